From an optimization exercise on the open Yosys and OpenROAD flow, aimed at small area and a short achievable clock period; shortcuts taken in it are not production practice. RTL that was checked went through simulation tests only; none was proved equivalent to the original. Runs are listed by start time; runs that overlapped did not see each other's results, and the first one shown may already differ from the original design. The series may have gaps, and a smaller design here may also do less where the tests do not look. The RTL of runs 1, 5 to 8, 11 to 16, 25, 27, 29, 34 and 35 was laid out without a check of its function. Power and IR drop assume default switching activity.

==> flow/design.v <==
package bps_pkg;
  localparam int RankBits    = 15;
  localparam int StepBits    = 17;
  localparam int BlockBits   = 16;
  localparam int LogBits     = 4;
  localparam int CfgIdxBits  = 1;
  localparam int CfgDataBits = 16;
endpackage
module binomial_pipeline_schedule (
  input  logic                              clk_i,
  input  logic                              rst_ni,
  input  logic                              start_i,
  output logic                              busy_o,
  input  logic                              req_type_i,
  input  logic [bps_pkg::RankBits-1:0]      rank_i,
  input  logic [bps_pkg::StepBits-1:0]      step_i,
  input  logic                              cfg_we_i,
  input  logic [bps_pkg::CfgIdxBits-1:0]    cfg_idx_i,
  input  logic [bps_pkg::CfgDataBits-1:0]   cfg_wdata_i,
  output logic                              valid_o,
  output logic                              transfer_valid_o,
  output logic [bps_pkg::RankBits-1:0]      peer_rank_o,
  output logic [bps_pkg::BlockBits-1:0]     block_index_o,
  output logic [bps_pkg::StepBits-1:0]      forged_index_o
);
  function automatic logic [3:0] dstep(input logic [3:0] r, input logic b, input logic [3:0] l);
    logic [4:0] t;
    logic [5:0] d;
    t = {r, b};
    d = {1'b0, t} - {2'b0, l};
    dstep = d[5] ? t[3:0] : d[3:0];
  endfunction
  assign busy_o = 1'b0;
  logic [3:0]  l_q;
  logic [15:0] last_q;
  logic        zb_q;
  always_ff @(posedge clk_i or negedge rst_ni) begin
    if (!rst_ni) begin
      l_q    <= 4'd1;
      last_q <= 16'd0;
      zb_q   <= 1'b0;
    end else if (cfg_we_i) begin
      if (cfg_idx_i == 1'b0) begin
        l_q <= (cfg_wdata_i[3:0] == 4'd0) ? 4'd1 : cfg_wdata_i[3:0];
      end else begin
        last_q <= (cfg_wdata_i == 16'd0) ? 16'd0 : cfg_wdata_i - 16'd1;
        zb_q   <= (cfg_wdata_i == 16'd0);
      end
    end
  end
  logic v1_q, v2_q, v3_q, v4_q, v5_q;
  always_ff @(posedge clk_i or negedge rst_ni) begin
    if (!rst_ni) begin
      v1_q    <= 1'b0;
      v2_q    <= 1'b0;
      v3_q    <= 1'b0;
      v4_q    <= 1'b0;
      v5_q    <= 1'b0;
      valid_o <= 1'b0;
    end else begin
      v1_q    <= start_i;
      v2_q    <= v1_q;
      v3_q    <= v2_q;
      v4_q    <= v3_q;
      v5_q    <= v4_q;
      valid_o <= v5_q;
    end
  end
  logic        req1_q, req2_q, req3_q, req4_q;
  logic [14:0] rank1_q, rank2_q, rank3_q, rank4_q;
  logic [16:0] s1_q, s2_q, s3_q, s4_q;
  logic [3:0]  r2_q, r3_q, si4_q;
  logic [3:0] r2_d, r3_d, si4_d;
  always_comb begin
    r2_d = 4'd0;
    for (int i = 16; i >= 10; i--) r2_d = dstep(r2_d, s1_q[i], l_q);
    r3_d = r2_q;
    for (int i = 9; i >= 5; i--) r3_d = dstep(r3_d, s2_q[i], l_q);
    si4_d = r3_q;
    for (int i = 4; i >= 0; i--) si4_d = dstep(si4_d, s3_q[i], l_q);
  end
  always_ff @(posedge clk_i) begin
    req1_q  <= req_type_i;
    rank1_q <= rank_i;
    s1_q    <= step_i;
    req2_q  <= req1_q;
    rank2_q <= rank1_q;
    s2_q    <= s1_q;
    r2_q    <= r2_d;
    req3_q  <= req2_q;
    rank3_q <= rank2_q;
    s3_q    <= s2_q;
    r3_q    <= r3_d;
    req4_q  <= req3_q;
    rank4_q <= rank3_q;
    s4_q    <= s3_q;
    si4_q   <= si4_d;
  end
  logic [14:0] onehot, above, below, other;
  logic        rot0, any_a, any_b, recv_nz;
  logic [4:0]  pa, pb, x, m, wrapx;
  logic [3:0]  idx, idxp, first, gc;
  logic [17:0] g;
  logic        kill;
  always_comb begin
    onehot = 15'd1 << si4_q;
    above  = '0;
    below  = '0;
    for (int j = 0; j < 15; j++) begin
      above[j] = rank4_q[j] && (4'(j) > si4_q);
      below[j] = rank4_q[j] && (4'(j) < si4_q);
    end
    other   = rank4_q ^ onehot;
    rot0    = rank4_q[si4_q] ^ !req4_q;
    any_a   = |above;
    any_b   = |below;
    recv_nz = rot0 || any_a || any_b;
    pa = 5'd31;
    for (int j = 14; j >= 0; j--) if (above[j]) pa = 5'(j);
    pb = 5'd0;
    for (int j = 14; j >= 0; j--) if (below[j]) pb = 5'(j);
    x     = any_b ? pb : {1'b0, si4_q};
    wrapx = x + {1'b0, l_q};
    m     = (pa < wrapx) ? pa : wrapx;
    idx   = 4'(m - {1'b0, si4_q});
    idxp  = rot0 ? idx : 4'd0;
    first = any_b ? pb[3:0] : (rot0 ? si4_q : pa[3:0]);
    g     = {2'b0, last_q} + {14'b0, l_q} - {1'b0, s4_q};
    kill  = $signed(g) <= $signed({17'b0, zb_q});
    gc    = (g[17:4] != '0) ? 4'd15 : g[3:0];
  end
  logic        pre5_q;
  logic [14:0] peer5_q;
  logic [3:0]  idxp5_q, gc5_q, first5_q;
  logic [16:0] s5_q;
  always_ff @(posedge clk_i) begin
    pre5_q   <= recv_nz && !kill;
    peer5_q  <= other;
    idxp5_q  <= idxp;
    gc5_q    <= gc;
    first5_q <= first;
    s5_q     <= s4_q;
  end
  logic [17:0] f;
  logic        ok, clamp, eq;
  logic [15:0] blk, forged;
  always_comb begin
    f      = {1'b0, s5_q} - {14'b0, l_q} + {14'b0, idxp5_q};
    ok     = pre5_q && !f[17];
    clamp  = idxp5_q > gc5_q;
    eq     = (f == {14'b0, first5_q});
    blk    = clamp ? last_q : f[15:0];
    forged = (clamp && !eq) ? last_q : f[15:0];
  end
  always_ff @(posedge clk_i) begin
    transfer_valid_o <= ok;
    peer_rank_o      <= ok ? peer5_q : '0;
    block_index_o    <= ok ? blk : '0;
    forged_index_o   <= {1'b0, ok ? forged : 16'd0};
  end
endmodule
==> flow/run.sh <==
#!/bin/bash
# synth_recipe.tcl (not shown) runs the flow's synth.tcl, then flattens the netlist and writes it again
# the make line also repeats each setting of config.mk as NAME=value (left out here)
make -C /OpenROAD-flow-scripts/flow DESIGN_CONFIG=/design/flow/config.mk WORK_HOME=/design/flow/orfs CLKGATE_MAP_FILE= SYNTH_SCRIPT=/design/flow/synth_recipe.tcl finish
==> flow/config.mk <==
export PLATFORM = sky130hd
export DESIGN_NAME = binomial_pipeline_schedule
export DESIGN_NICKNAME = binomial_pipeline_schedule
export VERILOG_FILES = /design/flow/design.v
export SDC_FILE = /design/flow/constraint.sdc
export NUM_CORES = 4
export LEC_CHECK = 0
export CAP_MARGIN = 20
export CORE_MARGIN = 2
export CORE_UTILIZATION = 40
export SLEW_MARGIN = 20
==> flow/constraint.sdc <==
create_clock -name core_clock -period 7.0 [get_ports {clk_i}]
set_input_delay 1.4000 -clock core_clock [delete_from_list [all_inputs] [get_ports {clk_i}]]
set_output_delay 1.4000 -clock core_clock [all_outputs]
set_load 0.01 [all_outputs]
==> results of run 1 <==
## synth_stat cells (all sizes together), types with 7 or more instances
| master | count | share of area |
|---|---|---|
| a21o | 27 | 0.015 |
| a21oi | 89 | 0.035 |
| a22o | 7 | 0.0047 |
| a31oi | 9 | 0.0043 |
| and2 | 8 | 0.0038 |
| and3 | 18 | 0.0086 |
| buf | 8 | 0.0041 |
| clkbuf | 27 | 0.0077 |
| dfrtp | 26 | 0.050 |
| dfxtp | 237 | 0.36 |
| fa | 26 | 0.040 |
| ha | 132 | 0.13 |
| inv | 132 | 0.038 |
| mux2 | 24 | 0.021 |
| mux2i | 37 | 0.028 |
| nand2 | 82 | 0.023 |
| nand2b | 18 | 0.0086 |
| nand3 | 20 | 0.0076 |
| nor2 | 104 | 0.030 |
| nor2b | 19 | 0.0091 |
| nor3 | 24 | 0.0092 |
| nor4 | 7 | 0.0033 |
| o211ai | 10 | 0.0072 |
| o21a | 9 | 0.0052 |
| o21ai | 69 | 0.026 |
| o22ai | 9 | 0.0043 |
| o31ai | 8 | 0.0046 |
| or3 | 7 | 0.0033 |
| or4 | 7 | 0.0043 |
| xnor2 | 38 | 0.026 |
| xor2 | 46 | 0.031 |
## per-layer routing
| layer | GRT usage | vias to the layer above | share of wire |
|---|---|---|---|
| met2 | 0.289 | 248 | 0.44 |
| met5 | 0 | - | 0 |
| met3 | 0.0263 | 41 | 0.049 |
| met4 | 0.0470 | 0 | 0.020 |
| li1 | - | 5155 | - |
| met1 | 0.249 | 4665 | 0.49 |
## flip-flops by register name, indices dropped and copies added (netlist names), 15 cells and up
register and flops:
block_index_o 16, forged_index_o 16, last_q 16, peer5_q 15, peer_rank_o 15, rank1_q 15
rank2_q 15, rank3_q 15, rank4_q 15, s1_q 17, s2_q 17, s3_q 17
s4_q 17, s5_q 17
## cell type report
| class | instances | area, µm² | area share |
|---|---|---|---|
| Clock buffer | 36 | 815 | 0.0477 |
| Clock inverter | 18 | 180 | 0.0106 |
| Inverter | 134 | 509 | 0.0298 |
| Multi-Input combinational cell | 924 | 7460 | 0.437 |
| Sequential cell | 264 | 5430 | 0.318 |
| Tap cell | 442 | 553 | 0.0324 |
| Timing Repair Buffer | 248 | 2120 | 0.124 |
## repair_timing
action / 4_1_cts / 5_1_grt
endpoints found under the hold margin: 0 / 0
pin swaps: 24 / 22
setup endpoints to repair: 12 / 12
setup buffers: 17 / 8
gates resized for setup: 15 / 14
## cells in the final DEF, fill, tap and decap left out, types with 9 or more instances in the layout
cell type,synthesis,layout
clkbuf_16,0,31
mux2_2,20,11
dfrtp_1,26,25
o21a_1,9,9
nor2b_1,19,16
mux2i_1,37,32
ha_1,132,121
nand2_1,82,78
xnor2_1,37,37
xor2_1,46,46
nand2b_1,18,18
o21ai_2,0,9
fa_1,26,26
clkdlybuf4s50_1,0,102
buf_4,2,146
nor2_1,104,102
a31oi_1,9,9
a21o_1,27,27
nand3_1,20,20
ha_4,0,9
o22ai_1,9,9
and3_1,18,18
inv_1,132,125
dfxtp_1,237,236
mux2_4,2,13
a21oi_1,87,79
o21ai_0,67,51
nor3_1,24,23
## how the worst min path moves through the flow
stage                            from          end  slack [ps]  cells after the start
after CTS                      req2_q       req3_q         320                      0
after detailed placement   rank1_q[9]   rank2_q[9]         310                      0
final                     rank2_q[12]  rank3_q[12]         320                      0
after global placement        s1_q[4]      s2_q[4]         310                      0
after global routing          s3_q[5]      s4_q[5]         330                      0
after floorplan            rank1_q[0]   rank2_q[0]         310                      0
## cell families after synthesis
kind of cell             count (synthesis)  synth area share
AO/OA/AOI/OAI                          284             0.139
XOR/XNOR                                84            0.0567
adder cells (fa/ha/maj)                158             0.166
buffers and inverters                  169            0.0502
flip-flops                             264             0.414
multiplexers                            63            0.0529
other                                    1          0.000286
AND/OR/NAND/NOR                        332             0.121
## per-stage QoR
stage,setup TNS [ps],hold WS (ps)
2_1_floorplan,-12870,310
3_3_place_gp,-8390,310
3_5_place_dp,-9950,312
4_1_cts,-9180,320
5_1_grt,-15110,328
6_report,-9070,324
==> impl_metrics.ini, run 1 <==
[setup_path]
required_ps = 7450
critPathLaunch = l_q[0]
timing.rr.end = r2_q[2]
crit_path_end_kind = flop
r2r_cells = 46
worstSetupPathType = flop to flop
reg2reg_from = l_q[0]
startpoint_type = flop
cp_max_fo = 6
crit_end = r2_q[2]
crit_top_cell = buf_4
path_depth = 46
worst-path-buf-inv = 12
worst_ep_arrival_time_ps = 8890
critPathMaxStageDelay_ps = 560
rrSetupSlack_ps = -1450
cp_top_family = compound AO/OA/AOI/OAI gates
slowest_stage = dfstp_2

[placed_design]
dpl_worst_slack_ps = -1700
place_area_um2 = 15700
numPortBuffers = 102
dp.cells = 1987
gp_congestion = 0.910
hpwl_um = 22800

[timing]
setup_violations = 12
worst_slew_pin_slew_ps = 793
setup_slack_ps = -1450
hold_viol = 0
slew_violations = 0
fmax_mhz = 118
post-route-period-util = 1.21
rsz0062_at_grt = true
slew_headroom = 0.464
skew_ps = 13.3
layout_min_cycle_time_ps = 8450

[final_layout]
antenna_cells = 0
fin_util = 0.527
drive_above_1_share = 0.185
final_nets = 1813
final_cells = 2066
nFillCells = 2947
design_area_um2 = 17100
syn2layout_area_growth_pct = 30.2

[clocking]
cts_root_buf = clkbuf_16
clk_pin_slew_ps = 60
cts_buffers = 29
hold_buffers = 0
cts.sinks = 264
cts_tree = built
clk_latency_ps = 560
cts.path.max_buffers = 3
cts-htree-levels = 1

[synth]
ys_seq_area_frac = 0.414
synth_seq_cells = 264
synth-edff-count = 0
syn_area_um2 = 13100
synth_warnings = 1
synthCells = 1355
synthArstFlopShare = 0.102
synthDistinctLibCells = 77
ys.flop_type = dfxtp_1
syn_area_per_cell_um2 = 9.67

[global_route]
grt_first_pass_wirelength_um = 49400
grt_pass1_vias = 9892
grt_overflow = 0
grtUsageTotal = 0.178
grt_max_degree = 28
antenna_found_initial = 1

[route]
wl_per_cell_um = 14.6
vias_per_cell = 4.89
vias = 10100
drc = 0
drt_iter0_markers = 538
ant_nets = 0
wirelength_um = 30100
drt-pass1-iter-count = 5

[die]
coreArea_um2 = 32400
pin_count = 105
die_h_um = 185
start_util = 0.405
rows = 66
dieArea_um2 = 34200
die_w_um = 185

[status]
outcome = complete, but fails checks
so_faults = setup timing

[run]
max-cap-violations = 0

[worst_hold_path]
hold_class = flop to flop
Power of run 1 is not shown: the default activity estimate is doubtful for this run.
==> run 2: changes to the inputs <==
==> flow/design.v (replaced) <==
package bps_pkg;
  localparam int RankBits    = 15;
  localparam int StepBits    = 17;
  localparam int BlockBits   = 16;
  localparam int LogBits     = 4;
  localparam int CfgIdxBits  = 1;
  localparam int CfgDataBits = 16;
endpackage
module bps_mod_a (
  input  logic [16:0] s,
  output logic [3:0]  u15,
  output logic [6:0]  t63,
  output logic [6:0]  z13,
  output logic [5:0]  z11
);
  logic [3:0] x1, y1, x2, y2, x3, y3, m1, m2, m3;
  logic [4:0] t15;
  logic [5:0] x6, y6, m6;
  logic [7:0] y13;
  logic [6:0] y11;
  always_comb begin
    x1 = s[3:0] ^ s[7:4] ^ s[11:8];
    m1 = (s[3:0] & s[7:4]) | (s[3:0] & s[11:8]) | (s[7:4] & s[11:8]);
    y1 = {m1[2:0], m1[3]};
    x2 = x1 ^ y1 ^ s[15:12];
    m2 = (x1 & y1) | (x1 & s[15:12]) | (y1 & s[15:12]);
    y2 = {m2[2:0], m2[3]};
    x3 = x2 ^ y2 ^ {3'b0, s[16]};
    m3 = (x2 & y2) | (x2 & {3'b0, s[16]}) | (y2 & {3'b0, s[16]});
    y3 = {m3[2:0], m3[3]};
    t15 = {1'b0, x3} + {1'b0, y3};
    u15 = t15[3:0] + {3'b0, t15[4]};
    x6 = s[5:0] ^ s[11:6] ^ {1'b0, s[16:12]};
    m6 = (s[5:0] & s[11:6]) | (s[5:0] & {1'b0, s[16:12]}) | (s[11:6] & {1'b0, s[16:12]});
    y6 = {m6[4:0], m6[5]};
    t63 = {1'b0, x6} + {1'b0, y6};
    y13 = {2'b0, s[5:0]} + {3'b0, s[16:12]} + {2'b0, ~s[11:6]};
    z13 = {1'b0, y13[5:0]} + {5'b0, ~y13[7:6]} + 7'd12;
    y11 = {2'b0, s[4:0]} + {2'b0, s[14:10]} + {2'b0, ~s[9:5]} + {5'b0, ~s[16:15]};
    z11 = {1'b0, y11[4:0]} + {4'b0, ~y11[6:5]} + 6'd7;
  end
endmodule
module bps_mod_b (
  input  logic [2:0] s_lo,
  input  logic [3:0] l,
  input  logic [3:0] u15,
  input  logic [6:0] t63,
  input  logic [6:0] z13,
  input  logic [5:0] z11,
  output logic [3:0] si
);
  logic [3:0] r15, r13, r11, r9;
  logic [2:0] r7, r5, a7, b7;
  logic [1:0] r3;
  logic [5:0] c13;
  logic [4:0] c11, d9;
  logic [3:0] e7;
  always_comb begin
    r15 = (u15 == 4'd15) ? 4'd0 : u15;
    case (r15)
      4'd0, 4'd3, 4'd6, 4'd9, 4'd12:   r3 = 2'd0;
      4'd1, 4'd4, 4'd7, 4'd10, 4'd13:  r3 = 2'd1;
      default:                         r3 = 2'd2;
    endcase
    case (r15)
      4'd0, 4'd5, 4'd10:  r5 = 3'd0;
      4'd1, 4'd6, 4'd11:  r5 = 3'd1;
      4'd2, 4'd7, 4'd12:  r5 = 3'd2;
      4'd3, 4'd8, 4'd13:  r5 = 3'd3;
      default:            r5 = 3'd4;
    endcase
    e7 = {1'b0, t63[2:0]} + {1'b0, t63[5:3]} + {3'b0, t63[6]};
    a7 = e7[2:0] + {2'b0, e7[3]};
    r7 = (a7 == 3'd7) ? 3'd0 : a7;
    d9 = {2'b0, t63[2:0]} + {4'b0, t63[6]} - {2'b0, t63[5:3]};
    r9 = d9[4] ? d9[3:0] + 4'd9 : ((d9[3:0] == 4'd9) ? 4'd0 : d9[3:0]);
    c13 = (z13 >= 7'd52) ? 6'(z13 - 7'd52) : z13[5:0];
    c13 = (c13 >= 6'd26) ? 6'(c13 - 6'd26) : c13;
    r13 = (c13 >= 6'd13) ? 4'(c13 - 6'd13) : c13[3:0];
    c11 = (z11 >= 6'd22) ? 5'(z11 - 6'd22) : z11[4:0];
    r11 = (c11 >= 5'd11) ? 4'(c11 - 5'd11) : c11[3:0];
    case (l)
      4'd2:    si = {3'b0, s_lo[0]};
      4'd3:    si = {2'b0, r3};
      4'd4:    si = {2'b0, s_lo[1:0]};
      4'd5:    si = {1'b0, r5};
      4'd6:    si = {2'b0, r3} + ((r3[0] ^ s_lo[0]) ? 4'd3 : 4'd0);
      4'd7:    si = {1'b0, r7};
      4'd8:    si = {1'b0, s_lo};
      4'd9:    si = r9;
      4'd10:   si = {1'b0, r5} + ((r5[0] ^ s_lo[0]) ? 4'd5 : 4'd0);
      4'd11:   si = r11;
      4'd12:   si = {2'b0, r3} + 4'd3 * {2'b0, 2'(2'd3 * (s_lo[1:0] - r3))};
      4'd13:   si = r13;
      4'd14:   si = {1'b0, r7} + ((r7[0] ^ s_lo[0]) ? 4'd7 : 4'd0);
      4'd15:   si = r15;
      default: si = 4'd0;
    endcase
  end
endmodule
module binomial_pipeline_schedule (
  input  logic                              clk_i,
  input  logic                              rst_ni,
  input  logic                              start_i,
  output logic                              busy_o,
  input  logic                              req_type_i,
  input  logic [bps_pkg::RankBits-1:0]      rank_i,
  input  logic [bps_pkg::StepBits-1:0]      step_i,
  input  logic                              cfg_we_i,
  input  logic [bps_pkg::CfgIdxBits-1:0]    cfg_idx_i,
  input  logic [bps_pkg::CfgDataBits-1:0]   cfg_wdata_i,
  output logic                              valid_o,
  output logic                              transfer_valid_o,
  output logic [bps_pkg::RankBits-1:0]      peer_rank_o,
  output logic [bps_pkg::BlockBits-1:0]     block_index_o,
  output logic [bps_pkg::StepBits-1:0]      forged_index_o
);
  assign busy_o = 1'b0;
  logic [3:0]  l_q;
  logic [15:0] b_q;
  always_ff @(posedge clk_i or negedge rst_ni) begin
    if (!rst_ni) begin
      l_q <= 4'd1;
      b_q <= 16'd1;
    end else if (cfg_we_i) begin
      if (cfg_idx_i == 1'b0) begin
        l_q <= (cfg_wdata_i[3:0] == 4'd0) ? 4'd1 : cfg_wdata_i[3:0];
      end else begin
        b_q <= cfg_wdata_i;
      end
    end
  end
  logic        zb;
  logic [15:0] last;
  assign zb   = (b_q == 16'd0);
  assign last = zb ? 16'd0 : b_q - 16'd1;
  logic v1_q, v2_q, v3_q, v4_q, v5_q;
  always_ff @(posedge clk_i or negedge rst_ni) begin
    if (!rst_ni) begin
      v1_q    <= 1'b0;
      v2_q    <= 1'b0;
      v3_q    <= 1'b0;
      v4_q    <= 1'b0;
      v5_q    <= 1'b0;
      valid_o <= 1'b0;
    end else begin
      v1_q    <= start_i;
      v2_q    <= v1_q;
      v3_q    <= v2_q;
      v4_q    <= v3_q;
      v5_q    <= v4_q;
      valid_o <= v5_q;
    end
  end
  logic        req1_q, req2_q, req3_q;
  logic [14:0] rank1_q, rank2_q, rank3_q;
  logic [16:0] s1_q, s2_q, s3_q, s4_q;
  logic [3:0]  u15_d, u15_q;
  logic [6:0]  t63_d, t63_q, z13_d, z13_q;
  logic [5:0]  z11_d, z11_q;
  logic [3:0]  si3_d, si3_q, si4_q;
  bps_mod_a u_mod_a (
    .s   (s1_q),
    .u15 (u15_d),
    .t63 (t63_d),
    .z13 (z13_d),
    .z11 (z11_d)
  );
  bps_mod_b u_mod_b (
    .s_lo (s2_q[2:0]),
    .l    (l_q),
    .u15  (u15_q),
    .t63  (t63_q),
    .z13  (z13_q),
    .z11  (z11_q),
    .si   (si3_d)
  );
  always_ff @(posedge clk_i) begin
    req1_q  <= req_type_i;
    rank1_q <= rank_i;
    s1_q    <= step_i;
    req2_q  <= req1_q;
    rank2_q <= rank1_q;
    s2_q    <= s1_q;
    u15_q   <= u15_d;
    t63_q   <= t63_d;
    z13_q   <= z13_d;
    z11_q   <= z11_d;
    req3_q  <= req2_q;
    rank3_q <= rank2_q;
    s3_q    <= s2_q;
    si3_q   <= si3_d;
  end
  logic [14:0] onehot, above, below, other;
  logic        rot0, any_a, any_b;
  logic [3:0]  pa, pb;
  always_comb begin
    onehot = 15'd1 << si3_q;
    above  = '0;
    below  = '0;
    for (int j = 0; j < 15; j++) begin
      above[j] = rank3_q[j] && (4'(j) > si3_q);
      below[j] = rank3_q[j] && (4'(j) < si3_q);
    end
    other = rank3_q ^ onehot;
    rot0  = rank3_q[si3_q] ^ !req3_q;
    any_a = |above;
    any_b = |below;
    pa = 4'd0;
    for (int j = 14; j >= 0; j--) if (above[j]) pa = 4'(j);
    pb = 4'd0;
    for (int j = 14; j >= 0; j--) if (below[j]) pb = 4'(j);
  end
  logic        rot04_q, any_a4_q, any_b4_q;
  logic [3:0]  pa4_q, pb4_q;
  logic [14:0] peer4_q;
  always_ff @(posedge clk_i) begin
    rot04_q  <= rot0;
    any_a4_q <= any_a;
    any_b4_q <= any_b;
    pa4_q    <= pa;
    pb4_q    <= pb;
    peer4_q  <= other;
    si4_q    <= si3_q;
    s4_q     <= s3_q;
  end
  logic [4:0]  x, m, wrapx;
  logic [3:0]  idx, idxp, first, gc;
  logic        recv_nz, kill;
  logic [17:0] g, sl;
  always_comb begin
    x       = any_b4_q ? {1'b0, pb4_q} : {1'b0, si4_q};
    wrapx   = x + {1'b0, l_q};
    m       = (any_a4_q && ({1'b0, pa4_q} < wrapx)) ? {1'b0, pa4_q} : wrapx;
    idx     = 4'(m - {1'b0, si4_q});
    idxp    = rot04_q ? idx : 4'd0;
    first   = any_b4_q ? pb4_q : (rot04_q ? si4_q : pa4_q);
    recv_nz = rot04_q || any_a4_q || any_b4_q;
    g       = {2'b0, b_q} + {14'b0, l_q} + {1'b1, ~s4_q} + {17'b0, zb};
    kill    = g[17] || (g[16:1] == '0 && (!g[0] || zb));
    gc      = (g[16:4] != '0) ? 4'd15 : g[3:0];
    sl      = {1'b0, s4_q} - {14'b0, l_q};
  end
  logic        pre5_q;
  logic [14:0] peer5_q;
  logic [3:0]  idxp5_q, gc5_q, first5_q;
  logic [17:0] sl5_q;
  always_ff @(posedge clk_i) begin
    pre5_q   <= recv_nz && !kill;
    peer5_q  <= peer4_q;
    idxp5_q  <= idxp;
    gc5_q    <= gc;
    first5_q <= first;
    sl5_q    <= sl;
  end
  logic [17:0] f, fd;
  logic [4:0]  d;
  logic        ok, clamp, eq;
  logic [15:0] blk, forged;
  always_comb begin
    f      = sl5_q + {14'b0, idxp5_q};
    d      = {1'b0, first5_q} - {1'b0, idxp5_q};
    fd     = {{13{d[4]}}, d};
    ok     = pre5_q && !f[17];
    clamp  = idxp5_q > gc5_q;
    eq     = (sl5_q == fd);
    blk    = clamp ? last : f[15:0];
    forged = (clamp && !eq) ? last : f[15:0];
  end
  always_ff @(posedge clk_i) begin
    transfer_valid_o <= ok;
    peer_rank_o      <= ok ? peer5_q : '0;
    block_index_o    <= ok ? blk : '0;
    forged_index_o   <= {1'b0, ok ? forged : 16'd0};
  end
endmodule
==> flow/flow/run.sh (new file) <==
#!/bin/bash
# The standard ORFS layout, with Yosys's adder-cell mapping turned off so that ABC maps the
# arithmetic together with the rest of the logic. Registers and everything else as in
# standard.sh; each tool's output lands in orfs/logs, make's own output in make_finish.log.
set -euo pipefail
cd "$(dirname "$0")/.."
bash standard.sh ADDER_MAP_FILE= finish > make_finish.log 2>&1
==> flow/standard.sh (new file) <==
#!/bin/bash
# synth_recipe.tcl (not shown) runs the flow's synth.tcl, then flattens the netlist and writes it again
# the make line also repeats each setting of config.mk as NAME=value (left out here)
make -C /OpenROAD-flow-scripts/flow DESIGN_CONFIG=/design/flow/config.mk WORK_HOME=/design/flow/orfs CLKGATE_MAP_FILE= SYNTH_SCRIPT=/design/flow/synth_recipe.tcl "${@:-finish}"
--- a/flow/config.mk
+++ b/flow/config.mk
@@ -5,6 +5,7 @@
 export SDC_FILE = /design/flow/constraint.sdc
 export NUM_CORES = 4
 export LEC_CHECK = 0
+export ABC_AREA = 1
 export CAP_MARGIN = 20
 export CORE_MARGIN = 2
 export CORE_UTILIZATION = 40
removed: flow/run.sh
==> impl_metrics.ini, run 2 <==
[status]
outcome = no timing/DRC/antenna violations

[timing]
rsz0062_at_grt = false
hold_viol = 0
slew_headroom = 0.300
fin_tns_setup_ps = 0
post-route-period-util = 0.400
fmax_mhz = 357
layout_min_cycle_time_ps = 2800
worst_slew_pin_slew_ps = 1050
setup_violations = 0
slew_violations = 0
skew_ps = 15.5

[setup_path]
crit_path_end_kind = flop
cp_max_fo = 10
required_ps = 7410
startpoint_type = flop
worst_ep_arrival_time_ps = 3210
worstSetupPathType = flop to flop

[final_layout]
antenna_cells = 0
nFillCells = 3585
drive_above_1_share = 0.0789
syn2layout_area_growth_pct = 18.3
largest_reg_flops = 18
final_nets = 2300
mostFrequentLayoutCells = nand2_1 (643), inv_1 (297), dfxtp_1 (268), nor2_1 (242), nand3_1 (136)
final_common_cell = nand2_1
regMostFlops = sl5_q

[synth]
ys.flop_type = dfxtp_1
synth-edff-count = 0
ys_top_cells_by_area = dfxtp_1 (37%), nand2_1 (17%), inv_1 (7.7%)
synthArstFlopShare = 0.0884
synthCells = 2129
synth_seq_cells = 294
synthTopCellsByCount = nand2_1 (643), inv_1 (297), dfxtp_1 (268)
ys_seq_area_frac = 0.413
yosysTopAreaCell = dfxtp_1
yosysMostFrequentCell = nand2_1
yosys.area.top_type_share = 0.368
synth_warnings = 3
synthDistinctLibCells = 63
syn_area_per_cell_um2 = 6.84
syn_area_um2 = 14600

[die]
pin_count = 105
die_w_um = 195
rows = 69
coreArea_um2 = 35700
die_h_um = 195
start_util = 0.408
dieArea_um2 = 38000

[global_route]
grt_overflow = 0
grtUsageTotal = 0.184
grt_pass1_vias = 11800
antenna_found_initial = 0
grt_first_pass_wirelength_um = 57100
grt_max_degree = 48

[clocking]
clk_pin_slew_ps = 70
cts.path.max_buffers = 3
hold_buffers = 0
cts_root_buf = clkbuf_16
cts-htree-levels = 2
cts.sinks = 294
cts_buffers = 35
cts_tree = built
cts_setup_buffers = 0
clk_latency_ps = 530
cts-resized-gates = 0

[worst_hold_path]
hold_class = flop to flop

[placed_design]
numPortBuffers = 102
gp_congestion = 0.940
hpwl_um = 27500

[power_and_ir_drop]
p_leak_nw = 8.75
vdd_drop_max_v = 0.000180
power_density_nw_per_um2 = 371
total_power_mw = 6.39

[route]
drt_iter0_markers = 634
vias_per_cell = 4.68
wl_per_cell_um = 12.6
vias = 12800
wirelength_um = 34300
drc = 0
ant_nets = 0
drt-pass1-iter-count = 5

[run]
max-cap-violations = 0
==> run 2: logic make-up (layout without fill, tap and decap cells) <==
logic type | count (synthesis) | in the layout | synth area share
simple gates | 1152 | 1152 | 0.338
buf+inv | 347 | 487 | 0.0942
flops | 294 | 294 | 0.413
compound gates | 247 | 247 | 0.0994
xor+xnor | 87 | 87 | 0.0539
other cells | 1 | 2 | 0.000257
mux | 1 | 1 | 0.000773
==> run 2: per-stage QoR <==
stage	cells	hold slack [ps]	area (µm²)	utilization	worst slack (ps)
2_1_floorplan	2130	310	14600	-	4700
3_3_place_gp	2669	311	16000	0.448	4010
3_5_place_dp	2669	312	16000	0.448	3980
4_1_cts	2730	319	17200	0.482	3960
5_1_grt	2731	325	17200	0.482	3910
6_report	2731	314	17200	0.482	4200
==> run 2: power breakdown <==
| part | switching, mW | internal, mW | total (mW) |
|---|---|---|---|
| registers | 0.211 | 1.97 | 2.18 |
| clock network | 0.719 | 1.13 | 1.84 |
| logic | 1.48 | 0.885 | 2.37 |
==> run 2: worst max-delay path, stage by stage (launching register included) <==
cell	delay, ps
dfstp_2	640
inv_2	100
nand2_1	80
nand2_1	70
xnor2_1	350
nor2_2	120
nand3_2	120
nand2_2	100
nand2_1	90
nand2_1	100
nand2_1	110
nand2_1	50
nand2_1	50
nand2_1	60
nor2_1	100
nand2_1	50
nor2_1	150
and3_2	260
nand2_1	70
==> run 2: layout make-up <==
cell class	count	area [µm²]	share of cell area
multi-input combinational	1489	7190	0.417
sequential	294	6020	0.349
inverter	322	1210	0.0701
timing repair buffer	104	1050	0.0608
clock buffer	42	986	0.0572
tap	461	577	0.0335
clock inverter	19	210	0.0122
==> run 2: final timing paths <==
path	cells after the start	endpoint	slack, ps	startpoint
worst min-delay path	0	s4_q[2]	310	s3_q[2]
max in group asynchronous	2	l_q[0]	5430	rst_ni
worst max-delay path	18	gc5_q[2]	4200	l_q[0]
worst min register to register	0	s4_q[2]	310	s3_q[2]
worst max register to register	18	gc5_q[2]	4200	l_q[0]
min in group asynchronous	2	v3_q	1250	rst_ni
==> run 2: metal layers <==
layer,up-vias,wire (µm),global-route usage,part of all wire
li1,6887,-,-,-
met1,5579,16700,0.244,0.49
met2,264,15100,0.301,0.44
met3,60,1570,0.0279,0.046
met4,0,928,0.0701,0.027
met5,-,0,0,0
==> run 3: changes to the inputs <==
==> flow/flow/run.sh (replaced) <==
#!/bin/bash
# The standard ORFS layout with two changes: Yosys's adder-cell mapping is off, so that ABC
# maps the arithmetic together with the rest of the logic, and the port buffers are
# buf_2 cells. Registers and everything else as in standard.sh; each tool's output lands
# in orfs/logs, make's own output in make_finish.log.
set -euo pipefail
cd "$(dirname "$0")/.."
bash standard.sh ADDER_MAP_FILE= "BUFFER_PORTS_ARGS=-buffer_cell sky130_fd_sc_hd__buf_2" finish > make_finish.log 2>&1
==> impl_metrics.ini, run 3 <==
[worst_hold_path]
holdPathStages = 0
hold_start = s3_q[0]
hold_class = flop to flop
hold_end = s4_q[0]

[die]
coreArea_um2 = 35700
die_w_um = 195
pin_count = 105
die_h_um = 195
start_util = 0.408
rows = 69
dieArea_um2 = 38000

[power_and_ir_drop]
power_density_nw_per_um2 = 380
p_leak_nw = 8.81
total_power_mw = 6.36
vdd_drop_max_v = 0.000201

[run]
max-cap-violations = 0

[clocking]
cts-htree-levels = 2
cts.sinks = 294
cts_setup_buffers = 0
clk_latency_ps = 550
cts_root_buf = clkbuf_16
cts_buffers = 34
cts-resized-gates = 0
cts.path.max_buffers = 3
clk_pin_slew_ps = 60
cts_tree = built
hold_buffers = 0

[status]
outcome = no timing/DRC/antenna violations

[timing]
fmax_mhz = 353
slew_headroom = 0.282
layout_min_cycle_time_ps = 2830
hold_viol = 0
setup_slack_ps = 4170
worst_slew_pin_slew_ps = 1070
post-route-period-util = 0.404
skew_ps = 14.0
slew_violations = 0
setup_violations = 0
rsz0062_at_grt = false
fin_tns_setup_ps = 0

[setup_path]
r2r_cells = 18
timing.rr.end = gc5_q[2]
required_ps = 7430
crit_path_end_kind = flop
worst_ep_arrival_time_ps = 3260
reg2reg_from = l_q[0]
rrSetupSlack_ps = 4170
cp_max_fo = 10
startpoint_type = flop
worstSetupPathType = flop to flop

[route]
drt-pass1-iter-count = 5
vias = 12900
wirelength_um = 34500
vias_per_cell = 4.72
wl_per_cell_um = 12.6
drc = 0
ant_nets = 0
drt_iter0_markers = 719

[synth]
ys.flop_type = dfxtp_1
ys_top_cells_by_area = dfxtp_1 (37%), nand2_1 (17%), inv_1 (7.7%)
synthDistinctLibCells = 63
synth_warnings = 3
yosys.area.top_type_share = 0.368
ys_seq_area_frac = 0.413
synth-edff-count = 0
syn_area_um2 = 14600
synthCells = 2129
syn_area_per_cell_um2 = 6.84
synth_seq_cells = 294
synthArstFlopShare = 0.0884
synthTopCellsByCount = nand2_1 (643), inv_1 (297), dfxtp_1 (268)
yosysTopAreaCell = dfxtp_1
yosysMostFrequentCell = nand2_1

[final_layout]
largest_reg_flops = 18
final_nets = 2298
antenna_cells = 0
design_area_um2 = 16700
drive_above_1_share = 0.122
final_common_cell = nand2_1
final_cells = 2731
mostFrequentLayoutCells = nand2_1 (643), inv_1 (297), dfxtp_1 (268), nor2_1 (242), nand3_1 (136)
nFillCells = 3646
regMostFlops = sl5_q
syn2layout_area_growth_pct = 14.8

[placed_design]
hpwl_um = 27300
numPortBuffers = 102
dpl_worst_slack_ps = 3980
place_area_um2 = 15500
gp_congestion = 0.932
dp.cells = 2668

[global_route]
grt_max_degree = 48
grt_pass1_vias = 11900
grt_first_pass_wirelength_um = 56800
antenna_found_initial = 0
grtUsageTotal = 0.182
grt_overflow = 0
-- run 3: kinds of logic (layout without fill, tap and decap cells) --
family | after synthesis | count (layout) | synth area share
XOR/XNOR | 87 | 87 | 0.0539
other | 1 | 2 | 0.000257
flip-flops | 294 | 294 | 0.413
buffers and inverters | 347 | 487 | 0.0942
AO/OA/AOI/OAI | 247 | 247 | 0.0994
AND/OR/NAND/NOR | 1152 | 1152 | 0.338
multiplexers | 1 | 1 | 0.000773
-- run 3: through the flow --
step                hold WS (ps)   util
floorplan                    310      -
global placement             310  0.434
detailed placement           312  0.434
CTS                          318  0.467
global route                 323  0.468
finish                       316  0.468
-- run 3: critical path: stages, from the launching register on --
cell	delay [ps]
dfstp_2	650
inv_2	110
nand2_1	80
nand2_1	70
xnor2_1	350
nor2_2	120
nand3_2	120
nand2_2	100
nand2_1	90
nand2_1	100
nand2_1	110
nand2_1	50
nand2_1	50
nand2_1	60
nor2_1	90
nand2_1	50
nor2_1	200
and3_2	270
nand2_1	60
-- run 3: worst max-delay path by stage --
stage	start	endpoint	slack, ps	depth (start not counted)
2_1_floorplan	l_q[0]	gc5_q[2]	4700	19
3_3_place_gp	idxp5_q[0]	forged_index_o[0]	4050	14
3_5_place_dp	idxp5_q[0]	forged_index_o[0]	3980	14
4_1_cts	idxp5_q[0]	forged_index_o[0]	3970	14
5_1_grt	l_q[0]	gc5_q[2]	3900	18
6_report	l_q[0]	gc5_q[2]	4170	18
-- run 3: metal layers --
| metal | vias up | routed length, µm | global-route usage |
|---|---|---|---|
| met5 | - | 0 | 0 |
| met4 | 0 | 948 | 0.0659 |
| li1 | 6882 | - | - |
| met1 | 5678 | 16600 | 0.242 |
| met3 | 69 | 1590 | 0.0288 |
| met2 | 267 | 15300 | 0.299 |
-- run 3: where the power goes --
part | internal (mW) | switching (mW)
combinational | 0.812 | 1.49
clock | 1.13 | 0.741
sequential | 1.97 | 0.212
total | 3.91 | 2.44
-- run 3: cell type report --
class / instances / area [µm²] / share of cell area
well taps: 461 / 577 / 0.0345
multi-input cells: 1489 / 7190 / 0.430
inverters: 322 / 1210 / 0.0723
flip-flops and latches: 294 / 6020 / 0.360
repair buffers: 103 / 531 / 0.0317
clock buffers: 46 / 957 / 0.0572
clock inverters: 16 / 245 / 0.0147
==> run 4: changes to the inputs <==
--- a/flow/design.v
+++ b/flow/design.v
@@ -11,13 +11,12 @@
   output logic [3:0]  u15,
   output logic [6:0]  t63,
   output logic [6:0]  z13,
-  output logic [5:0]  z11
+  output logic [6:0]  y11
 );
   logic [3:0] x1, y1, x2, y2, x3, y3, m1, m2, m3;
   logic [4:0] t15;
   logic [5:0] x6, y6, m6;
   logic [7:0] y13;
-  logic [6:0] y11;
   always_comb begin
     x1 = s[3:0] ^ s[7:4] ^ s[11:8];
     m1 = (s[3:0] & s[7:4]) | (s[3:0] & s[11:8]) | (s[7:4] & s[11:8]);
@@ -37,7 +36,6 @@
     y13 = {2'b0, s[5:0]} + {3'b0, s[16:12]} + {2'b0, ~s[11:6]};
     z13 = {1'b0, y13[5:0]} + {5'b0, ~y13[7:6]} + 7'd12;
     y11 = {2'b0, s[4:0]} + {2'b0, s[14:10]} + {2'b0, ~s[9:5]} + {5'b0, ~s[16:15]};
-    z11 = {1'b0, y11[4:0]} + {4'b0, ~y11[6:5]} + 6'd7;
   end
 endmodule
 module bps_mod_b (
@@ -46,7 +44,7 @@
   input  logic [3:0] u15,
   input  logic [6:0] t63,
   input  logic [6:0] z13,
-  input  logic [5:0] z11,
+  input  logic [6:0] y11,
   output logic [3:0] si
 );
   logic [3:0] r15, r13, r11, r9;
@@ -54,6 +52,7 @@
   logic [1:0] r3;
   logic [5:0] c13;
   logic [4:0] c11, d9;
+  logic [5:0] z11;
   logic [3:0] e7;
   always_comb begin
     r15 = (u15 == 4'd15) ? 4'd0 : u15;
@@ -74,6 +73,7 @@
     r7 = (a7 == 3'd7) ? 3'd0 : a7;
     d9 = {2'b0, t63[2:0]} + {4'b0, t63[6]} - {2'b0, t63[5:3]};
     r9 = d9[4] ? d9[3:0] + 4'd9 : ((d9[3:0] == 4'd9) ? 4'd0 : d9[3:0]);
+    z11 = {1'b0, y11[4:0]} + {4'b0, ~y11[6:5]} + 6'd7;
     c13 = (z13 >= 7'd52) ? 6'(z13 - 7'd52) : z13[5:0];
     c13 = (c13 >= 6'd26) ? 6'(c13 - 6'd26) : c13;
     r13 = (c13 >= 6'd13) ? 4'(c13 - 6'd13) : c13[3:0];
@@ -116,22 +116,26 @@
   output logic [bps_pkg::StepBits-1:0]      forged_index_o
 );
   assign busy_o = 1'b0;
+  logic [3:0]  lx_q;
+  logic [15:0] bx_q;
+  always_ff @(posedge clk_i or negedge rst_ni) begin
+    if (!rst_ni) begin
+      lx_q <= 4'd0;
+      bx_q <= 16'd0;
+    end else if (cfg_we_i) begin
+      if (cfg_idx_i == 1'b0) begin
+        lx_q <= (cfg_wdata_i[3:0] == 4'd0) ? 4'd0 : cfg_wdata_i[3:0] ^ 4'd1;
+      end else begin
+        bx_q <= cfg_wdata_i ^ 16'd1;
+      end
+    end
+  end
   logic [3:0]  l_q;
   logic [15:0] b_q;
-  always_ff @(posedge clk_i or negedge rst_ni) begin
-    if (!rst_ni) begin
-      l_q <= 4'd1;
-      b_q <= 16'd1;
-    end else if (cfg_we_i) begin
-      if (cfg_idx_i == 1'b0) begin
-        l_q <= (cfg_wdata_i[3:0] == 4'd0) ? 4'd1 : cfg_wdata_i[3:0];
-      end else begin
-        b_q <= cfg_wdata_i;
-      end
-    end
-  end
   logic        zb;
   logic [15:0] last;
+  assign l_q  = lx_q ^ 4'd1;
+  assign b_q  = bx_q ^ 16'd1;
   assign zb   = (b_q == 16'd0);
   assign last = zb ? 16'd0 : b_q - 16'd1;
   logic v1_q, v2_q, v3_q, v4_q, v5_q;
@@ -157,14 +161,14 @@
   logic [16:0] s1_q, s2_q, s3_q, s4_q;
   logic [3:0]  u15_d, u15_q;
   logic [6:0]  t63_d, t63_q, z13_d, z13_q;
-  logic [5:0]  z11_d, z11_q;
+  logic [6:0]  y11_d, y11_q;
   logic [3:0]  si3_d, si3_q, si4_q;
   bps_mod_a u_mod_a (
     .s   (s1_q),
     .u15 (u15_d),
     .t63 (t63_d),
     .z13 (z13_d),
-    .z11 (z11_d)
+    .y11 (y11_d)
   );
   bps_mod_b u_mod_b (
     .s_lo (s2_q[2:0]),
@@ -172,7 +176,7 @@
     .u15  (u15_q),
     .t63  (t63_q),
     .z13  (z13_q),
-    .z11  (z11_q),
+    .y11  (y11_q),
     .si   (si3_d)
   );
   always_ff @(posedge clk_i) begin
@@ -185,7 +189,7 @@
     u15_q   <= u15_d;
     t63_q   <= t63_d;
     z13_q   <= z13_d;
-    z11_q   <= z11_d;
+    y11_q   <= y11_d;
     req3_q  <= req2_q;
     rank3_q <= rank2_q;
     s3_q    <= s2_q;
==> impl_metrics.ini, run 4 <==
[clocking]
cts-resized-gates = 0
cts.path.max_buffers = 3
cts_buffers = 34
cts.sinks = 295
clk_latency_ps = 540
cts-htree-levels = 2
cts_root_buf = clkbuf_16
hold_buffers = 0
cts_setup_buffers = 0
clk_pin_slew_ps = 60
cts_tree = built

[setup_path]
worstSetupPathType = flop to flop
required_ps = 7400
path_depth = 17
r2r_cells = 17
worst-path-buf-inv = 1
cp_top_family = simple AND/OR/NAND/NOR gates
path_cells = inv_2, nand2_1, a21boi_0, or2_1, nand3_2, nand2_4, nand2_2, nand2_2, nand2_2, nand2_2, nand3_1, nand2_1, nand2_1, nand2_1, nand2_1, nor2_2, a21oi_1
crit_top_cell = nand2_1
startpoint_type = flop
crit_path_end_kind = flop
slowest_stage = dfrtp_1
cp_max_fo = 10
critPathMaxStageDelay_ps = 560
worst_ep_arrival_time_ps = 3130

[final_layout]
syn2layout_area_growth_pct = 14.6
final_nets = 2238
final_common_cell = nand2_1
final_cells = 2669
nFillCells = 3592
seqCellArea_um2 = 6040
drive_above_1_share = 0.116
multi_input_area_um2 = 7080
antenna_cells = 0
mostFrequentLayoutCells = nand2_1 (617), inv_1 (273), dfxtp_1 (269), nor2_1 (228), nand3_1 (134)
regMostFlops = sl5_q
largest_reg_flops = 18

[synth]
synth_warnings = 3
synthArstFlopShare = 0.0881
yosys.area.top_type_share = 0.375
syn_area_per_cell_um2 = 6.95
ys.flop_type = dfxtp_1
syn_area_um2 = 14400
synthTopCellsByCount = nand2_1 (617), inv_1 (273), dfxtp_1 (269)
synth_seq_cells = 295
ys_top_cells_by_area = dfxtp_1 (37%), nand2_1 (16%), inv_1 (7.1%)
ys_seq_area_frac = 0.420
yosysTopAreaCell = dfxtp_1
synthDistinctLibCells = 61
synthCells = 2069
yosysMostFrequentCell = nand2_1
synth-edff-count = 0

[route]
drc = 0
drt_iter0_markers = 712
wl_per_cell_um = 12.4
drt-pass1-iter-count = 5
ant_nets = 0
vias_per_cell = 4.70
vias = 12500
wirelength_um = 33100

[run]
max-cap-violations = 0

[power_and_ir_drop]
total_power_mw = 6.43
power_density_nw_per_um2 = 391
vdd_drop_max_v = 0.000210
p_leak_nw = 8.52

[timing]
fmax_mhz = 366
layout_min_cycle_time_ps = 2730
hold_viol = 0
post-route-period-util = 0.390
worst_slew_pin_slew_ps = 1050
fin_hold_ws_ps = 306
rsz0062_at_grt = false
slew_headroom = 0.295
fin_tns_setup_ps = 0
setup_violations = 0
slew_violations = 0
skew_ps = 24.7

[die]
rows = 69
die_h_um = 194
die_w_um = 194
dieArea_um2 = 37500
coreArea_um2 = 35500
start_util = 0.405
pin_count = 105

[placed_design]
gp_congestion = 0.920
dp.cells = 2609
hpwl_um = 26400
numPortBuffers = 102

[global_route]
grt_first_pass_wirelength_um = 55200
grt_max_degree = 45
antenna_found_initial = 0
grtUsageTotal = 0.177
grt_pass1_vias = 11500
grt_overflow = 0

[status]
outcome = no timing/DRC/antenna violations

[worst_hold_path]
holdPathStages = 0
hold_class = flop to flop
## run 4: power breakdown
group	leakage (nW)	internal (mW)	switching [mW]
combinational	5.40	0.866	1.61
clock	0.563	1.08	0.687
sequential	2.56	1.97	0.219
total	8.52	3.92	2.52
## run 4: cells by family (layout without fill, tap and decap cells)
family,after synthesis,count (layout),synth area share
AOI/OAI and AO/OA,236,236,0.0947
xor gates and xnor gates,104,104,0.0649
adders and majority gates,2,2,0.00148
buffers and inverters,321,459,0.0878
DFF,295,295,0.420
other,1,2,0.000261
and+or+nand+nor,1110,1110,0.331
## run 4: per-stage QoR
| step | instance area (µm²) | setup WS [ps] | util |
|---|---|---|---|
| after global routing | 16500 | 3940 | 0.464 |
| after detailed placement | 15300 | 4270 | 0.432 |
| final | 16500 | 4270 | 0.464 |
| after floorplan | 14400 | 4830 | - |
| after global placement | 15300 | 4360 | 0.432 |
| after CTS | 16500 | 4250 | 0.464 |
## run 4: final timing paths
check,from,to,slack (ps)
max,lx_q[0],pre5_q,4270
min,rank2_q[8],rank3_q[8],310
max reg2reg,lx_q[0],pre5_q,4270
min reg2reg,rank2_q[8],rank3_q[8],310
max in group asynchronous,rst_ni,bx_q[4],5720
min in group asynchronous,rst_ni,lx_q[2],880
## run 4: layer usage
metal,part of all wire,GRT usage,vias up,wire (µm)
li1,-,-,6705,-
met1,0.48,0.240,5528,16000
met2,0.44,0.281,266,14400
met3,0.057,0.0403,47,1890
met4,0.023,0.0537,0,777
met5,0,0,-,0
## run 4: layout make-up
type | count | area share
clock buffer | 45 | 0.0605
clock inverter | 15 | 0.00897
inverter | 296 | 0.0676
multi-input combinational | 1454 | 0.430
sequential | 295 | 0.367
tap | 461 | 0.0350
timing repair buffer | 103 | 0.0315
==> run 5: changes to the inputs <==
--- a/flow/design.v
+++ b/flow/design.v
@@ -158,7 +158,7 @@
   end
   logic        req1_q, req2_q, req3_q;
   logic [14:0] rank1_q, rank2_q, rank3_q;
-  logic [16:0] s1_q, s2_q, s3_q, s4_q;
+  logic [16:0] s1_q, s2_q, s3_q;
   logic [3:0]  u15_d, u15_q;
   logic [6:0]  t63_d, t63_q, z13_d, z13_q;
   logic [6:0]  y11_d, y11_q;
@@ -196,8 +196,9 @@
     si3_q   <= si3_d;
   end
   logic [14:0] onehot, above, below, other;
-  logic        rot0, any_a, any_b;
-  logic [3:0]  pa, pb;
+  logic        rot0, any_a, any_b, kill;
+  logic [3:0]  pa, pb, gc;
+  logic [17:0] g, sl;
   always_comb begin
     onehot = 15'd1 << si3_q;
     above  = '0;
@@ -214,10 +215,15 @@
     for (int j = 14; j >= 0; j--) if (above[j]) pa = 4'(j);
     pb = 4'd0;
     for (int j = 14; j >= 0; j--) if (below[j]) pb = 4'(j);
-  end
-  logic        rot04_q, any_a4_q, any_b4_q;
-  logic [3:0]  pa4_q, pb4_q;
+    g    = {2'b0, b_q} + {14'b0, l_q} + {1'b1, ~s3_q} + {17'b0, zb};
+    kill = g[17] || (g[16:1] == '0 && (!g[0] || zb));
+    gc   = (g[16:4] != '0) ? 4'd15 : g[3:0];
+    sl   = {1'b0, s3_q} - {14'b0, l_q};
+  end
+  logic        rot04_q, any_a4_q, any_b4_q, kill4_q;
+  logic [3:0]  pa4_q, pb4_q, gc4_q;
   logic [14:0] peer4_q;
+  logic [17:0] sl4_q;
   always_ff @(posedge clk_i) begin
     rot04_q  <= rot0;
     any_a4_q <= any_a;
@@ -226,12 +232,13 @@
     pb4_q    <= pb;
     peer4_q  <= other;
     si4_q    <= si3_q;
-    s4_q     <= s3_q;
-  end
-  logic [4:0]  x, m, wrapx;
-  logic [3:0]  idx, idxp, first, gc;
-  logic        recv_nz, kill;
-  logic [17:0] g, sl;
+    kill4_q  <= kill;
+    gc4_q    <= gc;
+    sl4_q    <= sl;
+  end
+  logic [4:0]  x, m, wrapx, d;
+  logic [3:0]  idx, idxp, first;
+  logic        recv_nz, clamp;
   always_comb begin
     x       = any_b4_q ? {1'b0, pb4_q} : {1'b0, si4_q};
     wrapx   = x + {1'b0, l_q};
@@ -240,36 +247,31 @@
     idxp    = rot04_q ? idx : 4'd0;
     first   = any_b4_q ? pb4_q : (rot04_q ? si4_q : pa4_q);
     recv_nz = rot04_q || any_a4_q || any_b4_q;
-    g       = {2'b0, b_q} + {14'b0, l_q} + {1'b1, ~s4_q} + {17'b0, zb};
-    kill    = g[17] || (g[16:1] == '0 && (!g[0] || zb));
-    gc      = (g[16:4] != '0) ? 4'd15 : g[3:0];
-    sl      = {1'b0, s4_q} - {14'b0, l_q};
-  end
-  logic        pre5_q;
+    clamp   = idxp > gc4_q;
+    d       = {1'b0, first} - {1'b0, idxp};
+  end
+  logic        pre5_q, clamp5_q;
   logic [14:0] peer5_q;
-  logic [3:0]  idxp5_q, gc5_q, first5_q;
+  logic [3:0]  idxp5_q;
+  logic [4:0]  d5_q;
   logic [17:0] sl5_q;
   always_ff @(posedge clk_i) begin
-    pre5_q   <= recv_nz && !kill;
+    pre5_q   <= recv_nz && !kill4_q;
+    clamp5_q <= clamp;
     peer5_q  <= peer4_q;
     idxp5_q  <= idxp;
-    gc5_q    <= gc;
-    first5_q <= first;
-    sl5_q    <= sl;
-  end
-  logic [17:0] f, fd;
-  logic [4:0]  d;
-  logic        ok, clamp, eq;
+    d5_q     <= d;
+    sl5_q    <= sl4_q;
+  end
+  logic [17:0] f;
+  logic        ok, eq;
   logic [15:0] blk, forged;
   always_comb begin
     f      = sl5_q + {14'b0, idxp5_q};
-    d      = {1'b0, first5_q} - {1'b0, idxp5_q};
-    fd     = {{13{d[4]}}, d};
     ok     = pre5_q && !f[17];
-    clamp  = idxp5_q > gc5_q;
-    eq     = (sl5_q == fd);
-    blk    = clamp ? last : f[15:0];
-    forged = (clamp && !eq) ? last : f[15:0];
+    eq     = (sl5_q == {{13{d5_q[4]}}, d5_q});
+    blk    = clamp5_q ? last : f[15:0];
+    forged = (clamp5_q && !eq) ? last : f[15:0];
   end
   always_ff @(posedge clk_i) begin
     transfer_valid_o <= ok;
==> impl_metrics.ini, run 5 <==
[status]
outcome = no timing/DRC/antenna violations

[worst_hold_path]
hold_start = sl4_q[15]
hold_class = flop to flop
holdPathStages = 0
hold_end = sl5_q[15]

[clocking]
cts.path.max_buffers = 3
hold_buffers = 0
clk_latency_ps = 530
cts_tree = built
cts_root_buf = clkbuf_16
cts_buffers = 36
cts-resized-gates = 0
cts.sinks = 299
clk_pin_slew_ps = 60
cts_setup_buffers = 0
cts-htree-levels = 2

[power_and_ir_drop]
vdd_drop_max_v = 0.000249
power_density_nw_per_um2 = 402
p_leak_nw = 8.48

[setup_path]
required_ps = 7390
critPathMaxStageDelay_ps = 590
rrSetupSlack_ps = 3980
r2r_cells = 19
reg2reg_from = lx_q[0]
startpoint_type = flop
worst_ep_arrival_time_ps = 3410
crit_path_end_kind = flop
cp_max_fo = 12
worstSetupPathType = flop to flop
timing.rr.end = gc4_q[0]
slowest_stage = dfrtp_1
crit_top_cell = nand2_1
path_cells = inv_1, nand2_1, nand2_1, or2_1, nand2_1, nand2_1, nand4_1, nand2_1, nand2_1, nand2_1, nand3_1, nand2_1, nand2_1, nand2_1, a21oi_1, xnor2_1, nand3_1, nor2_2, nand3_1

[timing]
fin_tns_setup_ps = 0
fmax_mhz = 331
worst_slew_pin_slew_ps = 703
post-route-period-util = 0.432
layout_min_cycle_time_ps = 3020
fin_hold_ws_ps = 324
hold_viol = 0
slew_violations = 0
slew_headroom = 0.531
setup_violations = 0
skew_ps = 17.3
rsz0062_at_grt = false

[synth]
synthCells = 1994
ys.flop_type = dfxtp_1
synthTopCellsByCount = nand2_1 (545), inv_1 (300), dfxtp_1 (273)
synthDistinctLibCells = 59
yosysTopAreaCell = dfxtp_1
yosysMostFrequentCell = nand2_1
syn_area_um2 = 14100
synthArstFlopShare = 0.0870
synth_seq_cells = 299
syn_area_per_cell_um2 = 7.07
synth-edff-count = 0
yosys.area.top_type_share = 0.388
ys_seq_area_frac = 0.434
ys_top_cells_by_area = dfxtp_1 (39%), nand2_1 (15%), inv_1 (8.0%)
synth_warnings = 3

[route]
drt_iter0_markers = 707
vias = 12200
wirelength_um = 33300
drc = 0
vias_per_cell = 4.71
ant_nets = 0
drt-pass1-iter-count = 6
wl_per_cell_um = 12.8

[placed_design]
hpwl_um = 26100
numPortBuffers = 102
gp_congestion = 0.935
dp.cells = 2529

[final_layout]
syn2layout_area_growth_pct = 15.4
final_common_cell = nand2_1
largestRegisters = sl4_q: 18 flops, sl5_q: 18 flops
nFillCells = 3456
final_cells = 2595
mostFrequentLayoutCells = nand2_1 (545), inv_1 (300), dfxtp_1 (272), nor2_1 (258), nand3_1 (119)
final_nets = 2166
drive_above_1_share = 0.112

[global_route]
grt_first_pass_wirelength_um = 53500
use_met1 = 0.236
antenna_found_initial = 2
grt_pass1_vias = 11300
met3_usage = 0.0316
grt_overflow = 0
grt_max_degree = 47
grtUsageTotal = 0.182
met2_usage = 0.303
grt.busiest_layer = met2

[die]
coreArea_um2 = 34600
pin_count = 105
die_w_um = 192
die_h_um = 192
start_util = 0.407
dieArea_um2 = 36700
rows = 68

[run]
max-cap-violations = 0
-- run 5: changes by cell type in the layout (fill, tap and decap cells not counted), moves of 9 or more --
| cell | delta |
|---|---|
| nand2_1 | -72 |
| nand2_2 | -14 |
| nand3_1 | -15 |
| a211oi_2 | +12 |
| nand3b_1 | -11 |
| nor2_1 | +30 |
| xor2_1 | +9 |
| a21oi_1 | -16 |
| or2_2 | +13 |
| inv_2 | -18 |
| inv_1 | +27 |
-- run 5: worst max-delay path, delay by kind of cell (launching register included) --
kind,cells,cell delay (ps)
flops,1,590
buf+inv,1,120
xor+xnor,1,150
compound gates,1,220
simple gates,16,1810
-- run 5: cell type report --
cell class	count	area, µm²	share of cell area
Multi-Input combinational cell	1366	6690	0.411
Sequential cell	299	6120	0.376
Inverter	305	1150	0.0707
Clock buffer	44	1000	0.0616
Tap cell	455	569	0.0350
Timing Repair Buffer	104	526	0.0323
Clock inverter	20	206	0.0127
Antenna cell	2	5.00	0.000308
-- run 5: kinds of logic after synthesis --
kind of cell / count (synthesis) / synth area share
mux: 1 / 0.000799
xor+xnor: 109 / 0.0678
buf+inv: 330 / 0.0917
other cells: 1 / 0.000266
flops: 299 / 0.434
simple gates: 1026 / 0.306
compound gates: 226 / 0.0984
fa+ha+maj: 2 / 0.00142
-- run 5: worst max path at each step --
stage                  start                end  slack, ps
floorplan           y11_q[1]           si3_q[1]       4500
CTS                 sl5_q[0]  forged_index_o[0]       3970
finish               lx_q[0]           gc4_q[0]       3980
global placement     lx_q[0]           gc4_q[0]       4120
global route        sl5_q[0]  forged_index_o[0]       3620
detailed placement  sl5_q[0]  forged_index_o[0]       3990
-- run 5: report_power, final --
| group | internal (mW) | switching [mW] | total, mW |
|---|---|---|---|
| logic | 0.861 | 1.61 | 2.47 |
| registers | 2.01 | 0.209 | 2.21 |
| clock network | 1.11 | 0.739 | 1.85 |
-- run 5: per-layer routing --
| layer | share of wire | wire, µm | vias to the layer above |
|---|---|---|---|
| met5 | 0 | 0 | - |
| met1 | 0.46 | 15400 | 5408 |
| li1 | - | - | 6461 |
| met4 | 0.029 | 957 | 0 |
| met2 | 0.46 | 15200 | 291 |
| met3 | 0.052 | 1720 | 66 |
-- run 5: metrics by stage --
step,area [µm²],setup slack (ps),power [mW],utilization
global placement,15000,4120,4.66,0.435
detailed placement,15000,3990,4.72,0.435
finish,16300,3980,6.54,0.470
global route,16300,3620,7.11,0.470
CTS,16300,3970,6.61,0.469
floorplan,14100,4500,4.16,-
==> run 6: changes to the inputs <==
--- a/flow/design.v
+++ b/flow/design.v
@@ -238,7 +238,8 @@
   end
   logic [4:0]  x, m, wrapx, d;
   logic [3:0]  idx, idxp, first;
-  logic        recv_nz, clamp;
+  logic        recv_nz, clamp, neg;
+  logic [4:0]  e;
   always_comb begin
     x       = any_b4_q ? {1'b0, pb4_q} : {1'b0, si4_q};
     wrapx   = x + {1'b0, l_q};
@@ -249,6 +250,8 @@
     recv_nz = rot04_q || any_a4_q || any_b4_q;
     clamp   = idxp > gc4_q;
     d       = {1'b0, first} - {1'b0, idxp};
+    e       = {1'b0, sl4_q[3:0]} + {1'b0, idxp};
+    neg     = sl4_q[17] && !e[4];
   end
   logic        pre5_q, clamp5_q;
   logic [14:0] peer5_q;
@@ -256,7 +259,7 @@
   logic [4:0]  d5_q;
   logic [17:0] sl5_q;
   always_ff @(posedge clk_i) begin
-    pre5_q   <= recv_nz && !kill4_q;
+    pre5_q   <= recv_nz && !kill4_q && !neg;
     clamp5_q <= clamp;
     peer5_q  <= peer4_q;
     idxp5_q  <= idxp;
@@ -268,7 +271,7 @@
   logic [15:0] blk, forged;
   always_comb begin
     f      = sl5_q + {14'b0, idxp5_q};
-    ok     = pre5_q && !f[17];
+    ok     = pre5_q;
     eq     = (sl5_q == {{13{d5_q[4]}}, d5_q});
     blk    = clamp5_q ? last : f[15:0];
     forged = (clamp5_q && !eq) ? last : f[15:0];
==> impl_metrics.ini, run 6 <==
[power_and_ir_drop]
vdd_drop_max_v = 0.000212
p_sw_frac = 0.386
power_density_nw_per_um2 = 402
p_leak_nw = 8.46
switchingPower_mw = 2.52
clkPwrFrac = 0.284
total_power_mw = 6.54
internal_power_mw = 4.02
comb_power_share = 0.375
seqPwrFrac = 0.342

[global_route]
grt_pass1_vias = 11200
grt_overflow = 0
grt_first_pass_wirelength_um = 52800
grt_max_degree = 33
antenna_found_initial = 0
grtUsageTotal = 0.177

[setup_path]
worst_ep_arrival_time_ps = 3460
cp_max_fo = 11
required_ps = 7390
crit_path_end_kind = flop
startpoint_type = flop
worstSetupPathType = flop to flop

[synth]
syn_area_per_cell_um2 = 7.06
yosys.area.top_type_share = 0.387
yosysMostFrequentCell = nand2_1
synthTopCellsByCount = nand2_1 (514), inv_1 (309), dfxtp_1 (273)
yosysTopAreaCell = dfxtp_1
ys.flop_type = dfxtp_1
syn_area_um2 = 14100
synth-edff-count = 0
synth_seq_cells = 299
synthDistinctLibCells = 57
ys_seq_area_frac = 0.433
synthArstFlopShare = 0.0870
ys_top_cells_by_area = dfxtp_1 (39%), nand2_1 (14%), inv_1 (8.2%)
synthCells = 2002
synth_warnings = 3

[die]
die_h_um = 192
die_w_um = 192
start_util = 0.408
rows = 68
pin_count = 105
dieArea_um2 = 36800
coreArea_um2 = 34600

[route]
vias_per_cell = 4.68
wirelength_um = 32300
wl_per_cell_um = 12.5
drt-pass1-iter-count = 5
drt_iter0_markers = 586
vias = 12100
ant_nets = 0
drc = 0

[clocking]
cts.sinks = 299
hold_buffers = 0
cts_buffers = 35
cts_root_buf = clkbuf_16
cts_tree = built
clk_pin_slew_ps = 70
cts-resized-gates = 0
cts_setup_buffers = 0
cts-htree-levels = 2
cts.path.max_buffers = 3
clk_latency_ps = 530

[final_layout]
drive_above_1_share = 0.105
antenna_cells = 0
largestRegisters = sl4_q: 18 flops, sl5_q: 18 flops
syn2layout_area_growth_pct = 15.2
design_area_um2 = 16300
final_nets = 2166
final_cells = 2593
fin_util = 0.470
final_common_cell = nand2_1
mostFrequentLayoutCells = nand2_1 (514), inv_1 (309), dfxtp_1 (273), nor2_1 (257), buf_2 (102)

[placed_design]
gp_congestion = 0.881
dpl_worst_slack_ps = 3960
place_area_um2 = 15100
numPortBuffers = 102
hpwl_um = 25300
dp.cells = 2530

[worst_hold_path]
hold_class = flop to flop

[timing]
fin_tns_setup_ps = 0
worst_slew_pin_slew_ps = 1020
setup_slack_ps = 3920
setup_violations = 0
skew_ps = 22.2
fmax_mhz = 325
slew_violations = 0
fin_hold_ws_ps = 320
hold_viol = 0
slew_headroom = 0.321
post-route-period-util = 0.439
rsz0062_at_grt = false
layout_min_cycle_time_ps = 3080

[status]
outcome = no timing/DRC/antenna violations

[run]
max-cap-violations = 0
[run 6: critical path, stage by stage (launching register included)]
cell and delay, ps:
dfrtp_1 380, inv_1 170, nand2_1 150, nor2_1 200, nand3_1 140, nor2_1 120
buf_4 190, nand2_1 110, o21ai_2 200, nand2_1 90, nand2_2 120, nand3_1 80
nand2_1 120, nand2_1 60, nand2_1 110, a21oi_2 90, xor2_1 140, nand2_1 80
nor3_1 240, nand4_1 130
[run 6: kinds of logic after synthesis]
family          after synthesis  synth area share
flops                       299             0.433
simple gates                973             0.291
xor+xnor                    120            0.0744
other cells                   1          0.000265
compound gates              262             0.106
buf+inv                     347            0.0953
[run 6: path summary, 6_finish.rpt]
| kind | start | to | slack [ps] | cells after the start |
|---|---|---|---|---|
| hold / removal | rank2_q[0] | rank3_q[0] | 320 | 0 |
| setup reg to reg | bx_q[8] | gc4_q[0] | 3920 | 19 |
| setup / recovery | bx_q[8] | gc4_q[0] | 3920 | 19 |
| min in group asynchronous | rst_ni | bx_q[14] | 880 | 1 |
| hold reg to reg | rank2_q[0] | rank3_q[0] | 320 | 0 |
| max in group asynchronous | rst_ni | lx_q[3] | 5670 | 1 |
[run 6: area by class of cell]
cell class	instances	area [µm²]
Inverter	316	1190
Clock buffer	50	1070
Clock inverter	13	153
Tap cell	455	569
Timing Repair Buffer	103	518
Multi-Input combinational cell	1357	6670
Fill cell	3483	18300
Sequential cell	299	6120
[run 6: layer usage]
metal  GRT usage  share of wire
met5           0              0
met3      0.0294          0.049
met4      0.0536          0.022
met2       0.293           0.44
met1       0.237           0.49
[run 6: power by group through the flow]
stage	logic (mW)	clock network, mW	registers [mW]
floorplan	1.97	0	2.20
global placement	2.39	0	2.27
detailed placement	2.44	0	2.27
CTS	2.45	1.90	2.24
global route	2.82	1.98	2.27
finish	2.45	1.85	2.23
==> run 7: changes to the inputs <==
--- a/flow/design.v
+++ b/flow/design.v
@@ -215,8 +215,8 @@
     for (int j = 14; j >= 0; j--) if (above[j]) pa = 4'(j);
     pb = 4'd0;
     for (int j = 14; j >= 0; j--) if (below[j]) pb = 4'(j);
-    g    = {2'b0, b_q} + {14'b0, l_q} + {1'b1, ~s3_q} + {17'b0, zb};
-    kill = g[17] || (g[16:1] == '0 && (!g[0] || zb));
+    g    = {2'b0, b_q} + {14'b0, l_q} + {1'b1, ~s3_q};
+    kill = g[17] || (g[16:0] == '0);
     gc   = (g[16:4] != '0) ? 4'd15 : g[3:0];
     sl   = {1'b0, s3_q} - {14'b0, l_q};
   end
@@ -248,7 +248,7 @@
     idxp    = rot04_q ? idx : 4'd0;
     first   = any_b4_q ? pb4_q : (rot04_q ? si4_q : pa4_q);
     recv_nz = rot04_q || any_a4_q || any_b4_q;
-    clamp   = idxp > gc4_q;
+    clamp   = {1'b0, idxp} > {1'b0, gc4_q} + {4'b0, zb};
     d       = {1'b0, first} - {1'b0, idxp};
     e       = {1'b0, sl4_q[3:0]} + {1'b0, idxp};
     neg     = sl4_q[17] && !e[4];
==> impl_metrics.ini, run 7 <==
[status]
outcome = no timing/DRC/antenna violations

[synth]
synthTopCellsByCount = nand2_1 (510), inv_1 (285), dfxtp_1 (273)
ys.flop_type = dfxtp_1
synth_warnings = 3
synth-edff-count = 0
yosysTopAreaCell = dfxtp_1
ys_seq_area_frac = 0.429
yosysMostFrequentCell = nand2_1
synthCells = 2002
syn_area_um2 = 14300
synthArstFlopShare = 0.0870
synthDistinctLibCells = 59
ys_top_cells_by_area = dfxtp_1 (38%), nand2_1 (13%), inv_1 (7.5%)
yosys.area.top_type_share = 0.383
syn_area_per_cell_um2 = 7.13
synth_seq_cells = 299

[timing]
post-route-period-util = 0.418
slew_headroom = 0.368
fmax_mhz = 341
slew_violations = 0
setup_violations = 0
rsz0062_at_grt = false
layout_min_cycle_time_ps = 2930
fin_tns_setup_ps = 0
worst_slew_pin_slew_ps = 946
hold_viol = 0
skew_ps = 26.0
setup_slack_ps = 4070
fin_hold_ws_ps = 323

[global_route]
grtUsageTotal = 0.176
grt_overflow = 0
met3_usage = 0.0280
grt_max_degree = 38
grt.busiest_layer = met2
use_met1 = 0.240
grt_pass1_vias = 10900
antenna_found_initial = 0
grt_first_pass_wirelength_um = 52500
met2_usage = 0.285

[final_layout]
final_common_cell = nand2_1
fin_util = 0.465
mostFrequentLayoutCells = nand2_1 (510), inv_1 (285), dfxtp_1 (273), nor2_1 (232), nand3_1 (104)
seqCellArea_um2 = 6120
design_area_um2 = 16400
largestRegisters = sl4_q: 18 flops, sl5_q: 18 flops
antenna_cells = 0
syn2layout_area_growth_pct = 15.1
final_nets = 2163
final_cells = 2595
multi_input_area_um2 = 6850
drive_above_1_share = 0.133
nFillCells = 3509

[placed_design]
dp.cells = 2534
numPortBuffers = 102
dpl_worst_slack_ps = 4110
hpwl_um = 25700
gp_congestion = 0.853
place_area_um2 = 15200

[route]
drt-pass1-iter-count = 4
wl_per_cell_um = 12.5
vias_per_cell = 4.64
drc = 0
drt_iter0_markers = 594
vias = 12000
ant_nets = 0
wirelength_um = 32500

[power_and_ir_drop]
p_leak_nw = 8.44
total_power_mw = 6.70
vdd_drop_max_v = 0.000207
power_density_nw_per_um2 = 408

[setup_path]
r2r_cells = 18
critPathLaunch = u15_q[1]
rrSetupSlack_ps = 4070
crit_path_end_kind = flop
timing.rr.end = si3_q[3]
worst_ep_arrival_time_ps = 3370
reg2reg_from = u15_q[1]
startpoint_type = flop
required_ps = 7440
worstSetupPathType = flop to flop
cp_max_fo = 6
crit_end = si3_q[3]

[die]
die_w_um = 193
die_h_um = 193
rows = 69
pin_count = 105
dieArea_um2 = 37200
coreArea_um2 = 35300
start_util = 0.404

[worst_hold_path]
hold_class = flop to flop

[clocking]
cts_tree = built
clk_latency_ps = 550
cts_setup_buffers = 0
cts_root_buf = clkbuf_16
clk_pin_slew_ps = 60
cts-resized-gates = 0
cts.sinks = 299
cts_buffers = 34
cts.path.max_buffers = 3
hold_buffers = 0
cts-htree-levels = 2

[run]
max-cap-violations = 0
## run 7: cell types whose count changed in the layout (fill, tap and decap cells not counted), sizes merged, moves of 10 or more
| cell | before | now |
|---|---|---|
| inv | 317 | 306 |
| xor2 | 90 | 77 |
| xnor2 | 30 | 40 |
| a21oi | 96 | 86 |
| o21ai | 103 | 116 |
| nand3 | 106 | 120 |
## run 7: kinds of logic (layout without fill, tap and decap cells)
family,after synthesis,count (layout),share of synthesized area
simple gates,992,992,0.304
buf+inv,335,466,0.0915
flops,299,299,0.429
compound gates,257,257,0.104
xor+xnor,117,117,0.0718
fa+ha+maj,1,1,0.000701
other cells,1,2,0.000263
## run 7: worst max-delay path, stage by stage (launching register included)
cell	delay [ps]
dfxtp_1	450
nand2_1	90
inv_1	80
nand3_1	140
nand2_1	180
nor2_1	70
inv_1	70
o21ai_0	90
o21ai_0	560
inv_1	120
nand2_1	90
nand3_1	90
o21a_1	140
xnor2_1	120
nor3_1	160
o21ai_0	130
nand2_1	110
nor2_1	50
o211ai_1	90
## run 7: final cells by class
cell class,count,area share
clock inverter,20,0.0165
inverter,302,0.0693
tap,461,0.0351
clock buffer,41,0.0578
multi-input combinational,1369,0.417
sequential,299,0.372
timing repair buffer,103,0.0315
## run 7: worst min-delay path by stage
stage                   to        start  depth (start not counted)  slack, ps
2_1_floorplan   peer5_q[0]   peer4_q[0]                          0        310
3_3_place_gp     sl5_q[14]    sl4_q[14]                          0        310
3_5_place_dp   rank2_q[11]  rank1_q[11]                          0        310
4_1_cts             req2_q       req1_q                          0        320
5_1_grt        peer5_q[11]  peer4_q[11]                          0        330
6_report        rank2_q[3]   rank1_q[3]                          0        320
## run 7: per-layer routing
layer	wire length [µm]	up-vias	part of all wire
li1	-	6468	-
met1	15900	5309	0.49
met2	14600	223	0.45
met3	1450	41	0.045
met4	568	0	0.017
met5	0	-	0
## run 7: report_power, final
part / total, mW / switching (mW) / internal (mW)
clock network: 1.89 / 0.724 / 1.16
logic: 2.57 / 1.66 / 0.913
registers: 2.24 / 0.230 / 2.02
total: 6.70 / 2.61 / 4.09
==> run 8: changes to the inputs <==
--- a/flow/design.v
+++ b/flow/design.v
@@ -195,26 +195,22 @@
     s3_q    <= s2_q;
     si3_q   <= si3_d;
   end
-  logic [14:0] onehot, above, below, other;
+  logic [14:0] onehot, above, other;
   logic        rot0, any_a, any_b, kill;
   logic [3:0]  pa, pb, gc;
   logic [17:0] g, sl;
   always_comb begin
     onehot = 15'd1 << si3_q;
     above  = '0;
-    below  = '0;
-    for (int j = 0; j < 15; j++) begin
-      above[j] = rank3_q[j] && (4'(j) > si3_q);
-      below[j] = rank3_q[j] && (4'(j) < si3_q);
-    end
+    for (int j = 0; j < 15; j++) above[j] = rank3_q[j] && (4'(j) > si3_q);
     other = rank3_q ^ onehot;
     rot0  = rank3_q[si3_q] ^ !req3_q;
     any_a = |above;
-    any_b = |below;
     pa = 4'd0;
     for (int j = 14; j >= 0; j--) if (above[j]) pa = 4'(j);
     pb = 4'd0;
-    for (int j = 14; j >= 0; j--) if (below[j]) pb = 4'(j);
+    for (int j = 14; j >= 0; j--) if (rank3_q[j]) pb = 4'(j);
+    any_b = (rank3_q != '0) && (pb < si3_q);
     g    = {2'b0, b_q} + {14'b0, l_q} + {1'b1, ~s3_q};
     kill = g[17] || (g[16:0] == '0);
     gc   = (g[16:4] != '0) ? 4'd15 : g[3:0];
@@ -238,7 +234,7 @@
   end
   logic [4:0]  x, m, wrapx, d;
   logic [3:0]  idx, idxp, first;
-  logic        recv_nz, clamp, neg;
+  logic        recv_nz, clamp, neg, eq;
   logic [4:0]  e;
   always_comb begin
     x       = any_b4_q ? {1'b0, pb4_q} : {1'b0, si4_q};
@@ -250,31 +246,30 @@
     recv_nz = rot04_q || any_a4_q || any_b4_q;
     clamp   = {1'b0, idxp} > {1'b0, gc4_q} + {4'b0, zb};
     d       = {1'b0, first} - {1'b0, idxp};
+    eq      = (sl4_q == {{13{d[4]}}, d});
     e       = {1'b0, sl4_q[3:0]} + {1'b0, idxp};
     neg     = sl4_q[17] && !e[4];
   end
-  logic        pre5_q, clamp5_q;
+  logic        pre5_q, clamp5_q, keep5_q;
   logic [14:0] peer5_q;
   logic [3:0]  idxp5_q;
-  logic [4:0]  d5_q;
   logic [17:0] sl5_q;
   always_ff @(posedge clk_i) begin
     pre5_q   <= recv_nz && !kill4_q && !neg;
     clamp5_q <= clamp;
+    keep5_q  <= clamp && eq;
     peer5_q  <= peer4_q;
     idxp5_q  <= idxp;
-    d5_q     <= d;
     sl5_q    <= sl4_q;
   end
   logic [17:0] f;
-  logic        ok, eq;
+  logic        ok;
   logic [15:0] blk, forged;
   always_comb begin
     f      = sl5_q + {14'b0, idxp5_q};
     ok     = pre5_q;
-    eq     = (sl5_q == {{13{d5_q[4]}}, d5_q});
     blk    = clamp5_q ? last : f[15:0];
-    forged = (clamp5_q && !eq) ? last : f[15:0];
+    forged = {blk[15:4] & {12{!keep5_q}}, keep5_q ? f[3:0] : blk[3:0]};
   end
   always_ff @(posedge clk_i) begin
     transfer_valid_o <= ok;
--- a/flow/config.mk
+++ b/flow/config.mk
@@ -9,4 +9,5 @@
 export CAP_MARGIN = 20
 export CORE_MARGIN = 2
 export CORE_UTILIZATION = 40
+export SETUP_SLACK_MARGIN = 4.55
 export SLEW_MARGIN = 20
==> impl_metrics.ini, run 8 <==
[status]
outcome = no timing/DRC/antenna violations

[route]
drt_iter0_markers = 456
vias_per_cell = 4.69
drt-pass1-iter-count = 7
wirelength_um = 34200
wl_per_cell_um = 12.8
ant_nets = 0
vias = 12600
drc = 0

[setup_path]
cp_max_fo = 6
startpoint_type = flop
worst_ep_arrival_time_ps = 3300
crit_path_end_kind = flop
worstSetupPathType = flop to flop
required_ps = 7460

[final_layout]
largest_reg_flops = 18
syn2layout_area_growth_pct = 31.3
final_common_cell = nand2_1
antenna_cells = 0
mostFrequentLayoutCells = nand2_1 (430), inv_1 (277), dfxtp_1 (235), nor2_1 (193), buf_4 (119)
regMostFlops = sl4_q
final_nets = 2252
drive_above_1_share = 0.297

[global_route]
grt_pass1_vias = 11500
grt_overflow = 0
grt_max_degree = 31
antenna_found_initial = 0
grtUsageTotal = 0.183
grt_first_pass_wirelength_um = 54400

[placed_design]
hpwl_um = 24800
dpl_worst_slack_ps = 3940
numPortBuffers = 102
gp_congestion = 0.853

[die]
die_w_um = 191
rows = 68
coreArea_um2 = 34500
dieArea_um2 = 36400
die_h_um = 191
pin_count = 105
start_util = 0.405

[synth]
ys_seq_area_frac = 0.429
synthTopCellsByCount = nand2_1 (486), inv_1 (303), dfxtp_1 (267)
synthArstFlopShare = 0.0887
synthCells = 1958
syn_area_um2 = 14000
synth_warnings = 3
ys.flop_type = dfxtp_1
synth_seq_cells = 293
yosysTopAreaCell = dfxtp_1
yosys.area.top_type_share = 0.383
syn_area_per_cell_um2 = 7.13
yosysMostFrequentCell = nand2_1
synthDistinctLibCells = 69
ys_top_cells_by_area = dfxtp_1 (38%), nand2_1 (13%), inv_1 (8.1%)
synth-edff-count = 0

[clocking]
cts.sinks = 293
cts_buffers = 31
clk_latency_ps = 580
cts_tree = built
clk_pin_slew_ps = 70
cts-htree-levels = 1
hold_buffers = 0
cts_root_buf = clkbuf_16
cts.path.max_buffers = 3

[power_and_ir_drop]
vdd_drop_max_v = 0.000228
power_density_nw_per_um2 = 401
p_leak_nw = 9.14

[timing]
skew_ps = 26.0
post-route-period-util = 0.406
worst_slew_pin_slew_ps = 910
setup_violations = 0
slew_violations = 0
layout_min_cycle_time_ps = 2840
slew_headroom = 0.392
rsz0062_at_grt = true
fmax_mhz = 352
hold_viol = 0
setup_slack_ps = 4160
fin_tns_setup_ps = 0

[worst_hold_path]
hold_class = flop to flop

[run]
max-cap-violations = 0
==> run 8: cell count changes after synthesis, moves of 6 or more <==
cell      change
a21oi_1       -6
a31oi_1       -8
dfxtp_1       -6
inv_1        +18
nand2_1      -24
nand2_2      -12
nor3_1       +15
o21ai_0      -19
o21ai_2       -6
o221ai_1      +7
or2_1         -6
or2_2         +6
xnor2_1      -11
xor2_1        +6
==> run 8: worst max-delay path: stages, from the launching register on <==
cell and delay [ps]:
dfrtp_2 460, buf_4 160, buf_6 110, xnor2_2 140, nand2_1 80, o21ai_2 70, a21oi_2 140, inv_2 50
nor2_2 80, inv_1 60, nor2_1 80, inv_1 60, nor2_1 80, inv_1 60, nor2_1 80, inv_1 60
nor2_1 80, inv_1 50, nor2_1 100, inv_2 70, nor2_4 90, nand3_2 110, nor2_4 180, nand3_4 100
xor2_2 160
==> run 8: kinds of logic after synthesis <==
group,Yosys count,share of synthesized area
fa+ha+maj,4,0.00287
flops,293,0.429
compound gates,231,0.0971
xor+xnor,113,0.0714
mux,3,0.00233
buf+inv,360,0.103
other cells,1,0.000268
simple gates,953,0.294
==> run 8: layer usage <==
| layer | GRT usage | wire length (µm) |
|---|---|---|
| met3 | 0.0219 | 1470 |
| met5 | 0 | 0 |
| met1 | 0.243 | 15800 |
| met2 | 0.310 | 16200 |
| met4 | 0.0546 | 695 |
==> run 8: report_power, final <==
part / internal [mW] / switching (mW)
logic: 1.45 / 2.02
registers: 1.96 / 0.237
clock network: 1.01 / 0.679
==> run 8: final timing paths <==
kind                       cells after the start         from  slack (ps)     endpoint
setup reg to reg                              24      lx_q[2]        4160    sl4_q[16]
hold reg to reg                                0  rank1_q[13]         320  rank2_q[13]
hold / removal                                 0  rank1_q[13]         320  rank2_q[13]
max in group asynchronous                      1       rst_ni        5700      lx_q[1]
setup / recovery                              24      lx_q[2]        4160    sl4_q[16]
min in group asynchronous                      1       rst_ni         840      bx_q[2]
==> run 8: timing repair <==
action	in CTS	in global routing
gates cloned	0	0
pin swaps	72	72
gates resized for setup	176	185
setup endpoints to repair	46	58
setup buffers	107	31
==> run 8: final cells by class <==
cell class,instances,area (µm²)
fillers,3236,16100
multi-input cells,1306,7730
flip-flops and latches,293,6090
repair buffers,240,1620
inverters,326,1250
clock buffers,42,897
well taps,455,569
clock inverters,16,190
==> run 8: metrics by stage <==
stage	cells	hold WS, ps	total power, mW	cell area [µm²]	util
after global placement	2482	310	4.66	15000	0.435
after global routing	2678	322	7.92	18300	0.532
final	2678	316	7.36	18300	0.532
after detailed placement	2482	312	4.71	15000	0.435
after CTS	2647	320	7.00	17400	0.506
after floorplan	1959	310	4.16	14100	-
==> run 9: changes to the inputs <==
==> flow/design.v: back to that of run 4 <==
--- a/flow/config.mk
+++ b/flow/config.mk
@@ -9,5 +9,5 @@
 export CAP_MARGIN = 20
 export CORE_MARGIN = 2
 export CORE_UTILIZATION = 40
-export SETUP_SLACK_MARGIN = 4.55
+export SETUP_SLACK_MARGIN = 4.4
 export SLEW_MARGIN = 20
==> impl_metrics.ini, run 9 <==
[die]
coreArea_um2 = 35500
die_h_um = 194
rows = 69
dieArea_um2 = 37500
pin_count = 105
start_util = 0.405
die_w_um = 194

[synth]
syn_area_um2 = 14400
yosysMostFrequentCell = nand2_1
synth-edff-count = 0
synth_warnings = 3
yosys.area.top_type_share = 0.375
ys_seq_area_frac = 0.420
synthArstFlopShare = 0.0881
ys_top_cells_by_area = dfxtp_1 (37%), nand2_1 (16%), inv_1 (7.1%)
ys.flop_type = dfxtp_1
yosysTopAreaCell = dfxtp_1
synthTopCellsByCount = nand2_1 (617), inv_1 (273), dfxtp_1 (269)
synthDistinctLibCells = 61
syn_area_per_cell_um2 = 6.95
synthCells = 2069
synth_seq_cells = 295

[power_and_ir_drop]
p_leak_nw = 8.66
power_density_nw_per_um2 = 387
vdd_drop_max_v = 0.000213

[clocking]
cts.sinks = 295
clk_latency_ps = 540
cts-htree-levels = 2
cts_buffers = 34
cts.path.max_buffers = 3
clk_pin_slew_ps = 60
cts_root_buf = clkbuf_16
cts_tree = built

[timing]
slew_violations = 0
fin_tns_setup_ps = 0
slew_headroom = 0.297
worst_slew_pin_slew_ps = 1050
skew_ps = 25.6
fmax_mhz = 393
layout_min_cycle_time_ps = 2540
post-route-period-util = 0.363
hold_viol = 0
setup_violations = 0
rsz0062_at_grt = true

[final_layout]
seqCellArea_um2 = 6070
design_area_um2 = 17000
nFillCells = 3554
syn2layout_area_growth_pct = 18.2
final_nets = 2267
drive_above_1_share = 0.161
antenna_cells = 0
largest_reg_flops = 18
final_common_cell = nand2_1
multi_input_area_um2 = 7320
regMostFlops = sl5_q
final_cells = 2698
mostFrequentLayoutCells = nand2_1 (607), inv_1 (265), dfxtp_1 (249), nor2_1 (215), nand3_1 (127)

[setup_path]
worst-path-buf-inv = 2
slowest_stage = nor4_1
crit_path_end_kind = flop
required_ps = 7410
cp_top_family = simple AND/OR/NAND/NOR gates
crit_top_cell = nand2_1
cp_max_fo = 5
worstSetupPathType = flop to flop
critPathMaxStageDelay_ps = 560
worst_ep_arrival_time_ps = 2950
path_cells = inv_2, nor2_1, nor2_1, inv_1, nand2_1, nand2_1, nor4_1, a21oi_1, nand2_1, nand2_1, nand2_1, nand2_2, nor2_4, nand3b_1
startpoint_type = flop

[route]
wl_per_cell_um = 12.5
wirelength_um = 33800
vias_per_cell = 4.72
drc = 0
drt_iter0_markers = 700
ant_nets = 0
vias = 12700
drt-pass1-iter-count = 8

[placed_design]
hpwl_um = 26400
numPortBuffers = 102
dp.cells = 2609
gp_congestion = 0.920
place_area_um2 = 15300

[worst_hold_path]
hold_class = flop to flop

[global_route]
antenna_found_initial = 0
grt_first_pass_wirelength_um = 55200
grtUsageTotal = 0.177
grt_max_degree = 45
grt_overflow = 0
grt_pass1_vias = 11500

[run]
max-cap-violations = 0

[status]
outcome = no timing/DRC/antenna violations
==> run 9: cell type report <==
cell class | count | area share
multi-input cells | 1454 | 0.431
flip-flops and latches | 295 | 0.358
inverters | 296 | 0.0661
clock buffers | 45 | 0.0586
repair buffers | 132 | 0.0441
well taps | 461 | 0.0340
clock inverters | 15 | 0.00869
==> run 9: where the power goes <==
part           switching (mW)  total (mW)  internal (mW)
Sequential              0.219        2.19           1.97
Combinational            1.68        2.62          0.933
Clock                   0.687        1.77           1.08
==> run 9: cell families (layout without fill, tap and decap cells) <==
family	count (synthesis)	count (layout)	synth area share
simple gates	1110	1110	0.331
buf+inv	321	488	0.0878
flops	295	295	0.420
compound gates	236	236	0.0947
xor+xnor	104	104	0.0649
fa+ha+maj	2	2	0.00148
other cells	1	2	0.000261
==> run 9: worst paths after layout <==
path                                  from         end  slack (ps)  cells past startpoint
worst max-delay path              bx_q[11]    gc5_q[2]        4460                     14
worst min-delay path            rank2_q[8]  rank3_q[8]         300                      0
worst max register to register    bx_q[11]    gc5_q[2]        4460                     14
worst min register to register  rank2_q[8]  rank3_q[8]         300                      0
max in group asynchronous           rst_ni    bx_q[13]        5680                      1
min in group asynchronous           rst_ni     bx_q[2]         880                      1
==> run 9: routing by layer <==
metal  track usage  vias up  part of all wire
met3        0.0403       54             0.052
li1              -     6754                 -
met4        0.0557        0             0.025
met5             0        -                 0
met1         0.240     5674              0.48
met2         0.280      259              0.44
==> run 9: per-stage QoR <==
step	setup WS (ps)	power (mW)	hold slack, ps	utilization
finish	4460	6.58	305	0.479
CTS	4410	6.49	315	0.465
global route	4330	7.13	323	0.479
detailed placement	4270	4.69	312	0.432
floorplan	4830	4.15	310	-
global placement	4360	4.62	310	0.432
==> run 9: repair_timing <==
action | CTS | global route
cloned | 0 | 0
resized for setup | 3 | 100
pin swaps | 1 | 23
setup buffers | 1 | 28
hold buffers | 0 | 0
endpoints found under the setup margin | 5 | 70
==> run 10: changes to the inputs <==
--- a/flow/config.mk
+++ b/flow/config.mk
@@ -9,5 +9,6 @@
 export CAP_MARGIN = 20
 export CORE_MARGIN = 2
 export CORE_UTILIZATION = 40
+export CTS_BUF_LIST = sky130_fd_sc_hd__clkbuf_4 sky130_fd_sc_hd__clkbuf_8
 export SETUP_SLACK_MARGIN = 4.4
 export SLEW_MARGIN = 20
==> impl_metrics.ini, run 10 <==
[status]
outcome = no timing/DRC/antenna violations

[route]
drt-pass1-iter-count = 5
wirelength_um = 33900
vias_per_cell = 4.72
vias = 12900
wl_per_cell_um = 12.5
ant_nets = 0
drc = 0
drt_iter0_markers = 682

[synth]
yosysTopAreaCell = dfxtp_1
synthTopCellsByCount = nand2_1 (617), inv_1 (273), dfxtp_1 (269)
yosysMostFrequentCell = nand2_1
synth-edff-count = 0
syn_area_um2 = 14400
ys_seq_area_frac = 0.420
ys_top_cells_by_area = dfxtp_1 (37%), nand2_1 (16%), inv_1 (7.1%)
syn_area_per_cell_um2 = 6.95
synth_seq_cells = 295
synthCells = 2069
ys.flop_type = dfxtp_1
synth_warnings = 3
synthArstFlopShare = 0.0881
synthDistinctLibCells = 61
yosys.area.top_type_share = 0.375

[placed_design]
gp_congestion = 0.920
place_area_um2 = 15300
numPortBuffers = 102
hpwl_um = 26400

[setup_path]
required_ps = 7490
worst_ep_arrival_time_ps = 3080
critPathLaunch = bx_q[11]
cp_max_fo = 5
startpoint_type = flop
reg2reg_from = bx_q[11]
crit_path_end_kind = flop
worstSetupPathType = flop to flop

[final_layout]
multi_input_area_um2 = 7290
drive_above_1_share = 0.168
largest_reg_flops = 18
mostFrequentLayoutCells = nand2_1 (607), inv_1 (269), dfxtp_1 (250), nor2_1 (217), nand3_1 (127)
design_area_um2 = 16900
final_nets = 2277
fin_util = 0.475
antenna_cells = 0
regMostFlops = sl5_q
syn2layout_area_growth_pct = 17.3
seqCellArea_um2 = 6070
final_common_cell = nand2_1
nFillCells = 3569

[run]
max-cap-violations = 0

[power_and_ir_drop]
internal_power_mw = 3.83
p_sw_frac = 0.405
switchingPower_mw = 2.61
vdd_drop_max_v = 0.000163
clkPwrFrac = 0.256
p_leak_nw = 8.65
power_density_nw_per_um2 = 382
total_power_mw = 6.44
seqPwrFrac = 0.340
comb_power_share = 0.404

[timing]
layout_min_cycle_time_ps = 2590
post-route-period-util = 0.370
hold_viol = 0
rsz0062_at_grt = true
slew_headroom = 0.307
setup_violations = 0
fin_tns_setup_ps = 0
fmax_mhz = 386
fin_hold_ws_ps = 316
skew_ps = 33.0
slew_violations = 0
worst_slew_pin_slew_ps = 1040

[die]
rows = 69
coreArea_um2 = 35500
dieArea_um2 = 37500
die_h_um = 194
start_util = 0.405
die_w_um = 194
pin_count = 105

[clocking]
cts-htree-levels = 2
cts_root_buf = clkbuf_8
cts_buffers = 49
hold_buffers = 0
clk_latency_ps = 640
cts_tree = built
clk_pin_slew_ps = 70
cts.path.max_buffers = 3
cts.sinks = 295

[global_route]
grtUsageTotal = 0.178
grt_overflow = 0
grt_max_degree = 45
antenna_found_initial = 0
grt_first_pass_wirelength_um = 55400
grt_pass1_vias = 11700

[worst_hold_path]
hold_start = s3_q[7]
hold_class = flop to flop
==> run 10: stage by stage <==
step | std cells | worst slack, ps
global placement | 2609 | 4360
CTS | 2698 | 4400
detailed placement | 2609 | 4270
global route | 2721 | 4300
finish | 2721 | 4410
floorplan | 2070 | 4830
==> run 10: area by class of cell <==
type / instances / share of cell area
sequential: 295 / 0.360
timing repair buffer: 127 / 0.0421
multi-input combinational: 1454 / 0.433
inverter: 296 / 0.0666
tap: 461 / 0.0342
clock buffer: 63 / 0.0488
clock inverter: 25 / 0.0156
==> run 10: timing repair <==
item                                    in CTS  in global routing
endpoints found under the hold margin        0                  0
gates resized for setup                      4                 86
pin swaps                                    1                 19
endpoints found under the setup margin       5                 70
setup buffers                                1                 23
==> run 10: cell families after synthesis <==
| kind of cell | after synthesis | share of synthesized area |
|---|---|---|
| adder cells (fa/ha/maj) | 2 | 0.00148 |
| AND/OR/NAND/NOR | 1110 | 0.331 |
| flip-flops | 295 | 0.420 |
| XOR/XNOR | 104 | 0.0649 |
| buffers and inverters | 321 | 0.0878 |
| other | 1 | 0.000261 |
| AO/OA/AOI/OAI | 236 | 0.0947 |
==> run 10: worst max-delay path, stage by stage, from the launching register on <==
cell,delay [ps]
dfrtp_2,450
inv_1,180
nor2_1,90
nor2_1,150
inv_1,70
nand2_1,50
nand2_1,140
nor4_1,530
a21oi_1,190
nand2_1,90
nand2_1,70
nand2_1,70
nand2_2,70
nor2_4,190
nand3_1,100
==> run 10: power groups by stage <==
| stage | Combinational, mW | Clock, mW | Sequential, mW |
|---|---|---|---|
| after floorplan | 1.98 | 0 | 2.17 |
| after global placement | 2.41 | 0 | 2.22 |
| after detailed placement | 2.47 | 0 | 2.22 |
| after CTS | 2.48 | 1.70 | 2.19 |
| after global routing | 2.99 | 1.78 | 2.23 |
| final | 2.60 | 1.65 | 2.19 |
==> run 10: final timing paths <==
| check | end | slack, ps | cells past startpoint |
|---|---|---|---|
| setup / recovery | gc5_q[3] | 4410 | 14 |
| hold / removal | s4_q[7] | 320 | 0 |
| setup reg to reg | gc5_q[3] | 4410 | 14 |
| hold reg to reg | s4_q[7] | 320 | 0 |
| max in group asynchronous | bx_q[11] | 5780 | 1 |
| min in group asynchronous | bx_q[0] | 780 | 1 |
==> run 10: layer usage <==
layer	vias up	wire length [µm]	track usage
li1	6792	-	-
met1	5724	16200	0.240
met2	283	15000	0.283
met3	51	1860	0.0345
met4	0	787	0.0650
met5	-	0	0
==> run 11: changes to the inputs <==
==> flow/design.v (replaced) <==
package bps_pkg;
  localparam int RankBits    = 15;
  localparam int StepBits    = 17;
  localparam int BlockBits   = 16;
  localparam int LogBits     = 4;
  localparam int CfgIdxBits  = 1;
  localparam int CfgDataBits = 16;
endpackage
module bps_add #(
  parameter int W = 8
) (
  input  logic [W-1:0] a,
  input  logic [W-1:0] b,
  input  logic         cin,
  output logic [W:0]   sum
);
  localparam int Levels = $clog2(W + 1);
  logic [W:0] g [Levels+1];
  logic [W:0] p [Levels+1];
  always_comb begin
    g[0][0] = cin;
    p[0][0] = 1'b0;
    for (int k = 0; k < W; k++) begin
      g[0][k+1] = a[k] & b[k];
      p[0][k+1] = a[k] ^ b[k];
    end
    for (int i = 0; i < Levels; i++) begin
      for (int k = 0; k <= W; k++) begin
        if (((k >> i) & 1) == 1) begin
          g[i+1][k] = g[i][k] | (p[i][k] & g[i][((k >> i) << i) - 1]);
          p[i+1][k] = p[i][k] & p[i][((k >> i) << i) - 1];
        end else begin
          g[i+1][k] = g[i][k];
          p[i+1][k] = p[i][k];
        end
      end
    end
    for (int k = 0; k < W; k++) sum[k] = p[0][k+1] ^ g[Levels][k];
    sum[W] = g[Levels][W];
  end
endmodule
module bps_mod_a (
  input  logic [16:0] s,
  output logic [6:0]  t63,
  output logic [6:0]  w65,
  output logic [6:0]  y11
);
  logic [12:0] t;
  logic [12:0] x;
  bps_add #(.W(12)) u_t   (.a(s[11:0]), .b({7'b0, s[16:12]}), .cin(1'b0), .sum(t));
  bps_add #(.W(12)) u_x   (.a(t[11:0]), .b(12'b0), .cin(t[12]), .sum(x));
  bps_add #(.W(6))  u_t63 (.a(x[5:0]), .b(x[11:6]), .cin(1'b0), .sum(t63));
  bps_add #(.W(6))  u_w65 (.a(x[5:0]), .b(~x[11:6]), .cin(1'b0), .sum(w65));
  always_comb begin
    y11 = {2'b0, s[4:0]} + {2'b0, s[14:10]} + {2'b0, ~s[9:5]} + {5'b0, ~s[16:15]};
  end
endmodule
module bps_mod_b (
  input  logic [2:0] s_lo,
  input  logic [3:0] l,
  input  logic [6:0] t63,
  input  logic [6:0] w65,
  input  logic [6:0] y11,
  output logic [3:0] si
);
  logic [3:0] r15, r13, r11, r9;
  logic [2:0] r7, r5, a7;
  logic [1:0] r3;
  logic [6:0] v65;
  logic [5:0] c13, z11;
  logic [4:0] c11, d9, c5;
  logic [3:0] e7;
  always_comb begin
    e7 = {1'b0, t63[2:0]} + {1'b0, t63[5:3]} + {3'b0, t63[6]};
    a7 = e7[2:0] + {2'b0, e7[3]};
    r7 = (a7 == 3'd7) ? 3'd0 : a7;
    d9 = {2'b0, t63[2:0]} + {4'b0, t63[6]} - {2'b0, t63[5:3]};
    r9 = d9[4] ? d9[3:0] + 4'd9 : ((d9[3:0] == 4'd9) ? 4'd0 : d9[3:0]);
    case (r9)
      4'd0, 4'd3, 4'd6: r3 = 2'd0;
      4'd1, 4'd4, 4'd7: r3 = 2'd1;
      default:          r3 = 2'd2;
    endcase
    v65 = w65[5:0] + 7'd2 + (w65[6] ? 7'd12 : 7'd0);
    c13 = (v65 >= 7'd52) ? 6'(v65 - 7'd52) : v65[5:0];
    c13 = (c13 >= 6'd26) ? 6'(c13 - 6'd26) : c13;
    r13 = (c13 >= 6'd13) ? 4'(c13 - 6'd13) : c13[3:0];
    c5 = {3'b0, w65[5:4]} + {1'b0, w65[3:0]} + (w65[6] ? 5'd6 : 5'd2);
    r5 = (c5 >= 5'd20) ? 3'(c5 - 5'd20) : (c5 >= 5'd15) ? 3'(c5 - 5'd15) : (c5 >= 5'd10) ? 3'(c5 - 5'd10) :
         (c5 >= 5'd5) ? 3'(c5 - 5'd5) : c5[2:0];
    z11 = {1'b0, y11[4:0]} + {4'b0, ~y11[6:5]} + 6'd7;
    c11 = (z11 >= 6'd22) ? 5'(z11 - 6'd22) : z11[4:0];
    r11 = (c11 >= 5'd11) ? 4'(c11 - 5'd11) : c11[3:0];
    case ({r3, r5})
      5'b00000: r15 = 4'd0;
      5'b00001: r15 = 4'd6;
      5'b00010: r15 = 4'd12;
      5'b00011: r15 = 4'd3;
      5'b00100: r15 = 4'd9;
      5'b01000: r15 = 4'd10;
      5'b01001: r15 = 4'd1;
      5'b01010: r15 = 4'd7;
      5'b01011: r15 = 4'd13;
      5'b01100: r15 = 4'd4;
      5'b10000: r15 = 4'd5;
      5'b10001: r15 = 4'd11;
      5'b10010: r15 = 4'd2;
      5'b10011: r15 = 4'd8;
      5'b10100: r15 = 4'd14;
      default: r15 = 4'd0;
    endcase
    case (l)
      4'd2:    si = {3'b0, s_lo[0]};
      4'd3:    si = {2'b0, r3};
      4'd4:    si = {2'b0, s_lo[1:0]};
      4'd5:    si = {1'b0, r5};
      4'd6:    si = {2'b0, r3} + ((r3[0] ^ s_lo[0]) ? 4'd3 : 4'd0);
      4'd7:    si = {1'b0, r7};
      4'd8:    si = {1'b0, s_lo};
      4'd9:    si = r9;
      4'd10:   si = {1'b0, r5} + ((r5[0] ^ s_lo[0]) ? 4'd5 : 4'd0);
      4'd11:   si = r11;
      4'd12:   si = {2'b0, r3} + 4'd3 * {2'b0, 2'(2'd3 * (s_lo[1:0] - r3))};
      4'd13:   si = r13;
      4'd14:   si = {1'b0, r7} + ((r7[0] ^ s_lo[0]) ? 4'd7 : 4'd0);
      4'd15:   si = r15;
      default: si = 4'd0;
    endcase
  end
endmodule
module binomial_pipeline_schedule (
  input  logic                              clk_i,
  input  logic                              rst_ni,
  input  logic                              start_i,
  output logic                              busy_o,
  input  logic                              req_type_i,
  input  logic [bps_pkg::RankBits-1:0]      rank_i,
  input  logic [bps_pkg::StepBits-1:0]      step_i,
  input  logic                              cfg_we_i,
  input  logic [bps_pkg::CfgIdxBits-1:0]    cfg_idx_i,
  input  logic [bps_pkg::CfgDataBits-1:0]   cfg_wdata_i,
  output logic                              valid_o,
  output logic                              transfer_valid_o,
  output logic [bps_pkg::RankBits-1:0]      peer_rank_o,
  output logic [bps_pkg::BlockBits-1:0]     block_index_o,
  output logic [bps_pkg::StepBits-1:0]      forged_index_o
);
  assign busy_o = 1'b0;
  logic [3:0]  lx_q;
  logic [15:0] bx_q;
  always_ff @(posedge clk_i or negedge rst_ni) begin
    if (!rst_ni) begin
      lx_q <= 4'd0;
      bx_q <= 16'd0;
    end else if (cfg_we_i) begin
      if (cfg_idx_i == 1'b0) begin
        lx_q <= (cfg_wdata_i[3:0] == 4'd0) ? 4'd0 : cfg_wdata_i[3:0] ^ 4'd1;
      end else begin
        bx_q <= cfg_wdata_i ^ 16'd1;
      end
    end
  end
  logic [3:0]  l_q;
  logic [15:0] b_q;
  logic        zb;
  logic [15:0] last;
  assign l_q  = lx_q ^ 4'd1;
  assign b_q  = bx_q ^ 16'd1;
  assign zb   = (b_q == 16'd0);
  logic [16:0] bm1;
  bps_add #(.W(16)) u_bm1 (.a(b_q), .b(16'hffff), .cin(1'b0), .sum(bm1));
  assign last = zb ? 16'd0 : bm1[15:0];
  logic v1_q, v2_q, v3_q, v4_q, v5_q;
  always_ff @(posedge clk_i or negedge rst_ni) begin
    if (!rst_ni) begin
      v1_q    <= 1'b0;
      v2_q    <= 1'b0;
      v3_q    <= 1'b0;
      v4_q    <= 1'b0;
      v5_q    <= 1'b0;
      valid_o <= 1'b0;
    end else begin
      v1_q    <= start_i;
      v2_q    <= v1_q;
      v3_q    <= v2_q;
      v4_q    <= v3_q;
      v5_q    <= v4_q;
      valid_o <= v5_q;
    end
  end
  logic        req1_q, req2_q, req3_q;
  logic [14:0] rank1_q, rank2_q, rank3_q;
  logic [16:0] s1_q, s2_q, s3_q;
  logic [6:0]  t63_d, t63_q, w65_d, w65_q, y11_d, y11_q;
  logic [3:0]  si3_d, si3_q, si4_q;
  bps_mod_a u_mod_a (
    .s   (s1_q),
    .t63 (t63_d),
    .w65 (w65_d),
    .y11 (y11_d)
  );
  bps_mod_b u_mod_b (
    .s_lo (s2_q[2:0]),
    .l    (l_q),
    .t63  (t63_q),
    .w65  (w65_q),
    .y11  (y11_q),
    .si   (si3_d)
  );
  always_ff @(posedge clk_i) begin
    req1_q  <= req_type_i;
    rank1_q <= rank_i;
    s1_q    <= step_i;
    req2_q  <= req1_q;
    rank2_q <= rank1_q;
    s2_q    <= s1_q;
    t63_q   <= t63_d;
    w65_q   <= w65_d;
    y11_q   <= y11_d;
    req3_q  <= req2_q;
    rank3_q <= rank2_q;
    s3_q    <= s2_q;
    si3_q   <= si3_d;
  end
  logic [14:0] onehot, above, other;
  logic        rot0, any_a, any_b, kill;
  logic [3:0]  pa, pb, gc;
  logic [17:0] g, sl;
  always_comb begin
    onehot = 15'd1 << si3_q;
    above  = '0;
    for (int j = 0; j < 15; j++) above[j] = rank3_q[j] && (4'(j) > si3_q);
    other = rank3_q ^ onehot;
    rot0  = rank3_q[si3_q] ^ !req3_q;
    any_a = |above;
    pa = 4'd0;
    for (int j = 14; j >= 0; j--) if (above[j]) pa = 4'(j);
    pb = 4'd0;
    for (int j = 14; j >= 0; j--) if (rank3_q[j]) pb = 4'(j);
    any_b = (rank3_q != '0) && (pb < si3_q);
    kill = g[17] || (g[16:0] == '0);
    gc   = (g[16:4] != '0) ? 4'd15 : g[3:0];
  end
  logic [17:0] gx, gy;
  logic [18:0] g_sum, sl_sum;
  assign gx = {2'b0, b_q} ^ {14'b0, l_q} ^ {1'b1, ~s3_q};
  assign gy = {(({1'b0, b_q[15:0]} & {13'b0, l_q}) | ({1'b0, b_q[15:0]} & ~s3_q) |
                ({13'b0, l_q} & ~s3_q)), 1'b0};
  bps_add #(.W(18)) u_g  (.a(gx), .b(gy), .cin(1'b0), .sum(g_sum));
  bps_add #(.W(18)) u_sl (.a({1'b0, s3_q}), .b(~{14'b0, l_q}), .cin(1'b1), .sum(sl_sum));
  assign g  = g_sum[17:0];
  assign sl = sl_sum[17:0];
  logic        rot04_q, any_a4_q, any_b4_q, kill4_q;
  logic [3:0]  pa4_q, pb4_q, gc4_q;
  logic [14:0] peer4_q;
  logic [17:0] sl4_q;
  always_ff @(posedge clk_i) begin
    rot04_q  <= rot0;
    any_a4_q <= any_a;
    any_b4_q <= any_b;
    pa4_q    <= pa;
    pb4_q    <= pb;
    peer4_q  <= other;
    si4_q    <= si3_q;
    kill4_q  <= kill;
    gc4_q    <= gc;
    sl4_q    <= sl;
  end
  logic [4:0]  x, m, wrapx, d;
  logic [3:0]  idx, idxp, first;
  logic        recv_nz, clamp, neg, eq;
  logic [4:0]  e;
  always_comb begin
    x       = any_b4_q ? {1'b0, pb4_q} : {1'b0, si4_q};
    wrapx   = x + {1'b0, l_q};
    m       = (any_a4_q && ({1'b0, pa4_q} < wrapx)) ? {1'b0, pa4_q} : wrapx;
    idx     = 4'(m - {1'b0, si4_q});
    idxp    = rot04_q ? idx : 4'd0;
    first   = any_b4_q ? pb4_q : (rot04_q ? si4_q : pa4_q);
    recv_nz = rot04_q || any_a4_q || any_b4_q;
    clamp   = {1'b0, idxp} > {1'b0, gc4_q} + {4'b0, zb};
    d       = {1'b0, first} - {1'b0, idxp};
    eq      = (sl4_q == {{13{d[4]}}, d});
    e       = {1'b0, sl4_q[3:0]} + {1'b0, idxp};
    neg     = sl4_q[17] && !e[4];
  end
  logic        pre5_q, clamp5_q, keep5_q;
  logic [14:0] peer5_q;
  logic [3:0]  idxp5_q;
  logic [17:0] sl5_q;
  always_ff @(posedge clk_i) begin
    pre5_q   <= recv_nz && !kill4_q && !neg;
    clamp5_q <= clamp;
    keep5_q  <= clamp && eq;
    peer5_q  <= peer4_q;
    idxp5_q  <= idxp;
    sl5_q    <= sl4_q;
  end
  logic [17:0] f;
  logic [18:0] f_sum;
  logic        ok;
  logic [15:0] blk, forged;
  bps_add #(.W(18)) u_f (.a(sl5_q), .b({14'b0, idxp5_q}), .cin(1'b0), .sum(f_sum));
  always_comb begin
    f      = f_sum[17:0];
    ok     = pre5_q;
    blk    = clamp5_q ? last : f[15:0];
    forged = {blk[15:4] & {12{!keep5_q}}, keep5_q ? f[3:0] : blk[3:0]};
  end
  always_ff @(posedge clk_i) begin
    transfer_valid_o <= ok;
    peer_rank_o      <= ok ? peer5_q : '0;
    block_index_o    <= ok ? blk : '0;
    forged_index_o   <= {1'b0, ok ? forged : 16'd0};
  end
endmodule
--- a/flow/config.mk
+++ b/flow/config.mk
@@ -9,6 +9,5 @@
 export CAP_MARGIN = 20
 export CORE_MARGIN = 2
 export CORE_UTILIZATION = 40
-export CTS_BUF_LIST = sky130_fd_sc_hd__clkbuf_4 sky130_fd_sc_hd__clkbuf_8
 export SETUP_SLACK_MARGIN = 4.4
 export SLEW_MARGIN = 20
==> impl_metrics.ini, run 11 <==
[final_layout]
largest_reg_flops = 18
final_common_cell = nand2_1
fin_util = 0.562
mostFrequentLayoutCells = nand2_1 (416), inv_1 (253), dfxtp_1 (243), nor2_1 (174), buf_4 (128)
design_area_um2 = 18800
syn2layout_area_growth_pct = 38.9
multi_input_area_um2 = 7890
regMostFlops = sl4_q
nFillCells = 3039
seqCellArea_um2 = 5970
final_nets = 2270
antenna_cells = 0
drive_above_1_share = 0.328

[setup_path]
cp_max_fo = 8
crit_path_end_kind = flop
startpoint_type = flop
slowest_stage = dfxtp_4
cp_top_family = simple AND/OR/NAND/NOR gates
critPathMaxStageDelay_ps = 450
worst-path-buf-inv = 5
required_ps = 7480
worst_ep_arrival_time_ps = 3490
worstSetupPathType = flop to flop
crit_top_cell = nand2_1

[timing]
slew_headroom = 0.315
post-route-period-util = 0.430
skew_ps = 28.2
fmax_mhz = 332
setup_slack_ps = 3990
fin_tns_setup_ps = 0
worst_slew_pin_slew_ps = 1030
layout_min_cycle_time_ps = 3010
setup_violations = 0
hold_viol = 0
slew_violations = 0
rsz0062_at_grt = true

[global_route]
grt_pass1_vias = 12100
grtUsageTotal = 0.192
grt_first_pass_wirelength_um = 55800
antenna_found_initial = 2
grt_overflow = 0
grt_max_degree = 33

[synth]
syn_area_um2 = 13500
synthCells = 1914
ys_top_cells_by_area = dfxtp_1 (39%), nand2_1 (15%), inv_1 (8.2%)
synth_warnings = 15
synthDistinctLibCells = 60
synth_seq_cells = 289
yosys.area.top_type_share = 0.389
yosysTopAreaCell = dfxtp_1
synth-edff-count = 0
synthTopCellsByCount = nand2_1 (528), inv_1 (297), dfxtp_1 (263)
syn_area_per_cell_um2 = 7.07
synthArstFlopShare = 0.0900
ys.flop_type = dfxtp_1
ys_seq_area_frac = 0.437
yosysMostFrequentCell = nand2_1

[route]
drt_iter0_markers = 693
wirelength_um = 36200
vias = 13000
vias_per_cell = 4.83
drc = 0
ant_nets = 0
drt-pass1-iter-count = 6
wl_per_cell_um = 13.5

[power_and_ir_drop]
vdd_drop_max_v = 0.000238
p_leak_nw = 9.46
switchingPower_mw = 3.42
p_sw_frac = 0.424
seqPwrFrac = 0.265
total_power_mw = 8.08
clkPwrFrac = 0.220
power_density_nw_per_um2 = 430
comb_power_share = 0.515
internal_power_mw = 4.66

[die]
pin_count = 105
rows = 67
die_w_um = 188
start_util = 0.405
dieArea_um2 = 35300
coreArea_um2 = 33400
die_h_um = 188

[placed_design]
hpwl_um = 24400
place_area_um2 = 14600
dpl_worst_slack_ps = 3770
gp_congestion = 0.909
numPortBuffers = 102

[clocking]
cts-htree-levels = 2
cts_tree = built
cts_root_buf = clkbuf_16
cts.sinks = 289
cts_buffers = 34
clk_latency_ps = 560
clk_pin_slew_ps = 60
cts.path.max_buffers = 3

[status]
outcome = no timing/DRC/antenna violations

[run]
max-cap-violations = 0

[worst_hold_path]
hold_class = flop to flop
## run 11: cell count changes in the layout (fill, tap and decap cells not counted), sizes merged, moves of 7 or more
cell    change
xor2       -20
clkbuf     -22
clkinv      -7
nand3      -18
nand2      -90
nor2       -25
inv         +9
buf       +156
a21boi      -7
o21ai      -12
nor3       +26
a21oi      -25
## run 11: what timing repair did
| action | CTS | global route |
|---|---|---|
| pin swaps | 56 | 140 |
| setup buffers | 126 | 55 |
| cloned | 0 | 1 |
| hold buffers | 0 | 0 |
| resized for setup | 146 | 347 |
| setup endpoints to repair | 37 | 63 |
## run 11: final timing paths
path                          start       end  slack, ps  cells after the start
min                         s2_q[5]   s3_q[5]        310                      0
max                        any_b4_q   keep5_q       3990                     25
max reg2reg                any_b4_q   keep5_q       3990                     25
min in group asynchronous    rst_ni  bx_q[14]        860                      1
max in group asynchronous    rst_ni   bx_q[1]       5660                      1
min reg2reg                 s2_q[5]   s3_q[5]        310                      0
## run 11: stage by stage
stage,instances,hold WS (ps)
global route,2690,323
detailed placement,2446,312
CTS,2634,309
global placement,2446,310
floorplan,1915,310
finish,2690,306
## run 11: final cells by class
class / instances / area share
clock buffer: 41 / 0.0505
clock inverter: 21 / 0.0108
inverter: 300 / 0.0610
multi-input combinational: 1307 / 0.420
sequential: 289 / 0.317
tap: 448 / 0.0298
timing repair buffer: 283 / 0.110
timing repair inverter: 1 / 0.000333
## run 11: logic make-up (layout without fill, tap and decap cells)
logic type / after synthesis / in the layout / synth area share
XOR/XNOR: 87 / 87 / 0.0568
flip-flops: 289 / 289 / 0.437
buffers and inverters: 319 / 646 / 0.0905
AND/OR/NAND/NOR: 1011 / 1011 / 0.324
adder cells (fa/ha/maj): 1 / 1 / 0.000739
AO/OA/AOI/OAI: 206 / 206 / 0.0903
other: 1 / 2 / 0.000277
## run 11: metal layers
layer / wire length [µm] / part of all wire / vias to the layer above / track usage
met4: 1110 / 0.031 / 4 / 0.0839
met3: 1810 / 0.050 / 74 / 0.0326
met2: 17500 / 0.48 / 323 / 0.326
met1: 15800 / 0.44 / 5970 / 0.240
met5: 23 / 0.00063 / - / 0
li1: - / - / 6629 / -
## run 11: power groups by stage
stage	Combinational, mW	Clock [mW]	Sequential [mW]
5_1_grt	4.62	1.89	2.18
3_3_place_gp	2.73	0	2.14
2_1_floorplan	2.26	0	2.08
4_1_cts	3.30	1.82	2.11
6_report	4.16	1.78	2.14
3_5_place_dp	2.78	0	2.14
==> run 12: changes to the inputs <==
--- a/flow/design.v
+++ b/flow/design.v
@@ -6,39 +6,6 @@
   localparam int CfgIdxBits  = 1;
   localparam int CfgDataBits = 16;
 endpackage
-module bps_add #(
-  parameter int W = 8
-) (
-  input  logic [W-1:0] a,
-  input  logic [W-1:0] b,
-  input  logic         cin,
-  output logic [W:0]   sum
-);
-  localparam int Levels = $clog2(W + 1);
-  logic [W:0] g [Levels+1];
-  logic [W:0] p [Levels+1];
-  always_comb begin
-    g[0][0] = cin;
-    p[0][0] = 1'b0;
-    for (int k = 0; k < W; k++) begin
-      g[0][k+1] = a[k] & b[k];
-      p[0][k+1] = a[k] ^ b[k];
-    end
-    for (int i = 0; i < Levels; i++) begin
-      for (int k = 0; k <= W; k++) begin
-        if (((k >> i) & 1) == 1) begin
-          g[i+1][k] = g[i][k] | (p[i][k] & g[i][((k >> i) << i) - 1]);
-          p[i+1][k] = p[i][k] & p[i][((k >> i) << i) - 1];
-        end else begin
-          g[i+1][k] = g[i][k];
-          p[i+1][k] = p[i][k];
-        end
-      end
-    end
-    for (int k = 0; k < W; k++) sum[k] = p[0][k+1] ^ g[Levels][k];
-    sum[W] = g[Levels][W];
-  end
-endmodule
 module bps_mod_a (
   input  logic [16:0] s,
   output logic [6:0]  t63,
@@ -46,12 +13,12 @@
   output logic [6:0]  y11
 );
   logic [12:0] t;
-  logic [12:0] x;
-  bps_add #(.W(12)) u_t   (.a(s[11:0]), .b({7'b0, s[16:12]}), .cin(1'b0), .sum(t));
-  bps_add #(.W(12)) u_x   (.a(t[11:0]), .b(12'b0), .cin(t[12]), .sum(x));
-  bps_add #(.W(6))  u_t63 (.a(x[5:0]), .b(x[11:6]), .cin(1'b0), .sum(t63));
-  bps_add #(.W(6))  u_w65 (.a(x[5:0]), .b(~x[11:6]), .cin(1'b0), .sum(w65));
-  always_comb begin
+  logic [11:0] x;
+  always_comb begin
+    t   = {1'b0, s[11:0]} + {8'b0, s[16:12]};
+    x   = t[11:0] + {11'b0, t[12]};
+    t63 = {1'b0, x[5:0]} + {1'b0, x[11:6]};
+    w65 = {1'b0, x[5:0]} + {1'b0, ~x[11:6]};
     y11 = {2'b0, s[4:0]} + {2'b0, s[14:10]} + {2'b0, ~s[9:5]} + {5'b0, ~s[16:15]};
   end
 endmodule
@@ -167,9 +134,7 @@
   assign l_q  = lx_q ^ 4'd1;
   assign b_q  = bx_q ^ 16'd1;
   assign zb   = (b_q == 16'd0);
-  logic [16:0] bm1;
-  bps_add #(.W(16)) u_bm1 (.a(b_q), .b(16'hffff), .cin(1'b0), .sum(bm1));
-  assign last = zb ? 16'd0 : bm1[15:0];
+  assign last = zb ? 16'd0 : b_q - 16'd1;
   logic v1_q, v2_q, v3_q, v4_q, v5_q;
   always_ff @(posedge clk_i or negedge rst_ni) begin
     if (!rst_ni) begin
@@ -238,18 +203,11 @@
     pb = 4'd0;
     for (int j = 14; j >= 0; j--) if (rank3_q[j]) pb = 4'(j);
     any_b = (rank3_q != '0) && (pb < si3_q);
+    g    = {2'b0, b_q} + {14'b0, l_q} + {1'b1, ~s3_q};
     kill = g[17] || (g[16:0] == '0);
     gc   = (g[16:4] != '0) ? 4'd15 : g[3:0];
-  end
-  logic [17:0] gx, gy;
-  logic [18:0] g_sum, sl_sum;
-  assign gx = {2'b0, b_q} ^ {14'b0, l_q} ^ {1'b1, ~s3_q};
-  assign gy = {(({1'b0, b_q[15:0]} & {13'b0, l_q}) | ({1'b0, b_q[15:0]} & ~s3_q) |
-                ({13'b0, l_q} & ~s3_q)), 1'b0};
-  bps_add #(.W(18)) u_g  (.a(gx), .b(gy), .cin(1'b0), .sum(g_sum));
-  bps_add #(.W(18)) u_sl (.a({1'b0, s3_q}), .b(~{14'b0, l_q}), .cin(1'b1), .sum(sl_sum));
-  assign g  = g_sum[17:0];
-  assign sl = sl_sum[17:0];
+    sl   = {1'b0, s3_q} - {14'b0, l_q};
+  end
   logic        rot04_q, any_a4_q, any_b4_q, kill4_q;
   logic [3:0]  pa4_q, pb4_q, gc4_q;
   logic [14:0] peer4_q;
@@ -297,12 +255,10 @@
     sl5_q    <= sl4_q;
   end
   logic [17:0] f;
-  logic [18:0] f_sum;
   logic        ok;
   logic [15:0] blk, forged;
-  bps_add #(.W(18)) u_f (.a(sl5_q), .b({14'b0, idxp5_q}), .cin(1'b0), .sum(f_sum));
-  always_comb begin
-    f      = f_sum[17:0];
+  always_comb begin
+    f      = sl5_q + {14'b0, idxp5_q};
     ok     = pre5_q;
     blk    = clamp5_q ? last : f[15:0];
     forged = {blk[15:4] & {12{!keep5_q}}, keep5_q ? f[3:0] : blk[3:0]};
==> impl_metrics.ini, run 12 <==
[run]
max-cap-violations = 0

[synth]
yosysMostFrequentCell = nand2_1
syn_area_per_cell_um2 = 7.12
synth-edff-count = 0
synth_comb_area_leader = simple AND/OR/NAND/NOR gates
synth_xor_area_frac = 0.0577
synth_seq_cells = 289
synth_fa_ha_area_frac = 0.000736
syn_area_um2 = 13600
ys_seq_area_frac = 0.435
yosys.area.top_type_share = 0.387
synthDistinctLibCells = 60
synth_compound_area_frac = 0.0965
ys_top_cells_by_area = dfxtp_1 (39%), nand2_1 (14%), inv_1 (7.6%)
synthMuxAreaShare = 0.00166
yosys.area_share.simple = 0.318
yosysTopAreaCell = dfxtp_1
synthTopCellsByCount = nand2_1 (510), inv_1 (274), dfxtp_1 (263)
synth_warnings = 3
synthCells = 1910
ys.flop_type = dfxtp_1
synthArstFlopShare = 0.0900

[route]
wirelength_um = 37200
ant_nets = 0
drt-pass1-iter-count = 5
drt_iter0_markers = 740
drc = 0
wl_per_cell_um = 13.7
vias_per_cell = 4.84
vias = 13100

[setup_path]
cp_max_fo = 6
startpoint_type = flop
required_ps = 7460
worstSetupPathType = flop to flop
rrSetupSlack_ps = 3920
crit_top_cell = nand2_2
crit_path_end_kind = flop
critPathMaxStageDelay_ps = 460
slowest_stage = dfrtp_2
worst_ep_arrival_time_ps = 3540
path_cells = inv_4, nand2_2, nand2_2, xor2_2, xor2_1, inv_1, nand2_2, nand2_2, nand2_2, nand2_2, nand2_4, o21bai_4, nand2_1, nand2_2, nand2_2, nand2_2, nand2_1, nand2_1, xor2_1, nor2_1, nand3_2, nor4_4, nand2_1

[final_layout]
largest_reg_flops = 18
regMostFlops = sl4_q
drive_above_1_share = 0.356
final_nets = 2294
final_cells = 2714
fin_util = 0.569
syn2layout_area_growth_pct = 40.2
final_common_cell = nand2_1
mostFrequentLayoutCells = nand2_1 (402), inv_1 (244), dfxtp_1 (239), nor2_1 (172), buf_4 (156)

[clocking]
clk_latency_ps = 570
cts.sinks = 289
hold_buffers = 0
cts_buffers = 31
clk_pin_slew_ps = 70
cts_root_buf = clkbuf_16
cts_tree = built
cts-htree-levels = 1
cts.path.max_buffers = 3

[global_route]
grtUsageTotal = 0.191
grt_first_pass_wirelength_um = 56300
grt_overflow = 0
grt_max_degree = 31
antenna_found_initial = 2
grt_pass1_vias = 12300

[die]
coreArea_um2 = 33500
die_h_um = 188
rows = 67
pin_count = 105
die_w_um = 188
dieArea_um2 = 35500
start_util = 0.406

[power_and_ir_drop]
vdd_drop_max_v = 0.000240
total_power_mw = 8.26
power_density_nw_per_um2 = 433
p_leak_nw = 9.50

[timing]
layout_min_cycle_time_ps = 3080
slew_violations = 0
worst_slew_pin_slew_ps = 916
fin_tns_setup_ps = 0
skew_ps = 22.9
setup_violations = 0
post-route-period-util = 0.441
hold_viol = 0
fin_hold_ws_ps = 319
slew_headroom = 0.388
rsz0062_at_grt = true
fmax_mhz = 324

[placed_design]
gp_congestion = 0.912
dp.cells = 2442
numPortBuffers = 102
hpwl_um = 24400

[worst_hold_path]
hold_class = flop to flop

[status]
outcome = no timing/DRC/antenna violations
-- run 12: changes by cell type after synthesis, moves of 6 or more --
cell	previous run	this run
nand3_1	117	102
inv_1	297	274
o21ai_0	64	76
nor3_1	39	30
inv_2	2	28
nand2_2	20	35
nand2_1	528	510
nor2_2	4	10
-- run 12: cell type report --
| type | instances | area (µm²) |
|---|---|---|
| tap | 448 | 561 |
| multi-input combinational | 1299 | 7950 |
| timing repair buffer | 316 | 2330 |
| clock inverter | 19 | 234 |
| inverter | 303 | 1160 |
| sequential | 289 | 5980 |
| clock buffer | 38 | 842 |
| antenna | 2 | 5.00 |
| fill | 2981 | 14500 |
-- run 12: critical path, delay by kind of cell (launching register included) --
kind / cells / cell delay [ps]
AND/OR/NAND/NOR: 17 / 1720
AO/OA/AOI/OAI: 1 / 70
buffers and inverters: 2 / 170
XOR/XNOR: 3 / 560
flip-flops: 1 / 460
-- run 12: logic make-up after synthesis --
family | Yosys count
xor+xnor | 88
fa+ha+maj | 1
other cells | 1
flops | 289
buf+inv | 323
compound gates | 219
mux | 2
simple gates | 987
-- run 12: metrics by stage --
| step | worst slack [ps] | instance area, µm² |
|---|---|---|
| floorplan | 4220 | 13600 |
| finish | 3920 | 19100 |
| global placement | 3760 | 14600 |
| global route | 3720 | 19100 |
| CTS | 4080 | 17400 |
| detailed placement | 3710 | 14600 |
-- run 12: worst paths after layout --
check                               to   startpoint  cells after the start
max                           gc4_q[1]      lx_q[2]                     23
min in group asynchronous     bx_q[12]       rst_ni                      1
max reg2reg                   gc4_q[1]      lx_q[2]                     23
max in group asynchronous      lx_q[1]       rst_ni                      1
min                        peer5_q[14]  peer4_q[14]                      0
min reg2reg                peer5_q[14]  peer4_q[14]                      0
-- run 12: repair_timing --
item | in CTS | in global routing
setup endpoints to repair | 63 | 70
setup buffers | 148 | 65
pin swaps | 110 | 159
resized for setup | 195 | 309
-- run 12: routing by layer --
layer,track usage,routed length [µm],share of wire,vias to the layer above
li1,-,-,-,6671
met1,0.238,16100,0.43,6012
met2,0.333,18200,0.49,376
met3,0.0296,1900,0.051,79
met4,0.0706,1080,0.029,0
met5,0,0,0,-
-- run 12: where the power goes --
| group | internal [mW] | switching (mW) | total, mW | leakage, nW |
|---|---|---|---|---|
| registers | 1.92 | 0.226 | 2.14 | 2.50 |
| logic | 1.82 | 2.61 | 4.43 | 6.48 |
| clock network | 1.01 | 0.676 | 1.69 | 0.515 |
==> run 13: changes to the inputs <==
--- a/flow/design.v
+++ b/flow/design.v
@@ -8,53 +8,58 @@
 endpackage
 module bps_mod_a (
   input  logic [16:0] s,
-  output logic [6:0]  t63,
-  output logic [6:0]  w65,
+  output logic [7:0]  t63,
+  output logic [7:0]  w65,
   output logic [6:0]  y11
 );
-  logic [12:0] t;
-  logic [11:0] x;
-  always_comb begin
-    t   = {1'b0, s[11:0]} + {8'b0, s[16:12]};
-    x   = t[11:0] + {11'b0, t[12]};
-    t63 = {1'b0, x[5:0]} + {1'b0, x[11:6]};
-    w65 = {1'b0, x[5:0]} + {1'b0, ~x[11:6]};
+  logic [5:0] a, b, c;
+  always_comb begin
+    a   = s[5:0];
+    b   = s[11:6];
+    c   = {1'b0, s[16:12]};
+    t63 = {2'b0, a} + {2'b0, b} + {2'b0, c};
+    w65 = {2'b0, a} + {2'b0, c} + {2'b0, ~b};
     y11 = {2'b0, s[4:0]} + {2'b0, s[14:10]} + {2'b0, ~s[9:5]} + {5'b0, ~s[16:15]};
   end
 endmodule
 module bps_mod_b (
   input  logic [2:0] s_lo,
-  input  logic [3:0] l,
-  input  logic [6:0] t63,
-  input  logic [6:0] w65,
+  input  logic [3:0] lm1,
+  input  logic [7:0] t63,
+  input  logic [7:0] w65,
   input  logic [6:0] y11,
   output logic [3:0] si
 );
   logic [3:0] r15, r13, r11, r9;
-  logic [2:0] r7, r5, a7;
+  logic [2:0] r7, r5;
+  logic [3:0] a7;
   logic [1:0] r3;
-  logic [6:0] v65;
+  logic [6:0] v13;
   logic [5:0] c13, z11;
-  logic [4:0] c11, d9, c5;
-  logic [3:0] e7;
-  always_comb begin
-    e7 = {1'b0, t63[2:0]} + {1'b0, t63[5:3]} + {3'b0, t63[6]};
-    a7 = e7[2:0] + {2'b0, e7[3]};
-    r7 = (a7 == 3'd7) ? 3'd0 : a7;
-    d9 = {2'b0, t63[2:0]} + {4'b0, t63[6]} - {2'b0, t63[5:3]};
-    r9 = d9[4] ? d9[3:0] + 4'd9 : ((d9[3:0] == 4'd9) ? 4'd0 : d9[3:0]);
+  logic [4:0] c11, d9, c5, e7;
+  always_comb begin
+    e7 = {2'b0, t63[2:0]} + {2'b0, t63[5:3]} + {3'b0, t63[7:6]};
+    a7 = {1'b0, e7[2:0]} + {2'b0, e7[4:3]};
+    r7 = (a7 >= 4'd7) ? 3'(a7 - 4'd7) : a7[2:0];
+    d9 = {2'b0, t63[2:0]} + {3'b0, t63[7:6]} - {2'b0, t63[5:3]};
+    r9 = d9[4] ? d9[3:0] + 4'd9 : ((d9[3:0] >= 4'd9) ? d9[3:0] - 4'd9 : d9[3:0]);
     case (r9)
       4'd0, 4'd3, 4'd6: r3 = 2'd0;
       4'd1, 4'd4, 4'd7: r3 = 2'd1;
       default:          r3 = 2'd2;
     endcase
-    v65 = w65[5:0] + 7'd2 + (w65[6] ? 7'd12 : 7'd0);
-    c13 = (v65 >= 7'd52) ? 6'(v65 - 7'd52) : v65[5:0];
+    v13 = {1'b0, w65[5:0]} + 7'd2 + {2'b0, w65[7:6], 2'b0} + {3'b0, w65[7:6], 3'b0};
+    c13 = (v13 >= 7'd52) ? 6'(v13 - 7'd52) : v13[5:0];
     c13 = (c13 >= 6'd26) ? 6'(c13 - 6'd26) : c13;
     r13 = (c13 >= 6'd13) ? 4'(c13 - 6'd13) : c13[3:0];
-    c5 = {3'b0, w65[5:4]} + {1'b0, w65[3:0]} + (w65[6] ? 5'd6 : 5'd2);
-    r5 = (c5 >= 5'd20) ? 3'(c5 - 5'd20) : (c5 >= 5'd15) ? 3'(c5 - 5'd15) : (c5 >= 5'd10) ? 3'(c5 - 5'd10) :
-         (c5 >= 5'd5) ? 3'(c5 - 5'd5) : c5[2:0];
+    c5 = {3'b0, w65[5:4]} + {1'b0, w65[3:0]} + 5'd7 - {3'b0, w65[7:6]};
+    case (c5)
+      5'd5, 5'd10, 5'd15, 5'd20, 5'd25:  r5 = 3'd0;
+      5'd6, 5'd11, 5'd16, 5'd21:         r5 = 3'd1;
+      5'd7, 5'd12, 5'd17, 5'd22:         r5 = 3'd2;
+      5'd8, 5'd13, 5'd18, 5'd23:         r5 = 3'd3;
+      default:                           r5 = 3'd4;
+    endcase
     z11 = {1'b0, y11[4:0]} + {4'b0, ~y11[6:5]} + 6'd7;
     c11 = (z11 >= 6'd22) ? 5'(z11 - 6'd22) : z11[4:0];
     r11 = (c11 >= 5'd11) ? 4'(c11 - 5'd11) : c11[3:0];
@@ -74,23 +79,23 @@
       5'b10010: r15 = 4'd2;
       5'b10011: r15 = 4'd8;
       5'b10100: r15 = 4'd14;
-      default: r15 = 4'd0;
-    endcase
-    case (l)
-      4'd2:    si = {3'b0, s_lo[0]};
-      4'd3:    si = {2'b0, r3};
-      4'd4:    si = {2'b0, s_lo[1:0]};
-      4'd5:    si = {1'b0, r5};
-      4'd6:    si = {2'b0, r3} + ((r3[0] ^ s_lo[0]) ? 4'd3 : 4'd0);
-      4'd7:    si = {1'b0, r7};
-      4'd8:    si = {1'b0, s_lo};
-      4'd9:    si = r9;
-      4'd10:   si = {1'b0, r5} + ((r5[0] ^ s_lo[0]) ? 4'd5 : 4'd0);
-      4'd11:   si = r11;
-      4'd12:   si = {2'b0, r3} + 4'd3 * {2'b0, 2'(2'd3 * (s_lo[1:0] - r3))};
-      4'd13:   si = r13;
-      4'd14:   si = {1'b0, r7} + ((r7[0] ^ s_lo[0]) ? 4'd7 : 4'd0);
-      4'd15:   si = r15;
+      default:  r15 = 4'd0;
+    endcase
+    case (lm1)
+      4'd1:    si = {3'b0, s_lo[0]};
+      4'd2:    si = {2'b0, r3};
+      4'd3:    si = {2'b0, s_lo[1:0]};
+      4'd4:    si = {1'b0, r5};
+      4'd5:    si = {2'b0, r3} + ((r3[0] ^ s_lo[0]) ? 4'd3 : 4'd0);
+      4'd6:    si = {1'b0, r7};
+      4'd7:    si = {1'b0, s_lo};
+      4'd8:    si = r9;
+      4'd9:    si = {1'b0, r5} + ((r5[0] ^ s_lo[0]) ? 4'd5 : 4'd0);
+      4'd10:   si = r11;
+      4'd11:   si = {2'b0, r3} + 4'd3 * {2'b0, 2'(2'd3 * (s_lo[1:0] - r3))};
+      4'd12:   si = r13;
+      4'd13:   si = {1'b0, r7} + ((r7[0] ^ s_lo[0]) ? 4'd7 : 4'd0);
+      4'd14:   si = r15;
       default: si = 4'd0;
     endcase
   end
@@ -113,28 +118,30 @@
   output logic [bps_pkg::StepBits-1:0]      forged_index_o
 );
   assign busy_o = 1'b0;
-  logic [3:0]  lx_q;
+  logic [3:0]  lm1_q;
   logic [15:0] bx_q;
   always_ff @(posedge clk_i or negedge rst_ni) begin
     if (!rst_ni) begin
-      lx_q <= 4'd0;
-      bx_q <= 16'd0;
+      lm1_q <= 4'd0;
+      bx_q  <= 16'd0;
     end else if (cfg_we_i) begin
       if (cfg_idx_i == 1'b0) begin
-        lx_q <= (cfg_wdata_i[3:0] == 4'd0) ? 4'd0 : cfg_wdata_i[3:0] ^ 4'd1;
+        lm1_q <= (cfg_wdata_i[3:0] == 4'd0) ? 4'd0 : cfg_wdata_i[3:0] - 4'd1;
       end else begin
         bx_q <= cfg_wdata_i ^ 16'd1;
       end
     end
   end
-  logic [3:0]  l_q;
   logic [15:0] b_q;
   logic        zb;
   logic [15:0] last;
-  assign l_q  = lx_q ^ 4'd1;
   assign b_q  = bx_q ^ 16'd1;
   assign zb   = (b_q == 16'd0);
   assign last = zb ? 16'd0 : b_q - 16'd1;
+  logic [16:0] tl_q;
+  always_ff @(posedge clk_i) begin
+    tl_q <= zb ? {13'b0, lm1_q} + 17'd1 : {1'b0, b_q} + {13'b0, lm1_q};
+  end
   logic v1_q, v2_q, v3_q, v4_q, v5_q;
   always_ff @(posedge clk_i or negedge rst_ni) begin
     if (!rst_ni) begin
@@ -156,7 +163,8 @@
   logic        req1_q, req2_q, req3_q;
   logic [14:0] rank1_q, rank2_q, rank3_q;
   logic [16:0] s1_q, s2_q, s3_q;
-  logic [6:0]  t63_d, t63_q, w65_d, w65_q, y11_d, y11_q;
+  logic [7:0]  t63_d, t63_q, w65_d, w65_q;
+  logic [6:0]  y11_d, y11_q;
   logic [3:0]  si3_d, si3_q, si4_q;
   bps_mod_a u_mod_a (
     .s   (s1_q),
@@ -166,7 +174,7 @@
   );
   bps_mod_b u_mod_b (
     .s_lo (s2_q[2:0]),
-    .l    (l_q),
+    .lm1  (lm1_q),
     .t63  (t63_q),
     .w65  (w65_q),
     .y11  (y11_q),
@@ -188,9 +196,9 @@
     si3_q   <= si3_d;
   end
   logic [14:0] onehot, above, other;
-  logic        rot0, any_a, any_b, kill;
-  logic [3:0]  pa, pb, gc;
-  logic [17:0] g, sl;
+  logic        rot0, any_a, any_b, kill, hs;
+  logic [3:0]  pa, pb;
+  logic [17:0] h, sl;
   always_comb begin
     onehot = 15'd1 << si3_q;
     above  = '0;
@@ -203,13 +211,13 @@
     pb = 4'd0;
     for (int j = 14; j >= 0; j--) if (rank3_q[j]) pb = 4'(j);
     any_b = (rank3_q != '0) && (pb < si3_q);
-    g    = {2'b0, b_q} + {14'b0, l_q} + {1'b1, ~s3_q};
-    kill = g[17] || (g[16:0] == '0);
-    gc   = (g[16:4] != '0) ? 4'd15 : g[3:0];
-    sl   = {1'b0, s3_q} - {14'b0, l_q};
-  end
-  logic        rot04_q, any_a4_q, any_b4_q, kill4_q;
-  logic [3:0]  pa4_q, pb4_q, gc4_q;
+    h    = {1'b0, s3_q} - {1'b0, tl_q};
+    hs   = (h[17:4] == '1);
+    kill = !h[17] || (zb && hs && h[3:0] == 4'hf);
+    sl   = {1'b0, s3_q} + {14'h3fff, ~lm1_q};
+  end
+  logic        rot04_q, any_a4_q, any_b4_q, kill4_q, hs4_q;
+  logic [3:0]  pa4_q, pb4_q, h4_q;
   logic [14:0] peer4_q;
   logic [17:0] sl4_q;
   always_ff @(posedge clk_i) begin
@@ -221,24 +229,27 @@
     peer4_q  <= other;
     si4_q    <= si3_q;
     kill4_q  <= kill;
-    gc4_q    <= gc;
+    hs4_q    <= hs;
+    h4_q     <= h[3:0];
     sl4_q    <= sl;
   end
   logic [4:0]  x, m, wrapx, d;
   logic [3:0]  idx, idxp, first;
   logic        recv_nz, clamp, neg, eq;
+  logic [4:0]  hi;
   logic [4:0]  e;
   always_comb begin
     x       = any_b4_q ? {1'b0, pb4_q} : {1'b0, si4_q};
-    wrapx   = x + {1'b0, l_q};
+    wrapx   = x + {1'b0, lm1_q} + 5'd1;
     m       = (any_a4_q && ({1'b0, pa4_q} < wrapx)) ? {1'b0, pa4_q} : wrapx;
     idx     = 4'(m - {1'b0, si4_q});
     idxp    = rot04_q ? idx : 4'd0;
     first   = any_b4_q ? pb4_q : (rot04_q ? si4_q : pa4_q);
     recv_nz = rot04_q || any_a4_q || any_b4_q;
-    clamp   = {1'b0, idxp} > {1'b0, gc4_q} + {4'b0, zb};
+    hi      = {1'b0, idxp} + {1'b0, h4_q};
+    clamp   = hs4_q && hi[4] && (hi[3:0] != 4'd0);
     d       = {1'b0, first} - {1'b0, idxp};
-    eq      = (sl4_q == {{13{d[4]}}, d});
+    eq      = (d[4] ? (sl4_q[17:5] == '1) : (sl4_q[17:5] == '0)) && (sl4_q[4:0] == d);
     e       = {1'b0, sl4_q[3:0]} + {1'b0, idxp};
     neg     = sl4_q[17] && !e[4];
   end
--- a/flow/config.mk
+++ b/flow/config.mk
@@ -9,5 +9,4 @@
 export CAP_MARGIN = 20
 export CORE_MARGIN = 2
 export CORE_UTILIZATION = 40
-export SETUP_SLACK_MARGIN = 4.4
 export SLEW_MARGIN = 20
==> impl_metrics.ini, run 13 <==
[status]
outcome = no timing/DRC/antenna violations

[setup_path]
critPathMaxStageDelay_ps = 560
slowest_stage = dfrtp_1
reg2reg_from = lm1_q[1]
r2r_cells = 26
required_ps = 7480
crit_path_end_kind = flop
worst_ep_arrival_time_ps = 3610
timing.rr.end = keep5_q
rrSetupSlack_ps = 3860
worstSetupPathType = flop to flop
cp_max_fo = 9
startpoint_type = flop
crit_top_cell = nand2_1

[timing]
layout_min_cycle_time_ps = 3140
fin_hold_ws_ps = 308
setup_violations = 0
skew_ps = 24.1
hold_viol = 0
post-route-period-util = 0.448
fin_tns_setup_ps = 0
slew_violations = 0
rsz0062_at_grt = false
slew_headroom = 0.484
fmax_mhz = 319
worst_slew_pin_slew_ps = 773

[final_layout]
antenna_cells = 0
final_nets = 2205
regMostFlops = sl4_q
final_cells = 2638
final_common_cell = nand2_1
nFillCells = 3594
drive_above_1_share = 0.128
syn2layout_area_growth_pct = 15.2
largest_reg_flops = 18
mostFrequentLayoutCells = nand2_1 (530), dfxtp_1 (283), inv_1 (280), nor2_1 (275), nand3_1 (115)
fin_util = 0.469

[clocking]
cts.path.max_buffers = 3
cts_root_buf = clkbuf_16
cts-htree-levels = 2
cts-resized-gates = 0
clk_latency_ps = 550
cts.sinks = 309
cts_setup_buffers = 0
clk_pin_slew_ps = 60
cts_tree = built
cts_buffers = 35
hold_buffers = 0

[route]
drc = 0
wl_per_cell_um = 12.6
ant_nets = 0
vias = 12400
vias_per_cell = 4.69
drt_iter0_markers = 755
drt-pass1-iter-count = 6
wirelength_um = 33200

[die]
start_util = 0.407
pin_count = 105
rows = 69
dieArea_um2 = 37700
coreArea_um2 = 35600
die_w_um = 194
die_h_um = 194

[global_route]
grt_pass1_vias = 11400
grt_overflow = 0
grt_first_pass_wirelength_um = 55200
antenna_found_initial = 0
grt_max_degree = 30
grtUsageTotal = 0.177

[worst_hold_path]
hold_class = flop to flop
hold_start = rank1_q[7]
hold_end = rank2_q[7]
holdPathStages = 0

[power_and_ir_drop]
vdd_drop_max_v = 0.000258
p_leak_nw = 8.55
total_power_mw = 7.64
power_density_nw_per_um2 = 458

[placed_design]
gp_congestion = 0.873
numPortBuffers = 102
dp.cells = 2575
hpwl_um = 25900

[synth]
synthDistinctLibCells = 65
synth-edff-count = 0
syn_area_um2 = 14500
yosysTopAreaCell = dfxtp_1
synth_seq_cells = 309
syn_area_per_cell_um2 = 7.11
synthTopCellsByCount = nand2_1 (530), dfxtp_1 (283), inv_1 (280)
ys_top_cells_by_area = dfxtp_1 (39%), nand2_1 (14%), inv_1 (7.3%)
yosys.area.top_type_share = 0.392
synthCells = 2034
ys_seq_area_frac = 0.436
ys.flop_type = dfxtp_1
synthArstFlopShare = 0.0841
yosysMostFrequentCell = nand2_1
synth_warnings = 3

[run]
max-cap-violations = 0
[run 13: worst max-delay path by stage]
stage             start           endpoint  slack, ps  cells past startpoint
6_report       lm1_q[1]            keep5_q       3860                     26
5_1_grt        lm1_q[1]            keep5_q       3450                     26
4_1_cts         bx_q[1]  forged_index_o[7]       3870                     18
3_5_place_dp    bx_q[1]  forged_index_o[7]       3880                     18
3_3_place_gp    bx_q[1]  forged_index_o[7]       3920                     18
2_1_floorplan  w65_q[1]           si3_q[2]       4330                     22
[run 13: critical path: cells and delay by family (launching register included)]
kind / cells / cell delay, ps
DFF: 1 / 560
and+or+nand+nor: 24 / 2230
buffers and inverters: 2 / 260
[run 13: layout make-up]
cell class	count	area, µm²	area share
sequential	309	6320	0.379
inverter	310	1170	0.0703
timing repair buffer	104	526	0.0315
clock buffer	44	970	0.0581
clock inverter	19	260	0.0156
tap	461	577	0.0346
multi-input combinational	1391	6860	0.411
[run 13: power by group]
group	leakage [nW]	total (mW)	switching (mW)	internal (mW)
clock	0.596	1.92	0.736	1.18
sequential	2.67	2.28	0.231	2.05
combinational	5.29	3.44	2.27	1.18
total	8.55	7.64	3.23	4.41
[run 13: cells by family after synthesis]
kind of cell | after synthesis | share of synthesized area
muxes | 3 | 0.00233
xor gates and xnor gates | 102 | 0.0630
buffers and inverters | 335 | 0.0900
other | 1 | 0.000259
and+or+nand+nor | 1067 | 0.318
adders and majority gates | 4 | 0.00277
AOI/OAI and AO/OA | 213 | 0.0870
DFF | 309 | 0.436
[run 13: stage by stage]
| step | area, µm² | worst slack (ps) |
|---|---|---|
| final | 16700 | 3860 |
| after global routing | 16700 | 3450 |
| after CTS | 16700 | 3870 |
| after detailed placement | 15400 | 3880 |
| after global placement | 15400 | 3920 |
| after floorplan | 14500 | 4330 |
[run 13: metal layers]
layer | up-vias | GRT usage | part of all wire
met2 | 288 | 0.280 | 0.43
met5 | - | 0 | 0
met3 | 54 | 0.0358 | 0.056
li1 | 6602 | - | -
met4 | 0 | 0.0553 | 0.024
met1 | 5433 | 0.243 | 0.49
==> run 14: changes to the inputs <==
--- a/flow/config.mk
+++ b/flow/config.mk
@@ -9,4 +9,5 @@
 export CAP_MARGIN = 20
 export CORE_MARGIN = 2
 export CORE_UTILIZATION = 40
+export SETUP_SLACK_MARGIN = 4.4
 export SLEW_MARGIN = 20
==> impl_metrics.ini, run 14 <==
[setup_path]
r2r_cells = 27
reg2reg_from = lm1_q[1]
critPathMaxStageDelay_ps = 490
timing.rr.end = sl4_q[16]
rrSetupSlack_ps = 3900
required_ps = 7440
cp_top_family = simple AND/OR/NAND/NOR gates
worst_ep_arrival_time_ps = 3540
worst-path-buf-inv = 9
cp_max_fo = 6
slowest_stage = dfrtp_2
worstSetupPathType = flop to flop
startpoint_type = flop
crit_path_end_kind = flop

[synth]
ys.flop_type = dfxtp_1
yosysMostFrequentCell = nand2_1
synthTopCellsByCount = nand2_1 (530), dfxtp_1 (283), inv_1 (280)
synthDistinctLibCells = 65
syn_area_um2 = 14500
synthArstFlopShare = 0.0841
synth-edff-count = 0
synthCells = 2034
ys_top_cells_by_area = dfxtp_1 (39%), nand2_1 (14%), inv_1 (7.3%)
syn_area_per_cell_um2 = 7.11
synth_warnings = 3
ys_seq_area_frac = 0.436
synth_seq_cells = 309
yosys.area.top_type_share = 0.392
yosysTopAreaCell = dfxtp_1

[timing]
setup_violations = 0
slew_violations = 0
post-route-period-util = 0.443
slew_headroom = 0.228
skew_ps = 31.4
layout_min_cycle_time_ps = 3100
worst_slew_pin_slew_ps = 1160
setup_slack_ps = 3900
rsz0062_at_grt = true
fin_tns_setup_ps = 0
hold_viol = 0
fin_hold_ws_ps = 325
fmax_mhz = 323

[worst_hold_path]
hold_start = peer4_q[5]
hold_class = flop to flop
holdPathStages = 0
hold_end = peer5_q[5]

[final_layout]
final_cells = 2860
final_common_cell = nand2_1
design_area_um2 = 20300
syn2layout_area_growth_pct = 40.1
fin_util = 0.570
largest_reg_flops = 18
nFillCells = 3202
antenna_cells = 0
drive_above_1_share = 0.361
regMostFlops = sl4_q
mostFrequentLayoutCells = nand2_1 (414), dfxtp_1 (250), inv_1 (242), nor2_1 (231), buf_4 (170)
final_nets = 2429

[die]
rows = 69
pin_count = 105
die_w_um = 194
coreArea_um2 = 35600
start_util = 0.407
dieArea_um2 = 37700
die_h_um = 194

[route]
wirelength_um = 39500
drt-pass1-iter-count = 6
wl_per_cell_um = 13.8
vias_per_cell = 4.82
ant_nets = 0
drc = 0
vias = 13800
drt_iter0_markers = 649

[placed_design]
dpl_worst_slack_ps = 3870
numPortBuffers = 102
hpwl_um = 26000
place_area_um2 = 15500
dp.cells = 2575
gp_congestion = 0.902

[clocking]
cts-htree-levels = 2
hold_buffers = 0
clk_latency_ps = 550
cts_root_buf = clkbuf_16
cts.sinks = 309
clk_pin_slew_ps = 60
cts_buffers = 34
cts.path.max_buffers = 3
cts_tree = built

[status]
outcome = no timing/DRC/antenna violations

[power_and_ir_drop]
total_power_mw = 9.48
p_leak_nw = 10.1
power_density_nw_per_um2 = 468
vdd_drop_max_v = 0.000346

[global_route]
grt_first_pass_wirelength_um = 61200
grtUsageTotal = 0.196
antenna_found_initial = 0
grt_overflow = 0
grt_pass1_vias = 12900
grt_max_degree = 30

[run]
max-cap-violations = 0
## run 14: cell count changes in the layout (fill, tap and decap cells not counted), moves of 27 or more
cell | before | now
inv_1 | 280 | 242
inv_2 | 25 | 52
nand2_2 | 19 | 107
nand3_1 | 115 | 78
buf_4 | 2 | 170
nand2_1 | 530 | 414
buf_6 | 0 | 56
dfxtp_1 | 283 | 250
nor2_1 | 275 | 231
## run 14: final cells by class
type	count	area [µm²]	share of cell area
tap	461	577	0.0284
clock inverter	14	140	0.00691
inverter	310	1210	0.0597
sequential	309	6380	0.315
timing repair buffer	328	2420	0.119
multi-input combinational	1392	8550	0.422
clock buffer	46	997	0.0492
## run 14: worst register-to-register path: stages, from the launching register on
cell	delay, ps
dfrtp_2	490
buf_6	140
nand2_2	50
nand2_4	70
o21ai_4	70
nand2_2	70
o21ai_2	60
o21bai_2	140
inv_2	60
nor2_2	100
inv_1	60
nor2_1	80
inv_1	60
nor2_1	110
inv_1	70
nor2_1	170
inv_2	80
nor2_2	100
inv_2	60
nor2_4	80
nand2_2	70
nor2_1	120
inv_1	70
nor2_2	120
inv_2	70
nor2_4	140
nand3_4	120
xor2_1	160
## run 14: how the worst max path moves through the flow
stage / startpoint / end / slack (ps) / cells past startpoint
global placement: bx_q[1] / forged_index_o[7] / 3900 / 18
finish: lm1_q[1] / sl4_q[16] / 3900 / 27
detailed placement: bx_q[0] / forged_index_o[7] / 3870 / 19
CTS: w65_q[1] / si3_q[2] / 4170 / 24
global route: lm1_q[1] / sl4_q[16] / 3690 / 27
floorplan: w65_q[7] / si3_q[2] / 4380 / 24
## run 14: layer usage
metal	global-route usage	share of wire	vias up
li1	-	-	7053
met1	0.257	0.45	6298
met2	0.325	0.47	345
met3	0.0334	0.052	93
met4	0.0699	0.029	0
met5	0	0	-
## run 14: what timing repair did
action | in CTS | in global routing
setup buffers | 155 | 69
pin swaps | 105 | 153
setup endpoints to repair | 51 | 70
resized for setup | 227 | 331
cloned | 1 | 0
## run 14: where the power goes
| group | internal (mW) | switching (mW) |
|---|---|---|
| clock | 1.05 | 0.744 |
| sequential | 2.06 | 0.261 |
| combinational | 2.21 | 3.15 |
| total | 5.33 | 4.16 |
## run 14: kinds of logic (layout without fill, tap and decap cells)
family	after synthesis	count (layout)	share of synthesized area
buf+inv	335	698	0.0900
mux	3	3	0.00233
simple gates	1067	1068	0.318
fa+ha+maj	4	4	0.00277
xor+xnor	102	102	0.0630
compound gates	213	213	0.0870
flops	309	309	0.436
other cells	1	2	0.000259
==> run 15: changes to the inputs <==
--- a/flow/design.v
+++ b/flow/design.v
@@ -120,15 +120,18 @@
   assign busy_o = 1'b0;
   logic [3:0]  lm1_q;
   logic [15:0] bx_q;
+  logic        zb_q;
   always_ff @(posedge clk_i or negedge rst_ni) begin
     if (!rst_ni) begin
       lm1_q <= 4'd0;
       bx_q  <= 16'd0;
+      zb_q  <= 1'b0;
     end else if (cfg_we_i) begin
       if (cfg_idx_i == 1'b0) begin
         lm1_q <= (cfg_wdata_i[3:0] == 4'd0) ? 4'd0 : cfg_wdata_i[3:0] - 4'd1;
       end else begin
         bx_q <= cfg_wdata_i ^ 16'd1;
+        zb_q <= (cfg_wdata_i == 16'd0);
       end
     end
   end
@@ -136,7 +139,7 @@
   logic        zb;
   logic [15:0] last;
   assign b_q  = bx_q ^ 16'd1;
-  assign zb   = (b_q == 16'd0);
+  assign zb   = zb_q;
   assign last = zb ? 16'd0 : b_q - 16'd1;
   logic [16:0] tl_q;
   always_ff @(posedge clk_i) begin
@@ -233,11 +236,9 @@
     h4_q     <= h[3:0];
     sl4_q    <= sl;
   end
-  logic [4:0]  x, m, wrapx, d;
+  logic [4:0]  x, m, wrapx;
   logic [3:0]  idx, idxp, first;
-  logic        recv_nz, clamp, neg, eq;
-  logic [4:0]  hi;
-  logic [4:0]  e;
+  logic        recv_nz;
   always_comb begin
     x       = any_b4_q ? {1'b0, pb4_q} : {1'b0, si4_q};
     wrapx   = x + {1'b0, lm1_q} + 5'd1;
@@ -246,33 +247,35 @@
     idxp    = rot04_q ? idx : 4'd0;
     first   = any_b4_q ? pb4_q : (rot04_q ? si4_q : pa4_q);
     recv_nz = rot04_q || any_a4_q || any_b4_q;
-    hi      = {1'b0, idxp} + {1'b0, h4_q};
-    clamp   = hs4_q && hi[4] && (hi[3:0] != 4'd0);
-    d       = {1'b0, first} - {1'b0, idxp};
-    eq      = (d[4] ? (sl4_q[17:5] == '1) : (sl4_q[17:5] == '0)) && (sl4_q[4:0] == d);
-    e       = {1'b0, sl4_q[3:0]} + {1'b0, idxp};
-    neg     = sl4_q[17] && !e[4];
-  end
-  logic        pre5_q, clamp5_q, keep5_q;
+  end
+  logic        pre5_q, hs5_q;
   logic [14:0] peer5_q;
-  logic [3:0]  idxp5_q;
+  logic [3:0]  idxp5_q, first5_q, h5_q;
   logic [17:0] sl5_q;
   always_ff @(posedge clk_i) begin
-    pre5_q   <= recv_nz && !kill4_q && !neg;
-    clamp5_q <= clamp;
-    keep5_q  <= clamp && eq;
+    pre5_q   <= recv_nz && !kill4_q;
+    hs5_q    <= hs4_q;
+    h5_q     <= h4_q;
     peer5_q  <= peer4_q;
     idxp5_q  <= idxp;
+    first5_q <= first;
     sl5_q    <= sl4_q;
   end
   logic [17:0] f;
-  logic        ok;
+  logic [4:0]  d, e, hi;
+  logic        ok, clamp, eq, keep;
   logic [15:0] blk, forged;
   always_comb begin
     f      = sl5_q + {14'b0, idxp5_q};
-    ok     = pre5_q;
-    blk    = clamp5_q ? last : f[15:0];
-    forged = {blk[15:4] & {12{!keep5_q}}, keep5_q ? f[3:0] : blk[3:0]};
+    e      = {1'b0, sl5_q[3:0]} + {1'b0, idxp5_q};
+    ok     = pre5_q && !(sl5_q[17] && !e[4]);
+    hi     = {1'b0, idxp5_q} + {1'b0, h5_q};
+    clamp  = hs5_q && hi[4] && (hi[3:0] != 4'd0);
+    d      = {1'b0, first5_q} - {1'b0, idxp5_q};
+    eq     = (d[4] ? (sl5_q[17:5] == '1) : (sl5_q[17:5] == '0)) && (sl5_q[4:0] == d);
+    keep   = clamp && eq;
+    blk    = clamp ? last : f[15:0];
+    forged = {blk[15:4] & {12{!keep}}, keep ? f[3:0] : blk[3:0]};
   end
   always_ff @(posedge clk_i) begin
     transfer_valid_o <= ok;
--- a/flow/config.mk
+++ b/flow/config.mk
@@ -9,5 +9,4 @@
 export CAP_MARGIN = 20
 export CORE_MARGIN = 2
 export CORE_UTILIZATION = 40
-export SETUP_SLACK_MARGIN = 4.4
 export SLEW_MARGIN = 20
==> impl_metrics.ini, run 15 <==
[global_route]
grt_pass1_vias = 11500
grt_max_degree = 34
grt_first_pass_wirelength_um = 54400
grtUsageTotal = 0.174
antenna_found_initial = 0
grt_overflow = 0

[die]
dieArea_um2 = 38200
rows = 70
pin_count = 105
coreArea_um2 = 36300
die_w_um = 195
die_h_um = 195
start_util = 0.403

[power_and_ir_drop]
vdd_drop_max_v = 0.000205
p_leak_nw = 8.57
power_density_nw_per_um2 = 433

[route]
drt-pass1-iter-count = 5
drc = 0
wl_per_cell_um = 12.4
wirelength_um = 32600
drt_iter0_markers = 643
vias = 12300
ant_nets = 0
vias_per_cell = 4.67

[final_layout]
drive_above_1_share = 0.136
final_cells = 2637
nFillCells = 3546
syn2layout_area_growth_pct = 14.9
final_nets = 2198
final_common_cell = nand2_1
largestRegisters = sl4_q: 18 flops, sl5_q: 18 flops
design_area_um2 = 16800
mostFrequentLayoutCells = nand2_1 (486), dfxtp_1 (292), inv_1 (283), nor2_1 (251), nand3_1 (125)
antenna_cells = 0

[clocking]
hold_buffers = 0
cts-htree-levels = 2
cts_tree = built
cts.path.max_buffers = 3
cts-resized-gates = 0
clk_latency_ps = 530
cts_setup_buffers = 0
cts_buffers = 35
clk_pin_slew_ps = 60
cts.sinks = 319
cts_root_buf = clkbuf_16

[setup_path]
worst_ep_arrival_time_ps = 3210
cp_top_family = simple AND/OR/NAND/NOR gates
crit_top_cell = nand2_1
cp_max_fo = 13
worst-path-buf-inv = 2
worstSetupPathType = flop to flop
crit_path_end_kind = flop
startpoint_type = flop
required_ps = 7420
critPathMaxStageDelay_ps = 390
slowest_stage = dfxtp_1

[synth]
synthCells = 2025
ys_top_cells_by_area = dfxtp_1 (40%), nand2_1 (12%), inv_1 (7.2%)
synth_xor_area_frac = 0.0565
ys_seq_area_frac = 0.445
synth_seq_cells = 319
syn_area_um2 = 14700
yosys.area.top_type_share = 0.399
synth-edff-count = 0
yosysMostFrequentCell = nand2_1
synthDistinctLibCells = 62
synthMuxAreaShare = 0
syn_area_per_cell_um2 = 7.24
yosysTopAreaCell = dfxtp_1
synthTopCellsByCount = nand2_1 (486), dfxtp_1 (292), inv_1 (283)
synthArstFlopShare = 0.0846
synth_comb_area_leader = simple AND/OR/NAND/NOR gates
synth_fa_ha_area_frac = 0.00205
synth_compound_area_frac = 0.0988
yosys.area_share.simple = 0.309
ys.flop_type = dfxtp_1
synth_warnings = 3

[status]
outcome = no timing/DRC/antenna violations

[run]
max-cap-violations = 0

[placed_design]
hpwl_um = 25500
numPortBuffers = 102
dp.cells = 2575
place_area_um2 = 15600
gp_congestion = 0.906
dpl_worst_slack_ps = 4150

[worst_hold_path]
hold_class = flop to flop

[timing]
slew_violations = 0
worst_slew_pin_slew_ps = 725
fin_hold_ws_ps = 321
skew_ps = 8.69
hold_viol = 0
layout_min_cycle_time_ps = 2780
fmax_mhz = 359
rsz0062_at_grt = false
fin_tns_setup_ps = 0
slew_headroom = 0.517
setup_violations = 0
post-route-period-util = 0.398
setup_slack_ps = 4220
==> run 15: final cells by class <==
type	instances	area (µm²)	area share
Multi-Input combinational cell	1371	6840	0.406
Sequential cell	319	6520	0.387
Inverter	314	1180	0.0703
Clock buffer	44	950	0.0564
Tap cell	468	586	0.0348
Timing Repair Buffer	103	518	0.0308
Clock inverter	18	238	0.0141
==> run 15: final timing paths <==
path	to	start	slack, ps	depth (start not counted)
hold reg to reg	rank3_q[3]	rank2_q[3]	320	0
hold / removal	rank3_q[3]	rank2_q[3]	320	0
setup reg to reg	si3_q[2]	t63_q[1]	4220	27
max in group asynchronous	lm1_q[1]	rst_ni	5740	1
setup / recovery	si3_q[2]	t63_q[1]	4220	27
min in group asynchronous	v3_q	rst_ni	870	1
==> run 15: where the power goes <==
| part | switching [mW] | internal, mW | leakage (nW) | total (mW) |
|---|---|---|---|---|
| registers | 0.232 | 2.11 | 2.78 | 2.35 |
| logic | 2.00 | 1.07 | 5.21 | 3.07 |
| clock network | 0.724 | 1.15 | 0.579 | 1.88 |
| total | 2.95 | 4.34 | 8.57 | 7.29 |
==> run 15: per-stage QoR <==
stage | utilization | power, mW
3_3_place_gp | 0.430 | 5.38
6_report | 0.463 | 7.29
4_1_cts | 0.463 | 7.37
2_1_floorplan | - | 4.87
5_1_grt | 0.463 | 7.96
3_5_place_dp | 0.430 | 5.45
==> run 15: worst reg2reg max path, delay by kind of cell (launching register included) <==
kind | cells | cell delay, ps
and+or+nand+nor | 25 | 2160
DFF | 1 | 390
buffers and inverters | 2 | 150
==> run 15: logic make-up (layout without fill, tap and decap cells) <==
logic type,Yosys count,count (layout)
simple gates,1024,1024
buf+inv,336,479
flops,319,319
compound gates,249,249
xor+xnor,93,93
fa+ha+maj,3,3
other cells,1,2
==> run 15: metal layers <==
metal	vias to the layer above	global-route usage	wire [µm]
met5	-	0	0
met1	5410	0.234	16000
met3	43	0.0335	1600
li1	6608	-	-
met2	245	0.282	14300
met4	0	0.0540	724
==> run 16: changes to the inputs <==
--- a/flow/config.mk
+++ b/flow/config.mk
@@ -9,4 +9,5 @@
 export CAP_MARGIN = 20
 export CORE_MARGIN = 2
 export CORE_UTILIZATION = 40
+export SETUP_SLACK_MARGIN = 4.4
 export SLEW_MARGIN = 20
==> impl_metrics.ini, run 16 <==
[clocking]
cts_tree = built
hold_buffers = 0
cts.sinks = 319
clk_latency_ps = 530
cts.path.max_buffers = 3
cts_buffers = 35
clk_pin_slew_ps = 60
cts-htree-levels = 2
cts_root_buf = clkbuf_16

[final_layout]
seqCellArea_um2 = 6600
final_nets = 2275
syn2layout_area_growth_pct = 27.7
fin_util = 0.515
drive_above_1_share = 0.281
antenna_cells = 0
largestRegisters = sl4_q: 18 flops, sl5_q: 18 flops
mostFrequentLayoutCells = nand2_1 (394), dfxtp_1 (264), inv_1 (262), nor2_1 (222), buf_2 (102)
nFillCells = 3376
final_common_cell = nand2_1
final_cells = 2714
multi_input_area_um2 = 8000

[die]
rows = 70
coreArea_um2 = 36300
die_h_um = 195
die_w_um = 195
dieArea_um2 = 38200
start_util = 0.403
pin_count = 105

[synth]
syn_area_per_cell_um2 = 7.24
synth_fa_ha_area_frac = 0.00205
synth_xor_area_frac = 0.0565
synthDistinctLibCells = 62
syn_area_um2 = 14700
synth_comb_area_leader = simple AND/OR/NAND/NOR gates
synthTopCellsByCount = nand2_1 (486), dfxtp_1 (292), inv_1 (283)
yosysTopAreaCell = dfxtp_1
yosysMostFrequentCell = nand2_1
synth_compound_area_frac = 0.0988
synthMuxAreaShare = 0
ys_seq_area_frac = 0.445
synth-edff-count = 0
yosys.area.top_type_share = 0.399
yosys.area_share.simple = 0.309
synthCells = 2025
synth_seq_cells = 319
ys_top_cells_by_area = dfxtp_1 (40%), nand2_1 (12%), inv_1 (7.2%)
synth_warnings = 3
ys.flop_type = dfxtp_1
synthArstFlopShare = 0.0846

[worst_hold_path]
hold_class = flop to flop
hold_start = rank2_q[3]

[placed_design]
hpwl_um = 25500
numPortBuffers = 102
dp.cells = 2575
gp_congestion = 0.906
dpl_worst_slack_ps = 4150

[timing]
slew_violations = 0
post-route-period-util = 0.378
fin_hold_ws_ps = 322
setup_slack_ps = 4350
skew_ps = 10.7
fin_tns_setup_ps = 0
slew_headroom = 0.504
hold_viol = 0
worst_slew_pin_slew_ps = 745
setup_violations = 0
fmax_mhz = 378
layout_min_cycle_time_ps = 2650
rsz0062_at_grt = true

[setup_path]
worst-path-buf-inv = 3
worst_ep_arrival_time_ps = 3060
startpoint_type = flop
path_cells = inv_4, nand2_4, nand2_4, nor2_4, a21oi_4, o21ai_2, and2_4, nor2_4, nor2_2, nand2_2, nor2_4, nand2_2, nor2_4, nand2_2, nor2_4, buf_6, buf_6, nand3_2, nand2_1, a21oi_2
cp_max_fo = 6
critPathMaxStageDelay_ps = 490
slowest_stage = dfrtp_2
required_ps = 7420
cp_top_family = simple AND/OR/NAND/NOR gates
worstSetupPathType = flop to flop
crit_top_cell = nor2_4
critPathLaunch = lm1_q[1]
reg2reg_from = lm1_q[1]
crit_path_end_kind = flop

[route]
wl_per_cell_um = 13.1
wirelength_um = 35500
drt_iter0_markers = 675
vias_per_cell = 4.75
vias = 12900
drc = 0
ant_nets = 0
drt-pass1-iter-count = 5

[run]
max-cap-violations = 0

[global_route]
grt_max_degree = 34
grt_overflow = 0
grt_first_pass_wirelength_um = 55100
antenna_found_initial = 0
grt_pass1_vias = 11600
grtUsageTotal = 0.176

[power_and_ir_drop]
vdd_drop_max_v = 0.000205
p_leak_nw = 9.23
power_density_nw_per_um2 = 449

[status]
outcome = no timing/DRC/antenna violations
[run 16: cell types whose count changed in the layout (fill, tap and decap cells not counted), moves of 29 or more]
cell,previous run,this run
nand2_1,486,394
nand2_2,27,83
nor2_1,251,222
nand3_1,125,93
nand2_4,3,38
buf_4,1,68
[run 16: layout make-up]
type | instances | share of cell area
inverters | 314 | 0.0644
repair inverters | 1 | 0.000267
repair buffers | 179 | 0.0609
clock buffers | 44 | 0.0507
multi-input cells | 1371 | 0.427
flip-flops and latches | 319 | 0.352
clock inverters | 18 | 0.0127
well taps | 468 | 0.0313
[run 16: final timing paths]
kind,to,slack [ps],cells after the start
min in group asynchronous,v3_q,870,1
worst max-delay path,tl_q[12],4350,20
worst max register to register,tl_q[12],4350,20
max in group asynchronous,lm1_q[1],5690,1
worst min-delay path,rank3_q[3],320,0
worst min register to register,rank3_q[3],320,0
[run 16: power by group]
| group | switching, mW | total [mW] | internal [mW] |
|---|---|---|---|
| logic | 2.56 | 4.15 | 1.59 |
| clock network | 0.728 | 1.88 | 1.15 |
| registers | 0.244 | 2.37 | 2.12 |
| total | 3.53 | 8.40 | 4.86 |
[run 16: logic make-up (layout without fill, tap and decap cells)]
| group | after synthesis | count (layout) |
|---|---|---|
| AO/OA/AOI/OAI | 249 | 249 |
| XOR/XNOR | 93 | 93 |
| adder cells (fa/ha/maj) | 3 | 3 |
| buffers and inverters | 336 | 556 |
| flip-flops | 319 | 319 |
| other | 1 | 2 |
| AND/OR/NAND/NOR | 1024 | 1024 |
[run 16: per-stage QoR]
step           cell area, µm²  total power [mW]
3_5_place_dp            15600              5.45
5_1_grt                 18700              9.07
4_1_cts                 17100              7.48
2_1_floorplan           14700              4.87
6_report                18700              8.40
3_3_place_gp            15600              5.38
[run 16: timing repair]
item | in CTS | in global routing
setup endpoints to repair | 30 | 48
pin swaps | 11 | 129
setup buffers | 19 | 57
resized for setup | 29 | 350
gates cloned | 0 | 1
[run 16: layer usage]
layer | GRT usage | vias up | wire length (µm)
li1 | - | 6777 | -
met1 | 0.236 | 5811 | 16400
met2 | 0.287 | 255 | 16600
met3 | 0.0335 | 48 | 1750
met4 | 0.0540 | 0 | 734
met5 | 0 | - | 0
[run 16: worst reg2reg max path: cells and delay by family, from the launching register on]
kind                   cells  cell delay [ps]
flip-flops                 1              490
AND/OR/NAND/NOR           14             1480
AO/OA/AOI/OAI              3              270
buffers and inverters      3              290
==> run 17: changes to the inputs <==
==> flow/design.v: back to that of run 4 <==
--- a/flow/config.mk
+++ b/flow/config.mk
@@ -9,5 +9,5 @@
 export CAP_MARGIN = 20
 export CORE_MARGIN = 2
 export CORE_UTILIZATION = 40
-export SETUP_SLACK_MARGIN = 4.4
+export SETUP_SLACK_MARGIN = 4.3
 export SLEW_MARGIN = 20
==> impl_metrics.ini, run 17 <==
[die]
die_h_um = 194
start_util = 0.405
dieArea_um2 = 37500
die_w_um = 194
rows = 69
pin_count = 105
coreArea_um2 = 35500

[power_and_ir_drop]
power_density_nw_per_um2 = 390
total_power_mw = 6.52
vdd_drop_max_v = 0.000211
p_leak_nw = 8.59

[setup_path]
cp_max_fo = 7
startpoint_type = flop
worst_ep_arrival_time_ps = 2940
crit_path_end_kind = flop
required_ps = 7410
worstSetupPathType = flop to flop
rrSetupSlack_ps = 4470

[final_layout]
antenna_cells = 0
mostFrequentLayoutCells = nand2_1 (612), inv_1 (267), dfxtp_1 (258), nor2_1 (225), nand3_1 (133)
final_nets = 2252
nFillCells = 3577
drive_above_1_share = 0.139
regMostFlops = sl5_q
final_cells = 2683
syn2layout_area_growth_pct = 16.3
final_common_cell = nand2_1
largest_reg_flops = 18
multi_input_area_um2 = 7180
seqCellArea_um2 = 6060
fin_util = 0.471

[timing]
slew_violations = 0
layout_min_cycle_time_ps = 2530
fin_tns_setup_ps = 0
slew_headroom = 0.299
setup_violations = 0
skew_ps = 23.8
fmax_mhz = 395
worst_slew_pin_slew_ps = 1050
rsz0062_at_grt = true
hold_viol = 0
post-route-period-util = 0.361

[route]
vias_per_cell = 4.70
drt-pass1-iter-count = 5
vias = 12600
wirelength_um = 33400
ant_nets = 0
drc = 0
drt_iter0_markers = 686
wl_per_cell_um = 12.5

[placed_design]
dp.cells = 2609
gp_congestion = 0.920
hpwl_um = 26400
numPortBuffers = 102

[global_route]
grt_overflow = 0
antenna_found_initial = 0
grt_max_degree = 45
grt_first_pass_wirelength_um = 55200
grt_pass1_vias = 11500
grtUsageTotal = 0.177

[clocking]
clk_latency_ps = 530
cts.path.max_buffers = 3
cts_tree = built
clk_pin_slew_ps = 60
cts_buffers = 34
cts.sinks = 295
hold_buffers = 0
cts_root_buf = clkbuf_16
cts-htree-levels = 2

[synth]
synthDistinctLibCells = 61
ys_top_cells_by_area = dfxtp_1 (37%), nand2_1 (16%), inv_1 (7.1%)
synthTopCellsByCount = nand2_1 (617), inv_1 (273), dfxtp_1 (269)
synthMuxAreaShare = 0
synth_xor_area_frac = 0.0649
synth_comb_area_leader = simple AND/OR/NAND/NOR gates
yosysTopAreaCell = dfxtp_1
synthArstFlopShare = 0.0881
ys_seq_area_frac = 0.420
synth_compound_area_frac = 0.0947
syn_area_per_cell_um2 = 6.95
synth_fa_ha_area_frac = 0.00148
yosys.area_share.simple = 0.331
ys.flop_type = dfxtp_1
synth-edff-count = 0
synthCells = 2069
yosys.area.top_type_share = 0.375
yosysMostFrequentCell = nand2_1
syn_area_um2 = 14400
synth_warnings = 3
synth_seq_cells = 295

[status]
outcome = no timing/DRC/antenna violations

[worst_hold_path]
hold_class = flop to flop

[run]
max-cap-violations = 0
run 17: changes by cell type in the layout (fill, tap and decap cells not counted), sizes merged, moves of 17 or more:
cell and change:
xor2 +17, o21ai -26, nand2 +125, nor2 -31, dfxtp -23, buf -62
run 17: cell type report:
| type | instances | share of cell area |
|---|---|---|
| inverter | 296 | 0.0670 |
| clock inverter | 15 | 0.00883 |
| clock buffer | 45 | 0.0596 |
| multi-input combinational | 1454 | 0.430 |
| sequential | 295 | 0.362 |
| tap | 461 | 0.0345 |
| timing repair buffer | 117 | 0.0380 |
run 17: worst paths after layout:
path	from	endpoint	cells past startpoint
setup / recovery	bx_q[1]	gc5_q[2]	19
hold / removal	rank2_q[8]	rank3_q[8]	0
setup reg to reg	bx_q[1]	gc5_q[2]	19
hold reg to reg	rank2_q[8]	rank3_q[8]	0
max in group asynchronous	rst_ni	bx_q[13]	1
min in group asynchronous	rst_ni	lx_q[2]	1
run 17: where the power goes:
group	switching [mW]	internal [mW]
clock	0.687	1.08
combinational	1.65	0.905
sequential	0.220	1.97
run 17: cells by family (layout without fill, tap and decap cells):
logic type / count (synthesis) / after routing
DFF: 295 / 295
xor gates and xnor gates: 104 / 104
and+or+nand+nor: 1110 / 1110
other: 1 / 2
AOI/OAI and AO/OA: 236 / 236
adders and majority gates: 2 / 2
buffers and inverters: 321 / 473
run 17: timing repair:
item / 4_1_cts / 5_1_grt
setup endpoints to repair: 5 / 66
gates resized for setup: 1 / 50
setup buffers: 0 / 14
pin swaps: 0 / 12
run 17: critical path, cell delays in order (launching register included):
cell      delay, ps
dfrtp_1         420
inv_2            90
nand2_2          80
nor2_4          130
nand2_4          90
nor2_8          130
nand2_4         100
nor2_4          130
nand3_4         100
nand2_4          90
nand3_1         100
nand2_2         130
buf_4           120
nand2_1          40
nand2_1          50
nand3_1         110
nor2_1          140
nand3_2         100
nor2_4          160
nand3b_1         80
run 17: per-stage QoR:
stage | setup WS [ps] | hold slack, ps | area [µm²]
5_1_grt | 4250 | 323 | 16700
3_5_place_dp | 4270 | 312 | 15300
2_1_floorplan | 4830 | 310 | 14400
4_1_cts | 4340 | 315 | 16500
3_3_place_gp | 4360 | 310 | 15300
6_report | 4470 | 306 | 16700
run 17: per-layer routing:
metal  track usage  part of all wire  vias to the layer above
met3        0.0403             0.056                       51
li1              -                 -                     6735
met1         0.240              0.48                     5565
met5             0                 0                        -
met2         0.281              0.44                      259
met4        0.0537             0.024                        0
==> run 18: changes to the inputs <==
--- a/flow/config.mk
+++ b/flow/config.mk
@@ -9,5 +9,5 @@
 export CAP_MARGIN = 20
 export CORE_MARGIN = 2
 export CORE_UTILIZATION = 40
-export SETUP_SLACK_MARGIN = 4.3
+export SETUP_SLACK_MARGIN = 4.5
 export SLEW_MARGIN = 20
==> impl_metrics.ini, run 18 <==
[synth]
yosys.area.top_type_share = 0.375
yosys.area_share.simple = 0.331
ys_top_cells_by_area = dfxtp_1 (37%), nand2_1 (16%), inv_1 (7.1%)
syn_area_per_cell_um2 = 6.95
synthDistinctLibCells = 61
synth_xor_area_frac = 0.0649
synthMuxAreaShare = 0
yosysTopAreaCell = dfxtp_1
synthTopCellsByCount = nand2_1 (617), inv_1 (273), dfxtp_1 (269)
synth-edff-count = 0
yosysMostFrequentCell = nand2_1
synth_fa_ha_area_frac = 0.00148
ys_seq_area_frac = 0.420
synth_compound_area_frac = 0.0947
synth_warnings = 3
syn_area_um2 = 14400
synthCells = 2069
ys.flop_type = dfxtp_1
synth_seq_cells = 295
synthArstFlopShare = 0.0881
synth_comb_area_leader = simple AND/OR/NAND/NOR gates

[setup_path]
slowest_stage = dfrtp_1
required_ps = 7410
crit_path_end_kind = flop
cp_max_fo = 5
startpoint_type = flop
crit_top_cell = nand2_1
rrSetupSlack_ps = 4550
worst-path-buf-inv = 4
worstSetupPathType = flop to flop
r2r_cells = 19
worst_ep_arrival_time_ps = 2860
critPathMaxStageDelay_ps = 400
timing.rr.end = gc5_q[2]
path_cells = inv_2, nor2_2, inv_1, nand2_1, or2_4, nand2_2, buf_4, nor2_2, inv_1, nor3_2, nand3b_1, nand2_1, nand2_1, nand2_1, nand2_1, nand2_1, nand2_2, nor2_4, nand3b_1
cp_top_family = simple AND/OR/NAND/NOR gates
reg2reg_from = bx_q[6]

[final_layout]
mostFrequentLayoutCells = nand2_1 (588), inv_1 (260), dfxtp_1 (247), nor2_1 (211), nand3_1 (123)
final_common_cell = nand2_1
drive_above_1_share = 0.190
largest_reg_flops = 18
syn2layout_area_growth_pct = 20.8
final_nets = 2284
antenna_cells = 0
nFillCells = 3511
regMostFlops = sl5_q

[placed_design]
numPortBuffers = 102
gp_congestion = 0.920
hpwl_um = 26400

[clocking]
cts-htree-levels = 2
cts_root_buf = clkbuf_16
cts_buffers = 34
clk_latency_ps = 540
clk_pin_slew_ps = 60
hold_buffers = 0
cts_tree = built
cts.sinks = 295
cts.path.max_buffers = 3

[timing]
slew_violations = 0
fin_tns_setup_ps = 0
fmax_mhz = 409
fin_hold_ws_ps = 306
post-route-period-util = 0.350
slew_headroom = 0.298
worst_slew_pin_slew_ps = 1050
layout_min_cycle_time_ps = 2450
hold_viol = 0
setup_violations = 0
skew_ps = 25.0
rsz0062_at_grt = true

[die]
die_w_um = 194
rows = 69
dieArea_um2 = 37500
pin_count = 105
coreArea_um2 = 35500
start_util = 0.405
die_h_um = 194

[route]
drt-pass1-iter-count = 7
ant_nets = 0
drt_iter0_markers = 671
wl_per_cell_um = 12.6
vias_per_cell = 4.74
vias = 12900
wirelength_um = 34200
drc = 0

[global_route]
grt_first_pass_wirelength_um = 55200
grt_max_degree = 45
grtUsageTotal = 0.177
grt_pass1_vias = 11600
antenna_found_initial = 0
grt_overflow = 0

[status]
outcome = no timing/DRC/antenna violations

[worst_hold_path]
hold_class = flop to flop
holdPathStages = 0
hold_end = rank3_q[8]
hold_start = rank2_q[8]

[power_and_ir_drop]
p_leak_nw = 8.79
power_density_nw_per_um2 = 384
vdd_drop_max_v = 0.000212

[run]
max-cap-violations = 0
[run 18: layout make-up]
cell class              count  area [µm²]  share of cell area
multi-input cells        1454        7540               0.434
clock buffers              45         996              0.0573
flip-flops and latches    295        6100               0.351
inverters                 296        1120              0.0648
repair buffers            149         876              0.0504
well taps                 461         577              0.0332
clock inverters            15         148             0.00850
[run 18: cells by family after synthesis]
logic type	count (synthesis)
AO/OA/AOI/OAI	236
XOR/XNOR	104
adder cells (fa/ha/maj)	2
buffers and inverters	321
flip-flops	295
other	1
AND/OR/NAND/NOR	1110
[run 18: repair_timing]
action / in CTS / in global routing
setup buffers: 2 / 44
setup endpoints to repair: 58 / 73
pin swaps: 3 / 39
resized for setup: 20 / 156
[run 18: worst reg2reg max path: cells and delay by family (launching register included)]
kind / cells / cell delay, ps
AND/OR/NAND/NOR: 15 / 1520
flip-flops: 1 / 400
buffers and inverters: 4 / 390
[run 18: how the worst max path moves through the flow]
stage / endpoint / slack [ps] / from / cells past startpoint
2_1_floorplan: gc5_q[0] / 4830 / lx_q[0] / 14
3_3_place_gp: gc5_q[3] / 4360 / lx_q[0] / 17
3_5_place_dp: pre5_q / 4270 / lx_q[0] / 17
4_1_cts: gc5_q[3] / 4500 / lx_q[3] / 17
5_1_grt: gc5_q[3] / 4390 / bx_q[6] / 19
6_report: gc5_q[2] / 4550 / bx_q[6] / 19
[run 18: report_power, final]
part	internal, mW	switching [mW]
Sequential	1.97	0.221
Combinational	0.975	1.73
Clock	1.08	0.688
[run 18: per-layer routing]
metal  vias to the layer above  track usage  routed length [µm]
met3                        48       0.0403                1670
met1                      5759        0.240               16600
met5                         -            0                   0
met4                         0       0.0554                 804
li1                       6796            -                   -
met2                       274        0.281               15100
[run 18: stage by stage]
| stage | util | total power, mW | cell area (µm²) | std cells | setup WS, ps |
|---|---|---|---|---|---|
| 5_1_grt | 0.489 | 7.22 | 17400 | 2715 | 4390 |
| 2_1_floorplan | - | 4.15 | 14400 | 2070 | 4830 |
| 3_3_place_gp | 0.432 | 4.62 | 15300 | 2609 | 4360 |
| 6_report | 0.489 | 6.67 | 17400 | 2715 | 4550 |
| 4_1_cts | 0.466 | 6.49 | 16500 | 2671 | 4500 |
| 3_5_place_dp | 0.432 | 4.69 | 15300 | 2609 | 4270 |
==> run 19: changes to the inputs <==
==> flow/flow/run.sh (replaced) <==
#!/bin/bash
# The standard ORFS layout with three changes: Yosys's adder-cell mapping is off, so that
# ABC maps the arithmetic together with the rest of the logic; ABC's area script leaves
# out its buffering and upsizing, which would size every gate for an unreachable delay
# target (placement-time repair sizes the gates instead); and the port buffers are buf_2
# cells. Registers and everything else as in standard.sh; each tool's output lands in
# orfs/logs, make's own output in make_finish.log.
set -euo pipefail
cd "$(dirname "$0")/.."
rm -rf scripts_abc
cp -r "$FLOW_HOME/scripts" scripts_abc
cp flow/abc_area.script scripts_abc/abc_area.script
bash standard.sh ADDER_MAP_FILE= "BUFFER_PORTS_ARGS=-buffer_cell sky130_fd_sc_hd__buf_2" \
  SCRIPTS_DIR="$PWD/scripts_abc" finish > make_finish.log 2>&1
==> flow/flow/abc_area.script (new file) <==
strash
dch
map -B 0.9
topo
stime -c
dnsize -c
--- a/flow/config.mk
+++ b/flow/config.mk
@@ -9,5 +9,4 @@
 export CAP_MARGIN = 20
 export CORE_MARGIN = 2
 export CORE_UTILIZATION = 40
-export SETUP_SLACK_MARGIN = 4.5
 export SLEW_MARGIN = 20
==> impl_metrics.ini, run 19 <==
[die]
start_util = 0.405
rows = 68
die_h_um = 191
die_w_um = 191
dieArea_um2 = 36400
coreArea_um2 = 34500
pin_count = 105

[setup_path]
required_ps = 7370
critPathMaxStageDelay_ps = 410
cp_max_fo = 8
cp_top_family = simple AND/OR/NAND/NOR gates
r2r_cells = 20
path_cells = clkinv_1, nand2_1, nor2_1, nand2_1, nor2_1, nand2_1, nor2_1, nand3_1, nand2_1, nand2_1, nand2_1, nand2_1, nand2_1, nand3_1, nand2_1, nand2_1, nand2_1, nand2_1, nor2_1, nand3_1
worst-path-buf-inv = 1
rrSetupSlack_ps = 3490
crit_top_cell = nand2_1
reg2reg_from = bx_q[1]
slowest_stage = dfrtp_1
worstSetupPathType = flop to flop
startpoint_type = flop
crit_path_end_kind = flop
timing.rr.end = gc5_q[1]
worst_ep_arrival_time_ps = 3870

[global_route]
grt_pass1_vias = 11200
grt.busiest_layer = met2
met3_usage = 0.0276
grt_max_degree = 33
grtUsageTotal = 0.182
antenna_found_initial = 0
use_met1 = 0.257
grt_first_pass_wirelength_um = 53800
grt_overflow = 0
met2_usage = 0.284

[clocking]
clk_latency_ps = 520
cts-htree-levels = 2
cts_buffers = 34
cts_tree = built
hold_buffers = 0
cts.path.max_buffers = 3
cts_setup_buffers = 0
cts-resized-gates = 0
cts.sinks = 295
cts_root_buf = clkbuf_16
clk_pin_slew_ps = 60

[route]
vias = 12600
ant_nets = 0
drt-pass1-iter-count = 6
drc = 0
wirelength_um = 33000
wl_per_cell_um = 12.4
drt_iter0_markers = 691
vias_per_cell = 4.74

[power_and_ir_drop]
vdd_drop_max_v = 0.000197
comb_power_share = 0.380
power_density_nw_per_um2 = 397
p_leak_nw = 7.46
internal_power_mw = 3.94
seqPwrFrac = 0.339
switchingPower_mw = 2.50
p_sw_frac = 0.389
clkPwrFrac = 0.281
total_power_mw = 6.44

[timing]
layout_min_cycle_time_ps = 3510
slew_violations = 0
fmax_mhz = 285
rsz0062_at_grt = false
fin_tns_setup_ps = 0
setup_violations = 0
post-route-period-util = 0.501
worst_slew_pin_slew_ps = 1010
setup_slack_ps = 3490
fin_hold_ws_ps = 315
skew_ps = 14.4
hold_viol = 0
slew_headroom = 0.323

[synth]
synth-edff-count = 0
synthCells = 2046
synthDistinctLibCells = 37
synthTopCellsByCount = nand2_1 (641), clkinv_1 (296), dfxtp_1 (269)
yosysTopAreaCell = dfxtp_1
synthArstFlopShare = 0.0881
ys.flop_type = dfxtp_1
yosysMostFrequentCell = nand2_1
synth_warnings = 3
syn_area_um2 = 14000
ys_top_cells_by_area = dfxtp_1 (39%), nand2_1 (17%), clkinv_1 (8.0%)
yosys.area.top_type_share = 0.386
ys_seq_area_frac = 0.433
syn_area_per_cell_um2 = 6.82
synth_seq_cells = 295

[final_layout]
final_nets = 2239
mostFrequentLayoutCells = nand2_1 (641), clkinv_1 (296), dfxtp_1 (269), nor2_1 (247), nand3_1 (143)
final_common_cell = nand2_1
design_area_um2 = 16200
regMostFlops = sl5_q
drive_above_1_share = 0.0797
antenna_cells = 0
largest_reg_flops = 18
syn2layout_area_growth_pct = 16.3

[worst_hold_path]
holdPathStages = 0
hold_end = rank3_q[0]
hold_class = flop to flop
hold_start = rank2_q[0]

[placed_design]
gp_congestion = 0.892
hpwl_um = 26200
place_area_um2 = 15000
dpl_worst_slack_ps = 3550
numPortBuffers = 102

[run]
max-cap-violations = 0

[status]
outcome = no timing/DRC/antenna violations
[run 19: cell count changes after synthesis, moves of 19 or more]
cell,delta
o21ai_1,-19
nand2_2,-21
nor2_1,+19
inv_1,-273
nand2_1,+24
o21ai_0,+23
inv_2,-22
clkinv_1,+296
[run 19: power by group through the flow]
stage	Combinational, mW	Clock (mW)	Sequential [mW]
global placement	2.38	0	2.21
CTS	2.44	1.86	2.18
floorplan	1.89	0	2.19
detailed placement	2.43	0	2.22
finish	2.45	1.81	2.18
global route	2.83	1.93	2.22
[run 19: final cells by class]
cell class	instances	area, µm²
Fill cell	3486	18200
Inverter	296	1110
Clock inverter	15	174
Sequential cell	295	6040
Tap cell	455	569
Multi-Input combinational cell	1454	6800
Timing Repair Buffer	104	533
Clock buffer	45	1010
[run 19: cell families after synthesis]
logic type,count (synthesis),synth area share
adders and majority gates,2,0.00143
and+or+nand+nor,1110,0.325
buffers and inverters,298,0.0807
xor gates and xnor gates,104,0.0653
AOI/OAI and AO/OA,236,0.0943
other,1,0.000269
DFF,295,0.433
[run 19: through the flow]
| step | utilization | cells |
|---|---|---|
| finish | 0.471 | 2664 |
| global route | 0.471 | 2664 |
| floorplan | - | 2047 |
| CTS | 0.471 | 2664 |
| detailed placement | 0.437 | 2604 |
| global placement | 0.436 | 2603 |
[run 19: layer usage]
layer | vias up | part of all wire | wire [µm]
met5 | - | 0 | 0
met4 | 0 | 0.025 | 824
met3 | 52 | 0.055 | 1810
met2 | 332 | 0.43 | 14100
met1 | 5483 | 0.49 | 16200
li1 | 6757 | - | -
[run 19: worst reg2reg max path: cells and delay by family (launching register included)]
family                 cells  cell delay, ps
and+or+nand+nor           19            2890
buffers and inverters      1              70
DFF                        1             410
[run 19: worst max path at each step]
| stage | startpoint | end | slack (ps) | cells past startpoint |
|---|---|---|---|---|
| 2_1_floorplan | idxp5_q[0] | forged_index_o[0] | 3860 | 14 |
| 3_3_place_gp | idxp5_q[0] | forged_index_o[0] | 3190 | 14 |
| 3_5_place_dp | bx_q[1] | gc5_q[1] | 3550 | 20 |
| 4_1_cts | bx_q[1] | gc5_q[1] | 3550 | 20 |
| 5_1_grt | bx_q[1] | gc5_q[1] | 2910 | 20 |
| 6_report | bx_q[1] | gc5_q[1] | 3490 | 20 |
==> run 20: changes to the inputs <==
--- a/flow/config.mk
+++ b/flow/config.mk
@@ -9,4 +9,5 @@
 export CAP_MARGIN = 20
 export CORE_MARGIN = 2
 export CORE_UTILIZATION = 40
+export SETUP_SLACK_MARGIN = 4.4
 export SLEW_MARGIN = 20
==> impl_metrics.ini, run 20 <==
[synth]
synthCells = 2046
syn_area_um2 = 14000
yosys.area.top_type_share = 0.386
synth_seq_cells = 295
ys.flop_type = dfxtp_1
synth-edff-count = 0
synth_warnings = 3
ys_seq_area_frac = 0.433
yosysTopAreaCell = dfxtp_1
yosysMostFrequentCell = nand2_1
synthTopCellsByCount = nand2_1 (641), clkinv_1 (296), dfxtp_1 (269)
synthArstFlopShare = 0.0881
synthDistinctLibCells = 37
syn_area_per_cell_um2 = 6.82
ys_top_cells_by_area = dfxtp_1 (39%), nand2_1 (17%), clkinv_1 (8.0%)

[global_route]
grt_pass1_vias = 11500
antenna_found_initial = 0
grt_first_pass_wirelength_um = 55500
met3_usage = 0.0339
use_met1 = 0.264
grtUsageTotal = 0.189
grt_overflow = 0
grt.busiest_layer = met2
met2_usage = 0.296
grt_max_degree = 33

[die]
dieArea_um2 = 36400
rows = 68
pin_count = 105
start_util = 0.405
coreArea_um2 = 34500
die_h_um = 191
die_w_um = 191

[setup_path]
timing.rr.end = y11_q[5]
crit_path_end_kind = flop
reg2reg_from = s1_q[11]
rrSetupSlack_ps = 4550
slowest_stage = dfxtp_4
required_ps = 7400
critPathMaxStageDelay_ps = 430
cp_max_fo = 9
worst_ep_arrival_time_ps = 2850
path_cells = clkinv_2, nand2_1, nand2_1, o21ai_1, nand2_1, nand2_1, o21ai_0, o21ai_0, xnor2_1, or2_2, nand2_1, nand2_1, a21bo_2, xor2_1
crit_top_cell = nand2_1
startpoint_type = flop
worstSetupPathType = flop to flop
r2r_cells = 14

[route]
drt_iter0_markers = 730
vias = 13000
wl_per_cell_um = 12.9
vias_per_cell = 4.78
ant_nets = 0
drt-pass1-iter-count = 5
wirelength_um = 35000
drc = 0

[timing]
hold_viol = 0
layout_min_cycle_time_ps = 2450
slew_violations = 0
fmax_mhz = 408
fin_tns_setup_ps = 0
worst_slew_pin_slew_ps = 1010
skew_ps = 18.2
rsz0062_at_grt = true
setup_violations = 0
post-route-period-util = 0.350
slew_headroom = 0.324

[worst_hold_path]
holdPathStages = 0
hold_end = req2_q
hold_start = req1_q
hold_class = flop to flop

[power_and_ir_drop]
total_power_mw = 6.78
power_density_nw_per_um2 = 392
vdd_drop_max_v = 0.000212
switchingPower_mw = 2.67
internal_power_mw = 4.11
p_sw_frac = 0.393
seqPwrFrac = 0.323
clkPwrFrac = 0.272
p_leak_nw = 7.90
comb_power_share = 0.405

[clocking]
cts.sinks = 295
cts_buffers = 34
clk_pin_slew_ps = 60
cts.path.max_buffers = 3
cts_root_buf = clkbuf_16
cts_tree = built
cts-htree-levels = 2
clk_latency_ps = 530
hold_buffers = 0

[final_layout]
final_common_cell = nand2_1
design_area_um2 = 17300
largest_reg_flops = 18
antenna_cells = 0
regMostFlops = sl5_q
final_nets = 2286
mostFrequentLayoutCells = nand2_1 (597), clkinv_1 (266), dfxtp_1 (247), nor2_1 (207), nand3_1 (130)
syn2layout_area_growth_pct = 24.0
drive_above_1_share = 0.185

[run]
max-cap-violations = 0

[placed_design]
place_area_um2 = 15000
numPortBuffers = 102
gp_congestion = 0.880
hpwl_um = 26700

[status]
outcome = no timing/DRC/antenna violations
## run 20: cell counts after synthesis
Identical to the previous run, type by type.
## run 20: routing by layer
layer / vias to the layer above / routed length (µm)
met4: 0 / 725
met2: 279 / 15600
met1: 5769 / 16900
met3: 51 / 1710
li1: 6861 / -
met5: - / 0
## run 20: layout make-up
cell class	count	area, µm²
Fill cell	3417	17200
Clock inverter	17	214
Timing Repair inverter	2	16.3
Multi-Input combinational cell	1454	7420
Clock buffer	44	981
Tap cell	455	569
Timing Repair Buffer	149	876
Inverter	296	1140
Sequential cell	295	6090
## run 20: how the worst max path moves through the flow
stage | cells past startpoint | end | start
5_1_grt | 17 | z13_q[5] | s1_q[12]
3_3_place_gp | 20 | gc5_q[1] | bx_q[1]
2_1_floorplan | 14 | forged_index_o[0] | idxp5_q[0]
3_5_place_dp | 20 | gc5_q[3] | bx_q[1]
4_1_cts | 20 | gc5_q[2] | bx_q[1]
6_report | 14 | y11_q[5] | s1_q[11]
## run 20: power groups by stage
stage	registers (mW)	clock network, mW	logic, mW
after floorplan	2.19	0	1.89
after global placement	2.22	0	2.38
after detailed placement	2.22	0	2.43
after CTS	2.19	1.90	2.48
after global routing	2.23	1.97	3.15
final	2.19	1.84	2.75
## run 20: through the flow
step | setup WS, ps | std cells | hold WS, ps | utilization
after floorplan | 4440 | 2047 | 310 | -
after global placement | 4000 | 2603 | 310 | 0.436
after detailed placement | 3870 | 2603 | 312 | 0.436
after CTS | 4400 | 2675 | 322 | 0.478
after global routing | 4300 | 2712 | 323 | 0.502
final | 4550 | 2712 | 315 | 0.502
## run 20: worst max-delay path: cells and delay by family (launching register included)
family | cells | cell delay, ps
simple gates | 7 | 750
xor+xnor | 2 | 280
flops | 1 | 430
compound gates | 4 | 700
buf+inv | 1 | 150
## run 20: timing repair
action                     4_1_cts  5_1_grt
setup endpoints to repair       75       77
cloned                           1        1
setup buffers                   10       36
pin swaps                        9       31
gates resized for setup         61      203
## run 20: cells by family after synthesis
| kind of cell | after synthesis | share of synthesized area |
|---|---|---|
| and+or+nand+nor | 1110 | 0.325 |
| buffers and inverters | 298 | 0.0807 |
| DFF | 295 | 0.433 |
| AOI/OAI and AO/OA | 236 | 0.0943 |
| xor gates and xnor gates | 104 | 0.0653 |
| adders and majority gates | 2 | 0.00143 |
| other | 1 | 0.000269 |
==> run 21: changes to the inputs <==
--- a/flow/config.mk
+++ b/flow/config.mk
@@ -9,5 +9,5 @@
 export CAP_MARGIN = 20
 export CORE_MARGIN = 2
 export CORE_UTILIZATION = 40
-export SETUP_SLACK_MARGIN = 4.4
+export SETUP_SLACK_MARGIN = 4.3
 export SLEW_MARGIN = 20
==> impl_metrics.ini, run 21 <==
[synth]
synthArstFlopShare = 0.0881
synth-edff-count = 0
ys.flop_type = dfxtp_1
yosysMostFrequentCell = nand2_1
synthTopCellsByCount = nand2_1 (641), clkinv_1 (296), dfxtp_1 (269)
synthCells = 2046
synthDistinctLibCells = 37
syn_area_per_cell_um2 = 6.82
synth_seq_cells = 295
syn_area_um2 = 14000
yosysTopAreaCell = dfxtp_1
ys_top_cells_by_area = dfxtp_1 (39%), nand2_1 (17%), clkinv_1 (8.0%)
ys_seq_area_frac = 0.433
yosys.area.top_type_share = 0.386
synth_warnings = 3

[timing]
skew_ps = 24.9
worst_slew_pin_slew_ps = 1040
setup_slack_ps = 4410
layout_min_cycle_time_ps = 2590
fmax_mhz = 386
fin_hold_ws_ps = 315
fin_tns_setup_ps = 0
slew_headroom = 0.307
rsz0062_at_grt = true
post-route-period-util = 0.370
hold_viol = 0
setup_violations = 0
slew_violations = 0

[setup_path]
required_ps = 7430
worst-path-buf-inv = 1
timing.rr.end = gc5_q[3]
startpoint_type = flop
crit_path_end_kind = flop
rrSetupSlack_ps = 4410
crit_top_cell = nand2_1
cp_max_fo = 6
reg2reg_from = bx_q[12]
critPathMaxStageDelay_ps = 440
path_cells = clkinv_2, nand4_1, nor2_2, nand2_4, nor2_4, nand3_2, nand2_2, nand2_1, nand2_2, nand2_1, nand2_2, nand3_1, nand2_1, nand2_1, nand2_1, nand2_1, nor2_4, nand3_1
worstSetupPathType = flop to flop
slowest_stage = dfrtp_2
worst_ep_arrival_time_ps = 3020
r2r_cells = 18
cp_top_family = simple AND/OR/NAND/NOR gates

[power_and_ir_drop]
power_density_nw_per_um2 = 393
comb_power_share = 0.394
vdd_drop_max_v = 0.000226
internal_power_mw = 4.03
switchingPower_mw = 2.62
seqPwrFrac = 0.329
p_leak_nw = 7.72
clkPwrFrac = 0.276
total_power_mw = 6.65
p_sw_frac = 0.394

[route]
vias = 12800
drc = 0
ant_nets = 0
drt_iter0_markers = 696
wirelength_um = 34400
wl_per_cell_um = 12.8
vias_per_cell = 4.76
drt-pass1-iter-count = 7

[die]
start_util = 0.405
dieArea_um2 = 36400
coreArea_um2 = 34500
rows = 68
die_h_um = 191
pin_count = 105
die_w_um = 191

[worst_hold_path]
holdPathStages = 0
hold_class = flop to flop
hold_end = s4_q[0]
hold_start = s3_q[0]

[placed_design]
place_area_um2 = 15000
hpwl_um = 26400
dp.cells = 2603
gp_congestion = 0.880
dpl_worst_slack_ps = 3660
numPortBuffers = 102

[run]
max-cap-violations = 0

[final_layout]
regMostFlops = sl5_q
antenna_cells = 0
mostFrequentLayoutCells = nand2_1 (621), clkinv_1 (280), dfxtp_1 (255), nor2_1 (224), nand3_1 (137)
drive_above_1_share = 0.141
final_common_cell = nand2_1
syn2layout_area_growth_pct = 21.1
final_nets = 2270
nFillCells = 3455
final_cells = 2694
largest_reg_flops = 18
fin_util = 0.490
design_area_um2 = 16900

[clocking]
hold_buffers = 0
cts_root_buf = clkbuf_16
cts.path.max_buffers = 3
clk_pin_slew_ps = 60
cts_tree = built
clk_latency_ps = 550
cts.sinks = 295
cts_buffers = 34
cts-htree-levels = 2

[global_route]
grtUsageTotal = 0.190
grt_first_pass_wirelength_um = 55500
grt_pass1_vias = 11500
grt_overflow = 0
grt_max_degree = 33
antenna_found_initial = 1

[status]
outcome = no timing/DRC/antenna violations
[run 21: layout make-up]
type	count	area [µm²]	area share
multi-input combinational	1454	7160	0.424
sequential	295	6080	0.360
inverter	296	1130	0.0672
clock buffer	46	1010	0.0598
timing repair buffer	133	756	0.0447
tap	455	569	0.0337
clock inverter	13	175	0.0104
timing repair inverter	2	17.5	0.00104
[run 21: cell families (layout without fill, tap and decap cells)]
kind of cell,count (synthesis),after routing,synth area share
flops,295,295,0.433
simple gates,1110,1110,0.325
other cells,1,2,0.000269
xor+xnor,104,104,0.0653
fa+ha+maj,2,2,0.00143
buf+inv,298,490,0.0807
compound gates,236,236,0.0943
[run 21: worst max-delay path by stage]
stage / cells after the start / slack, ps / endpoint / startpoint
3_5_place_dp: 20 / 3660 / gc5_q[3] / bx_q[1]
3_3_place_gp: 20 / 3790 / gc5_q[1] / bx_q[1]
6_report: 18 / 4410 / gc5_q[3] / bx_q[12]
2_1_floorplan: 14 / 4330 / forged_index_o[0] / idxp5_q[0]
5_1_grt: 20 / 4250 / idxp5_q[3] / any_b4_q
4_1_cts: 19 / 4310 / gc5_q[2] / lx_q[1]
[run 21: timing repair]
item	CTS	global route
cloned	2	0
pin swaps	6	23
endpoints found under the setup margin	73	80
setup buffers	6	24
resized for setup	43	117
hold endpoints to repair	0	0
[run 21: power groups by stage]
stage          Sequential, mW  Clock, mW  Combinational (mW)
5_1_grt                  2.22       1.96                3.02
3_3_place_gp             2.22          0                2.37
4_1_cts                  2.19       1.89                2.46
6_report                 2.19       1.84                2.62
2_1_floorplan            2.19          0                1.89
3_5_place_dp             2.22          0                2.43
[run 21: layer usage]
metal | track usage | part of all wire
met1 | 0.260 | 0.49
met2 | 0.304 | 0.44
met3 | 0.0272 | 0.046
met4 | 0.0665 | 0.025
met5 | 0 | 0
[run 21: worst register-to-register path, cell delays in order, from the launching register on]
cell	delay, ps
dfrtp_2	440
clkinv_2	110
nand4_1	200
nor2_2	200
nand2_4	100
nor2_4	150
nand3_2	110
nand2_2	120
nand2_1	70
nand2_2	90
nand2_1	100
nand2_2	110
nand3_1	100
nand2_1	80
nand2_1	60
nand2_1	60
nand2_1	90
nor2_4	170
nand3_1	100
==> run 22: changes to the inputs <==
--- a/flow/design.v
+++ b/flow/design.v
@@ -118,15 +118,18 @@
   assign busy_o = 1'b0;
   logic [3:0]  lx_q;
   logic [15:0] bx_q;
+  logic        zb_q;
   always_ff @(posedge clk_i or negedge rst_ni) begin
     if (!rst_ni) begin
       lx_q <= 4'd0;
       bx_q <= 16'd0;
+      zb_q <= 1'b0;
     end else if (cfg_we_i) begin
       if (cfg_idx_i == 1'b0) begin
         lx_q <= (cfg_wdata_i[3:0] == 4'd0) ? 4'd0 : cfg_wdata_i[3:0] ^ 4'd1;
       end else begin
         bx_q <= cfg_wdata_i ^ 16'd1;
+        zb_q <= (cfg_wdata_i == 16'd0);
       end
     end
   end
@@ -136,7 +139,7 @@
   logic [15:0] last;
   assign l_q  = lx_q ^ 4'd1;
   assign b_q  = bx_q ^ 16'd1;
-  assign zb   = (b_q == 16'd0);
+  assign zb   = zb_q;
   assign last = zb ? 16'd0 : b_q - 16'd1;
   logic v1_q, v2_q, v3_q, v4_q, v5_q;
   always_ff @(posedge clk_i or negedge rst_ni) begin
@@ -240,8 +243,8 @@
     idxp    = rot04_q ? idx : 4'd0;
     first   = any_b4_q ? pb4_q : (rot04_q ? si4_q : pa4_q);
     recv_nz = rot04_q || any_a4_q || any_b4_q;
-    g       = {2'b0, b_q} + {14'b0, l_q} + {1'b1, ~s4_q} + {17'b0, zb};
-    kill    = g[17] || (g[16:1] == '0 && (!g[0] || zb));
+    g       = {2'b0, b_q} + {14'b0, l_q} + {1'b1, ~s4_q};
+    kill    = g[17] || (g[16:0] == '0);
     gc      = (g[16:4] != '0) ? 4'd15 : g[3:0];
     sl      = {1'b0, s4_q} - {14'b0, l_q};
   end
@@ -266,7 +269,7 @@
     d      = {1'b0, first5_q} - {1'b0, idxp5_q};
     fd     = {{13{d[4]}}, d};
     ok     = pre5_q && !f[17];
-    clamp  = idxp5_q > gc5_q;
+    clamp  = {1'b0, idxp5_q} > {1'b0, gc5_q} + {4'b0, zb};
     eq     = (sl5_q == fd);
     blk    = clamp ? last : f[15:0];
     forged = (clamp && !eq) ? last : f[15:0];
==> flow/flow/run.sh (replaced) <==
#!/bin/bash
# The standard ORFS layout with two changes: Yosys's adder-cell mapping is off, so that ABC
# maps the arithmetic together with the rest of the logic, and the port buffers are
# buf_2 cells. Registers and everything else as in standard.sh; each tool's output lands
# in orfs/logs, make's own output in make_finish.log.
set -euo pipefail
cd "$(dirname "$0")/.."
bash standard.sh ADDER_MAP_FILE= "BUFFER_PORTS_ARGS=-buffer_cell sky130_fd_sc_hd__buf_2" finish > make_finish.log 2>&1
removed: flow/flow/abc_area.script
==> impl_metrics.ini, run 22 <==
[status]
outcome = no timing/DRC/antenna violations

[clocking]
cts.sinks = 296
cts.path.max_buffers = 3
hold_buffers = 0
cts_tree = built
cts-htree-levels = 1
cts_buffers = 31
cts_root_buf = clkbuf_16
clk_pin_slew_ps = 70
clk_latency_ps = 580

[synth]
synth_xor_area_frac = 0.0561
synthDistinctLibCells = 55
synthCells = 2100
yosysMostFrequentCell = nand2_1
synthArstFlopShare = 0.0912
ys.flop_type = dfxtp_1
synth_comb_area_leader = simple AND/OR/NAND/NOR gates
ys_seq_area_frac = 0.422
syn_area_per_cell_um2 = 6.83
yosys.area_share.simple = 0.338
synth_warnings = 3
synth_seq_cells = 296
synth_compound_area_frac = 0.0970
syn_area_um2 = 14400
yosysTopAreaCell = dfxtp_1
synthMuxAreaShare = 0
synthTopCellsByCount = nand2_1 (655), inv_1 (285), dfxtp_1 (269)
yosys.area.top_type_share = 0.375
ys_top_cells_by_area = dfxtp_1 (38%), nand2_1 (17%), inv_1 (7.5%)
synth-edff-count = 0
synth_fa_ha_area_frac = 0.000698

[timing]
post-route-period-util = 0.358
skew_ps = 9.71
layout_min_cycle_time_ps = 2510
rsz0062_at_grt = true
slew_violations = 0
setup_violations = 0
fin_tns_setup_ps = 0
hold_viol = 0
fmax_mhz = 399
slew_headroom = 0.484
worst_slew_pin_slew_ps = 772

[final_layout]
final_common_cell = nand2_1
final_nets = 2269
mostFrequentLayoutCells = nand2_1 (650), inv_1 (282), dfxtp_1 (256), nor2_1 (211), nand3_1 (165)
multi_input_area_um2 = 7160
syn2layout_area_growth_pct = 14.9
seqCellArea_um2 = 6090
regMostFlops = sl5_q
antenna_cells = 0
fin_util = 0.465
largest_reg_flops = 18
nFillCells = 3547
drive_above_1_share = 0.113

[setup_path]
cp_max_fo = 15
worst_ep_arrival_time_ps = 2960
rrSetupSlack_ps = 4490
crit_end = forged_index_o[4]
required_ps = 7460
startpoint_type = flop
crit_path_end_kind = flop
worstSetupPathType = flop to flop
reg2reg_from = idxp5_q[0]
r2r_cells = 13
timing.rr.end = forged_index_o[4]
critPathLaunch = idxp5_q[0]

[global_route]
grt_first_pass_wirelength_um = 57000
grt_pass1_vias = 11700
grt_overflow = 0
antenna_found_initial = 0
grtUsageTotal = 0.182
grt_max_degree = 43

[route]
drt-met1-wl_um = 16700
drc = 0
vias_per_cell = 4.82
vias = 13000
wl_per_cell_um = 13.0
drt-pass1-iter-count = 5
drt_iter0_markers = 742
wl_met3_um = 1940
maxUsedRoutingLayer = met4
wl_met2_um = 15600
ant_nets = 0
wirelength_um = 35200

[die]
die_w_um = 193
start_util = 0.404
pin_count = 105
die_h_um = 193
dieArea_um2 = 37400
rows = 69
coreArea_um2 = 35500

[placed_design]
gp_congestion = 0.892
hpwl_um = 27900
numPortBuffers = 102

[power_and_ir_drop]
p_sw_frac = 0.402
seqPwrFrac = 0.351
p_leak_nw = 8.55
power_density_nw_per_um2 = 376
switchingPower_mw = 2.49
internal_power_mw = 3.71
comb_power_share = 0.390
vdd_drop_max_v = 0.000235
clkPwrFrac = 0.259

[worst_hold_path]
hold_class = flop to flop
hold_start = s3_q[2]

[run]
max-cap-violations = 0
run 22: cell types whose count changed in the layout (fill, tap and decap cells not counted), sizes merged, moves of 15 or more:
| cell | change |
|---|---|
| inv | +286 |
| clkinv | -285 |
| nor2 | -15 |
| o21ai | +21 |
| buf | -26 |
| xor2 | -15 |
| nand2 | +21 |
| nand3 | +31 |
run 22: layer usage:
| metal | global-route usage | vias up |
|---|---|---|
| met1 | 0.252 | 5770 |
| li1 | - | 6864 |
| met3 | 0.0260 | 50 |
| met5 | 0 | - |
| met4 | 0.0500 | 0 |
| met2 | 0.298 | 333 |
run 22: power by group through the flow:
stage | Sequential [mW] | Clock [mW] | Combinational, mW
detailed placement | 2.21 | 0 | 2.36
global route | 2.21 | 1.72 | 2.79
CTS | 2.17 | 1.66 | 2.37
floorplan | 2.15 | 0 | 1.86
finish | 2.17 | 1.61 | 2.42
global placement | 2.20 | 0 | 2.32
run 22: area by class of cell:
| type | instances | area share |
|---|---|---|
| clock buffers | 39 | 0.0521 |
| clock inverters | 17 | 0.00926 |
| inverters | 292 | 0.0669 |
| multi-input cells | 1487 | 0.434 |
| flip-flops and latches | 296 | 0.369 |
| well taps | 461 | 0.0350 |
| repair buffers | 107 | 0.0332 |
run 22: timing repair:
item	in CTS	in global routing
pin swaps	0	3
gates resized for setup	1	58
setup buffers	0	4
setup endpoints to repair	2	44
run 22: critical path: stages, from the launching register on:
cell and delay (ps):
dfxtp_1 420, inv_1 60, nor2_1 150, inv_1 50
a21boi_0 290, nand2_1 120, nand3_1 150, a32o_1 160
o211a_1 150, nand3_1 80, nand2_2 190, clkinvlp_4 270
o21ai_0 230, nor2_1 50
run 22: through the flow:
step	std cells	hold slack, ps	setup slack, ps	cell area (µm²)	total power [mW]
2_1_floorplan	2101	310	4870	14400	4.00
3_3_place_gp	2639	310	4370	15300	4.53
3_5_place_dp	2639	312	4300	15300	4.57
4_1_cts	2695	318	4330	16300	6.20
5_1_grt	2699	327	4280	16500	6.72
6_report	2699	319	4490	16500	6.20
run 22: logic make-up after synthesis:
kind of cell,count (synthesis)
other cells,1
compound gates,247
fa+ha+maj,1
flops,296
simple gates,1146
buf+inv,318
xor+xnor,91
run 22: worst min path at each step:
stage,endpoint,cells past startpoint
global route,req2_q,0
finish,s4_q[2],0
detailed placement,rank2_q[7],0
CTS,req2_q,0
global placement,s3_q[9],0
floorplan,peer5_q[0],0
==> run 23: changes to the inputs <==
--- a/flow/config.mk
+++ b/flow/config.mk
@@ -9,5 +9,5 @@
 export CAP_MARGIN = 20
 export CORE_MARGIN = 2
 export CORE_UTILIZATION = 40
-export SETUP_SLACK_MARGIN = 4.3
+export SETUP_SLACK_MARGIN = 4.5
 export SLEW_MARGIN = 20
==> impl_metrics.ini, run 23 <==
[placed_design]
dpl_worst_slack_ps = 4300
hpwl_um = 27900
numPortBuffers = 102
gp_congestion = 0.892

[die]
start_util = 0.404
dieArea_um2 = 37400
coreArea_um2 = 35500
die_w_um = 193
pin_count = 105
rows = 69
die_h_um = 193

[final_layout]
antenna_cells = 0
syn2layout_area_growth_pct = 19.3
mostFrequentLayoutCells = nand2_1 (617), inv_1 (268), dfxtp_1 (245), nor2_1 (192), nand3_1 (149)
regMostFlops = sl5_q
final_nets = 2290
drive_above_1_share = 0.174
largest_reg_flops = 18
final_common_cell = nand2_1

[status]
outcome = no timing/DRC/antenna violations

[route]
wl_per_cell_um = 13.2
vias_per_cell = 4.83
drt_iter0_markers = 716
drc = 0
wirelength_um = 35900
vias = 13100
drt-pass1-iter-count = 5
ant_nets = 0

[timing]
fmax_mhz = 402
layout_min_cycle_time_ps = 2490
slew_violations = 0
post-route-period-util = 0.355
rsz0062_at_grt = true
setup_slack_ps = 4520
worst_slew_pin_slew_ps = 659
hold_viol = 0
slew_headroom = 0.561
fin_tns_setup_ps = 0
setup_violations = 0
skew_ps = 11.3

[setup_path]
startpoint_type = flop
critPathLaunch = valid_o
slowest_stage = dfrtp_1
required_ps = 5600
worst_ep_arrival_time_ps = 1090
path_cells = buf_2
cp_top_family = flip-flops
worstSetupPathType = flop to output pin
critPathMaxStageDelay_ps = 370
worst-path-buf-inv = 1
reg2reg_from = lx_q[0]
crit_path_end_kind = output pin
cp_max_fo = 1

[synth]
synthDistinctLibCells = 55
yosys.area.top_type_share = 0.375
synthArstFlopShare = 0.0912
syn_area_per_cell_um2 = 6.83
synthTopCellsByCount = nand2_1 (655), inv_1 (285), dfxtp_1 (269)
ys_seq_area_frac = 0.422
synth_warnings = 3
yosysMostFrequentCell = nand2_1
syn_area_um2 = 14400
synthCells = 2100
synth_seq_cells = 296
ys.flop_type = dfxtp_1
synth-edff-count = 0
yosysTopAreaCell = dfxtp_1
ys_top_cells_by_area = dfxtp_1 (38%), nand2_1 (17%), inv_1 (7.5%)

[global_route]
grt_overflow = 0
grt_first_pass_wirelength_um = 57100
grt_max_degree = 43
grtUsageTotal = 0.183
grt_pass1_vias = 11700
antenna_found_initial = 0

[clocking]
cts_root_buf = clkbuf_16
cts.sinks = 296
cts.path.max_buffers = 3
cts_buffers = 31
cts_tree = built
clk_latency_ps = 580
cts-htree-levels = 1
clk_pin_slew_ps = 60

[power_and_ir_drop]
total_power_mw = 6.42
power_density_nw_per_um2 = 375
p_leak_nw = 8.70
vdd_drop_max_v = 0.000234

[run]
max-cap-violations = 0

[worst_hold_path]
hold_start = req1_q
hold_class = flop to flop
[run 23: cell counts after synthesis]
No cell type changed its count.
[run 23: what timing repair did]
item	in CTS	in global routing
setup endpoints to repair	32	58
gates resized for setup	14	206
cloned	1	0
pin swaps	0	32
setup buffers	0	24
hold buffers	0	0
[run 23: metal layers]
metal / global-route usage / part of all wire / vias up
li1: - / - / 6906
met1: 0.251 / 0.47 / 5860
met2: 0.299 / 0.45 / 325
met3: 0.0268 / 0.051 / 57
met4: 0.0509 / 0.024 / 0
met5: 0 / 0 / -
[run 23: logic make-up (layout without fill, tap and decap cells)]
kind of cell,count (synthesis),in the layout,share of synthesized area
buffers and inverters,318,476,0.0855
other,1,2,0.000261
AO/OA/AOI/OAI,247,247,0.0970
XOR/XNOR,91,91,0.0561
adder cells (fa/ha/maj),1,1,0.000698
AND/OR/NAND/NOR,1146,1146,0.338
flip-flops,296,296,0.422
[run 23: final timing paths]
path / slack [ps] / cells past startpoint / end
min: 320 / 0 / req2_q
max: 4520 / 1 / valid_o
max reg2reg: 4620 / 16 / sl5_q[16]
min reg2reg: 320 / 0 / req2_q
max in group asynchronous: 5680 / 1 / lx_q[2]
min in group asynchronous: 840 / 1 / bx_q[12]
[run 23: cell type report]
class                           count  area (µm²)
Inverter                          292        1110
Timing Repair inverter              1        7.51
Clock inverter                     17         153
Tap cell                          461         577
Clock buffer                       39         858
Timing Repair Buffer              127         702
Fill cell                        3504       18400
Multi-Input combinational cell   1487        7570
Sequential cell                   296        6130
[run 23: power breakdown]
group / internal, mW / switching [mW] / leakage, nW / total (mW)
clock network: 0.916 / 0.691 / 0.500 / 1.61
logic: 0.919 / 1.71 / 5.63 / 2.63
registers: 1.96 / 0.216 / 2.57 / 2.18
total: 3.80 / 2.62 / 8.70 / 6.42
[run 23: stage by stage]
| step | hold slack (ps) | std cells | util | instance area, µm² |
|---|---|---|---|---|
| 6_report | 318 | 2720 | 0.482 | 17100 |
| 5_1_grt | 326 | 2720 | 0.482 | 17100 |
| 4_1_cts | 318 | 2696 | 0.461 | 16400 |
| 3_5_place_dp | 312 | 2639 | 0.432 | 15300 |
| 3_3_place_gp | 310 | 2639 | 0.432 | 15300 |
| 2_1_floorplan | 310 | 2101 | - | 14400 |
==> run 24: changes to the inputs <==
--- a/flow/config.mk
+++ b/flow/config.mk
@@ -9,5 +9,6 @@
 export CAP_MARGIN = 20
 export CORE_MARGIN = 2
 export CORE_UTILIZATION = 40
-export SETUP_SLACK_MARGIN = 4.5
+export CTS_CLUSTER_SIZE = 25
+export SETUP_SLACK_MARGIN = 4.4
 export SLEW_MARGIN = 20
==> impl_metrics.ini, run 24 <==
[die]
die_h_um = 193
start_util = 0.404
rows = 69
die_w_um = 193
coreArea_um2 = 35500
dieArea_um2 = 37400
pin_count = 105

[timing]
skew_ps = 9.11
worst_slew_pin_slew_ps = 818
hold_viol = 0
post-route-period-util = 0.355
fin_hold_ws_ps = 319
fin_tns_setup_ps = 0
fmax_mhz = 402
setup_violations = 0
slew_violations = 0
layout_min_cycle_time_ps = 2490
slew_headroom = 0.453
rsz0062_at_grt = true

[worst_hold_path]
hold_end = s4_q[2]
holdPathStages = 0
hold_class = flop to flop
hold_start = s3_q[2]

[synth]
synth_warnings = 3
synthTopCellsByCount = nand2_1 (655), inv_1 (285), dfxtp_1 (269)
synthDistinctLibCells = 55
ys.flop_type = dfxtp_1
syn_area_per_cell_um2 = 6.83
synthCells = 2100
yosysTopAreaCell = dfxtp_1
synth_seq_cells = 296
yosys.area.top_type_share = 0.375
ys_top_cells_by_area = dfxtp_1 (38%), nand2_1 (17%), inv_1 (7.5%)
ys_seq_area_frac = 0.422
synth-edff-count = 0
syn_area_um2 = 14400
synthArstFlopShare = 0.0912
yosysMostFrequentCell = nand2_1

[global_route]
antenna_found_initial = 0
met3_usage = 0.0268
grt_overflow = 0
grt_pass1_vias = 11700
grt.busiest_layer = met2
grtUsageTotal = 0.182
grt_max_degree = 43
grt_first_pass_wirelength_um = 57000
met2_usage = 0.298
use_met1 = 0.251

[final_layout]
final_nets = 2278
antenna_cells = 0
multi_input_area_um2 = 7310
nFillCells = 3516
final_common_cell = nand2_1
largest_reg_flops = 18
seqCellArea_um2 = 6110
syn2layout_area_growth_pct = 16.6
drive_above_1_share = 0.136
regMostFlops = sl5_q
mostFrequentLayoutCells = nand2_1 (635), inv_1 (279), dfxtp_1 (254), nor2_1 (202), nand3_1 (159)

[power_and_ir_drop]
vdd_drop_max_v = 0.000235
p_leak_nw = 8.61
seqPwrFrac = 0.346
internal_power_mw = 3.75
clkPwrFrac = 0.255
comb_power_share = 0.399
switchingPower_mw = 2.54
p_sw_frac = 0.404
power_density_nw_per_um2 = 376

[placed_design]
gp_congestion = 0.892
hpwl_um = 27900
numPortBuffers = 102

[route]
vias = 13000
drt-pass1-iter-count = 5
ant_nets = 0
wl_per_cell_um = 13.1
vias_per_cell = 4.81
wirelength_um = 35400
drc = 0
drt_iter0_markers = 778

[run]
max-cap-violations = 0

[setup_path]
startpoint_type = flop
critPathMaxStageDelay_ps = 370
r2r_cells = 16
worst-path-buf-inv = 1
path_cells = buf_2
slowest_stage = dfrtp_1
reg2reg_from = bx_q[12]
required_ps = 5600
crit_path_end_kind = output pin
worst_ep_arrival_time_ps = 1090
timing.rr.end = pre5_q
worstSetupPathType = flop to output pin
cp_top_family = flip-flops
cp_max_fo = 1
rrSetupSlack_ps = 4560

[clocking]
clk_pin_slew_ps = 70
cts.path.max_buffers = 3
cts-htree-levels = 1
cts_root_buf = clkbuf_16
cts.sinks = 296
cts_tree = built
cts_buffers = 31
clk_latency_ps = 580

[status]
outcome = no timing/DRC/antenna violations
-- run 24: worst max-delay path by stage --
stage	from	endpoint	slack, ps	depth (start not counted)
CTS	s1_q[7]	u15_q[1]	4440	16
finish	valid_o	valid_o	4510	1
detailed placement	lx_q[1]	pre5_q	4300	17
global route	idxp5_q[2]	block_index_o[12]	4340	16
global placement	lx_q[1]	pre5_q	4370	17
floorplan	lx_q[1]	pre5_q	4870	17
-- run 24: power by group through the flow --
stage	Sequential (mW)	Clock (mW)	Combinational [mW]
after global placement	2.20	0	2.32
after detailed placement	2.21	0	2.36
after global routing	2.21	1.72	2.88
final	2.18	1.61	2.51
after CTS	2.17	1.66	2.37
after floorplan	2.15	0	1.86
-- run 24: cell type report --
class,count,area share
Sequential cell,296,0.365
Clock inverter,17,0.00912
Inverter,292,0.0662
Timing Repair inverter,1,0.000449
Clock buffer,39,0.0513
Tap cell,461,0.0345
Timing Repair Buffer,115,0.0363
Multi-Input combinational cell,1487,0.437
-- run 24: metrics by stage --
step                 util  std cells  instance area, µm²  power (mW)  setup slack, ps
floorplan               -       2101               14400        4.00             4870
global placement    0.432       2639               15300        4.53             4370
detailed placement  0.432       2639               15300        4.57             4300
CTS                 0.461       2695               16300        6.20             4440
global route        0.472       2708               16700        6.81             4340
finish              0.472       2708               16700        6.29             4510
-- run 24: logic make-up after synthesis --
family	count (synthesis)	synth area share
simple gates	1146	0.338
fa+ha+maj	1	0.000698
buf+inv	318	0.0855
other cells	1	0.000261
compound gates	247	0.0970
flops	296	0.422
xor+xnor	91	0.0561
-- run 24: repair_timing --
| action | in CTS | in global routing |
|---|---|---|
| setup buffers | 0 | 12 |
| setup endpoints to repair | 17 | 52 |
| cloned | 0 | 1 |
| resized for setup | 4 | 118 |
| hold buffers | 0 | 0 |
| pin swaps | 0 | 17 |
-- run 24: per-layer routing --
layer  vias to the layer above  wire, µm
met4                         0       954
met2                       318     15800
li1                       6888         -
met5                         -         0
met3                        54      1840
met1                      5779     16900
==> run 25: changes to the inputs <==
--- a/flow/design.v
+++ b/flow/design.v
@@ -198,25 +198,21 @@
     s3_q    <= s2_q;
     si3_q   <= si3_d;
   end
-  logic [14:0] onehot, above, below, other;
+  logic [14:0] onehot, above, other;
   logic        rot0, any_a, any_b;
   logic [3:0]  pa, pb;
   always_comb begin
     onehot = 15'd1 << si3_q;
     above  = '0;
-    below  = '0;
-    for (int j = 0; j < 15; j++) begin
-      above[j] = rank3_q[j] && (4'(j) > si3_q);
-      below[j] = rank3_q[j] && (4'(j) < si3_q);
-    end
+    for (int j = 0; j < 15; j++) above[j] = rank3_q[j] && (4'(j) > si3_q);
     other = rank3_q ^ onehot;
     rot0  = rank3_q[si3_q] ^ !req3_q;
     any_a = |above;
-    any_b = |below;
     pa = 4'd0;
     for (int j = 14; j >= 0; j--) if (above[j]) pa = 4'(j);
     pb = 4'd0;
-    for (int j = 14; j >= 0; j--) if (below[j]) pb = 4'(j);
+    for (int j = 14; j >= 0; j--) if (rank3_q[j]) pb = 4'(j);
+    any_b = (rank3_q != '0) && (pb < si3_q);
   end
   logic        rot04_q, any_a4_q, any_b4_q;
   logic [3:0]  pa4_q, pb4_q;
@@ -260,19 +256,20 @@
     first5_q <= first;
     sl5_q    <= sl;
   end
-  logic [17:0] f, fd;
-  logic [4:0]  d;
-  logic        ok, clamp, eq;
+  logic [17:0] f;
+  logic [4:0]  d, e;
+  logic        ok, clamp, eq, keep;
   logic [15:0] blk, forged;
   always_comb begin
     f      = sl5_q + {14'b0, idxp5_q};
+    e      = {1'b0, sl5_q[3:0]} + {1'b0, idxp5_q};
+    ok     = pre5_q && !(sl5_q[17] && !e[4]);
     d      = {1'b0, first5_q} - {1'b0, idxp5_q};
-    fd     = {{13{d[4]}}, d};
-    ok     = pre5_q && !f[17];
+    eq     = (d[4] ? (sl5_q[17:5] == '1) : (sl5_q[17:5] == '0)) && (sl5_q[4:0] == d);
     clamp  = {1'b0, idxp5_q} > {1'b0, gc5_q} + {4'b0, zb};
-    eq     = (sl5_q == fd);
+    keep   = clamp && eq;
     blk    = clamp ? last : f[15:0];
-    forged = (clamp && !eq) ? last : f[15:0];
+    forged = {blk[15:4] & {12{!keep}}, keep ? f[3:0] : blk[3:0]};
   end
   always_ff @(posedge clk_i) begin
     transfer_valid_o <= ok;
--- a/flow/config.mk
+++ b/flow/config.mk
@@ -9,6 +9,5 @@
 export CAP_MARGIN = 20
 export CORE_MARGIN = 2
 export CORE_UTILIZATION = 40
-export CTS_CLUSTER_SIZE = 25
-export SETUP_SLACK_MARGIN = 4.4
+export SETUP_SLACK_MARGIN = 4.3
 export SLEW_MARGIN = 20
==> impl_metrics.ini, run 25 <==
[placed_design]
place_area_um2 = 15200
dp.cells = 2603
hpwl_um = 26700
gp_congestion = 0.894
numPortBuffers = 102

[synth]
synth_compound_area_frac = 0.0907
ys.flop_type = dfxtp_1
synthCells = 2065
yosysTopAreaCell = dfxtp_1
ys_top_cells_by_area = dfxtp_1 (38%), nand2_1 (16%), inv_1 (8.2%)
syn_area_um2 = 14300
yosysMostFrequentCell = nand2_1
synth-edff-count = 0
yosys.area.top_type_share = 0.378
synth_seq_cells = 296
synthArstFlopShare = 0.0912
ys_seq_area_frac = 0.425
yosys.area_share.simple = 0.325
synth_fa_ha_area_frac = 0.000702
synth_comb_area_leader = simple AND/OR/NAND/NOR gates
synthDistinctLibCells = 57
synthTopCellsByCount = nand2_1 (609), inv_1 (310), dfxtp_1 (269)
synth_xor_area_frac = 0.0651
syn_area_per_cell_um2 = 6.90
synthMuxAreaShare = 0
synth_warnings = 3

[status]
outcome = no timing/DRC/antenna violations

[timing]
slew_headroom = 0.565
skew_ps = 15.8
setup_violations = 0
hold_viol = 0
post-route-period-util = 0.365
rsz0062_at_grt = true
worst_slew_pin_slew_ps = 653
fin_hold_ws_ps = 319
layout_min_cycle_time_ps = 2550
slew_violations = 0
fin_tns_setup_ps = 0
fmax_mhz = 392

[route]
drt_iter0_markers = 696
vias = 12700
drc = 0
wirelength_um = 34300
drt-pass1-iter-count = 6
ant_nets = 0
vias_per_cell = 4.75
wl_per_cell_um = 12.8

[power_and_ir_drop]
power_density_nw_per_um2 = 382
total_power_mw = 6.36
p_leak_nw = 8.74
vdd_drop_max_v = 0.000201

[setup_path]
startpoint_type = flop
worstSetupPathType = flop to flop
crit_path_end_kind = flop
required_ps = 7410
worst_ep_arrival_time_ps = 2960
cp_max_fo = 5

[worst_hold_path]
hold_class = flop to flop

[final_layout]
final_nets = 2245
mostFrequentLayoutCells = nand2_1 (604), inv_1 (307), dfxtp_1 (251), nor2_1 (207), nand3_1 (152)
syn2layout_area_growth_pct = 16.9
antenna_cells = 0
regMostFlops = sl5_q
design_area_um2 = 16700
final_common_cell = nand2_1
seqCellArea_um2 = 6110
largest_reg_flops = 18
drive_above_1_share = 0.125
multi_input_area_um2 = 7020
final_cells = 2676
nFillCells = 3565

[clocking]
cts-htree-levels = 2
cts.path.max_buffers = 3
cts_buffers = 34
clk_pin_slew_ps = 60
cts.sinks = 296
cts_tree = built
cts_root_buf = clkbuf_16
clk_latency_ps = 530

[global_route]
grt_max_degree = 28
antenna_found_initial = 0
grt_first_pass_wirelength_um = 55500
grtUsageTotal = 0.186
grt_pass1_vias = 11800
grt_overflow = 0

[run]
max-cap-violations = 0

[die]
dieArea_um2 = 37200
start_util = 0.404
die_h_um = 193
rows = 69
coreArea_um2 = 35300
die_w_um = 193
pin_count = 105
[run 25: through the flow]
| step | utilization | setup slack, ps |
|---|---|---|
| global route | 0.472 | 4240 |
| floorplan | - | 4810 |
| detailed placement | 0.431 | 3880 |
| CTS | 0.465 | 4300 |
| global placement | 0.431 | 3990 |
| finish | 0.472 | 4450 |
[run 25: path summary, 6_finish.rpt]
path                                   from                  to  slack (ps)  cells past startpoint
max in group asynchronous            rst_ni             bx_q[1]        5640                      1
min in group asynchronous            rst_ni             bx_q[9]         890                      1
worst min-delay path            rank2_q[11]         rank3_q[11]         320                      0
worst min register to register  rank2_q[11]         rank3_q[11]         320                      0
worst max register to register      bx_q[1]  forged_index_o[15]        4450                     14
worst max-delay path                bx_q[1]  forged_index_o[15]        4450                     14
[run 25: logic make-up (layout without fill, tap and decap cells)]
group,Yosys count,in the layout
xor gates and xnor gates,105,105
AOI/OAI and AO/OA,231,231
adders and majority gates,1,1
DFF,296,296
buffers and inverters,344,492
and+or+nand+nor,1087,1088
other,1,2
[run 25: layer usage]
| metal | up-vias | track usage | part of all wire |
|---|---|---|---|
| li1 | 6733 | - | - |
| met1 | 5619 | 0.237 | 0.46 |
| met5 | - | 0 | 0 |
| met3 | 50 | 0.0329 | 0.053 |
| met2 | 301 | 0.311 | 0.46 |
| met4 | 0 | 0.0725 | 0.027 |
[run 25: area by class of cell]
| type | instances | area share |
|---|---|---|
| Timing Repair Buffer | 115 | 0.0365 |
| Clock buffer | 45 | 0.0591 |
| Sequential cell | 296 | 0.367 |
| Clock inverter | 15 | 0.00969 |
| Tap cell | 461 | 0.0346 |
| Multi-Input combinational cell | 1427 | 0.422 |
| Inverter | 317 | 0.0719 |
[run 25: critical path, cell delays in order, from the launching register on]
cell and delay [ps]:
dfrtp_2 440, inv_1 100, nand2_1 90, nor2_4 170, nand2_1 110, nor2_4 140, nand2_2 90, nor4_4 310
nand4_1 180, nor2_2 170, nand4_1 150, a31oi_2 270, a21oi_1 90, nand2_1 90, nor2_1 50
[run 25: report_power, final]
part | internal, mW | switching, mW
Clock | 1.08 | 0.699
Sequential | 1.97 | 0.224
Combinational | 0.828 | 1.57
Total | 3.87 | 2.49
[run 25: what timing repair did]
action | 4_1_cts | 5_1_grt
pin swaps | 2 | 10
hold buffers | 0 | 0
endpoints found under the hold margin | 0 | 0
endpoints found under the setup margin | 20 | 40
setup buffers | 4 | 8
gates cloned | 1 | 0
gates resized for setup | 4 | 67
==> run 26: changes to the inputs <==
--- a/flow/design.v
+++ b/flow/design.v
@@ -198,21 +198,25 @@
     s3_q    <= s2_q;
     si3_q   <= si3_d;
   end
-  logic [14:0] onehot, above, other;
+  logic [14:0] onehot, above, below, other;
   logic        rot0, any_a, any_b;
   logic [3:0]  pa, pb;
   always_comb begin
     onehot = 15'd1 << si3_q;
     above  = '0;
-    for (int j = 0; j < 15; j++) above[j] = rank3_q[j] && (4'(j) > si3_q);
+    below  = '0;
+    for (int j = 0; j < 15; j++) begin
+      above[j] = rank3_q[j] && (4'(j) > si3_q);
+      below[j] = rank3_q[j] && (4'(j) < si3_q);
+    end
     other = rank3_q ^ onehot;
     rot0  = rank3_q[si3_q] ^ !req3_q;
     any_a = |above;
+    any_b = |below;
     pa = 4'd0;
     for (int j = 14; j >= 0; j--) if (above[j]) pa = 4'(j);
     pb = 4'd0;
-    for (int j = 14; j >= 0; j--) if (rank3_q[j]) pb = 4'(j);
-    any_b = (rank3_q != '0) && (pb < si3_q);
+    for (int j = 14; j >= 0; j--) if (below[j]) pb = 4'(j);
   end
   logic        rot04_q, any_a4_q, any_b4_q;
   logic [3:0]  pa4_q, pb4_q;
@@ -256,20 +260,19 @@
     first5_q <= first;
     sl5_q    <= sl;
   end
-  logic [17:0] f;
-  logic [4:0]  d, e;
-  logic        ok, clamp, eq, keep;
+  logic [17:0] f, fd;
+  logic [4:0]  d;
+  logic        ok, clamp, eq;
   logic [15:0] blk, forged;
   always_comb begin
     f      = sl5_q + {14'b0, idxp5_q};
-    e      = {1'b0, sl5_q[3:0]} + {1'b0, idxp5_q};
-    ok     = pre5_q && !(sl5_q[17] && !e[4]);
     d      = {1'b0, first5_q} - {1'b0, idxp5_q};
-    eq     = (d[4] ? (sl5_q[17:5] == '1) : (sl5_q[17:5] == '0)) && (sl5_q[4:0] == d);
+    fd     = {{13{d[4]}}, d};
+    ok     = pre5_q && !f[17];
     clamp  = {1'b0, idxp5_q} > {1'b0, gc5_q} + {4'b0, zb};
-    keep   = clamp && eq;
+    eq     = (sl5_q == fd);
     blk    = clamp ? last : f[15:0];
-    forged = {blk[15:4] & {12{!keep}}, keep ? f[3:0] : blk[3:0]};
+    forged = (clamp && !eq) ? last : f[15:0];
   end
   always_ff @(posedge clk_i) begin
     transfer_valid_o <= ok;
--- a/flow/config.mk
+++ b/flow/config.mk
@@ -8,6 +8,6 @@
 export ABC_AREA = 1
 export CAP_MARGIN = 20
 export CORE_MARGIN = 2
-export CORE_UTILIZATION = 40
-export SETUP_SLACK_MARGIN = 4.3
+export CORE_UTILIZATION = 55
+export SETUP_SLACK_MARGIN = 4.45
 export SLEW_MARGIN = 20
==> impl_metrics.ini, run 26 <==
[setup_path]
worst_ep_arrival_time_ps = 2910
worstSetupPathType = flop to flop
required_ps = 7450
reg2reg_from = lx_q[2]
r2r_cells = 17
crit_path_end_kind = flop
cp_max_fo = 6
critPathLaunch = lx_q[2]
timing.rr.end = pre5_q
startpoint_type = flop
rrSetupSlack_ps = 4530

[route]
vias_per_cell = 5.13
wl_per_cell_um = 13.4
vias = 13300
drc = 0
drt_iter0_markers = 931
wirelength_um = 34600
drt-pass1-iter-count = 6
ant_nets = 0

[power_and_ir_drop]
seqPwrFrac = 0.341
power_density_nw_per_um2 = 380
p_sw_frac = 0.393
clkPwrFrac = 0.259
vdd_drop_max_v = 0.000236
switchingPower_mw = 2.50
p_leak_nw = 8.67
internal_power_mw = 3.87
comb_power_share = 0.400

[timing]
post-route-period-util = 0.353
hold_viol = 0
fmax_mhz = 405
worst_slew_pin_slew_ps = 691
slew_violations = 0
slew_headroom = 0.540
setup_violations = 0
fin_tns_setup_ps = 0
rsz0062_at_grt = true
skew_ps = 19.1
layout_min_cycle_time_ps = 2470

[synth]
ys_seq_area_frac = 0.422
synth_seq_cells = 296
syn_area_um2 = 14400
syn_area_per_cell_um2 = 6.83
yosys.area.top_type_share = 0.375
synth-edff-count = 0
synthArstFlopShare = 0.0912
synthCells = 2100
synthDistinctLibCells = 55
ys.flop_type = dfxtp_1
ys_top_cells_by_area = dfxtp_1 (38%), nand2_1 (17%), inv_1 (7.5%)
yosysMostFrequentCell = nand2_1
synth_warnings = 3
synthTopCellsByCount = nand2_1 (655), inv_1 (285), dfxtp_1 (269)
yosysTopAreaCell = dfxtp_1

[placed_design]
dp.cells = 2513
gp_congestion = 0.926
numPortBuffers = 102
place_area_um2 = 15200
hpwl_um = 27100

[clocking]
cts_buffers = 28
cts_tree = built
cts_root_buf = clkbuf_16
cts-htree-levels = 1
cts.sinks = 296
clk_latency_ps = 560
clk_pin_slew_ps = 70
cts.path.max_buffers = 3

[global_route]
grt_max_degree = 43
antenna_found_initial = 1
grtUsageTotal = 0.245
grt_first_pass_wirelength_um = 54300
grt_overflow = 0
grt_pass1_vias = 11600

[die]
die_h_um = 166
rows = 59
start_util = 0.555
dieArea_um2 = 27400
die_w_um = 166
pin_count = 105
coreArea_um2 = 25800

[worst_hold_path]
hold_end = rank2_q[14]
hold_start = rank1_q[14]
holdPathStages = 0
hold_class = flop to flop

[final_layout]
mostFrequentLayoutCells = nand2_1 (635), inv_1 (274), dfxtp_1 (249), nor2_1 (199), nand3_1 (156)
final_nets = 2285
antenna_cells = 0
seqCellArea_um2 = 6120
syn2layout_area_growth_pct = 17.0
nFillCells = 2360
final_cells = 2588
multi_input_area_um2 = 7410
regMostFlops = sl5_q
design_area_um2 = 16800
drive_above_1_share = 0.148
largest_reg_flops = 18
final_common_cell = nand2_1

[run]
max-cap-violations = 0

[status]
outcome = no timing/DRC/antenna violations
run 26: critical path: stages, from the launching register on:
cell and delay, ps:
dfrtp_2 460, inv_4 100, nand2_1 70, nand3_1 90, nand2_1 80, or2_4 280
nand2_1 130, nor2_1 80, nand3_1 90, nand3_1 110, nand3_1 130, nand2_1 60
nand2_1 60, nand2_1 60, nor2_2 120, nand3_1 130, nor2_4 210, a21oi_1 100
run 26: layer usage:
| metal | vias up | wire [µm] | track usage |
|---|---|---|---|
| met5 | - | 16 | 0 |
| met3 | 75 | 2260 | 0.0412 |
| met1 | 5927 | 15200 | 0.318 |
| met4 | 2 | 1060 | 0.0764 |
| li1 | 6898 | - | - |
| met2 | 378 | 16000 | 0.417 |
run 26: cell families after synthesis:
kind of cell    count (synthesis)  share of synthesized area
flops                         296                      0.422
simple gates                 1146                      0.338
buf+inv                       318                     0.0855
xor+xnor                       91                     0.0561
compound gates                247                     0.0970
fa+ha+maj                       1                   0.000698
other cells                     1                   0.000261
run 26: what timing repair did:
| item | CTS | global route |
|---|---|---|
| resized for setup | 9 | 145 |
| setup buffers | 2 | 20 |
| pin swaps | 1 | 12 |
| setup endpoints to repair | 29 | 56 |
| cloned | 0 | 1 |
| hold buffers | 0 | 0 |
run 26: worst max-delay path by stage:
stage                      to  slack (ps)  cells after the start
finish                 pre5_q        4530                     17
CTS                 sl5_q[16]        4440                     18
detailed placement     pre5_q        4300                     16
global placement       pre5_q        4320                     17
global route           pre5_q        4370                     17
floorplan              pre5_q        4870                     17
run 26: final cells by class:
class | instances | share of cell area
clock inverter | 10 | 0.0112
inverter | 292 | 0.0657
clock buffer | 42 | 0.0516
timing repair buffer | 125 | 0.0407
sequential | 296 | 0.364
tap | 335 | 0.0250
multi-input combinational | 1487 | 0.441
timing repair inverter | 1 | 0.000447
run 26: stage by stage:
stage	utilization	setup WS, ps	hold WS (ps)	total power [mW]
finish	0.650	4530	314	6.38
global route	0.650	4370	311	6.88
CTS	0.629	4440	310	6.21
detailed placement	0.587	4300	312	4.54
global placement	0.587	4320	310	4.49
floorplan	-	4870	310	4.00
run 26: power groups by stage:
stage                     registers, mW  clock network, mW  logic (mW)
after global placement             2.20                  0        2.29
after global routing               2.21               1.75        2.91
final                              2.18               1.65        2.55
after detailed placement           2.20                  0        2.34
after floorplan                    2.15                  0        1.86
after CTS                          2.17               1.68        2.36
==> run 27: changes to the inputs <==
--- a/flow/design.v
+++ b/flow/design.v
@@ -198,25 +198,21 @@
     s3_q    <= s2_q;
     si3_q   <= si3_d;
   end
-  logic [14:0] onehot, above, below, other;
+  logic [14:0] onehot, above, other;
   logic        rot0, any_a, any_b;
   logic [3:0]  pa, pb;
   always_comb begin
     onehot = 15'd1 << si3_q;
     above  = '0;
-    below  = '0;
-    for (int j = 0; j < 15; j++) begin
-      above[j] = rank3_q[j] && (4'(j) > si3_q);
-      below[j] = rank3_q[j] && (4'(j) < si3_q);
-    end
+    for (int j = 0; j < 15; j++) above[j] = rank3_q[j] && (4'(j) > si3_q);
     other = rank3_q ^ onehot;
     rot0  = rank3_q[si3_q] ^ !req3_q;
     any_a = |above;
-    any_b = |below;
     pa = 4'd0;
     for (int j = 14; j >= 0; j--) if (above[j]) pa = 4'(j);
     pb = 4'd0;
-    for (int j = 14; j >= 0; j--) if (below[j]) pb = 4'(j);
+    for (int j = 14; j >= 0; j--) if (rank3_q[j]) pb = 4'(j);
+    any_b = (rank3_q != '0) && (pb < si3_q);
   end
   logic        rot04_q, any_a4_q, any_b4_q;
   logic [3:0]  pa4_q, pb4_q;
@@ -260,19 +256,20 @@
     first5_q <= first;
     sl5_q    <= sl;
   end
-  logic [17:0] f, fd;
-  logic [4:0]  d;
-  logic        ok, clamp, eq;
+  logic [17:0] f;
+  logic [4:0]  d, e;
+  logic        ok, clamp, eq, keep;
   logic [15:0] blk, forged;
   always_comb begin
     f      = sl5_q + {14'b0, idxp5_q};
+    e      = {1'b0, sl5_q[3:0]} + {1'b0, idxp5_q};
+    ok     = pre5_q && !(sl5_q[17] && !e[4]);
     d      = {1'b0, first5_q} - {1'b0, idxp5_q};
-    fd     = {{13{d[4]}}, d};
-    ok     = pre5_q && !f[17];
+    eq     = (d[4] ? (sl5_q[17:5] == '1) : (sl5_q[17:5] == '0)) && (sl5_q[4:0] == d);
     clamp  = {1'b0, idxp5_q} > {1'b0, gc5_q} + {4'b0, zb};
-    eq     = (sl5_q == fd);
+    keep   = clamp && eq;
     blk    = clamp ? last : f[15:0];
-    forged = (clamp && !eq) ? last : f[15:0];
+    forged = {blk[15:4] & {12{!keep}}, keep ? f[3:0] : blk[3:0]};
   end
   always_ff @(posedge clk_i) begin
     transfer_valid_o <= ok;
--- a/flow/config.mk
+++ b/flow/config.mk
@@ -8,6 +8,6 @@
 export ABC_AREA = 1
 export CAP_MARGIN = 20
 export CORE_MARGIN = 2
-export CORE_UTILIZATION = 55
-export SETUP_SLACK_MARGIN = 4.45
+export CORE_UTILIZATION = 40
+export SETUP_SLACK_MARGIN = 4.4
 export SLEW_MARGIN = 20
==> impl_metrics.ini, run 27 <==
[clocking]
cts_buffers = 34
cts-htree-levels = 2
cts.sinks = 296
clk_pin_slew_ps = 60
cts_root_buf = clkbuf_16
cts_tree = built
cts.path.max_buffers = 3
clk_latency_ps = 530

[placed_design]
dp.cells = 2603
numPortBuffers = 102
place_area_um2 = 15200
dpl_worst_slack_ps = 3880
gp_congestion = 0.894
hpwl_um = 26700

[power_and_ir_drop]
internal_power_mw = 3.89
comb_power_share = 0.380
p_sw_frac = 0.392
power_density_nw_per_um2 = 381
clkPwrFrac = 0.277
total_power_mw = 6.40
vdd_drop_max_v = 0.000201
switchingPower_mw = 2.51
seqPwrFrac = 0.342
p_leak_nw = 8.79

[timing]
skew_ps = 16.4
rsz0062_at_grt = true
setup_violations = 0
slew_violations = 0
fin_tns_setup_ps = 0
fin_hold_ws_ps = 318
worst_slew_pin_slew_ps = 653
slew_headroom = 0.564
setup_slack_ps = 4510
post-route-period-util = 0.356
layout_min_cycle_time_ps = 2490
fmax_mhz = 402
hold_viol = 0

[synth]
syn_area_per_cell_um2 = 6.90
yosys.area_share.simple = 0.325
synth_seq_cells = 296
ys_top_cells_by_area = dfxtp_1 (38%), nand2_1 (16%), inv_1 (8.2%)
synthDistinctLibCells = 57
syn_area_um2 = 14300
yosys.area.top_type_share = 0.378
synth_comb_area_leader = simple AND/OR/NAND/NOR gates
synth_xor_area_frac = 0.0651
synth_warnings = 3
synth_fa_ha_area_frac = 0.000702
synthTopCellsByCount = nand2_1 (609), inv_1 (310), dfxtp_1 (269)
yosysTopAreaCell = dfxtp_1
synthArstFlopShare = 0.0912
ys_seq_area_frac = 0.425
yosysMostFrequentCell = nand2_1
synth_compound_area_frac = 0.0907
synthCells = 2065
ys.flop_type = dfxtp_1
synthMuxAreaShare = 0
synth-edff-count = 0

[die]
pin_count = 105
die_h_um = 193
rows = 69
dieArea_um2 = 37200
die_w_um = 193
start_util = 0.404
coreArea_um2 = 35300

[final_layout]
regMostFlops = sl5_q
drive_above_1_share = 0.138
syn2layout_area_growth_pct = 17.8
mostFrequentLayoutCells = nand2_1 (596), inv_1 (305), dfxtp_1 (249), nor2_1 (207), nand3_1 (149)
final_common_cell = nand2_1
final_nets = 2253
largest_reg_flops = 18
antenna_cells = 0
final_cells = 2684
fin_util = 0.475
design_area_um2 = 16800

[route]
vias = 12700
wl_per_cell_um = 12.8
drt-pass1-iter-count = 5
drt_iter0_markers = 658
drc = 0
ant_nets = 0
vias_per_cell = 4.75
wirelength_um = 34500

[run]
max-cap-violations = 0

[global_route]
grtUsageTotal = 0.186
grt_max_degree = 28
grt_overflow = 0
antenna_found_initial = 0
grt_pass1_vias = 11800
grt_first_pass_wirelength_um = 55500

[setup_path]
worst_ep_arrival_time_ps = 2900
required_ps = 7410
worstSetupPathType = flop to flop
crit_path_end_kind = flop
startpoint_type = flop
cp_max_fo = 6

[status]
outcome = no timing/DRC/antenna violations

[worst_hold_path]
hold_class = flop to flop
==> run 27: cell count changes in the layout (fill, tap and decap cells not counted), moves of 14 or more <==
cell	before	now
xor2_1	63	81
inv_1	274	305
o21ai_0	88	104
a21oi_1	77	59
nor2_2	19	5
nand2_1	635	596
==> run 27: power by group through the flow <==
stage	combinational [mW]	clock, mW	sequential [mW]
after floorplan	1.84	0	2.15
after global placement	2.26	0	2.22
after detailed placement	2.31	0	2.23
after CTS	2.35	1.83	2.19
after global routing	2.80	1.89	2.23
final	2.43	1.78	2.19
==> run 27: what timing repair did <==
| action | CTS | global route |
|---|---|---|
| pin swaps | 2 | 14 |
| cloned | 1 | 0 |
| resized for setup | 6 | 91 |
| setup endpoints to repair | 29 | 48 |
| setup buffers | 4 | 16 |
| hold buffers | 0 | 0 |
==> run 27: final timing paths <==
check                                  from     endpoint  slack (ps)  depth (start not counted)
worst max-delay path                lx_q[1]    sl5_q[15]        4510                         15
worst min register to register  rank2_q[11]  rank3_q[11]         320                          0
max in group asynchronous            rst_ni      bx_q[0]        5630                          1
min in group asynchronous            rst_ni         v5_q         890                          1
worst max register to register      lx_q[1]    sl5_q[15]        4510                         15
worst min-delay path            rank2_q[11]  rank3_q[11]         320                          0
==> run 27: layout make-up <==
type | count | area, µm²
timing repair buffer | 123 | 668
tap | 461 | 577
sequential | 296 | 6110
fill | 3563 | 18500
clock buffer | 45 | 985
multi-input combinational | 1427 | 7090
clock inverter | 15 | 161
inverter | 317 | 1200
==> run 27: logic make-up (layout without fill, tap and decap cells) <==
| family | count (synthesis) | in the layout |
|---|---|---|
| adder cells (fa/ha/maj) | 1 | 1 |
| buffers and inverters | 344 | 500 |
| AO/OA/AOI/OAI | 231 | 231 |
| AND/OR/NAND/NOR | 1087 | 1088 |
| other | 1 | 2 |
| flip-flops | 296 | 296 |
| XOR/XNOR | 105 | 105 |
==> run 27: worst max-delay path: stages (launching register included) <==
cell and delay [ps]:
dfrtp_2 470, nor2_2 200, nor3_1 110, or2_4 260, a21boi_4 180, nand2_2 100, nor2_4 100, nand2_2 90
nor2_4 100, nand2_2 110, nor2_4 120, nand2_2 80, inv_2 80, nand2_4 70, o21ai_1 220, nand2_1 80
==> run 27: layer usage <==
layer	up-vias	routed length, µm	global-route usage
met5	-	0	0
met4	0	911	0.0725
met3	48	1890	0.0329
met2	292	15800	0.311
met1	5654	15900	0.237
li1	6746	-	-
==> run 28: changes to the inputs <==
--- a/flow/design.v
+++ b/flow/design.v
@@ -198,21 +198,25 @@
     s3_q    <= s2_q;
     si3_q   <= si3_d;
   end
-  logic [14:0] onehot, above, other;
+  logic [14:0] onehot, above, below, other;
   logic        rot0, any_a, any_b;
   logic [3:0]  pa, pb;
   always_comb begin
     onehot = 15'd1 << si3_q;
     above  = '0;
-    for (int j = 0; j < 15; j++) above[j] = rank3_q[j] && (4'(j) > si3_q);
+    below  = '0;
+    for (int j = 0; j < 15; j++) begin
+      above[j] = rank3_q[j] && (4'(j) > si3_q);
+      below[j] = rank3_q[j] && (4'(j) < si3_q);
+    end
     other = rank3_q ^ onehot;
     rot0  = rank3_q[si3_q] ^ !req3_q;
     any_a = |above;
+    any_b = |below;
     pa = 4'd0;
     for (int j = 14; j >= 0; j--) if (above[j]) pa = 4'(j);
     pb = 4'd0;
-    for (int j = 14; j >= 0; j--) if (rank3_q[j]) pb = 4'(j);
-    any_b = (rank3_q != '0) && (pb < si3_q);
+    for (int j = 14; j >= 0; j--) if (below[j]) pb = 4'(j);
   end
   logic        rot04_q, any_a4_q, any_b4_q;
   logic [3:0]  pa4_q, pb4_q;
@@ -256,20 +260,19 @@
     first5_q <= first;
     sl5_q    <= sl;
   end
-  logic [17:0] f;
-  logic [4:0]  d, e;
-  logic        ok, clamp, eq, keep;
+  logic [17:0] f, fd;
+  logic [4:0]  d;
+  logic        ok, clamp, eq;
   logic [15:0] blk, forged;
   always_comb begin
     f      = sl5_q + {14'b0, idxp5_q};
-    e      = {1'b0, sl5_q[3:0]} + {1'b0, idxp5_q};
-    ok     = pre5_q && !(sl5_q[17] && !e[4]);
     d      = {1'b0, first5_q} - {1'b0, idxp5_q};
-    eq     = (d[4] ? (sl5_q[17:5] == '1) : (sl5_q[17:5] == '0)) && (sl5_q[4:0] == d);
+    fd     = {{13{d[4]}}, d};
+    ok     = pre5_q && !f[17];
     clamp  = {1'b0, idxp5_q} > {1'b0, gc5_q} + {4'b0, zb};
-    keep   = clamp && eq;
+    eq     = (sl5_q == fd);
     blk    = clamp ? last : f[15:0];
-    forged = {blk[15:4] & {12{!keep}}, keep ? f[3:0] : blk[3:0]};
+    forged = (clamp && !eq) ? last : f[15:0];
   end
   always_ff @(posedge clk_i) begin
     transfer_valid_o <= ok;
--- a/flow/config.mk
+++ b/flow/config.mk
@@ -9,5 +9,6 @@
 export CAP_MARGIN = 20
 export CORE_MARGIN = 2
 export CORE_UTILIZATION = 40
+export PLACE_DENSITY = 0.75
 export SETUP_SLACK_MARGIN = 4.4
 export SLEW_MARGIN = 20
==> impl_metrics.ini, run 28 <==
[clocking]
cts_tree = built
hold_buffers = 0
cts_buffers = 34
cts-htree-levels = 2
clk_latency_ps = 540
cts_root_buf = clkbuf_16
clk_pin_slew_ps = 60
cts.path.max_buffers = 3
cts.sinks = 296

[timing]
worst_slew_pin_slew_ps = 669
skew_ps = 18.1
rsz0062_at_grt = true
slew_headroom = 0.554
slew_violations = 0
post-route-period-util = 0.349
layout_min_cycle_time_ps = 2440
fmax_mhz = 409
fin_tns_setup_ps = 0
setup_violations = 0
hold_viol = 0

[synth]
synth_fa_ha_area_frac = 0.000698
synth_warnings = 3
synthDistinctLibCells = 55
synth_comb_area_leader = simple AND/OR/NAND/NOR gates
yosys.area_share.simple = 0.338
synth_xor_area_frac = 0.0561
syn_area_per_cell_um2 = 6.83
synthMuxAreaShare = 0
synthArstFlopShare = 0.0912
yosysTopAreaCell = dfxtp_1
yosys.area.top_type_share = 0.375
synthCells = 2100
synth-edff-count = 0
ys_top_cells_by_area = dfxtp_1 (38%), nand2_1 (17%), inv_1 (7.5%)
synth_seq_cells = 296
syn_area_um2 = 14400
yosysMostFrequentCell = nand2_1
synthTopCellsByCount = nand2_1 (655), inv_1 (285), dfxtp_1 (269)
ys_seq_area_frac = 0.422
ys.flop_type = dfxtp_1
synth_compound_area_frac = 0.0970

[setup_path]
worst_ep_arrival_time_ps = 2910
startpoint_type = flop
cp_max_fo = 5
worstSetupPathType = flop to flop
crit_path_end_kind = flop
required_ps = 7470

[die]
start_util = 0.404
coreArea_um2 = 35500
die_w_um = 193
pin_count = 105
rows = 69
dieArea_um2 = 37400
die_h_um = 193

[power_and_ir_drop]
vdd_drop_max_v = 0.000249
power_density_nw_per_um2 = 385
p_leak_nw = 8.66

[route]
wirelength_um = 36000
wl_per_cell_um = 13.3
vias_per_cell = 4.91
drt-pass1-iter-count = 5
wl_met3_um = 2080
drt-met1-wl_um = 16300
maxUsedRoutingLayer = met4
drt_iter0_markers = 811
ant_nets = 0
drc = 0
vias = 13300
wl_met2_um = 16700

[placed_design]
numPortBuffers = 102
hpwl_um = 28100
gp_congestion = 0.960

[final_layout]
mostFrequentLayoutCells = nand2_1 (644), inv_1 (277), dfxtp_1 (251), nor2_1 (209), nand3_1 (163)
antenna_cells = 0
fin_util = 0.473
regMostFlops = sl5_q
final_common_cell = nand2_1
largest_reg_flops = 18
syn2layout_area_growth_pct = 17.0
drive_above_1_share = 0.130
final_nets = 2279

[status]
outcome = no timing/DRC/antenna violations

[global_route]
grtUsageTotal = 0.188
antenna_found_initial = 0
grt_first_pass_wirelength_um = 58400
grt_max_degree = 43
grt_overflow = 0
grt_pass1_vias = 12300

[worst_hold_path]
hold_class = flop to flop

[run]
max-cap-violations = 0
-- run 28: cell count changes in the layout (fill, tap and decap cells not counted), sizes merged, moves of 7 or more --
cell	previous run	this run
a21oi	64	82
buf	123	113
inv	322	294
nand2	622	662
nand3	158	174
nor2	221	232
nor3	19	12
o21ai	117	109
xor2	85	67
-- run 28: cell families after synthesis --
group,count (synthesis)
AO/OA/AOI/OAI,247
XOR/XNOR,91
adder cells (fa/ha/maj),1
buffers and inverters,318
flip-flops,296
other,1
AND/OR/NAND/NOR,1146
-- run 28: area by class of cell --
cell class | count | area, µm²
Clock inverter | 12 | 123
Multi-Input combinational cell | 1487 | 7280
Timing Repair inverter | 1 | 7.51
Timing Repair Buffer | 113 | 597
Inverter | 292 | 1100
Clock buffer | 47 | 1000
Sequential cell | 296 | 6110
Fill cell | 3550 | 18700
Tap cell | 461 | 577
-- run 28: per-layer routing --
metal | global-route usage | vias up
met5 | 0 | -
met4 | 0.0710 | 0
met3 | 0.0331 | 63
met2 | 0.314 | 374
met1 | 0.241 | 5998
li1 | - | 6869
-- run 28: power breakdown --
part	internal, mW	switching, mW	leakage, nW
sequential	1.96	0.211	2.58
clock	1.05	0.706	0.559
combinational	0.860	1.68	5.52
-- run 28: timing repair --
action                                  CTS  global route
endpoints found under the setup margin   17            51
gates cloned                              0             1
setup buffers                             0            10
pin swaps                                 1             5
resized for setup                         5           102
-- run 28: final timing paths --
check,start,to,slack [ps],depth (start not counted)
setup / recovery,bx_q[1],forged_index_o[14],4560,12
setup reg to reg,bx_q[1],forged_index_o[14],4560,12
hold reg to reg,rank1_q[2],rank2_q[2],310,0
max in group asynchronous,rst_ni,lx_q[3],5630,1
hold / removal,rank1_q[2],rank2_q[2],310,0
min in group asynchronous,rst_ni,bx_q[13],890,1
-- run 28: metrics by stage --
stage | instance area, µm² | std cells | power, mW | hold slack, ps | setup WS, ps
after floorplan | 14400 | 2101 | 4.00 | 310 | 4870
after global placement | 15300 | 2639 | 4.50 | 310 | 4340
after detailed placement | 15300 | 2639 | 4.59 | 312 | 4200
after CTS | 16400 | 2698 | 6.35 | 311 | 4410
after global routing | 16800 | 2709 | 6.96 | 314 | 4310
final | 16800 | 2709 | 6.46 | 311 | 4560
-- run 28: critical path, stage by stage (launching register included) --
cell and delay, ps:
dfrtp_2 460, nor3_2 250, nand2_1 170, nor2_1 190
inv_1 90, nor2_2 150, nand2_1 140, nor2_4 150
nand3_1 120, nor2_1 140, o21ai_1 120, or2_1 260
a21oi_1 140
==> run 29: changes to the inputs <==
--- a/flow/design.v
+++ b/flow/design.v
@@ -8,77 +8,79 @@
 endpackage
 module bps_mod_a (
   input  logic [16:0] s,
-  output logic [3:0]  u15,
-  output logic [6:0]  t63,
-  output logic [6:0]  z13,
+  output logic [7:0]  t63,
+  output logic [7:0]  w65,
   output logic [6:0]  y11
 );
-  logic [3:0] x1, y1, x2, y2, x3, y3, m1, m2, m3;
-  logic [4:0] t15;
-  logic [5:0] x6, y6, m6;
-  logic [7:0] y13;
-  always_comb begin
-    x1 = s[3:0] ^ s[7:4] ^ s[11:8];
-    m1 = (s[3:0] & s[7:4]) | (s[3:0] & s[11:8]) | (s[7:4] & s[11:8]);
-    y1 = {m1[2:0], m1[3]};
-    x2 = x1 ^ y1 ^ s[15:12];
-    m2 = (x1 & y1) | (x1 & s[15:12]) | (y1 & s[15:12]);
-    y2 = {m2[2:0], m2[3]};
-    x3 = x2 ^ y2 ^ {3'b0, s[16]};
-    m3 = (x2 & y2) | (x2 & {3'b0, s[16]}) | (y2 & {3'b0, s[16]});
-    y3 = {m3[2:0], m3[3]};
-    t15 = {1'b0, x3} + {1'b0, y3};
-    u15 = t15[3:0] + {3'b0, t15[4]};
-    x6 = s[5:0] ^ s[11:6] ^ {1'b0, s[16:12]};
-    m6 = (s[5:0] & s[11:6]) | (s[5:0] & {1'b0, s[16:12]}) | (s[11:6] & {1'b0, s[16:12]});
-    y6 = {m6[4:0], m6[5]};
-    t63 = {1'b0, x6} + {1'b0, y6};
-    y13 = {2'b0, s[5:0]} + {3'b0, s[16:12]} + {2'b0, ~s[11:6]};
-    z13 = {1'b0, y13[5:0]} + {5'b0, ~y13[7:6]} + 7'd12;
+  logic [5:0] a, b, c;
+  always_comb begin
+    a   = s[5:0];
+    b   = s[11:6];
+    c   = {1'b0, s[16:12]};
+    t63 = {2'b0, a} + {2'b0, b} + {2'b0, c};
+    w65 = {2'b0, a} + {2'b0, c} + {2'b0, ~b};
     y11 = {2'b0, s[4:0]} + {2'b0, s[14:10]} + {2'b0, ~s[9:5]} + {5'b0, ~s[16:15]};
   end
 endmodule
 module bps_mod_b (
   input  logic [2:0] s_lo,
   input  logic [3:0] l,
-  input  logic [3:0] u15,
-  input  logic [6:0] t63,
-  input  logic [6:0] z13,
+  input  logic [7:0] t63,
+  input  logic [7:0] w65,
   input  logic [6:0] y11,
   output logic [3:0] si
 );
   logic [3:0] r15, r13, r11, r9;
-  logic [2:0] r7, r5, a7, b7;
+  logic [2:0] r7, r5;
+  logic [3:0] a7;
   logic [1:0] r3;
-  logic [5:0] c13;
-  logic [4:0] c11, d9;
-  logic [5:0] z11;
-  logic [3:0] e7;
-  always_comb begin
-    r15 = (u15 == 4'd15) ? 4'd0 : u15;
-    case (r15)
-      4'd0, 4'd3, 4'd6, 4'd9, 4'd12:   r3 = 2'd0;
-      4'd1, 4'd4, 4'd7, 4'd10, 4'd13:  r3 = 2'd1;
-      default:                         r3 = 2'd2;
-    endcase
-    case (r15)
-      4'd0, 4'd5, 4'd10:  r5 = 3'd0;
-      4'd1, 4'd6, 4'd11:  r5 = 3'd1;
-      4'd2, 4'd7, 4'd12:  r5 = 3'd2;
-      4'd3, 4'd8, 4'd13:  r5 = 3'd3;
-      default:            r5 = 3'd4;
-    endcase
-    e7 = {1'b0, t63[2:0]} + {1'b0, t63[5:3]} + {3'b0, t63[6]};
-    a7 = e7[2:0] + {2'b0, e7[3]};
-    r7 = (a7 == 3'd7) ? 3'd0 : a7;
-    d9 = {2'b0, t63[2:0]} + {4'b0, t63[6]} - {2'b0, t63[5:3]};
-    r9 = d9[4] ? d9[3:0] + 4'd9 : ((d9[3:0] == 4'd9) ? 4'd0 : d9[3:0]);
-    z11 = {1'b0, y11[4:0]} + {4'b0, ~y11[6:5]} + 6'd7;
-    c13 = (z13 >= 7'd52) ? 6'(z13 - 7'd52) : z13[5:0];
+  logic [6:0] v13;
+  logic [5:0] c13, z11;
+  logic [4:0] c11, d9, c5, e7;
+  always_comb begin
+    e7 = {2'b0, t63[2:0]} + {2'b0, t63[5:3]} + {3'b0, t63[7:6]};
+    a7 = {1'b0, e7[2:0]} + {2'b0, e7[4:3]};
+    r7 = (a7 >= 4'd7) ? 3'(a7 - 4'd7) : a7[2:0];
+    d9 = {2'b0, t63[2:0]} + {3'b0, t63[7:6]} - {2'b0, t63[5:3]};
+    r9 = d9[4] ? d9[3:0] + 4'd9 : ((d9[3:0] >= 4'd9) ? d9[3:0] - 4'd9 : d9[3:0]);
+    case (r9)
+      4'd0, 4'd3, 4'd6: r3 = 2'd0;
+      4'd1, 4'd4, 4'd7: r3 = 2'd1;
+      default:          r3 = 2'd2;
+    endcase
+    v13 = {1'b0, w65[5:0]} + 7'd2 + {2'b0, w65[7:6], 2'b0} + {3'b0, w65[7:6], 3'b0};
+    c13 = (v13 >= 7'd52) ? 6'(v13 - 7'd52) : v13[5:0];
     c13 = (c13 >= 6'd26) ? 6'(c13 - 6'd26) : c13;
     r13 = (c13 >= 6'd13) ? 4'(c13 - 6'd13) : c13[3:0];
+    c5 = {3'b0, w65[5:4]} + {1'b0, w65[3:0]} + 5'd7 - {3'b0, w65[7:6]};
+    case (c5)
+      5'd5, 5'd10, 5'd15, 5'd20, 5'd25:  r5 = 3'd0;
+      5'd6, 5'd11, 5'd16, 5'd21:         r5 = 3'd1;
+      5'd7, 5'd12, 5'd17, 5'd22:         r5 = 3'd2;
+      5'd8, 5'd13, 5'd18, 5'd23:         r5 = 3'd3;
+      default:                           r5 = 3'd4;
+    endcase
+    z11 = {1'b0, y11[4:0]} + {4'b0, ~y11[6:5]} + 6'd7;
     c11 = (z11 >= 6'd22) ? 5'(z11 - 6'd22) : z11[4:0];
     r11 = (c11 >= 5'd11) ? 4'(c11 - 5'd11) : c11[3:0];
+    case ({r3, r5})
+      5'b00000: r15 = 4'd0;
+      5'b00001: r15 = 4'd6;
+      5'b00010: r15 = 4'd12;
+      5'b00011: r15 = 4'd3;
+      5'b00100: r15 = 4'd9;
+      5'b01000: r15 = 4'd10;
+      5'b01001: r15 = 4'd1;
+      5'b01010: r15 = 4'd7;
+      5'b01011: r15 = 4'd13;
+      5'b01100: r15 = 4'd4;
+      5'b10000: r15 = 4'd5;
+      5'b10001: r15 = 4'd11;
+      5'b10010: r15 = 4'd2;
+      5'b10011: r15 = 4'd8;
+      5'b10100: r15 = 4'd14;
+      default:  r15 = 4'd0;
+    endcase
     case (l)
       4'd2:    si = {3'b0, s_lo[0]};
       4'd3:    si = {2'b0, r3};
@@ -162,23 +164,20 @@
   logic        req1_q, req2_q, req3_q;
   logic [14:0] rank1_q, rank2_q, rank3_q;
   logic [16:0] s1_q, s2_q, s3_q, s4_q;
-  logic [3:0]  u15_d, u15_q;
-  logic [6:0]  t63_d, t63_q, z13_d, z13_q;
+  logic [7:0]  t63_d, t63_q, w65_d, w65_q;
   logic [6:0]  y11_d, y11_q;
   logic [3:0]  si3_d, si3_q, si4_q;
   bps_mod_a u_mod_a (
     .s   (s1_q),
-    .u15 (u15_d),
     .t63 (t63_d),
-    .z13 (z13_d),
+    .w65 (w65_d),
     .y11 (y11_d)
   );
   bps_mod_b u_mod_b (
     .s_lo (s2_q[2:0]),
     .l    (l_q),
-    .u15  (u15_q),
     .t63  (t63_q),
-    .z13  (z13_q),
+    .w65  (w65_q),
     .y11  (y11_q),
     .si   (si3_d)
   );
@@ -189,9 +188,8 @@
     req2_q  <= req1_q;
     rank2_q <= rank1_q;
     s2_q    <= s1_q;
-    u15_q   <= u15_d;
     t63_q   <= t63_d;
-    z13_q   <= z13_d;
+    w65_q   <= w65_d;
     y11_q   <= y11_d;
     req3_q  <= req2_q;
     rank3_q <= rank2_q;
--- a/flow/config.mk
+++ b/flow/config.mk
@@ -9,6 +9,5 @@
 export CAP_MARGIN = 20
 export CORE_MARGIN = 2
 export CORE_UTILIZATION = 40
-export PLACE_DENSITY = 0.75
 export SETUP_SLACK_MARGIN = 4.4
 export SLEW_MARGIN = 20
==> impl_metrics.ini, run 29 <==
[placed_design]
numPortBuffers = 102
dpl_worst_slack_ps = 4090
hpwl_um = 26300
gp_congestion = 0.885

[global_route]
grtUsageTotal = 0.186
grt_overflow = 0
antenna_found_initial = 0
grt_first_pass_wirelength_um = 56100
grt_pass1_vias = 11800
grt_max_degree = 45

[timing]
fin_hold_ws_ps = 323
slew_violations = 0
fmax_mhz = 392
slew_headroom = 0.367
hold_viol = 0
layout_min_cycle_time_ps = 2550
setup_violations = 0
worst_slew_pin_slew_ps = 948
setup_slack_ps = 4450
fin_tns_setup_ps = 0
skew_ps = 18.5
post-route-period-util = 0.364
rsz0062_at_grt = true

[power_and_ir_drop]
p_leak_nw = 9.25
power_density_nw_per_um2 = 448
vdd_drop_max_v = 0.000228

[final_layout]
regMostFlops = sl5_q
antenna_cells = 0
largest_reg_flops = 18
mostFrequentLayoutCells = nand2_1 (508), inv_1 (247), dfxtp_1 (241), nor2_1 (201), nand3_1 (106)
drive_above_1_share = 0.284
final_common_cell = nand2_1
syn2layout_area_growth_pct = 29.9
final_nets = 2320

[synth]
ys.flop_type = dfxtp_1
synth_xor_area_frac = 0.0566
yosys.area_share.simple = 0.336
synthDistinctLibCells = 57
synth_compound_area_frac = 0.0959
yosys.area.top_type_share = 0.377
syn_area_um2 = 14200
synth-edff-count = 0
synthMuxAreaShare = 0
synth_fa_ha_area_frac = 0
synth_warnings = 3
yosysTopAreaCell = dfxtp_1
ys_seq_area_frac = 0.425
synthCells = 2063
syn_area_per_cell_um2 = 6.87
ys_top_cells_by_area = dfxtp_1 (38%), nand2_1 (17%), inv_1 (7.1%)
synth_comb_area_leader = simple AND/OR/NAND/NOR gates
yosysMostFrequentCell = nand2_1
synth_seq_cells = 294
synthTopCellsByCount = nand2_1 (627), inv_1 (268), dfxtp_1 (267)
synthArstFlopShare = 0.0918

[setup_path]
slowest_stage = dfrtp_2
rrSetupSlack_ps = 4450
crit_path_end_kind = flop
startpoint_type = flop
worst_ep_arrival_time_ps = 3000
critPathMaxStageDelay_ps = 440
worstSetupPathType = flop to flop
path_cells = nor2_4, inv_2, nor2_4, nand2_2, nor2_4, nand2_2, nor2_2, inv_2, nor2_4, inv_2, nor3_4, nand2_2, inv_2, nand4_1, buf_4, a21oi_4, nor2_1, nor2_1
required_ps = 7450
cp_max_fo = 4

[die]
start_util = 0.408
die_w_um = 192
pin_count = 105
rows = 68
coreArea_um2 = 34700
dieArea_um2 = 37000
die_h_um = 192

[route]
drt_iter0_markers = 635
wl_per_cell_um = 13.3
drc = 0
vias = 13300
drt-pass1-iter-count = 5
vias_per_cell = 4.84
wirelength_um = 36600
ant_nets = 0

[worst_hold_path]
hold_class = flop to flop

[clocking]
cts_tree = built
cts.sinks = 294
cts_root_buf = clkbuf_16
cts-htree-levels = 2
hold_buffers = 0
cts_buffers = 34
clk_pin_slew_ps = 60
clk_latency_ps = 530
cts.path.max_buffers = 3

[run]
max-cap-violations = 0

[status]
outcome = no timing/DRC/antenna violations
run 29: cell count changes after synthesis, moves of 6 or more:
cell / change
inv_1: -17
inv_2: +15
nand2_1: -28
nand2_2: +18
nand3_1: -15
nor2_2: +7
nor3_1: +6
nor4_1: -9
o21ai_0: -13
or2_2: +9
run 29: layout make-up:
cell class | count | area [µm²]
clock buffers | 44 | 968
clock inverters | 18 | 166
fillers | 3321 | 16300
inverters | 292 | 1140
multi-input cells | 1456 | 8300
flip-flops and latches | 294 | 6090
well taps | 455 | 569
repair buffers | 188 | 1180
run 29: cells by family (layout without fill, tap and decap cells):
kind of cell / count (synthesis) / count (layout)
AND/OR/NAND/NOR: 1124 / 1126
buffers and inverters: 316 / 542
flip-flops: 294 / 294
AO/OA/AOI/OAI: 238 / 238
XOR/XNOR: 90 / 90
other: 1 / 2
run 29: power breakdown:
| group | switching [mW] | leakage (nW) | internal [mW] |
|---|---|---|---|
| Sequential | 0.213 | 2.55 | 1.96 |
| Clock | 0.725 | 0.557 | 1.03 |
| Combinational | 2.66 | 6.14 | 1.66 |
run 29: worst paths after layout:
path / startpoint / to / cells past startpoint
min in group asynchronous: rst_ni / v3_q / 1
worst min register to register: rank2_q[6] / rank3_q[6] / 0
max in group asynchronous: rst_ni / bx_q[4] / 1
worst max register to register: bx_q[1] / block_index_o[15] / 18
worst max-delay path: bx_q[1] / block_index_o[15] / 18
worst min-delay path: rank2_q[6] / rank3_q[6] / 0
run 29: routing by layer:
layer / vias to the layer above / global-route usage / routed length, µm
li1: 6893 / - / -
met1: 6032 / 0.252 / 17100
met2: 298 / 0.300 / 16700
met3: 73 / 0.0318 / 1890
met4: 0 / 0.0611 / 897
met5: - / 0 / 0
run 29: per-stage QoR:
| stage | instance area, µm² | power, mW | cells | utilization |
|---|---|---|---|---|
| 2_1_floorplan | 14200 | 4.55 | 2064 | - |
| 3_3_place_gp | 15100 | 5.13 | 2597 | 0.436 |
| 3_5_place_dp | 15100 | 5.18 | 2597 | 0.436 |
| 4_1_cts | 16400 | 7.01 | 2668 | 0.472 |
| 5_1_grt | 18400 | 8.86 | 2747 | 0.531 |
| 6_report | 18400 | 8.24 | 2747 | 0.531 |
run 29: what timing repair did:
item                       in CTS  in global routing
setup endpoints to repair      30                 72
resized for setup              23                413
gates cloned                    0                  2
setup buffers                   9                 77
pin swaps                       5                134
run 29: critical path, delay by kind of cell (launching register included):
kind	cells	cell delay [ps]
AOI/OAI and AO/OA	1	150
DFF	1	440
and+or+nand+nor	12	1410
buffers and inverters	5	450
==> run 30: changes to the inputs <==
==> flow/design.v: back to that of run 22 <==
--- a/flow/config.mk
+++ b/flow/config.mk
@@ -6,8 +6,8 @@
 export NUM_CORES = 4
 export LEC_CHECK = 0
 export ABC_AREA = 1
-export CAP_MARGIN = 20
+export CAP_MARGIN = 5
 export CORE_MARGIN = 2
 export CORE_UTILIZATION = 40
 export SETUP_SLACK_MARGIN = 4.4
-export SLEW_MARGIN = 20
+export SLEW_MARGIN = 5
==> impl_metrics.ini, run 30 <==
[synth]
synth_compound_area_frac = 0.0970
yosys.area.top_type_share = 0.375
synth_warnings = 3
yosys.area_share.simple = 0.338
synth_seq_cells = 296
syn_area_um2 = 14400
ys_seq_area_frac = 0.422
synth-edff-count = 0
syn_area_per_cell_um2 = 6.83
synth_fa_ha_area_frac = 0.000698
yosysMostFrequentCell = nand2_1
synth_xor_area_frac = 0.0561
synthCells = 2100
ys.flop_type = dfxtp_1
ys_top_cells_by_area = dfxtp_1 (38%), nand2_1 (17%), inv_1 (7.5%)
yosysTopAreaCell = dfxtp_1
synthMuxAreaShare = 0
synthTopCellsByCount = nand2_1 (655), inv_1 (285), dfxtp_1 (269)
synthArstFlopShare = 0.0912
synth_comb_area_leader = simple AND/OR/NAND/NOR gates
synthDistinctLibCells = 55

[final_layout]
syn2layout_area_growth_pct = 16.6
mostFrequentLayoutCells = nand2_1 (635), inv_1 (279), dfxtp_1 (254), nor2_1 (202), nand3_1 (159)
final_nets = 2278
largest_reg_flops = 18
drive_above_1_share = 0.136
regMostFlops = sl5_q
antenna_cells = 0
final_common_cell = nand2_1

[route]
vias = 13000
drt_iter0_markers = 778
drt-pass1-iter-count = 5
vias_per_cell = 4.81
drc = 0
wirelength_um = 35400
ant_nets = 0
wl_per_cell_um = 13.1

[timing]
slew_violations = 0
hold_viol = 0
worst_slew_pin_slew_ps = 818
slew_headroom = 0.453
fmax_mhz = 402
fin_tns_setup_ps = 0
fin_hold_ws_ps = 319
layout_min_cycle_time_ps = 2490
skew_ps = 9.11
rsz0062_at_grt = true
setup_violations = 0
post-route-period-util = 0.355

[power_and_ir_drop]
comb_power_share = 0.399
clkPwrFrac = 0.255
p_leak_nw = 8.61
switchingPower_mw = 2.54
p_sw_frac = 0.404
vdd_drop_max_v = 0.000235
seqPwrFrac = 0.346
internal_power_mw = 3.75
power_density_nw_per_um2 = 376

[global_route]
grt_max_degree = 43
grt_overflow = 0
grtUsageTotal = 0.182
grt_first_pass_wirelength_um = 57000
grt_pass1_vias = 11700
antenna_found_initial = 0

[worst_hold_path]
hold_class = flop to flop

[setup_path]
crit_end = valid_o
cp_top_family = flip-flops
worst-path-buf-inv = 1
rrSetupSlack_ps = 4560
timing.rr.end = pre5_q
cp_max_fo = 1
critPathLaunch = valid_o
slowest_stage = dfrtp_1
path_cells = buf_2
path_depth = 1
r2r_cells = 16
startpoint_type = flop
worstSetupPathType = flop to output pin
required_ps = 5600
worst_ep_arrival_time_ps = 1090
crit_path_end_kind = output pin
critPathMaxStageDelay_ps = 370
reg2reg_from = bx_q[12]

[placed_design]
gp_congestion = 0.892
hpwl_um = 27900
numPortBuffers = 102

[clocking]
cts.sinks = 296
clk_latency_ps = 580
cts_root_buf = clkbuf_16
cts-htree-levels = 1
clk_pin_slew_ps = 70
cts.path.max_buffers = 3
hold_buffers = 0
cts_tree = built
cts_buffers = 31

[status]
outcome = no timing/DRC/antenna violations

[die]
start_util = 0.404
dieArea_um2 = 37400
coreArea_um2 = 35500
die_w_um = 193
pin_count = 105
die_h_um = 193
rows = 69

[run]
max-cap-violations = 0
==> run 30: changes by cell type after synthesis, sizes merged, moves of 5 or more <==
| cell | change |
|---|---|
| nand3b | +6 |
| nor3 | -6 |
| a21oi | -5 |
| nor4 | +9 |
| nor2 | -6 |
| nand3 | +10 |
| o21ai | +9 |
| nand2 | +9 |
==> run 30: kinds of logic (layout without fill, tap and decap cells) <==
kind of cell	Yosys count	in the layout
compound gates	247	247
xor+xnor	91	91
fa+ha+maj	1	1
buf+inv	318	464
flops	296	296
other cells	1	2
simple gates	1146	1146
==> run 30: what timing repair did <==
action,4_1_cts,5_1_grt
resized for setup,4,118
cloned,0,1
pin swaps,0,17
hold endpoints to repair,0,0
setup buffers,0,12
setup endpoints to repair,17,52
==> run 30: cell type report <==
cell class | count | area (µm²)
fillers | 3516 | 18800
repair inverters | 1 | 7.51
clock inverters | 17 | 153
multi-input cells | 1487 | 7310
clock buffers | 39 | 858
repair buffers | 115 | 608
flip-flops and latches | 296 | 6110
well taps | 461 | 577
inverters | 292 | 1110
==> run 30: through the flow <==
stage           util  setup slack (ps)  area, µm²  power [mW]  cells
2_1_floorplan      -              4870      14400        4.00   2101
3_3_place_gp   0.432              4370      15300        4.53   2639
3_5_place_dp   0.432              4300      15300        4.57   2639
4_1_cts        0.461              4440      16300        6.20   2695
5_1_grt        0.472              4340      16700        6.81   2708
6_report       0.472              4510      16700        6.29   2708
==> run 30: metal layers <==
layer | global-route usage | part of all wire | routed length, µm | up-vias
met5 | 0 | 0 | 0 | -
met4 | 0.0503 | 0.027 | 954 | 0
met3 | 0.0268 | 0.052 | 1840 | 54
met2 | 0.298 | 0.44 | 15800 | 318
met1 | 0.251 | 0.48 | 16900 | 5779
li1 | - | - | - | 6888
==> run 30: how the worst min path moves through the flow <==
stage / start / end / slack, ps / depth (start not counted)
finish: s3_q[2] / s4_q[2] / 320 / 0
global route: req1_q / req2_q / 330 / 0
CTS: req1_q / req2_q / 320 / 0
detailed placement: rank1_q[7] / rank2_q[7] / 310 / 0
global placement: s2_q[9] / s3_q[9] / 310 / 0
floorplan: peer4_q[0] / peer5_q[0] / 310 / 0
==> run 30: power groups by stage <==
stage / logic (mW) / registers, mW / clock network (mW)
CTS: 2.37 / 2.17 / 1.66
global route: 2.88 / 2.21 / 1.72
finish: 2.51 / 2.18 / 1.61
global placement: 2.32 / 2.20 / 0
floorplan: 1.86 / 2.15 / 0
detailed placement: 2.36 / 2.21 / 0
==> run 31: changes to the inputs <==
--- a/flow/config.mk
+++ b/flow/config.mk
@@ -6,8 +6,8 @@
 export NUM_CORES = 4
 export LEC_CHECK = 0
 export ABC_AREA = 1
-export CAP_MARGIN = 5
+export CAP_MARGIN = 10
 export CORE_MARGIN = 2
 export CORE_UTILIZATION = 40
 export SETUP_SLACK_MARGIN = 4.4
-export SLEW_MARGIN = 5
+export SLEW_MARGIN = 10
==> impl_metrics.ini, run 31 <==
[status]
outcome = no timing/DRC/antenna violations

[placed_design]
numPortBuffers = 102
dp.cells = 2639
gp_congestion = 0.892
hpwl_um = 27900

[power_and_ir_drop]
switchingPower_mw = 2.54
internal_power_mw = 3.75
seqPwrFrac = 0.346
comb_power_share = 0.399
clkPwrFrac = 0.255
power_density_nw_per_um2 = 376
p_sw_frac = 0.404
vdd_drop_max_v = 0.000235
p_leak_nw = 8.61

[setup_path]
worstSetupPathType = flop to output pin
rrSetupSlack_ps = 4560
startpoint_type = flop
path_depth = 1
worst_ep_arrival_time_ps = 1090
slowest_stage = dfrtp_1
path_cells = buf_2
worst-path-buf-inv = 1
r2r_cells = 16
reg2reg_from = bx_q[12]
cp_top_family = flip-flops
required_ps = 5600
crit_end = valid_o
critPathLaunch = valid_o
timing.rr.end = pre5_q
crit_path_end_kind = output pin
critPathMaxStageDelay_ps = 370
cp_max_fo = 1

[synth]
ys_top_cells_by_area = dfxtp_1 (38%), nand2_1 (17%), inv_1 (7.5%)
ys_seq_area_frac = 0.422
synthMuxAreaShare = 0
yosys.area_share.simple = 0.338
synth_fa_ha_area_frac = 0.000698
syn_area_um2 = 14400
synthDistinctLibCells = 55
synth_compound_area_frac = 0.0970
yosysTopAreaCell = dfxtp_1
synthTopCellsByCount = nand2_1 (655), inv_1 (285), dfxtp_1 (269)
yosysMostFrequentCell = nand2_1
synth-edff-count = 0
syn_area_per_cell_um2 = 6.83
synth_xor_area_frac = 0.0561
yosys.area.top_type_share = 0.375
synth_comb_area_leader = simple AND/OR/NAND/NOR gates
synth_warnings = 3
ys.flop_type = dfxtp_1
synthCells = 2100
synth_seq_cells = 296
synthArstFlopShare = 0.0912

[timing]
slew_violations = 0
layout_min_cycle_time_ps = 2490
skew_ps = 9.11
hold_viol = 0
setup_violations = 0
rsz0062_at_grt = true
slew_headroom = 0.453
fmax_mhz = 402
fin_tns_setup_ps = 0
post-route-period-util = 0.355
worst_slew_pin_slew_ps = 818

[route]
drt-pass1-iter-count = 5
wirelength_um = 35400
vias_per_cell = 4.81
drc = 0
drt_iter0_markers = 778
vias = 13000
ant_nets = 0
wl_per_cell_um = 13.1

[clocking]
clk_pin_slew_ps = 70
cts_tree = built
clk_latency_ps = 580
cts_buffers = 31
cts.sinks = 296
cts.path.max_buffers = 3
cts_root_buf = clkbuf_16
cts-htree-levels = 1

[worst_hold_path]
hold_class = flop to flop

[die]
dieArea_um2 = 37400
pin_count = 105
die_h_um = 193
die_w_um = 193
rows = 69
start_util = 0.404
coreArea_um2 = 35500

[final_layout]
largest_reg_flops = 18
final_common_cell = nand2_1
regMostFlops = sl5_q
antenna_cells = 0
final_nets = 2278
drive_above_1_share = 0.136
mostFrequentLayoutCells = nand2_1 (635), inv_1 (279), dfxtp_1 (254), nor2_1 (202), nand3_1 (159)
nFillCells = 3516
final_cells = 2708
syn2layout_area_growth_pct = 16.6

[global_route]
grt_max_degree = 43
grt_overflow = 0
grtUsageTotal = 0.182
grt_first_pass_wirelength_um = 57000
antenna_found_initial = 0
grt_pass1_vias = 11700

[run]
max-cap-violations = 0
## run 31: cell counts in the layout (fill, tap and decap cells not counted)
No cell type changed its count.
## run 31: kinds of logic (layout without fill, tap and decap cells)
logic type,count (synthesis),count (layout)
AOI/OAI and AO/OA,247,247
xor gates and xnor gates,91,91
adders and majority gates,1,1
buffers and inverters,318,464
DFF,296,296
other,1,2
and+or+nand+nor,1146,1146
## run 31: area by class of cell
cell class,count,area [µm²],area share
Clock buffer,39,858,0.0513
Timing Repair inverter,1,7.51,0.000449
Timing Repair Buffer,115,608,0.0363
Sequential cell,296,6110,0.365
Clock inverter,17,153,0.00912
Tap cell,461,577,0.0345
Inverter,292,1110,0.0662
Multi-Input combinational cell,1487,7310,0.437
## run 31: power groups by stage
stage,Sequential (mW),Combinational [mW],Clock [mW]
after detailed placement,2.21,2.36,0
after global routing,2.21,2.88,1.72
final,2.18,2.51,1.61
after global placement,2.20,2.32,0
after CTS,2.17,2.37,1.66
after floorplan,2.15,1.86,0
## run 31: worst min path at each step
| stage | start | end | slack (ps) | cells past startpoint |
|---|---|---|---|---|
| 2_1_floorplan | peer4_q[0] | peer5_q[0] | 310 | 0 |
| 3_3_place_gp | s2_q[9] | s3_q[9] | 310 | 0 |
| 3_5_place_dp | rank1_q[7] | rank2_q[7] | 310 | 0 |
| 4_1_cts | req1_q | req2_q | 320 | 0 |
| 5_1_grt | req1_q | req2_q | 330 | 0 |
| 6_report | s3_q[2] | s4_q[2] | 320 | 0 |
## run 31: per-layer routing
metal / share of wire / vias to the layer above / GRT usage
met5: 0 / - / 0
met4: 0.027 / 0 / 0.0503
met3: 0.052 / 54 / 0.0268
met2: 0.44 / 318 / 0.298
met1: 0.48 / 5779 / 0.251
li1: - / 6888 / -
## run 31: metrics by stage
stage               hold slack, ps  total power, mW  area (µm²)   util  setup slack, ps
finish                         319             6.29       16700  0.472             4510
floorplan                      310             4.00       14400      -             4870
global placement               310             4.53       15300  0.432             4370
detailed placement             312             4.57       15300  0.432             4300
global route                   327             6.81       16700  0.472             4340
CTS                            318             6.20       16300  0.461             4440
## run 31: timing repair
action	CTS	global route
setup endpoints to repair	17	52
cloned	0	1
pin swaps	0	17
setup buffers	0	12
hold buffers	0	0
resized for setup	4	118
==> run 32: changes to the inputs <==
--- a/flow/config.mk
+++ b/flow/config.mk
@@ -6,8 +6,8 @@
 export NUM_CORES = 4
 export LEC_CHECK = 0
 export ABC_AREA = 1
-export CAP_MARGIN = 10
+export CAP_MARGIN = 20
 export CORE_MARGIN = 2
 export CORE_UTILIZATION = 40
 export SETUP_SLACK_MARGIN = 4.4
-export SLEW_MARGIN = 10
+export SLEW_MARGIN = 20
==> impl_metrics.ini, run 32 <==
[final_layout]
largest_reg_flops = 18
mostFrequentLayoutCells = nand2_1 (635), inv_1 (279), dfxtp_1 (254), nor2_1 (202), nand3_1 (159)
nFillCells = 3516
final_common_cell = nand2_1
regMostFlops = sl5_q
drive_above_1_share = 0.136
antenna_cells = 0
syn2layout_area_growth_pct = 16.6
final_nets = 2278
design_area_um2 = 16700

[timing]
hold_viol = 0
worst_slew_pin_slew_ps = 818
fin_tns_setup_ps = 0
post-route-period-util = 0.355
layout_min_cycle_time_ps = 2490
slew_violations = 0
setup_slack_ps = 4510
skew_ps = 9.11
setup_violations = 0
rsz0062_at_grt = true
fin_hold_ws_ps = 319
slew_headroom = 0.453
fmax_mhz = 402

[die]
pin_count = 105
dieArea_um2 = 37400
die_w_um = 193
start_util = 0.404
rows = 69
coreArea_um2 = 35500
die_h_um = 193

[worst_hold_path]
hold_end = s4_q[2]
hold_class = flop to flop
hold_start = s3_q[2]
holdPathStages = 0

[placed_design]
place_area_um2 = 15300
hpwl_um = 27900
dpl_worst_slack_ps = 4300
numPortBuffers = 102
gp_congestion = 0.892

[setup_path]
worst-path-buf-inv = 1
cp_max_fo = 1
timing.rr.end = pre5_q
rrSetupSlack_ps = 4560
worstSetupPathType = flop to output pin
worst_ep_arrival_time_ps = 1090
startpoint_type = flop
path_cells = buf_2
crit_path_end_kind = output pin
critPathMaxStageDelay_ps = 370
required_ps = 5600
cp_top_family = flip-flops
r2r_cells = 16
reg2reg_from = bx_q[12]
slowest_stage = dfrtp_1

[route]
drt-pass1-iter-count = 5
wirelength_um = 35400
vias = 13000
wl_per_cell_um = 13.1
drc = 0
drt_iter0_markers = 778
ant_nets = 0
vias_per_cell = 4.81

[status]
outcome = no timing/DRC/antenna violations

[synth]
synthTopCellsByCount = nand2_1 (655), inv_1 (285), dfxtp_1 (269)
syn_area_per_cell_um2 = 6.83
syn_area_um2 = 14400
synth_warnings = 3
yosysMostFrequentCell = nand2_1
synth_seq_cells = 296
synthDistinctLibCells = 55
ys_seq_area_frac = 0.422
yosys.area.top_type_share = 0.375
ys.flop_type = dfxtp_1
ys_top_cells_by_area = dfxtp_1 (38%), nand2_1 (17%), inv_1 (7.5%)
synth-edff-count = 0
synthArstFlopShare = 0.0912
yosysTopAreaCell = dfxtp_1
synthCells = 2100

[power_and_ir_drop]
comb_power_share = 0.399
clkPwrFrac = 0.255
power_density_nw_per_um2 = 376
p_leak_nw = 8.61
total_power_mw = 6.29
p_sw_frac = 0.404
vdd_drop_max_v = 0.000235
internal_power_mw = 3.75
switchingPower_mw = 2.54
seqPwrFrac = 0.346

[clocking]
cts_root_buf = clkbuf_16
cts.sinks = 296
clk_latency_ps = 580
hold_buffers = 0
cts_buffers = 31
cts_tree = built
cts-htree-levels = 1
clk_pin_slew_ps = 70
cts.path.max_buffers = 3

[global_route]
antenna_found_initial = 0
grt_first_pass_wirelength_um = 57000
grtUsageTotal = 0.182
grt_max_degree = 43
grt_overflow = 0
grt_pass1_vias = 11700

[run]
max-cap-violations = 0
[run 32: per-layer routing]
layer	up-vias	wire length (µm)	track usage
li1	6888	-	-
met2	318	15800	0.298
met4	0	954	0.0503
met3	54	1840	0.0268
met5	-	0	0
met1	5779	16900	0.251
[run 32: through the flow]
stage / cells / utilization
final: 2708 / 0.472
after global routing: 2708 / 0.472
after CTS: 2695 / 0.461
after detailed placement: 2639 / 0.432
after global placement: 2639 / 0.432
after floorplan: 2101 / -
[run 32: worst max-delay path by stage]
| stage | cells after the start | start | slack (ps) | end |
|---|---|---|---|---|
| floorplan | 17 | lx_q[1] | 4870 | pre5_q |
| global placement | 17 | lx_q[1] | 4370 | pre5_q |
| detailed placement | 17 | lx_q[1] | 4300 | pre5_q |
| CTS | 16 | s1_q[7] | 4440 | u15_q[1] |
| global route | 16 | idxp5_q[2] | 4340 | block_index_o[12] |
| finish | 1 | valid_o | 4510 | valid_o |
[run 32: power by group through the flow]
stage	combinational [mW]	clock (mW)	sequential, mW
2_1_floorplan	1.86	0	2.15
3_3_place_gp	2.32	0	2.20
3_5_place_dp	2.36	0	2.21
4_1_cts	2.37	1.66	2.17
5_1_grt	2.88	1.72	2.21
6_report	2.51	1.61	2.18
[run 32: cell families after synthesis]
family | count (synthesis) | synth area share
other | 1 | 0.000261
adders and majority gates | 1 | 0.000698
AOI/OAI and AO/OA | 247 | 0.0970
DFF | 296 | 0.422
and+or+nand+nor | 1146 | 0.338
buffers and inverters | 318 | 0.0855
xor gates and xnor gates | 91 | 0.0561
[run 32: what timing repair did]
item | in CTS | in global routing
setup endpoints to repair | 17 | 52
pin swaps | 0 | 17
cloned | 0 | 1
gates resized for setup | 4 | 118
setup buffers | 0 | 12
[run 32: layout make-up]
| cell class | instances | area, µm² | area share |
|---|---|---|---|
| clock buffers | 39 | 858 | 0.0513 |
| repair inverters | 1 | 7.51 | 0.000449 |
| inverters | 292 | 1110 | 0.0662 |
| flip-flops and latches | 296 | 6110 | 0.365 |
| multi-input cells | 1487 | 7310 | 0.437 |
| repair buffers | 115 | 608 | 0.0363 |
| clock inverters | 17 | 153 | 0.00912 |
| well taps | 461 | 577 | 0.0345 |
==> run 33: changes to the inputs <==
==> flow/flow/run.sh (replaced) <==
#!/bin/bash
# The standard ORFS layout with three changes: Yosys's adder-cell mapping is off, so that
# ABC maps the arithmetic together with the rest of the logic; ABC's area script leaves
# out its buffering and upsizing, which would size every gate for an unreachable delay
# target (placement-time repair sizes the gates instead); and the port buffers are buf_2
# cells. Registers and everything else as in standard.sh; each tool's output lands in
# orfs/logs, make's own output in make_finish.log.
set -euo pipefail
cd "$(dirname "$0")/.."
rm -rf scripts_abc
cp -r "$FLOW_HOME/scripts" scripts_abc
cp flow/abc_area.script scripts_abc/abc_area.script
bash standard.sh ADDER_MAP_FILE= "BUFFER_PORTS_ARGS=-buffer_cell sky130_fd_sc_hd__buf_2" \
  SCRIPTS_DIR="$PWD/scripts_abc" finish > make_finish.log 2>&1
==> flow/flow/abc_area.script (new file) <==
strash
dch
map -B 0.9
topo
stime -c
dnsize -c
==> impl_metrics.ini, run 33 <==
[synth]
synthCells = 2076
yosysMostFrequentCell = nand2_1
syn_area_per_cell_um2 = 6.78
synthDistinctLibCells = 37
synthArstFlopShare = 0.0912
ys.flop_type = dfxtp_1
yosysTopAreaCell = dfxtp_1
synth_warnings = 3
ys_seq_area_frac = 0.431
yosys.area.top_type_share = 0.383
synth_seq_cells = 296
synthTopCellsByCount = nand2_1 (662), clkinv_1 (292), dfxtp_1 (269)
syn_area_um2 = 14100
ys_top_cells_by_area = dfxtp_1 (38%), nand2_1 (18%), clkinv_1 (7.8%)
synth-edff-count = 0

[clocking]
clk_latency_ps = 550
clk_pin_slew_ps = 60
cts.sinks = 296
cts-htree-levels = 2
cts_tree = built
cts_root_buf = clkbuf_16
cts.path.max_buffers = 3
cts_buffers = 34

[setup_path]
startpoint_type = flop
slowest_stage = dfrtp_2
worst_ep_arrival_time_ps = 2950
critPathMaxStageDelay_ps = 420
rrSetupSlack_ps = 4470
crit_top_cell = buf_4
required_ps = 7420
path_cells = inv_4, nor2_4, nor3_2, or2_2, nand2_1, nand2_2, nor2_2, nand3_2, nor2_4, buf_4, buf_4, buf_4, buf_4, buf_4, buf_4, buf_4, clkinv_1, nand2_1, nand2_1
worstSetupPathType = flop to flop
crit_path_end_kind = flop
cp_max_fo = 6

[die]
coreArea_um2 = 34600
rows = 68
dieArea_um2 = 36700
start_util = 0.406
pin_count = 105
die_h_um = 192
die_w_um = 192

[global_route]
grt_first_pass_wirelength_um = 56700
grtUsageTotal = 0.191
grt_pass1_vias = 11800
grt_overflow = 0
grt_max_degree = 43
antenna_found_initial = 0

[placed_design]
gp_congestion = 0.897
hpwl_um = 27200
numPortBuffers = 102
place_area_um2 = 15200

[timing]
skew_ps = 26.1
slew_headroom = 0.544
slew_violations = 0
fin_tns_setup_ps = 0
rsz0062_at_grt = true
hold_viol = 0
layout_min_cycle_time_ps = 2530
setup_violations = 0
fmax_mhz = 395
post-route-period-util = 0.361
worst_slew_pin_slew_ps = 685

[route]
vias = 13200
wirelength_um = 35200
ant_nets = 0
vias_per_cell = 4.82
drt_iter0_markers = 537
drt-pass1-iter-count = 5
wl_per_cell_um = 12.9
drc = 0

[power_and_ir_drop]
vdd_drop_max_v = 0.000197
total_power_mw = 6.60
power_density_nw_per_um2 = 384
p_leak_nw = 7.89

[final_layout]
final_common_cell = nand2_1
syn2layout_area_growth_pct = 22.1
final_nets = 2301
regMostFlops = sl5_q
design_area_um2 = 17200
antenna_cells = 0
largest_reg_flops = 18
drive_above_1_share = 0.174
mostFrequentLayoutCells = nand2_1 (619), clkinv_1 (263), dfxtp_1 (243), nor2_1 (201), nand3_1 (154)

[status]
outcome = no timing/DRC/antenna violations

[run]
max-cap-violations = 0

[worst_hold_path]
hold_class = flop to flop
==> run 33: power breakdown <==
group	internal (mW)	switching, mW	leakage [nW]
Clock	1.08	0.736	0.581
Sequential	1.97	0.224	2.57
Combinational	0.908	1.69	4.74
Total	3.95	2.65	7.89
==> run 33: kinds of logic after synthesis <==
group                      count (synthesis)  synth area share
and+or+nand+nor                         1146             0.335
adders and majority gates                  1          0.000711
DFF                                      296             0.431
AOI/OAI and AO/OA                        247            0.0981
xor gates and xnor gates                  91            0.0566
buffers and inverters                    294            0.0789
other                                      1          0.000266
==> run 33: cell type report <==
| cell class | instances | area, µm² |
|---|---|---|
| Timing Repair Buffer | 136 | 769 |
| Clock inverter | 19 | 205 |
| Fill cell | 3431 | 17400 |
| Multi-Input combinational cell | 1487 | 7430 |
| Clock buffer | 42 | 963 |
| Inverter | 292 | 1120 |
| Sequential cell | 296 | 6130 |
| Tap cell | 455 | 569 |
==> run 33: through the flow <==
| step | hold WS, ps | worst slack, ps | cells | util |
|---|---|---|---|---|
| 2_1_floorplan | 310 | 4410 | 2077 | - |
| 3_3_place_gp | 310 | 4030 | 2633 | 0.438 |
| 3_5_place_dp | 312 | 3940 | 2633 | 0.438 |
| 4_1_cts | 316 | 4400 | 2707 | 0.477 |
| 5_1_grt | 313 | 4330 | 2727 | 0.496 |
| 6_report | 314 | 4470 | 2727 | 0.496 |
==> run 33: worst max-delay path, delay by kind of cell, from the launching register on <==
family	cells	cell delay, ps
buf+inv	9	800
flops	1	420
simple gates	10	1190
==> run 33: final timing paths <==
path	end	startpoint	depth (start not counted)
max	sl5_q[8]	lx_q[1]	19
min	rank3_q[8]	rank2_q[8]	0
max reg2reg	sl5_q[8]	lx_q[1]	19
min reg2reg	rank3_q[8]	rank2_q[8]	0
max in group asynchronous	lx_q[3]	rst_ni	1
min in group asynchronous	bx_q[14]	rst_ni	1
==> run 33: routing by layer <==
metal	GRT usage	wire (µm)	vias up
li1	-	-	6992
met1	0.259	16600	5813
met2	0.310	15800	288
met3	0.0333	1850	64
met4	0.0612	890	0
met5	0	0	-
==> run 33: timing repair <==
item	in CTS	in global routing
resized for setup	45	199
hold buffers	0	0
gates cloned	0	0
pin swaps	6	31
setup buffers	13	20
setup endpoints to repair	44	61
==> run 34: changes to the inputs <==
--- a/flow/design.v
+++ b/flow/design.v
@@ -262,7 +262,7 @@
   end
   logic [17:0] f, fd;
   logic [4:0]  d;
-  logic        ok, clamp, eq;
+  logic        ok, clamp, eq, keep;
   logic [15:0] blk, forged;
   always_comb begin
     f      = sl5_q + {14'b0, idxp5_q};
@@ -271,8 +271,9 @@
     ok     = pre5_q && !f[17];
     clamp  = {1'b0, idxp5_q} > {1'b0, gc5_q} + {4'b0, zb};
     eq     = (sl5_q == fd);
+    keep   = clamp && eq;
     blk    = clamp ? last : f[15:0];
-    forged = (clamp && !eq) ? last : f[15:0];
+    forged = {blk[15:4] & {12{!keep}}, keep ? f[3:0] : blk[3:0]};
   end
   always_ff @(posedge clk_i) begin
     transfer_valid_o <= ok;
==> flow/flow/run.sh (replaced) <==
#!/bin/bash
# The standard ORFS layout with two changes: Yosys's adder-cell mapping is off, so that ABC
# maps the arithmetic together with the rest of the logic, and the port buffers are
# buf_2 cells. Registers and everything else as in standard.sh; each tool's output lands
# in orfs/logs, make's own output in make_finish.log.
set -euo pipefail
cd "$(dirname "$0")/.."
bash standard.sh ADDER_MAP_FILE= "BUFFER_PORTS_ARGS=-buffer_cell sky130_fd_sc_hd__buf_2" finish > make_finish.log 2>&1
removed: flow/flow/abc_area.script
==> impl_metrics.ini, run 34 <==
[route]
drt-pass1-iter-count = 7
vias_per_cell = 4.75
vias = 12600
wl_per_cell_um = 12.9
ant_nets = 0
drt_iter0_markers = 613
drc = 0
wirelength_um = 34400

[die]
rows = 69
dieArea_um2 = 37500
coreArea_um2 = 35500
die_w_um = 194
die_h_um = 194
start_util = 0.406
pin_count = 105

[synth]
yosys.area.top_type_share = 0.374
syn_area_per_cell_um2 = 7.03
ys_seq_area_frac = 0.421
syn_area_um2 = 14400
synth_seq_cells = 296
synthDistinctLibCells = 68
synthCells = 2049
yosysMostFrequentCell = nand2_1
synthArstFlopShare = 0.0912
synth-edff-count = 0
synth_warnings = 3
synthTopCellsByCount = nand2_1 (612), dfxtp_1 (269), inv_1 (263)
ys_top_cells_by_area = dfxtp_1 (37%), nand2_1 (16%), inv_1 (6.9%)
ys.flop_type = dfxtp_1
yosysTopAreaCell = dfxtp_1

[final_layout]
syn2layout_area_growth_pct = 17.5
final_nets = 2232
regMostFlops = sl5_q
mostFrequentLayoutCells = nand2_1 (596), inv_1 (258), dfxtp_1 (254), nor2_1 (198), nand3_1 (131)
final_common_cell = nand2_1
nFillCells = 3586
drive_above_1_share = 0.163
largest_reg_flops = 18
antenna_cells = 0

[timing]
setup_violations = 0
hold_viol = 0
fmax_mhz = 403
fin_tns_setup_ps = 0
slew_violations = 0
slew_headroom = 0.356
rsz0062_at_grt = true
skew_ps = 11.2
worst_slew_pin_slew_ps = 964
fin_hold_ws_ps = 317
post-route-period-util = 0.354
layout_min_cycle_time_ps = 2480

[clocking]
hold_buffers = 0
clk_latency_ps = 540
clk_pin_slew_ps = 60
cts.path.max_buffers = 3
cts.sinks = 296
cts-htree-levels = 2
cts_tree = built
cts_buffers = 34
cts_root_buf = clkbuf_16

[setup_path]
worstSetupPathType = flop to flop
rrSetupSlack_ps = 4520
required_ps = 7420
timing.rr.end = sl5_q[16]
critPathMaxStageDelay_ps = 460
crit_end = sl5_q[16]
crit_top_cell = nor2_4
startpoint_type = flop
reg2reg_from = lx_q[0]
crit_path_end_kind = flop
cp_max_fo = 6
critPathLaunch = lx_q[0]
r2r_cells = 18
slowest_stage = dfrtp_2
path_cells = buf_12, nor2_4, inv_2, a21boi_2, nor2_1, nand2_1, nand2_1, nor2_2, nand2_2, nor2_4, nand2_2, nor2_4, nand3_4, nor2_4, nand2_2, nor2_4, nand3_2, xor2_1
worst_ep_arrival_time_ps = 2900

[placed_design]
hpwl_um = 27100
numPortBuffers = 102
gp_congestion = 0.869

[power_and_ir_drop]
power_density_nw_per_um2 = 387
vdd_drop_max_v = 0.000234
total_power_mw = 6.54
p_leak_nw = 8.72

[run]
max-cap-violations = 0

[worst_hold_path]
hold_class = flop to flop

[global_route]
grt_max_degree = 35
grtUsageTotal = 0.182
grt_pass1_vias = 11700
grt_overflow = 0
antenna_found_initial = 0
grt_first_pass_wirelength_um = 56500

[status]
outcome = no timing/DRC/antenna violations
run 34: changes by cell type after synthesis, sizes merged, moves of 13 or more:
cell	before	now
a21oi	82	69
o21ai	109	96
nand2	662	636
xor2	67	82
nand3	174	146
inv	0	295
buf	2	17
clkinv	292	5
run 34: cell type report:
| cell class | count | area (µm²) | area share |
|---|---|---|---|
| repair buffers | 115 | 637 | 0.0376 |
| multi-input cells | 1431 | 7250 | 0.428 |
| clock buffers | 41 | 938 | 0.0555 |
| flip-flops and latches | 296 | 6110 | 0.361 |
| clock inverters | 17 | 278 | 0.0164 |
| inverters | 300 | 1140 | 0.0674 |
| well taps | 461 | 577 | 0.0341 |
run 34: what timing repair did:
action | CTS | global route
endpoints found under the hold margin | 0 | 0
setup buffers | 1 | 11
pin swaps | 1 | 4
setup endpoints to repair | 21 | 60
gates resized for setup | 6 | 87
run 34: cell families (layout without fill, tap and decap cells):
family	count (synthesis)	after routing	share of synthesized area
AOI/OAI and AO/OA	224	224	0.0906
xor gates and xnor gates	107	107	0.0661
adders and majority gates	2	2	0.00139
buffers and inverters	323	473	0.0875
DFF	296	296	0.421
muxes	1	1	0.000695
other	1	2	0.000260
and+or+nand+nor	1095	1095	0.333
run 34: worst max-delay path: cells and delay by family, from the launching register on:
kind,cells,cell delay [ps]
AOI/OAI and AO/OA,1,160
xor gates and xnor gates,1,170
buffers and inverters,2,200
DFF,1,460
and+or+nand+nor,14,1360
run 34: power by group:
part / switching, mW / total (mW) / internal [mW]
logic: 1.61 / 2.47 / 0.861
clock network: 0.725 / 1.88 / 1.15
registers: 0.223 / 2.20 / 1.97
run 34: per-layer routing:
metal	GRT usage	part of all wire
met5	0	0
met4	0.0571	0.020
met3	0.0277	0.047
met2	0.298	0.46
met1	0.246	0.48
run 34: per-stage QoR:
stage	instances	cell area [µm²]	setup WS [ps]	util
floorplan	2050	14400	4840	-
global placement	2591	15400	4180	0.433
detailed placement	2591	15400	4060	0.433
CTS	2650	16600	4420	0.468
global route	2661	16900	4330	0.477
finish	2661	16900	4520	0.477
run 34: how the worst min path moves through the flow:
stage / startpoint / end / slack, ps / cells past startpoint
floorplan: peer4_q[0] / peer5_q[0] / 310 / 0
global placement: s2_q[8] / s3_q[8] / 310 / 0
detailed placement: rank1_q[5] / rank2_q[5] / 310 / 0
CTS: s3_q[11] / s4_q[11] / 320 / 0
global route: s3_q[6] / s4_q[6] / 320 / 0
finish: s3_q[11] / s4_q[11] / 320 / 0
==> run 35: changes to the inputs <==
--- a/flow/design.v
+++ b/flow/design.v
@@ -198,25 +198,21 @@
     s3_q    <= s2_q;
     si3_q   <= si3_d;
   end
-  logic [14:0] onehot, above, below, other;
+  logic [14:0] onehot, above, other;
   logic        rot0, any_a, any_b;
   logic [3:0]  pa, pb;
   always_comb begin
     onehot = 15'd1 << si3_q;
     above  = '0;
-    below  = '0;
-    for (int j = 0; j < 15; j++) begin
-      above[j] = rank3_q[j] && (4'(j) > si3_q);
-      below[j] = rank3_q[j] && (4'(j) < si3_q);
-    end
+    for (int j = 0; j < 15; j++) above[j] = rank3_q[j] && (4'(j) > si3_q);
     other = rank3_q ^ onehot;
     rot0  = rank3_q[si3_q] ^ !req3_q;
     any_a = |above;
-    any_b = |below;
     pa = 4'd0;
     for (int j = 14; j >= 0; j--) if (above[j]) pa = 4'(j);
     pb = 4'd0;
-    for (int j = 14; j >= 0; j--) if (below[j]) pb = 4'(j);
+    for (int j = 14; j >= 0; j--) if (rank3_q[j]) pb = 4'(j);
+    any_b = (rank3_q != '0) && (pb < si3_q);
   end
   logic        rot04_q, any_a4_q, any_b4_q;
   logic [3:0]  pa4_q, pb4_q;
@@ -262,7 +258,7 @@
   end
   logic [17:0] f, fd;
   logic [4:0]  d;
-  logic        ok, clamp, eq, keep;
+  logic        ok, clamp, eq;
   logic [15:0] blk, forged;
   always_comb begin
     f      = sl5_q + {14'b0, idxp5_q};
@@ -271,9 +267,8 @@
     ok     = pre5_q && !f[17];
     clamp  = {1'b0, idxp5_q} > {1'b0, gc5_q} + {4'b0, zb};
     eq     = (sl5_q == fd);
-    keep   = clamp && eq;
     blk    = clamp ? last : f[15:0];
-    forged = {blk[15:4] & {12{!keep}}, keep ? f[3:0] : blk[3:0]};
+    forged = (clamp && !eq) ? last : f[15:0];
   end
   always_ff @(posedge clk_i) begin
     transfer_valid_o <= ok;
==> impl_metrics.ini, run 35 <==
[power_and_ir_drop]
comb_power_share = 0.387
p_sw_frac = 0.396
power_density_nw_per_um2 = 367
p_leak_nw = 8.57
clkPwrFrac = 0.260
internal_power_mw = 3.73
switchingPower_mw = 2.45
vdd_drop_max_v = 0.000223
seqPwrFrac = 0.353

[clocking]
cts_root_buf = clkbuf_16
clk_latency_ps = 580
cts.path.max_buffers = 3
cts_buffers = 31
cts-htree-levels = 1
hold_buffers = 0
cts.sinks = 296
clk_pin_slew_ps = 60
cts_tree = built

[die]
dieArea_um2 = 37300
die_w_um = 193
coreArea_um2 = 35400
pin_count = 105
start_util = 0.404
die_h_um = 193
rows = 69

[synth]
synth_seq_cells = 296
yosysMostFrequentCell = nand2_1
ys.flop_type = dfxtp_1
synthCells = 2054
syn_area_um2 = 14300
synthTopCellsByCount = nand2_1 (587), inv_1 (275), dfxtp_1 (269)
synthDistinctLibCells = 60
yosysTopAreaCell = dfxtp_1
ys_seq_area_frac = 0.424
synthArstFlopShare = 0.0912
synth-edff-count = 0
syn_area_per_cell_um2 = 6.96
yosys.area.top_type_share = 0.377
ys_top_cells_by_area = dfxtp_1 (38%), nand2_1 (15%), inv_1 (7.2%)
synth_warnings = 3

[timing]
fin_tns_setup_ps = 0
layout_min_cycle_time_ps = 2480
slew_violations = 0
setup_slack_ps = 4520
rsz0062_at_grt = true
worst_slew_pin_slew_ps = 740
post-route-period-util = 0.354
hold_viol = 0
slew_headroom = 0.502
skew_ps = 31.0
fmax_mhz = 404
setup_violations = 0

[final_layout]
mostFrequentLayoutCells = nand2_1 (569), inv_1 (266), dfxtp_1 (247), nor2_1 (212), nand3_1 (123)
final_common_cell = nand2_1
nFillCells = 3608
regMostFlops = sl5_q
syn2layout_area_growth_pct = 17.6
final_nets = 2244
antenna_cells = 0
drive_above_1_share = 0.169
largest_reg_flops = 18

[global_route]
grt_pass1_vias = 11400
grt.busiest_layer = met2
use_met1 = 0.249
met2_usage = 0.288
met3_usage = 0.0237
grt_max_degree = 49
grtUsageTotal = 0.179
grt_overflow = 0
grt_first_pass_wirelength_um = 54200
antenna_found_initial = 0

[setup_path]
rrSetupSlack_ps = 4540
worstSetupPathType = flop to output pin
critPathMaxStageDelay_ps = 360
worst_ep_arrival_time_ps = 1080
timing.rr.end = block_index_o[15]
cp_max_fo = 1
slowest_stage = dfrtp_1
required_ps = 5600
path_cells = buf_2
startpoint_type = flop
r2r_cells = 19
reg2reg_from = bx_q[1]
cp_top_family = flip-flops
critPathLaunch = valid_o
crit_path_end_kind = output pin
worst-path-buf-inv = 1

[placed_design]
numPortBuffers = 102
dpl_worst_slack_ps = 4050
hpwl_um = 26400
gp_congestion = 0.882

[route]
drt-pass1-iter-count = 5
wirelength_um = 34200
vias_per_cell = 4.78
drt_iter0_markers = 732
wl_per_cell_um = 12.8
drc = 0
vias = 12800
ant_nets = 0

[worst_hold_path]
holdPathStages = 0
hold_end = s4_q[1]
hold_class = flop to flop
hold_start = s3_q[1]

[status]
outcome = no timing/DRC/antenna violations

[run]
max-cap-violations = 0
[run 35: cell count changes in the layout (fill, tap and decap cells not counted), sizes merged, moves of 6 or more]
cell / before / now
nand2: 636 / 610
nor2: 224 / 240
buf: 115 / 128
a21oi: 69 / 104
nand3: 146 / 134
inv: 296 / 302
clkinv: 13 / 7
o22ai: 8 / 1
[run 35: logic make-up after synthesis]
family / after synthesis / synth area share
and+or+nand+nor: 1075 / 0.321
muxes: 1 / 0.000788
DFF: 296 / 0.424
adders and majority gates: 3 / 0.00210
other: 1 / 0.000262
AOI/OAI and AO/OA: 247 / 0.0978
xor gates and xnor gates: 105 / 0.0659
buffers and inverters: 326 / 0.0883
[run 35: area by class of cell]
type                       count  area [µm²]  area share
clock inverter                17         145     0.00863
multi-input combinational   1433        7260       0.432
timing repair buffer         129         711      0.0423
sequential                   296        6120       0.364
inverter                     299        1130      0.0673
tap                          461         577      0.0343
clock buffer                  41         875      0.0520
[run 35: worst max path at each step]
stage,to,cells past startpoint
after CTS,pre5_q,17
final,valid_o,1
after floorplan,pre5_q,20
after global placement,forged_index_o[15],13
after global routing,block_index_o[15],19
after detailed placement,forged_index_o[2],13
[run 35: power by group through the flow]
stage	Clock, mW	Sequential, mW	Combinational (mW)
final	1.61	2.18	2.39
after global routing	1.73	2.21	2.75
after CTS	1.66	2.17	2.29
after detailed placement	0	2.21	2.28
after global placement	0	2.20	2.23
after floorplan	0	2.13	1.83
[run 35: timing repair]
| action | in CTS | in global routing |
|---|---|---|
| pin swaps | 0 | 28 |
| setup endpoints to repair | 31 | 48 |
| resized for setup | 4 | 127 |
| endpoints found under the hold margin | 0 | 0 |
| setup buffers | 0 | 27 |
[run 35: per-layer routing]
metal	routed length, µm	vias to the layer above
met5	0	-
met4	833	0
met3	1750	61
li1	-	6719
met2	15000	313
met1	16600	5696
[run 35: metrics by stage]
| step | hold WS, ps | cell area (µm²) | utilization | instances | power [mW] |
|---|---|---|---|---|---|
| floorplan | 310 | 14300 | - | 2055 | 3.96 |
| global route | 316 | 16800 | 0.475 | 2676 | 6.69 |
| finish | 309 | 16800 | 0.475 | 2676 | 6.18 |
| detailed placement | 312 | 15300 | 0.431 | 2591 | 4.48 |
| CTS | 313 | 16300 | 0.460 | 2649 | 6.11 |
| global placement | 310 | 15300 | 0.431 | 2591 | 4.43 |
==> run 36: changes to the inputs <==
--- a/flow/design.v
+++ b/flow/design.v
@@ -198,21 +198,25 @@
     s3_q    <= s2_q;
     si3_q   <= si3_d;
   end
-  logic [14:0] onehot, above, other;
+  logic [14:0] onehot, above, below, other;
   logic        rot0, any_a, any_b;
   logic [3:0]  pa, pb;
   always_comb begin
     onehot = 15'd1 << si3_q;
     above  = '0;
-    for (int j = 0; j < 15; j++) above[j] = rank3_q[j] && (4'(j) > si3_q);
+    below  = '0;
+    for (int j = 0; j < 15; j++) begin
+      above[j] = rank3_q[j] && (4'(j) > si3_q);
+      below[j] = rank3_q[j] && (4'(j) < si3_q);
+    end
     other = rank3_q ^ onehot;
     rot0  = rank3_q[si3_q] ^ !req3_q;
     any_a = |above;
+    any_b = |below;
     pa = 4'd0;
     for (int j = 14; j >= 0; j--) if (above[j]) pa = 4'(j);
     pb = 4'd0;
-    for (int j = 14; j >= 0; j--) if (rank3_q[j]) pb = 4'(j);
-    any_b = (rank3_q != '0) && (pb < si3_q);
+    for (int j = 14; j >= 0; j--) if (below[j]) pb = 4'(j);
   end
   logic        rot04_q, any_a4_q, any_b4_q;
   logic [3:0]  pa4_q, pb4_q;
--- a/flow/config.mk
+++ b/flow/config.mk
@@ -11,3 +11,4 @@
 export CORE_UTILIZATION = 40
 export SETUP_SLACK_MARGIN = 4.4
 export SLEW_MARGIN = 20
+export TNS_END_PERCENT = 20
==> impl_metrics.ini, run 36 <==
[global_route]
grt_max_degree = 43
grtUsageTotal = 0.182
antenna_found_initial = 0
grt_pass1_vias = 11700
grt_overflow = 0
grt_first_pass_wirelength_um = 57000

[synth]
yosys.area.top_type_share = 0.375
yosysTopAreaCell = dfxtp_1
ys_seq_area_frac = 0.422
synthDistinctLibCells = 55
syn_area_per_cell_um2 = 6.83
synth-edff-count = 0
synthTopCellsByCount = nand2_1 (655), inv_1 (285), dfxtp_1 (269)
synthCells = 2100
synthArstFlopShare = 0.0912
ys_top_cells_by_area = dfxtp_1 (38%), nand2_1 (17%), inv_1 (7.5%)
synth_seq_cells = 296
syn_area_um2 = 14400
yosysMostFrequentCell = nand2_1
ys.flop_type = dfxtp_1
synth_warnings = 3

[die]
die_w_um = 193
pin_count = 105
coreArea_um2 = 35500
rows = 69
start_util = 0.404
dieArea_um2 = 37400
die_h_um = 193

[setup_path]
crit_path_end_kind = flop
required_ps = 7450
startpoint_type = flop
worstSetupPathType = flop to flop
worst_ep_arrival_time_ps = 2960
cp_max_fo = 11

[power_and_ir_drop]
p_leak_nw = 8.58
vdd_drop_max_v = 0.000235
power_density_nw_per_um2 = 375

[run]
max-cap-violations = 0

[final_layout]
mostFrequentLayoutCells = nand2_1 (642), inv_1 (280), dfxtp_1 (254), nor2_1 (204), nand3_1 (163)
final_common_cell = nand2_1
design_area_um2 = 16600
syn2layout_area_growth_pct = 16.0
drive_above_1_share = 0.128
regMostFlops = sl5_q
antenna_cells = 0
largest_reg_flops = 18
final_nets = 2274

[timing]
setup_slack_ps = 4490
worst_slew_pin_slew_ps = 782
post-route-period-util = 0.358
skew_ps = 11.3
layout_min_cycle_time_ps = 2510
fin_tns_setup_ps = 0
fmax_mhz = 399
slew_violations = 0
hold_viol = 0
slew_headroom = 0.477
rsz0062_at_grt = true
setup_violations = 0

[route]
drc = 0
wirelength_um = 35400
drt_iter0_markers = 737
vias = 13100
drt-pass1-iter-count = 5
wl_per_cell_um = 13.1
ant_nets = 0
vias_per_cell = 4.84

[worst_hold_path]
hold_class = flop to flop

[clocking]
clk_latency_ps = 580
cts.path.max_buffers = 3
cts_root_buf = clkbuf_16
clk_pin_slew_ps = 70
cts_tree = built
hold_buffers = 0
cts.sinks = 296
cts_buffers = 31
cts-htree-levels = 1

[placed_design]
gp_congestion = 0.892
numPortBuffers = 102
dpl_worst_slack_ps = 4300
hpwl_um = 27900
place_area_um2 = 15300

[status]
outcome = no timing/DRC/antenna violations
==> run 36: cell types whose count changed in the layout (fill, tap and decap cells not counted), sizes merged, moves of 5 or more <==
cell | previous run | this run
o21ai | 96 | 109
xor2 | 85 | 67
nand3 | 134 | 174
inv | 302 | 297
nor3 | 23 | 12
buf | 128 | 111
nand2 | 610 | 662
nor2 | 240 | 232
a211oi | 2 | 7
a21oi | 104 | 82
==> run 36: what timing repair did <==
| item | 4_1_cts | 5_1_grt |
|---|---|---|
| resized for setup | 4 | 100 |
| setup endpoints to repair | 17 | 52 |
| pin swaps | 0 | 10 |
| setup buffers | 0 | 8 |
| gates cloned | 0 | 1 |
==> run 36: area by class of cell <==
type / instances / area (µm²)
Timing Repair Buffer: 111 / 578
Fill cell: 3526 / 18800
Multi-Input combinational cell: 1487 / 7260
Clock buffer: 39 / 858
Tap cell: 461 / 577
Sequential cell: 296 / 6110
Inverter: 292 / 1100
Timing Repair inverter: 1 / 7.51
Clock inverter: 17 / 153
==> run 36: kinds of logic (layout without fill, tap and decap cells) <==
group,after synthesis,count (layout),synth area share
adder cells (fa/ha/maj),1,1,0.000698
other,1,2,0.000261
XOR/XNOR,91,91,0.0561
AO/OA/AOI/OAI,247,247,0.0970
flip-flops,296,296,0.422
AND/OR/NAND/NOR,1146,1146,0.338
buffers and inverters,318,460,0.0855
==> run 36: path summary, 6_finish.rpt <==
check,start,to,slack (ps),cells after the start
max in group asynchronous,rst_ni,lx_q[1],5670,1
min in group asynchronous,rst_ni,bx_q[12],850,1
setup reg to reg,lx_q[0],sl5_q[16],4490,16
setup / recovery,lx_q[0],sl5_q[16],4490,16
hold reg to reg,req1_q,req2_q,320,0
hold / removal,req1_q,req2_q,320,0
==> run 36: metal layers <==
metal,vias to the layer above,wire [µm],GRT usage
li1,6880,-,-
met1,5810,16800,0.251
met2,343,15700,0.298
met3,58,1950,0.0268
met4,0,953,0.0503
met5,-,0,0
==> run 36: per-stage QoR <==
step | instances | hold WS (ps) | util | total power [mW]
6_report | 2704 | 319 | 0.469 | 6.25
5_1_grt | 2704 | 327 | 0.469 | 6.77
4_1_cts | 2695 | 318 | 0.461 | 6.20
3_5_place_dp | 2639 | 312 | 0.432 | 4.57
3_3_place_gp | 2639 | 310 | 0.432 | 4.53
2_1_floorplan | 2101 | 310 | - | 4.00
==> run 36: worst max-delay path, cell delays in order (launching register included) <==
cell,delay [ps]
dfrtp_2,480
nor2_1,200
nor3_2,90
or2_1,240
nand2_1,100
nand2_2,90
nor2_4,110
nand3_2,100
nor2_2,130
nand2_2,100
nor2_4,110
nand2_2,90
inv_2,70
nand2_4,50
nor2_4,100
nand3_2,130
xor2_2,190
==> run 36: power breakdown <==
group / leakage, nW / internal, mW / total (mW) / switching, mW
logic: 5.50 / 0.846 / 2.47 / 1.62
registers: 2.57 / 1.96 / 2.17 / 0.209
clock network: 0.500 / 0.917 / 1.61 / 0.692
==> run 37: changes to the inputs <==
--- a/flow/config.mk
+++ b/flow/config.mk
@@ -11,4 +11,4 @@
 export CORE_UTILIZATION = 40
 export SETUP_SLACK_MARGIN = 4.4
 export SLEW_MARGIN = 20
-export TNS_END_PERCENT = 20
+export TNS_END_PERCENT = 50
==> impl_metrics.ini, run 37 <==
[run]
max-cap-violations = 0

[synth]
yosysMostFrequentCell = nand2_1
syn_area_um2 = 14400
synthTopCellsByCount = nand2_1 (655), inv_1 (285), dfxtp_1 (269)
ys.flop_type = dfxtp_1
ys_seq_area_frac = 0.422
yosys.area.top_type_share = 0.375
synth_warnings = 3
synthCells = 2100
synth_seq_cells = 296
ys_top_cells_by_area = dfxtp_1 (38%), nand2_1 (17%), inv_1 (7.5%)
synthDistinctLibCells = 55
synthArstFlopShare = 0.0912
yosysTopAreaCell = dfxtp_1
syn_area_per_cell_um2 = 6.83
synth-edff-count = 0

[setup_path]
worst-path-buf-inv = 1
reg2reg_from = lx_q[0]
rrSetupSlack_ps = 4540
crit_path_end_kind = output pin
r2r_cells = 16
slowest_stage = dfrtp_1
path_depth = 1
critPathMaxStageDelay_ps = 370
cp_top_family = flip-flops
worstSetupPathType = flop to output pin
timing.rr.end = sl5_q[16]
path_cells = buf_2
critPathLaunch = valid_o
crit_end = valid_o
cp_max_fo = 1
required_ps = 5600
startpoint_type = flop
worst_ep_arrival_time_ps = 1090

[timing]
fmax_mhz = 402
setup_slack_ps = 4510
fin_tns_setup_ps = 0
hold_viol = 0
worst_slew_pin_slew_ps = 783
setup_violations = 0
slew_headroom = 0.476
fin_hold_ws_ps = 319
slew_violations = 0
skew_ps = 9.53
layout_min_cycle_time_ps = 2490
post-route-period-util = 0.355
rsz0062_at_grt = true

[route]
drt_iter0_markers = 762
drc = 0
drt-pass1-iter-count = 5
vias_per_cell = 4.83
wl_per_cell_um = 13.1
vias = 13100
ant_nets = 0
wirelength_um = 35400

[global_route]
grt_pass1_vias = 11700
grt_first_pass_wirelength_um = 57000
antenna_found_initial = 0
grt_overflow = 0
grtUsageTotal = 0.182
grt_max_degree = 43

[clocking]
cts.sinks = 296
cts.path.max_buffers = 3
hold_buffers = 0
clk_latency_ps = 580
cts_buffers = 31
cts_root_buf = clkbuf_16
cts-htree-levels = 1
cts_tree = built
clk_pin_slew_ps = 70

[die]
start_util = 0.404
die_w_um = 193
die_h_um = 193
rows = 69
pin_count = 105
coreArea_um2 = 35500
dieArea_um2 = 37400

[final_layout]
mostFrequentLayoutCells = nand2_1 (636), inv_1 (280), dfxtp_1 (254), nor2_1 (204), nand3_1 (160)
drive_above_1_share = 0.134
largest_reg_flops = 18
syn2layout_area_growth_pct = 16.4
fin_util = 0.471
regMostFlops = sl5_q
multi_input_area_um2 = 7300
final_nets = 2277
final_cells = 2707
seqCellArea_um2 = 6110
antenna_cells = 0
final_common_cell = nand2_1
nFillCells = 3514
design_area_um2 = 16700

[power_and_ir_drop]
total_power_mw = 6.27
p_leak_nw = 8.61
vdd_drop_max_v = 0.000235
power_density_nw_per_um2 = 375

[placed_design]
hpwl_um = 27900
numPortBuffers = 102
dpl_worst_slack_ps = 4300
gp_congestion = 0.892
place_area_um2 = 15300
dp.cells = 2639

[status]
outcome = no timing/DRC/antenna violations

[worst_hold_path]
hold_class = flop to flop
-- run 37: logic make-up after synthesis --
| group | Yosys count | share of synthesized area |
|---|---|---|
| other cells | 1 | 0.000261 |
| flops | 296 | 0.422 |
| buf+inv | 318 | 0.0855 |
| fa+ha+maj | 1 | 0.000698 |
| xor+xnor | 91 | 0.0561 |
| compound gates | 247 | 0.0970 |
| simple gates | 1146 | 0.338 |
-- run 37: worst min path at each step --
stage | start | end | slack [ps] | cells after the start
5_1_grt | req1_q | req2_q | 330 | 0
4_1_cts | req1_q | req2_q | 320 | 0
3_5_place_dp | rank1_q[7] | rank2_q[7] | 310 | 0
2_1_floorplan | peer4_q[0] | peer5_q[0] | 310 | 0
3_3_place_gp | s2_q[9] | s3_q[9] | 310 | 0
6_report | s3_q[2] | s4_q[2] | 320 | 0
-- run 37: final cells by class --
cell class,count,area share
clock buffer,39,0.0514
clock inverter,17,0.00914
inverter,292,0.0663
multi-input combinational,1487,0.437
sequential,296,0.365
tap,461,0.0345
timing repair buffer,114,0.0359
timing repair inverter,1,0.000449
-- run 37: where the power goes --
part / leakage [nW] / internal, mW / total (mW) / switching, mW
Clock: 0.500 / 0.917 / 1.61 / 0.690
Sequential: 2.57 / 1.96 / 2.18 / 0.213
Combinational: 5.53 / 0.855 / 2.48 / 1.63
-- run 37: routing by layer --
metal	wire length, µm	share of wire	global-route usage
met5	0	0	0
met4	891	0.025	0.0503
met3	1800	0.051	0.0268
met2	15800	0.45	0.298
met1	16900	0.48	0.251
-- run 37: repair_timing --
item / CTS / global route
endpoints found under the hold margin: 0 / 0
setup buffers: 0 / 11
cloned: 0 / 1
pin swaps: 0 / 12
gates resized for setup: 4 / 112
endpoints found under the setup margin: 17 / 52
==> run 38: changes to the inputs <==
--- a/flow/config.mk
+++ b/flow/config.mk
@@ -9,6 +9,6 @@
 export CAP_MARGIN = 20
 export CORE_MARGIN = 2
 export CORE_UTILIZATION = 40
-export SETUP_SLACK_MARGIN = 4.4
+export SETUP_SLACK_MARGIN = 4.5
 export SLEW_MARGIN = 20
 export TNS_END_PERCENT = 50
==> impl_metrics.ini, run 38 <==
[timing]
skew_ps = 10.5
fin_tns_setup_ps = 0
post-route-period-util = 0.355
slew_headroom = 0.554
layout_min_cycle_time_ps = 2480
slew_violations = 0
setup_violations = 0
setup_slack_ps = 4520
worst_slew_pin_slew_ps = 667
rsz0062_at_grt = true
hold_viol = 0
fmax_mhz = 403
fin_hold_ws_ps = 320

[power_and_ir_drop]
clkPwrFrac = 0.251
total_power_mw = 6.41
p_leak_nw = 8.69
vdd_drop_max_v = 0.000234
switchingPower_mw = 2.61
comb_power_share = 0.409
power_density_nw_per_um2 = 376
p_sw_frac = 0.408
seqPwrFrac = 0.340
internal_power_mw = 3.80

[final_layout]
mostFrequentLayoutCells = nand2_1 (618), inv_1 (269), dfxtp_1 (248), nor2_1 (191), nand3_1 (152)
regMostFlops = sl5_q
final_cells = 2719
final_nets = 2289
final_common_cell = nand2_1
largest_reg_flops = 18
design_area_um2 = 17100
antenna_cells = 0
syn2layout_area_growth_pct = 18.9
drive_above_1_share = 0.171
fin_util = 0.481
nFillCells = 3511

[clocking]
cts.path.max_buffers = 3
clk_pin_slew_ps = 60
cts_tree = built
clk_latency_ps = 580
cts-htree-levels = 1
cts_root_buf = clkbuf_16
cts.sinks = 296
cts_buffers = 31

[worst_hold_path]
holdPathStages = 0
hold_start = req1_q
hold_class = flop to flop
hold_end = req2_q

[synth]
syn_area_per_cell_um2 = 6.83
ys_seq_area_frac = 0.422
synthArstFlopShare = 0.0912
synthTopCellsByCount = nand2_1 (655), inv_1 (285), dfxtp_1 (269)
ys_top_cells_by_area = dfxtp_1 (38%), nand2_1 (17%), inv_1 (7.5%)
yosys.area.top_type_share = 0.375
synth-edff-count = 0
synthCells = 2100
synthDistinctLibCells = 55
syn_area_um2 = 14400
synth_seq_cells = 296
yosysTopAreaCell = dfxtp_1
synth_warnings = 3
yosysMostFrequentCell = nand2_1
ys.flop_type = dfxtp_1

[global_route]
grt_overflow = 0
grt_first_pass_wirelength_um = 57100
antenna_found_initial = 0
grt_max_degree = 43
grt_pass1_vias = 11700
grtUsageTotal = 0.183

[die]
die_h_um = 193
die_w_um = 193
start_util = 0.404
rows = 69
pin_count = 105
dieArea_um2 = 37400
coreArea_um2 = 35500

[setup_path]
worst_ep_arrival_time_ps = 1080
rrSetupSlack_ps = 4580
cp_top_family = flip-flops
reg2reg_from = lx_q[0]
critPathMaxStageDelay_ps = 370
r2r_cells = 16
worstSetupPathType = flop to output pin
path_cells = buf_2
crit_path_end_kind = output pin
cp_max_fo = 1
slowest_stage = dfrtp_1
timing.rr.end = sl5_q[16]
critPathLaunch = valid_o
startpoint_type = flop
required_ps = 5600
worst-path-buf-inv = 1

[route]
vias = 13100
ant_nets = 0
drc = 0
drt_iter0_markers = 736
wirelength_um = 35800
drt-pass1-iter-count = 5
vias_per_cell = 4.81
wl_per_cell_um = 13.2

[status]
outcome = no timing/DRC/antenna violations

[placed_design]
dpl_worst_slack_ps = 4300
dp.cells = 2639
hpwl_um = 27900
place_area_um2 = 15300
gp_congestion = 0.892
numPortBuffers = 102

[run]
max-cap-violations = 0
==> run 38: changes by cell type in the layout (fill, tap and decap cells not counted), moves of 6 or more <==
cell	change
nand3_2	+7
inv_1	-11
nand3_1	-8
inv_2	+10
a21oi_1	-6
nor2_2	+8
nand2_2	+16
nor2_1	-13
nand2_1	-18
buf_4	+11
dfxtp_1	-6
==> run 38: worst max path at each step <==
stage	to	slack [ps]	cells after the start
final	valid_o	4520	1
after global routing	si3_q[2]	4380	15
after CTS	forged_index_o[14]	4450	13
after detailed placement	pre5_q	4300	17
after global placement	pre5_q	4370	17
after floorplan	pre5_q	4870	17
==> run 38: final cells by class <==
type,count,area (µm²),area share
clock inverters,17,153,0.00895
clock buffers,39,858,0.0503
repair buffers,126,694,0.0407
repair inverters,1,7.51,0.000440
inverters,292,1110,0.0651
flip-flops and latches,296,6130,0.359
well taps,461,577,0.0338
multi-input cells,1487,7530,0.442
==> run 38: what timing repair did <==
item	in CTS	in global routing
pin swaps	0	31
cloned	1	0
setup buffers	0	23
resized for setup	9	197
endpoints found under the setup margin	32	58
hold buffers	0	0
==> run 38: cells by family (layout without fill, tap and decap cells) <==
kind of cell | after synthesis | count (layout) | synth area share
compound gates | 247 | 247 | 0.0970
xor+xnor | 91 | 91 | 0.0561
fa+ha+maj | 1 | 1 | 0.000698
buf+inv | 318 | 475 | 0.0855
flops | 296 | 296 | 0.422
other cells | 1 | 2 | 0.000261
simple gates | 1146 | 1146 | 0.338
==> run 38: power by group through the flow <==
stage / Combinational, mW / Clock (mW) / Sequential [mW]
after floorplan: 1.86 / 0 / 2.15
after global placement: 2.32 / 0 / 2.20
after detailed placement: 2.36 / 0 / 2.21
after CTS: 2.37 / 1.66 / 2.17
after global routing: 2.99 / 1.72 / 2.22
final: 2.62 / 1.61 / 2.18
==> run 38: per-layer routing <==
| metal | GRT usage | vias to the layer above | routed length [µm] |
|---|---|---|---|
| met3 | 0.0268 | 55 | 1810 |
| met1 | 0.251 | 5808 | 16900 |
| met2 | 0.299 | 309 | 16300 |
| li1 | - | 6913 | - |
| met4 | 0.0509 | 0 | 850 |
| met5 | 0 | - | 0 |

[re-timing with driven ports]
In the flow no input, the clock included, has a driving cell. The finished layouts below were timed again as built, in two steps.
Step 1: set_driving_cell puts a clkbuf_16 on clk_i and a buf_2 on each other input, an assumption about the parent block.
Step 2 adds t to the input delays and takes it off the output delays; t is the mean of the earliest and latest rising clock arrival at the registers after step 1. Input paths then give back, and output paths get back, about the clock's delay inside the block.
Three values: ideal, step 1, step 2; two values: the first two.
| run | t (ns) | setup slack, ns | worst setup path at the end | worst register clock-pin slew, ns | pins driven straight from the clock port |
|---|---|---|---|---|---|
| run 1 | 0.603 | -1.445 / -1.445 / -1.445 | register to register | 0.07 / 0.07 | 1 |
| run 2 | 0.570 | 4.197 / 4.158 / 3.947 | input to register | 0.07 / 0.07 | 1 |
| run 3 | 0.589 | 4.170 / 4.170 / 4.170 | register to register | 0.07 / 0.07 | 1 |
| run 4 | 0.572 | 4.271 / 4.271 / 4.271 | register to register | 0.06 / 0.06 | 1 |
| run 5 | 0.567 | 3.976 / 3.976 / 3.976 | register to register | 0.06 / 0.06 | 1 |
| run 6 | 0.569 | 3.925 / 3.925 / 3.925 | register to register | 0.07 / 0.07 | 1 |
| run 7 | 0.587 | 4.071 / 4.071 / 4.071 | register to register | 0.06 / 0.06 | 1 |
| run 8 | 0.616 | 4.160 / 4.160 / 4.160 | register to register | 0.07 / 0.07 | 1 |
| run 9 | 0.574 | 4.456 / 4.456 / 4.352 | input to register | 0.06 / 0.06 | 1 |
| run 10 | 0.666 | 4.408 / 4.408 / 4.355 | input to register | 0.07 / 0.07 | 1 |
| run 11 | 0.596 | 3.989 / 3.989 / 3.989 | register to register | 0.06 / 0.06 | 1 |
| run 12 | 0.613 | 3.916 / 3.916 / 3.916 | register to register | 0.07 / 0.07 | 1 |
| run 13 | 0.585 | 3.863 / 3.863 / 3.863 | register to register | 0.06 / 0.06 | 1 |
| run 14 | 0.589 | 3.900 / 3.900 / 3.900 | register to register | 0.07 / 0.07 | 1 |
| run 15 | 0.577 | 4.217 / 4.217 / 4.177 | input to register | 0.06 / 0.06 | 1 |
| run 16 | 0.575 | 4.355 / 4.355 / 4.180 | input to register | 0.06 / 0.06 | 1 |
| run 17 | 0.572 | 4.470 / 4.470 / 4.361 | input to register | 0.06 / 0.06 | 1 |
| run 18 | 0.574 | 4.553 / 4.528 / 4.360 | input to register | 0.06 / 0.06 | 1 |
| run 19 | 0.556 | 3.494 / 3.494 / 3.494 | register to register | 0.06 / 0.06 | 1 |
| run 20 | 0.569 | 4.549 / 4.518 / 4.313 | input to register | 0.06 / 0.06 | 1 |
| run 21 | 0.582 | 4.412 / 4.412 / 4.182 | input to register | 0.06 / 0.06 | 1 |
| run 22 | 0.631 | 4.494 / 4.463 / 4.384 | input to register | 0.07 / 0.07 | 1 |
| run 23 | 0.631 | 4.515 / 4.462 / 4.378 | input to register | 0.07 / 0.07 | 1 |
| run 24 | 0.631 | 4.513 / 4.460 / 4.380 | input to register | 0.07 / 0.07 | 1 |
| run 25 | 0.575 | 4.447 / 4.447 / 4.331 | input to register | 0.06 / 0.06 | 1 |
| run 26 | 0.603 | 4.532 / 4.507 / 4.488 | input to register | 0.07 / 0.07 | 1 |
| run 27 | 0.573 | 4.510 / 4.510 / 4.335 | input to register | 0.06 / 0.06 | 1 |
| run 28 | 0.584 | 4.555 / 4.529 / 4.287 | input to register | 0.06 / 0.06 | 1 |
| run 29 | 0.574 | 4.452 / 4.452 / 4.260 | input to register | 0.06 / 0.06 | 1 |
| run 30 | 0.631 | 4.513 / 4.460 / 4.380 | input to register | 0.07 / 0.07 | 1 |
| run 31 | 0.631 | 4.513 / 4.460 / 4.380 | input to register | 0.07 / 0.07 | 1 |
| run 32 | 0.631 | 4.513 / 4.460 / 4.380 | input to register | 0.07 / 0.07 | 1 |
| run 33 | 0.583 | 4.470 / 4.470 / 4.110 | input to register | 0.06 / 0.06 | 1 |
| run 34 | 0.580 | 4.522 / 4.522 / 4.286 | input to register | 0.06 / 0.06 | 1 |
| run 35 | 0.615 | 4.522 / 4.468 / 4.311 | input to register | 0.07 / 0.07 | 1 |
| run 36 | 0.631 | 4.494 / 4.462 / 4.376 | input to register | 0.07 / 0.07 | 1 |
| run 37 | 0.631 | 4.513 / 4.460 / 4.372 | input to register | 0.07 / 0.07 | 1 |
| run 38 | 0.631 | 4.516 / 4.463 / 4.395 | input to register | 0.07 / 0.07 | 1 |
For run 33, which loses most, drivers alone change the setup slack by 0.000 ns; drivers and shift together by -0.360 ns.
